What follows belongs to an exercise in optimizing a design on an open flow for small area; a production flow would make more cautious choices.
Where RTL was checked, it was by simulation tests only, not by an equivalence proof against the original.
Order is by start time. A run may have started before the one above it ended, and the first run may already hold edits.
Some runs may be left out. An edit can pass the tests and still lose a function that they never use.
No functional check of the RTL was part of runs 3 to 6, 9, 10, 14 and 20.
No activity file was given, so power comes from the tool's default toggle rates.

<file path="config.mk">
export PLATFORM = sky130hd
export DESIGN_NAME = moving_average_deviation_detector_unit
export DESIGN_NICKNAME = moving_average_deviation_detector_unit
export VERILOG_FILES = /design/flow/design.v
export SDC_FILE = /design/flow/constraint.sdc
export NUM_CORES = 4
export LEC_CHECK = 0
export CAP_MARGIN = 20
export CORE_MARGIN = 2
export CORE_UTILIZATION = 40
export SLEW_MARGIN = 20
</file>
<file path="constraint.sdc">
create_clock -name core_clock -period 4.5 [get_ports {clk_i}]
set_input_delay 0.9000 -clock core_clock [delete_from_list [all_inputs] [get_ports {clk_i}]]
set_output_delay 0.9000 -clock core_clock [all_outputs]
set_load 0.01 [all_outputs]
</file>
<file path="design.v">
package madd_pkg;
  localparam int WinLen    = 16;
  localparam int WinLog    = $clog2(WinLen);
  localparam int SmpW      = 16;
  localparam int SumW      = SmpW + WinLog;
  localparam int DevW      = SumW + 1;
  localparam int ThrW      = 15;
  localparam int HoldW     = 8;
  localparam int LimW      = ThrW + WinLog;
  localparam int CfgIdxW   = 1;
  localparam int CfgDataW  = 15;
  localparam int EvtW      = 2;
  localparam int OutTdataW = 8;
  localparam logic [ThrW-1:0]  ThrRst  = ThrW'(768);
  localparam logic [HoldW-1:0] HoldRst = HoldW'(30);
  typedef enum logic [CfgIdxW-1:0] {
    CfgThreshold = 1'b0,
    CfgHoldoff   = 1'b1
  } cfg_idx_e;
  typedef enum logic [EvtW-1:0] {
    EvtNone    = 2'd0,
    EvtBump    = 2'd1,
    EvtPothole = 2'd2
  } evt_e;
  typedef struct packed {
    logic                   vld;
    logic signed [SmpW-1:0] data;
  } cell_t;
endpackage
module madd_cell (
  input  logic            clk_i,
  input  logic            rst_ni,
  input  logic            en_i,
  input  madd_pkg::cell_t d_i,
  output madd_pkg::cell_t q_o
);
  madd_pkg::cell_t cell_d, cell_q;
  always_comb begin
    cell_d = cell_q;
    if (en_i) begin
      cell_d = d_i;
    end
  end
  always_ff @(posedge clk_i or negedge rst_ni) begin
    if (!rst_ni) begin
      cell_q <= '0;
    end else begin
      cell_q <= cell_d;
    end
  end
  assign q_o = cell_q;
endmodule
module madd_eval (
  input  logic                                clk_i,
  input  logic                                rst_ni,
  input  logic                                in_vld_i,
  output logic                                in_rdy_o,
  input  logic signed [madd_pkg::SmpW-1:0]    in_smp_i,
  input  logic signed [madd_pkg::SumW-1:0]    in_sum_i,
  input  logic                                in_fill_i,
  input  logic        [madd_pkg::ThrW-1:0]    thr_i,
  input  logic        [madd_pkg::HoldW-1:0]   hold_len_i,
  output logic                                out_vld_o,
  input  logic                                out_rdy_i,
  output madd_pkg::evt_e                      out_evt_o
);
  localparam int DevW = madd_pkg::DevW;
  localparam int LimW = madd_pkg::LimW;
  localparam logic signed [DevW-1:0] WinMul = DevW'(madd_pkg::WinLen);
  logic                   p2_vld_d, p2_vld_q;
  logic signed [DevW-1:0] p2_dev_d, p2_dev_q;
  logic                   p2_fill_q;
  logic                   ovld_d, ovld_q;
  madd_pkg::evt_e         evt_d, evt_q;
  logic [madd_pkg::HoldW-1:0] hold_d, hold_q;
  logic                   out_rdy, p2_rdy, p2_adv;
  logic [LimW-1:0]        lim;
  logic signed [DevW-1:0] lim_s;
  logic                   hit_pos, hit_neg;
  assign out_rdy  = !ovld_q || out_rdy_i;
  assign p2_rdy   = !p2_vld_q || out_rdy;
  assign p2_adv   = p2_vld_q && out_rdy;
  assign in_rdy_o = p2_rdy;
  always_comb begin
    p2_dev_d = DevW'(in_smp_i) * WinMul - DevW'(in_sum_i);
    p2_vld_d = p2_vld_q;
    if (p2_rdy) begin
      p2_vld_d = in_vld_i;
    end
  end
  assign lim     = LimW'(thr_i) * LimW'(madd_pkg::WinLen);
  assign lim_s   = $signed(DevW'(lim));
  assign hit_pos = p2_dev_q > lim_s;
  assign hit_neg = p2_dev_q < -lim_s;
  always_comb begin
    hold_d = hold_q;
    evt_d  = evt_q;
    ovld_d = ovld_q;
    if (out_rdy) begin
      ovld_d = p2_vld_q;
    end
    if (p2_adv) begin
      evt_d = madd_pkg::EvtNone;
      if (!p2_fill_q) begin
        evt_d = madd_pkg::EvtNone;
      end else if (hold_q != '0) begin
        hold_d = hold_q - 1'b1;
      end else if (hit_pos) begin
        evt_d  = madd_pkg::EvtBump;
        hold_d = hold_len_i;
      end else if (hit_neg) begin
        evt_d  = madd_pkg::EvtPothole;
        hold_d = hold_len_i;
      end
    end
  end
  always_ff @(posedge clk_i or negedge rst_ni) begin
    if (!rst_ni) begin
      p2_vld_q <= 1'b0;
      ovld_q   <= 1'b0;
      hold_q   <= '0;
    end else begin
      p2_vld_q <= p2_vld_d;
      ovld_q   <= ovld_d;
      hold_q   <= hold_d;
    end
  end
  always_ff @(posedge clk_i) begin
    if (p2_rdy && in_vld_i) begin
      p2_dev_q  <= p2_dev_d;
      p2_fill_q <= in_fill_i;
    end
    evt_q <= evt_d;
  end
  assign out_vld_o = ovld_q;
  assign out_evt_o = evt_q;
endmodule
module moving_average_deviation_detector_unit (
  input  logic                               clk_i,
  input  logic                               rst_ni,
  input  logic                               cfg_we_i,
  input  logic [madd_pkg::CfgIdxW-1:0]       cfg_idx_i,
  input  logic [madd_pkg::CfgDataW-1:0]      cfg_wdata_i,
  input  logic                               s_axis_tvalid,
  output logic                               s_axis_tready,
  input  logic [madd_pkg::SmpW-1:0]          s_axis_tdata,   
  output logic                               m_axis_tvalid,
  input  logic                               m_axis_tready,
  output logic [madd_pkg::OutTdataW-1:0]     m_axis_tdata    
);
  localparam int WinLen = madd_pkg::WinLen;
  localparam int SumW   = madd_pkg::SumW;
  localparam int SmpW   = madd_pkg::SmpW;
  logic [madd_pkg::ThrW-1:0]  thr_d, thr_q;
  logic [madd_pkg::HoldW-1:0] hold_len_d, hold_len_q;
  always_comb begin
    thr_d      = thr_q;
    hold_len_d = hold_len_q;
    if (cfg_we_i) begin
      case (cfg_idx_i)
        madd_pkg::CfgThreshold: thr_d      = cfg_wdata_i[madd_pkg::ThrW-1:0];
        madd_pkg::CfgHoldoff:   hold_len_d = cfg_wdata_i[madd_pkg::HoldW-1:0];
        default: ;
      endcase
    end
  end
  always_ff @(posedge clk_i or negedge rst_ni) begin
    if (!rst_ni) begin
      thr_q      <= madd_pkg::ThrRst;
      hold_len_q <= madd_pkg::HoldRst;
    end else begin
      thr_q      <= thr_d;
      hold_len_q <= hold_len_d;
    end
  end
  logic                   p1_vld_d, p1_vld_q;
  logic signed [SmpW-1:0] p1_smp_q;
  logic signed [SumW-1:0] p1_sum_q;
  logic                   p1_fill_q;
  logic accept;
  logic p1_rdy;
  logic eval_rdy;
  assign p1_rdy        = !p1_vld_q || eval_rdy;
  assign s_axis_tready = p1_rdy;
  assign accept        = s_axis_tvalid && s_axis_tready;
  logic [SmpW:0] chain [WinLen+1];
  assign chain[0] = {1'b1, s_axis_tdata};   
  for (genvar k = 0; k < WinLen; k++) begin : g_cell
    madd_cell u_cell (
      .clk_i  (clk_i),
      .rst_ni (rst_ni),
      .en_i   (accept),
      .d_i    (chain[k]),
      .q_o    (chain[k+1])
    );
  end
  logic signed [SumW-1:0] sum_d, sum_q;
  always_comb begin
    sum_d = sum_q;
    if (accept) begin
      sum_d = sum_q - SumW'($signed(chain[WinLen][SmpW-1:0])) + SumW'($signed(chain[0][SmpW-1:0]));
    end
  end
  always_ff @(posedge clk_i or negedge rst_ni) begin
    if (!rst_ni) begin
      sum_q <= '0;
    end else begin
      sum_q <= sum_d;
    end
  end
  always_comb begin
    p1_vld_d = p1_vld_q;
    if (p1_rdy) begin
      p1_vld_d = accept;
    end
  end
  always_ff @(posedge clk_i or negedge rst_ni) begin
    if (!rst_ni) begin
      p1_vld_q <= 1'b0;
    end else begin
      p1_vld_q <= p1_vld_d;
    end
  end
  always_ff @(posedge clk_i) begin
    if (accept) begin
      p1_smp_q  <= chain[0][SmpW-1:0];
      p1_sum_q  <= sum_d;
      p1_fill_q <= chain[WinLen-1][SmpW];
    end
  end
  madd_pkg::evt_e evt;
  madd_eval u_eval (
    .clk_i      (clk_i),
    .rst_ni     (rst_ni),
    .in_vld_i   (p1_vld_q),
    .in_rdy_o   (eval_rdy),
    .in_smp_i   (p1_smp_q),
    .in_sum_i   (p1_sum_q),
    .in_fill_i  (p1_fill_q),
    .thr_i      (thr_q),
    .hold_len_i (hold_len_q),
    .out_vld_o  (m_axis_tvalid),
    .out_rdy_i  (m_axis_tready),
    .out_evt_o  (evt)
  );
  assign m_axis_tdata = madd_pkg::OutTdataW'(evt);
endmodule
</file>
<file path="run.sh">
#!/bin/bash
# synth_recipe.tcl (not shown) runs the flow's synth.tcl, then flattens the netlist and writes it again
# the make line also repeats each setting of config.mk as NAME=value (left out here)
make -C /OpenROAD-flow-scripts/flow DESIGN_CONFIG=/design/flow/config.mk WORK_HOME=/design/flow/orfs CLKGATE_MAP_FILE= SYNTH_SCRIPT=/design/flow/synth_recipe.tcl finish
</file>
==> impl_summary.txt, run 1 <==
----------------------------------------------------
[GRT]
  Antenna violations before repair ... 0
  Maximum number of pins on one net before global-route repair ... 198
  Sum of overflow across all layers after global routing ... 0
  Global routing usage summed across all routing layers ... 14.93%
  Number of global-route vias before repair ... ~12000
  First-pass GRT wire length ... about 56000 um

[Synthesis]
  Number of synthesis warnings ... 5
  Total standard cell area after synthesis ... 17510 um2
  Synth cell types ... 69
  Number of enable-type register cells in the synthesized netlist ... 61
  Number of standard cells after synthesis ... roughly 1900
  Sequential share of the synthesized area ... 56.95%
  Portion of synthesized cell area occupied by the leading cell type ... 45.59%
  Seq cells post-synth ... around 390
  Largest cells by area after synthesis ... sky130_fd_sc_hd__dfrtp_1 46%, sky130_fd_sc_hd__nand2_1 18%, sky130_fd_sc_hd__edfxtp_1 10%
  Largest area contributor in the netlist ... sky130_fd_sc_hd__dfrtp_1
  Synthesized area divided by synthesized cell count ... between 9 and 10 um2
  Post-synth ARST share ... 84.20%
  Commonest register cell after synthesis ... sky130_fd_sc_hd__dfrtp_1

[Floorplan]
  Num rows ... 76
  # IOs ... 47
  Die area ... between 40000 and 50000 um2
  Std-Cell Core Area ... 43170 um2
  Height of the chip ... around 210 um
  Initial cell density of the core ... 40.56%
  Chip width ... 213.2 um

[Job]
  Max capacitance violation total ... 0

[Detailed routing]
  Routed Wire Length ... 32590 um
  DRT Pass-1 Iters ... 5
  Post-route ant nets ... 0
  Vias/cell ... 4.679
  Number of remaining DRC errors ... 0
  Starting DRT DRC Count ... 854
  Routed len/inst ... 12.98 um
  Routed vias ... 11750

[Clocking]
  H-tree depth ... 2
  CTS Sinks ... roughly 390
  Number of resized instances in the post-cts repair step ... 0
  Post-CTS repair timing setup buffer count ... 0
  Root buf cell ... sky130_fd_sc_hd__clkbuf_16
  Number of buffers inserted during clock tree synthesis ... 43
  Count of hold buffers inserted by post-cts repair ... 0
  Insertion delay of the later-clocked pin in the worst-skew pair ... 0.53 ns
  Reg clk slew, reported paths ... around 0.060 ns
  CTS tree ... done
  Maximum root-to-sink buffer count ... 3

[Worst setup path]
  Capture instance of the worst register-to-register path ... u_eval.hold_q[6]
  Type of element capturing the critical path ... flip-flop
  Worst reg2reg path depth ... 16
  Data arrival at the endpoint of the critical path ... 4.46 ns
  Setup Crit Path Kind ... reg -> reg
  Worst reg2reg setup slack ... 0.45 ns
  Launching instance or port of the critical path ... thr_q[2]
  Worst reg2reg startpoint ... thr_q[2]
  Highest net fanout along the worst path ... 11
  Kind of start point of the critical path ... flip-flop
  Worst setup path endpoint ... u_eval.hold_q[6]
  Worst Path Required ... 4.91 ns

[STA]
  Maximum operating frequency ... 247.2 MHz
  Final period demand of the worst path ... 4.046 ns
  Final worst setup slack ... 0.4541 ns
  Least-Margin Pin Slew ... 1.086 ns
  RSZ-0062 raised after global routing ... no
  Setup-violating endpoint count in the final report ... 0
  Max-Slew Margin vs Limit ... 27.63%
  Maximum clock skew at final layout ... a little under 0.009 ns
  Final-layout setup total negative slack ... 0 ns
  Hold violation count in the final report ... 0
  Max-slew violation total from the final report ... 0
  Final worst path period share ... 89.91%
  Worst hold margin ... around 0.38 ns

[Place]
  Routability-driven placement congestion ratio ... 0.9160
  Count of buffers inserted at the top-level ports ... 40
  Pre-CTS WS ... 0.1138 ns
  DP Wirelength ... 20350 um
  Placed insts ... 2432

[Layout]
  Area growth from synthesis to final layout ... 14.18%
  Antenna Cells ... 0
  Ratio of cells with drive above 1 in the final layout ... under 10%
  Net total in the final layout ... 2021
  Final std cells w/o fill ... 2511

[Pwr]
  P per Cell Area ... around 640 nW/um2
  Leakage power of the design ... 0.01017 uW
  IR drop worst, VDD ... around 350 uV

[Worst hold path]
  Class of the tightest hold or removal check ... in -> async

[Outcome]
  Outcome ... complete, no violations

----------------------------------------------------
-- report_power, final --
group	switching (uW)	leakage, uW	total, uW	internal, uW
sequential	523	0.00482	5150	4630
combinational	2340	0.00462	4070	1730
clock	1390	0.000725	3550	2160
total	4250	0.0102	12800	8520
-- metal layers --
| metal | GRT usage, % | share of wire [%] | up-vias | wire length [um] |
|---|---|---|---|---|
| met1 | 20.39 | 48 | 5533 | 15600 |
| met5 | 0 | 0 | - | 0 |
| li1 | - | - | 5992 | - |
| met2 | 24.21 | 46 | 159 | 14960 |
| met4 | 5.101 | 3.0 | 0 | 974 |
| met3 | 2.471 | 3.2 | 65 | 1055 |
-- stage by stage --
stage,utilization (%),total power (uW),instance area [um2]
2_1_floorplan,-,8214,17530
3_3_place_gp,42.93,9090,18540
3_5_place_dp,42.93,9258,18540
4_1_cts,46.31,12910,19990
5_1_grt,46.31,13740,19990
6_report,46.31,12780,19990
-- area by class of cell --
cell class | count | area (um2)
Timing Repair Buffer | 52 | 570.5
Clock buffer | 66 | 1336
Fill cell | 4061 | 23180
Multi-Input combinational cell | 1285 | 6788
Tap cell | 585 | 732.0
Sequential cell | 386 | 9972
Inverter | 124 | 473.0
Clock inverter | 13 | 121.4
-- synthesized netlist by cell type (9+ instances only) --
cell and count:
sky130_fd_sc_hd__o21ai_0 62, sky130_fd_sc_hd__nand2b_1 11, sky130_fd_sc_hd__a21oi_1 32, sky130_fd_sc_hd__nor3_1 15, sky130_fd_sc_hd__inv_1 123, sky130_fd_sc_hd__nor2_1 22
sky130_fd_sc_hd__a21o_1 17, sky130_fd_sc_hd__nor2b_1 9, sky130_fd_sc_hd__clkbuf_1 63, sky130_fd_sc_hd__xor2_1 11, sky130_fd_sc_hd__ha_1 73, sky130_fd_sc_hd__xnor2_1 31
sky130_fd_sc_hd__edfxtp_1 61, sky130_fd_sc_hd__nand2_1 840, sky130_fd_sc_hd__nand3_1 16, sky130_fd_sc_hd__fa_1 19, sky130_fd_sc_hd__dfrtp_1 319
-- worst min path at each step --
| stage | cells past startpoint | slack (ns) | to | from |
|---|---|---|---|---|
| detailed placement | 0 | 0.40 | u_eval.p2_fill_q | p1_fill_q |
| global placement | 0 | 0.40 | u_eval.p2_fill_q | p1_fill_q |
| global route | 0 | 0.42 | u_eval.p2_fill_q | p1_fill_q |
| finish | 1 | 0.38 | g_cell[0].u_cell.cell_q[14] | rst_ni |
| CTS | 0 | 0.42 | u_eval.p2_fill_q | p1_fill_q |
| floorplan | 0 | 0.40 | u_eval.p2_fill_q | p1_fill_q |
-- worst max-delay path, stage by stage, from the launching register on --
cell	delay [ns]
sky130_fd_sc_hd__dfrtp_1	0.42
sky130_fd_sc_hd__or3_1	0.41
sky130_fd_sc_hd__nand2b_1	0.20
sky130_fd_sc_hd__nor3_2	0.17
sky130_fd_sc_hd__nand4_1	0.21
sky130_fd_sc_hd__nor3_1	0.30
sky130_fd_sc_hd__nand2_1	0.14
sky130_fd_sc_hd__nor2_1	0.13
sky130_fd_sc_hd__xnor2_1	0.08
sky130_fd_sc_hd__ha_1	0.29
sky130_fd_sc_hd__nand2_1	0.07
sky130_fd_sc_hd__or2_0	0.27
sky130_fd_sc_hd__a2111o_1	0.39
sky130_fd_sc_hd__a22oi_1	0.23
sky130_fd_sc_hd__buf_4	0.21
sky130_fd_sc_hd__and4b_1	0.20
sky130_fd_sc_hd__a211o_1	0.22
-- cells by family (layout without fill, tap and decap cells) --
kind of cell	count (synthesis)	count (layout)	synth area share [%]
buf+inv	200	255	4.430
mux	8	8	0.5145
other cells	1	6	0.02142
compound gates	172	172	6.331
fa+ha+maj	92	92	7.389
flops	386	386	56.95
xor+xnor	42	42	2.101
simple gates	965	965	22.26
-- flip-flops by register name, summed over array words and instances, names as in the netlist, 2 cells and up --
name	flops
thr_q	15
g_cell.u_cell.cell_q	271
u_eval.hold_q	8
u_eval.p2_dev_q	21
u_eval.evt_q	2
sum_q	20
hold_len_q	8
p1_smp_q	16
p1_sum_q	20
-- layout by cell type, fill, tap and decap left out, types with 4 or more instances in the layout --
| cell | n |
|---|---|
| sky130_fd_sc_hd__conb_1 | 6 |
| sky130_fd_sc_hd__a21oi_1 | 32 |
| sky130_fd_sc_hd__nor2_1 | 22 |
| sky130_fd_sc_hd__dfrtp_1 | 319 |
| sky130_fd_sc_hd__dfstp_2 | 6 |
| sky130_fd_sc_hd__buf_4 | 6 |
| sky130_fd_sc_hd__clkbuf_1 | 9 |
| sky130_fd_sc_hd__and3_1 | 6 |
| sky130_fd_sc_hd__nor2b_1 | 9 |
| sky130_fd_sc_hd__o21ai_0 | 62 |
| sky130_fd_sc_hd__xor2_1 | 11 |
| sky130_fd_sc_hd__a21o_1 | 17 |
| sky130_fd_sc_hd__inv_1 | 123 |
| sky130_fd_sc_hd__edfxtp_1 | 61 |
| sky130_fd_sc_hd__or2_2 | 6 |
| sky130_fd_sc_hd__or3_1 | 6 |
| sky130_fd_sc_hd__clkbuf_8 | 11 |
| sky130_fd_sc_hd__clkinv_2 | 9 |
| sky130_fd_sc_hd__fa_1 | 19 |
| sky130_fd_sc_hd__mux2_2 | 8 |
| sky130_fd_sc_hd__o211ai_1 | 4 |
| sky130_fd_sc_hd__a31oi_1 | 6 |
| sky130_fd_sc_hd__o31ai_1 | 4 |
| sky130_fd_sc_hd__buf_12 | 6 |
| sky130_fd_sc_hd__a211oi_1 | 5 |
| sky130_fd_sc_hd__clkbuf_16 | 46 |
| sky130_fd_sc_hd__ha_1 | 73 |
| sky130_fd_sc_hd__clkdlybuf4s50_1 | 39 |
| sky130_fd_sc_hd__nand3_1 | 16 |
| sky130_fd_sc_hd__and2_1 | 4 |
| sky130_fd_sc_hd__nand2_1 | 839 |
| sky130_fd_sc_hd__o311a_1 | 4 |
| sky130_fd_sc_hd__nand4_1 | 5 |
| sky130_fd_sc_hd__nand2b_1 | 11 |
| sky130_fd_sc_hd__xnor2_1 | 31 |
| sky130_fd_sc_hd__o21a_1 | 8 |
| sky130_fd_sc_hd__nor3_1 | 15 |
==> inputs of run 2 (changes only) <==
==> design.v (replaced) <==
package madd_pkg;
  localparam int WinLen    = 16;
  localparam int WinLog    = $clog2(WinLen);
  localparam int SmpW      = 16;
  localparam int SumW      = SmpW + WinLog;
  localparam int DevW      = SumW + 1;
  localparam int ThrW      = 15;
  localparam int HoldW     = 8;
  localparam int LimW      = ThrW + WinLog;
  localparam int CfgIdxW   = 1;
  localparam int CfgDataW  = 15;
  localparam int EvtW      = 2;
  localparam int OutTdataW = 8;
  localparam logic [ThrW-1:0]  ThrRst  = ThrW'(768);
  localparam logic [HoldW-1:0] HoldRst = HoldW'(30);
  typedef enum logic [CfgIdxW-1:0] {
    CfgThreshold = 1'b0,
    CfgHoldoff   = 1'b1
  } cfg_idx_e;
  typedef enum logic [EvtW-1:0] {
    EvtNone    = 2'd0,
    EvtBump    = 2'd1,
    EvtPothole = 2'd2
  } evt_e;
  typedef struct packed {
    logic                   vld;
    logic signed [SmpW-1:0] data;
  } cell_t;
endpackage
module madd_cell (
  input  logic                        clk_i,
  input  logic                        en_i,
  input  logic [madd_pkg::SmpW-1:0]   d_i,
  output logic [madd_pkg::SmpW-1:0]   q_o
);
  always_ff @(posedge clk_i) begin
    if (en_i) begin
      q_o <= d_i;
    end
  end
endmodule
module madd_eval (
  input  logic signed [madd_pkg::SmpW-1:0]  smp_i,
  input  logic signed [madd_pkg::SumW-1:0]  sum_i,
  input  logic        [madd_pkg::ThrW-1:0]  thr_i,
  output logic                              hit_pos_o,
  output logic                              hit_neg_o
);
  localparam int SmpW = madd_pkg::SmpW;
  localparam int SumW = madd_pkg::SumW;
  localparam int ThrW = madd_pkg::ThrW;
  localparam int EW   = SmpW + 1;
  localparam int CW   = EW + 1;
  logic [SmpW-1:0] q;
  logic            nz;
  logic [EW-1:0]   e;
  logic [CW-1:0]   c_pos, c_neg;
  assign q  = sum_i[SumW-1:SumW-SmpW];
  assign nz = |sum_i[SumW-SmpW-1:0];
  assign e  = {smp_i[SmpW-1], smp_i} + {~q[SmpW-1], ~q};
  assign c_pos = {e[EW-1], e} + {1'b1, 2'b11, ~thr_i} + CW'(1);
  assign c_neg = {~e[EW-1], ~e} + {1'b1, 2'b11, ~thr_i} + CW'(nz);
  assign hit_pos_o = !c_pos[CW-1];
  assign hit_neg_o = !c_neg[CW-1];
endmodule
module moving_average_deviation_detector_unit (
  input  logic                               clk_i,
  input  logic                               rst_ni,
  input  logic                               cfg_we_i,
  input  logic [madd_pkg::CfgIdxW-1:0]       cfg_idx_i,
  input  logic [madd_pkg::CfgDataW-1:0]      cfg_wdata_i,
  input  logic                               s_axis_tvalid,
  output logic                               s_axis_tready,
  input  logic [madd_pkg::SmpW-1:0]          s_axis_tdata,   
  output logic                               m_axis_tvalid,
  input  logic                               m_axis_tready,
  output logic [madd_pkg::OutTdataW-1:0]     m_axis_tdata    
);
  localparam int WinLen = madd_pkg::WinLen;
  localparam int SumW   = madd_pkg::SumW;
  localparam int SmpW   = madd_pkg::SmpW;
  localparam int HoldW  = madd_pkg::HoldW;
  logic [madd_pkg::ThrW-1:0] thr_q;
  logic [HoldW-1:0]          hold_len_q;
  always_ff @(posedge clk_i or negedge rst_ni) begin
    if (!rst_ni) begin
      thr_q      <= madd_pkg::ThrRst;
      hold_len_q <= madd_pkg::HoldRst;
    end else if (cfg_we_i) begin
      if (cfg_idx_i == madd_pkg::CfgHoldoff) begin
        hold_len_q <= cfg_wdata_i[HoldW-1:0];
      end else begin
        thr_q <= cfg_wdata_i[madd_pkg::ThrW-1:0];
      end
    end
  end
  logic ovld_q;
  logic accept;
  assign s_axis_tready = !ovld_q || m_axis_tready;
  assign accept        = s_axis_tvalid && s_axis_tready;
  logic [SmpW-1:0] win [WinLen];
  assign win[0] = s_axis_tdata;
  for (genvar k = 0; k < WinLen - 1; k++) begin : g_cell
    madd_cell u_cell (
      .clk_i (clk_i),
      .en_i  (accept),
      .d_i   (win[k]),
      .q_o   (win[k+1])
    );
  end
  logic                   fill_q;
  logic signed [SumW-1:0] sum_q;
  logic signed [SumW-1:0] sum_all;
  logic [SmpW-1:0]        smp_in, smp_out;
  assign smp_in  = accept ? s_axis_tdata : '0;
  assign smp_out = (accept && fill_q) ? win[WinLen-1] : '0;
  assign sum_all = sum_q + SumW'($signed(smp_in));
  always_ff @(posedge clk_i or negedge rst_ni) begin
    if (!rst_ni) begin
      sum_q <= '0;
    end else begin
      sum_q <= sum_all - SumW'($signed(smp_out));
    end
  end
  logic hit_pos, hit_neg;
  madd_eval u_eval (
    .smp_i     (s_axis_tdata),
    .sum_i     (sum_all),
    .thr_i     (thr_q),
    .hit_pos_o (hit_pos),
    .hit_neg_o (hit_neg)
  );
  logic [HoldW-1:0] hold_q;
  madd_pkg::evt_e   evt_q;
  always_ff @(posedge clk_i or negedge rst_ni) begin
    if (!rst_ni) begin
      hold_q <= HoldW'(WinLen - 1);
      fill_q <= 1'b0;
      ovld_q <= 1'b0;
    end else begin
      if (accept) begin
        if (hold_q != '0) begin
          hold_q <= hold_q - 1'b1;
        end else if (hit_pos || hit_neg) begin
          hold_q <= hold_len_q;
        end
        if (hold_q == HoldW'(1)) begin
          fill_q <= 1'b1;
        end
      end
      ovld_q <= accept || (ovld_q && !m_axis_tready);
    end
  end
  always_ff @(posedge clk_i) begin
    if (accept) begin
      if (hold_q != '0) begin
        evt_q <= madd_pkg::EvtNone;
      end else if (hit_pos) begin
        evt_q <= madd_pkg::EvtBump;
      end else if (hit_neg) begin
        evt_q <= madd_pkg::EvtPothole;
      end else begin
        evt_q <= madd_pkg::EvtNone;
      end
    end
  end
  assign m_axis_tvalid = ovld_q;
  assign m_axis_tdata  = madd_pkg::OutTdataW'(evt_q);
endmodule
==> run 2 against run 1 <==
Against the previous run:
- now fails the layout checks on negative setup slack
- clock-buffer cell count down 32
- synthesized cell count shrank 47%
- critical path depth grew 19
- cell count is 32% lower
- maximum frequency fell by 39%
- first-iteration DRC count shrank 45%
- via count down 28%
- sequential share of layout area is 0.50 points lower
- routed wire length fell by 16%
- combinational power up 93%
- critical endpoint is now hold_q[5]
==> impl_summary.txt, run 2 <==
----------------------------------------------------
[Floorplan]
  # IOs ... 47 (unchanged)
  Initial cell density of the core ... 40.82% (+0.26 points)
  Std-Cell Core Area ... 32700 um2 (-24%)
  Height of the chip ... 186.7 um (-12%)
  Die area ... 34850 um2 (-23%)
  Chip width ... 186.7 um (-12%)
  Num rows ... 66 (-13%)

[STA]
  Hold violation count in the final report ... 0 (unchanged)
  Max-slew violation total from the final report ... 0 (unchanged)
  Setup-violating endpoint count in the final report ... 17 (+17)
  Maximum operating frequency ... 151.5 MHz (-39%)
  Final period demand of the worst path ... 6.602 ns (+2.556 ns)
  Least-Margin Pin Slew ... 0.9431 ns (-0.1425 ns)
  RSZ-0062 raised after global routing ... yes
  Maximum clock skew at final layout ... 0.01838 ns (+0.009435 ns)
  Max-Slew Margin vs Limit ... 36.84% (+9.2 points)
  Final worst setup slack ... -2.102 ns (-2.556 ns)
  Final worst path period share ... 146.7% (+57 points)

[Detailed routing]
  Routed vias ... 8477 (-28%)
  DRT Pass-1 Iters ... 5 (unchanged)
  Routed Wire Length ... 27360 um (-16%)
  Starting DRT DRC Count ... 471 (-45%)
  Number of remaining DRC errors ... 0 (unchanged)
  Vias/cell ... 4.937 (+5.5%)
  Routed len/inst ... 15.94 um (+23%)
  Post-route ant nets ... 0 (unchanged)

[Pwr]
  P per Cell Area ... 797.6 nW/um2 (+25%)
  Leakage power of the design ... 0.006905 uW (-32%)
  Switching power of the nets ... 5050 uW (+19%)
  Clock network fraction of design power ... 18.4% (-9.4 points)
  Power consumption ... 13900 uW (+8.8%)
  IR drop worst, VDD ... 437.7 uV (+26%)
  Switching share of power ... 36.33% (+3.0 points)
  Internal power component ... 8851 uW (+3.8%)
  Combinational cell fraction of total power ... 56.6% (+25 points)
  Sequential fraction of design power ... 24.9% (-15 points)

[Outcome]
  Layout Check Fail Reasons ... negative setup slack
  Outcome ... finished with violations

[Clocking]
  CTS tree ... done
  CTS Sinks ... 295 (-24%)
  Reg clk slew, reported paths ... 0.07 ns (about the same)
  Root buf cell ... sky130_fd_sc_hd__clkbuf_16
  Number of buffers inserted during clock tree synthesis ... 31 (-28%)
  H-tree depth ... 1 (-1)
  Insertion delay of the later-clocked pin in the worst-skew pair ... 0.56 ns (+0.03 ns)
  Maximum root-to-sink buffer count ... 3 (unchanged)

[GRT]
  First-pass GRT wire length ... 44600 um (-20%)
  Antenna violations before repair ... 1 (+1)
  GR Util met3 ... 2.332% (-0.14 points)
  Busiest layer in global routing ... met2
  GR met1 Demand/Resource ... 23.34% (+3.0 points)
  Sum of overflow across all layers after global routing ... 0 (unchanged)
  Number of global-route vias before repair ... 8531 (-26%)
  Global routing usage summed across all routing layers ... 15.81% (+0.88 points)
  Maximum number of pins on one net before global-route repair ... 125 (-37%)
  Global-route track usage on met2 ... 24.58% (+0.37 points)

[Synthesis]
  Sequential share of the synthesized area ... 64.47% (+7.5 points)
  Post-synth ARST share ... 17.97% (-66 points)
  Largest cells by area after synthesis ... sky130_fd_sc_hd__edfxtp_1 54%, sky130_fd_sc_hd__dfrtp_1 8.1%, sky130_fd_sc_hd__ha_1 6.9%
  Number of standard cells after synthesis ... 985 (-47%)
  Number of synthesis warnings ... 4 (-1)
  Commonest register cell after synthesis ... sky130_fd_sc_hd__edfxtp_1
  Portion of synthesized cell area occupied by the leading cell type ... 54.44% (+8.8 points)
  Synthesized area divided by synthesized cell count ... 13.55 um2 (+44%)
  Largest area contributor in the netlist ... sky130_fd_sc_hd__edfxtp_1
  Synth cell types ... 85 (+23%)
  Most numerous cell in the Yosys netlist ... sky130_fd_sc_hd__edfxtp_1
  Number of enable-type register cells in the synthesized netlist ... 242 (+300%)
  Seq cells post-synth ... 295 (-24%)
  Total standard cell area after synthesis ... 13350 um2 (-24%)
  Cell types with the highest counts after synthesis ... 242 x sky130_fd_sc_hd__edfxtp_1, 78 x sky130_fd_sc_hd__nand2_1, 74 x sky130_fd_sc_hd__ha_1

[Layout]
  Antenna Cells ... 0 (unchanged)
  Post-Layout Inst Area ... 17430 um2 (-13%)
  Regs by FF count ... g_cell.u_cell.q_o x240, sum_q x20, thr_q x15
  Register ranked first by flip-flop count ... g_cell.u_cell.q_o
  Net total in the final layout ... 1364 (-33%)
  Commonest non-fill, non-tap cell in the layout ... sky130_fd_sc_hd__edfxtp_1
  Ratio of cells with drive above 1 in the final layout ... 30.27% (+24 points)
  Area growth from synthesis to final layout ... 30.56%
  Most frequent cells in the layout ... 242 x sky130_fd_sc_hd__edfxtp_1, 205 x sky130_fd_sc_hd__buf_4, 77 x sky130_fd_sc_hd__nand2_1
  Number of flip-flops in the largest register ... 240 (-11%)

[Worst setup path]
  Worst Path Required ... 4.98 ns (+0.07 ns)
  Family with the most delay on the worst path ... compound AO/OA/AOI/OAI gates
  Data arrival at the endpoint of the critical path ... 7.08 ns (+2.62 ns)
  Critical path buffer and inverter count ... 2 (+1)
  Setup Crit Path Kind ... in -> reg
  Max incr delay on CP ... 0.44 ns (+0.02 ns)
  Kind of start point of the critical path ... primary input
  Worst reg2reg setup slack ... -2.01 ns (-2.46 ns)
  Highest net fanout along the worst path ... 6 (-5)
  Type of element capturing the critical path ... flip-flop
  Critical-path top delay cell ... sky130_fd_sc_hd__or4_4

[Job]
  Max capacitance violation total ... 0 (unchanged)

[Place]
  DP Wirelength ... 18610 um (-8.5%)
  Count of buffers inserted at the top-level ports ... 40 (unchanged)
  Routability-driven placement congestion ratio ... 0.9032 (-1.4%)
  Post-Place Cell Area ... 15880 um2 (-14%)

[Worst hold path]
  Class of the tightest hold or removal check ... in -> async

----------------------------------------------------
[run 2: cell count changes in the layout (fill, tap and decap cells not counted), moves of 23 or more]
| cell | previous run | this run |
|---|---|---|
| sky130_fd_sc_hd__o21ai_0 | 62 | 34 |
| sky130_fd_sc_hd__edfxtp_1 | 61 | 242 |
| sky130_fd_sc_hd__nor2_1 | 22 | 45 |
| sky130_fd_sc_hd__buf_4 | 6 | 205 |
| sky130_fd_sc_hd__nand2_1 | 839 | 77 |
| sky130_fd_sc_hd__inv_1 | 123 | 64 |
| sky130_fd_sc_hd__dfrtp_1 | 319 | 43 |
[run 2: cell type report]
class                   count  area (um2)
flip-flops and latches    295        8606
repair buffers            256        2072
clock inverters            24       246.5
fillers                  2763       15270
inverters                  67       261.5
multi-input cells         599        4902
well taps                 442       553.0
clock buffers              34       787.0
[run 2: stage by stage]
step / utilization, % / cells / hold WS, ns / TNS, ns / setup slack (ns)
floorplan: - / 990 / 0.4003 / -27.47 / -2.612
global placement: 48.57 / 1638 / 0.4005 / -38.01 / -2.914
detailed placement: 48.57 / 1638 / 0.4045 / -41.10 / -3.081
CTS: 53.24 / 1724 / 0.3540 / -32.31 / -2.015
global route: 53.29 / 1717 / 0.3662 / -29.74 / -2.534
finish: 53.29 / 1717 / 0.3526 / -23.38 / -2.102
[run 2: worst paths after layout]
check	endpoint	start	cells past startpoint
worst max-delay path	hold_q[5]	m_axis_tready	35
worst min-delay path	sum_q[19]	rst_ni	1
worst max register to register	hold_q[5]	ovld_q	34
worst min register to register	g_cell[12].u_cell.q_o[9]	g_cell[11].u_cell.q_o[9]	0
max in group asynchronous	hold_q[3]	rst_ni	2
min in group core_clock	g_cell[12].u_cell.q_o[9]	g_cell[11].u_cell.q_o[9]	0
[run 2: cells by family (layout without fill, tap and decap cells)]
kind of cell               Yosys count  after routing  share of synthesized area [%]
xor gates and xnor gates            60             60                          4.143
muxes                               14             14                          1.172
buffers and inverters               96            381                          2.943
AOI/OAI and AO/OA                  213            213                          11.27
DFF                                295            295                          64.47
and+or+nand+nor                    223            223                          8.136
other                                1              6                        0.02809
adders and majority gates           83             83                          7.845
[run 2: per-layer routing]
metal | up-vias | wire length (um)
met3 | 33 | 1104
li1 | 4183 | -
met2 | 156 | 12330
met4 | 0 | 443
met1 | 4105 | 13490
met5 | - | 0
[run 2: repair_timing]
action	in CTS	in global routing
cloned	0	0
gates resized for setup	76	21
endpoints found under the setup margin	19	24
setup buffers	33	7
pin swaps	47	36
hold buffers	0	0
[run 2: power by group through the flow]
| stage | clock [uW] | sequential [uW] | combinational, uW |
|---|---|---|---|
| floorplan | 0 | 3450 | 4170 |
| global placement | 0 | 3510 | 6760 |
| detailed placement | 0 | 3500 | 6870 |
| CTS | 2640 | 3460 | 7740 |
| global route | 2750 | 3500 | 8680 |
| finish | 2560 | 3470 | 7870 |
==> inputs of run 3 (changes only) <==
--- a/design.v
+++ b/design.v
@@ -42,7 +42,7 @@
 module madd_eval (
-  input  logic signed [madd_pkg::SmpW-1:0]  smp_i,
-  input  logic signed [madd_pkg::SumW-1:0]  sum_i,
-  input  logic        [madd_pkg::ThrW-1:0]  thr_i,
-  output logic                              hit_pos_o,
-  output logic                              hit_neg_o
+  input  logic [madd_pkg::SmpW-1:0]  smp_i,
+  input  logic [madd_pkg::SumW-1:0]  sum_i,
+  input  logic [madd_pkg::ThrW-1:0]  thr_i,
+  output logic                       hit_pos_o,
+  output logic                       hit_neg_o
 );
@@ -51,15 +51,15 @@
   localparam int ThrW = madd_pkg::ThrW;
-  localparam int EW   = SmpW + 1;
-  localparam int CW   = EW + 1;
-  logic [SmpW-1:0] q;
-  logic            nz;
-  logic [EW-1:0]   e;
-  logic [CW-1:0]   c_pos, c_neg;
-  assign q  = sum_i[SumW-1:SumW-SmpW];
+  localparam int BW   = SmpW + 2;
+  logic [BW-1:0] x, t, q, lo, hi, c_pos, c_neg;
+  logic          nz;
+  assign x  = {{2{smp_i[SmpW-1]}}, smp_i};
+  assign t  = BW'(thr_i);
+  assign q  = {{2{sum_i[SumW-1]}}, sum_i[SumW-1:SumW-SmpW]};
   assign nz = |sum_i[SumW-SmpW-1:0];
-  assign e  = {smp_i[SmpW-1], smp_i} + {~q[SmpW-1], ~q};
-  assign c_pos = {e[EW-1], e} + {1'b1, 2'b11, ~thr_i} + CW'(1);
-  assign c_neg = {~e[EW-1], ~e} + {1'b1, 2'b11, ~thr_i} + CW'(nz);
-  assign hit_pos_o = !c_pos[CW-1];
-  assign hit_neg_o = !c_neg[CW-1];
+  assign lo = x + ~t;           
+  assign hi = x + t;            
+  assign c_pos = lo + ~q + BW'(1);
+  assign c_neg = q + ~hi + BW'(nz);
+  assign hit_pos_o = !c_pos[BW-1];
+  assign hit_neg_o = !c_neg[BW-1];
 endmodule
@@ -110,9 +110,7 @@
   end
-  logic                   fill_q;
-  logic signed [SumW-1:0] sum_q;
-  logic signed [SumW-1:0] sum_all;
-  logic [SmpW-1:0]        smp_in, smp_out;
-  assign smp_in  = accept ? s_axis_tdata : '0;
-  assign smp_out = (accept && fill_q) ? win[WinLen-1] : '0;
-  assign sum_all = sum_q + SumW'($signed(smp_in));
+  logic            fill_q;
+  logic [SumW-1:0] sum_q, sum_all, smp_ext, out_ext;
+  assign smp_ext = {{(SumW-SmpW){s_axis_tdata[SmpW-1]}}, s_axis_tdata};
+  assign out_ext = fill_q ? {{(SumW-SmpW){win[WinLen-1][SmpW-1]}}, win[WinLen-1]} : '0;
+  assign sum_all = sum_q + smp_ext;
   always_ff @(posedge clk_i or negedge rst_ni) begin
@@ -120,4 +118,4 @@
       sum_q <= '0;
-    end else begin
-      sum_q <= sum_all - SumW'($signed(smp_out));
+    end else if (accept) begin
+      sum_q <= sum_all - out_ext;
     end
==> run 3 against run 2 <==
Against the previous run:
- the layout still fails its checks (negative setup slack)
- power down 11%
- die area down 2.8%
- sequential share of layout area up 3.1 points
- first-iteration DRC count down 6.4%
- synthesized cell count down 11%
- highest routed layer unchanged
==> impl_summary.txt, run 3 <==
----------------------------------------------------
[Synthesis]
  Post-synth ARST share ... 17.97% (unchanged)
  Most numerous cell in the Yosys netlist ... sky130_fd_sc_hd__edfxtp_1
  Cell types with the highest counts after synthesis ... 242 x sky130_fd_sc_hd__edfxtp_1, 90 x sky130_fd_sc_hd__ha_1, 65 x sky130_fd_sc_hd__nand2_1
  Number of standard cells after synthesis ... 877 (-11%)
  Largest cells by area after synthesis ... sky130_fd_sc_hd__edfxtp_1 56%, sky130_fd_sc_hd__ha_1 8.7%, sky130_fd_sc_hd__dfrtp_1 8.3%
  Seq cells post-synth ... 295 (unchanged)
  Number of synthesis warnings ... 4 (unchanged)
  Largest area contributor in the netlist ... sky130_fd_sc_hd__edfxtp_1
  Portion of synthesized cell area occupied by the leading cell type ... 56.06% (+1.6 points)
  Number of enable-type register cells in the synthesized netlist ... 242 (unchanged)
  Total standard cell area after synthesis ... 12960 um2 (-2.9%)
  Sequential share of the synthesized area ... 66.38% (+1.9 points)
  Synthesized area divided by synthesized cell count ... 14.78 um2 (+9.1%)
  Commonest register cell after synthesis ... sky130_fd_sc_hd__edfxtp_1
  Synth cell types ... 64 (-25%)

[Pwr]
  P per Cell Area ... 756.8 nW/um2 (-5.1%)
  Power consumption ... 12410 uW (-11%)
  Leakage power of the design ... 0.006594 uW (-4.5%)
  IR drop worst, VDD ... 437.7 uV (unchanged)

[GRT]
  Number of global-route vias before repair ... 7531 (-12%)
  Maximum number of pins on one net before global-route repair ... 83 (-34%)
  Sum of overflow across all layers after global routing ... 0 (unchanged)
  First-pass GRT wire length ... 40790 um (-8.5%)
  Antenna violations before repair ... 0 (-1)
  Global routing usage summed across all routing layers ... 15.49% (-0.31 points)

[Outcome]
  Layout Check Fail Reasons ... negative setup slack
  Outcome ... finished with violations

[Worst setup path]
  Worst Path Required ... 4.98 ns (about the same)
  Worst reg2reg setup slack ... -0.16 ns (+1.85 ns)
  Type of element capturing the critical path ... flip-flop
  Kind of start point of the critical path ... primary input
  Launching instance or port of the critical path ... s_axis_tdata[0]
  Data arrival at the endpoint of the critical path ... 5.15 ns (-1.93 ns)
  Worst reg2reg startpoint ... sum_q[0]
  Highest net fanout along the worst path ... 5 (-1)
  Setup Crit Path Kind ... in -> reg
  Capture instance of the worst register-to-register path ... hold_q[0]
  Worst reg2reg path depth ... 21 (-38%)

[Floorplan]
  Std-Cell Core Area ... 31720 um2 (-3.0%)
  Height of the chip ... 184.0 um (-1.4%)
  Num rows ... 65 (-1.5%)
  Chip width ... 184.0 um (-1.4%)
  Die area ... 33870 um2 (-2.8%)
  Initial cell density of the core ... 40.87% (+0.051 points)
  # IOs ... 47 (unchanged)

[Clocking]
  CTS tree ... done
  Root buf cell ... sky130_fd_sc_hd__clkbuf_16
  Maximum root-to-sink buffer count ... 3 (unchanged)
  Number of buffers inserted during clock tree synthesis ... 30 (-3.2%)
  CTS Sinks ... 295 (unchanged)
  Count of hold buffers inserted by post-cts repair ... 0 (unchanged)
  H-tree depth ... 1 (unchanged)
  Reg clk slew, reported paths ... 0.07 ns (about the same)
  Insertion delay of the later-clocked pin in the worst-skew pair ... 0.56 ns (about the same)

[STA]
  Final worst path period share ... 103.8% (-43 points)
  Setup-violating endpoint count in the final report ... 5 (-12)
  Maximum clock skew at final layout ... 0.01656 ns (-0.001819 ns)
  Max-Slew Margin vs Limit ... 31.78% (-5.1 points)
  Max-slew violation total from the final report ... 0 (unchanged)
  Maximum operating frequency ... 214.2 MHz (+41%)
  Final worst setup slack ... -0.1690 ns (+1.933 ns)
  RSZ-0062 raised after global routing ... yes
  Final period demand of the worst path ... 4.669 ns (-1.933 ns)
  Least-Margin Pin Slew ... 1.019 ns (+0.07564 ns)
  Hold violation count in the final report ... 0 (unchanged)

[Detailed routing]
  Post-route ant nets ... 0 (unchanged)
  Routed vias ... 7448 (-12%)
  Routed len/inst ... 16.84 um (+5.7%)
  Routed Wire Length ... 25530 um (-6.7%)
  Number of remaining DRC errors ... 0 (unchanged)
  Starting DRT DRC Count ... 441 (-6.4%)
  DRT Pass-1 Iters ... 4 (-1)
  Vias/cell ... 4.913 (-0.49%)

[Layout]
  Number of flip-flops in the largest register ... 240 (unchanged)
  Commonest non-fill, non-tap cell in the layout ... sky130_fd_sc_hd__edfxtp_1
  Footprint of the multi-input gates ... 4497 um2 (-8.3%)
  Ratio of cells with drive above 1 in the final layout ... 27.11% (-3.2 points)
  Most frequent cells in the layout ... 242 x sky130_fd_sc_hd__edfxtp_1, 149 x sky130_fd_sc_hd__buf_4, 76 x sky130_fd_sc_hd__ha_1
  Register ranked first by flip-flop count ... g_cell.u_cell.q_o
  Area growth from synthesis to final layout ... 26.45%
  Area taken by flip-flops and latches ... 8606 um2 (unchanged)
  Post-Layout Inst Area ... 16390 um2 (-5.9%)
  Antenna Cells ... 0 (unchanged)
  Layout fillers ... 2698 (-2.4%)
  Net total in the final layout ... 1235 (-9.5%)
  Regs by FF count ... g_cell.u_cell.q_o x240, sum_q x20, thr_q x15

[Place]
  Post-Place Cell Area ... 14930 um2 (-6.0%)
  Routability-driven placement congestion ratio ... 0.8619 (-4.6%)
  DP Wirelength ... 17890 um (-3.9%)
  Pre-CTS WS ... -1.417 ns (+1.664 ns)
  Count of buffers inserted at the top-level ports ... 40 (unchanged)

[Worst hold path]
  Class of the tightest hold or removal check ... in -> async

[Job]
  Max capacitance violation total ... 0 (unchanged)

----------------------------------------------------
[run 3: cell types whose count changed after synthesis, moves of 11 or more]
cell	before	now
sky130_fd_sc_hd__nand2_1	78	65
sky130_fd_sc_hd__nor2_1	46	20
sky130_fd_sc_hd__and3_1	23	8
sky130_fd_sc_hd__a21o_1	15	34
sky130_fd_sc_hd__a31oi_1	13	2
sky130_fd_sc_hd__ha_1	74	90
sky130_fd_sc_hd__fa_1	3	17
[run 3: routing by layer]
metal  global-route usage [%]  vias to the layer above  part of all wire [%]
met3                    2.476                       32                   3.5
met5                        0                        -                     0
li1                         -                     3678                     -
met1                    21.55                     3654                    47
met4                    3.456                        0                   1.7
met2                    25.69                       84                    47
[run 3: critical path: stages]
cell and delay [ns]:
sky130_fd_sc_hd__buf_6 0.10, sky130_fd_sc_hd__ha_4 0.15, sky130_fd_sc_hd__fa_2 0.36, sky130_fd_sc_hd__a21oi_2 0.20
sky130_fd_sc_hd__o211ai_1 0.15, sky130_fd_sc_hd__a21oi_2 0.25, sky130_fd_sc_hd__o2111ai_2 0.14, sky130_fd_sc_hd__a31oi_2 0.20
sky130_fd_sc_hd__nor2b_1 0.08, sky130_fd_sc_hd__o21ai_2 0.15, sky130_fd_sc_hd__a21oi_2 0.09, sky130_fd_sc_hd__xor2_2 0.16
sky130_fd_sc_hd__fa_1 0.50, sky130_fd_sc_hd__inv_2 0.05, sky130_fd_sc_hd__ha_4 0.25, sky130_fd_sc_hd__a21o_1 0.11
sky130_fd_sc_hd__a211oi_2 0.07, sky130_fd_sc_hd__a221o_1 0.34, sky130_fd_sc_hd__a31o_4 0.23, sky130_fd_sc_hd__nor3b_4 0.18
sky130_fd_sc_hd__o31a_1 0.29, sky130_fd_sc_hd__a31o_1 0.19
[run 3: where the power goes]
group	switching, uW	internal, uW
registers	189	3300
logic	3120	3240
clock network	1020	1550
[run 3: cell type report]
class / instances / area share, %
Inverter: 58 / 1.374
Clock inverter: 20 / 1.458
Multi-Input combinational cell: 515 / 27.43
Sequential cell: 295 / 52.50
Tap cell: 402 / 3.068
Clock buffer: 35 / 4.824
Timing Repair Buffer: 191 / 9.350
[run 3: stage by stage]
step	util [%]	TNS (ns)	instances	hold slack (ns)
CTS	51.01	-0.8897	1513	0.3890
global route	51.68	-1.869	1516	0.4197
finish	51.68	-0.4662	1516	0.3845
detailed placement	47.06	-17.62	1450	0.4045
floorplan	-	-2.817	882	0.4003
global placement	47.06	-17.01	1450	0.4004
[run 3: what timing repair did]
action,4_1_cts,5_1_grt
resized for setup,42,41
setup buffers,7,3
pin swaps,32,31
cloned,1,0
setup endpoints to repair,15,13
[run 3: worst max-delay path by stage]
stage | endpoint | depth (start not counted)
after floorplan | hold_q[0] | 21
after global placement | hold_q[6] | 22
after detailed placement | hold_q[0] | 22
after CTS | hold_q[0] | 21
after global routing | hold_q[0] | 21
final | hold_q[0] | 22
[run 3: logic make-up after synthesis]
logic type / count (synthesis) / synth area share (%)
compound gates: 179 / 9.227
buf+inv: 73 / 2.287
flops: 295 / 66.38
xor+xnor: 50 / 3.484
mux: 18 / 1.554
fa+ha+maj: 107 / 11.31
other cells: 1 / 0.02893
simple gates: 154 / 5.723
==> inputs of run 4 (changes only) <==
--- a/config.mk
+++ b/config.mk
@@ -10,2 +10,3 @@
 export CORE_UTILIZATION = 40
+export GPL_TIMING_DRIVEN = 0
 export SLEW_MARGIN = 20
==> run 4 against run 3 <==
Against the previous run:
- the layout still fails its checks (negative setup slack)
- via count down 5.3%
- maximum frequency down 2.7%
- critical path type unchanged
- setup slack worse by 0.13 ns
- sequential power about the same
- routed wire length down 6.0%
- clock skew down 0.0035 ns
- register-to-register slack worse by 0.12 ns
- core utilization down 3.3 points
- largest power group unchanged
- combinational power down 21%
- synthesized cell count unchanged
- first-iteration DRC count up 4.8%
- largest cell class unchanged
==> impl_summary.txt, run 4 <==
----------------------------------------------------
[Clocking]
  H-tree depth ... 1 (unchanged)
  Maximum root-to-sink buffer count ... 3 (unchanged)
  Insertion delay of the later-clocked pin in the worst-skew pair ... 0.55 ns (about the same)
  Number of buffers inserted during clock tree synthesis ... 31 (+3.3%)
  CTS Sinks ... 295 (unchanged)
  Root buf cell ... sky130_fd_sc_hd__clkbuf_16
  CTS tree ... done
  Reg clk slew, reported paths ... 0.06 ns (about the same)

[Place]
  Pre-CTS WS ... -1.911 ns (-0.4944 ns)
  DP Wirelength ... 16120 um (-9.9%)
  Count of buffers inserted at the top-level ports ... 40 (unchanged)
  Post-Place Cell Area ... 13980 um2 (-6.4%)
  Routability-driven placement congestion ratio ... 0.8489 (-1.5%)

[Synthesis]
  Number of standard cells after synthesis ... 877 (unchanged)
  Sequential share of the synthesized area ... 66.38% (unchanged)
  Largest cells by area after synthesis ... sky130_fd_sc_hd__edfxtp_1 56%, sky130_fd_sc_hd__ha_1 8.7%, sky130_fd_sc_hd__dfrtp_1 8.3%
  Cell types with the highest counts after synthesis ... 242 x sky130_fd_sc_hd__edfxtp_1, 90 x sky130_fd_sc_hd__ha_1, 65 x sky130_fd_sc_hd__nand2_1
  Number of enable-type register cells in the synthesized netlist ... 242 (unchanged)
  Synthesized area divided by synthesized cell count ... 14.78 um2 (unchanged)
  Most numerous cell in the Yosys netlist ... sky130_fd_sc_hd__edfxtp_1
  Seq cells post-synth ... 295 (unchanged)
  Synth cell types ... 64 (unchanged)
  Total standard cell area after synthesis ... 12960 um2 (unchanged)
  Number of synthesis warnings ... 4 (unchanged)
  Commonest register cell after synthesis ... sky130_fd_sc_hd__edfxtp_1
  Portion of synthesized cell area occupied by the leading cell type ... 56.06% (unchanged)
  Largest area contributor in the netlist ... sky130_fd_sc_hd__edfxtp_1
  Post-synth ARST share ... 17.97% (unchanged)

[Pwr]
  Leakage power of the design ... 0.005958 uW (-9.7%)
  P per Cell Area ... 707.3 nW/um2 (-6.5%)
  Internal power component ... 6914 uW (-14%)
  Switching power of the nets ... 3934 uW (-9.1%)
  Clock network fraction of design power ... 21.4% (+0.7 points)
  Combinational cell fraction of total power ... 46.6% (-4.6 points)
  Sequential fraction of design power ... 32.1% (+4.0 points)
  Switching share of power ... 36.27% (+1.4 points)
  IR drop worst, VDD ... 383.0 uV (-12%)

[Worst setup path]
  Highest net fanout along the worst path ... 7 (+2)
  Worst setup path endpoint ... hold_q[0]
  Kind of start point of the critical path ... primary input
  Worst reg2reg setup slack ... -0.28 ns (-0.12 ns)
  Capture instance of the worst register-to-register path ... hold_q[0]
  Worst reg2reg startpoint ... sum_q[0]
  Setup Crit Path Kind ... in -> reg
  Type of element capturing the critical path ... flip-flop
  Worst Path Required ... 4.98 ns (about the same)
  Data arrival at the endpoint of the critical path ... 5.28 ns (+0.13 ns)
  Worst reg2reg path depth ... 22 (+4.8%)
  Launching instance or port of the critical path ... s_axis_tdata[0]

[Detailed routing]
  Number of remaining DRC errors ... 0 (unchanged)
  Post-route ant nets ... 0 (unchanged)
  Starting DRT DRC Count ... 462 (+4.8%)
  Routed len/inst ... 17.13 um (+1.7%)
  Wl on met1 ... 11700 um (-3.3%)
  Highest routed metal layer ... met4
  DRT Pass-1 Iters ... 4 (unchanged)
  Vias/cell ... 5.035 (+2.5%)
  Metal3 WL ... 773 um (-14%)
  Routed Wire Length ... 24010 um (-6.0%)
  Routed vias ... 7054 (-5.3%)
  Total length of routed met2 wires ... 10750 um (-11%)

[Floorplan]
  Std-Cell Core Area ... 31720 um2 (unchanged)
  Num rows ... 65 (unchanged)
  Initial cell density of the core ... 40.87% (unchanged)
  Height of the chip ... 184.0 um (unchanged)
  Die area ... 33870 um2 (unchanged)
  Chip width ... 184.0 um (unchanged)
  # IOs ... 47 (unchanged)

[Layout]
  Antenna Cells ... 0 (unchanged)
  Register ranked first by flip-flop count ... g_cell.u_cell.q_o
  Layout fillers ... 2799 (+3.7%)
  Number of flip-flops in the largest register ... 240 (unchanged)
  Post-Layout Inst Area ... 15340 um2 (-6.4%)
  Footprint of the multi-input gates ... 4400 um2 (-2.1%)
  Commonest non-fill, non-tap cell in the layout ... sky130_fd_sc_hd__edfxtp_1
  Area growth from synthesis to final layout ... 18.30%
  Area taken by flip-flops and latches ... 8606 um2 (unchanged)
  Net total in the final layout ... 1122 (-9.1%)
  Ratio of cells with drive above 1 in the final layout ... 16.22% (-11 points)
  Regs by FF count ... g_cell.u_cell.q_o x240, sum_q x20, thr_q x15
  Most frequent cells in the layout ... 242 x sky130_fd_sc_hd__edfxtp_1, 79 x sky130_fd_sc_hd__ha_1, 65 x sky130_fd_sc_hd__nand2_1
  Fin util ... 48.35% (-3.3 points)

[STA]
  Hold violation count in the final report ... 0 (unchanged)
  Max-slew violation total from the final report ... 0 (unchanged)
  RSZ-0062 raised after global routing ... yes
  Least-Margin Pin Slew ... 0.8423 ns (-0.1764 ns)
  Setup-violating endpoint count in the final report ... 8 (+3)
  Final-layout setup total negative slack ... -1.526 ns (-1.060 ns)
  Max-Slew Margin vs Limit ... 43.85% (+12 points)
  Final worst setup slack ... -0.3009 ns (-0.1319 ns)
  Maximum operating frequency ... 208.3 MHz (-2.7%)
  Final period demand of the worst path ... 4.801 ns (+0.1319 ns)
  Final worst path period share ... 106.7% (+2.9 points)
  Worst hold margin ... 0.2836 ns (-0.1009 ns)
  Maximum clock skew at final layout ... 0.01306 ns (-0.003505 ns)

[GRT]
  Antenna violations before repair ... 0 (unchanged)
  Maximum number of pins on one net before global-route repair ... 163 (+96%)
  Global routing usage summed across all routing layers ... 14.54% (-0.95 points)
  First-pass GRT wire length ... 38370 um (-5.9%)
  Number of global-route vias before repair ... 7190 (-4.5%)
  Sum of overflow across all layers after global routing ... 0 (unchanged)

[Worst hold path]
  Class of the tightest hold or removal check ... in -> async

[Job]
  Max capacitance violation total ... 0 (unchanged)

[Outcome]
  Outcome ... finished with violations
  Layout Check Fail Reasons ... negative setup slack

----------------------------------------------------
run 4: worst min-delay path by stage:
stage,startpoint,to,slack [ns],depth (start not counted)
floorplan,g_cell[9].u_cell.q_o[0],g_cell[10].u_cell.q_o[0],0.40,0
global placement,g_cell[5].u_cell.q_o[6],g_cell[6].u_cell.q_o[6],0.40,0
detailed placement,g_cell[10].u_cell.q_o[6],g_cell[11].u_cell.q_o[6],0.40,0
CTS,rst_ni,thr_q[14],0.28,1
global route,rst_ni,sum_q[19],0.30,1
finish,rst_ni,sum_q[17],0.28,1
run 4: per-stage QoR:
step,instances,power [uW]
after global placement,1324,7910
after global routing,1401,11750
after floorplan,882,6959
after detailed placement,1326,7983
after CTS,1391,10680
final,1401,10850
run 4: cell families (layout without fill, tap and decap cells):
family / count (synthesis) / after routing / synth area share (%)
flip-flops: 295 / 295 / 66.38
AO/OA/AOI/OAI: 179 / 179 / 9.227
AND/OR/NAND/NOR: 154 / 154 / 5.723
adder cells (fa/ha/maj): 107 / 107 / 11.31
buffers and inverters: 73 / 190 / 2.287
XOR/XNOR: 50 / 50 / 3.484
multiplexers: 18 / 18 / 1.554
other: 1 / 6 / 0.02893
run 4: cell type report:
type,instances,share of cell area [%]
plain buffers,15,0.5140
clock buffers,36,5.181
clock inverters,18,0.7995
inverters,58,1.526
multi-input cells,514,28.69
flip-flops and latches,295,56.11
well taps,402,3.280
repair buffers,63,3.892
run 4: power by group through the flow:
stage                     sequential, uW  combinational [uW]  clock, uW
after floorplan                     3460                3500          0
after global placement              3520                4390          0
after detailed placement            3510                4470          0
after CTS                           3470                4810       2400
after global routing                3510                5750       2490
final                               3480                5050       2320
run 4: layer usage:
metal  up-vias  track usage (%)
met5         -                0
met4         0            4.800
met3        45            2.516
met2        94            22.81
met1      3468            20.62
li1       3447                -
run 4: worst max-delay path, cell delays in order:
cell and delay, ns:
sky130_fd_sc_hd__buf_8 0.11, sky130_fd_sc_hd__ha_4 0.16, sky130_fd_sc_hd__fa_2 0.36, sky130_fd_sc_hd__a21oi_2 0.19
sky130_fd_sc_hd__o211ai_1 0.14, sky130_fd_sc_hd__a21oi_2 0.20, sky130_fd_sc_hd__o2111ai_2 0.15, sky130_fd_sc_hd__a31oi_2 0.21
sky130_fd_sc_hd__nor2b_1 0.08, sky130_fd_sc_hd__o21ai_2 0.22, sky130_fd_sc_hd__a21oi_2 0.10, sky130_fd_sc_hd__xor2_2 0.17
sky130_fd_sc_hd__fa_1 0.51, sky130_fd_sc_hd__inv_2 0.05, sky130_fd_sc_hd__ha_4 0.26, sky130_fd_sc_hd__a21o_1 0.13
sky130_fd_sc_hd__a211oi_2 0.07, sky130_fd_sc_hd__a221o_1 0.32, sky130_fd_sc_hd__a31o_4 0.25, sky130_fd_sc_hd__nor3b_4 0.16
sky130_fd_sc_hd__buf_6 0.15, sky130_fd_sc_hd__o31a_1 0.23, sky130_fd_sc_hd__a31o_1 0.18
run 4: timing repair:
| item | CTS | global route |
|---|---|---|
| pin swaps | 22 | 17 |
| hold buffers | 0 | 0 |
| cloned | 0 | 0 |
| endpoints found under the setup margin | 15 | 11 |
| setup buffers | 11 | 10 |
| gates resized for setup | 61 | 31 |
==> inputs of run 5 (changes only) <==
--- a/config.mk
+++ b/config.mk
@@ -9,3 +9,5 @@
 export CORE_MARGIN = 2
-export CORE_UTILIZATION = 40
+export CORE_UTILIZATION = 60
+export CTS_BUF_LIST = sky130_fd_sc_hd__clkbuf_8
+export CTS_CLUSTER_SIZE = 30
 export GPL_TIMING_DRIVEN = 0
==> run 5 against run 4 <==
Against the previous run:
- the layout still fails its checks (negative setup slack)
- power fell by 1.5%
- cell count down 7.6%
- synthesized area did not move
- setup slack lost 0.0016 ns
- routed wire length is 0.71% higher
- largest cell class unchanged
- highest routed layer unchanged
==> impl_summary.txt, run 5 <==
----------------------------------------------------
[Place]
  Pre-CTS WS ... -1.803 ns (+0.1088 ns)
  Placed insts ... 1198 (-9.7%)
  Routability-driven placement congestion ratio ... 0.9038 (+6.5%)
  Count of buffers inserted at the top-level ports ... 40 (unchanged)
  DP Wirelength ... 16020 um (-0.61%)

[STA]
  Final period demand of the worst path ... 4.803 ns (+0.001566 ns)
  RSZ-0062 raised after global routing ... yes
  Least-Margin Pin Slew ... 0.7341 ns (-0.1082 ns)
  Hold violation count in the final report ... 0 (unchanged)
  Maximum clock skew at final layout ... 0.02861 ns (+0.01555 ns)
  Maximum operating frequency ... 208.2 MHz (about the same)
  Final worst setup slack ... -0.3025 ns (-0.001566 ns)
  Max-Slew Margin vs Limit ... 51.06% (+7.2 points)
  Setup-violating endpoint count in the final report ... 10 (+2)
  Max-slew violation total from the final report ... 0 (unchanged)
  Worst hold margin ... 0.4006 ns (+0.1170 ns)
  Final worst path period share ... 106.7% (about the same)

[Synthesis]
  Post-synth ARST share ... 17.97% (unchanged)
  Cell types with the highest counts after synthesis ... 242 x sky130_fd_sc_hd__edfxtp_1, 90 x sky130_fd_sc_hd__ha_1, 65 x sky130_fd_sc_hd__nand2_1
  Number of standard cells after synthesis ... 877 (unchanged)
  Total standard cell area after synthesis ... 12960 um2 (unchanged)
  Sequential share of the synthesized area ... 66.38% (unchanged)
  Synthesized area divided by synthesized cell count ... 14.78 um2 (unchanged)
  Commonest register cell after synthesis ... sky130_fd_sc_hd__edfxtp_1
  Seq cells post-synth ... 295 (unchanged)
  Most numerous cell in the Yosys netlist ... sky130_fd_sc_hd__edfxtp_1
  Largest area contributor in the netlist ... sky130_fd_sc_hd__edfxtp_1
  Number of synthesis warnings ... 4 (unchanged)
  Portion of synthesized cell area occupied by the leading cell type ... 56.06% (unchanged)
  Synth cell types ... 64 (unchanged)
  Number of enable-type register cells in the synthesized netlist ... 242 (unchanged)
  Largest cells by area after synthesis ... sky130_fd_sc_hd__edfxtp_1 56%, sky130_fd_sc_hd__ha_1 8.7%, sky130_fd_sc_hd__dfrtp_1 8.3%

[Layout]
  Commonest non-fill, non-tap cell in the layout ... sky130_fd_sc_hd__edfxtp_1
  Regs by FF count ... g_cell.u_cell.q_o x240, sum_q x20, thr_q x15
  Fin util ... 70.98% (+23 points)
  Register ranked first by flip-flop count ... g_cell.u_cell.q_o
  Ratio of cells with drive above 1 in the final layout ... 16.39% (+0.17 points)
  Most frequent cells in the layout ... 242 x sky130_fd_sc_hd__edfxtp_1, 79 x sky130_fd_sc_hd__ha_1, 67 x sky130_fd_sc_hd__inv_1
  Final std cells w/o fill ... 1294 (-7.6%)
  Antenna Cells ... 0 (unchanged)
  Net total in the final layout ... 1132 (+0.89%)
  Number of flip-flops in the largest register ... 240 (unchanged)
  Area growth from synthesis to final layout ... 15.46%

[Worst setup path]
  Kind of start point of the critical path ... primary input
  Worst Path Required ... 4.99 ns (about the same)
  Highest net fanout along the worst path ... 5 (-2)
  Setup Crit Path Kind ... in -> reg
  Data arrival at the endpoint of the critical path ... 5.30 ns (+0.02 ns)
  Worst reg2reg setup slack ... -0.27 ns (about the same)
  Type of element capturing the critical path ... flip-flop

[GRT]
  Global routing usage summed across all routing layers ... 22.11% (+7.6 points)
  Antenna violations before repair ... 0 (unchanged)
  First-pass GRT wire length ... 38660 um (+0.76%)
  Sum of overflow across all layers after global routing ... 0 (unchanged)
  Number of global-route vias before repair ... 7477 (+4.0%)
  Maximum number of pins on one net before global-route repair ... 144 (-12%)

[Detailed routing]
  Routed Wire Length ... 24180 um (+0.71%)
  Routed len/inst ... 18.68 um (+9.0%)
  Starting DRT DRC Count ... 449 (-2.8%)
  DRT Pass-1 Iters ... 5 (+1)
  Number of remaining DRC errors ... 0 (unchanged)
  Vias/cell ... 5.634 (+12%)
  Routed vias ... 7290 (+3.3%)
  Post-route ant nets ... 0 (unchanged)

[Floorplan]
  Num rows ... 53 (-18%)
  Die area ... 22800 um2 (-33%)
  Chip width ... 151.0 um (-18%)
  # IOs ... 47 (unchanged)
  Height of the chip ... 151.0 um (-18%)
  Initial cell density of the core ... 61.48% (+21 points)
  Std-Cell Core Area ... 21090 um2 (-34%)

[Outcome]
  Layout Check Fail Reasons ... negative setup slack
  Outcome ... finished with violations

[Clocking]
  Reg clk slew, reported paths ... 0.06 ns (about the same)
  Count of hold buffers inserted by post-cts repair ... 0 (unchanged)
  H-tree depth ... 2 (+1)
  Root buf cell ... sky130_fd_sc_hd__clkbuf_8
  CTS Sinks ... 295 (unchanged)
  Insertion delay of the later-clocked pin in the worst-skew pair ... 0.56 ns (about the same)
  Maximum root-to-sink buffer count ... 3 (unchanged)
  CTS tree ... done
  Number of buffers inserted during clock tree synthesis ... 45 (+45%)

[Pwr]
  Leakage power of the design ... 0.005919 uW (-0.64%)
  IR drop worst, VDD ... 426.7 uV (+11%)
  P per Cell Area ... 713.8 nW/um2 (+0.91%)

[Worst hold path]
  Class of the tightest hold or removal check ... in -> async

[Job]
  Max capacitance violation total ... 0 (unchanged)

----------------------------------------------------
==> run 5: cell types whose count changed in the layout (fill, tap and decap cells not counted), moves of 2 or more <==
cell                        before  now
sky130_fd_sc_hd__clkinv_1       10   13
sky130_fd_sc_hd__clkbuf_8        0   45
sky130_fd_sc_hd__o31ai_1         3    5
sky130_fd_sc_hd__inv_6           3    1
sky130_fd_sc_hd__inv_1          56   67
sky130_fd_sc_hd__buf_4          26   23
sky130_fd_sc_hd__o31ai_2         2    0
sky130_fd_sc_hd__clkinv_2        1    6
sky130_fd_sc_hd__clkbuf_1       14    9
sky130_fd_sc_hd__o21ai_2         3    1
sky130_fd_sc_hd__clkbuf_16      31    0
sky130_fd_sc_hd__clkbuf_4        2    0
==> run 5: stage by stage <==
stage          instance area, um2  setup TNS [ns]  total power (uW)
3_3_place_gp                13760          -19.35              7877
4_1_cts                     14850          -1.007             10490
2_1_floorplan               13020          -2.817              6959
6_report                    14970          -1.814             10680
5_1_grt                     14970          -3.176             11470
3_5_place_dp                13790          -21.88              8117
==> run 5: path summary, 6_finish.rpt <==
| path | cells after the start | start | endpoint |
|---|---|---|---|
| setup reg to reg | 21 | sum_q[0] | hold_q[0] |
| max in group asynchronous | 1 | rst_ni | sum_q[0] |
| setup / recovery | 22 | s_axis_tdata[0] | hold_q[0] |
| hold reg to reg | 0 | g_cell[2].u_cell.q_o[7] | g_cell[3].u_cell.q_o[7] |
| min in group core_clock | 0 | g_cell[2].u_cell.q_o[7] | g_cell[3].u_cell.q_o[7] |
| hold / removal | 1 | rst_ni | hold_q[5] |
==> run 5: critical path, cell delays in order <==
cell	delay [ns]
sky130_fd_sc_hd__buf_8	0.10
sky130_fd_sc_hd__ha_4	0.16
sky130_fd_sc_hd__fa_2	0.37
sky130_fd_sc_hd__a21oi_2	0.18
sky130_fd_sc_hd__o211ai_1	0.17
sky130_fd_sc_hd__a21oi_2	0.21
sky130_fd_sc_hd__o2111ai_2	0.16
sky130_fd_sc_hd__a31oi_1	0.21
sky130_fd_sc_hd__nor2b_1	0.07
sky130_fd_sc_hd__o21ai_1	0.19
sky130_fd_sc_hd__a21oi_2	0.10
sky130_fd_sc_hd__xor2_2	0.19
sky130_fd_sc_hd__fa_1	0.52
sky130_fd_sc_hd__inv_2	0.05
sky130_fd_sc_hd__ha_4	0.25
sky130_fd_sc_hd__a21o_1	0.14
sky130_fd_sc_hd__a211oi_2	0.08
sky130_fd_sc_hd__a221o_1	0.34
sky130_fd_sc_hd__a31o_4	0.23
sky130_fd_sc_hd__nor3b_4	0.18
sky130_fd_sc_hd__o31a_1	0.30
sky130_fd_sc_hd__a31o_1	0.19
==> run 5: cell families after synthesis <==
group                    Yosys count  synth area share, %
flip-flops                       295                66.38
AND/OR/NAND/NOR                  154                5.723
AO/OA/AOI/OAI                    179                9.227
multiplexers                      18                1.554
adder cells (fa/ha/maj)          107                11.31
buffers and inverters             73                2.287
other                              1              0.02893
XOR/XNOR                          50                3.484
==> run 5: final cells by class <==
cell class                      instances  area (um2)
Buffer                                 15       78.83
Clock buffer                           45       619.3
Clock inverter                         33       152.6
Fill cell                            1380        6120
Inverter                               58       230.2
Multi-Input combinational cell        515        4389
Sequential cell                       295        8606
Tap cell                              275       344.1
Timing Repair Buffer                   58       548.0
==> run 5: power by group <==
part	internal [uW]	switching, uW
sequential	3300	188
clock	937	984
combinational	2350	2930
total	6590	4100
==> run 5: routing by layer <==
metal	part of all wire, %	vias up	GRT usage, %
met5	0	-	0
met4	1.9	0	6.168
met3	4.5	42	4.157
met2	47	185	34.80
met1	47	3577	32.06
li1	-	3486	-
==> run 5: repair_timing <==
item / in CTS / in global routing
setup buffers: 10 / 7
hold endpoints to repair: 0 / 0
gates cloned: 1 / 0
pin swaps: 27 / 11
setup endpoints to repair: 15 / 11
resized for setup: 59 / 17
==> inputs of run 6 (changes only) <==
--- a/design.v
+++ b/design.v
@@ -51,15 +51,11 @@
   localparam int ThrW = madd_pkg::ThrW;
-  localparam int BW   = SmpW + 2;
-  logic [BW-1:0] x, t, q, lo, hi, c_pos, c_neg;
-  logic          nz;
-  assign x  = {{2{smp_i[SmpW-1]}}, smp_i};
-  assign t  = BW'(thr_i);
-  assign q  = {{2{sum_i[SumW-1]}}, sum_i[SumW-1:SumW-SmpW]};
-  assign nz = |sum_i[SumW-SmpW-1:0];
-  assign lo = x + ~t;           
-  assign hi = x + t;            
-  assign c_pos = lo + ~q + BW'(1);
-  assign c_neg = q + ~hi + BW'(nz);
-  assign hit_pos_o = !c_pos[BW-1];
-  assign hit_neg_o = !c_neg[BW-1];
+  localparam int CW   = SumW + 3;
+  logic signed [CW-1:0] x, r, t, c_pos, c_neg;
+  assign x = CW'($signed(smp_i));
+  assign r = CW'($signed(sum_i));
+  assign t = CW'(thr_i);
+  assign c_pos = (x <<< 4) - x - r - (t <<< 4) - CW'(1);
+  assign c_neg = (x <<< 4) - x - r + (t <<< 4);
+  assign hit_pos_o = !c_pos[CW-1];
+  assign hit_neg_o = c_neg[CW-1];
 endmodule
@@ -125,3 +121,3 @@
     .smp_i     (s_axis_tdata),
-    .sum_i     (sum_all),
+    .sum_i     (sum_q),
     .thr_i     (thr_q),
==> run 6 against run 5 <==
Against the previous run:
- the layout still fails its checks (negative setup slack)
- non-clock buffer count increased by 3
- critical path type unchanged
- largest power group unchanged
- largest cell class unchanged
- register-to-register slack improved by 0.13 ns
- critical path depth decreased by 1
- worst hold slack got worse by 0.13 ns
==> impl_summary.txt, run 6 <==
----------------------------------------------------
[Clocking]
  Maximum root-to-sink buffer count ... 3 (unchanged)
  Insertion delay of the later-clocked pin in the worst-skew pair ... 0.55 ns (about the same)
  H-tree depth ... 2 (unchanged)
  CTS tree ... done
  Reg clk slew, reported paths ... 0.06 ns (about the same)
  Number of buffers inserted during clock tree synthesis ... 46 (+2.2%)
  Root buf cell ... sky130_fd_sc_hd__clkbuf_8
  CTS Sinks ... 295 (unchanged)

[Pwr]
  Combinational cell fraction of total power ... 51.2% (+1.8 points)
  Power consumption ... 11260 uW (+5.4%)
  Switching power of the nets ... 4280 uW (+4.4%)
  Clock network fraction of design power ... 18.3% (+0.3 points)
  Switching share of power ... 37.99% (-0.37 points)
  P per Cell Area ... 736.8 nW/um2 (+3.2%)
  Internal power component ... 6984 uW (+6.1%)
  Sequential fraction of design power ... 30.6% (-2.0 points)
  IR drop worst, VDD ... 343.1 uV (-20%)
  Leakage power of the design ... 0.006085 uW (+2.8%)

[STA]
  RSZ-0062 raised after global routing ... yes
  Setup-violating endpoint count in the final report ... 9 (-1)
  Final worst setup slack ... -0.2300 ns (+0.07248 ns)
  Worst hold margin ... 0.2670 ns (-0.1336 ns)
  Least-Margin Pin Slew ... 0.8207 ns (+0.08655 ns)
  Hold violation count in the final report ... 0 (unchanged)
  Maximum clock skew at final layout ... 0.01672 ns (-0.01189 ns)
  Final period demand of the worst path ... 4.730 ns (-0.07248 ns)
  Final worst path period share ... 105.1% (-1.6 points)
  Max-slew violation total from the final report ... 0 (unchanged)
  Max-Slew Margin vs Limit ... 45.29% (-5.8 points)
  Maximum operating frequency ... 211.4 MHz (+1.5%)

[Synthesis]
  Largest cells by area after synthesis ... sky130_fd_sc_hd__edfxtp_1 55%, sky130_fd_sc_hd__dfrtp_1 8.2%, sky130_fd_sc_hd__ha_1 7.5%
  Most numerous cell in the Yosys netlist ... sky130_fd_sc_hd__edfxtp_1
  Number of synthesis warnings ... 4 (unchanged)
  Synthesized area divided by synthesized cell count ... 14.29 um2 (-3.3%)
  Post-synth ARST share ... 17.97% (unchanged)
  Number of enable-type register cells in the synthesized netlist ... 242 (unchanged)
  Seq cells post-synth ... 295 (unchanged)
  Sequential share of the synthesized area ... 65.23% (-1.2 points)
  Portion of synthesized cell area occupied by the leading cell type ... 55.08% (-0.97 points)
  Cell types with the highest counts after synthesis ... 242 x sky130_fd_sc_hd__edfxtp_1, 115 x sky130_fd_sc_hd__inv_1, 79 x sky130_fd_sc_hd__ha_1
  Largest area contributor in the netlist ... sky130_fd_sc_hd__edfxtp_1
  Total standard cell area after synthesis ... 13190 um2 (+1.8%)
  Synth cell types ... 74 (+16%)
  Number of standard cells after synthesis ... 923 (+5.2%)
  Commonest register cell after synthesis ... sky130_fd_sc_hd__edfxtp_1

[GRT]
  Maximum number of pins on one net before global-route repair ... 162 (+13%)
  Sum of overflow across all layers after global routing ... 0 (unchanged)
  Antenna violations before repair ... 0 (unchanged)
  Number of global-route vias before repair ... 7871 (+5.3%)
  Global routing usage summed across all routing layers ... 21.18% (-0.93 points)
  First-pass GRT wire length ... 39320 um (+1.7%)

[Floorplan]
  Std-Cell Core Area ... 21690 um2 (+2.8%)
  Initial cell density of the core ... 60.83% (-0.65 points)
  Num rows ... 54 (+1.9%)
  Chip width ... 152.3 um (+0.85%)
  Die area ... 23190 um2 (+1.7%)
  # IOs ... 47 (unchanged)
  Height of the chip ... 152.3 um (+0.85%)

[Detailed routing]
  Routed len/inst ... 17.78 um (-4.8%)
  Starting DRT DRC Count ... 404 (-10%)
  Routed Wire Length ... 23970 um (-0.87%)
  DRT Pass-1 Iters ... 5 (unchanged)
  Post-route ant nets ... 0 (unchanged)
  Routed vias ... 7419 (+1.8%)
  Number of remaining DRC errors ... 0 (unchanged)
  Vias/cell ... 5.504 (-2.3%)

[Worst setup path]
  Highest net fanout along the worst path ... 5 (unchanged)
  Setup Crit Path Kind ... in -> reg
  Type of element capturing the critical path ... flip-flop
  Kind of start point of the critical path ... primary input
  Data arrival at the endpoint of the critical path ... 5.20 ns (-0.10 ns)
  Worst Path Required ... 4.97 ns (-0.02 ns)

[Layout]
  Number of flip-flops in the largest register ... 240 (unchanged)
  Most frequent cells in the layout ... 242 x sky130_fd_sc_hd__edfxtp_1, 119 x sky130_fd_sc_hd__inv_1, 64 x sky130_fd_sc_hd__ha_1
  Regs by FF count ... g_cell.u_cell.q_o x240, sum_q x20, thr_q x15
  Antenna Cells ... 0 (unchanged)
  Ratio of cells with drive above 1 in the final layout ... 18.63% (+2.2 points)
  Net total in the final layout ... 1187 (+4.9%)
  Register ranked first by flip-flop count ... g_cell.u_cell.q_o
  Commonest non-fill, non-tap cell in the layout ... sky130_fd_sc_hd__edfxtp_1
  Area growth from synthesis to final layout ... 15.89%

[Place]
  DP Wirelength ... 15680 um (-2.1%)
  Routability-driven placement congestion ratio ... 0.8625 (-4.6%)
  Count of buffers inserted at the top-level ports ... 40 (unchanged)

[Outcome]
  Layout Check Fail Reasons ... negative setup slack
  Outcome ... finished with violations

[Worst hold path]
  Class of the tightest hold or removal check ... in -> async

[Job]
  Max capacitance violation total ... 0 (unchanged)

----------------------------------------------------
[run 6: cell types whose count changed after synthesis, moves of 6 or more]
cell / change
sky130_fd_sc_hd__xnor2_1: -7
sky130_fd_sc_hd__fa_1: +18
sky130_fd_sc_hd__mux2_2: -9
sky130_fd_sc_hd__o21ai_0: +23
sky130_fd_sc_hd__nand2_1: -8
sky130_fd_sc_hd__a21o_1: -16
sky130_fd_sc_hd__and2_1: +14
sky130_fd_sc_hd__ha_1: -11
sky130_fd_sc_hd__xor2_1: -7
sky130_fd_sc_hd__o21ai_1: -8
sky130_fd_sc_hd__inv_1: +58
sky130_fd_sc_hd__a21oi_1: +6
[run 6: metrics by stage]
| stage | util [%] | TNS, ns | setup WS, ns | instances | instance area [um2] |
|---|---|---|---|---|---|
| after floorplan | - | -1.618 | -0.3278 | 928 | 13310 |
| after global placement | 64.83 | -82.18 | -1.523 | 1248 | 14060 |
| after detailed placement | 65.11 | -14.10 | -1.576 | 1250 | 14120 |
| after CTS | 70.02 | -0.1144 | -0.06320 | 1343 | 15190 |
| after global routing | 70.49 | -2.527 | -0.3444 | 1348 | 15290 |
| final | 70.49 | -1.594 | -0.2300 | 1348 | 15290 |
[run 6: routing by layer]
layer  wire length, um  share of wire (%)  vias to the layer above  track usage, %
met5                 0                  0                        -               0
met4               453                1.9                        0           6.542
met3               889                3.7                       48           3.527
met2             11680                 49                      177           34.62
met1             10940                 46                     3689           29.69
li1                  -                  -                     3505               -
[run 6: cells by family after synthesis]
family                   share of synthesized area (%)
other                                          0.02842
AND/OR/NAND/NOR                                  6.554
adder cells (fa/ha/maj)                          12.80
AO/OA/AOI/OAI                                    8.403
flip-flops                                       65.23
buffers and inverters                            3.898
multiplexers                                    0.7588
XOR/XNOR                                         2.324
[run 6: critical path: stages]
cell	delay (ns)
sky130_fd_sc_hd__buf_8	0.08
sky130_fd_sc_hd__inv_4	0.03
sky130_fd_sc_hd__fa_1	0.55
sky130_fd_sc_hd__inv_2	0.05
sky130_fd_sc_hd__ha_4	0.23
sky130_fd_sc_hd__o211a_4	0.24
sky130_fd_sc_hd__o31ai_4	0.07
sky130_fd_sc_hd__a21oi_2	0.12
sky130_fd_sc_hd__or3_4	0.40
sky130_fd_sc_hd__a21o_1	0.18
sky130_fd_sc_hd__a21oi_2	0.19
sky130_fd_sc_hd__xnor2_2	0.11
sky130_fd_sc_hd__ha_1	0.33
sky130_fd_sc_hd__nor2_1	0.11
sky130_fd_sc_hd__a221o_1	0.24
sky130_fd_sc_hd__o21ai_1	0.08
sky130_fd_sc_hd__o31a_2	0.39
sky130_fd_sc_hd__nor4_4	0.35
sky130_fd_sc_hd__a32oi_4	0.12
sky130_fd_sc_hd__o21ai_4	0.22
sky130_fd_sc_hd__mux2i_1	0.21
[run 6: cell type report]
cell class              instances  area, um2
clock buffers                  50      688.2
clock inverters                30      152.6
inverters                     115      437.9
well taps                     280      350.3
multi-input cells             502       4403
fillers                      1465       6400
plain buffers                  16      103.9
repair buffers                 60      546.8
flip-flops and latches        295       8606
[run 6: repair_timing]
item,CTS,global route
pin swaps,30,20
endpoints found under the setup margin,10,10
gates resized for setup,102,14
setup buffers,13,5
hold buffers,0,0
[run 6: power by group through the flow]
stage          registers [uW]  clock network (uW)  logic [uW]
2_1_floorplan            3440                   0        3970
3_3_place_gp             3490                   0        4800
3_5_place_dp             3490                   0        5030
4_1_cts                  3440                2140        5500
5_1_grt                  3470                2260        6390
6_report                 3440                2060        5760
[run 6: path summary, 6_finish.rpt]
check	from	endpoint	slack [ns]	depth (start not counted)
max in group asynchronous	rst_ni	thr_q[8]	3.65	2
setup reg to reg	sum_q[4]	hold_q[1]	-0.14	19
hold / removal	rst_ni	sum_q[18]	0.27	1
min in group core_clock	g_cell[2].u_cell.q_o[2]	g_cell[3].u_cell.q_o[2]	0.41	0
setup / recovery	s_axis_tdata[0]	hold_q[1]	-0.23	21
hold reg to reg	g_cell[2].u_cell.q_o[2]	g_cell[3].u_cell.q_o[2]	0.41	0
==> inputs of run 7 (changes only) <==
--- a/design.v
+++ b/design.v
@@ -51,4 +51,4 @@
   localparam int ThrW = madd_pkg::ThrW;
-  localparam int CW   = SumW + 3;
-  logic signed [CW-1:0] x, r, t, c_pos, c_neg;
+  localparam int CW   = SumW + 2;
+  logic signed [CW-1:0] x, r, t, m, k_pos, k_neg;
   assign x = CW'($signed(smp_i));
@@ -56,6 +56,7 @@
   assign t = CW'(thr_i);
-  assign c_pos = (x <<< 4) - x - r - (t <<< 4) - CW'(1);
-  assign c_neg = (x <<< 4) - x - r + (t <<< 4);
-  assign hit_pos_o = !c_pos[CW-1];
-  assign hit_neg_o = c_neg[CW-1];
+  assign m     = (x <<< 4) - x;
+  assign k_pos = r + (t <<< 4);
+  assign k_neg = r - (t <<< 4);
+  assign hit_pos_o = m > k_pos;
+  assign hit_neg_o = m < k_neg;
 endmodule
@@ -126,17 +127,20 @@
   );
-  logic [HoldW-1:0] hold_q;
-  madd_pkg::evt_e   evt_q;
+  logic [HoldW-1:0] hold_q, hold_cur;
+  logic             hold_dirty_q, blank_q, hit_pos_q, hit_neg_q, blank;
+  assign hold_cur = (hold_dirty_q && !blank_q && (hit_pos_q || hit_neg_q)) ? hold_len_q : hold_q;
+  assign blank    = hold_cur != '0;
   always_ff @(posedge clk_i or negedge rst_ni) begin
     if (!rst_ni) begin
-      hold_q <= HoldW'(WinLen - 1);
-      fill_q <= 1'b0;
-      ovld_q <= 1'b0;
+      hold_q       <= HoldW'(WinLen - 1);
+      hold_dirty_q <= 1'b0;
+      fill_q       <= 1'b0;
+      ovld_q       <= 1'b0;
     end else begin
+      hold_q       <= hold_cur;
+      hold_dirty_q <= accept;
       if (accept) begin
-        if (hold_q != '0) begin
-          hold_q <= hold_q - 1'b1;
-        end else if (hit_pos || hit_neg) begin
-          hold_q <= hold_len_q;
+        if (blank) begin
+          hold_q <= hold_cur - 1'b1;
         end
-        if (hold_q == HoldW'(1)) begin
+        if (hold_cur == HoldW'(1)) begin
           fill_q <= 1'b1;
@@ -149,11 +153,17 @@
     if (accept) begin
-      if (hold_q != '0) begin
-        evt_q <= madd_pkg::EvtNone;
-      end else if (hit_pos) begin
-        evt_q <= madd_pkg::EvtBump;
-      end else if (hit_neg) begin
-        evt_q <= madd_pkg::EvtPothole;
-      end else begin
-        evt_q <= madd_pkg::EvtNone;
-      end
+      blank_q   <= blank;
+      hit_pos_q <= hit_pos;
+      hit_neg_q <= hit_neg;
+    end
+  end
+  madd_pkg::evt_e evt;
+  always_comb begin
+    if (blank_q) begin
+      evt = madd_pkg::EvtNone;
+    end else if (hit_pos_q) begin
+      evt = madd_pkg::EvtBump;
+    end else if (hit_neg_q) begin
+      evt = madd_pkg::EvtPothole;
+    end else begin
+      evt = madd_pkg::EvtNone;
     end
@@ -161,3 +171,3 @@
   assign m_axis_tvalid = ovld_q;
-  assign m_axis_tdata  = madd_pkg::OutTdataW'(evt_q);
+  assign m_axis_tdata  = madd_pkg::OutTdataW'(evt);
 endmodule
==> run 7 against run 6 <==
Against the previous run:
- now clean on timing, DRC and antenna
- die area up 7.3%
- core utilization down 1.5 points
- setup slack better by 0.40 ns
- first-iteration DRC count up 35%
- non-clock buffer count down 2
- worst hold slack worse by 0.0045 ns
- critical endpoint is now sum_q[19]
- largest power group unchanged
==> impl_summary.txt, run 7 <==
----------------------------------------------------
[Synthesis]
  Compound-cell area share of the yosys netlist ... 9.086% (+0.68 points)
  Dominant combinational cell family by area after synthesis ... adder cells
  Total standard cell area after synthesis ... 14180 um2 (+7.5%)
  Post-synthesis simple-gate area fraction ... 8.072% (+1.5 points)
  Post-synth ARST share ... 18.18% (+0.22 points)
  Portion of synthesized cell area occupied by the leading cell type ... 51.45% (-3.6 points)
  Synth cell types ... 69 (-6.8%)
  Mux share of post-synthesis cell area ... 1.711% (+0.95 points)
  Sequential share of the synthesized area ... 61.06% (-4.2 points)
  Seq cells post-synth ... 297 (+0.68%)
  Number of standard cells after synthesis ... 1084 (+17%)
  Most numerous cell in the Yosys netlist ... sky130_fd_sc_hd__edfxtp_1
  Cell types with the highest counts after synthesis ... 243 x sky130_fd_sc_hd__edfxtp_1, 114 x sky130_fd_sc_hd__inv_1, 98 x sky130_fd_sc_hd__ha_1
  Number of enable-type register cells in the synthesized netlist ... 243 (+0.41%)
  Synthesized area divided by synthesized cell count ... 13.08 um2 (-8.5%)
  Largest area contributor in the netlist ... sky130_fd_sc_hd__edfxtp_1
  Area share of xor/xnor cells in the synthesized design ... 4.261% (+1.9 points)
  Number of synthesis warnings ... 4 (unchanged)
  Adder and majority cell fraction of the synthesized area ... 11.99% (-0.82 points)
  Commonest register cell after synthesis ... sky130_fd_sc_hd__edfxtp_1
  Largest cells by area after synthesis ... sky130_fd_sc_hd__edfxtp_1 51%, sky130_fd_sc_hd__ha_1 8.6%, sky130_fd_sc_hd__dfrtp_1 7.8%

[Clocking]
  Insertion delay of the later-clocked pin in the worst-skew pair ... 0.57 ns (+0.02 ns)
  CTS tree ... done
  H-tree depth ... 2 (unchanged)
  Root buf cell ... sky130_fd_sc_hd__clkbuf_8
  Number of buffers inserted during clock tree synthesis ... 47 (+2.2%)
  Count of hold buffers inserted by post-cts repair ... 0 (unchanged)
  Maximum root-to-sink buffer count ... 3 (unchanged)
  Reg clk slew, reported paths ... 0.06 ns (about the same)
  CTS Sinks ... 297 (+0.68%)

[Detailed routing]
  Starting DRT DRC Count ... 546 (+35%)
  Post-route ant nets ... 0 (unchanged)
  Routed Wire Length ... 26390 um (+10%)
  Number of remaining DRC errors ... 0 (unchanged)
  Routed vias ... 8365 (+13%)
  Routed len/inst ... 17.07 um (-4.0%)
  DRT Pass-1 Iters ... 5 (unchanged)
  Vias/cell ... 5.411 (-1.7%)

[Place]
  Count of buffers inserted at the top-level ports ... 40 (unchanged)
  Placed insts ... 1451 (+16%)
  Routability-driven placement congestion ratio ... 0.8823 (+2.3%)
  DP Wirelength ... 18600 um (+19%)
  Pre-CTS WS ... -1.099 ns (+0.4772 ns)

[Worst setup path]
  Type of element capturing the critical path ... flip-flop
  Family with the most delay on the worst path ... compound AO/OA/AOI/OAI gates
  Max incr delay on CP ... 0.65 ns (+0.10 ns)
  Critical-path top delay cell ... sky130_fd_sc_hd__clkbuf_1
  Critical-path cell list ... clkbuf_1 > and2_1 > fa_1 > inv_1 > ha_1 > o21a_1 > o21ai_0 > a21oi_1 > o211ai_1 > a21oi_1 > a211oi_1 > a21oi_1 > xnor2_1 > nor2_1 > xnor2_1
  Kind of start point of the critical path ... flip-flop
  Data arrival at the endpoint of the critical path ... 4.76 ns (-0.44 ns)
  Setup Crit Path Kind ... reg -> reg
  Critical path buffer and inverter count ... 2 (-1)
  Worst path most repeated cell ... sky130_fd_sc_hd__a21oi_1
  Worst Path Required ... 4.94 ns (-0.03 ns)
  Highest net fanout along the worst path ... 10 (+5)

[STA]
  Final worst setup slack ... 0.1712 ns (+0.4012 ns)
  Final period demand of the worst path ... 4.329 ns (-0.4012 ns)
  Max-Slew Margin vs Limit ... 35.00% (-10 points)
  Maximum operating frequency ... 231.0 MHz (+9.3%)
  Hold violation count in the final report ... 0 (unchanged)
  Max-slew violation total from the final report ... 0 (unchanged)
  Setup-violating endpoint count in the final report ... 0 (-9)
  RSZ-0062 raised after global routing ... no
  Maximum clock skew at final layout ... 0.01720 ns (+0.0004784 ns)
  Final worst path period share ... 96.19% (-8.9 points)
  Least-Margin Pin Slew ... 0.9750 ns (+0.1543 ns)

[Outcome]
  Outcome ... complete, no violations

[Layout]
  Most frequent cells in the layout ... 243 x sky130_fd_sc_hd__edfxtp_1, 132 x sky130_fd_sc_hd__inv_1, 93 x sky130_fd_sc_hd__ha_1
  Area growth from synthesis to final layout ... 13.57%
  Regs by FF count ... g_cell.u_cell.q_o x240, sum_q x20, thr_q x15
  Final std cells w/o fill ... 1546 (+15%)
  Commonest non-fill, non-tap cell in the layout ... sky130_fd_sc_hd__edfxtp_1
  Net total in the final layout ... 1345 (+13%)
  Register ranked first by flip-flop count ... g_cell.u_cell.q_o
  Antenna Cells ... 0 (unchanged)
  Number of flip-flops in the largest register ... 240 (unchanged)
  Ratio of cells with drive above 1 in the final layout ... 11.49% (-7.1 points)

[Floorplan]
  Std-Cell Core Area ... 23330 um2 (+7.6%)
  Num rows ... 56 (+3.7%)
  Chip width ... 157.8 um (+3.6%)
  Height of the chip ... 157.8 um (+3.6%)
  # IOs ... 47 (unchanged)
  Initial cell density of the core ... 60.79% (about the same)
  Die area ... 24890 um2 (+7.3%)

[Pwr]
  Power consumption ... 9602 uW (-15%)
  Leakage power of the design ... 0.006565 uW (+7.9%)
  IR drop worst, VDD ... 350.8 uV (+2.3%)
  P per Cell Area ... 596.1 nW/um2 (-19%)

[GRT]
  Number of global-route vias before repair ... 8133 (+3.3%)
  Maximum number of pins on one net before global-route repair ... 97 (-40%)
  First-pass GRT wire length ... 41680 um (+6.0%)
  Sum of overflow across all layers after global routing ... 0 (unchanged)
  Antenna violations before repair ... 1 (+1)
  Global routing usage summed across all routing layers ... 21.87% (+0.68 points)

[Worst hold path]
  Class of the tightest hold or removal check ... in -> async

[Job]
  Max capacitance violation total ... 0 (unchanged)

----------------------------------------------------
run 7: changes by cell type after synthesis, sizes merged, moves of 6 or more:
cell and change:
ha +19, nand2b +8, o21bai +7, xnor2 +29, mux2i +12, fa -14
nand3 +13, nor2 +27, o211ai +7, o21a +6, nor3 +8
run 7: final cells by class:
type	count	area, um2
clock inverter	39	256.5
inverter	114	427.9
buffer	23	121.4
fill	1716	7224
multi-input combinational	655	5094
timing repair buffer	51	488.0
sequential	297	8661
tap	319	399.1
clock buffer	48	660.6
run 7: metrics by stage:
| stage | hold WS (ns) | TNS, ns | util, % | cell area [um2] |
|---|---|---|---|---|
| floorplan | 0.4003 | 0 | - | 14210 |
| global placement | 0.4006 | -66.79 | 64.31 | 15010 |
| detailed placement | 0.4045 | -3.481 | 64.66 | 15090 |
| CTS | 0.2269 | 0 | 68.84 | 16060 |
| global route | 0.2447 | 0 | 69.04 | 16110 |
| finish | 0.2625 | 0 | 69.04 | 16110 |
run 7: repair_timing:
action                                  CTS  global route
gates resized for setup                  24            37
pin swaps                                 4             7
setup buffers                             5             3
endpoints found under the setup margin    2             1
endpoints found under the hold margin     0             0
run 7: worst reg2reg max path, stage by stage (launching register included):
cell                       delay (ns)
sky130_fd_sc_hd__dfrtp_1         0.50
sky130_fd_sc_hd__clkbuf_1        0.65
sky130_fd_sc_hd__and2_1          0.25
sky130_fd_sc_hd__fa_1            0.41
sky130_fd_sc_hd__inv_1           0.07
sky130_fd_sc_hd__ha_1            0.25
sky130_fd_sc_hd__o21a_1          0.13
sky130_fd_sc_hd__o21ai_0         0.22
sky130_fd_sc_hd__a21oi_1         0.12
sky130_fd_sc_hd__o211ai_1        0.16
sky130_fd_sc_hd__a21oi_1         0.23
sky130_fd_sc_hd__a211oi_1        0.60
sky130_fd_sc_hd__a21oi_1         0.16
sky130_fd_sc_hd__xnor2_1         0.23
sky130_fd_sc_hd__nor2_1          0.07
sky130_fd_sc_hd__xnor2_1         0.16
run 7: logic make-up (layout without fill, tap and decap cells):
logic type	after synthesis	in the layout
xor gates and xnor gates	69	69
adders and majority gates	124	124
DFF	297	297
and+or+nand+nor	232	232
AOI/OAI and AO/OA	201	201
buffers and inverters	137	275
other	1	6
muxes	23	23
run 7: metal layers:
metal	part of all wire (%)	global-route usage (%)	wire length, um
met4	2.6	7.749	689
met5	0	0	0
met3	4.3	3.805	1131
met1	50	32.86	13090
met2	44	32.32	11480
run 7: final timing paths:
kind                                                 from                        end  slack, ns  cells past startpoint
worst max-delay path                               fill_q                  sum_q[19]       0.17                     15
worst min-delay path                               rst_ni                  sum_q[13]       0.26                      1
worst max register to register                     fill_q                  sum_q[19]       0.17                     15
worst min register to register  g_cell[12].u_cell.q_o[12]  g_cell[13].u_cell.q_o[12]       0.40                      0
max in group asynchronous                          rst_ni                  hold_q[2]       3.66                      2
min in group core_clock         g_cell[12].u_cell.q_o[12]  g_cell[13].u_cell.q_o[12]       0.40                      0
run 7: report_power, final:
part	internal [uW]	leakage [uW]	switching [uW]
sequential	3320	0.00295	170
combinational	1730	0.00307	2190
clock	1180	0.000547	1020
total	6230	0.00657	3370
==> inputs of run 8 (changes only) <==
==> flow/run.sh (new file) <==
#!/bin/bash
# Own layout flow: the standard flow (standard.sh), with the standard
# synthesis unchanged, and these changes to the later steps:
#  - ports get a buf_1 each instead of the default port buffer;
#  - clock tree synthesis inserts no dummy loads, and uses clkbuf_4/clkbuf_8.
# Each step's full output goes to a log file of its own in this folder.
set -euo pipefail
bash standard.sh synth > synth.log 2>&1
export BUFFER_PORTS_ARGS="-buffer_cell sky130_fd_sc_hd__buf_1"
export CTS_ARGS="-sink_clustering_enable -repair_clock_nets -dont_use_dummy_load -buf_list {sky130_fd_sc_hd__clkbuf_4 sky130_fd_sc_hd__clkbuf_8} -sink_clustering_size 30"
bash standard.sh floorplan > floorplan.log 2>&1
bash standard.sh place > place.log 2>&1
bash standard.sh cts > cts.log 2>&1
bash standard.sh route > route.log 2>&1
bash standard.sh finish > finish.log 2>&1
==> standard.sh (new file) <==
#!/bin/bash
# synth_recipe.tcl (not shown) runs the flow's synth.tcl, then flattens the netlist and writes it again
# the make line also repeats each setting of config.mk as NAME=value (left out here)
make -C /OpenROAD-flow-scripts/flow DESIGN_CONFIG=/design/flow/config.mk WORK_HOME=/design/flow/orfs CLKGATE_MAP_FILE= SYNTH_SCRIPT=/design/flow/synth_recipe.tcl "${@:-finish}"
removed: run.sh
==> run 8 against run 7 <==
Against the previous run:
- critical endpoint is now hit_neg_q
- largest cell class unchanged
- clock power decreased by 19%
- die area unchanged
- sequential power about the same
- still clean
- synthesized area unchanged
- setup slack got worse by 0.020 ns
==> impl_summary.txt, run 8 <==
----------------------------------------------------
[Job]
  Max capacitance violation total ... 0 (unchanged)

[Synthesis]
  Number of enable-type register cells in the synthesized netlist ... 243 (unchanged)
  Largest cells by area after synthesis ... sky130_fd_sc_hd__edfxtp_1 51%, sky130_fd_sc_hd__ha_1 8.6%, sky130_fd_sc_hd__dfrtp_1 7.8%
  Portion of synthesized cell area occupied by the leading cell type ... 51.45% (unchanged)
  Cell types with the highest counts after synthesis ... 243 x sky130_fd_sc_hd__edfxtp_1, 114 x sky130_fd_sc_hd__inv_1, 98 x sky130_fd_sc_hd__ha_1
  Commonest register cell after synthesis ... sky130_fd_sc_hd__edfxtp_1
  Post-synth ARST share ... 18.18% (unchanged)
  Synth cell types ... 69 (unchanged)
  Largest area contributor in the netlist ... sky130_fd_sc_hd__edfxtp_1
  Number of standard cells after synthesis ... 1084 (unchanged)
  Synthesized area divided by synthesized cell count ... 13.08 um2 (unchanged)
  Most numerous cell in the Yosys netlist ... sky130_fd_sc_hd__edfxtp_1
  Sequential share of the synthesized area ... 61.06% (unchanged)
  Number of synthesis warnings ... 4 (unchanged)
  Seq cells post-synth ... 297 (unchanged)
  Total standard cell area after synthesis ... 14180 um2 (unchanged)

[Detailed routing]
  Routed len/inst ... 17.25 um (+1.1%)
  Routed vias ... 8170 (-2.3%)
  Vias/cell ... 5.436 (+0.46%)
  DRT Pass-1 Iters ... 5 (unchanged)
  Number of remaining DRC errors ... 0 (unchanged)
  Post-route ant nets ... 0 (unchanged)
  Starting DRT DRC Count ... 483 (-12%)
  Routed Wire Length ... 25930 um (-1.8%)

[Clocking]
  CTS Sinks ... 297 (unchanged)
  CTS tree ... done
  Maximum root-to-sink buffer count ... 3 (unchanged)
  Count of hold buffers inserted by post-cts repair ... 0 (unchanged)
  Reg clk slew, reported paths ... 0.06 ns (about the same)
  Root buf cell ... sky130_fd_sc_hd__clkbuf_8
  H-tree depth ... 2 (unchanged)
  Number of buffers inserted during clock tree synthesis ... 47 (unchanged)
  Insertion delay of the later-clocked pin in the worst-skew pair ... 0.56 ns (about the same)

[Floorplan]
  Initial cell density of the core ... 60.79% (unchanged)
  Height of the chip ... 157.8 um (unchanged)
  Chip width ... 157.8 um (unchanged)
  # IOs ... 47 (unchanged)
  Die area ... 24890 um2 (unchanged)
  Std-Cell Core Area ... 23330 um2 (unchanged)
  Num rows ... 56 (unchanged)

[STA]
  Maximum clock skew at final layout ... 0.05620 ns (+0.03901 ns)
  Final period demand of the worst path ... 4.348 ns (+0.01957 ns)
  Maximum operating frequency ... 230.0 MHz (-0.45%)
  Setup-violating endpoint count in the final report ... 0 (unchanged)
  Max-Slew Margin vs Limit ... 41.76% (+6.8 points)
  Final worst path period share ... 96.63% (+0.43 points)
  Hold violation count in the final report ... 0 (unchanged)
  Max-slew violation total from the final report ... 0 (unchanged)
  Least-Margin Pin Slew ... 0.8735 ns (-0.1014 ns)

[GRT]
  Maximum number of pins on one net before global-route repair ... 112 (+15%)
  Antenna violations before repair ... 0 (-1)
  Global routing usage summed across all routing layers ... 21.37% (-0.50 points)
  Number of global-route vias before repair ... 7741 (-4.8%)
  First-pass GRT wire length ... 40440 um (-3.0%)
  Sum of overflow across all layers after global routing ... 0 (unchanged)

[Layout]
  Fin util ... 66.88% (-2.2 points)
  Area growth from synthesis to final layout ... 10.02%
  Commonest non-fill, non-tap cell in the layout ... sky130_fd_sc_hd__edfxtp_1
  Antenna Cells ... 0 (unchanged)
  Most frequent cells in the layout ... 243 x sky130_fd_sc_hd__edfxtp_1, 111 x sky130_fd_sc_hd__inv_1, 95 x sky130_fd_sc_hd__ha_1
  Post-Layout Inst Area ... 15610 um2 (-3.1%)
  Layout fillers ... 1717 (+0.058%)
  Ratio of cells with drive above 1 in the final layout ... 10.56% (-0.93 points)
  Net total in the final layout ... 1342 (-0.22%)
  Register ranked first by flip-flop count ... g_cell.u_cell.q_o
  Number of flip-flops in the largest register ... 240 (unchanged)
  Regs by FF count ... g_cell.u_cell.q_o x240, sum_q x20, thr_q x15

[Pwr]
  IR drop worst, VDD ... 299.2 uV (-15%)
  P per Cell Area ... 585.7 nW/um2 (-1.8%)
  Leakage power of the design ... 0.006260 uW (-4.6%)
  Power consumption ... 9139 uW (-4.8%)

[Place]
  DP Wirelength ... 18520 um (-0.44%)
  Post-Place Cell Area ... 14840 um2 (-1.6%)
  Count of buffers inserted at the top-level ports ... 40 (unchanged)
  Routability-driven placement congestion ratio ... 0.8820 (about the same)

[Worst setup path]
  Highest net fanout along the worst path ... 3 (-7)
  Setup Crit Path Kind ... in -> reg
  Worst reg2reg setup slack ... 0.26 ns (+0.09 ns)
  Type of element capturing the critical path ... flip-flop
  Worst reg2reg startpoint ... fill_q
  Capture instance of the worst register-to-register path ... sum_q[19]
  Launching instance or port of the critical path ... s_axis_tdata[4]
  Kind of start point of the critical path ... primary input
  Worst setup path endpoint ... hit_neg_q
  Worst Path Required ... 4.85 ns (-0.09 ns)
  Data arrival at the endpoint of the critical path ... 4.69 ns (-0.07 ns)
  Worst reg2reg path depth ... 15 (unchanged)

[Worst hold path]
  Class of the tightest hold or removal check ... reg -> reg

[Outcome]
  Outcome ... complete, no violations

----------------------------------------------------
run 8: cell types whose count changed in the layout (fill, tap and decap cells not counted), moves of 2 or more:
cell / delta
sky130_fd_sc_hd__inv_1: -21
sky130_fd_sc_hd__inv_2: -2
sky130_fd_sc_hd__clkdlybuf4s15_1: -2
sky130_fd_sc_hd__ha_1: +2
sky130_fd_sc_hd__o21ai_1: -2
sky130_fd_sc_hd__bufinv_16: -3
sky130_fd_sc_hd__clkinv_1: -9
sky130_fd_sc_hd__clkdlybuf4s50_1: -28
sky130_fd_sc_hd__buf_4: -4
sky130_fd_sc_hd__o21ai_0: +2
sky130_fd_sc_hd__buf_1: +31
sky130_fd_sc_hd__ha_4: -2
run 8: repair_timing:
item,4_1_cts,5_1_grt
pin swaps,2,3
endpoints found under the setup margin,1,1
setup buffers,3,2
gates resized for setup,4,23
run 8: where the power goes:
group | total [uW] | internal [uW] | leakage, uW | switching, uW
clock | 1780 | 918 | 0.000338 | 865
sequential | 3490 | 3320 | 0.00295 | 169
combinational | 3860 | 1700 | 0.00298 | 2170
run 8: stage by stage:
| stage | setup TNS (ns) | cells | setup slack [ns] | hold WS (ns) |
|---|---|---|---|---|
| after CTS | 0 | 1501 | 0.002340 | 0.3929 |
| after detailed placement | -1.250 | 1451 | -0.7644 | 0.4045 |
| after floorplan | 0 | 1089 | 0.1442 | 0.4003 |
| after global routing | -0.03367 | 1503 | -0.03367 | 0.3849 |
| final | 0 | 1503 | 0.1517 | 0.3991 |
| after global placement | -1.366 | 1448 | -0.7583 | 0.4007 |
run 8: how the worst min path moves through the flow:
stage	slack, ns	endpoint	cells after the start	startpoint
6_report	0.40	g_cell[14].u_cell.q_o[7]	0	g_cell[13].u_cell.q_o[7]
3_3_place_gp	0.40	g_cell[11].u_cell.q_o[3]	0	g_cell[10].u_cell.q_o[3]
3_5_place_dp	0.40	g_cell[10].u_cell.q_o[2]	0	g_cell[9].u_cell.q_o[2]
5_1_grt	0.38	g_cell[6].u_cell.q_o[11]	0	g_cell[5].u_cell.q_o[11]
4_1_cts	0.39	g_cell[14].u_cell.q_o[7]	0	g_cell[13].u_cell.q_o[7]
2_1_floorplan	0.40	g_cell[10].u_cell.q_o[0]	0	g_cell[9].u_cell.q_o[0]
run 8: layout make-up:
type	instances	area (um2)	share of cell area (%)
Multi-Input combinational cell	655	5072	32.50
Inverter	114	427.9	2.742
Tap cell	319	399.1	2.558
Clock buffer	47	646.9	4.145
Buffer	23	121.4	0.7777
Timing Repair Buffer	48	276.5	1.772
Sequential cell	297	8661	55.50
run 8: worst max-delay path, cell delays in order:
cell and delay, ns:
sky130_fd_sc_hd__buf_2 0.16, sky130_fd_sc_hd__inv_2 0.10, sky130_fd_sc_hd__ha_4 0.29, sky130_fd_sc_hd__or3b_1 0.40
sky130_fd_sc_hd__nor2_2 0.14, sky130_fd_sc_hd__a21oi_1 0.08, sky130_fd_sc_hd__o21ai_0 0.16, sky130_fd_sc_hd__a21oi_1 0.09
sky130_fd_sc_hd__o21bai_1 0.13, sky130_fd_sc_hd__a21o_1 0.15, sky130_fd_sc_hd__a21oi_2 0.07, sky130_fd_sc_hd__xnor2_2 0.17
sky130_fd_sc_hd__ha_1 0.32, sky130_fd_sc_hd__o2111ai_1 0.11, sky130_fd_sc_hd__a21oi_1 0.09, sky130_fd_sc_hd__a221oi_1 0.26
sky130_fd_sc_hd__o21ai_1 0.13, sky130_fd_sc_hd__maj3_1 0.38, sky130_fd_sc_hd__a21o_1 0.21, sky130_fd_sc_hd__a21oi_2 0.13
sky130_fd_sc_hd__mux2i_1 0.20
run 8: kinds of logic (layout without fill, tap and decap cells):
logic type | after synthesis | in the layout | synth area share [%]
AOI/OAI and AO/OA | 201 | 201 | 9.086
xor gates and xnor gates | 69 | 69 | 4.261
adders and majority gates | 124 | 124 | 11.99
buffers and inverters | 137 | 232 | 3.793
DFF | 297 | 297 | 61.06
muxes | 23 | 23 | 1.711
other | 1 | 6 | 0.02644
and+or+nand+nor | 232 | 232 | 8.072
run 8: metal layers:
metal	GRT usage [%]	wire length, um
met1	31.82	12720
met2	32.98	11740
met3	3.477	1058
met4	5.628	406
met5	0	0
==> inputs of run 9 (changes only) <==
--- a/design.v
+++ b/design.v
@@ -51,4 +51,4 @@
   localparam int ThrW = madd_pkg::ThrW;
-  localparam int CW   = SumW + 2;
-  logic signed [CW-1:0] x, r, t, m, k_pos, k_neg;
+  localparam int CW   = SumW + 3;
+  logic signed [CW-1:0] x, r, t, c_pos, c_neg;
   assign x = CW'($signed(smp_i));
@@ -56,7 +56,6 @@
   assign t = CW'(thr_i);
-  assign m     = (x <<< 4) - x;
-  assign k_pos = r + (t <<< 4);
-  assign k_neg = r - (t <<< 4);
-  assign hit_pos_o = m > k_pos;
-  assign hit_neg_o = m < k_neg;
+  assign c_pos = (x <<< 4) - x - r - (t <<< 4) - CW'(1);
+  assign c_neg = (x <<< 4) - x - r + (t <<< 4);
+  assign hit_pos_o = !c_pos[CW-1];
+  assign hit_neg_o = c_neg[CW-1];
 endmodule
@@ -108,6 +107,8 @@
   logic            fill_q;
-  logic [SumW-1:0] sum_q, sum_all, smp_ext, out_ext;
-  assign smp_ext = {{(SumW-SmpW){s_axis_tdata[SmpW-1]}}, s_axis_tdata};
-  assign out_ext = fill_q ? {{(SumW-SmpW){win[WinLen-1][SmpW-1]}}, win[WinLen-1]} : '0;
-  assign sum_all = sum_q + smp_ext;
+  logic [SumW-1:0] sum_q, smp_ext, out_ext;
+  logic [SmpW-1:0] smp_in, smp_out;
+  assign smp_in  = accept ? s_axis_tdata : '0;
+  assign smp_out = (accept && fill_q) ? win[WinLen-1] : '0;
+  assign smp_ext = {{(SumW-SmpW){smp_in[SmpW-1]}}, smp_in};
+  assign out_ext = {{(SumW-SmpW){smp_out[SmpW-1]}}, smp_out};
   always_ff @(posedge clk_i or negedge rst_ni) begin
@@ -115,4 +116,4 @@
       sum_q <= '0;
-    end else if (accept) begin
-      sum_q <= sum_all - out_ext;
+    end else begin
+      sum_q <= sum_q + smp_ext - out_ext;
     end
@@ -128,4 +129,4 @@
   logic [HoldW-1:0] hold_q, hold_cur;
-  logic             hold_dirty_q, blank_q, hit_pos_q, hit_neg_q, blank;
-  assign hold_cur = (hold_dirty_q && !blank_q && (hit_pos_q || hit_neg_q)) ? hold_len_q : hold_q;
+  logic             hold_dirty_q, evt_pos_q, evt_neg_q, blank;
+  assign hold_cur = (hold_dirty_q && (evt_pos_q || evt_neg_q)) ? hold_len_q : hold_q;
   assign blank    = hold_cur != '0;
@@ -153,17 +154,4 @@
     if (accept) begin
-      blank_q   <= blank;
-      hit_pos_q <= hit_pos;
-      hit_neg_q <= hit_neg;
-    end
-  end
-  madd_pkg::evt_e evt;
-  always_comb begin
-    if (blank_q) begin
-      evt = madd_pkg::EvtNone;
-    end else if (hit_pos_q) begin
-      evt = madd_pkg::EvtBump;
-    end else if (hit_neg_q) begin
-      evt = madd_pkg::EvtPothole;
-    end else begin
-      evt = madd_pkg::EvtNone;
+      evt_pos_q <= hit_pos && !blank;
+      evt_neg_q <= hit_neg && !blank;
     end
@@ -171,3 +159,3 @@
   assign m_axis_tvalid = ovld_q;
-  assign m_axis_tdata  = madd_pkg::OutTdataW'(evt);
+  assign m_axis_tdata  = madd_pkg::OutTdataW'({evt_neg_q, evt_pos_q});
 endmodule
==> run.sh (new file) <==
#!/bin/bash
# synth_recipe.tcl (not shown) runs the flow's synth.tcl, then flattens the netlist and writes it again
# the make line also repeats each setting of config.mk as NAME=value (left out here)
make -C /OpenROAD-flow-scripts/flow DESIGN_CONFIG=/design/flow/config.mk WORK_HOME=/design/flow/orfs CLKGATE_MAP_FILE= SYNTH_SCRIPT=/design/flow/synth_recipe.tcl finish
removed: flow/run.sh
removed: standard.sh
==> run 9 against run 8 <==
Against the previous run:
- the layout now fails its checks (negative setup slack)
- die area is 7.6% lower
- power up 16%
- routed wire length down 11%
- maximum frequency shrank 9.8%
- non-clock buffer count increased by 3
- setup slack lost 0.47 ns
- clock power increased by about 20%
- clock-buffer cell count grew 3
- synthesized area shrank 7.8%
- clock skew shrank 0.038 ns
- largest cell class unchanged
==> impl_summary.txt, run 9 <==
----------------------------------------------------
[STA]
  RSZ-0062 raised after global routing ... yes
  Max-slew violation total from the final report ... 0 (unchanged)
  Hold violation count in the final report ... 0 (unchanged)
  Worst hold margin ... 0.4058 ns (+0.006666 ns)
  Final-layout setup total negative slack ... -0.3188 ns (-0.3188 ns)
  Final worst setup slack ... -0.3188 ns (-0.4704 ns)
  Least-Margin Pin Slew ... 0.9347 ns (+0.06111 ns)
  Maximum operating frequency ... 207.5 MHz (-9.8%)
  Setup-violating endpoint count in the final report ... 1 (+1)
  Max-Slew Margin vs Limit ... 37.69% (-4.1 points)
  Final worst path period share ... 107.1% (+10 points)
  Final period demand of the worst path ... 4.819 ns (+0.4704 ns)
  Maximum clock skew at final layout ... 0.01789 ns (-0.03831 ns)

[GRT]
  Antenna violations before repair ... 0 (unchanged)
  Sum of overflow across all layers after global routing ... 0 (unchanged)
  Number of global-route vias before repair ... 7394 (-4.5%)
  First-pass GRT wire length ... 36220 um (-10%)
  Global routing usage summed across all routing layers ... 20.69% (-0.68 points)
  Maximum number of pins on one net before global-route repair ... 127 (+13%)

[Floorplan]
  Num rows ... 54 (-3.6%)
  # IOs ... 47 (unchanged)
  Chip width ... 151.6 um (-3.9%)
  Die area ... 22990 um2 (-7.6%)
  Height of the chip ... 151.6 um (-3.9%)
  Std-Cell Core Area ... 21620 um2 (-7.3%)
  Initial cell density of the core ... 60.49% (-0.30 points)

[Worst setup path]
  Critical-path cell list ... clkdlybuf4s15_2 > inv_1 > fa_1 > ha_2 > nand2_1 > nor3_2 > a21oi_2 > nor3_2 > mux2_2 > nor2_1 > ha_1 > or4_4 > a2111oi_4 > o21ai_2 > buf_4 > a211oi_2 > nor3_1
  Highest net fanout along the worst path ... 5 (+2)
  Kind of start point of the critical path ... primary input
  Setup Crit Path Kind ... in -> reg
  Worst Path Required ... 4.81 ns (-0.04 ns)
  Worst path most repeated cell ... sky130_fd_sc_hd__nor3_2
  Data arrival at the endpoint of the critical path ... 5.13 ns (+0.44 ns)
  Type of element capturing the critical path ... flip-flop
  Critical path buffer and inverter count ... 3 (+1)
  Critical-path top delay cell ... sky130_fd_sc_hd__or4_4
  Max incr delay on CP ... 0.54 ns (+0.14 ns)
  Family with the most delay on the worst path ... simple AND/OR/NAND/NOR gates

[Synthesis]
  Commonest register cell after synthesis ... sky130_fd_sc_hd__edfxtp_1
  Total standard cell area after synthesis ... 13080 um2 (-7.8%)
  Largest cells by area after synthesis ... sky130_fd_sc_hd__edfxtp_1 56%, sky130_fd_sc_hd__dfrtp_1 8.4%, sky130_fd_sc_hd__ha_1 7.7%
  Synth cell types ... 57 (-17%)
  Portion of synthesized cell area occupied by the leading cell type ... 55.57% (+4.1 points)
  Post-synth ARST share ... 18.24% (+0.061 points)
  Area share of xor/xnor cells in the synthesized design ... 2.880% (-1.4 points)
  Number of synthesis warnings ... 4 (unchanged)
  Cell types with the highest counts after synthesis ... 242 x sky130_fd_sc_hd__edfxtp_1, 113 x sky130_fd_sc_hd__inv_1, 81 x sky130_fd_sc_hd__ha_1
  Sequential share of the synthesized area ... 66.00% (+4.9 points)
  Post-synthesis simple-gate area fraction ... 6.142% (-1.9 points)
  Number of standard cells after synthesis ... 905 (-17%)
  Synthesized area divided by synthesized cell count ... 14.45 um2 (+10%)
  Dominant combinational cell family by area after synthesis ... adder cells
  Seq cells post-synth ... 296 (-0.34%)
  Adder and majority cell fraction of the synthesized area ... 13.11% (+1.1 points)
  Mux share of post-synthesis cell area ... 1.387% (-0.32 points)
  Largest area contributor in the netlist ... sky130_fd_sc_hd__edfxtp_1
  Compound-cell area share of the yosys netlist ... 6.496% (-2.6 points)
  Number of enable-type register cells in the synthesized netlist ... 242 (-0.41%)
  Most numerous cell in the Yosys netlist ... sky130_fd_sc_hd__edfxtp_1

[Pwr]
  IR drop worst, VDD ... 442.0 uV (+48%)
  P per Cell Area ... 701.9 nW/um2 (+20%)
  Leakage power of the design ... 0.006167 uW (-1.5%)

[Layout]
  Register ranked first by flip-flop count ... g_cell.u_cell.q_o
  Post-Layout Inst Area ... 15160 um2 (-2.9%)
  Fin util ... 70.11% (+3.2 points)
  Commonest non-fill, non-tap cell in the layout ... sky130_fd_sc_hd__edfxtp_1
  Area growth from synthesis to final layout ... 15.91%
  Net total in the final layout ... 1170 (-13%)
  Most frequent cells in the layout ... 242 x sky130_fd_sc_hd__edfxtp_1, 124 x sky130_fd_sc_hd__inv_1, 73 x sky130_fd_sc_hd__ha_1
  Number of flip-flops in the largest register ... 240 (unchanged)
  Layout fillers ... 1508 (-12%)
  Antenna Cells ... 0 (unchanged)
  Ratio of cells with drive above 1 in the final layout ... 16.38% (+5.8 points)
  Regs by FF count ... g_cell.u_cell.q_o x240, sum_q x20, thr_q x15

[Detailed routing]
  Number of remaining DRC errors ... 0 (unchanged)
  Starting DRT DRC Count ... 475 (-1.7%)
  Routed len/inst ... 17.23 um (-0.12%)
  DRT Pass-1 Iters ... 5 (unchanged)
  Routed Wire Length ... 23020 um (-11%)
  Routed vias ... 7156 (-12%)
  Post-route ant nets ... 0 (unchanged)
  Vias/cell ... 5.356 (-1.5%)

[Clocking]
  H-tree depth ... 2 (unchanged)
  Reg clk slew, reported paths ... 0.06 ns (about the same)
  Maximum root-to-sink buffer count ... 3 (unchanged)
  CTS Sinks ... 296 (-0.34%)
  Insertion delay of the later-clocked pin in the worst-skew pair ... 0.57 ns (about the same)
  Root buf cell ... sky130_fd_sc_hd__clkbuf_8
  Number of buffers inserted during clock tree synthesis ... 48 (+2.1%)
  CTS tree ... done

[Job]
  Max capacitance violation total ... 0 (unchanged)

[Place]
  Post-Place Cell Area ... 13910 um2 (-6.2%)
  Count of buffers inserted at the top-level ports ... 40 (unchanged)
  Routability-driven placement congestion ratio ... 0.9493 (+7.6%)
  DP Wirelength ... 14410 um (-22%)

[Worst hold path]
  Class of the tightest hold or removal check ... in -> async

[Outcome]
  Outcome ... finished with violations
  Layout Check Fail Reasons ... negative setup slack

----------------------------------------------------
## run 9: cells by family (layout without fill, tap and decap cells)
| kind of cell | Yosys count | count (layout) |
|---|---|---|
| flops | 296 | 296 |
| simple gates | 167 | 167 |
| compound gates | 135 | 135 |
| buf+inv | 130 | 276 |
| fa+ha+maj | 116 | 116 |
| xor+xnor | 43 | 43 |
| mux | 17 | 17 |
| other cells | 1 | 6 |
## run 9: routing by layer
layer	global-route usage [%]	up-vias	share of wire (%)	wire length, um
li1	-	3425	-	-
met1	28.35	3514	45	10370
met2	32.35	156	47	10920
met3	4.012	61	4.2	957
met4	9.722	0	3.4	774
met5	0	-	0	0
## run 9: power by group
group	switching (uW)	internal [uW]	total, uW
combinational	2830	2220	5050
clock	1030	1100	2130
sequential	124	3330	3450
total	3990	6650	10600
## run 9: what timing repair did
action / 4_1_cts / 5_1_grt
pin swaps: 19 / 9
setup endpoints to repair: 15 / 7
gates resized for setup: 68 / 33
setup buffers: 9 / 4
hold buffers: 0 / 0
gates cloned: 3 / 1
## run 9: per-stage QoR
stage,cells,setup slack [ns],power [uW]
3_5_place_dp,1230,-1.683,8007
5_1_grt,1336,-0.5217,11470
3_3_place_gp,1230,-1.663,7799
4_1_cts,1331,-0.3882,10510
6_report,1336,-0.3188,10640
2_1_floorplan,910,-0.5777,6992
## run 9: area by class of cell
cell class                      instances  area, um2  share of cell area [%]
Multi-Input combinational cell        484       4178                   27.56
Sequential cell                       296       8631                   56.94
Clock inverter                         39      210.2                   1.387
Timing Repair Buffer                   57      545.5                   3.599
Inverter                              113      424.2                   2.798
Clock buffer                           50      688.2                   4.540
Tap cell                              280      350.3                   2.311
Buffer                                 17      131.4                  0.8667
## run 9: worst paths after layout
| check | start | end | slack, ns | depth (start not counted) |
|---|---|---|---|---|
| hold reg to reg | g_cell[1].u_cell.q_o[8] | g_cell[2].u_cell.q_o[8] | 0.41 | 0 |
| max in group asynchronous | rst_ni | hold_dirty_q | 3.59 | 1 |
| hold / removal | rst_ni | hold_q[6] | 0.41 | 1 |
| setup reg to reg | sum_q[1] | evt_neg_q | -0.27 | 20 |
| setup / recovery | s_axis_tdata[9] | evt_neg_q | -0.32 | 17 |
| min in group core_clock | g_cell[1].u_cell.q_o[8] | g_cell[2].u_cell.q_o[8] | 0.41 | 0 |
==> inputs of run 10 (changes only) <==
--- a/design.v
+++ b/design.v
@@ -48,14 +48,251 @@
 );
-  localparam int SmpW = madd_pkg::SmpW;
-  localparam int SumW = madd_pkg::SumW;
-  localparam int ThrW = madd_pkg::ThrW;
-  localparam int CW   = SumW + 3;
-  logic signed [CW-1:0] x, r, t, c_pos, c_neg;
-  assign x = CW'($signed(smp_i));
-  assign r = CW'($signed(sum_i));
-  assign t = CW'(thr_i);
-  assign c_pos = (x <<< 4) - x - r - (t <<< 4) - CW'(1);
-  assign c_neg = (x <<< 4) - x - r + (t <<< 4);
-  assign hit_pos_o = !c_pos[CW-1];
-  assign hit_neg_o = c_neg[CW-1];
+  logic [madd_pkg::SmpW-1:0] x;
+  logic [madd_pkg::SumW-1:0] r;
+  logic [madd_pkg::ThrW-1:0] t;
+  logic [21:0] f_pos, f_neg;
+  logic nc1;
+  logic nc10;
+  logic nc11;
+  logic nc12;
+  logic nc13;
+  logic nc14;
+  logic nc15;
+  logic nc16;
+  logic nc17;
+  logic nc18;
+  logic nc19;
+  logic nc2;
+  logic nc3;
+  logic nc4;
+  logic nc5;
+  logic nc6;
+  logic nc7;
+  logic nc8;
+  logic nc9;
+  logic ns1;
+  logic ns10;
+  logic ns11;
+  logic ns12;
+  logic ns13;
+  logic ns14;
+  logic ns15;
+  logic ns16;
+  logic ns17;
+  logic ns18;
+  logic ns19;
+  logic ns2;
+  logic ns3;
+  logic ns4;
+  logic ns5;
+  logic ns6;
+  logic ns7;
+  logic ns8;
+  logic ns9;
+  logic pc0;
+  logic pc1;
+  logic pc10;
+  logic pc11;
+  logic pc12;
+  logic pc13;
+  logic pc14;
+  logic pc15;
+  logic pc16;
+  logic pc17;
+  logic pc18;
+  logic pc19;
+  logic pc2;
+  logic pc3;
+  logic pc4;
+  logic pc5;
+  logic pc6;
+  logic pc7;
+  logic pc8;
+  logic pc9;
+  logic ps0;
+  logic ps1;
+  logic ps10;
+  logic ps11;
+  logic ps12;
+  logic ps13;
+  logic ps14;
+  logic ps15;
+  logic ps16;
+  logic ps17;
+  logic ps18;
+  logic ps19;
+  logic ps2;
+  logic ps3;
+  logic ps4;
+  logic ps5;
+  logic ps6;
+  logic ps7;
+  logic ps8;
+  logic ps9;
+  logic wc0;
+  logic wc1;
+  logic wc10;
+  logic wc11;
+  logic wc12;
+  logic wc13;
+  logic wc14;
+  logic wc15;
+  logic wc16;
+  logic wc17;
+  logic wc18;
+  logic wc19;
+  logic wc2;
+  logic wc3;
+  logic wc4;
+  logic wc5;
+  logic wc6;
+  logic wc7;
+  logic wc8;
+  logic wc9;
+  logic ws0;
+  logic ws1;
+  logic ws10;
+  logic ws11;
+  logic ws12;
+  logic ws13;
+  logic ws14;
+  logic ws15;
+  logic ws16;
+  logic ws17;
+  logic ws18;
+  logic ws19;
+  logic ws2;
+  logic ws3;
+  logic ws4;
+  logic ws5;
+  logic ws6;
+  logic ws7;
+  logic ws8;
+  logic ws9;
+  assign x = smp_i;
+  assign r = sum_i;
+  assign t = thr_i;
+  assign ws0 = ~x[0] ^ ~r[0];
+  assign wc0 = ~x[0] & ~r[0];
+  assign ws1 = ~x[1] ^ ~r[1] ^ 1'b1;
+  assign wc1 = (~x[1] & ~r[1]) | (~x[1] & 1'b1) | (~r[1] & 1'b1);
+  assign ws2 = ~x[2] ^ ~r[2];
+  assign wc2 = ~x[2] & ~r[2];
+  assign ws3 = ~x[3] ^ ~r[3];
+  assign wc3 = ~x[3] & ~r[3];
+  assign ws4 = x[0] ^ ~x[4] ^ ~r[4];
+  assign wc4 = (x[0] & ~x[4]) | (x[0] & ~r[4]) | (~x[4] & ~r[4]);
+  assign ws5 = x[1] ^ ~x[5] ^ ~r[5];
+  assign wc5 = (x[1] & ~x[5]) | (x[1] & ~r[5]) | (~x[5] & ~r[5]);
+  assign ws6 = x[2] ^ ~x[6] ^ ~r[6];
+  assign wc6 = (x[2] & ~x[6]) | (x[2] & ~r[6]) | (~x[6] & ~r[6]);
+  assign ws7 = x[3] ^ ~x[7] ^ ~r[7];
+  assign wc7 = (x[3] & ~x[7]) | (x[3] & ~r[7]) | (~x[7] & ~r[7]);
+  assign ws8 = x[4] ^ ~x[8] ^ ~r[8];
+  assign wc8 = (x[4] & ~x[8]) | (x[4] & ~r[8]) | (~x[8] & ~r[8]);
+  assign ws9 = x[5] ^ ~x[9] ^ ~r[9];
+  assign wc9 = (x[5] & ~x[9]) | (x[5] & ~r[9]) | (~x[9] & ~r[9]);
+  assign ws10 = x[6] ^ ~x[10] ^ ~r[10];
+  assign wc10 = (x[6] & ~x[10]) | (x[6] & ~r[10]) | (~x[10] & ~r[10]);
+  assign ws11 = x[7] ^ ~x[11] ^ ~r[11];
+  assign wc11 = (x[7] & ~x[11]) | (x[7] & ~r[11]) | (~x[11] & ~r[11]);
+  assign ws12 = x[8] ^ ~x[12] ^ ~r[12];
+  assign wc12 = (x[8] & ~x[12]) | (x[8] & ~r[12]) | (~x[12] & ~r[12]);
+  assign ws13 = x[9] ^ ~x[13] ^ ~r[13];
+  assign wc13 = (x[9] & ~x[13]) | (x[9] & ~r[13]) | (~x[13] & ~r[13]);
+  assign ws14 = x[10] ^ ~x[14] ^ ~r[14];
+  assign wc14 = (x[10] & ~x[14]) | (x[10] & ~r[14]) | (~x[14] & ~r[14]);
+  assign ws15 = x[11] ^ ~x[15] ^ ~r[15];
+  assign wc15 = (x[11] & ~x[15]) | (x[11] & ~r[15]) | (~x[15] & ~r[15]);
+  assign ws16 = x[12] ^ ~x[15] ^ ~r[16];
+  assign wc16 = (x[12] & ~x[15]) | (x[12] & ~r[16]) | (~x[15] & ~r[16]);
+  assign ws17 = x[13] ^ ~x[15] ^ ~r[17];
+  assign wc17 = (x[13] & ~x[15]) | (x[13] & ~r[17]) | (~x[15] & ~r[17]);
+  assign ws18 = x[14] ^ ~x[15] ^ ~r[18];
+  assign wc18 = (x[14] & ~x[15]) | (x[14] & ~r[18]) | (~x[15] & ~r[18]);
+  assign ws19 = ~x[15] ^ x[15] ^ r[19];
+  assign wc19 = (~x[15] & x[15]) | (~x[15] & r[19]) | (x[15] & r[19]);
+  assign ps0 = ws0 ^ 1'b1;
+  assign pc0 = ws0 & 1'b1;
+  assign ps1 = wc0 ^ ws1 ^ 1'b1;
+  assign pc1 = (wc0 & ws1) | (wc0 & 1'b1) | (ws1 & 1'b1);
+  assign ps2 = wc1 ^ ws2 ^ 1'b1;
+  assign pc2 = (wc1 & ws2) | (wc1 & 1'b1) | (ws2 & 1'b1);
+  assign ps3 = wc2 ^ ws3 ^ 1'b1;
+  assign pc3 = (wc2 & ws3) | (wc2 & 1'b1) | (ws3 & 1'b1);
+  assign ps4 = wc3 ^ ws4 ^ ~t[0];
+  assign pc4 = (wc3 & ws4) | (wc3 & ~t[0]) | (ws4 & ~t[0]);
+  assign ps5 = wc4 ^ ws5 ^ ~t[1];
+  assign pc5 = (wc4 & ws5) | (wc4 & ~t[1]) | (ws5 & ~t[1]);
+  assign ps6 = wc5 ^ ws6 ^ ~t[2];
+  assign pc6 = (wc5 & ws6) | (wc5 & ~t[2]) | (ws6 & ~t[2]);
+  assign ps7 = wc6 ^ ws7 ^ ~t[3];
+  assign pc7 = (wc6 & ws7) | (wc6 & ~t[3]) | (ws7 & ~t[3]);
+  assign ps8 = wc7 ^ ws8 ^ ~t[4];
+  assign pc8 = (wc7 & ws8) | (wc7 & ~t[4]) | (ws8 & ~t[4]);
+  assign ps9 = wc8 ^ ws9 ^ ~t[5];
+  assign pc9 = (wc8 & ws9) | (wc8 & ~t[5]) | (ws9 & ~t[5]);
+  assign ps10 = wc9 ^ ws10 ^ ~t[6];
+  assign pc10 = (wc9 & ws10) | (wc9 & ~t[6]) | (ws10 & ~t[6]);
+  assign ps11 = wc10 ^ ws11 ^ ~t[7];
+  assign pc11 = (wc10 & ws11) | (wc10 & ~t[7]) | (ws11 & ~t[7]);
+  assign ps12 = wc11 ^ ws12 ^ ~t[8];
+  assign pc12 = (wc11 & ws12) | (wc11 & ~t[8]) | (ws12 & ~t[8]);
+  assign ps13 = wc12 ^ ws13 ^ ~t[9];
+  assign pc13 = (wc12 & ws13) | (wc12 & ~t[9]) | (ws13 & ~t[9]);
+  assign ps14 = wc13 ^ ws14 ^ ~t[10];
+  assign pc14 = (wc13 & ws14) | (wc13 & ~t[10]) | (ws14 & ~t[10]);
+  assign ps15 = wc14 ^ ws15 ^ ~t[11];
+  assign pc15 = (wc14 & ws15) | (wc14 & ~t[11]) | (ws15 & ~t[11]);
+  assign ps16 = wc15 ^ ws16 ^ ~t[12];
+  assign pc16 = (wc15 & ws16) | (wc15 & ~t[12]) | (ws16 & ~t[12]);
+  assign ps17 = wc16 ^ ws17 ^ ~t[13];
+  assign pc17 = (wc16 & ws17) | (wc16 & ~t[13]) | (ws17 & ~t[13]);
+  assign ps18 = wc17 ^ ws18 ^ ~t[14];
+  assign pc18 = (wc17 & ws18) | (wc17 & ~t[14]) | (ws18 & ~t[14]);
+  assign ps19 = wc18 ^ ws19;
+  assign pc19 = wc18 & ws19;
+  assign f_pos = {1'b1, pc19, pc18, pc17, pc16, pc15, pc14, pc13, pc12, pc11, pc10, pc9, pc8, pc7, pc6, pc5, pc4, pc3, pc2, pc1, pc0, ps0}
+                 + {1'b0, wc19, ps19, ps18, ps17, ps16, ps15, ps14, ps13, ps12, ps11, ps10, ps9, ps8, ps7, ps6, ps5, ps4, ps3, ps2, ps1, 1'b0};
+  assign ns1 = wc0 ^ ws1;
+  assign nc1 = wc0 & ws1;
+  assign ns2 = wc1 ^ ws2;
+  assign nc2 = wc1 & ws2;
+  assign ns3 = wc2 ^ ws3;
+  assign nc3 = wc2 & ws3;
+  assign ns4 = wc3 ^ ws4 ^ t[0];
+  assign nc4 = (wc3 & ws4) | (wc3 & t[0]) | (ws4 & t[0]);
+  assign ns5 = wc4 ^ ws5 ^ t[1];
+  assign nc5 = (wc4 & ws5) | (wc4 & t[1]) | (ws5 & t[1]);
+  assign ns6 = wc5 ^ ws6 ^ t[2];
+  assign nc6 = (wc5 & ws6) | (wc5 & t[2]) | (ws6 & t[2]);
+  assign ns7 = wc6 ^ ws7 ^ t[3];
+  assign nc7 = (wc6 & ws7) | (wc6 & t[3]) | (ws7 & t[3]);
+  assign ns8 = wc7 ^ ws8 ^ t[4];
+  assign nc8 = (wc7 & ws8) | (wc7 & t[4]) | (ws8 & t[4]);
+  assign ns9 = wc8 ^ ws9 ^ t[5];
+  assign nc9 = (wc8 & ws9) | (wc8 & t[5]) | (ws9 & t[5]);
+  assign ns10 = wc9 ^ ws10 ^ t[6];
+  assign nc10 = (wc9 & ws10) | (wc9 & t[6]) | (ws10 & t[6]);
+  assign ns11 = wc10 ^ ws11 ^ t[7];
+  assign nc11 = (wc10 & ws11) | (wc10 & t[7]) | (ws11 & t[7]);
+  assign ns12 = wc11 ^ ws12 ^ t[8];
+  assign nc12 = (wc11 & ws12) | (wc11 & t[8]) | (ws12 & t[8]);
+  assign ns13 = wc12 ^ ws13 ^ t[9];
+  assign nc13 = (wc12 & ws13) | (wc12 & t[9]) | (ws13 & t[9]);
+  assign ns14 = wc13 ^ ws14 ^ t[10];
+  assign nc14 = (wc13 & ws14) | (wc13 & t[10]) | (ws14 & t[10]);
+  assign ns15 = wc14 ^ ws15 ^ t[11];
+  assign nc15 = (wc14 & ws15) | (wc14 & t[11]) | (ws15 & t[11]);
+  assign ns16 = wc15 ^ ws16 ^ t[12];
+  assign nc16 = (wc15 & ws16) | (wc15 & t[12]) | (ws16 & t[12]);
+  assign ns17 = wc16 ^ ws17 ^ t[13];
+  assign nc17 = (wc16 & ws17) | (wc16 & t[13]) | (ws17 & t[13]);
+  assign ns18 = wc17 ^ ws18 ^ t[14];
+  assign nc18 = (wc17 & ws18) | (wc17 & t[14]) | (ws18 & t[14]);
+  assign ns19 = wc18 ^ ws19 ^ 1'b1;
+  assign nc19 = (wc18 & ws19) | (wc18 & 1'b1) | (ws19 & 1'b1);
+  assign f_neg = {1'b1, nc19, nc18, nc17, nc16, nc15, nc14, nc13, nc12, nc11, nc10, nc9, nc8, nc7, nc6, nc5, nc4, nc3, nc2, nc1, ns1, ws0}
+                 + {1'b0, wc19, ns19, ns18, ns17, ns16, ns15, ns14, ns13, ns12, ns11, ns10, ns9, ns8, ns7, ns6, ns5, ns4, ns3, ns2, 1'b0, 1'b0};
+  assign hit_pos_o = !f_pos[21];
+  assign hit_neg_o = f_neg[21];
 endmodule
==> run 10 against run 9 <==
Against the previous run:
- now clean on timing, DRC and antenna
- power shrank 11%
- maximum frequency grew 9.7%
- clock-buffer cell count grew 1
- via count shrank 2.4%
- combinational power shrank 24%
- clock power is essentially flat
- cell count shrank 1.4%
- critical path depth is the same
- clock skew shrank 0.00078 ns
- core utilization shrank 0.60 points
- largest cell class unchanged
==> impl_summary.txt, run 10 <==
----------------------------------------------------
[Outcome]
  Outcome ... complete, no violations

[Pwr]
  Combinational cell fraction of total power ... 40.7% (-6.8 points)
  Switching share of power ... 35.10% (-2.4 points)
  Switching power of the nets ... 3310 uW (-17%)
  Internal power component ... 6120 uW (-7.9%)
  Sequential fraction of design power ... 36.4% (+3.9 points)
  Leakage power of the design ... 0.006424 uW (+4.2%)
  Clock network fraction of design power ... 22.9% (+2.9 points)
  IR drop worst, VDD ... 339.7 uV (-23%)
  P per Cell Area ... 623.6 nW/um2 (-11%)

[STA]
  Setup-violating endpoint count in the final report ... 0 (-1)
  Maximum clock skew at final layout ... 0.01712 ns (-0.0007765 ns)
  Final period demand of the worst path ... 4.391 ns (-0.4278 ns)
  Final worst path period share ... 97.58% (-9.5 points)
  RSZ-0062 raised after global routing ... yes
  Least-Margin Pin Slew ... 0.9474 ns (+0.01276 ns)
  Final worst setup slack ... 0.1090 ns (+0.4278 ns)
  Max-slew violation total from the final report ... 0 (unchanged)
  Maximum operating frequency ... 227.7 MHz (+9.7%)
  Max-Slew Margin vs Limit ... 36.84% (-0.85 points)
  Hold violation count in the final report ... 0 (unchanged)

[Floorplan]
  # IOs ... 47 (unchanged)
  Die area ... 23330 um2 (+1.5%)
  Chip width ... 152.7 um (+0.73%)
  Initial cell density of the core ... 61.01% (+0.53 points)
  Height of the chip ... 152.7 um (+0.73%)
  Std-Cell Core Area ... 21760 um2 (+0.63%)
  Num rows ... 54 (unchanged)

[Clocking]
  H-tree depth ... 2 (unchanged)
  Insertion delay of the later-clocked pin in the worst-skew pair ... 0.56 ns (about the same)
  Post-CTS repair timing setup buffer count ... 0 (-9)
  CTS tree ... done
  Number of buffers inserted during clock tree synthesis ... 47 (-2.1%)
  Maximum root-to-sink buffer count ... 3 (unchanged)
  Root buf cell ... sky130_fd_sc_hd__clkbuf_8
  Reg clk slew, reported paths ... 0.06 ns (about the same)
  Count of hold buffers inserted by post-cts repair ... 0 (unchanged)
  CTS Sinks ... 296 (unchanged)

[Layout]
  Post-Layout Inst Area ... 15120 um2 (-0.24%)
  Regs by FF count ... g_cell.u_cell.q_o x240, sum_q x20, thr_q x15
  Most frequent cells in the layout ... 242 x sky130_fd_sc_hd__edfxtp_1, 178 x sky130_fd_sc_hd__inv_1, 71 x sky130_fd_sc_hd__ha_1
  Area growth from synthesis to final layout ... 13.92%
  Layout fillers ... 1474 (-2.3%)
  Register ranked first by flip-flop count ... g_cell.u_cell.q_o
  Final std cells w/o fill ... 1317 (-1.4%)
  Area taken by flip-flops and latches ... 8631 um2 (unchanged)
  Net total in the final layout ... 1172 (+0.17%)
  Antenna Cells ... 0 (unchanged)
  Ratio of cells with drive above 1 in the final layout ... 11.48% (-4.9 points)
  Footprint of the multi-input gates ... 3975 um2 (-4.9%)
  Commonest non-fill, non-tap cell in the layout ... sky130_fd_sc_hd__edfxtp_1
  Number of flip-flops in the largest register ... 240 (unchanged)

[Worst setup path]
  Worst setup path endpoint ... sum_q[18]
  Highest net fanout along the worst path ... 13 (+8)
  Worst reg2reg startpoint ... fill_q
  Max incr delay on CP ... 0.49 ns (-0.05 ns)
  Setup Crit Path Kind ... in -> reg
  Data arrival at the endpoint of the critical path ... 4.81 ns (-0.32 ns)
  Capture instance of the worst register-to-register path ... sum_q[17]
  Worst reg2reg path depth ... 12 (-40%)
  Worst reg2reg setup slack ... 0.50 ns (+0.77 ns)
  Critical Path Stages ... 17 (unchanged)
  Critical-path top delay cell ... sky130_fd_sc_hd__fa_1
  Type of element capturing the critical path ... flip-flop
  Family with the most delay on the worst path ... compound AO/OA/AOI/OAI gates
  Critical path buffer and inverter count ... 5 (+2)
  Worst Path Required ... 4.92 ns (+0.11 ns)
  Critical-path cell list ... clkdlybuf4s50_1 > nand2b_4 > nand2_1 > inv_1 > buf_8 > clkbuf_8 > nand2_1 > fa_1 > inv_1 > fa_1 > a21o_1 > a221oi_4 > or3_1 > a21oi_2 > a31oi_1 > a31oi_1 > xor2_1
  Kind of start point of the critical path ... primary input
  Launching instance or port of the critical path ... m_axis_tready

[Detailed routing]
  Routed vias ... 6987 (-2.4%)
  DRT Pass-1 Iters ... 4 (-1)
  Post-route ant nets ... 0 (unchanged)
  Routed Wire Length ... 23130 um (+0.48%)
  Number of remaining DRC errors ... 0 (unchanged)
  Vias/cell ... 5.305 (-0.95%)
  Starting DRT DRC Count ... 383 (-19%)
  Routed len/inst ... 17.56 um (+1.9%)

[Synthesis]
  Commonest register cell after synthesis ... sky130_fd_sc_hd__edfxtp_1
  Portion of synthesized cell area occupied by the leading cell type ... 54.75% (-0.82 points)
  Adder and majority cell fraction of the synthesized area ... 16.44% (+3.3 points)
  Synthesized area divided by synthesized cell count ... 14.72 um2 (+1.8%)
  Synth cell types ... 49 (-14%)
  Number of enable-type register cells in the synthesized netlist ... 242 (unchanged)
  Sequential share of the synthesized area ... 65.02% (-0.98 points)
  Area share of xor/xnor cells in the synthesized design ... 1.518% (-1.4 points)
  Total standard cell area after synthesis ... 13270 um2 (+1.5%)
  Largest area contributor in the netlist ... sky130_fd_sc_hd__edfxtp_1
  Largest cells by area after synthesis ... sky130_fd_sc_hd__edfxtp_1 55%, sky130_fd_sc_hd__fa_1 9.7%, sky130_fd_sc_hd__dfrtp_1 8.3%
  Number of standard cells after synthesis ... 902 (-0.33%)
  Compound-cell area share of the yosys netlist ... 4.939% (-1.6 points)
  Dominant combinational cell family by area after synthesis ... adder cells
  Cell types with the highest counts after synthesis ... 242 x sky130_fd_sc_hd__edfxtp_1, 168 x sky130_fd_sc_hd__inv_1, 72 x sky130_fd_sc_hd__ha_1
  Mux share of post-synthesis cell area ... 1.508% (+0.12 points)
  Post-synthesis simple-gate area fraction ... 4.967% (-1.2 points)
  Number of synthesis warnings ... 4 (unchanged)
  Most numerous cell in the Yosys netlist ... sky130_fd_sc_hd__edfxtp_1
  Post-synth ARST share ... 18.24% (unchanged)
  Seq cells post-synth ... 296 (unchanged)

[Place]
  Placed insts ... 1228 (-0.16%)
  Count of buffers inserted at the top-level ports ... 40 (unchanged)
  Post-Place Cell Area ... 14120 um2 (+1.5%)
  Routability-driven placement congestion ratio ... 0.8207 (-14%)
  Pre-CTS WS ... -1.283 ns (+0.4000 ns)
  DP Wirelength ... 14930 um (+3.7%)

[GRT]
  Number of global-route vias before repair ... 7458 (+0.87%)
  Global routing usage summed across all routing layers ... 20.86% (+0.17 points)
  First-pass GRT wire length ... 38090 um (+5.2%)
  Sum of overflow across all layers after global routing ... 0 (unchanged)
  Maximum number of pins on one net before global-route repair ... 127 (unchanged)
  Antenna violations before repair ... 0 (unchanged)

[Worst hold path]
  Class of the tightest hold or removal check ... in -> async

[Job]
  Max capacitance violation total ... 0 (unchanged)

----------------------------------------------------
-- run 10: repair_timing --
action | in CTS | in global routing
gates cloned | 2 | 1
endpoints found under the setup margin | 12 | 5
pin swaps | 0 | 0
resized for setup | 8 | 12
-- run 10: metrics by stage --
step	total power (uW)	setup TNS, ns	hold WS [ns]	util, %
after global placement	6967	-10.91	0.4040	64.80
after floorplan	6295	0	0.4003	-
after detailed placement	7201	-12.56	0.4045	64.91
final	9430	0	0.3299	69.51
after CTS	9465	0	0.3115	69.33
after global routing	10240	-0.006113	0.3199	69.51
-- run 10: cell type report --
cell class	instances	share of cell area (%)
clock buffers	51	4.642
plain buffers	20	1.026
well taps	280	2.317
repair buffers	44	3.119
multi-input cells	422	26.29
clock inverters	36	1.365
flip-flops and latches	296	57.07
inverters	168	4.170
-- run 10: cell families after synthesis --
logic type	count (synthesis)
flops	296
buf+inv	189
fa+ha+maj	136
simple gates	134
compound gates	104
xor+xnor	23
mux	19
other cells	1
-- run 10: how the worst min path moves through the flow --
stage	from	to	depth (start not counted)
global route	rst_ni	sum_q[4]	2
floorplan	g_cell[9].u_cell.q_o[0]	g_cell[10].u_cell.q_o[0]	0
global placement	g_cell[0].u_cell.q_o[8]	g_cell[1].u_cell.q_o[8]	0
detailed placement	g_cell[10].u_cell.q_o[0]	g_cell[11].u_cell.q_o[0]	0
CTS	rst_ni	sum_q[3]	2
finish	rst_ni	sum_q[4]	2
-- run 10: layer usage --
metal  vias to the layer above  wire (um)  GRT usage (%)
met2                       171      10930          33.03
met1                      3486      10710          30.16
met3                        45        969          3.413
met5                         -          0              0
li1                       3285          -              -
met4                         0        512          6.834
-- run 10: power by group through the flow --
stage / sequential (uW) / combinational [uW] / clock, uW
after floorplan: 3440 / 2850 / 0
after global placement: 3480 / 3490 / 0
after detailed placement: 3490 / 3720 / 0
after CTS: 3430 / 3800 / 2230
after global routing: 3460 / 4430 / 2360
final: 3430 / 3840 / 2160
==> inputs of run 11 (changes only) <==
--- a/design.v
+++ b/design.v
@@ -298,2 +298,189 @@
 endmodule
+module madd_upd (
+  input  logic [madd_pkg::SumW-1:0]  sum_i,
+  input  logic [madd_pkg::SmpW-1:0]  add_i,
+  input  logic [madd_pkg::SmpW-1:0]  sub_i,
+  output logic [madd_pkg::SumW-1:0]  sum_o
+);
+  logic [madd_pkg::SumW-1:0] r, s, c, p, g;
+  logic [madd_pkg::SmpW-1:0] a, b;
+  logic kg0;
+  logic kg1;
+  logic kg10;
+  logic kg11;
+  logic kg12;
+  logic kg13;
+  logic kg14;
+  logic kg15;
+  logic kg16;
+  logic kg17;
+  logic kg18;
+  logic kg19;
+  logic kg2;
+  logic kg20;
+  logic kg21;
+  logic kg22;
+  logic kg23;
+  logic kg24;
+  logic kg25;
+  logic kg26;
+  logic kg27;
+  logic kg28;
+  logic kg29;
+  logic kg3;
+  logic kg30;
+  logic kg31;
+  logic kg32;
+  logic kg4;
+  logic kg5;
+  logic kg6;
+  logic kg7;
+  logic kg8;
+  logic kg9;
+  logic kp0;
+  logic kp1;
+  logic kp10;
+  logic kp11;
+  logic kp12;
+  logic kp13;
+  logic kp14;
+  logic kp15;
+  logic kp16;
+  logic kp17;
+  logic kp18;
+  logic kp19;
+  logic kp2;
+  logic kp20;
+  logic kp21;
+  logic kp22;
+  logic kp23;
+  logic kp24;
+  logic kp25;
+  logic kp26;
+  logic kp27;
+  logic kp28;
+  logic kp29;
+  logic kp3;
+  logic kp30;
+  logic kp31;
+  logic kp32;
+  logic kp4;
+  logic kp5;
+  logic kp6;
+  logic kp7;
+  logic kp8;
+  logic kp9;
+  assign r = sum_i;
+  assign a = add_i;
+  assign b = sub_i;
+  assign s[0] = (r[0] ^ a[0] ^ ~b[0]);
+  assign c[0] = 1'b1;
+  assign s[1] = (r[1] ^ a[1] ^ ~b[1]);
+  assign c[1] = ((r[0] & a[0]) | (r[0] & ~b[0]) | (a[0] & ~b[0]));
+  assign s[2] = (r[2] ^ a[2] ^ ~b[2]);
+  assign c[2] = ((r[1] & a[1]) | (r[1] & ~b[1]) | (a[1] & ~b[1]));
+  assign s[3] = (r[3] ^ a[3] ^ ~b[3]);
+  assign c[3] = ((r[2] & a[2]) | (r[2] & ~b[2]) | (a[2] & ~b[2]));
+  assign s[4] = (r[4] ^ a[4] ^ ~b[4]);
+  assign c[4] = ((r[3] & a[3]) | (r[3] & ~b[3]) | (a[3] & ~b[3]));
+  assign s[5] = (r[5] ^ a[5] ^ ~b[5]);
+  assign c[5] = ((r[4] & a[4]) | (r[4] & ~b[4]) | (a[4] & ~b[4]));
+  assign s[6] = (r[6] ^ a[6] ^ ~b[6]);
+  assign c[6] = ((r[5] & a[5]) | (r[5] & ~b[5]) | (a[5] & ~b[5]));
+  assign s[7] = (r[7] ^ a[7] ^ ~b[7]);
+  assign c[7] = ((r[6] & a[6]) | (r[6] & ~b[6]) | (a[6] & ~b[6]));
+  assign s[8] = (r[8] ^ a[8] ^ ~b[8]);
+  assign c[8] = ((r[7] & a[7]) | (r[7] & ~b[7]) | (a[7] & ~b[7]));
+  assign s[9] = (r[9] ^ a[9] ^ ~b[9]);
+  assign c[9] = ((r[8] & a[8]) | (r[8] & ~b[8]) | (a[8] & ~b[8]));
+  assign s[10] = (r[10] ^ a[10] ^ ~b[10]);
+  assign c[10] = ((r[9] & a[9]) | (r[9] & ~b[9]) | (a[9] & ~b[9]));
+  assign s[11] = (r[11] ^ a[11] ^ ~b[11]);
+  assign c[11] = ((r[10] & a[10]) | (r[10] & ~b[10]) | (a[10] & ~b[10]));
+  assign s[12] = (r[12] ^ a[12] ^ ~b[12]);
+  assign c[12] = ((r[11] & a[11]) | (r[11] & ~b[11]) | (a[11] & ~b[11]));
+  assign s[13] = (r[13] ^ a[13] ^ ~b[13]);
+  assign c[13] = ((r[12] & a[12]) | (r[12] & ~b[12]) | (a[12] & ~b[12]));
+  assign s[14] = (r[14] ^ a[14] ^ ~b[14]);
+  assign c[14] = ((r[13] & a[13]) | (r[13] & ~b[13]) | (a[13] & ~b[13]));
+  assign s[15] = (r[15] ^ ~a[15] ^ b[15]);
+  assign c[15] = ((r[14] & a[14]) | (r[14] & ~b[14]) | (a[14] & ~b[14]));
+  assign s[16] = ~r[16];
+  assign c[16] = ((r[15] & ~a[15]) | (r[15] & b[15]) | (~a[15] & b[15]));
+  assign s[17] = ~r[17];
+  assign c[17] = r[16];
+  assign s[18] = ~r[18];
+  assign c[18] = r[17];
+  assign s[19] = ~r[19];
+  assign c[19] = r[18];
+  assign p = s ^ c;
+  assign g = s & c;
+  assign kg0 = g[1] | (p[1] & g[0]);
+  assign kp0 = p[1] & p[0];
+  assign kg1 = g[3] | (p[3] & g[2]);
+  assign kp1 = p[3] & p[2];
+  assign kg2 = g[5] | (p[5] & g[4]);
+  assign kp2 = p[5] & p[4];
+  assign kg3 = g[7] | (p[7] & g[6]);
+  assign kp3 = p[7] & p[6];
+  assign kg4 = g[9] | (p[9] & g[8]);
+  assign kp4 = p[9] & p[8];
+  assign kg5 = g[11] | (p[11] & g[10]);
+  assign kp5 = p[11] & p[10];
+  assign kg6 = g[13] | (p[13] & g[12]);
+  assign kp6 = p[13] & p[12];
+  assign kg7 = g[15] | (p[15] & g[14]);
+  assign kp7 = p[15] & p[14];
+  assign kg8 = g[17] | (p[17] & g[16]);
+  assign kp8 = p[17] & p[16];
+  assign kg9 = g[19] | (p[19] & g[18]);
+  assign kp9 = p[19] & p[18];
+  assign kg10 = kg1 | (kp1 & kg0);
+  assign kp10 = kp1 & kp0;
+  assign kg11 = kg3 | (kp3 & kg2);
+  assign kp11 = kp3 & kp2;
+  assign kg12 = kg5 | (kp5 & kg4);
+  assign kp12 = kp5 & kp4;
+  assign kg13 = kg7 | (kp7 & kg6);
+  assign kp13 = kp7 & kp6;
+  assign kg14 = kg9 | (kp9 & kg8);
+  assign kp14 = kp9 & kp8;
+  assign kg15 = kg11 | (kp11 & kg10);
+  assign kp15 = kp11 & kp10;
+  assign kg16 = kg13 | (kp13 & kg12);
+  assign kp16 = kp13 & kp12;
+  assign kg17 = kg16 | (kp16 & kg15);
+  assign kp17 = kp16 & kp15;
+  assign kg18 = kg12 | (kp12 & kg15);
+  assign kp18 = kp12 & kp15;
+  assign kg19 = kg14 | (kp14 & kg17);
+  assign kp19 = kp14 & kp17;
+  assign kg20 = kg2 | (kp2 & kg10);
+  assign kp20 = kp2 & kp10;
+  assign kg21 = kg4 | (kp4 & kg15);
+  assign kp21 = kp4 & kp15;
+  assign kg22 = kg6 | (kp6 & kg18);
+  assign kp22 = kp6 & kp18;
+  assign kg23 = kg8 | (kp8 & kg17);
+  assign kp23 = kp8 & kp17;
+  assign kg24 = g[2] | (p[2] & kg0);
+  assign kp24 = p[2] & kp0;
+  assign kg25 = g[4] | (p[4] & kg10);
+  assign kp25 = p[4] & kp10;
+  assign kg26 = g[6] | (p[6] & kg20);
+  assign kp26 = p[6] & kp20;
+  assign kg27 = g[8] | (p[8] & kg15);
+  assign kp27 = p[8] & kp15;
+  assign kg28 = g[10] | (p[10] & kg21);
+  assign kp28 = p[10] & kp21;
+  assign kg29 = g[12] | (p[12] & kg18);
+  assign kp29 = p[12] & kp18;
+  assign kg30 = g[14] | (p[14] & kg22);
+  assign kp30 = p[14] & kp22;
+  assign kg31 = g[16] | (p[16] & kg17);
+  assign kp31 = p[16] & kp17;
+  assign kg32 = g[18] | (p[18] & kg23);
+  assign kp32 = p[18] & kp23;
+  assign sum_o = p ^ {kg32, kg23, kg31, kg17, kg30, kg22, kg29, kg18, kg28, kg21, kg27, kg15, kg26, kg20, kg25, kg10, kg24, kg0, g[0], 1'b0};
+endmodule
 module moving_average_deviation_detector_unit (
==> run 11 against run 10 <==
Against the previous run:
- non-clock buffer count fell by 2
- routed wire length fell by 1.8%
- clock skew rose by 0.0049 ns
- setup slack improved by 0.065 ns
- critical path depth fell by 2
- sequential power barely moved
- combinational power barely moved
- sequential share of layout area rose by 0.72 points
- maximum frequency rose by 1.5%
- via count fell by 3.4%
- synthesized area fell by 0.52%
- largest cell class unchanged
==> impl_summary.txt, run 11 <==
----------------------------------------------------
[Outcome]
  Outcome ... complete, no violations

[Synthesis]
  Total standard cell area after synthesis ... 13210 um2 (-0.52%)
  Portion of synthesized cell area occupied by the leading cell type ... 55.03% (+0.29 points)
  Seq cells post-synth ... 296 (unchanged)
  Synthesized area divided by synthesized cell count ... 15.07 um2 (+2.4%)
  Most numerous cell in the Yosys netlist ... sky130_fd_sc_hd__edfxtp_1
  Largest cells by area after synthesis ... sky130_fd_sc_hd__edfxtp_1 55%, sky130_fd_sc_hd__fa_1 9.7%, sky130_fd_sc_hd__dfrtp_1 8.3%
  Sequential share of the synthesized area ... 65.36% (+0.34 points)
  Number of standard cells after synthesis ... 876 (-2.9%)
  Number of enable-type register cells in the synthesized netlist ... 242 (unchanged)
  Synth cell types ... 54 (+10%)
  Post-synth ARST share ... 18.24% (unchanged)
  Largest area contributor in the netlist ... sky130_fd_sc_hd__edfxtp_1
  Cell types with the highest counts after synthesis ... 242 x sky130_fd_sc_hd__edfxtp_1, 168 x sky130_fd_sc_hd__inv_1, 72 x sky130_fd_sc_hd__ha_1
  Commonest register cell after synthesis ... sky130_fd_sc_hd__edfxtp_1
  Number of synthesis warnings ... 4 (unchanged)

[Clocking]
  Root buf cell ... sky130_fd_sc_hd__clkbuf_8
  Maximum root-to-sink buffer count ... 3 (unchanged)
  CTS tree ... done
  Number of buffers inserted during clock tree synthesis ... 46 (-2.1%)
  H-tree depth ... 2 (unchanged)
  Insertion delay of the later-clocked pin in the worst-skew pair ... 0.57 ns (about the same)
  Count of hold buffers inserted by post-cts repair ... 0 (unchanged)
  Post-CTS repair timing setup buffer count ... 0 (unchanged)
  Reg clk slew, reported paths ... 0.06 ns (about the same)
  CTS Sinks ... 296 (unchanged)

[Worst hold path]
  Class of the tightest hold or removal check ... in -> async

[Pwr]
  P per Cell Area ... 629.2 nW/um2 (+0.89%)
  Leakage power of the design ... 0.006321 uW (-1.6%)
  Power consumption ... 9395 uW (-0.37%)
  IR drop worst, VDD ... 306.3 uV (-9.8%)

[STA]
  Max-slew violation total from the final report ... 0 (unchanged)
  Setup-violating endpoint count in the final report ... 0 (unchanged)
  Maximum operating frequency ... 231.1 MHz (+1.5%)
  Least-Margin Pin Slew ... 1.051 ns (+0.1041 ns)
  Final period demand of the worst path ... 4.326 ns (-0.06457 ns)
  Maximum clock skew at final layout ... 0.02204 ns (+0.004920 ns)
  Final worst path period share ... 96.14% (-1.4 points)
  Worst hold margin ... 0.2562 ns (-0.07375 ns)
  Max-Slew Margin vs Limit ... 29.90% (-6.9 points)
  Hold violation count in the final report ... 0 (unchanged)
  RSZ-0062 raised after global routing ... no

[Place]
  Routability-driven placement congestion ratio ... 0.8582 (+4.6%)
  Count of buffers inserted at the top-level ports ... 40 (unchanged)
  Post-Place Cell Area ... 14010 um2 (-0.76%)
  DP Wirelength ... 14700 um (-1.6%)
  Placed insts ... 1202 (-2.1%)

[Detailed routing]
  Vias/cell ... 5.256 (-0.92%)
  Total length of routed met2 wires ... 11080 um (+1.4%)
  Number of remaining DRC errors ... 0 (unchanged)
  Routed len/inst ... 17.70 um (+0.77%)
  Metal3 WL ... 1144 um (+18%)
  DRT Pass-1 Iters ... 4 (unchanged)
  Post-route ant nets ... 0 (unchanged)
  Wl on met1 ... 10090 um (-5.8%)
  Routed vias ... 6749 (-3.4%)
  Highest routed metal layer ... met4
  Starting DRT DRC Count ... 348 (-9.1%)
  Routed Wire Length ... 22720 um (-1.8%)

[GRT]
  Global routing usage summed across all routing layers ... 20.54% (-0.32 points)
  Maximum number of pins on one net before global-route repair ... 127 (unchanged)
  Sum of overflow across all layers after global routing ... 0 (unchanged)
  Antenna violations before repair ... 0 (unchanged)
  First-pass GRT wire length ... 37050 um (-2.7%)
  Number of global-route vias before repair ... 7127 (-4.4%)

[Floorplan]
  Chip width ... 152.4 um (-0.26%)
  # IOs ... 47 (unchanged)
  Height of the chip ... 152.4 um (-0.26%)
  Die area ... 23210 um2 (-0.51%)
  Std-Cell Core Area ... 21690 um2 (-0.31%)
  Num rows ... 54 (unchanged)
  Initial cell density of the core ... 60.89% (-0.13 points)

[Worst setup path]
  Kind of start point of the critical path ... primary input
  Launching instance or port of the critical path ... m_axis_tready
  Type of element capturing the critical path ... flip-flop
  Setup Crit Path Kind ... in -> reg
  Highest net fanout along the worst path ... 12 (-1)
  Worst reg2reg startpoint ... ovld_q
  Data arrival at the endpoint of the critical path ... 4.75 ns (-0.06 ns)
  Worst Path Required ... 4.93 ns (about the same)

[Layout]
  Ratio of cells with drive above 1 in the final layout ... 10.86% (-0.62 points)
  Number of flip-flops in the largest register ... 240 (unchanged)
  Commonest non-fill, non-tap cell in the layout ... sky130_fd_sc_hd__edfxtp_1
  Regs by FF count ... g_cell.u_cell.q_o x240, sum_q x20, thr_q x15
  Most frequent cells in the layout ... 242 x sky130_fd_sc_hd__edfxtp_1, 177 x sky130_fd_sc_hd__inv_1, 72 x sky130_fd_sc_hd__ha_1
  Area growth from synthesis to final layout ... 13.09%
  Post-Layout Inst Area ... 14930 um2 (-1.2%)
  Net total in the final layout ... 1145 (-2.3%)
  Final std cells w/o fill ... 1284 (-2.5%)
  Antenna Cells ... 0 (unchanged)
  Register ranked first by flip-flop count ... g_cell.u_cell.q_o

[Job]
  Max capacitance violation total ... 0 (unchanged)

----------------------------------------------------
run 11: path summary, 6_finish.rpt:
kind	end	slack [ns]	cells past startpoint
setup / recovery	sum_q[18]	0.17	15
hold / removal	sum_q[16]	0.26	1
setup reg to reg	sum_q[18]	0.59	14
hold reg to reg	g_cell[7].u_cell.q_o[7]	0.41	0
max in group asynchronous	hold_len_q[1]	3.67	2
min in group core_clock	g_cell[7].u_cell.q_o[7]	0.41	0
run 11: cell type report:
cell class / count / area, um2
buffer: 19 / 145.1
clock buffer: 46 / 633.1
clock inverter: 34 / 225.2
fill: 1474 / 6755
inverter: 168 / 630.6
multi-input combinational: 398 / 3872
sequential: 296 / 8631
tap: 280 / 350.3
timing repair buffer: 43 / 445.4
run 11: kinds of logic (layout without fill, tap and decap cells):
kind of cell	after synthesis	in the layout	share of synthesized area, %
adders and majority gates	136	136	16.52
other	1	6	0.02840
DFF	296	296	65.36
AOI/OAI and AO/OA	108	108	5.202
and+or+nand+nor	106	106	4.046
muxes	17	17	1.582
buffers and inverters	187	310	5.600
xor gates and xnor gates	25	25	1.658
run 11: critical path: stages:
cell and delay (ns):
sky130_fd_sc_hd__clkdlybuf4s50_1 0.44, sky130_fd_sc_hd__nand2b_1 0.20, sky130_fd_sc_hd__and2_2 0.24, sky130_fd_sc_hd__clkbuf_8 0.23, sky130_fd_sc_hd__clkbuf_4 0.28, sky130_fd_sc_hd__nand2_1 0.10, sky130_fd_sc_hd__fa_1 0.48, sky130_fd_sc_hd__inv_1 0.07
sky130_fd_sc_hd__fa_1 0.47, sky130_fd_sc_hd__a21o_1 0.23, sky130_fd_sc_hd__a311oi_2 0.36, sky130_fd_sc_hd__nor4_2 0.12, sky130_fd_sc_hd__o31ai_2 0.28, sky130_fd_sc_hd__a31oi_1 0.16, sky130_fd_sc_hd__xor2_1 0.17
run 11: through the flow:
step	TNS, ns	setup WS, ns	util (%)
final	0	0.1736	68.85
after detailed placement	-14.05	-1.250	64.62
after global placement	-13.06	-1.240	64.54
after floorplan	0	0.08376	-
after CTS	0	0.05882	68.76
after global routing	0	0.008280	68.85
run 11: report_power, final:
group / switching, uW / internal, uW / leakage (uW)
registers: 115 / 3330 / 0.00293
logic: 2160 / 1670 / 0.00291
clock network: 1040 / 1080 / 0.000477
run 11: routing by layer:
layer / up-vias / global-route usage, %
li1: 3198 / -
met5: - / 0
met4: 0 / 6.409
met1: 3381 / 29.23
met2: 131 / 32.82
met3: 39 / 3.896
run 11: repair_timing:
action / in CTS / in global routing
endpoints found under the hold margin: 0 / 0
endpoints found under the setup margin: 13 / 5
cloned: 2 / 0
pin swaps: 1 / 0
gates resized for setup: 4 / 6
==> inputs of run 12 (changes only) <==
--- a/design.v
+++ b/design.v
@@ -531,3 +531,3 @@
   logic            fill_q;
-  logic [SumW-1:0] sum_q, smp_ext, out_ext;
+  logic [SumW-1:0] sum_q, sum_d;
   logic [SmpW-1:0] smp_in, smp_out;
@@ -535,4 +535,8 @@
   assign smp_out = (accept && fill_q) ? win[WinLen-1] : '0;
-  assign smp_ext = {{(SumW-SmpW){smp_in[SmpW-1]}}, smp_in};
-  assign out_ext = {{(SumW-SmpW){smp_out[SmpW-1]}}, smp_out};
+  madd_upd u_upd (
+    .sum_i (sum_q),
+    .add_i (smp_in),
+    .sub_i (smp_out),
+    .sum_o (sum_d)
+  );
   always_ff @(posedge clk_i or negedge rst_ni) begin
@@ -541,3 +545,3 @@
     end else begin
-      sum_q <= sum_q + smp_ext - out_ext;
+      sum_q <= sum_d;
     end
==> flow/run.sh (new file) <==
#!/bin/bash
# Own layout flow: the standard flow (standard.sh) with the standard
# synthesis unchanged, and these changes to the later steps:
#  - every port gets a buf_1 as its port buffer;
#  - clock tree synthesis uses clkbuf_8, clusters of up to 16 registers within
#    80 um, and inserts no dummy loads.
# Each step's full output goes to a log file of its own in this folder.
set -euo pipefail
bash standard.sh synth > synth.log 2>&1
export BUFFER_PORTS_ARGS="-buffer_cell sky130_fd_sc_hd__buf_1"
export CTS_ARGS="-sink_clustering_enable -repair_clock_nets -dont_use_dummy_load -buf_list sky130_fd_sc_hd__clkbuf_8 -sink_clustering_size 16 -sink_clustering_max_diameter 80"
bash standard.sh floorplan > floorplan.log 2>&1
bash standard.sh place > place.log 2>&1
bash standard.sh cts > cts.log 2>&1
bash standard.sh route > route.log 2>&1
bash standard.sh finish > finish.log 2>&1
==> standard.sh (new file) <==
#!/bin/bash
# synth_recipe.tcl (not shown) runs the flow's synth.tcl, then flattens the netlist and writes it again
# the make line also repeats each setting of config.mk as NAME=value (left out here)
make -C /OpenROAD-flow-scripts/flow DESIGN_CONFIG=/design/flow/config.mk WORK_HOME=/design/flow/orfs CLKGATE_MAP_FILE= SYNTH_SCRIPT=/design/flow/synth_recipe.tcl "${@:-finish}"
removed: run.sh
==> run 12 against run 11 <==
Against the previous run:
- register-to-register slack worse by 0.16 ns
- clock power shrank 43%
- sequential share of layout area rose by 4.0 points
- critical path type unchanged
- critical endpoint is now sum_q[19]
- highest routed layer unchanged
==> impl_summary.txt, run 12 <==
----------------------------------------------------
[Layout]
  Number of flip-flops in the largest register ... 240 (unchanged)
  Area growth from synthesis to final layout ... 7.326%
  Regs by FF count ... g_cell.u_cell.q_o x240, sum_q x20, thr_q x15
  Commonest non-fill, non-tap cell in the layout ... sky130_fd_sc_hd__edfxtp_1
  Most frequent cells in the layout ... 242 x sky130_fd_sc_hd__edfxtp_1, 168 x sky130_fd_sc_hd__inv_1, 70 x sky130_fd_sc_hd__fa_1
  Ratio of cells with drive above 1 in the final layout ... 8.361% (-2.5 points)
  Post-Layout Inst Area ... 13970 um2 (-6.5%)
  Antenna Cells ... 0 (unchanged)
  Register ranked first by flip-flop count ... g_cell.u_cell.q_o
  Layout fillers ... 1463 (-0.75%)
  Net total in the final layout ... 1087 (-5.1%)

[Clocking]
  CTS tree ... done
  Insertion delay of the later-clocked pin in the worst-skew pair ... 0.58 ns (about the same)
  Reg clk slew, reported paths ... 0.11 ns (+0.05 ns)
  CTS Sinks ... 296 (unchanged)
  Number of resized instances in the post-cts repair step ... 0 (-4)
  Root buf cell ... sky130_fd_sc_hd__clkbuf_8
  Maximum root-to-sink buffer count ... 3 (unchanged)
  H-tree depth ... 1 (-1)
  Count of hold buffers inserted by post-cts repair ... 0 (unchanged)
  Number of buffers inserted during clock tree synthesis ... 22 (-52%)

[Pwr]
  IR drop worst, VDD ... 383.2 uV (+25%)
  P per Cell Area ... 572.7 nW/um2 (-9.0%)
  Leakage power of the design ... 0.005753 uW (-9.0%)

[STA]
  Final-layout setup total negative slack ... 0 ns (unchanged)
  Hold violation count in the final report ... 0 (unchanged)
  Maximum clock skew at final layout ... 0.06616 ns (+0.04412 ns)
  Final worst path period share ... 93.00% (-3.1 points)
  Max-Slew Margin vs Limit ... 34.73% (+4.8 points)
  RSZ-0062 raised after global routing ... no
  Least-Margin Pin Slew ... 0.9790 ns (-0.07245 ns)
  Maximum operating frequency ... 239.0 MHz (+3.4%)
  Max-slew violation total from the final report ... 0 (unchanged)
  Setup-violating endpoint count in the final report ... 0 (unchanged)
  Final period demand of the worst path ... 4.185 ns (-0.1415 ns)

[Job]
  Max capacitance violation total ... 0 (unchanged)

[GRT]
  First-pass GRT wire length ... 34900 um (-5.8%)
  Sum of overflow across all layers after global routing ... 0 (unchanged)
  Maximum number of pins on one net before global-route repair ... 127 (unchanged)
  Number of global-route vias before repair ... 6594 (-7.5%)
  Antenna violations before repair ... 0 (unchanged)
  Global routing usage summed across all routing layers ... 20.21% (-0.33 points)

[Worst hold path]
  Class of the tightest hold or removal check ... in -> async

[Floorplan]
  Std-Cell Core Area ... 21150 um2 (-2.5%)
  Initial cell density of the core ... 61.52% (+0.63 points)
  Die area ... 22880 um2 (-1.4%)
  Num rows ... 53 (-1.9%)
  Height of the chip ... 151.3 um (-0.71%)
  # IOs ... 47 (unchanged)
  Chip width ... 151.3 um (-0.71%)

[Detailed routing]
  Starting DRT DRC Count ... 384 (+10%)
  DRT Pass-1 Iters ... 4 (unchanged)
  Post-route ant nets ... 0 (unchanged)
  Routed len/inst ... 18.78 um (+6.1%)
  Number of remaining DRC errors ... 0 (unchanged)
  Routed Wire Length ... 22240 um (-2.1%)
  Vias/cell ... 5.323 (+1.3%)
  Routed vias ... 6303 (-6.6%)

[Place]
  Count of buffers inserted at the top-level ports ... 40 (unchanged)
  Routability-driven placement congestion ratio ... 0.8758 (+2.1%)
  DP Wirelength ... 15370 um (+4.6%)
  Post-Place Cell Area ... 13640 um2 (-2.7%)

[Worst setup path]
  Type of element capturing the critical path ... flip-flop
  Critical path buffer and inverter count ... 4 (unchanged)
  Setup Crit Path Kind ... in -> reg
  Max incr delay on CP ... 0.50 ns (+0.02 ns)
  Worst Path Required ... 4.95 ns (+0.02 ns)
  Critical-path cell list ... buf_1 > nand2b_4 > nand2_4 > clkinv_4 > clkbuf_1 > and3_1 > fa_1 > inv_1 > fa_2 > a211oi_2 > o211ai_1 > a21o_1 > a31o_2 > o31ai_2 > fa_1 > xnor2_1 > xnor2_1
  Kind of start point of the critical path ... primary input
  Highest net fanout along the worst path ... 11 (-1)
  Critical-path top delay cell ... sky130_fd_sc_hd__fa_1
  Family with the most delay on the worst path ... compound AO/OA/AOI/OAI gates
  Data arrival at the endpoint of the critical path ... 4.63 ns (-0.12 ns)

[Synthesis]
  Number of enable-type register cells in the synthesized netlist ... 242 (unchanged)
  Commonest register cell after synthesis ... sky130_fd_sc_hd__edfxtp_1
  Number of synthesis warnings ... 4 (unchanged)
  Synthesized area divided by synthesized cell count ... 15.53 um2 (+3.0%)
  Synth cell types ... 47 (-13%)
  Cell types with the highest counts after synthesis ... 242 x sky130_fd_sc_hd__edfxtp_1, 168 x sky130_fd_sc_hd__inv_1, 71 x sky130_fd_sc_hd__fa_1
  Total standard cell area after synthesis ... 13010 um2 (-1.4%)
  Portion of synthesized cell area occupied by the leading cell type ... 55.84% (+0.81 points)
  Largest area contributor in the netlist ... sky130_fd_sc_hd__edfxtp_1
  Post-synth ARST share ... 18.24% (unchanged)
  Most numerous cell in the Yosys netlist ... sky130_fd_sc_hd__edfxtp_1
  Number of standard cells after synthesis ... 838 (-4.3%)
  Sequential share of the synthesized area ... 66.32% (+0.96 points)
  Largest cells by area after synthesis ... sky130_fd_sc_hd__edfxtp_1 56%, sky130_fd_sc_hd__fa_1 11%, sky130_fd_sc_hd__dfrtp_1 8.5%
  Seq cells post-synth ... 296 (unchanged)

[Outcome]
  Outcome ... complete, no violations

----------------------------------------------------
## run 12: layout make-up
type,instances,area (um2),area share (%)
repair buffers,44,216.5,1.550
multi-input cells,361,3717,26.61
clock buffers,22,302.8,2.168
inverters,169,639.4,4.578
flip-flops and latches,296,8631,61.79
well taps,275,344.1,2.464
plain buffers,17,116.4,0.8331
## run 12: per-layer routing
layer / global-route usage [%] / vias to the layer above / part of all wire (%)
met1: 30.74 / 3198 / 47
met2: 31.24 / 111 / 47
met4: 4.579 / 0 / 1.7
li1: - / 2961 / -
met5: 0 / - / 0
met3: 3.283 / 33 / 4.3
## run 12: cells by family after synthesis
group                    Yosys count  share of synthesized area (%)
flip-flops                       296                          66.32
adder cells (fa/ha/maj)          139                          17.46
XOR/XNOR                          16                          1.077
AND/OR/NAND/NOR                   97                          3.731
AO/OA/AOI/OAI                     85                          4.298
other                              1                        0.02882
multiplexers                      18                          1.481
buffers and inverters            186                          5.605
## run 12: power breakdown
part           total (uW)  internal (uW)  switching [uW]
sequential           3460           3320             138
clock                1210            439             770
combinational        3330           1430            1910
total                8000           5180            2810
## run 12: metrics by stage
step / cells / total power (uW) / setup slack, ns / utilization, % / hold WS (ns)
6_report: 1184 / 7999 / 0.3151 / 66.03 / 0.1826
5_1_grt: 1184 / 8696 / 0.1543 / 66.03 / 0.1637
4_1_cts: 1183 / 8069 / 0.1848 / 65.97 / 0.1581
3_5_place_dp: 1160 / 6824 / -0.7455 / 64.48 / 0.4045
3_3_place_gp: 1158 / 6574 / -0.6344 / 64.28 / 0.4007
2_1_floorplan: 843 / 5937 / 0.02066 / - / 0.4003
## run 12: worst paths after layout
path | from | to | slack, ns | cells after the start
setup / recovery | m_axis_tready | sum_q[19] | 0.32 | 17
hold / removal | rst_ni | thr_q[7] | 0.18 | 1
setup reg to reg | ovld_q | sum_q[19] | 0.43 | 16
hold reg to reg | g_cell[7].u_cell.q_o[4] | g_cell[8].u_cell.q_o[4] | 0.38 | 0
max in group asynchronous | rst_ni | sum_q[7] | 3.62 | 3
min in group core_clock | g_cell[7].u_cell.q_o[4] | g_cell[8].u_cell.q_o[4] | 0.38 | 0
## run 12: repair_timing
| action | in CTS | in global routing |
|---|---|---|
| cloned | 1 | 1 |
| setup buffers | 0 | 0 |
| endpoints found under the setup margin | 2 | 1 |
==> inputs of run 13 (changes only) <==
--- a/config.mk
+++ b/config.mk
@@ -9,5 +9,3 @@
 export CORE_MARGIN = 2
-export CORE_UTILIZATION = 60
-export CTS_BUF_LIST = sky130_fd_sc_hd__clkbuf_8
-export CTS_CLUSTER_SIZE = 30
+export CORE_UTILIZATION = 75
 export GPL_TIMING_DRIVEN = 0
==> run 13 against run 12 <==
Against the previous run:
- still clean
- routed wire length up 6.4%
- global-route usage increased by 7.2 points
- critical endpoint is now sum_q[18]
- flip-flop and latch count stayed put
- critical path depth down 1
- setup slack got worse by 0.20 ns
- register-to-register slack got worse by 0.20 ns
- core utilization up 15 points
==> impl_summary.txt, run 13 <==
----------------------------------------------------
[Outcome]
  Outcome ... complete, no violations

[STA]
  Final-layout setup total negative slack ... 0 ns (unchanged)
  Final worst path period share ... 97.55% (+4.6 points)
  RSZ-0062 raised after global routing ... no
  Hold violation count in the final report ... 0 (unchanged)
  Max-Slew Margin vs Limit ... 34.57% (-0.16 points)
  Maximum operating frequency ... 227.8 MHz (-4.7%)
  Final period demand of the worst path ... 4.390 ns (+0.2049 ns)
  Maximum clock skew at final layout ... 0.05771 ns (-0.008442 ns)
  Least-Margin Pin Slew ... 0.9814 ns (+0.002394 ns)
  Setup-violating endpoint count in the final report ... 0 (unchanged)
  Max-slew violation total from the final report ... 0 (unchanged)

[Worst setup path]
  Data arrival at the endpoint of the critical path ... 4.84 ns (+0.21 ns)
  Critical-path top delay cell ... sky130_fd_sc_hd__fa_1
  Setup Crit Path Kind ... in -> reg
  Worst reg2reg path depth ... 15 (-1)
  Kind of start point of the critical path ... primary input
  Worst Path Required ... 4.95 ns (about the same)
  Max incr delay on CP ... 0.52 ns (+0.02 ns)
  Highest net fanout along the worst path ... 11 (unchanged)
  Type of element capturing the critical path ... flip-flop
  Critical-path cell list ... buf_1 > nand2b_4 > nand2_4 > clkinv_4 > clkbuf_1 > and3_1 > fa_1 > inv_1 > fa_2 > a211oi_2 > o211ai_1 > a21o_1 > a31o_2 > o31ai_2 > fa_1 > inv_1

[Layout]
  Commonest non-fill, non-tap cell in the layout ... sky130_fd_sc_hd__edfxtp_1
  Final std cells w/o fill ... 1133 (-4.3%)
  Antenna Cells ... 0 (unchanged)
  Net total in the final layout ... 1086 (-0.092%)
  Number of flip-flops in the largest register ... 240 (unchanged)
  Register ranked first by flip-flop count ... g_cell.u_cell.q_o
  Regs by FF count ... g_cell.u_cell.q_o x240, sum_q x20, thr_q x15
  Ratio of cells with drive above 1 in the final layout ... 8.260% (-0.10 points)
  Most frequent cells in the layout ... 242 x sky130_fd_sc_hd__edfxtp_1, 168 x sky130_fd_sc_hd__inv_1, 70 x sky130_fd_sc_hd__fa_1
  Post-Layout Inst Area ... 13880 um2 (-0.59%)
  Fin util ... 81.12% (+15 points)
  Area growth from synthesis to final layout ... 6.692%

[GRT]
  Antenna violations before repair ... 0 (unchanged)
  Maximum number of pins on one net before global-route repair ... 127 (unchanged)
  Number of global-route vias before repair ... 7230 (+9.6%)
  First-pass GRT wire length ... 37160 um (+6.5%)
  Sum of overflow across all layers after global routing ... 0 (unchanged)
  Global routing usage summed across all routing layers ... 27.39% (+7.2 points)

[Clocking]
  Number of resized instances in the post-cts repair step ... 0 (unchanged)
  Maximum root-to-sink buffer count ... 3 (unchanged)
  CTS tree ... done
  Root buf cell ... sky130_fd_sc_hd__clkbuf_8
  Reg clk slew, reported paths ... 0.11 ns (about the same)
  Count of hold buffers inserted by post-cts repair ... 0 (unchanged)
  H-tree depth ... 1 (unchanged)
  CTS Sinks ... 296 (unchanged)
  Number of buffers inserted during clock tree synthesis ... 22 (unchanged)
  Insertion delay of the later-clocked pin in the worst-skew pair ... 0.56 ns (-0.02 ns)

[Synthesis]
  Cell types with the highest counts after synthesis ... 242 x sky130_fd_sc_hd__edfxtp_1, 168 x sky130_fd_sc_hd__inv_1, 71 x sky130_fd_sc_hd__fa_1
  Largest cells by area after synthesis ... sky130_fd_sc_hd__edfxtp_1 56%, sky130_fd_sc_hd__fa_1 11%, sky130_fd_sc_hd__dfrtp_1 8.5%
  Seq cells post-synth ... 296 (unchanged)
  Commonest register cell after synthesis ... sky130_fd_sc_hd__edfxtp_1
  Portion of synthesized cell area occupied by the leading cell type ... 55.84% (unchanged)
  Number of enable-type register cells in the synthesized netlist ... 242 (unchanged)
  Sequential share of the synthesized area ... 66.32% (unchanged)
  Synthesized area divided by synthesized cell count ... 15.53 um2 (unchanged)
  Largest area contributor in the netlist ... sky130_fd_sc_hd__edfxtp_1
  Most numerous cell in the Yosys netlist ... sky130_fd_sc_hd__edfxtp_1
  Synth cell types ... 47 (unchanged)
  Total standard cell area after synthesis ... 13010 um2 (unchanged)
  Number of synthesis warnings ... 4 (unchanged)
  Post-synth ARST share ... 18.24% (unchanged)
  Number of standard cells after synthesis ... 838 (unchanged)

[Worst hold path]
  Class of the tightest hold or removal check ... reg -> reg
  Number of cells on the worst hold path ... 0

[Floorplan]
  Height of the chip ... 135.7 um (-10%)
  Die area ... 18420 um2 (-20%)
  Chip width ... 135.7 um (-10%)
  Std-Cell Core Area ... 17120 um2 (-19%)
  # IOs ... 47 (unchanged)
  Initial cell density of the core ... 76.03% (+15 points)
  Num rows ... 48 (-9.4%)

[Pwr]
  Leakage power of the design ... 0.005743 uW (-0.16%)
  IR drop worst, VDD ... 411.6 uV (+7.4%)
  P per Cell Area ... 588.8 nW/um2 (+2.8%)

[Place]
  Routability-driven placement congestion ratio ... 0.8645 (-1.3%)
  DP Wirelength ... 16580 um (+7.9%)
  Placed insts ... 1109 (-4.4%)
  Count of buffers inserted at the top-level ports ... 40 (unchanged)
  Post-Place Cell Area ... 13560 um2 (-0.60%)

[Detailed routing]
  Routed Wire Length ... 23670 um (+6.4%)
  Post-route ant nets ... 0 (unchanged)
  Number of remaining DRC errors ... 0 (unchanged)
  Vias/cell ... 5.822 (+9.4%)
  Routed vias ... 6596 (+4.6%)
  Starting DRT DRC Count ... 607 (+58%)
  Routed len/inst ... 20.89 um (+11%)
  DRT Pass-1 Iters ... 5 (+1)

[Job]
  Max capacitance violation total ... 0 (unchanged)

----------------------------------------------------
## run 13: cell counts after synthesis
No cell type changed its count.
## run 13: logic make-up after synthesis
| kind of cell | Yosys count | share of synthesized area, % |
|---|---|---|
| multiplexers | 18 | 1.481 |
| XOR/XNOR | 16 | 1.077 |
| other | 1 | 0.02882 |
| AND/OR/NAND/NOR | 97 | 3.731 |
| adder cells (fa/ha/maj) | 139 | 17.46 |
| AO/OA/AOI/OAI | 85 | 4.298 |
| buffers and inverters | 186 | 5.605 |
| flip-flops | 296 | 66.32 |
## run 13: timing repair
action / in CTS / in global routing
setup endpoints to repair: 3 / 2
setup buffers: 0 / 0
gates cloned: 1 / 1
## run 13: power by group
| group | internal (uW) | switching [uW] |
|---|---|---|
| clock network | 440 | 767 |
| logic | 1470 | 2040 |
| registers | 3320 | 135 |
## run 13: final timing paths
kind,from,slack [ns],endpoint
worst max-delay path,m_axis_tready,0.11,sum_q[18]
worst min-delay path,g_cell[13].u_cell.q_o[14],0.37,g_cell[14].u_cell.q_o[14]
worst max register to register,ovld_q,0.23,sum_q[18]
worst min register to register,g_cell[13].u_cell.q_o[14],0.37,g_cell[14].u_cell.q_o[14]
max in group asynchronous,rst_ni,3.36,hold_q[1]
min in group asynchronous,rst_ni,0.42,thr_q[10]
## run 13: metal layers
metal | global-route usage, % | part of all wire [%]
met1 | 36.72 | 39
met2 | 45.34 | 50
met3 | 5.499 | 7.1
met4 | 10.47 | 3.5
met5 | 0 | 0
## run 13: final cells by class
class | instances | area [um2]
fill | 876 | 3232
buffer | 17 | 116.4
timing repair buffer | 43 | 196.4
inverter | 169 | 639.4
sequential | 296 | 8631
multi-input combinational | 361 | 3717
tap | 225 | 281.5
clock buffer | 22 | 302.8
## run 13: stage by stage
| stage | power [uW] | hold WS (ns) | setup slack (ns) |
|---|---|---|---|
| after floorplan | 5937 | 0.4003 | 0.02066 |
| after global placement | 6514 | 0.4016 | -0.5165 |
| after detailed placement | 6950 | 0.4045 | -0.7628 |
| after CTS | 8193 | 0.3511 | 0.1372 |
| after global routing | 8808 | 0.3522 | 0.01082 |
| final | 8175 | 0.3715 | 0.1103 |
## run 13: worst max-delay path, delay by kind of cell
kind	cells	cell delay, ns
compound gates	5	1.29
buf+inv	5	0.66
simple gates	3	0.58
fa+ha+maj	3	1.41
==> inputs of run 14 (changes only) <==
--- a/design.v
+++ b/design.v
@@ -52,2 +52,3 @@
   logic [21:0] f_pos, f_neg;
+  logic nc0;
   logic nc1;
@@ -71,2 +72,3 @@
   logic nc9;
+  logic ns0;
   logic ns1;
@@ -141,3 +143,2 @@
   logic wc18;
-  logic wc19;
   logic wc2;
@@ -161,3 +162,2 @@
   logic ws18;
-  logic ws19;
   logic ws2;
@@ -173,126 +173,126 @@
   assign t = thr_i;
-  assign ws0 = ~x[0] ^ ~r[0];
-  assign wc0 = ~x[0] & ~r[0];
-  assign ws1 = ~x[1] ^ ~r[1] ^ 1'b1;
-  assign wc1 = (~x[1] & ~r[1]) | (~x[1] & 1'b1) | (~r[1] & 1'b1);
-  assign ws2 = ~x[2] ^ ~r[2];
-  assign wc2 = ~x[2] & ~r[2];
-  assign ws3 = ~x[3] ^ ~r[3];
-  assign wc3 = ~x[3] & ~r[3];
-  assign ws4 = x[0] ^ ~x[4] ^ ~r[4];
-  assign wc4 = (x[0] & ~x[4]) | (x[0] & ~r[4]) | (~x[4] & ~r[4]);
-  assign ws5 = x[1] ^ ~x[5] ^ ~r[5];
-  assign wc5 = (x[1] & ~x[5]) | (x[1] & ~r[5]) | (~x[5] & ~r[5]);
-  assign ws6 = x[2] ^ ~x[6] ^ ~r[6];
-  assign wc6 = (x[2] & ~x[6]) | (x[2] & ~r[6]) | (~x[6] & ~r[6]);
-  assign ws7 = x[3] ^ ~x[7] ^ ~r[7];
-  assign wc7 = (x[3] & ~x[7]) | (x[3] & ~r[7]) | (~x[7] & ~r[7]);
-  assign ws8 = x[4] ^ ~x[8] ^ ~r[8];
-  assign wc8 = (x[4] & ~x[8]) | (x[4] & ~r[8]) | (~x[8] & ~r[8]);
-  assign ws9 = x[5] ^ ~x[9] ^ ~r[9];
-  assign wc9 = (x[5] & ~x[9]) | (x[5] & ~r[9]) | (~x[9] & ~r[9]);
-  assign ws10 = x[6] ^ ~x[10] ^ ~r[10];
-  assign wc10 = (x[6] & ~x[10]) | (x[6] & ~r[10]) | (~x[10] & ~r[10]);
-  assign ws11 = x[7] ^ ~x[11] ^ ~r[11];
-  assign wc11 = (x[7] & ~x[11]) | (x[7] & ~r[11]) | (~x[11] & ~r[11]);
-  assign ws12 = x[8] ^ ~x[12] ^ ~r[12];
-  assign wc12 = (x[8] & ~x[12]) | (x[8] & ~r[12]) | (~x[12] & ~r[12]);
-  assign ws13 = x[9] ^ ~x[13] ^ ~r[13];
-  assign wc13 = (x[9] & ~x[13]) | (x[9] & ~r[13]) | (~x[13] & ~r[13]);
-  assign ws14 = x[10] ^ ~x[14] ^ ~r[14];
-  assign wc14 = (x[10] & ~x[14]) | (x[10] & ~r[14]) | (~x[14] & ~r[14]);
-  assign ws15 = x[11] ^ ~x[15] ^ ~r[15];
-  assign wc15 = (x[11] & ~x[15]) | (x[11] & ~r[15]) | (~x[15] & ~r[15]);
-  assign ws16 = x[12] ^ ~x[15] ^ ~r[16];
-  assign wc16 = (x[12] & ~x[15]) | (x[12] & ~r[16]) | (~x[15] & ~r[16]);
-  assign ws17 = x[13] ^ ~x[15] ^ ~r[17];
-  assign wc17 = (x[13] & ~x[15]) | (x[13] & ~r[17]) | (~x[15] & ~r[17]);
-  assign ws18 = x[14] ^ ~x[15] ^ ~r[18];
-  assign wc18 = (x[14] & ~x[15]) | (x[14] & ~r[18]) | (~x[15] & ~r[18]);
-  assign ws19 = ~x[15] ^ x[15] ^ r[19];
-  assign wc19 = (~x[15] & x[15]) | (~x[15] & r[19]) | (x[15] & r[19]);
+  assign ws0 = r[0] ^ x[0] ^ 1'b1;
+  assign wc0 = (r[0] & x[0]) | (r[0] & 1'b1) | (x[0] & 1'b1);
+  assign ws1 = r[1] ^ x[1] ^ 1'b1;
+  assign wc1 = (r[1] & x[1]) | (r[1] & 1'b1) | (x[1] & 1'b1);
+  assign ws2 = r[2] ^ x[2] ^ 1'b1;
+  assign wc2 = (r[2] & x[2]) | (r[2] & 1'b1) | (x[2] & 1'b1);
+  assign ws3 = r[3] ^ x[3] ^ 1'b1;
+  assign wc3 = (r[3] & x[3]) | (r[3] & 1'b1) | (x[3] & 1'b1);
+  assign ws4 = r[4] ^ x[4] ^ ~x[0];
+  assign wc4 = (r[4] & x[4]) | (r[4] & ~x[0]) | (x[4] & ~x[0]);
+  assign ws5 = r[5] ^ x[5] ^ ~x[1];
+  assign wc5 = (r[5] & x[5]) | (r[5] & ~x[1]) | (x[5] & ~x[1]);
+  assign ws6 = r[6] ^ x[6] ^ ~x[2];
+  assign wc6 = (r[6] & x[6]) | (r[6] & ~x[2]) | (x[6] & ~x[2]);
+  assign ws7 = r[7] ^ x[7] ^ ~x[3];
+  assign wc7 = (r[7] & x[7]) | (r[7] & ~x[3]) | (x[7] & ~x[3]);
+  assign ws8 = r[8] ^ x[8] ^ ~x[4];
+  assign wc8 = (r[8] & x[8]) | (r[8] & ~x[4]) | (x[8] & ~x[4]);
+  assign ws9 = r[9] ^ x[9] ^ ~x[5];
+  assign wc9 = (r[9] & x[9]) | (r[9] & ~x[5]) | (x[9] & ~x[5]);
+  assign ws10 = r[10] ^ x[10] ^ ~x[6];
+  assign wc10 = (r[10] & x[10]) | (r[10] & ~x[6]) | (x[10] & ~x[6]);
+  assign ws11 = r[11] ^ x[11] ^ ~x[7];
+  assign wc11 = (r[11] & x[11]) | (r[11] & ~x[7]) | (x[11] & ~x[7]);
+  assign ws12 = r[12] ^ x[12] ^ ~x[8];
+  assign wc12 = (r[12] & x[12]) | (r[12] & ~x[8]) | (x[12] & ~x[8]);
+  assign ws13 = r[13] ^ x[13] ^ ~x[9];
+  assign wc13 = (r[13] & x[13]) | (r[13] & ~x[9]) | (x[13] & ~x[9]);
+  assign ws14 = r[14] ^ x[14] ^ ~x[10];
+  assign wc14 = (r[14] & x[14]) | (r[14] & ~x[10]) | (x[14] & ~x[10]);
+  assign ws15 = r[15] ^ x[15] ^ ~x[11];
+  assign wc15 = (r[15] & x[15]) | (r[15] & ~x[11]) | (x[15] & ~x[11]);
+  assign ws16 = r[16] ^ x[15] ^ ~x[12];
+  assign wc16 = (r[16] & x[15]) | (r[16] & ~x[12]) | (x[15] & ~x[12]);
+  assign ws17 = r[17] ^ x[15] ^ ~x[13];
+  assign wc17 = (r[17] & x[15]) | (r[17] & ~x[13]) | (x[15] & ~x[13]);
+  assign ws18 = r[18] ^ x[15] ^ ~x[14];
+  assign wc18 = (r[18] & x[15]) | (r[18] & ~x[14]) | (x[15] & ~x[14]);
   assign ps0 = ws0 ^ 1'b1;
   assign pc0 = ws0 & 1'b1;
-  assign ps1 = wc0 ^ ws1 ^ 1'b1;
-  assign pc1 = (wc0 & ws1) | (wc0 & 1'b1) | (ws1 & 1'b1);
-  assign ps2 = wc1 ^ ws2 ^ 1'b1;
-  assign pc2 = (wc1 & ws2) | (wc1 & 1'b1) | (ws2 & 1'b1);
-  assign ps3 = wc2 ^ ws3 ^ 1'b1;
-  assign pc3 = (wc2 & ws3) | (wc2 & 1'b1) | (ws3 & 1'b1);
-  assign ps4 = wc3 ^ ws4 ^ ~t[0];
-  assign pc4 = (wc3 & ws4) | (wc3 & ~t[0]) | (ws4 & ~t[0]);
-  assign ps5 = wc4 ^ ws5 ^ ~t[1];
-  assign pc5 = (wc4 & ws5) | (wc4 & ~t[1]) | (ws5 & ~t[1]);
-  assign ps6 = wc5 ^ ws6 ^ ~t[2];
-  assign pc6 = (wc5 & ws6) | (wc5 & ~t[2]) | (ws6 & ~t[2]);
-  assign ps7 = wc6 ^ ws7 ^ ~t[3];
-  assign pc7 = (wc6 & ws7) | (wc6 & ~t[3]) | (ws7 & ~t[3]);
-  assign ps8 = wc7 ^ ws8 ^ ~t[4];
-  assign pc8 = (wc7 & ws8) | (wc7 & ~t[4]) | (ws8 & ~t[4]);
-  assign ps9 = wc8 ^ ws9 ^ ~t[5];
-  assign pc9 = (wc8 & ws9) | (wc8 & ~t[5]) | (ws9 & ~t[5]);
-  assign ps10 = wc9 ^ ws10 ^ ~t[6];
-  assign pc10 = (wc9 & ws10) | (wc9 & ~t[6]) | (ws10 & ~t[6]);
-  assign ps11 = wc10 ^ ws11 ^ ~t[7];
-  assign pc11 = (wc10 & ws11) | (wc10 & ~t[7]) | (ws11 & ~t[7]);
-  assign ps12 = wc11 ^ ws12 ^ ~t[8];
-  assign pc12 = (wc11 & ws12) | (wc11 & ~t[8]) | (ws12 & ~t[8]);
-  assign ps13 = wc12 ^ ws13 ^ ~t[9];
-  assign pc13 = (wc12 & ws13) | (wc12 & ~t[9]) | (ws13 & ~t[9]);
-  assign ps14 = wc13 ^ ws14 ^ ~t[10];
-  assign pc14 = (wc13 & ws14) | (wc13 & ~t[10]) | (ws14 & ~t[10]);
-  assign ps15 = wc14 ^ ws15 ^ ~t[11];
-  assign pc15 = (wc14 & ws15) | (wc14 & ~t[11]) | (ws15 & ~t[11]);
-  assign ps16 = wc15 ^ ws16 ^ ~t[12];
-  assign pc16 = (wc15 & ws16) | (wc15 & ~t[12]) | (ws16 & ~t[12]);
-  assign ps17 = wc16 ^ ws17 ^ ~t[13];
-  assign pc17 = (wc16 & ws17) | (wc16 & ~t[13]) | (ws17 & ~t[13]);
-  assign ps18 = wc17 ^ ws18 ^ ~t[14];
-  assign pc18 = (wc17 & ws18) | (wc17 & ~t[14]) | (ws18 & ~t[14]);
-  assign ps19 = wc18 ^ ws19;
-  assign pc19 = wc18 & ws19;
+  assign ps1 = wc0 ^ ws1;
+  assign pc1 = wc0 & ws1;
+  assign ps2 = wc1 ^ ws2;
+  assign pc2 = wc1 & ws2;
+  assign ps3 = wc2 ^ ws3;
+  assign pc3 = wc2 & ws3;
+  assign ps4 = wc3 ^ ws4 ^ t[0];
+  assign pc4 = (wc3 & ws4) | (wc3 & t[0]) | (ws4 & t[0]);
+  assign ps5 = wc4 ^ ws5 ^ t[1];
+  assign pc5 = (wc4 & ws5) | (wc4 & t[1]) | (ws5 & t[1]);
+  assign ps6 = wc5 ^ ws6 ^ t[2];
+  assign pc6 = (wc5 & ws6) | (wc5 & t[2]) | (ws6 & t[2]);
+  assign ps7 = wc6 ^ ws7 ^ t[3];
+  assign pc7 = (wc6 & ws7) | (wc6 & t[3]) | (ws7 & t[3]);
+  assign ps8 = wc7 ^ ws8 ^ t[4];
+  assign pc8 = (wc7 & ws8) | (wc7 & t[4]) | (ws8 & t[4]);
+  assign ps9 = wc8 ^ ws9 ^ t[5];
+  assign pc9 = (wc8 & ws9) | (wc8 & t[5]) | (ws9 & t[5]);
+  assign ps10 = wc9 ^ ws10 ^ t[6];
+  assign pc10 = (wc9 & ws10) | (wc9 & t[6]) | (ws10 & t[6]);
+  assign ps11 = wc10 ^ ws11 ^ t[7];
+  assign pc11 = (wc10 & ws11) | (wc10 & t[7]) | (ws11 & t[7]);
+  assign ps12 = wc11 ^ ws12 ^ t[8];
+  assign pc12 = (wc11 & ws12) | (wc11 & t[8]) | (ws12 & t[8]);
+  assign ps13 = wc12 ^ ws13 ^ t[9];
+  assign pc13 = (wc12 & ws13) | (wc12 & t[9]) | (ws13 & t[9]);
+  assign ps14 = wc13 ^ ws14 ^ t[10];
+  assign pc14 = (wc13 & ws14) | (wc13 & t[10]) | (ws14 & t[10]);
+  assign ps15 = wc14 ^ ws15 ^ t[11];
+  assign pc15 = (wc14 & ws15) | (wc14 & t[11]) | (ws15 & t[11]);
+  assign ps16 = wc15 ^ ws16 ^ t[12];
+  assign pc16 = (wc15 & ws16) | (wc15 & t[12]) | (ws16 & t[12]);
+  assign ps17 = wc16 ^ ws17 ^ t[13];
+  assign pc17 = (wc16 & ws17) | (wc16 & t[13]) | (ws17 & t[13]);
+  assign ps18 = wc17 ^ ws18 ^ t[14];
+  assign pc18 = (wc17 & ws18) | (wc17 & t[14]) | (ws18 & t[14]);
+  assign ps19 = wc18 ^ ~r[19];
+  assign pc19 = wc18 & ~r[19];
   assign f_pos = {1'b1, pc19, pc18, pc17, pc16, pc15, pc14, pc13, pc12, pc11, pc10, pc9, pc8, pc7, pc6, pc5, pc4, pc3, pc2, pc1, pc0, ps0}
-                 + {1'b0, wc19, ps19, ps18, ps17, ps16, ps15, ps14, ps13, ps12, ps11, ps10, ps9, ps8, ps7, ps6, ps5, ps4, ps3, ps2, ps1, 1'b0};
-  assign ns1 = wc0 ^ ws1;
-  assign nc1 = wc0 & ws1;
-  assign ns2 = wc1 ^ ws2;
-  assign nc2 = wc1 & ws2;
-  assign ns3 = wc2 ^ ws3;
-  assign nc3 = wc2 & ws3;
-  assign ns4 = wc3 ^ ws4 ^ t[0];
-  assign nc4 = (wc3 & ws4) | (wc3 & t[0]) | (ws4 & t[0]);
-  assign ns5 = wc4 ^ ws5 ^ t[1];
-  assign nc5 = (wc4 & ws5) | (wc4 & t[1]) | (ws5 & t[1]);
-  assign ns6 = wc5 ^ ws6 ^ t[2];
-  assign nc6 = (wc5 & ws6) | (wc5 & t[2]) | (ws6 & t[2]);
-  assign ns7 = wc6 ^ ws7 ^ t[3];
-  assign nc7 = (wc6 & ws7) | (wc6 & t[3]) | (ws7 & t[3]);
-  assign ns8 = wc7 ^ ws8 ^ t[4];
-  assign nc8 = (wc7 & ws8) | (wc7 & t[4]) | (ws8 & t[4]);
-  assign ns9 = wc8 ^ ws9 ^ t[5];
-  assign nc9 = (wc8 & ws9) | (wc8 & t[5]) | (ws9 & t[5]);
-  assign ns10 = wc9 ^ ws10 ^ t[6];
-  assign nc10 = (wc9 & ws10) | (wc9 & t[6]) | (ws10 & t[6]);
-  assign ns11 = wc10 ^ ws11 ^ t[7];
-  assign nc11 = (wc10 & ws11) | (wc10 & t[7]) | (ws11 & t[7]);
-  assign ns12 = wc11 ^ ws12 ^ t[8];
-  assign nc12 = (wc11 & ws12) | (wc11 & t[8]) | (ws12 & t[8]);
-  assign ns13 = wc12 ^ ws13 ^ t[9];
-  assign nc13 = (wc12 & ws13) | (wc12 & t[9]) | (ws13 & t[9]);
-  assign ns14 = wc13 ^ ws14 ^ t[10];
-  assign nc14 = (wc13 & ws14) | (wc13 & t[10]) | (ws14 & t[10]);
-  assign ns15 = wc14 ^ ws15 ^ t[11];
-  assign nc15 = (wc14 & ws15) | (wc14 & t[11]) | (ws15 & t[11]);
-  assign ns16 = wc15 ^ ws16 ^ t[12];
-  assign nc16 = (wc15 & ws16) | (wc15 & t[12]) | (ws16 & t[12]);
-  assign ns17 = wc16 ^ ws17 ^ t[13];
-  assign nc17 = (wc16 & ws17) | (wc16 & t[13]) | (ws17 & t[13]);
-  assign ns18 = wc17 ^ ws18 ^ t[14];
-  assign nc18 = (wc17 & ws18) | (wc17 & t[14]) | (ws18 & t[14]);
-  assign ns19 = wc18 ^ ws19 ^ 1'b1;
-  assign nc19 = (wc18 & ws19) | (wc18 & 1'b1) | (ws19 & 1'b1);
-  assign f_neg = {1'b1, nc19, nc18, nc17, nc16, nc15, nc14, nc13, nc12, nc11, nc10, nc9, nc8, nc7, nc6, nc5, nc4, nc3, nc2, nc1, ns1, ws0}
-                 + {1'b0, wc19, ns19, ns18, ns17, ns16, ns15, ns14, ns13, ns12, ns11, ns10, ns9, ns8, ns7, ns6, ns5, ns4, ns3, ns2, 1'b0, 1'b0};
-  assign hit_pos_o = !f_pos[21];
-  assign hit_neg_o = f_neg[21];
+                 + {1'b0, 1'b1, ps19, ps18, ps17, ps16, ps15, ps14, ps13, ps12, ps11, ps10, ps9, ps8, ps7, ps6, ps5, ps4, ps3, ps2, ps1, 1'b0};
+  assign ns0 = ws0 ^ 1'b1 ^ 1'b1;
+  assign nc0 = (ws0 & 1'b1) | (ws0 & 1'b1) | (1'b1 & 1'b1);
+  assign ns1 = wc0 ^ ws1 ^ 1'b1;
+  assign nc1 = (wc0 & ws1) | (wc0 & 1'b1) | (ws1 & 1'b1);
+  assign ns2 = wc1 ^ ws2 ^ 1'b1;
+  assign nc2 = (wc1 & ws2) | (wc1 & 1'b1) | (ws2 & 1'b1);
+  assign ns3 = wc2 ^ ws3 ^ 1'b1;
+  assign nc3 = (wc2 & ws3) | (wc2 & 1'b1) | (ws3 & 1'b1);
+  assign ns4 = wc3 ^ ws4 ^ ~t[0];
+  assign nc4 = (wc3 & ws4) | (wc3 & ~t[0]) | (ws4 & ~t[0]);
+  assign ns5 = wc4 ^ ws5 ^ ~t[1];
+  assign nc5 = (wc4 & ws5) | (wc4 & ~t[1]) | (ws5 & ~t[1]);
+  assign ns6 = wc5 ^ ws6 ^ ~t[2];
+  assign nc6 = (wc5 & ws6) | (wc5 & ~t[2]) | (ws6 & ~t[2]);
+  assign ns7 = wc6 ^ ws7 ^ ~t[3];
+  assign nc7 = (wc6 & ws7) | (wc6 & ~t[3]) | (ws7 & ~t[3]);
+  assign ns8 = wc7 ^ ws8 ^ ~t[4];
+  assign nc8 = (wc7 & ws8) | (wc7 & ~t[4]) | (ws8 & ~t[4]);
+  assign ns9 = wc8 ^ ws9 ^ ~t[5];
+  assign nc9 = (wc8 & ws9) | (wc8 & ~t[5]) | (ws9 & ~t[5]);
+  assign ns10 = wc9 ^ ws10 ^ ~t[6];
+  assign nc10 = (wc9 & ws10) | (wc9 & ~t[6]) | (ws10 & ~t[6]);
+  assign ns11 = wc10 ^ ws11 ^ ~t[7];
+  assign nc11 = (wc10 & ws11) | (wc10 & ~t[7]) | (ws11 & ~t[7]);
+  assign ns12 = wc11 ^ ws12 ^ ~t[8];
+  assign nc12 = (wc11 & ws12) | (wc11 & ~t[8]) | (ws12 & ~t[8]);
+  assign ns13 = wc12 ^ ws13 ^ ~t[9];
+  assign nc13 = (wc12 & ws13) | (wc12 & ~t[9]) | (ws13 & ~t[9]);
+  assign ns14 = wc13 ^ ws14 ^ ~t[10];
+  assign nc14 = (wc13 & ws14) | (wc13 & ~t[10]) | (ws14 & ~t[10]);
+  assign ns15 = wc14 ^ ws15 ^ ~t[11];
+  assign nc15 = (wc14 & ws15) | (wc14 & ~t[11]) | (ws15 & ~t[11]);
+  assign ns16 = wc15 ^ ws16 ^ ~t[12];
+  assign nc16 = (wc15 & ws16) | (wc15 & ~t[12]) | (ws16 & ~t[12]);
+  assign ns17 = wc16 ^ ws17 ^ ~t[13];
+  assign nc17 = (wc16 & ws17) | (wc16 & ~t[13]) | (ws17 & ~t[13]);
+  assign ns18 = wc17 ^ ws18 ^ ~t[14];
+  assign nc18 = (wc17 & ws18) | (wc17 & ~t[14]) | (ws18 & ~t[14]);
+  assign ns19 = wc18 ^ ~r[19] ^ 1'b1;
+  assign nc19 = (wc18 & ~r[19]) | (wc18 & 1'b1) | (~r[19] & 1'b1);
+  assign f_neg = {1'b1, nc19, nc18, nc17, nc16, nc15, nc14, nc13, nc12, nc11, nc10, nc9, nc8, nc7, nc6, nc5, nc4, nc3, nc2, nc1, nc0, ns0}
+                 + {1'b0, 1'b0, ns19, ns18, ns17, ns16, ns15, ns14, ns13, ns12, ns11, ns10, ns9, ns8, ns7, ns6, ns5, ns4, ns3, ns2, ns1, 1'b0};
+  assign hit_pos_o = f_pos[21];
+  assign hit_neg_o = !f_neg[21];
 endmodule
@@ -301,3 +301,3 @@
   input  logic [madd_pkg::SmpW-1:0]  add_i,
-  input  logic [madd_pkg::SmpW-1:0]  sub_i,
+  input  logic [madd_pkg::SmpW-1:0]  subn_i,
   output logic [madd_pkg::SumW-1:0]  sum_o
@@ -305,3 +305,3 @@
   logic [madd_pkg::SumW-1:0] r, s, c, p, g;
-  logic [madd_pkg::SmpW-1:0] a, b;
+  logic [madd_pkg::SmpW-1:0] a, bn;
   logic kg0;
@@ -372,45 +372,45 @@
   logic kp9;
-  assign r = sum_i;
-  assign a = add_i;
-  assign b = sub_i;
-  assign s[0] = (r[0] ^ a[0] ^ ~b[0]);
+  assign r  = sum_i;
+  assign a  = add_i;
+  assign bn = subn_i;
+  assign s[0] = (r[0] ^ a[0] ^ bn[0]);
   assign c[0] = 1'b1;
-  assign s[1] = (r[1] ^ a[1] ^ ~b[1]);
-  assign c[1] = ((r[0] & a[0]) | (r[0] & ~b[0]) | (a[0] & ~b[0]));
-  assign s[2] = (r[2] ^ a[2] ^ ~b[2]);
-  assign c[2] = ((r[1] & a[1]) | (r[1] & ~b[1]) | (a[1] & ~b[1]));
-  assign s[3] = (r[3] ^ a[3] ^ ~b[3]);
-  assign c[3] = ((r[2] & a[2]) | (r[2] & ~b[2]) | (a[2] & ~b[2]));
-  assign s[4] = (r[4] ^ a[4] ^ ~b[4]);
-  assign c[4] = ((r[3] & a[3]) | (r[3] & ~b[3]) | (a[3] & ~b[3]));
-  assign s[5] = (r[5] ^ a[5] ^ ~b[5]);
-  assign c[5] = ((r[4] & a[4]) | (r[4] & ~b[4]) | (a[4] & ~b[4]));
-  assign s[6] = (r[6] ^ a[6] ^ ~b[6]);
-  assign c[6] = ((r[5] & a[5]) | (r[5] & ~b[5]) | (a[5] & ~b[5]));
-  assign s[7] = (r[7] ^ a[7] ^ ~b[7]);
-  assign c[7] = ((r[6] & a[6]) | (r[6] & ~b[6]) | (a[6] & ~b[6]));
-  assign s[8] = (r[8] ^ a[8] ^ ~b[8]);
-  assign c[8] = ((r[7] & a[7]) | (r[7] & ~b[7]) | (a[7] & ~b[7]));
-  assign s[9] = (r[9] ^ a[9] ^ ~b[9]);
-  assign c[9] = ((r[8] & a[8]) | (r[8] & ~b[8]) | (a[8] & ~b[8]));
-  assign s[10] = (r[10] ^ a[10] ^ ~b[10]);
-  assign c[10] = ((r[9] & a[9]) | (r[9] & ~b[9]) | (a[9] & ~b[9]));
-  assign s[11] = (r[11] ^ a[11] ^ ~b[11]);
-  assign c[11] = ((r[10] & a[10]) | (r[10] & ~b[10]) | (a[10] & ~b[10]));
-  assign s[12] = (r[12] ^ a[12] ^ ~b[12]);
-  assign c[12] = ((r[11] & a[11]) | (r[11] & ~b[11]) | (a[11] & ~b[11]));
-  assign s[13] = (r[13] ^ a[13] ^ ~b[13]);
-  assign c[13] = ((r[12] & a[12]) | (r[12] & ~b[12]) | (a[12] & ~b[12]));
-  assign s[14] = (r[14] ^ a[14] ^ ~b[14]);
-  assign c[14] = ((r[13] & a[13]) | (r[13] & ~b[13]) | (a[13] & ~b[13]));
-  assign s[15] = (r[15] ^ ~a[15] ^ b[15]);
-  assign c[15] = ((r[14] & a[14]) | (r[14] & ~b[14]) | (a[14] & ~b[14]));
-  assign s[16] = ~r[16];
-  assign c[16] = ((r[15] & ~a[15]) | (r[15] & b[15]) | (~a[15] & b[15]));
-  assign s[17] = ~r[17];
-  assign c[17] = r[16];
-  assign s[18] = ~r[18];
-  assign c[18] = r[17];
-  assign s[19] = ~r[19];
-  assign c[19] = r[18];
+  assign s[1] = (r[1] ^ a[1] ^ bn[1]);
+  assign c[1] = ((r[0] & a[0]) | (r[0] & bn[0]) | (a[0] & bn[0]));
+  assign s[2] = (r[2] ^ a[2] ^ bn[2]);
+  assign c[2] = ((r[1] & a[1]) | (r[1] & bn[1]) | (a[1] & bn[1]));
+  assign s[3] = (r[3] ^ a[3] ^ bn[3]);
+  assign c[3] = ((r[2] & a[2]) | (r[2] & bn[2]) | (a[2] & bn[2]));
+  assign s[4] = (r[4] ^ a[4] ^ bn[4]);
+  assign c[4] = ((r[3] & a[3]) | (r[3] & bn[3]) | (a[3] & bn[3]));
+  assign s[5] = (r[5] ^ a[5] ^ bn[5]);
+  assign c[5] = ((r[4] & a[4]) | (r[4] & bn[4]) | (a[4] & bn[4]));
+  assign s[6] = (r[6] ^ a[6] ^ bn[6]);
+  assign c[6] = ((r[5] & a[5]) | (r[5] & bn[5]) | (a[5] & bn[5]));
+  assign s[7] = (r[7] ^ a[7] ^ bn[7]);
+  assign c[7] = ((r[6] & a[6]) | (r[6] & bn[6]) | (a[6] & bn[6]));
+  assign s[8] = (r[8] ^ a[8] ^ bn[8]);
+  assign c[8] = ((r[7] & a[7]) | (r[7] & bn[7]) | (a[7] & bn[7]));
+  assign s[9] = (r[9] ^ a[9] ^ bn[9]);
+  assign c[9] = ((r[8] & a[8]) | (r[8] & bn[8]) | (a[8] & bn[8]));
+  assign s[10] = (r[10] ^ a[10] ^ bn[10]);
+  assign c[10] = ((r[9] & a[9]) | (r[9] & bn[9]) | (a[9] & bn[9]));
+  assign s[11] = (r[11] ^ a[11] ^ bn[11]);
+  assign c[11] = ((r[10] & a[10]) | (r[10] & bn[10]) | (a[10] & bn[10]));
+  assign s[12] = (r[12] ^ a[12] ^ bn[12]);
+  assign c[12] = ((r[11] & a[11]) | (r[11] & bn[11]) | (a[11] & bn[11]));
+  assign s[13] = (r[13] ^ a[13] ^ bn[13]);
+  assign c[13] = ((r[12] & a[12]) | (r[12] & bn[12]) | (a[12] & bn[12]));
+  assign s[14] = (r[14] ^ a[14] ^ bn[14]);
+  assign c[14] = ((r[13] & a[13]) | (r[13] & bn[13]) | (a[13] & bn[13]));
+  assign s[15] = (r[15] ^ a[15] ^ bn[15]);
+  assign c[15] = ((r[14] & a[14]) | (r[14] & bn[14]) | (a[14] & bn[14]));
+  assign s[16] = (r[16] ^ a[15] ^ bn[15]);
+  assign c[16] = ((r[15] & a[15]) | (r[15] & bn[15]) | (a[15] & bn[15]));
+  assign s[17] = (r[17] ^ a[15] ^ bn[15]);
+  assign c[17] = ((r[16] & a[15]) | (r[16] & bn[15]) | (a[15] & bn[15]));
+  assign s[18] = (r[18] ^ a[15] ^ bn[15]);
+  assign c[18] = ((r[17] & a[15]) | (r[17] & bn[15]) | (a[15] & bn[15]));
+  assign s[19] = (r[19] ^ a[15] ^ bn[15]);
+  assign c[19] = ((r[18] & a[15]) | (r[18] & bn[15]) | (a[15] & bn[15]));
   assign p = s ^ c;
@@ -532,10 +532,10 @@
   logic [SumW-1:0] sum_q, sum_d;
-  logic [SmpW-1:0] smp_in, smp_out;
-  assign smp_in  = accept ? s_axis_tdata : '0;
-  assign smp_out = (accept && fill_q) ? win[WinLen-1] : '0;
+  logic [SmpW-1:0] smp_in, smp_out_n;
+  assign smp_in    = {SmpW{accept}} & s_axis_tdata;
+  assign smp_out_n = {SmpW{!(accept && fill_q)}} | ~win[WinLen-1];
   madd_upd u_upd (
-    .sum_i (sum_q),
-    .add_i (smp_in),
-    .sub_i (smp_out),
-    .sum_o (sum_d)
+    .sum_i  (sum_q),
+    .add_i  (smp_in),
+    .subn_i (smp_out_n),
+    .sum_o  (sum_d)
   );
--- a/config.mk
+++ b/config.mk
@@ -9,3 +9,5 @@
 export CORE_MARGIN = 2
-export CORE_UTILIZATION = 75
+export CORE_UTILIZATION = 60
+export CTS_BUF_LIST = sky130_fd_sc_hd__clkbuf_8
+export CTS_CLUSTER_SIZE = 30
 export GPL_TIMING_DRIVEN = 0
==> run 14 against run 13 <==
Against the previous run:
- critical endpoint is now sum_q[19]
- synthesized cell count is 0.24% lower
- cell count is 4.9% higher
- clock power is essentially flat
- setup slack gained 0.0043 ns
- core utilization shrank 14 points
- critical path type unchanged
- power rose by 0.80%
- non-clock buffer count is 9 higher
- first-iteration DRC count is 31% lower
- maximum frequency is essentially flat
- critical path depth increased by 4
- largest power group unchanged
==> impl_summary.txt, run 14 <==
----------------------------------------------------
[Outcome]
  Outcome ... complete, no violations

[Detailed routing]
  Routed len/inst ... 19.02 um (-8.9%)
  Starting DRT DRC Count ... 420 (-31%)
  Post-route ant nets ... 0 (unchanged)
  Number of remaining DRC errors ... 0 (unchanged)
  Routed vias ... 6452 (-2.2%)
  Vias/cell ... 5.426 (-6.8%)
  DRT Pass-1 Iters ... 5 (unchanged)
  Routed Wire Length ... 22620 um (-4.4%)

[STA]
  Final period demand of the worst path ... 4.385 ns (-0.004348 ns)
  Max-slew violation total from the final report ... 0 (unchanged)
  Maximum clock skew at final layout ... 0.05749 ns (-0.0002226 ns)
  Worst hold margin ... 0.3848 ns (+0.01329 ns)
  Final worst path period share ... 97.45% (about the same)
  Hold violation count in the final report ... 0 (unchanged)
  Maximum operating frequency ... 228.0 MHz (about the same)
  Max-Slew Margin vs Limit ... 36.52% (+2.0 points)
  Setup-violating endpoint count in the final report ... 0 (unchanged)
  Least-Margin Pin Slew ... 0.9522 ns (-0.02927 ns)
  Final-layout setup total negative slack ... 0 ns (unchanged)

[Layout]
  Ratio of cells with drive above 1 in the final layout ... 11.16% (+2.9 points)
  Footprint of the multi-input gates ... 3955 um2 (+6.4%)
  Number of flip-flops in the largest register ... 240 (unchanged)
  Layout fillers ... 1548 (+77%)
  Most frequent cells in the layout ... 242 x sky130_fd_sc_hd__edfxtp_1, 150 x sky130_fd_sc_hd__inv_1, 73 x sky130_fd_sc_hd__fa_1
  Commonest non-fill, non-tap cell in the layout ... sky130_fd_sc_hd__edfxtp_1
  Net total in the final layout ... 1094 (+0.74%)
  Regs by FF count ... g_cell.u_cell.q_o x240, sum_q x20, thr_q x15
  Area taken by flip-flops and latches ... 8631 um2 (unchanged)
  Antenna Cells ... 0 (unchanged)
  Area growth from synthesis to final layout ... 9.107%
  Register ranked first by flip-flop count ... g_cell.u_cell.q_o

[Pwr]
  IR drop worst, VDD ... 306.2 uV (-26%)
  P per Cell Area ... 578.0 nW/um2 (-1.8%)
  Leakage power of the design ... 0.005781 uW (+0.66%)

[Worst setup path]
  Type of element capturing the critical path ... flip-flop
  Highest net fanout along the worst path ... 10 (-1)
  Worst Path Required ... 4.98 ns (+0.03 ns)
  Worst reg2reg setup slack ... 0.15 ns (-0.08 ns)
  Worst reg2reg startpoint ... ovld_q
  Worst reg2reg path depth ... 19 (+4)
  Capture instance of the worst register-to-register path ... sum_q[19]
  Data arrival at the endpoint of the critical path ... 4.86 ns (+0.02 ns)
  Kind of start point of the critical path ... primary input
  Setup Crit Path Kind ... in -> reg

[Clocking]
  Number of buffers inserted during clock tree synthesis ... 22 (unchanged)
  CTS tree ... done
  Reg clk slew, reported paths ... 0.11 ns (about the same)
  Maximum root-to-sink buffer count ... 3 (unchanged)
  CTS Sinks ... 296 (unchanged)
  Root buf cell ... sky130_fd_sc_hd__clkbuf_8
  H-tree depth ... 1 (unchanged)
  Insertion delay of the later-clocked pin in the worst-skew pair ... 0.56 ns (about the same)

[Worst hold path]
  Class of the tightest hold or removal check ... in -> async

[Synthesis]
  Seq cells post-synth ... 296 (unchanged)
  Sequential share of the synthesized area ... 66.05% (-0.27 points)
  Synth cell types ... 53 (+13%)
  Largest cells by area after synthesis ... sky130_fd_sc_hd__edfxtp_1 56%, sky130_fd_sc_hd__fa_1 11%, sky130_fd_sc_hd__dfrtp_1 8.4%
  Post-synth ARST share ... 18.24% (unchanged)
  Portion of synthesized cell area occupied by the leading cell type ... 55.62% (-0.22 points)
  Number of standard cells after synthesis ... 836 (-0.24%)
  Largest area contributor in the netlist ... sky130_fd_sc_hd__edfxtp_1
  Number of enable-type register cells in the synthesized netlist ... 242 (unchanged)
  Total standard cell area after synthesis ... 13070 um2 (+0.40%)
  Number of synthesis warnings ... 4 (unchanged)
  Cell types with the highest counts after synthesis ... 242 x sky130_fd_sc_hd__edfxtp_1, 153 x sky130_fd_sc_hd__inv_1, 75 x sky130_fd_sc_hd__fa_1
  Commonest register cell after synthesis ... sky130_fd_sc_hd__edfxtp_1
  Most numerous cell in the Yosys netlist ... sky130_fd_sc_hd__edfxtp_1
  Synthesized area divided by synthesized cell count ... 15.63 um2 (+0.64%)

[Floorplan]
  Height of the chip ... 151.6 um (+12%)
  Chip width ... 151.6 um (+12%)
  Std-Cell Core Area ... 21220 um2 (+24%)
  Die area ... 22970 um2 (+25%)
  Initial cell density of the core ... 61.57% (-14 points)
  Num rows ... 53 (+10%)
  # IOs ... 47 (unchanged)

[GRT]
  First-pass GRT wire length ... 35740 um (-3.8%)
  Number of global-route vias before repair ... 6749 (-6.7%)
  Maximum number of pins on one net before global-route repair ... 127 (unchanged)
  Antenna violations before repair ... 0 (unchanged)
  Global routing usage summed across all routing layers ... 20.83% (-6.6 points)
  Sum of overflow across all layers after global routing ... 0 (unchanged)

[Place]
  Count of buffers inserted at the top-level ports ... 40 (unchanged)
  Routability-driven placement congestion ratio ... 0.8612 (-0.38%)
  DP Wirelength ... 15120 um (-8.8%)

[Job]
  Max capacitance violation total ... 0 (unchanged)

----------------------------------------------------
## run 14: how the worst max path moves through the flow
stage | from | cells past startpoint | endpoint
after global routing | ovld_q | 19 | sum_q[19]
after floorplan | m_axis_tready | 19 | sum_q[19]
after CTS | m_axis_tready | 20 | sum_q[19]
final | m_axis_tready | 20 | sum_q[19]
after detailed placement | m_axis_tready | 19 | sum_q[19]
after global placement | s_axis_tvalid | 18 | sum_q[19]
## run 14: cell type report
cell class              count  share of cell area, %
inverters                 154                  4.090
clock buffers              22                  2.124
multi-input cells         373                  27.74
well taps                 275                  2.414
plain buffers              18                  1.141
repair buffers             51                  1.948
flip-flops and latches    296                  60.54
## run 14: power breakdown
group	leakage (uW)	total (uW)	internal [uW]	switching, uW
logic	0.00269	3570	1570	1990
registers	0.00293	3470	3320	150
clock network	0.000158	1200	440	762
## run 14: repair_timing
item / in CTS / in global routing
endpoints found under the setup margin: 1 / 1
setup buffers: 0 / 7
gates resized for setup: 7 / 17
pin swaps: 1 / 12
hold buffers: 0 / 0
cloned: 2 / 1
## run 14: critical path, cell delays in order
cell	delay [ns]
sky130_fd_sc_hd__buf_1	0.07
sky130_fd_sc_hd__nand2b_4	0.17
sky130_fd_sc_hd__nand2_8	0.09
sky130_fd_sc_hd__inv_6	0.05
sky130_fd_sc_hd__buf_12	0.13
sky130_fd_sc_hd__buf_6	0.14
sky130_fd_sc_hd__and3_4	0.18
sky130_fd_sc_hd__fa_1	0.53
sky130_fd_sc_hd__inv_2	0.06
sky130_fd_sc_hd__fa_2	0.39
sky130_fd_sc_hd__a21oi_2	0.17
sky130_fd_sc_hd__nand4b_1	0.18
sky130_fd_sc_hd__nand3_2	0.12
sky130_fd_sc_hd__a41o_4	0.29
sky130_fd_sc_hd__a211o_1	0.32
sky130_fd_sc_hd__fa_2	0.37
sky130_fd_sc_hd__xor2_2	0.18
sky130_fd_sc_hd__xnor2_1	0.21
sky130_fd_sc_hd__xnor2_1	0.16
sky130_fd_sc_hd__xnor2_1	0.14
## run 14: layer usage
metal / share of wire [%] / vias to the layer above / GRT usage (%)
met4: 1.9 / 0 / 4.815
met5: 0 / - / 0
met1: 45 / 3309 / 30.24
met3: 4.2 / 30 / 2.545
li1: - / 2983 / -
met2: 49 / 130 / 34.52
## run 14: cell families after synthesis
kind of cell | Yosys count | share of synthesized area (%)
compound gates | 80 | 3.802
xor+xnor | 17 | 1.139
fa+ha+maj | 141 | 17.81
buf+inv | 172 | 5.200
flops | 296 | 66.05
mux | 16 | 1.302
other cells | 1 | 0.02870
simple gates | 113 | 4.664
## run 14: through the flow
stage	cells	total power (uW)	cell area [um2]	setup slack (ns)	utilization [%]
floorplan	841	6086	13250	-0.3404	-
global placement	1156	6750	13750	-0.9194	64.78
detailed placement	1157	6990	13770	-1.040	64.88
CTS	1181	8256	14120	0.01150	66.56
global route	1189	8953	14260	-0.001661	67.18
finish	1189	8240	14260	0.1146	67.18
==> inputs of run 15 (changes only) <==
--- a/design.v
+++ b/design.v
@@ -301,3 +301,3 @@
   input  logic [madd_pkg::SmpW-1:0]  add_i,
-  input  logic [madd_pkg::SmpW-1:0]  subn_i,
+  input  logic [madd_pkg::SmpW-1:0]  sub_i,
   output logic [madd_pkg::SumW-1:0]  sum_o
@@ -305,3 +305,3 @@
   logic [madd_pkg::SumW-1:0] r, s, c, p, g;
-  logic [madd_pkg::SmpW-1:0] a, bn;
+  logic [madd_pkg::SmpW-1:0] a, b;
   logic kg0;
@@ -372,45 +372,45 @@
   logic kp9;
-  assign r  = sum_i;
-  assign a  = add_i;
-  assign bn = subn_i;
-  assign s[0] = (r[0] ^ a[0] ^ bn[0]);
+  assign r = sum_i;
+  assign a = add_i;
+  assign b = sub_i;
+  assign s[0] = (r[0] ^ a[0] ^ ~b[0]);
   assign c[0] = 1'b1;
-  assign s[1] = (r[1] ^ a[1] ^ bn[1]);
-  assign c[1] = ((r[0] & a[0]) | (r[0] & bn[0]) | (a[0] & bn[0]));
-  assign s[2] = (r[2] ^ a[2] ^ bn[2]);
-  assign c[2] = ((r[1] & a[1]) | (r[1] & bn[1]) | (a[1] & bn[1]));
-  assign s[3] = (r[3] ^ a[3] ^ bn[3]);
-  assign c[3] = ((r[2] & a[2]) | (r[2] & bn[2]) | (a[2] & bn[2]));
-  assign s[4] = (r[4] ^ a[4] ^ bn[4]);
-  assign c[4] = ((r[3] & a[3]) | (r[3] & bn[3]) | (a[3] & bn[3]));
-  assign s[5] = (r[5] ^ a[5] ^ bn[5]);
-  assign c[5] = ((r[4] & a[4]) | (r[4] & bn[4]) | (a[4] & bn[4]));
-  assign s[6] = (r[6] ^ a[6] ^ bn[6]);
-  assign c[6] = ((r[5] & a[5]) | (r[5] & bn[5]) | (a[5] & bn[5]));
-  assign s[7] = (r[7] ^ a[7] ^ bn[7]);
-  assign c[7] = ((r[6] & a[6]) | (r[6] & bn[6]) | (a[6] & bn[6]));
-  assign s[8] = (r[8] ^ a[8] ^ bn[8]);
-  assign c[8] = ((r[7] & a[7]) | (r[7] & bn[7]) | (a[7] & bn[7]));
-  assign s[9] = (r[9] ^ a[9] ^ bn[9]);
-  assign c[9] = ((r[8] & a[8]) | (r[8] & bn[8]) | (a[8] & bn[8]));
-  assign s[10] = (r[10] ^ a[10] ^ bn[10]);
-  assign c[10] = ((r[9] & a[9]) | (r[9] & bn[9]) | (a[9] & bn[9]));
-  assign s[11] = (r[11] ^ a[11] ^ bn[11]);
-  assign c[11] = ((r[10] & a[10]) | (r[10] & bn[10]) | (a[10] & bn[10]));
-  assign s[12] = (r[12] ^ a[12] ^ bn[12]);
-  assign c[12] = ((r[11] & a[11]) | (r[11] & bn[11]) | (a[11] & bn[11]));
-  assign s[13] = (r[13] ^ a[13] ^ bn[13]);
-  assign c[13] = ((r[12] & a[12]) | (r[12] & bn[12]) | (a[12] & bn[12]));
-  assign s[14] = (r[14] ^ a[14] ^ bn[14]);
-  assign c[14] = ((r[13] & a[13]) | (r[13] & bn[13]) | (a[13] & bn[13]));
-  assign s[15] = (r[15] ^ a[15] ^ bn[15]);
-  assign c[15] = ((r[14] & a[14]) | (r[14] & bn[14]) | (a[14] & bn[14]));
-  assign s[16] = (r[16] ^ a[15] ^ bn[15]);
-  assign c[16] = ((r[15] & a[15]) | (r[15] & bn[15]) | (a[15] & bn[15]));
-  assign s[17] = (r[17] ^ a[15] ^ bn[15]);
-  assign c[17] = ((r[16] & a[15]) | (r[16] & bn[15]) | (a[15] & bn[15]));
-  assign s[18] = (r[18] ^ a[15] ^ bn[15]);
-  assign c[18] = ((r[17] & a[15]) | (r[17] & bn[15]) | (a[15] & bn[15]));
-  assign s[19] = (r[19] ^ a[15] ^ bn[15]);
-  assign c[19] = ((r[18] & a[15]) | (r[18] & bn[15]) | (a[15] & bn[15]));
+  assign s[1] = (r[1] ^ a[1] ^ ~b[1]);
+  assign c[1] = ((r[0] & a[0]) | (r[0] & ~b[0]) | (a[0] & ~b[0]));
+  assign s[2] = (r[2] ^ a[2] ^ ~b[2]);
+  assign c[2] = ((r[1] & a[1]) | (r[1] & ~b[1]) | (a[1] & ~b[1]));
+  assign s[3] = (r[3] ^ a[3] ^ ~b[3]);
+  assign c[3] = ((r[2] & a[2]) | (r[2] & ~b[2]) | (a[2] & ~b[2]));
+  assign s[4] = (r[4] ^ a[4] ^ ~b[4]);
+  assign c[4] = ((r[3] & a[3]) | (r[3] & ~b[3]) | (a[3] & ~b[3]));
+  assign s[5] = (r[5] ^ a[5] ^ ~b[5]);
+  assign c[5] = ((r[4] & a[4]) | (r[4] & ~b[4]) | (a[4] & ~b[4]));
+  assign s[6] = (r[6] ^ a[6] ^ ~b[6]);
+  assign c[6] = ((r[5] & a[5]) | (r[5] & ~b[5]) | (a[5] & ~b[5]));
+  assign s[7] = (r[7] ^ a[7] ^ ~b[7]);
+  assign c[7] = ((r[6] & a[6]) | (r[6] & ~b[6]) | (a[6] & ~b[6]));
+  assign s[8] = (r[8] ^ a[8] ^ ~b[8]);
+  assign c[8] = ((r[7] & a[7]) | (r[7] & ~b[7]) | (a[7] & ~b[7]));
+  assign s[9] = (r[9] ^ a[9] ^ ~b[9]);
+  assign c[9] = ((r[8] & a[8]) | (r[8] & ~b[8]) | (a[8] & ~b[8]));
+  assign s[10] = (r[10] ^ a[10] ^ ~b[10]);
+  assign c[10] = ((r[9] & a[9]) | (r[9] & ~b[9]) | (a[9] & ~b[9]));
+  assign s[11] = (r[11] ^ a[11] ^ ~b[11]);
+  assign c[11] = ((r[10] & a[10]) | (r[10] & ~b[10]) | (a[10] & ~b[10]));
+  assign s[12] = (r[12] ^ a[12] ^ ~b[12]);
+  assign c[12] = ((r[11] & a[11]) | (r[11] & ~b[11]) | (a[11] & ~b[11]));
+  assign s[13] = (r[13] ^ a[13] ^ ~b[13]);
+  assign c[13] = ((r[12] & a[12]) | (r[12] & ~b[12]) | (a[12] & ~b[12]));
+  assign s[14] = (r[14] ^ a[14] ^ ~b[14]);
+  assign c[14] = ((r[13] & a[13]) | (r[13] & ~b[13]) | (a[13] & ~b[13]));
+  assign s[15] = (r[15] ^ ~a[15] ^ b[15]);
+  assign c[15] = ((r[14] & a[14]) | (r[14] & ~b[14]) | (a[14] & ~b[14]));
+  assign s[16] = ~r[16];
+  assign c[16] = ((r[15] & ~a[15]) | (r[15] & b[15]) | (~a[15] & b[15]));
+  assign s[17] = ~r[17];
+  assign c[17] = r[16];
+  assign s[18] = ~r[18];
+  assign c[18] = r[17];
+  assign s[19] = ~r[19];
+  assign c[19] = r[18];
   assign p = s ^ c;
@@ -532,10 +532,10 @@
   logic [SumW-1:0] sum_q, sum_d;
-  logic [SmpW-1:0] smp_in, smp_out_n;
-  assign smp_in    = {SmpW{accept}} & s_axis_tdata;
-  assign smp_out_n = {SmpW{!(accept && fill_q)}} | ~win[WinLen-1];
+  logic [SmpW-1:0] smp_in, smp_out;
+  assign smp_in  = accept ? s_axis_tdata : '0;
+  assign smp_out = (accept && fill_q) ? win[WinLen-1] : '0;
   madd_upd u_upd (
-    .sum_i  (sum_q),
-    .add_i  (smp_in),
-    .subn_i (smp_out_n),
-    .sum_o  (sum_d)
+    .sum_i (sum_q),
+    .add_i (smp_in),
+    .sub_i (smp_out),
+    .sum_o (sum_d)
   );
--- a/config.mk
+++ b/config.mk
@@ -9,5 +9,3 @@
 export CORE_MARGIN = 2
-export CORE_UTILIZATION = 60
-export CTS_BUF_LIST = sky130_fd_sc_hd__clkbuf_8
-export CTS_CLUSTER_SIZE = 30
+export CORE_UTILIZATION = 70
 export GPL_TIMING_DRIVEN = 0
==> run 15 against run 14 <==
Against the previous run:
- register-to-register slack hardly changed
- final area is 2.7% lower
- setup slack worse by 0.016 ns
- cell count is 5.6% lower
- power is 2.7% lower
- sequential share of layout area is 1.7 points higher
- non-clock buffer count stayed put
- maximum frequency is 0.35% lower
- clock power hardly changed
- die area is 15% lower
- critical endpoint is now sum_q[18]
==> impl_summary.txt, run 15 <==
----------------------------------------------------
[Worst hold path]
  Class of the tightest hold or removal check ... in -> async

[Place]
  DP Wirelength ... 14730 um (-2.6%)
  Routability-driven placement congestion ratio ... 0.8333 (-3.2%)
  Count of buffers inserted at the top-level ports ... 40 (unchanged)
  Placed insts ... 1092 (-5.6%)
  Post-Place Cell Area ... 13470 um2 (-2.2%)

[Synthesis]
  Commonest register cell after synthesis ... sky130_fd_sc_hd__edfxtp_1
  Largest area contributor in the netlist ... sky130_fd_sc_hd__edfxtp_1
  Total standard cell area after synthesis ... 12880 um2 (-1.4%)
  Number of standard cells after synthesis ... 816 (-2.4%)
  Seq cells post-synth ... 296 (unchanged)
  Number of enable-type register cells in the synthesized netlist ... 242 (unchanged)
  Synth cell types ... 51 (-3.8%)
  Largest cells by area after synthesis ... sky130_fd_sc_hd__edfxtp_1 56%, sky130_fd_sc_hd__fa_1 11%, sky130_fd_sc_hd__dfrtp_1 8.5%
  Synthesized area divided by synthesized cell count ... 15.79 um2 (+1.0%)
  Post-synth ARST share ... 18.24% (unchanged)
  Sequential share of the synthesized area ... 66.99% (+0.94 points)
  Number of synthesis warnings ... 4 (unchanged)
  Portion of synthesized cell area occupied by the leading cell type ... 56.40% (+0.79 points)
  Most numerous cell in the Yosys netlist ... sky130_fd_sc_hd__edfxtp_1
  Cell types with the highest counts after synthesis ... 242 x sky130_fd_sc_hd__edfxtp_1, 151 x sky130_fd_sc_hd__inv_1, 72 x sky130_fd_sc_hd__fa_1

[Worst setup path]
  Kind of start point of the critical path ... primary input
  Max incr delay on CP ... 0.50 ns (-0.03 ns)
  Family with the most delay on the worst path ... compound AO/OA/AOI/OAI gates
  Highest net fanout along the worst path ... 10 (unchanged)
  Data arrival at the endpoint of the critical path ... 4.86 ns (about the same)
  Worst Path Required ... 4.96 ns (-0.02 ns)
  Type of element capturing the critical path ... flip-flop
  Critical-path cell list ... buf_1 > nand2b_4 > and2_4 > clkbuf_8 > and3_1 > fa_1 > inv_1 > fa_2 > a211oi_2 > o21a_2 > a211oi_1 > a2111o_1 > a211o_1 > o31ai_2 > fa_2 > inv_1
  Critical path buffer and inverter count ... 4 (-1)
  Critical-path top delay cell ... sky130_fd_sc_hd__fa_1
  Setup Crit Path Kind ... in -> reg

[Layout]
  Commonest non-fill, non-tap cell in the layout ... sky130_fd_sc_hd__edfxtp_1
  Area growth from synthesis to final layout ... 7.672%
  Layout fillers ... 1073 (-31%)
  Most frequent cells in the layout ... 242 x sky130_fd_sc_hd__edfxtp_1, 151 x sky130_fd_sc_hd__inv_1, 68 x sky130_fd_sc_hd__fa_1
  Antenna Cells ... 0 (unchanged)
  Fin util ... 76.96% (+9.8 points)
  Footprint of the multi-input gates ... 3651 um2 (-7.7%)
  Final std cells w/o fill ... 1123 (-5.6%)
  Net total in the final layout ... 1071 (-2.1%)
  Register ranked first by flip-flop count ... g_cell.u_cell.q_o
  Regs by FF count ... g_cell.u_cell.q_o x240, sum_q x20, thr_q x15
  Ratio of cells with drive above 1 in the final layout ... 8.837% (-2.3 points)
  Area taken by flip-flops and latches ... 8631 um2 (unchanged)
  Number of flip-flops in the largest register ... 240 (unchanged)
  Post-Layout Inst Area ... 13870 um2 (-2.7%)

[STA]
  Max-slew violation total from the final report ... 0 (unchanged)
  Setup-violating endpoint count in the final report ... 0 (unchanged)
  RSZ-0062 raised after global routing ... no
  Least-Margin Pin Slew ... 0.9209 ns (-0.03126 ns)
  Hold violation count in the final report ... 0 (unchanged)
  Maximum clock skew at final layout ... 0.06400 ns (+0.006511 ns)
  Final worst path period share ... 97.80% (+0.34 points)
  Maximum operating frequency ... 227.2 MHz (-0.35%)
  Final period demand of the worst path ... 4.401 ns (+0.01552 ns)
  Max-Slew Margin vs Limit ... 38.61% (+2.1 points)

[Job]
  Max capacitance violation total ... 0 (unchanged)

[Detailed routing]
  Number of remaining DRC errors ... 0 (unchanged)
  Vias/cell ... 5.634 (+3.8%)
  Routed vias ... 6327 (-1.9%)
  Starting DRT DRC Count ... 459 (+9.3%)
  Post-route ant nets ... 0 (unchanged)
  DRT Pass-1 Iters ... 5 (unchanged)
  Routed Wire Length ... 21420 um (-5.3%)
  Routed len/inst ... 19.07 um (+0.25%)

[GRT]
  First-pass GRT wire length ... 35050 um (-1.9%)
  Maximum number of pins on one net before global-route repair ... 127 (unchanged)
  Global routing usage summed across all routing layers ... 23.35% (+2.5 points)
  Sum of overflow across all layers after global routing ... 0 (unchanged)
  Number of global-route vias before repair ... 6779 (+0.44%)
  Antenna violations before repair ... 0 (unchanged)

[Clocking]
  CTS Sinks ... 296 (unchanged)
  Root buf cell ... sky130_fd_sc_hd__clkbuf_8
  Reg clk slew, reported paths ... 0.11 ns (about the same)
  CTS tree ... done
  Insertion delay of the later-clocked pin in the worst-skew pair ... 0.56 ns (about the same)
  Maximum root-to-sink buffer count ... 3 (unchanged)
  H-tree depth ... 1 (unchanged)
  Number of buffers inserted during clock tree synthesis ... 22 (unchanged)

[Outcome]
  Outcome ... complete, no violations

[Floorplan]
  Chip width ... 139.7 um (-7.9%)
  Die area ... 19510 um2 (-15%)
  Num rows ... 49 (-7.5%)
  # IOs ... 47 (unchanged)
  Std-Cell Core Area ... 18020 um2 (-15%)
  Initial cell density of the core ... 71.48% (+9.9 points)
  Height of the chip ... 139.7 um (-7.9%)

[Pwr]
  IR drop worst, VDD ... 393.4 uV (+29%)
  P per Cell Area ... 577.7 nW/um2 (about the same)
  Leakage power of the design ... 0.005697 uW (-1.5%)

----------------------------------------------------
-- run 15: final cells by class --
cell class | instances | area share, %
Multi-Input combinational cell | 356 | 26.32
Buffer | 17 | 0.9200
Clock buffer | 22 | 2.183
Tap cell | 229 | 2.065
Sequential cell | 296 | 62.22
Timing Repair Buffer | 52 | 2.210
Inverter | 151 | 4.086
-- run 15: power by group --
part           switching (uW)  internal [uW]  total [uW]
Combinational            1880           1470        3350
Sequential                142           3330        3470
Clock                     755            440        1200
Total                    2780           5240        8010
-- run 15: routing by layer --
metal	share of wire [%]	wire length, um	vias to the layer above	track usage (%)
li1	-	-	2910	-
met1	43	9120	3206	33.63
met2	50	10680	166	37.90
met3	4.7	1004	45	3.648
met4	2.9	614	0	7.316
met5	0	0	-	0
-- run 15: worst paths after layout --
| path | start | end | slack (ns) | depth (start not counted) |
|---|---|---|---|---|
| min in group core_clock | g_cell[0].u_cell.q_o[3] | g_cell[1].u_cell.q_o[3] | 0.38 | 0 |
| hold reg to reg | g_cell[0].u_cell.q_o[3] | g_cell[1].u_cell.q_o[3] | 0.38 | 0 |
| setup / recovery | m_axis_tready | sum_q[18] | 0.1 | 16 |
| max in group asynchronous | rst_ni | thr_q[9] | 3.60 | 2 |
| hold / removal | rst_ni | thr_q[1] | 0.27 | 1 |
| setup reg to reg | fill_q | sum_q[18] | 0.15 | 13 |
-- run 15: through the flow --
| stage | power, uW | TNS [ns] | setup slack [ns] | hold WS (ns) |
|---|---|---|---|---|
| after global routing | 8730 | 0 | 0.003201 | 0.2736 |
| after floorplan | 5916 | -1.336 | -0.4394 | 0.4003 |
| after CTS | 8069 | 0 | 0.01070 | 0.2541 |
| final | 8014 | 0 | 0.09912 | 0.2738 |
| after detailed placement | 6787 | -8.124 | -1.181 | 0.4045 |
| after global placement | 6481 | -5.454 | -0.9570 | 0.4038 |
-- run 15: logic make-up (layout without fill, tap and decap cells) --
group | Yosys count | in the layout | synth area share [%]
flip-flops | 296 | 296 | 66.99
buffers and inverters | 169 | 242 | 5.166
adder cells (fa/ha/maj) | 138 | 138 | 17.60
AND/OR/NAND/NOR | 102 | 102 | 3.904
AO/OA/AOI/OAI | 77 | 77 | 3.826
multiplexers | 17 | 17 | 1.399
XOR/XNOR | 16 | 16 | 1.088
other | 1 | 6 | 0.02911
-- run 15: worst reg2reg max path, cell delays in order, from the launching register on --
cell and delay (ns):
sky130_fd_sc_hd__dfrtp_1 0.52, sky130_fd_sc_hd__clkbuf_1 0.45, sky130_fd_sc_hd__and3_1 0.26, sky130_fd_sc_hd__fa_2 0.47, sky130_fd_sc_hd__inv_1 0.09, sky130_fd_sc_hd__ha_1 0.26
sky130_fd_sc_hd__a211oi_2 0.29, sky130_fd_sc_hd__o21a_2 0.22, sky130_fd_sc_hd__a211oi_1 0.10, sky130_fd_sc_hd__a2111o_1 0.46, sky130_fd_sc_hd__a211o_1 0.39, sky130_fd_sc_hd__o31ai_2 0.23
sky130_fd_sc_hd__fa_2 0.47, sky130_fd_sc_hd__inv_1 0.07
-- run 15: what timing repair did --
item	in CTS	in global routing
pin swaps	6	0
gates resized for setup	4	1
hold buffers	0	0
gates cloned	4	0
setup endpoints to repair	7	5
setup buffers	3	3
==> inputs of run 16 (changes only) <==
--- a/flow/run.sh
+++ b/flow/run.sh
@@ -11,3 +11,3 @@
 export CTS_ARGS="-sink_clustering_enable -repair_clock_nets -dont_use_dummy_load -buf_list sky130_fd_sc_hd__clkbuf_8 -sink_clustering_size 16 -sink_clustering_max_diameter 80"
-bash standard.sh floorplan > floorplan.log 2>&1
+REMOVE_ABC_BUFFERS=1 bash standard.sh floorplan > floorplan.log 2>&1
 bash standard.sh place > place.log 2>&1
--- a/config.mk
+++ b/config.mk
@@ -9,3 +9,5 @@
 export CORE_MARGIN = 2
-export CORE_UTILIZATION = 70
+export CORE_UTILIZATION = 60
+export CTS_BUF_LIST = sky130_fd_sc_hd__clkbuf_8
+export CTS_CLUSTER_SIZE = 30
 export GPL_TIMING_DRIVEN = 0
==> run 16 against run 15 <==
Against the previous run:
- still clean
- power shrank 1.4%
- core utilization decreased by 11 points
- cell count grew 2.9%
- synthesized area did not move
==> impl_summary.txt, run 16 <==
----------------------------------------------------
[Outcome]
  Outcome ... complete, no violations

[Clocking]
  CTS tree ... done
  Number of buffers inserted during clock tree synthesis ... 22 (unchanged)
  H-tree depth ... 1 (unchanged)
  Maximum root-to-sink buffer count ... 3 (unchanged)
  Insertion delay of the later-clocked pin in the worst-skew pair ... 0.55 ns (about the same)
  Root buf cell ... sky130_fd_sc_hd__clkbuf_8
  CTS Sinks ... 296 (unchanged)
  Reg clk slew, reported paths ... 0.10 ns (about the same)

[Floorplan]
  Chip width ... 150.5 um (+7.8%)
  Initial cell density of the core ... 61.29% (-10 points)
  Height of the chip ... 150.5 um (+7.8%)
  Num rows ... 53 (+8.2%)
  Std-Cell Core Area ... 21020 um2 (+17%)
  Die area ... 22660 um2 (+16%)
  # IOs ... 47 (unchanged)

[Layout]
  Area growth from synthesis to final layout ... 7.973%
  Fin util ... 66.17% (-11 points)
  Net total in the final layout ... 1058 (-1.2%)
  Antenna Cells ... 0 (unchanged)
  Ratio of cells with drive above 1 in the final layout ... 7.719% (-1.1 points)
  Area taken by flip-flops and latches ... 8631 um2 (unchanged)
  Commonest non-fill, non-tap cell in the layout ... sky130_fd_sc_hd__edfxtp_1
  Final std cells w/o fill ... 1156 (+2.9%)
  Layout fillers ... 1468 (+37%)
  Number of flip-flops in the largest register ... 240 (unchanged)
  Regs by FF count ... g_cell.u_cell.q_o x240, sum_q x20, thr_q x15
  Register ranked first by flip-flop count ... g_cell.u_cell.q_o
  Footprint of the multi-input gates ... 3657 um2 (+0.17%)
  Most frequent cells in the layout ... 242 x sky130_fd_sc_hd__edfxtp_1, 151 x sky130_fd_sc_hd__inv_1, 71 x sky130_fd_sc_hd__fa_1

[STA]
  Max-slew violation total from the final report ... 0 (unchanged)
  Maximum operating frequency ... 230.8 MHz (+1.6%)
  Hold violation count in the final report ... 0 (unchanged)
  Maximum clock skew at final layout ... 0.03133 ns (-0.03267 ns)
  RSZ-0062 raised after global routing ... no
  Max-Slew Margin vs Limit ... 54.42% (+16 points)
  Setup-violating endpoint count in the final report ... 0 (unchanged)
  Final worst path period share ... 96.27% (-1.5 points)
  Final period demand of the worst path ... 4.332 ns (-0.06880 ns)
  Least-Margin Pin Slew ... 0.6836 ns (-0.2373 ns)
  Final-layout setup total negative slack ... 0 ns (unchanged)

[Worst setup path]
  Highest net fanout along the worst path ... 17 (+7)
  Worst Path Required ... 4.96 ns (about the same)
  Type of element capturing the critical path ... flip-flop
  Critical-path cell list ... buf_1 > nand2b_4 > and2_4 > buf_16 > and3_1 > fa_1 > inv_1 > fa_2 > a211oi_2 > o21a_2 > a211oi_1 > a2111o_1 > a211o_4 > o31ai_4 > fa_1 > xnor2_1 > xnor2_1
  Family with the most delay on the worst path ... compound AO/OA/AOI/OAI gates
  Critical-path top delay cell ... sky130_fd_sc_hd__fa_1
  Kind of start point of the critical path ... primary input
  Critical path buffer and inverter count ... 3 (-1)
  Max incr delay on CP ... 0.50 ns (about the same)
  Setup Crit Path Kind ... in -> reg
  Data arrival at the endpoint of the critical path ... 4.79 ns (-0.07 ns)

[Synthesis]
  Sequential share of the synthesized area ... 66.99% (unchanged)
  Cell types with the highest counts after synthesis ... 242 x sky130_fd_sc_hd__edfxtp_1, 151 x sky130_fd_sc_hd__inv_1, 72 x sky130_fd_sc_hd__fa_1
  Seq cells post-synth ... 296 (unchanged)
  Most numerous cell in the Yosys netlist ... sky130_fd_sc_hd__edfxtp_1
  Portion of synthesized cell area occupied by the leading cell type ... 56.40% (unchanged)
  Largest cells by area after synthesis ... sky130_fd_sc_hd__edfxtp_1 56%, sky130_fd_sc_hd__fa_1 11%, sky130_fd_sc_hd__dfrtp_1 8.5%
  Synth cell types ... 51 (unchanged)
  Commonest register cell after synthesis ... sky130_fd_sc_hd__edfxtp_1
  Total standard cell area after synthesis ... 12880 um2 (unchanged)
  Number of synthesis warnings ... 4 (unchanged)
  Largest area contributor in the netlist ... sky130_fd_sc_hd__edfxtp_1
  Post-synth ARST share ... 18.24% (unchanged)
  Number of enable-type register cells in the synthesized netlist ... 242 (unchanged)
  Number of standard cells after synthesis ... 816 (unchanged)
  Synthesized area divided by synthesized cell count ... 15.79 um2 (unchanged)

[Detailed routing]
  Routed vias ... 6119 (-3.3%)
  Vias/cell ... 5.293 (-6.0%)
  Post-route ant nets ... 0 (unchanged)
  Starting DRT DRC Count ... 303 (-34%)
  Routed Wire Length ... 20450 um (-4.5%)
  Routed len/inst ... 17.69 um (-7.2%)
  Number of remaining DRC errors ... 0 (unchanged)
  DRT Pass-1 Iters ... 7 (+2)

[Place]
  Routability-driven placement congestion ratio ... 0.8281 (-0.62%)
  DP Wirelength ... 13500 um (-8.3%)
  Placed insts ... 1125 (+3.0%)
  Count of buffers inserted at the top-level ports ... 40 (unchanged)

[GRT]
  First-pass GRT wire length ... 33070 um (-5.7%)
  Global routing usage summed across all routing layers ... 19.21% (-4.1 points)
  Number of global-route vias before repair ... 6376 (-5.9%)
  Sum of overflow across all layers after global routing ... 0 (unchanged)
  Maximum number of pins on one net before global-route repair ... 61 (-52%)
  Antenna violations before repair ... 0 (unchanged)

[Pwr]
  IR drop worst, VDD ... 371.6 uV (-5.6%)
  Leakage power of the design ... 0.005663 uW (-0.60%)
  P per Cell Area ... 568.2 nW/um2 (-1.6%)

[Worst hold path]
  Class of the tightest hold or removal check ... in -> async

[Job]
  Max capacitance violation total ... 0 (unchanged)

----------------------------------------------------
run 16: cell types whose count changed in the layout (fill, tap and decap cells not counted), moves of 3 or more:
cell | before | now
sky130_fd_sc_hd__buf_4 | 14 | 5
sky130_fd_sc_hd__clkbuf_1 | 5 | 0
sky130_fd_sc_hd__clkbuf_8 | 27 | 22
sky130_fd_sc_hd__fa_1 | 68 | 71
sky130_fd_sc_hd__fa_2 | 4 | 1
sky130_fd_sc_hd__nand2_1 | 32 | 36
sky130_fd_sc_hd__nand2_4 | 3 | 0
run 16: layout make-up:
cell class | instances | share of cell area (%)
repair buffers | 54 | 2.941
well taps | 275 | 2.473
multi-input cells | 358 | 26.29
clock buffers | 22 | 2.177
flip-flops and latches | 296 | 62.04
inverters | 151 | 4.074
run 16: report_power, final:
| group | switching [uW] | total, uW | internal [uW] |
|---|---|---|---|
| combinational | 1780 | 3240 | 1460 |
| clock | 760 | 1200 | 440 |
| sequential | 140 | 3460 | 3320 |
run 16: worst paths after layout:
check | endpoint | startpoint | slack [ns] | cells after the start
setup / recovery | sum_q[19] | m_axis_tready | 0.17 | 17
hold / removal | sum_q[1] | rst_ni | 0.24 | 1
setup reg to reg | sum_q[19] | ovld_q | 0.29 | 16
hold reg to reg | g_cell[7].u_cell.q_o[14] | g_cell[6].u_cell.q_o[14] | 0.41 | 0
max in group asynchronous | thr_q[9] | rst_ni | 3.58 | 3
min in group core_clock | g_cell[7].u_cell.q_o[14] | g_cell[6].u_cell.q_o[14] | 0.41 | 0
run 16: cells by family (layout without fill, tap and decap cells):
logic type,count (synthesis),count (layout),share of synthesized area (%)
buffers and inverters,169,227,5.166
adder cells (fa/ha/maj),138,138,17.60
AO/OA/AOI/OAI,77,77,3.826
XOR/XNOR,16,16,1.088
other,1,6,0.02911
multiplexers,17,17,1.399
flip-flops,296,296,66.99
AND/OR/NAND/NOR,102,104,3.904
run 16: metal layers:
layer	GRT usage (%)	share of wire (%)	up-vias	wire, um
met1	28.38	46	3089	9410
met2	30.52	47	118	9629
li1	-	-	2887	-
met4	5.330	2.0	0	403
met3	2.667	4.9	25	1006
met5	0	0	-	0
run 16: what timing repair did:
action	CTS	global route
gates resized for setup	3	3
setup buffers	1	4
gates cloned	3	1
hold buffers	0	0
pin swaps	1	3
setup endpoints to repair	7	2
run 16: through the flow:
stage | instance area (um2) | hold slack [ns] | total power (uW) | setup WS, ns
floorplan | 12800 | 0.4003 | 5927 | -6.415
global placement | 13300 | 0.4040 | 6517 | -8.776
detailed placement | 13470 | 0.4045 | 6670 | -1.184
CTS | 13830 | 0.1971 | 7928 | 0.01628
global route | 13910 | 0.2177 | 8632 | 0.003203
finish | 13910 | 0.2365 | 7904 | 0.1679
==> inputs of run 17 (changes only) <==
--- a/flow/run.sh
+++ b/flow/run.sh
@@ -11,3 +11,3 @@
 export CTS_ARGS="-sink_clustering_enable -repair_clock_nets -dont_use_dummy_load -buf_list sky130_fd_sc_hd__clkbuf_8 -sink_clustering_size 16 -sink_clustering_max_diameter 80"
-REMOVE_ABC_BUFFERS=1 bash standard.sh floorplan > floorplan.log 2>&1
+bash standard.sh floorplan > floorplan.log 2>&1
 bash standard.sh place > place.log 2>&1
==> run 17 against run 16 <==
Against the previous run:
- global-route usage up 0.56 points
- routed wire length up 2.7%
- worst hold slack worse by 0.021 ns
- largest power group unchanged
- sequential power about the same
- cell count up 0.78%
- non-clock buffer count up 11
- power up 0.62%
- critical path type unchanged
- clock power about the same
- via count up 1.3%
- final area about the same
- critical endpoint is now sum_q[18]
- register-to-register slack worse by 0.09 ns
==> impl_summary.txt, run 17 <==
----------------------------------------------------
[Pwr]
  IR drop worst, VDD ... 369.4 uV (-0.58%)
  Leakage power of the design ... 0.005672 uW (+0.16%)
  Power consumption ... 7953 uW (+0.62%)
  P per Cell Area ... 572.0 nW/um2 (+0.66%)

[Outcome]
  Outcome ... complete, no violations

[Detailed routing]
  Routed len/inst ... 18.02 um (+1.9%)
  Post-route ant nets ... 0 (unchanged)
  Vias/cell ... 5.320 (+0.51%)
  Number of remaining DRC errors ... 0 (unchanged)
  Starting DRT DRC Count ... 366 (+21%)
  Routed vias ... 6198 (+1.3%)
  Routed Wire Length ... 20990 um (+2.7%)
  DRT Pass-1 Iters ... 4 (-3)

[STA]
  Setup-violating endpoint count in the final report ... 0 (unchanged)
  Max-slew violation total from the final report ... 0 (unchanged)
  Maximum operating frequency ... 226.7 MHz (-1.8%)
  RSZ-0062 raised after global routing ... no
  Final period demand of the worst path ... 4.410 ns (+0.07827 ns)
  Final worst path period share ... 98.01% (+1.7 points)
  Maximum clock skew at final layout ... 0.04124 ns (+0.009901 ns)
  Hold violation count in the final report ... 0 (unchanged)
  Max-Slew Margin vs Limit ... 35.10% (-19 points)
  Least-Margin Pin Slew ... 0.9735 ns (+0.2899 ns)
  Final worst setup slack ... 0.08966 ns (-0.07827 ns)

[Synthesis]
  Largest cells by area after synthesis ... sky130_fd_sc_hd__edfxtp_1 56%, sky130_fd_sc_hd__fa_1 11%, sky130_fd_sc_hd__dfrtp_1 8.5%
  Seq cells post-synth ... 296 (unchanged)
  Total standard cell area after synthesis ... 12880 um2 (unchanged)
  Sequential share of the synthesized area ... 66.99% (unchanged)
  Synth cell types ... 51 (unchanged)
  Post-synth ARST share ... 18.24% (unchanged)
  Most numerous cell in the Yosys netlist ... sky130_fd_sc_hd__edfxtp_1
  Cell types with the highest counts after synthesis ... 242 x sky130_fd_sc_hd__edfxtp_1, 151 x sky130_fd_sc_hd__inv_1, 72 x sky130_fd_sc_hd__fa_1
  Synthesized area divided by synthesized cell count ... 15.79 um2 (unchanged)
  Number of standard cells after synthesis ... 816 (unchanged)
  Number of enable-type register cells in the synthesized netlist ... 242 (unchanged)
  Number of synthesis warnings ... 4 (unchanged)
  Largest area contributor in the netlist ... sky130_fd_sc_hd__edfxtp_1
  Commonest register cell after synthesis ... sky130_fd_sc_hd__edfxtp_1
  Portion of synthesized cell area occupied by the leading cell type ... 56.40% (unchanged)

[Job]
  Max capacitance violation total ... 0 (unchanged)

[GRT]
  Maximum number of pins on one net before global-route repair ... 127 (+110%)
  Global routing usage summed across all routing layers ... 19.77% (+0.56 points)
  Number of global-route vias before repair ... 6624 (+3.9%)
  Sum of overflow across all layers after global routing ... 0 (unchanged)
  Antenna violations before repair ... 0 (unchanged)
  First-pass GRT wire length ... 33940 um (+2.6%)

[Floorplan]
  # IOs ... 47 (unchanged)
  Die area ... 22660 um2 (unchanged)
  Chip width ... 150.5 um (unchanged)
  Std-Cell Core Area ... 21020 um2 (unchanged)
  Initial cell density of the core ... 61.29% (unchanged)
  Height of the chip ... 150.5 um (unchanged)
  Num rows ... 53 (unchanged)

[Worst setup path]
  Type of element capturing the critical path ... flip-flop
  Setup Crit Path Kind ... in -> reg
  Kind of start point of the critical path ... primary input
  Worst reg2reg path depth ... 16 (unchanged)
  Worst Path Required ... 4.97 ns (about the same)
  Highest net fanout along the worst path ... 12 (-5)
  Data arrival at the endpoint of the critical path ... 4.88 ns (+0.09 ns)

[Layout]
  Layout fillers ... 1470 (+0.14%)
  Most frequent cells in the layout ... 242 x sky130_fd_sc_hd__edfxtp_1, 151 x sky130_fd_sc_hd__inv_1, 68 x sky130_fd_sc_hd__fa_1
  Post-Layout Inst Area ... 13900 um2 (about the same)
  Area growth from synthesis to final layout ... 7.925% (about the same)
  Commonest non-fill, non-tap cell in the layout ... sky130_fd_sc_hd__edfxtp_1
  Number of flip-flops in the largest register ... 240 (unchanged)
  Net total in the final layout ... 1067 (+0.85%)
  Area taken by flip-flops and latches ... 8631 um2 (unchanged)
  Regs by FF count ... g_cell.u_cell.q_o x240, sum_q x20, thr_q x15
  Register ranked first by flip-flop count ... g_cell.u_cell.q_o
  Footprint of the multi-input gates ... 3669 um2 (+0.31%)
  Fin util ... 66.14% (about the same)
  Final std cells w/o fill ... 1165 (+0.78%)
  Ratio of cells with drive above 1 in the final layout ... 8.539% (+0.82 points)
  Antenna Cells ... 0 (unchanged)

[Place]
  Pre-CTS WS ... -1.128 ns (+0.05619 ns)
  DP Wirelength ... 14320 um (+6.1%)
  Routability-driven placement congestion ratio ... 0.8385 (+1.3%)
  Placed insts ... 1138 (+1.2%)
  Count of buffers inserted at the top-level ports ... 40 (unchanged)
  Post-Place Cell Area ... 13510 um2 (+0.34%)

[Clocking]
  Count of hold buffers inserted by post-cts repair ... 0 (unchanged)
  Maximum root-to-sink buffer count ... 3 (unchanged)
  Number of buffers inserted during clock tree synthesis ... 22 (unchanged)
  Reg clk slew, reported paths ... 0.10 ns (about the same)
  H-tree depth ... 1 (unchanged)
  Root buf cell ... sky130_fd_sc_hd__clkbuf_8
  CTS tree ... done
  Insertion delay of the later-clocked pin in the worst-skew pair ... 0.55 ns (about the same)
  CTS Sinks ... 296 (unchanged)

[Worst hold path]
  Class of the tightest hold or removal check ... in -> async

----------------------------------------------------
## run 17: cell counts after synthesis
Identical to the previous run, type by type.
## run 17: final timing paths
| kind | from | endpoint | slack, ns |
|---|---|---|---|
| max | m_axis_tready | sum_q[18] | 0.09 |
| min | rst_ni | sum_q[0] | 0.22 |
| max reg2reg | ovld_q | sum_q[18] | 0.20 |
| min reg2reg | g_cell[6].u_cell.q_o[13] | g_cell[7].u_cell.q_o[13] | 0.41 |
| max in group asynchronous | rst_ni | hold_q[3] | 3.57 |
| min in group core_clock | g_cell[6].u_cell.q_o[13] | g_cell[7].u_cell.q_o[13] | 0.41 |
## run 17: cell type report
type	count	share of cell area, %
Sequential cell	296	62.07
Multi-Input combinational cell	356	26.38
Inverter	151	4.076
Tap cell	275	2.475
Clock buffer	22	2.178
Timing Repair Buffer	47	1.782
Buffer	18	1.035
## run 17: what timing repair did
item / in CTS / in global routing
resized for setup: 6 / 3
endpoints found under the setup margin: 6 / 2
setup buffers: 2 / 0
pin swaps: 2 / 1
gates cloned: 3 / 0
## run 17: power breakdown
group	switching [uW]	leakage, uW	internal [uW]	total [uW]
registers	136	0.00293	3330	3460
logic	1830	0.00258	1470	3300
clock network	756	0.000158	439	1200
## run 17: stage by stage
step,hold slack [ns],setup TNS [ns]
6_report,0.2156,0
3_5_place_dp,0.4045,-7.311
4_1_cts,0.1977,0
2_1_floorplan,0.4003,-1.336
5_1_grt,0.2012,0
3_3_place_gp,0.4022,-6.035
## run 17: kinds of logic after synthesis
group / after synthesis / synth area share, %
DFF: 296 / 66.99
buffers and inverters: 169 / 5.166
adders and majority gates: 138 / 17.60
and+or+nand+nor: 102 / 3.904
AOI/OAI and AO/OA: 77 / 3.826
muxes: 17 / 1.399
xor gates and xnor gates: 16 / 1.088
other: 1 / 0.02911
## run 17: critical path, cell delays in order
cell	delay [ns]
sky130_fd_sc_hd__buf_1	0.07
sky130_fd_sc_hd__nand2b_4	0.15
sky130_fd_sc_hd__and2_4	0.15
sky130_fd_sc_hd__clkbuf_8	0.19
sky130_fd_sc_hd__clkbuf_8	0.19
sky130_fd_sc_hd__and3_1	0.21
sky130_fd_sc_hd__fa_1	0.51
sky130_fd_sc_hd__inv_1	0.06
sky130_fd_sc_hd__fa_2	0.41
sky130_fd_sc_hd__a211oi_2	0.23
sky130_fd_sc_hd__o21a_2	0.20
sky130_fd_sc_hd__a211oi_1	0.09
sky130_fd_sc_hd__a2111o_1	0.36
sky130_fd_sc_hd__a211o_4	0.39
sky130_fd_sc_hd__o31ai_4	0.24
sky130_fd_sc_hd__fa_2	0.47
sky130_fd_sc_hd__inv_1	0.06
## run 17: layer usage
layer / vias to the layer above / track usage [%] / part of all wire (%)
met5: - / 0 / 0
met4: 0 / 5.425 / 2.5
met3: 39 / 3.515 / 5.1
met2: 126 / 32.57 / 48
met1: 3136 / 27.56 / 44
li1: 2897 / - / -
==> inputs of run 18 (changes only) <==
--- a/design.v
+++ b/design.v
@@ -52,3 +52,2 @@
   logic [21:0] f_pos, f_neg;
-  logic nc0;
   logic nc1;
@@ -72,3 +71,2 @@
   logic nc9;
-  logic ns0;
   logic ns1;
@@ -175,4 +173,4 @@
   assign wc0 = (r[0] & x[0]) | (r[0] & 1'b1) | (x[0] & 1'b1);
-  assign ws1 = r[1] ^ x[1] ^ 1'b1;
-  assign wc1 = (r[1] & x[1]) | (r[1] & 1'b1) | (x[1] & 1'b1);
+  assign ws1 = r[1] ^ x[1];
+  assign wc1 = r[1] & x[1];
   assign ws2 = r[2] ^ x[2] ^ 1'b1;
@@ -213,4 +211,4 @@
   assign pc0 = ws0 & 1'b1;
-  assign ps1 = wc0 ^ ws1;
-  assign pc1 = wc0 & ws1;
+  assign ps1 = wc0 ^ ws1 ^ 1'b1;
+  assign pc1 = (wc0 & ws1) | (wc0 & 1'b1) | (ws1 & 1'b1);
   assign ps2 = wc1 ^ ws2;
@@ -253,46 +251,44 @@
                  + {1'b0, 1'b1, ps19, ps18, ps17, ps16, ps15, ps14, ps13, ps12, ps11, ps10, ps9, ps8, ps7, ps6, ps5, ps4, ps3, ps2, ps1, 1'b0};
-  assign ns0 = ws0 ^ 1'b1 ^ 1'b1;
-  assign nc0 = (ws0 & 1'b1) | (ws0 & 1'b1) | (1'b1 & 1'b1);
-  assign ns1 = wc0 ^ ws1 ^ 1'b1;
-  assign nc1 = (wc0 & ws1) | (wc0 & 1'b1) | (ws1 & 1'b1);
-  assign ns2 = wc1 ^ ws2 ^ 1'b1;
-  assign nc2 = (wc1 & ws2) | (wc1 & 1'b1) | (ws2 & 1'b1);
-  assign ns3 = wc2 ^ ws3 ^ 1'b1;
-  assign nc3 = (wc2 & ws3) | (wc2 & 1'b1) | (ws3 & 1'b1);
-  assign ns4 = wc3 ^ ws4 ^ ~t[0];
-  assign nc4 = (wc3 & ws4) | (wc3 & ~t[0]) | (ws4 & ~t[0]);
-  assign ns5 = wc4 ^ ws5 ^ ~t[1];
-  assign nc5 = (wc4 & ws5) | (wc4 & ~t[1]) | (ws5 & ~t[1]);
-  assign ns6 = wc5 ^ ws6 ^ ~t[2];
-  assign nc6 = (wc5 & ws6) | (wc5 & ~t[2]) | (ws6 & ~t[2]);
-  assign ns7 = wc6 ^ ws7 ^ ~t[3];
-  assign nc7 = (wc6 & ws7) | (wc6 & ~t[3]) | (ws7 & ~t[3]);
-  assign ns8 = wc7 ^ ws8 ^ ~t[4];
-  assign nc8 = (wc7 & ws8) | (wc7 & ~t[4]) | (ws8 & ~t[4]);
-  assign ns9 = wc8 ^ ws9 ^ ~t[5];
-  assign nc9 = (wc8 & ws9) | (wc8 & ~t[5]) | (ws9 & ~t[5]);
-  assign ns10 = wc9 ^ ws10 ^ ~t[6];
-  assign nc10 = (wc9 & ws10) | (wc9 & ~t[6]) | (ws10 & ~t[6]);
-  assign ns11 = wc10 ^ ws11 ^ ~t[7];
-  assign nc11 = (wc10 & ws11) | (wc10 & ~t[7]) | (ws11 & ~t[7]);
-  assign ns12 = wc11 ^ ws12 ^ ~t[8];
-  assign nc12 = (wc11 & ws12) | (wc11 & ~t[8]) | (ws12 & ~t[8]);
-  assign ns13 = wc12 ^ ws13 ^ ~t[9];
-  assign nc13 = (wc12 & ws13) | (wc12 & ~t[9]) | (ws13 & ~t[9]);
-  assign ns14 = wc13 ^ ws14 ^ ~t[10];
-  assign nc14 = (wc13 & ws14) | (wc13 & ~t[10]) | (ws14 & ~t[10]);
-  assign ns15 = wc14 ^ ws15 ^ ~t[11];
-  assign nc15 = (wc14 & ws15) | (wc14 & ~t[11]) | (ws15 & ~t[11]);
-  assign ns16 = wc15 ^ ws16 ^ ~t[12];
-  assign nc16 = (wc15 & ws16) | (wc15 & ~t[12]) | (ws16 & ~t[12]);
-  assign ns17 = wc16 ^ ws17 ^ ~t[13];
-  assign nc17 = (wc16 & ws17) | (wc16 & ~t[13]) | (ws17 & ~t[13]);
-  assign ns18 = wc17 ^ ws18 ^ ~t[14];
-  assign nc18 = (wc17 & ws18) | (wc17 & ~t[14]) | (ws18 & ~t[14]);
-  assign ns19 = wc18 ^ ~r[19] ^ 1'b1;
-  assign nc19 = (wc18 & ~r[19]) | (wc18 & 1'b1) | (~r[19] & 1'b1);
-  assign f_neg = {1'b1, nc19, nc18, nc17, nc16, nc15, nc14, nc13, nc12, nc11, nc10, nc9, nc8, nc7, nc6, nc5, nc4, nc3, nc2, nc1, nc0, ns0}
-                 + {1'b0, 1'b0, ns19, ns18, ns17, ns16, ns15, ns14, ns13, ns12, ns11, ns10, ns9, ns8, ns7, ns6, ns5, ns4, ns3, ns2, ns1, 1'b0};
+  assign ns1 = ~wc0 ^ ~ws1;
+  assign nc1 = ~wc0 & ~ws1;
+  assign ns2 = ~wc1 ^ ~ws2;
+  assign nc2 = ~wc1 & ~ws2;
+  assign ns3 = ~wc2 ^ ~ws3;
+  assign nc3 = ~wc2 & ~ws3;
+  assign ns4 = ~wc3 ^ ~ws4 ^ t[0];
+  assign nc4 = (~wc3 & ~ws4) | (~wc3 & t[0]) | (~ws4 & t[0]);
+  assign ns5 = ~wc4 ^ ~ws5 ^ t[1];
+  assign nc5 = (~wc4 & ~ws5) | (~wc4 & t[1]) | (~ws5 & t[1]);
+  assign ns6 = ~wc5 ^ ~ws6 ^ t[2];
+  assign nc6 = (~wc5 & ~ws6) | (~wc5 & t[2]) | (~ws6 & t[2]);
+  assign ns7 = ~wc6 ^ ~ws7 ^ t[3];
+  assign nc7 = (~wc6 & ~ws7) | (~wc6 & t[3]) | (~ws7 & t[3]);
+  assign ns8 = ~wc7 ^ ~ws8 ^ t[4];
+  assign nc8 = (~wc7 & ~ws8) | (~wc7 & t[4]) | (~ws8 & t[4]);
+  assign ns9 = ~wc8 ^ ~ws9 ^ t[5];
+  assign nc9 = (~wc8 & ~ws9) | (~wc8 & t[5]) | (~ws9 & t[5]);
+  assign ns10 = ~wc9 ^ ~ws10 ^ t[6];
+  assign nc10 = (~wc9 & ~ws10) | (~wc9 & t[6]) | (~ws10 & t[6]);
+  assign ns11 = ~wc10 ^ ~ws11 ^ t[7];
+  assign nc11 = (~wc10 & ~ws11) | (~wc10 & t[7]) | (~ws11 & t[7]);
+  assign ns12 = ~wc11 ^ ~ws12 ^ t[8];
+  assign nc12 = (~wc11 & ~ws12) | (~wc11 & t[8]) | (~ws12 & t[8]);
+  assign ns13 = ~wc12 ^ ~ws13 ^ t[9];
+  assign nc13 = (~wc12 & ~ws13) | (~wc12 & t[9]) | (~ws13 & t[9]);
+  assign ns14 = ~wc13 ^ ~ws14 ^ t[10];
+  assign nc14 = (~wc13 & ~ws14) | (~wc13 & t[10]) | (~ws14 & t[10]);
+  assign ns15 = ~wc14 ^ ~ws15 ^ t[11];
+  assign nc15 = (~wc14 & ~ws15) | (~wc14 & t[11]) | (~ws15 & t[11]);
+  assign ns16 = ~wc15 ^ ~ws16 ^ t[12];
+  assign nc16 = (~wc15 & ~ws16) | (~wc15 & t[12]) | (~ws16 & t[12]);
+  assign ns17 = ~wc16 ^ ~ws17 ^ t[13];
+  assign nc17 = (~wc16 & ~ws17) | (~wc16 & t[13]) | (~ws17 & t[13]);
+  assign ns18 = ~wc17 ^ ~ws18 ^ t[14];
+  assign nc18 = (~wc17 & ~ws18) | (~wc17 & t[14]) | (~ws18 & t[14]);
+  assign ns19 = ~wc18 ^ ~~r[19];
+  assign nc19 = ~wc18 & ~~r[19];
+  assign f_neg = {1'b1, nc19, nc18, nc17, nc16, nc15, nc14, nc13, nc12, nc11, nc10, nc9, nc8, nc7, nc6, nc5, nc4, nc3, nc2, nc1, ns1, ~ws0}
+                 + {1'b0, 1'b1, ns19, ns18, ns17, ns16, ns15, ns14, ns13, ns12, ns11, ns10, ns9, ns8, ns7, ns6, ns5, ns4, ns3, ns2, 1'b0, 1'b0};
   assign hit_pos_o = f_pos[21];
-  assign hit_neg_o = !f_neg[21];
+  assign hit_neg_o = f_neg[21];
 endmodule
==> run 18 against run 17 <==
Against the previous run:
- sequential share of layout area is 0.38 points higher
- sequential power is 1% higher
- global-route usage is 0.40 points lower
- routed wire length is 1.2% lower
- flip-flop and latch count stayed put
- via count is 2.2% lower
- critical path depth stayed put
- clock skew is 0.011 ns lower
- core utilization is 0.61 points lower
- clock-buffer cell count stayed put
- final area is 0.60% lower
- largest power group unchanged
==> impl_summary.txt, run 18 <==
----------------------------------------------------
[Worst setup path]
  Worst reg2reg setup slack ... 0.36 ns (+0.16 ns)
  Type of element capturing the critical path ... flip-flop
  Kind of start point of the critical path ... primary input
  Family with the most delay on the worst path ... adder cells
  Worst reg2reg path depth ... 16 (unchanged)
  Critical path buffer and inverter count ... 4 (-1)
  Worst Path Required ... 4.96 ns (about the same)
  Highest net fanout along the worst path ... 11 (-1)
  Max incr delay on CP ... 0.54 ns (+0.03 ns)
  Setup Crit Path Kind ... in -> reg
  Data arrival at the endpoint of the critical path ... 4.65 ns (-0.23 ns)
  Critical-path cell list ... buf_1 > nor2b_4 > inv_2 > and2_4 > buf_4 > and3_1 > fa_1 > inv_1 > ha_1 > a211oi_2 > o211ai_1 > nand4_1 > o21ai_2 > o31ai_1 > fa_1 > xnor2_1 > xnor2_1
  Critical Path Stages ... 17 (unchanged)
  Critical-path top delay cell ... sky130_fd_sc_hd__fa_1

[Detailed routing]
  DRT Pass-1 Iters ... 5 (+1)
  Number of remaining DRC errors ... 0 (unchanged)
  Post-route ant nets ... 0 (unchanged)
  Routed len/inst ... 18.52 um (+2.7%)
  Starting DRT DRC Count ... 379 (+3.6%)
  Vias/cell ... 5.410 (+1.7%)
  Routed Wire Length ... 20740 um (-1.2%)
  Routed vias ... 6059 (-2.2%)

[Clocking]
  Count of hold buffers inserted by post-cts repair ... 0 (unchanged)
  Root buf cell ... sky130_fd_sc_hd__clkbuf_8
  Post-CTS repair timing setup buffer count ... 0 (-2)
  Reg clk slew, reported paths ... 0.10 ns (about the same)
  CTS tree ... done
  Maximum root-to-sink buffer count ... 3 (unchanged)
  Number of buffers inserted during clock tree synthesis ... 22 (unchanged)
  CTS Sinks ... 296 (unchanged)
  H-tree depth ... 1 (unchanged)
  Insertion delay of the later-clocked pin in the worst-skew pair ... 0.55 ns (about the same)

[STA]
  Setup-violating endpoint count in the final report ... 0 (unchanged)
  Final worst path period share ... 93.32% (-4.7 points)
  Maximum operating frequency ... 238.1 MHz (+5.0%)
  Final-layout setup total negative slack ... 0 ns (unchanged)
  Maximum clock skew at final layout ... 0.03027 ns (-0.01097 ns)
  Least-Margin Pin Slew ... 0.9406 ns (-0.03285 ns)
  Worst hold margin ... 0.3409 ns (+0.1253 ns)
  Max-Slew Margin vs Limit ... 37.29% (+2.2 points)
  RSZ-0062 raised after global routing ... no
  Hold violation count in the final report ... 0 (unchanged)
  Final period demand of the worst path ... 4.199 ns (-0.2111 ns)
  Max-slew violation total from the final report ... 0 (unchanged)

[Synthesis]
  Post-synth ARST share ... 18.24% (unchanged)
  Portion of synthesized cell area occupied by the leading cell type ... 56.36% (about the same)
  Synthesized area divided by synthesized cell count ... 16.64 um2 (+5.4%)
  Commonest register cell after synthesis ... sky130_fd_sc_hd__edfxtp_1
  Most numerous cell in the Yosys netlist ... sky130_fd_sc_hd__edfxtp_1
  Cell types with the highest counts after synthesis ... 242 x sky130_fd_sc_hd__edfxtp_1, 115 x sky130_fd_sc_hd__inv_1, 73 x sky130_fd_sc_hd__fa_1
  Synth cell types ... 57 (+12%)
  Number of enable-type register cells in the synthesized netlist ... 242 (unchanged)
  Largest cells by area after synthesis ... sky130_fd_sc_hd__edfxtp_1 56%, sky130_fd_sc_hd__fa_1 11%, sky130_fd_sc_hd__dfrtp_1 8.5%
  Number of standard cells after synthesis ... 775 (-5.0%)
  Largest area contributor in the netlist ... sky130_fd_sc_hd__edfxtp_1
  Total standard cell area after synthesis ... 12890 um2 (about the same)
  Number of synthesis warnings ... 4 (unchanged)
  Seq cells post-synth ... 296 (unchanged)
  Sequential share of the synthesized area ... 66.93% (about the same)

[Floorplan]
  Num rows ... 53 (unchanged)
  Die area ... 22680 um2 (about the same)
  Std-Cell Core Area ... 21090 um2 (+0.32%)
  Initial cell density of the core ... 61.15% (-0.14 points)
  # IOs ... 47 (unchanged)
  Chip width ... 150.6 um (about the same)
  Height of the chip ... 150.6 um (about the same)

[Pwr]
  Power consumption ... 7853 uW (-1.3%)
  P per Cell Area ... 568.2 nW/um2 (-0.66%)
  IR drop worst, VDD ... 320.0 uV (-13%)
  Leakage power of the design ... 0.005430 uW (-4.3%)

[Layout]
  Ratio of cells with drive above 1 in the final layout ... 11.60% (+3.1 points)
  Number of flip-flops in the largest register ... 240 (unchanged)
  Commonest non-fill, non-tap cell in the layout ... sky130_fd_sc_hd__edfxtp_1
  Post-Layout Inst Area ... 13820 um2 (-0.60%)
  Regs by FF count ... g_cell.u_cell.q_o x240, sum_q x20, thr_q x15
  Most frequent cells in the layout ... 242 x sky130_fd_sc_hd__edfxtp_1, 115 x sky130_fd_sc_hd__inv_1, 72 x sky130_fd_sc_hd__fa_1
  Area growth from synthesis to final layout ... 7.181%
  Net total in the final layout ... 1021 (-4.3%)
  Register ranked first by flip-flop count ... g_cell.u_cell.q_o
  Fin util ... 65.54% (-0.61 points)
  Antenna Cells ... 0 (unchanged)

[GRT]
  Maximum number of pins on one net before global-route repair ... 127 (unchanged)
  Global routing usage summed across all routing layers ... 19.36% (-0.40 points)
  Number of global-route vias before repair ... 6362 (-4.0%)
  First-pass GRT wire length ... 33330 um (-1.8%)
  Sum of overflow across all layers after global routing ... 0 (unchanged)
  Antenna violations before repair ... 0 (unchanged)

[Place]
  Post-Place Cell Area ... 13480 um2 (-0.26%)
  DP Wirelength ... 13790 um (-3.7%)
  Count of buffers inserted at the top-level ports ... 40 (unchanged)
  Routability-driven placement congestion ratio ... 0.8701 (+3.8%)

[Outcome]
  Outcome ... complete, no violations

[Job]
  Max capacitance violation total ... 0 (unchanged)

[Worst hold path]
  Class of the tightest hold or removal check ... in -> async

----------------------------------------------------
[run 18: area by class of cell]
class                           instances  area, um2
Tap cell                              275      344.1
Inverter                              116      435.4
Fill cell                            1493       7267
Sequential cell                       296       8631
Clock buffer                           22      302.8
Timing Repair Buffer                   44      210.2
Buffer                                 16      128.9
Multi-Input combinational cell        351       3769
[run 18: cells by family (layout without fill, tap and decap cells)]
kind of cell | count (synthesis) | after routing | share of synthesized area, %
flops | 296 | 296 | 66.93
fa+ha+maj | 137 | 137 | 17.54
buf+inv | 133 | 198 | 4.211
simple gates | 99 | 99 | 4.221
compound gates | 60 | 60 | 3.231
mux | 29 | 29 | 2.474
xor+xnor | 20 | 20 | 1.358
other cells | 1 | 6 | 0.02908
[run 18: layer usage]
metal / routed length (um) / track usage, % / up-vias
met2: 10120 / 31.43 / 106
met1: 9271 / 28.26 / 3102
met4: 582 / 5.000 / 0
met3: 759 / 2.606 / 34
met5: 0 / 0 / -
li1: - / - / 2817
[run 18: per-stage QoR]
| step | worst slack [ns] | cells |
|---|---|---|
| 6_report | 0.3007 | 1120 |
| 5_1_grt | 0.08405 | 1120 |
| 4_1_cts | 0.04956 | 1120 |
| 3_5_place_dp | -1.059 | 1096 |
| 3_3_place_gp | -0.9309 | 1095 |
| 2_1_floorplan | 0.0007252 | 780 |
[run 18: worst paths after layout]
kind                                                 from                        end
worst max-delay path                        m_axis_tready                  sum_q[19]
worst min-delay path                               rst_ni                  sum_q[16]
worst max register to register                     ovld_q                  sum_q[19]
worst min register to register  g_cell[13].u_cell.q_o[15]  g_cell[14].u_cell.q_o[15]
max in group asynchronous                          rst_ni              hold_len_q[4]
min in group core_clock         g_cell[13].u_cell.q_o[15]  g_cell[14].u_cell.q_o[15]
[run 18: repair_timing]
| action | 4_1_cts | 5_1_grt |
|---|---|---|
| setup endpoints to repair | 9 | 2 |
| pin swaps | 0 | 3 |
| gates cloned | 2 | 1 |
| resized for setup | 1 | 8 |
| hold endpoints to repair | 0 | 0 |
[run 18: power by group]
group	switching (uW)	internal [uW]	total (uW)	leakage, uW
Clock	766	439	1210	0.000158
Sequential	170	3330	3500	0.00293
Combinational	1790	1360	3150	0.00235
==> inputs of run 19 (changes only) <==
--- a/flow/run.sh
+++ b/flow/run.sh
@@ -11,3 +11,3 @@
 export CTS_ARGS="-sink_clustering_enable -repair_clock_nets -dont_use_dummy_load -buf_list sky130_fd_sc_hd__clkbuf_8 -sink_clustering_size 16 -sink_clustering_max_diameter 80"
-bash standard.sh floorplan > floorplan.log 2>&1
+REMOVE_ABC_BUFFERS=1 SKIP_REPAIR_TIE_FANOUT=1 bash standard.sh floorplan > floorplan.log 2>&1
 bash standard.sh place > place.log 2>&1
==> run 19 against run 18 <==
Against the previous run:
- still clean on timing, DRC and antenna
- setup slack got worse by 0.0064 ns
- flip-flop and latch count stayed put
- clock-buffer cell count unchanged
- synthesized area did not move
- global-route usage hardly changed
- clock power about the same
- maximum frequency shrank 0.15%
- critical path type unchanged
- largest cell class unchanged
==> impl_summary.txt, run 19 <==
----------------------------------------------------
[Floorplan]
  Std-Cell Core Area ... 21090 um2 (unchanged)
  Initial cell density of the core ... 61.15% (unchanged)
  Die area ... 22680 um2 (unchanged)
  Chip width ... 150.6 um (unchanged)
  Num rows ... 53 (unchanged)
  # IOs ... 47 (unchanged)
  Height of the chip ... 150.6 um (unchanged)

[Layout]
  Number of flip-flops in the largest register ... 240 (unchanged)
  Final std cells w/o fill ... 1109 (-0.98%)
  Commonest non-fill, non-tap cell in the layout ... sky130_fd_sc_hd__edfxtp_1
  Antenna Cells ... 0 (unchanged)
  Ratio of cells with drive above 1 in the final layout ... 10.67% (-0.93 points)
  Regs by FF count ... g_cell.u_cell.q_o x240, sum_q x20, thr_q x15
  Post-Layout Inst Area ... 13840 um2 (+0.11%)
  Most frequent cells in the layout ... 242 x sky130_fd_sc_hd__edfxtp_1, 115 x sky130_fd_sc_hd__inv_1, 73 x sky130_fd_sc_hd__fa_1
  Area growth from synthesis to final layout ... 7.297%
  Register ranked first by flip-flop count ... g_cell.u_cell.q_o
  Net total in the final layout ... 1010 (-1.1%)

[Synthesis]
  Cell types with the highest counts after synthesis ... 242 x sky130_fd_sc_hd__edfxtp_1, 115 x sky130_fd_sc_hd__inv_1, 73 x sky130_fd_sc_hd__fa_1
  Number of enable-type register cells in the synthesized netlist ... 242 (unchanged)
  Seq cells post-synth ... 296 (unchanged)
  Commonest register cell after synthesis ... sky130_fd_sc_hd__edfxtp_1
  Sequential share of the synthesized area ... 66.93% (unchanged)
  Total standard cell area after synthesis ... 12890 um2 (unchanged)
  Number of synthesis warnings ... 4 (unchanged)
  Synthesized area divided by synthesized cell count ... 16.64 um2 (unchanged)
  Post-synth ARST share ... 18.24% (unchanged)
  Number of standard cells after synthesis ... 775 (unchanged)
  Most numerous cell in the Yosys netlist ... sky130_fd_sc_hd__edfxtp_1
  Portion of synthesized cell area occupied by the leading cell type ... 56.36% (unchanged)
  Largest area contributor in the netlist ... sky130_fd_sc_hd__edfxtp_1
  Synth cell types ... 57 (unchanged)
  Largest cells by area after synthesis ... sky130_fd_sc_hd__edfxtp_1 56%, sky130_fd_sc_hd__fa_1 11%, sky130_fd_sc_hd__dfrtp_1 8.5%

[STA]
  Maximum clock skew at final layout ... 0.03399 ns (+0.003726 ns)
  Hold violation count in the final report ... 0 (unchanged)
  Maximum operating frequency ... 237.8 MHz (-0.15%)
  Least-Margin Pin Slew ... 1.012 ns (+0.07097 ns)
  Final worst path period share ... 93.46% (+0.14 points)
  Setup-violating endpoint count in the final report ... 0 (unchanged)
  Max-Slew Margin vs Limit ... 32.11% (-5.2 points)
  Max-slew violation total from the final report ... 0 (unchanged)
  Final period demand of the worst path ... 4.206 ns (+0.006426 ns)
  RSZ-0062 raised after global routing ... no

[Detailed routing]
  Post-route ant nets ... 0 (unchanged)
  Routed Wire Length ... 20690 um (-0.21%)
  Vias/cell ... 5.439 (+0.54%)
  Number of remaining DRC errors ... 0 (unchanged)
  Starting DRT DRC Count ... 345 (-9.0%)
  Routed vias ... 6032 (-0.45%)
  DRT Pass-1 Iters ... 4 (-1)
  Routed len/inst ... 18.66 um (+0.78%)

[Clocking]
  Maximum root-to-sink buffer count ... 3 (unchanged)
  H-tree depth ... 1 (unchanged)
  CTS tree ... done
  Reg clk slew, reported paths ... 0.10 ns (about the same)
  Insertion delay of the later-clocked pin in the worst-skew pair ... 0.55 ns (about the same)
  Root buf cell ... sky130_fd_sc_hd__clkbuf_8
  CTS Sinks ... 296 (unchanged)
  Number of buffers inserted during clock tree synthesis ... 22 (unchanged)
  Count of hold buffers inserted by post-cts repair ... 0 (unchanged)

[GRT]
  Antenna violations before repair ... 0 (unchanged)
  Global routing usage summed across all routing layers ... 19.40% (+0.039 points)
  Sum of overflow across all layers after global routing ... 0 (unchanged)
  First-pass GRT wire length ... 33600 um (+0.79%)
  Maximum number of pins on one net before global-route repair ... 64 (-50%)
  Number of global-route vias before repair ... 6430 (+1.1%)

[Worst setup path]
  Kind of start point of the critical path ... primary input
  Data arrival at the endpoint of the critical path ... 4.66 ns (about the same)
  Type of element capturing the critical path ... flip-flop
  Worst reg2reg setup slack ... 0.37 ns (about the same)
  Capture instance of the worst register-to-register path ... sum_q[18]
  Worst Path Required ... 4.95 ns (about the same)
  Worst reg2reg startpoint ... ovld_q
  Highest net fanout along the worst path ... 34 (+23)
  Setup Crit Path Kind ... in -> reg
  Launching instance or port of the critical path ... m_axis_tready
  Worst reg2reg path depth ... 16 (unchanged)

[Pwr]
  P per Cell Area ... 568.3 nW/um2 (about the same)
  IR drop worst, VDD ... 342.6 uV (+7.1%)
  Leakage power of the design ... 0.005421 uW (-0.17%)

[Worst hold path]
  Class of the tightest hold or removal check ... in -> async

[Outcome]
  Outcome ... complete, no violations

[Job]
  Max capacitance violation total ... 0 (unchanged)

[Place]
  Placed insts ... 1078 (-1.6%)
  Routability-driven placement congestion ratio ... 0.8484 (-2.5%)
  DP Wirelength ... 14070 um (+2.0%)
  Post-Place Cell Area ... 13410 um2 (-0.49%)
  Count of buffers inserted at the top-level ports ... 40 (unchanged)

----------------------------------------------------
[run 19: cell counts after synthesis]
No cell type changed its count.
[run 19: timing repair]
item / in CTS / in global routing
resized for setup: 2 / 3
pin swaps: 1 / 1
gates cloned: 3 / 1
setup buffers: 0 / 5
hold endpoints to repair: 0 / 0
endpoints found under the setup margin: 5 / 2
[run 19: metal layers]
layer | vias to the layer above | GRT usage [%] | wire length [um]
met5 | - | 0 | 0
met4 | 0 | 5.047 | 484
met3 | 40 | 2.636 | 674
met2 | 97 | 30.84 | 9899
met1 | 3094 | 28.88 | 9635
li1 | 2801 | - | -
[run 19: through the flow]
stage          setup slack [ns]  setup TNS (ns)  utilization, %  power (uW)  hold slack, ns
4_1_cts                 0.05615               0           65.26        7922          0.3320
3_5_place_dp            -0.9546          -5.730           63.59        6684          0.4045
2_1_floorplan            -5.781         -921.64               -        5886          0.4003
6_report                 0.2943               0           65.61        7862          0.3552
3_3_place_gp             -8.537        -1490.93           62.98        6501          0.4012
5_1_grt                 0.03669               0           65.61        8550          0.3711
[run 19: logic make-up after synthesis]
logic type / count (synthesis) / synth area share, %
flops: 296 / 66.93
fa+ha+maj: 137 / 17.54
buf+inv: 133 / 4.211
simple gates: 99 / 4.221
compound gates: 60 / 3.231
mux: 29 / 2.474
xor+xnor: 20 / 1.358
other cells: 1 / 0.02908
[run 19: critical path, stage by stage]
cell,delay [ns]
sky130_fd_sc_hd__buf_1,0.10
sky130_fd_sc_hd__nor2b_4,0.20
sky130_fd_sc_hd__inv_4,0.12
sky130_fd_sc_hd__and2_4,0.24
sky130_fd_sc_hd__buf_16,0.19
sky130_fd_sc_hd__buf_16,0.19
sky130_fd_sc_hd__and3_1,0.23
sky130_fd_sc_hd__fa_1,0.48
sky130_fd_sc_hd__inv_1,0.04
sky130_fd_sc_hd__ha_1,0.33
sky130_fd_sc_hd__a21oi_1,0.20
sky130_fd_sc_hd__o21ai_0,0.16
sky130_fd_sc_hd__a41oi_1,0.28
sky130_fd_sc_hd__o21ai_2,0.13
sky130_fd_sc_hd__o31ai_1,0.28
sky130_fd_sc_hd__fa_1,0.46
sky130_fd_sc_hd__inv_1,0.08
[run 19: power breakdown]
part / leakage [uW] / switching (uW) / internal, uW
combinational: 0.00234 / 1790 / 1380
clock: 0.000158 / 751 / 440
sequential: 0.00293 / 177 / 3320
total: 0.00542 / 2720 / 5140
[run 19: layout make-up]
cell class	count	area, um2
Sequential cell	296	8631
Fill cell	1473	7252
Multi-Input combinational cell	348	3750
Inverter	116	437.9
Timing Repair Buffer	52	370.4
Tap cell	275	344.1
Clock buffer	22	302.8
[run 19: how the worst max path moves through the flow]
stage | endpoint | slack [ns] | cells after the start
2_1_floorplan | sum_q[18] | -5.78 | 14
3_3_place_gp | sum_q[18] | -8.54 | 15
3_5_place_dp | sum_q[19] | -0.95 | 16
4_1_cts | sum_q[19] | 0.06 | 17
5_1_grt | sum_q[19] | 0.04 | 17
6_report | sum_q[18] | 0.29 | 17
==> inputs of run 20 (changes only) <==
--- a/design.v
+++ b/design.v
@@ -297,3 +297,3 @@
   input  logic [madd_pkg::SmpW-1:0]  add_i,
-  input  logic [madd_pkg::SmpW-1:0]  sub_i,
+  input  logic [madd_pkg::SmpW-1:0]  subn_i,
   output logic [madd_pkg::SumW-1:0]  sum_o
@@ -301,3 +301,3 @@
   logic [madd_pkg::SumW-1:0] r, s, c, p, g;
-  logic [madd_pkg::SmpW-1:0] a, b;
+  logic [madd_pkg::SmpW-1:0] a, bn;
   logic kg0;
@@ -368,45 +368,45 @@
   logic kp9;
-  assign r = sum_i;
-  assign a = add_i;
-  assign b = sub_i;
-  assign s[0] = (r[0] ^ a[0] ^ ~b[0]);
+  assign r  = sum_i;
+  assign a  = add_i;
+  assign bn = subn_i;
+  assign s[0] = (r[0] ^ a[0] ^ bn[0]);
   assign c[0] = 1'b1;
-  assign s[1] = (r[1] ^ a[1] ^ ~b[1]);
-  assign c[1] = ((r[0] & a[0]) | (r[0] & ~b[0]) | (a[0] & ~b[0]));
-  assign s[2] = (r[2] ^ a[2] ^ ~b[2]);
-  assign c[2] = ((r[1] & a[1]) | (r[1] & ~b[1]) | (a[1] & ~b[1]));
-  assign s[3] = (r[3] ^ a[3] ^ ~b[3]);
-  assign c[3] = ((r[2] & a[2]) | (r[2] & ~b[2]) | (a[2] & ~b[2]));
-  assign s[4] = (r[4] ^ a[4] ^ ~b[4]);
-  assign c[4] = ((r[3] & a[3]) | (r[3] & ~b[3]) | (a[3] & ~b[3]));
-  assign s[5] = (r[5] ^ a[5] ^ ~b[5]);
-  assign c[5] = ((r[4] & a[4]) | (r[4] & ~b[4]) | (a[4] & ~b[4]));
-  assign s[6] = (r[6] ^ a[6] ^ ~b[6]);
-  assign c[6] = ((r[5] & a[5]) | (r[5] & ~b[5]) | (a[5] & ~b[5]));
-  assign s[7] = (r[7] ^ a[7] ^ ~b[7]);
-  assign c[7] = ((r[6] & a[6]) | (r[6] & ~b[6]) | (a[6] & ~b[6]));
-  assign s[8] = (r[8] ^ a[8] ^ ~b[8]);
-  assign c[8] = ((r[7] & a[7]) | (r[7] & ~b[7]) | (a[7] & ~b[7]));
-  assign s[9] = (r[9] ^ a[9] ^ ~b[9]);
-  assign c[9] = ((r[8] & a[8]) | (r[8] & ~b[8]) | (a[8] & ~b[8]));
-  assign s[10] = (r[10] ^ a[10] ^ ~b[10]);
-  assign c[10] = ((r[9] & a[9]) | (r[9] & ~b[9]) | (a[9] & ~b[9]));
-  assign s[11] = (r[11] ^ a[11] ^ ~b[11]);
-  assign c[11] = ((r[10] & a[10]) | (r[10] & ~b[10]) | (a[10] & ~b[10]));
-  assign s[12] = (r[12] ^ a[12] ^ ~b[12]);
-  assign c[12] = ((r[11] & a[11]) | (r[11] & ~b[11]) | (a[11] & ~b[11]));
-  assign s[13] = (r[13] ^ a[13] ^ ~b[13]);
-  assign c[13] = ((r[12] & a[12]) | (r[12] & ~b[12]) | (a[12] & ~b[12]));
-  assign s[14] = (r[14] ^ a[14] ^ ~b[14]);
-  assign c[14] = ((r[13] & a[13]) | (r[13] & ~b[13]) | (a[13] & ~b[13]));
-  assign s[15] = (r[15] ^ ~a[15] ^ b[15]);
-  assign c[15] = ((r[14] & a[14]) | (r[14] & ~b[14]) | (a[14] & ~b[14]));
-  assign s[16] = ~r[16];
-  assign c[16] = ((r[15] & ~a[15]) | (r[15] & b[15]) | (~a[15] & b[15]));
-  assign s[17] = ~r[17];
-  assign c[17] = r[16];
-  assign s[18] = ~r[18];
-  assign c[18] = r[17];
-  assign s[19] = ~r[19];
-  assign c[19] = r[18];
+  assign s[1] = (r[1] ^ a[1] ^ bn[1]);
+  assign c[1] = ((r[0] & a[0]) | (r[0] & bn[0]) | (a[0] & bn[0]));
+  assign s[2] = (r[2] ^ a[2] ^ bn[2]);
+  assign c[2] = ((r[1] & a[1]) | (r[1] & bn[1]) | (a[1] & bn[1]));
+  assign s[3] = (r[3] ^ a[3] ^ bn[3]);
+  assign c[3] = ((r[2] & a[2]) | (r[2] & bn[2]) | (a[2] & bn[2]));
+  assign s[4] = (r[4] ^ a[4] ^ bn[4]);
+  assign c[4] = ((r[3] & a[3]) | (r[3] & bn[3]) | (a[3] & bn[3]));
+  assign s[5] = (r[5] ^ a[5] ^ bn[5]);
+  assign c[5] = ((r[4] & a[4]) | (r[4] & bn[4]) | (a[4] & bn[4]));
+  assign s[6] = (r[6] ^ a[6] ^ bn[6]);
+  assign c[6] = ((r[5] & a[5]) | (r[5] & bn[5]) | (a[5] & bn[5]));
+  assign s[7] = (r[7] ^ a[7] ^ bn[7]);
+  assign c[7] = ((r[6] & a[6]) | (r[6] & bn[6]) | (a[6] & bn[6]));
+  assign s[8] = (r[8] ^ a[8] ^ bn[8]);
+  assign c[8] = ((r[7] & a[7]) | (r[7] & bn[7]) | (a[7] & bn[7]));
+  assign s[9] = (r[9] ^ a[9] ^ bn[9]);
+  assign c[9] = ((r[8] & a[8]) | (r[8] & bn[8]) | (a[8] & bn[8]));
+  assign s[10] = (r[10] ^ a[10] ^ bn[10]);
+  assign c[10] = ((r[9] & a[9]) | (r[9] & bn[9]) | (a[9] & bn[9]));
+  assign s[11] = (r[11] ^ a[11] ^ bn[11]);
+  assign c[11] = ((r[10] & a[10]) | (r[10] & bn[10]) | (a[10] & bn[10]));
+  assign s[12] = (r[12] ^ a[12] ^ bn[12]);
+  assign c[12] = ((r[11] & a[11]) | (r[11] & bn[11]) | (a[11] & bn[11]));
+  assign s[13] = (r[13] ^ a[13] ^ bn[13]);
+  assign c[13] = ((r[12] & a[12]) | (r[12] & bn[12]) | (a[12] & bn[12]));
+  assign s[14] = (r[14] ^ a[14] ^ bn[14]);
+  assign c[14] = ((r[13] & a[13]) | (r[13] & bn[13]) | (a[13] & bn[13]));
+  assign s[15] = (r[15] ^ a[15] ^ bn[15]);
+  assign c[15] = ((r[14] & a[14]) | (r[14] & bn[14]) | (a[14] & bn[14]));
+  assign s[16] = (r[16] ^ a[15] ^ bn[15]);
+  assign c[16] = ((r[15] & a[15]) | (r[15] & bn[15]) | (a[15] & bn[15]));
+  assign s[17] = (r[17] ^ a[15] ^ bn[15]);
+  assign c[17] = ((r[16] & a[15]) | (r[16] & bn[15]) | (a[15] & bn[15]));
+  assign s[18] = (r[18] ^ a[15] ^ bn[15]);
+  assign c[18] = ((r[17] & a[15]) | (r[17] & bn[15]) | (a[15] & bn[15]));
+  assign s[19] = (r[19] ^ a[15] ^ bn[15]);
+  assign c[19] = ((r[18] & a[15]) | (r[18] & bn[15]) | (a[15] & bn[15]));
   assign p = s ^ c;
@@ -528,10 +528,10 @@
   logic [SumW-1:0] sum_q, sum_d;
-  logic [SmpW-1:0] smp_in, smp_out;
-  assign smp_in  = accept ? s_axis_tdata : '0;
-  assign smp_out = (accept && fill_q) ? win[WinLen-1] : '0;
+  logic [SmpW-1:0] smp_in, smp_out_n;
+  assign smp_in    = {SmpW{accept}} & s_axis_tdata;
+  assign smp_out_n = {SmpW{!(accept && fill_q)}} | ~win[WinLen-1];
   madd_upd u_upd (
-    .sum_i (sum_q),
-    .add_i (smp_in),
-    .sub_i (smp_out),
-    .sum_o (sum_d)
+    .sum_i  (sum_q),
+    .add_i  (smp_in),
+    .subn_i (smp_out_n),
+    .sum_o  (sum_d)
   );
--- a/flow/run.sh
+++ b/flow/run.sh
@@ -11,3 +11,3 @@
 export CTS_ARGS="-sink_clustering_enable -repair_clock_nets -dont_use_dummy_load -buf_list sky130_fd_sc_hd__clkbuf_8 -sink_clustering_size 16 -sink_clustering_max_diameter 80"
-REMOVE_ABC_BUFFERS=1 SKIP_REPAIR_TIE_FANOUT=1 bash standard.sh floorplan > floorplan.log 2>&1
+bash standard.sh floorplan > floorplan.log 2>&1
 bash standard.sh place > place.log 2>&1
==> run 20 against run 19 <==
Against the previous run:
- clock power is essentially flat
- power rose by 0.13%
- cell count up 1.8%
- die area grew 0.38%
- maximum frequency fell by 3.9%
- global-route usage about the same
- routed wire length increased by 0.48%
- clock-buffer cell count is the same
- critical endpoint is now sum_q[19]
- largest power group unchanged
==> impl_summary.txt, run 20 <==
----------------------------------------------------
[Outcome]
  Outcome ... complete, no violations

[GRT]
  Antenna violations before repair ... 0 (unchanged)
  First-pass GRT wire length ... 33600 um (unchanged)
  Number of global-route vias before repair ... 6394 (-0.56%)
  Global routing usage summed across all routing layers ... 19.44% (+0.038 points)
  Sum of overflow across all layers after global routing ... 0 (unchanged)
  Maximum number of pins on one net before global-route repair ... 127 (+98%)

[STA]
  Least-Margin Pin Slew ... 0.9225 ns (-0.08907 ns)
  Max-Slew Margin vs Limit ... 38.50% (+6.4 points)
  Maximum clock skew at final layout ... 0.02644 ns (-0.007554 ns)
  Final worst setup slack ... 0.1246 ns (-0.1697 ns)
  Hold violation count in the final report ... 0 (unchanged)
  Maximum operating frequency ... 228.6 MHz (-3.9%)
  RSZ-0062 raised after global routing ... no
  Setup-violating endpoint count in the final report ... 0 (unchanged)
  Max-slew violation total from the final report ... 0 (unchanged)
  Final worst path period share ... 97.23% (+3.8 points)
  Final period demand of the worst path ... 4.375 ns (+0.1697 ns)

[Worst setup path]
  Kind of start point of the critical path ... primary input
  Type of element capturing the critical path ... flip-flop
  Worst Path Required ... 4.93 ns (-0.02 ns)
  Data arrival at the endpoint of the critical path ... 4.81 ns (+0.15 ns)
  Critical-path cell list ... buf_1 > nand2_4 > inv_4 > clkbuf_4 > nand2_1 > fa_1 > inv_1 > ha_1 > a21o_1 > a221o_1 > a31oi_1 > nand2_1 > a31o_1 > fa_2 > xor2_1 > xnor2_1 > xnor2_1 > xnor2_1
  Critical-path top delay cell ... sky130_fd_sc_hd__fa_1
  Worst path most repeated cell ... sky130_fd_sc_hd__xnor2_1
  Setup Crit Path Kind ... in -> reg
  Worst reg2reg setup slack ... 0.18 ns (-0.19 ns)
  Highest net fanout along the worst path ... 10 (-71%)
  Launching instance or port of the critical path ... s_axis_tvalid
  Worst reg2reg startpoint ... fill_q
  Max incr delay on CP ... 0.52 ns (+0.04 ns)

[Synthesis]
  Most numerous cell in the Yosys netlist ... sky130_fd_sc_hd__edfxtp_1
  Largest cells by area after synthesis ... sky130_fd_sc_hd__edfxtp_1 56%, sky130_fd_sc_hd__fa_1 12%, sky130_fd_sc_hd__dfrtp_1 8.5%
  Post-synth ARST share ... 18.24% (unchanged)
  Synthesized area divided by synthesized cell count ... 16.53 um2 (-0.64%)
  Portion of synthesized cell area occupied by the leading cell type ... 56.14% (-0.22 points)
  Commonest register cell after synthesis ... sky130_fd_sc_hd__edfxtp_1
  Number of synthesis warnings ... 4 (unchanged)
  Synth cell types ... 52 (-8.8%)
  Cell types with the highest counts after synthesis ... 242 x sky130_fd_sc_hd__edfxtp_1, 120 x sky130_fd_sc_hd__inv_1, 76 x sky130_fd_sc_hd__fa_1
  Number of standard cells after synthesis ... 783 (+1.0%)
  Seq cells post-synth ... 296 (unchanged)
  Number of enable-type register cells in the synthesized netlist ... 242 (unchanged)
  Largest area contributor in the netlist ... sky130_fd_sc_hd__edfxtp_1
  Sequential share of the synthesized area ... 66.67% (-0.26 points)
  Total standard cell area after synthesis ... 12940 um2 (+0.39%)

[Detailed routing]
  Highest routed metal layer ... met4
  Total length of routed met2 wires ... 9846 um (-0.54%)
  Routed Wire Length ... 20790 um (+0.48%)
  Metal3 WL ... 1056 um (+57%)
  Routed len/inst ... 18.42 um (-1.3%)
  Routed vias ... 6011 (-0.35%)
  Starting DRT DRC Count ... 372 (+7.8%)
  Vias/cell ... 5.324 (-2.1%)
  Wl on met1 ... 9465 um (-1.8%)
  Post-route ant nets ... 0 (unchanged)
  DRT Pass-1 Iters ... 4 (unchanged)
  Number of remaining DRC errors ... 0 (unchanged)

[Layout]
  Post-Layout Inst Area ... 13900 um2 (+0.49%)
  Fin util ... 65.93% (+0.32 points)
  Most frequent cells in the layout ... 242 x sky130_fd_sc_hd__edfxtp_1, 120 x sky130_fd_sc_hd__inv_1, 74 x sky130_fd_sc_hd__fa_1
  Area growth from synthesis to final layout ... 7.404% (about the same)
  Ratio of cells with drive above 1 in the final layout ... 9.602% (-1.1 points)
  Number of flip-flops in the largest register ... 240 (unchanged)
  Net total in the final layout ... 1033 (+2.3%)
  Regs by FF count ... g_cell.u_cell.q_o x240, sum_q x20, thr_q x15
  Final std cells w/o fill ... 1129 (+1.8%)
  Antenna Cells ... 0 (unchanged)
  Commonest non-fill, non-tap cell in the layout ... sky130_fd_sc_hd__edfxtp_1
  Register ranked first by flip-flop count ... g_cell.u_cell.q_o
  Layout fillers ... 1461 (-0.81%)

[Worst hold path]
  Class of the tightest hold or removal check ... in -> async

[Clocking]
  Count of hold buffers inserted by post-cts repair ... 0 (unchanged)
  H-tree depth ... 1 (unchanged)
  Number of buffers inserted during clock tree synthesis ... 22 (unchanged)
  CTS tree ... done
  Insertion delay of the later-clocked pin in the worst-skew pair ... 0.54 ns (about the same)
  Post-CTS repair timing setup buffer count ... 0 (unchanged)
  Root buf cell ... sky130_fd_sc_hd__clkbuf_8
  Maximum root-to-sink buffer count ... 3 (unchanged)
  Reg clk slew, reported paths ... 0.11 ns (about the same)
  CTS Sinks ... 296 (unchanged)

[Place]
  DP Wirelength ... 14170 um (+0.71%)
  Pre-CTS WS ... -1.033 ns (-0.07823 ns)
  Placed insts ... 1104 (+2.4%)
  Post-Place Cell Area ... 13560 um2 (+1.1%)
  Count of buffers inserted at the top-level ports ... 40 (unchanged)
  Routability-driven placement congestion ratio ... 0.8122 (-4.3%)

[Job]
  Max capacitance violation total ... 0 (unchanged)

[Floorplan]
  Num rows ... 53 (unchanged)
  Std-Cell Core Area ... 21090 um2 (unchanged)
  # IOs ... 47 (unchanged)
  Die area ... 22770 um2 (+0.38%)
  Chip width ... 150.9 um (+0.19%)
  Initial cell density of the core ... 61.39% (+0.24 points)
  Height of the chip ... 150.9 um (+0.19%)

[Pwr]
  P per Cell Area ... 566.2 nW/um2 (-0.36%)
  IR drop worst, VDD ... 431.8 uV (+26%)
  Leakage power of the design ... 0.005552 uW (+2.4%)

----------------------------------------------------
## run 20: cell types whose count changed in the layout (fill, tap and decap cells not counted), moves of 6 or more
cell / change
sky130_fd_sc_hd__o21ai_0: -6
sky130_fd_sc_hd__a21o_1: +6
sky130_fd_sc_hd__nor2_1: +11
sky130_fd_sc_hd__mux2_1: +10
sky130_fd_sc_hd__mux2_2: -9
sky130_fd_sc_hd__nand2_1: -6
## run 20: power by group
part / internal (uW) / leakage [uW] / switching (uW)
clock network: 440 / 0.000158 / 759
registers: 3330 / 0.00293 / 163
logic: 1400 / 0.00247 / 1790
## run 20: final cells by class
type	instances	area, um2	share of cell area (%)
multi-input cells	356	3841	27.63
plain buffers	15	117.6	0.8459
well taps	275	344.1	2.475
inverters	121	456.7	3.285
clock buffers	22	302.8	2.178
flip-flops and latches	296	8631	62.08
repair buffers	44	210.2	1.512
## run 20: logic make-up after synthesis
kind of cell             Yosys count  synth area share (%)
multiplexers                      33                 2.784
XOR/XNOR                          19                 1.286
AO/OA/AOI/OAI                     61                 3.305
adder cells (fa/ha/maj)          140                 17.94
AND/OR/NAND/NOR                   97                 3.770
buffers and inverters            136                 4.214
flip-flops                       296                 66.67
other                              1               0.02897
## run 20: worst paths after layout
kind | cells past startpoint | end
setup / recovery | 18 | sum_q[19]
hold / removal | 1 | thr_q[14]
setup reg to reg | 15 | sum_q[19]
hold reg to reg | 0 | g_cell[5].u_cell.q_o[12]
max in group asynchronous | 2 | hold_q[1]
min in group core_clock | 0 | g_cell[5].u_cell.q_o[12]
## run 20: per-stage QoR
step	hold WS (ns)	power, uW	setup TNS [ns]
floorplan	0.4003	5912	-0.08411
global placement	0.4002	6509	-4.789
detailed placement	0.4045	6740	-6.335
CTS	0.3521	7974	0
global route	0.3920	8554	0
finish	0.3780	7872	0
## run 20: timing repair
item                                    CTS  global route
gates cloned                              2             1
hold endpoints to repair                  0             0
endpoints found under the setup margin    3             1
resized for setup                         1             4
## run 20: critical path, delay by kind of cell
family	cells	cell delay (ns)
adder cells (fa/ha/maj)	3	1.19
AO/OA/AOI/OAI	4	0.89
buffers and inverters	4	0.74
XOR/XNOR	4	0.69
AND/OR/NAND/NOR	3	0.38
## run 20: metal layers
layer	vias up	GRT usage, %
li1	2824	-
met5	-	0
met3	29	3.193
met1	3041	28.50
met4	0	4.019
met2	117	31.48
==> inputs of run 21 (changes only) <==
--- a/design.v
+++ b/design.v
@@ -51,3 +51,3 @@
   logic [madd_pkg::ThrW-1:0] t;
-  logic [21:0] f_pos, f_neg;
+  logic f_pos, f_neg;   
   logic nc1;
@@ -71,2 +71,84 @@
   logic nc9;
+  logic nkG0;
+  logic nkG1;
+  logic nkG10;
+  logic nkG11;
+  logic nkG12;
+  logic nkG13;
+  logic nkG14;
+  logic nkG15;
+  logic nkG16;
+  logic nkG17;
+  logic nkG18;
+  logic nkG19;
+  logic nkG2;
+  logic nkG3;
+  logic nkG4;
+  logic nkG5;
+  logic nkG6;
+  logic nkG7;
+  logic nkG8;
+  logic nkG9;
+  logic nkT0;
+  logic nkT1;
+  logic nkT10;
+  logic nkT11;
+  logic nkT12;
+  logic nkT13;
+  logic nkT14;
+  logic nkT15;
+  logic nkT16;
+  logic nkT17;
+  logic nkT18;
+  logic nkT19;
+  logic nkT2;
+  logic nkT3;
+  logic nkT4;
+  logic nkT5;
+  logic nkT6;
+  logic nkT7;
+  logic nkT8;
+  logic nkT9;
+  logic nkg0;
+  logic nkg1;
+  logic nkg10;
+  logic nkg11;
+  logic nkg12;
+  logic nkg13;
+  logic nkg14;
+  logic nkg15;
+  logic nkg16;
+  logic nkg17;
+  logic nkg18;
+  logic nkg19;
+  logic nkg2;
+  logic nkg20;
+  logic nkg3;
+  logic nkg4;
+  logic nkg5;
+  logic nkg6;
+  logic nkg7;
+  logic nkg8;
+  logic nkg9;
+  logic nkt0;
+  logic nkt1;
+  logic nkt10;
+  logic nkt11;
+  logic nkt12;
+  logic nkt13;
+  logic nkt14;
+  logic nkt15;
+  logic nkt16;
+  logic nkt17;
+  logic nkt18;
+  logic nkt19;
+  logic nkt2;
+  logic nkt20;
+  logic nkt3;
+  logic nkt4;
+  logic nkt5;
+  logic nkt6;
+  logic nkt7;
+  logic nkt8;
+  logic nkt9;
   logic ns1;
@@ -110,2 +192,84 @@
   logic pc9;
+  logic pkG0;
+  logic pkG1;
+  logic pkG10;
+  logic pkG11;
+  logic pkG12;
+  logic pkG13;
+  logic pkG14;
+  logic pkG15;
+  logic pkG16;
+  logic pkG17;
+  logic pkG18;
+  logic pkG19;
+  logic pkG2;
+  logic pkG3;
+  logic pkG4;
+  logic pkG5;
+  logic pkG6;
+  logic pkG7;
+  logic pkG8;
+  logic pkG9;
+  logic pkT0;
+  logic pkT1;
+  logic pkT10;
+  logic pkT11;
+  logic pkT12;
+  logic pkT13;
+  logic pkT14;
+  logic pkT15;
+  logic pkT16;
+  logic pkT17;
+  logic pkT18;
+  logic pkT19;
+  logic pkT2;
+  logic pkT3;
+  logic pkT4;
+  logic pkT5;
+  logic pkT6;
+  logic pkT7;
+  logic pkT8;
+  logic pkT9;
+  logic pkg0;
+  logic pkg1;
+  logic pkg10;
+  logic pkg11;
+  logic pkg12;
+  logic pkg13;
+  logic pkg14;
+  logic pkg15;
+  logic pkg16;
+  logic pkg17;
+  logic pkg18;
+  logic pkg19;
+  logic pkg2;
+  logic pkg20;
+  logic pkg3;
+  logic pkg4;
+  logic pkg5;
+  logic pkg6;
+  logic pkg7;
+  logic pkg8;
+  logic pkg9;
+  logic pkt0;
+  logic pkt1;
+  logic pkt10;
+  logic pkt11;
+  logic pkt12;
+  logic pkt13;
+  logic pkt14;
+  logic pkt15;
+  logic pkt16;
+  logic pkt17;
+  logic pkt18;
+  logic pkt19;
+  logic pkt2;
+  logic pkt20;
+  logic pkt3;
+  logic pkt4;
+  logic pkt5;
+  logic pkt6;
+  logic pkt7;
+  logic pkt8;
+  logic pkt9;
   logic ps0;
@@ -249,4 +413,85 @@
   assign pc19 = wc18 & ~r[19];
-  assign f_pos = {1'b1, pc19, pc18, pc17, pc16, pc15, pc14, pc13, pc12, pc11, pc10, pc9, pc8, pc7, pc6, pc5, pc4, pc3, pc2, pc1, pc0, ps0}
-                 + {1'b0, 1'b1, ps19, ps18, ps17, ps16, ps15, ps14, ps13, ps12, ps11, ps10, ps9, ps8, ps7, ps6, ps5, ps4, ps3, ps2, ps1, 1'b0};
+  assign pkg0 = ps0 & 1'b0;
+  assign pkt0 = ps0 | 1'b0;
+  assign pkg1 = pc0 & ps1;
+  assign pkt1 = pc0 | ps1;
+  assign pkg2 = pc1 & ps2;
+  assign pkt2 = pc1 | ps2;
+  assign pkg3 = pc2 & ps3;
+  assign pkt3 = pc2 | ps3;
+  assign pkg4 = pc3 & ps4;
+  assign pkt4 = pc3 | ps4;
+  assign pkg5 = pc4 & ps5;
+  assign pkt5 = pc4 | ps5;
+  assign pkg6 = pc5 & ps6;
+  assign pkt6 = pc5 | ps6;
+  assign pkg7 = pc6 & ps7;
+  assign pkt7 = pc6 | ps7;
+  assign pkg8 = pc7 & ps8;
+  assign pkt8 = pc7 | ps8;
+  assign pkg9 = pc8 & ps9;
+  assign pkt9 = pc8 | ps9;
+  assign pkg10 = pc9 & ps10;
+  assign pkt10 = pc9 | ps10;
+  assign pkg11 = pc10 & ps11;
+  assign pkt11 = pc10 | ps11;
+  assign pkg12 = pc11 & ps12;
+  assign pkt12 = pc11 | ps12;
+  assign pkg13 = pc12 & ps13;
+  assign pkt13 = pc12 | ps13;
+  assign pkg14 = pc13 & ps14;
+  assign pkt14 = pc13 | ps14;
+  assign pkg15 = pc14 & ps15;
+  assign pkt15 = pc14 | ps15;
+  assign pkg16 = pc15 & ps16;
+  assign pkt16 = pc15 | ps16;
+  assign pkg17 = pc16 & ps17;
+  assign pkt17 = pc16 | ps17;
+  assign pkg18 = pc17 & ps18;
+  assign pkt18 = pc17 | ps18;
+  assign pkg19 = pc18 & ps19;
+  assign pkt19 = pc18 | ps19;
+  assign pkg20 = pc19 & 1'b1;
+  assign pkt20 = pc19 | 1'b1;
+  assign pkG0 = pkg1 | (pkt1 & pkg0);
+  assign pkT0 = pkt1 & pkt0;
+  assign pkG1 = pkg3 | (pkt3 & pkg2);
+  assign pkT1 = pkt3 & pkt2;
+  assign pkG2 = pkg5 | (pkt5 & pkg4);
+  assign pkT2 = pkt5 & pkt4;
+  assign pkG3 = pkg7 | (pkt7 & pkg6);
+  assign pkT3 = pkt7 & pkt6;
+  assign pkG4 = pkg9 | (pkt9 & pkg8);
+  assign pkT4 = pkt9 & pkt8;
+  assign pkG5 = pkg11 | (pkt11 & pkg10);
+  assign pkT5 = pkt11 & pkt10;
+  assign pkG6 = pkg13 | (pkt13 & pkg12);
+  assign pkT6 = pkt13 & pkt12;
+  assign pkG7 = pkg15 | (pkt15 & pkg14);
+  assign pkT7 = pkt15 & pkt14;
+  assign pkG8 = pkg17 | (pkt17 & pkg16);
+  assign pkT8 = pkt17 & pkt16;
+  assign pkG9 = pkg19 | (pkt19 & pkg18);
+  assign pkT9 = pkt19 & pkt18;
+  assign pkG10 = pkG1 | (pkT1 & pkG0);
+  assign pkT10 = pkT1 & pkT0;
+  assign pkG11 = pkG3 | (pkT3 & pkG2);
+  assign pkT11 = pkT3 & pkT2;
+  assign pkG12 = pkG5 | (pkT5 & pkG4);
+  assign pkT12 = pkT5 & pkT4;
+  assign pkG13 = pkG7 | (pkT7 & pkG6);
+  assign pkT13 = pkT7 & pkT6;
+  assign pkG14 = pkG9 | (pkT9 & pkG8);
+  assign pkT14 = pkT9 & pkT8;
+  assign pkG15 = pkG11 | (pkT11 & pkG10);
+  assign pkT15 = pkT11 & pkT10;
+  assign pkG16 = pkG13 | (pkT13 & pkG12);
+  assign pkT16 = pkT13 & pkT12;
+  assign pkG17 = pkg20 | (pkt20 & pkG14);
+  assign pkT17 = pkt20 & pkT14;
+  assign pkG18 = pkG16 | (pkT16 & pkG15);
+  assign pkT18 = pkT16 & pkT15;
+  assign pkG19 = pkG17 | (pkT17 & pkG18);
+  assign pkT19 = pkT17 & pkT18;
+  assign f_pos = 1'b1 ^ 1'b0 ^ pkG19;
   assign ns1 = ~wc0 ^ ~ws1;
@@ -289,6 +534,87 @@
   assign nc19 = ~wc18 & ~~r[19];
-  assign f_neg = {1'b1, nc19, nc18, nc17, nc16, nc15, nc14, nc13, nc12, nc11, nc10, nc9, nc8, nc7, nc6, nc5, nc4, nc3, nc2, nc1, ns1, ~ws0}
-                 + {1'b0, 1'b1, ns19, ns18, ns17, ns16, ns15, ns14, ns13, ns12, ns11, ns10, ns9, ns8, ns7, ns6, ns5, ns4, ns3, ns2, 1'b0, 1'b0};
-  assign hit_pos_o = f_pos[21];
-  assign hit_neg_o = f_neg[21];
+  assign nkg0 = ~ws0 & 1'b0;
+  assign nkt0 = ~ws0 | 1'b0;
+  assign nkg1 = ns1 & 1'b0;
+  assign nkt1 = ns1 | 1'b0;
+  assign nkg2 = nc1 & ns2;
+  assign nkt2 = nc1 | ns2;
+  assign nkg3 = nc2 & ns3;
+  assign nkt3 = nc2 | ns3;
+  assign nkg4 = nc3 & ns4;
+  assign nkt4 = nc3 | ns4;
+  assign nkg5 = nc4 & ns5;
+  assign nkt5 = nc4 | ns5;
+  assign nkg6 = nc5 & ns6;
+  assign nkt6 = nc5 | ns6;
+  assign nkg7 = nc6 & ns7;
+  assign nkt7 = nc6 | ns7;
+  assign nkg8 = nc7 & ns8;
+  assign nkt8 = nc7 | ns8;
+  assign nkg9 = nc8 & ns9;
+  assign nkt9 = nc8 | ns9;
+  assign nkg10 = nc9 & ns10;
+  assign nkt10 = nc9 | ns10;
+  assign nkg11 = nc10 & ns11;
+  assign nkt11 = nc10 | ns11;
+  assign nkg12 = nc11 & ns12;
+  assign nkt12 = nc11 | ns12;
+  assign nkg13 = nc12 & ns13;
+  assign nkt13 = nc12 | ns13;
+  assign nkg14 = nc13 & ns14;
+  assign nkt14 = nc13 | ns14;
+  assign nkg15 = nc14 & ns15;
+  assign nkt15 = nc14 | ns15;
+  assign nkg16 = nc15 & ns16;
+  assign nkt16 = nc15 | ns16;
+  assign nkg17 = nc16 & ns17;
+  assign nkt17 = nc16 | ns17;
+  assign nkg18 = nc17 & ns18;
+  assign nkt18 = nc17 | ns18;
+  assign nkg19 = nc18 & ns19;
+  assign nkt19 = nc18 | ns19;
+  assign nkg20 = nc19 & 1'b1;
+  assign nkt20 = nc19 | 1'b1;
+  assign nkG0 = nkg1 | (nkt1 & nkg0);
+  assign nkT0 = nkt1 & nkt0;
+  assign nkG1 = nkg3 | (nkt3 & nkg2);
+  assign nkT1 = nkt3 & nkt2;
+  assign nkG2 = nkg5 | (nkt5 & nkg4);
+  assign nkT2 = nkt5 & nkt4;
+  assign nkG3 = nkg7 | (nkt7 & nkg6);
+  assign nkT3 = nkt7 & nkt6;
+  assign nkG4 = nkg9 | (nkt9 & nkg8);
+  assign nkT4 = nkt9 & nkt8;
+  assign nkG5 = nkg11 | (nkt11 & nkg10);
+  assign nkT5 = nkt11 & nkt10;
+  assign nkG6 = nkg13 | (nkt13 & nkg12);
+  assign nkT6 = nkt13 & nkt12;
+  assign nkG7 = nkg15 | (nkt15 & nkg14);
+  assign nkT7 = nkt15 & nkt14;
+  assign nkG8 = nkg17 | (nkt17 & nkg16);
+  assign nkT8 = nkt17 & nkt16;
+  assign nkG9 = nkg19 | (nkt19 & nkg18);
+  assign nkT9 = nkt19 & nkt18;
+  assign nkG10 = nkG1 | (nkT1 & nkG0);
+  assign nkT10 = nkT1 & nkT0;
+  assign nkG11 = nkG3 | (nkT3 & nkG2);
+  assign nkT11 = nkT3 & nkT2;
+  assign nkG12 = nkG5 | (nkT5 & nkG4);
+  assign nkT12 = nkT5 & nkT4;
+  assign nkG13 = nkG7 | (nkT7 & nkG6);
+  assign nkT13 = nkT7 & nkT6;
+  assign nkG14 = nkG9 | (nkT9 & nkG8);
+  assign nkT14 = nkT9 & nkT8;
+  assign nkG15 = nkG11 | (nkT11 & nkG10);
+  assign nkT15 = nkT11 & nkT10;
+  assign nkG16 = nkG13 | (nkT13 & nkG12);
+  assign nkT16 = nkT13 & nkT12;
+  assign nkG17 = nkg20 | (nkt20 & nkG14);
+  assign nkT17 = nkt20 & nkT14;
+  assign nkG18 = nkG16 | (nkT16 & nkG15);
+  assign nkT18 = nkT16 & nkT15;
+  assign nkG19 = nkG17 | (nkT17 & nkG18);
+  assign nkT19 = nkT17 & nkT18;
+  assign f_neg = 1'b1 ^ 1'b0 ^ nkG19;
+  assign hit_pos_o = f_pos;
+  assign hit_neg_o = f_neg;
 endmodule
@@ -297,3 +623,3 @@
   input  logic [madd_pkg::SmpW-1:0]  add_i,
-  input  logic [madd_pkg::SmpW-1:0]  subn_i,
+  input  logic [madd_pkg::SmpW-1:0]  sub_i,
   output logic [madd_pkg::SumW-1:0]  sum_o
@@ -301,3 +627,3 @@
   logic [madd_pkg::SumW-1:0] r, s, c, p, g;
-  logic [madd_pkg::SmpW-1:0] a, bn;
+  logic [madd_pkg::SmpW-1:0] a, b;
   logic kg0;
@@ -368,45 +694,45 @@
   logic kp9;
-  assign r  = sum_i;
-  assign a  = add_i;
-  assign bn = subn_i;
-  assign s[0] = (r[0] ^ a[0] ^ bn[0]);
+  assign r = sum_i;
+  assign a = add_i;
+  assign b = sub_i;
+  assign s[0] = (r[0] ^ a[0] ^ ~b[0]);
   assign c[0] = 1'b1;
-  assign s[1] = (r[1] ^ a[1] ^ bn[1]);
-  assign c[1] = ((r[0] & a[0]) | (r[0] & bn[0]) | (a[0] & bn[0]));
-  assign s[2] = (r[2] ^ a[2] ^ bn[2]);
-  assign c[2] = ((r[1] & a[1]) | (r[1] & bn[1]) | (a[1] & bn[1]));
-  assign s[3] = (r[3] ^ a[3] ^ bn[3]);
-  assign c[3] = ((r[2] & a[2]) | (r[2] & bn[2]) | (a[2] & bn[2]));
-  assign s[4] = (r[4] ^ a[4] ^ bn[4]);
-  assign c[4] = ((r[3] & a[3]) | (r[3] & bn[3]) | (a[3] & bn[3]));
-  assign s[5] = (r[5] ^ a[5] ^ bn[5]);
-  assign c[5] = ((r[4] & a[4]) | (r[4] & bn[4]) | (a[4] & bn[4]));
-  assign s[6] = (r[6] ^ a[6] ^ bn[6]);
-  assign c[6] = ((r[5] & a[5]) | (r[5] & bn[5]) | (a[5] & bn[5]));
-  assign s[7] = (r[7] ^ a[7] ^ bn[7]);
-  assign c[7] = ((r[6] & a[6]) | (r[6] & bn[6]) | (a[6] & bn[6]));
-  assign s[8] = (r[8] ^ a[8] ^ bn[8]);
-  assign c[8] = ((r[7] & a[7]) | (r[7] & bn[7]) | (a[7] & bn[7]));
-  assign s[9] = (r[9] ^ a[9] ^ bn[9]);
-  assign c[9] = ((r[8] & a[8]) | (r[8] & bn[8]) | (a[8] & bn[8]));
-  assign s[10] = (r[10] ^ a[10] ^ bn[10]);
-  assign c[10] = ((r[9] & a[9]) | (r[9] & bn[9]) | (a[9] & bn[9]));
-  assign s[11] = (r[11] ^ a[11] ^ bn[11]);
-  assign c[11] = ((r[10] & a[10]) | (r[10] & bn[10]) | (a[10] & bn[10]));
-  assign s[12] = (r[12] ^ a[12] ^ bn[12]);
-  assign c[12] = ((r[11] & a[11]) | (r[11] & bn[11]) | (a[11] & bn[11]));
-  assign s[13] = (r[13] ^ a[13] ^ bn[13]);
-  assign c[13] = ((r[12] & a[12]) | (r[12] & bn[12]) | (a[12] & bn[12]));
-  assign s[14] = (r[14] ^ a[14] ^ bn[14]);
-  assign c[14] = ((r[13] & a[13]) | (r[13] & bn[13]) | (a[13] & bn[13]));
-  assign s[15] = (r[15] ^ a[15] ^ bn[15]);
-  assign c[15] = ((r[14] & a[14]) | (r[14] & bn[14]) | (a[14] & bn[14]));
-  assign s[16] = (r[16] ^ a[15] ^ bn[15]);
-  assign c[16] = ((r[15] & a[15]) | (r[15] & bn[15]) | (a[15] & bn[15]));
-  assign s[17] = (r[17] ^ a[15] ^ bn[15]);
-  assign c[17] = ((r[16] & a[15]) | (r[16] & bn[15]) | (a[15] & bn[15]));
-  assign s[18] = (r[18] ^ a[15] ^ bn[15]);
-  assign c[18] = ((r[17] & a[15]) | (r[17] & bn[15]) | (a[15] & bn[15]));
-  assign s[19] = (r[19] ^ a[15] ^ bn[15]);
-  assign c[19] = ((r[18] & a[15]) | (r[18] & bn[15]) | (a[15] & bn[15]));
+  assign s[1] = (r[1] ^ a[1] ^ ~b[1]);
+  assign c[1] = ((r[0] & a[0]) | (r[0] & ~b[0]) | (a[0] & ~b[0]));
+  assign s[2] = (r[2] ^ a[2] ^ ~b[2]);
+  assign c[2] = ((r[1] & a[1]) | (r[1] & ~b[1]) | (a[1] & ~b[1]));
+  assign s[3] = (r[3] ^ a[3] ^ ~b[3]);
+  assign c[3] = ((r[2] & a[2]) | (r[2] & ~b[2]) | (a[2] & ~b[2]));
+  assign s[4] = (r[4] ^ a[4] ^ ~b[4]);
+  assign c[4] = ((r[3] & a[3]) | (r[3] & ~b[3]) | (a[3] & ~b[3]));
+  assign s[5] = (r[5] ^ a[5] ^ ~b[5]);
+  assign c[5] = ((r[4] & a[4]) | (r[4] & ~b[4]) | (a[4] & ~b[4]));
+  assign s[6] = (r[6] ^ a[6] ^ ~b[6]);
+  assign c[6] = ((r[5] & a[5]) | (r[5] & ~b[5]) | (a[5] & ~b[5]));
+  assign s[7] = (r[7] ^ a[7] ^ ~b[7]);
+  assign c[7] = ((r[6] & a[6]) | (r[6] & ~b[6]) | (a[6] & ~b[6]));
+  assign s[8] = (r[8] ^ a[8] ^ ~b[8]);
+  assign c[8] = ((r[7] & a[7]) | (r[7] & ~b[7]) | (a[7] & ~b[7]));
+  assign s[9] = (r[9] ^ a[9] ^ ~b[9]);
+  assign c[9] = ((r[8] & a[8]) | (r[8] & ~b[8]) | (a[8] & ~b[8]));
+  assign s[10] = (r[10] ^ a[10] ^ ~b[10]);
+  assign c[10] = ((r[9] & a[9]) | (r[9] & ~b[9]) | (a[9] & ~b[9]));
+  assign s[11] = (r[11] ^ a[11] ^ ~b[11]);
+  assign c[11] = ((r[10] & a[10]) | (r[10] & ~b[10]) | (a[10] & ~b[10]));
+  assign s[12] = (r[12] ^ a[12] ^ ~b[12]);
+  assign c[12] = ((r[11] & a[11]) | (r[11] & ~b[11]) | (a[11] & ~b[11]));
+  assign s[13] = (r[13] ^ a[13] ^ ~b[13]);
+  assign c[13] = ((r[12] & a[12]) | (r[12] & ~b[12]) | (a[12] & ~b[12]));
+  assign s[14] = (r[14] ^ a[14] ^ ~b[14]);
+  assign c[14] = ((r[13] & a[13]) | (r[13] & ~b[13]) | (a[13] & ~b[13]));
+  assign s[15] = (r[15] ^ ~a[15] ^ b[15]);
+  assign c[15] = ((r[14] & a[14]) | (r[14] & ~b[14]) | (a[14] & ~b[14]));
+  assign s[16] = ~r[16];
+  assign c[16] = ((r[15] & ~a[15]) | (r[15] & b[15]) | (~a[15] & b[15]));
+  assign s[17] = ~r[17];
+  assign c[17] = r[16];
+  assign s[18] = ~r[18];
+  assign c[18] = r[17];
+  assign s[19] = ~r[19];
+  assign c[19] = r[18];
   assign p = s ^ c;
@@ -528,10 +854,10 @@
   logic [SumW-1:0] sum_q, sum_d;
-  logic [SmpW-1:0] smp_in, smp_out_n;
-  assign smp_in    = {SmpW{accept}} & s_axis_tdata;
-  assign smp_out_n = {SmpW{!(accept && fill_q)}} | ~win[WinLen-1];
+  logic [SmpW-1:0] smp_in, smp_out;
+  assign smp_in  = accept ? s_axis_tdata : '0;
+  assign smp_out = (accept && fill_q) ? win[WinLen-1] : '0;
   madd_upd u_upd (
-    .sum_i  (sum_q),
-    .add_i  (smp_in),
-    .subn_i (smp_out_n),
-    .sum_o  (sum_d)
+    .sum_i (sum_q),
+    .add_i (smp_in),
+    .sub_i (smp_out),
+    .sum_o (sum_d)
   );
==> run 21 against run 20 <==
Against the previous run:
- largest cell class unchanged
- non-clock buffer count grew 1
- sequential share of layout area grew 1.6 points
- synthesized area fell by 2.9%
- register-to-register slack gained 0.16 ns
- critical endpoint unchanged
- sequential power barely moved
- worst hold slack lost 0.072 ns
- highest routed layer is now met5
==> impl_summary.txt, run 21 <==
----------------------------------------------------
[Clocking]
  Insertion delay of the later-clocked pin in the worst-skew pair ... 0.53 ns (about the same)
  CTS Sinks ... 296 (unchanged)
  Count of hold buffers inserted by post-cts repair ... 0 (unchanged)
  Root buf cell ... sky130_fd_sc_hd__clkbuf_8
  Number of buffers inserted during clock tree synthesis ... 22 (unchanged)
  CTS tree ... done
  Reg clk slew, reported paths ... 0.10 ns (about the same)
  Post-CTS repair timing setup buffer count ... 0 (unchanged)
  H-tree depth ... 1 (unchanged)
  Maximum root-to-sink buffer count ... 3 (unchanged)

[Worst setup path]
  Max incr delay on CP ... 0.60 ns (+0.08 ns)
  Kind of start point of the critical path ... primary input
  Worst Path Required ... 4.96 ns (+0.03 ns)
  Capture instance of the worst register-to-register path ... sum_q[19]
  Highest net fanout along the worst path ... 10 (unchanged)
  Worst reg2reg startpoint ... ovld_q
  Family with the most delay on the worst path ... adder cells
  Type of element capturing the critical path ... flip-flop
  Worst reg2reg setup slack ... 0.34 ns (+0.16 ns)
  Critical-path top delay cell ... sky130_fd_sc_hd__fa_1
  Launching instance or port of the critical path ... m_axis_tready
  Critical path buffer and inverter count ... 4 (unchanged)
  Setup Crit Path Kind ... in -> reg
  Worst reg2reg path depth ... 16 (+1)
  Worst setup path endpoint ... sum_q[19]
  Critical Path Stages ... 17 (-1)
  Data arrival at the endpoint of the critical path ... 4.68 ns (-0.13 ns)
  Critical-path cell list ... buf_1 > nand2b_2 > nand2_2 > inv_4 > clkbuf_2 > and3_1 > fa_1 > inv_1 > ha_1 > and4_1 > nand3_1 > a21oi_2 > o21ai_0 > a311o_1 > fa_1 > xnor2_1 > xnor2_1

[Layout]
  Register ranked first by flip-flop count ... g_cell.u_cell.q_o
  Net total in the final layout ... 987 (-4.5%)
  Number of flip-flops in the largest register ... 240 (unchanged)
  Commonest non-fill, non-tap cell in the layout ... sky130_fd_sc_hd__edfxtp_1
  Final std cells w/o fill ... 1117 (-1.1%)
  Area growth from synthesis to final layout ... 7.781%
  Layout fillers ... 1455 (-0.41%)
  Regs by FF count ... g_cell.u_cell.q_o x240, sum_q x20, thr_q x15
  Most frequent cells in the layout ... 242 x sky130_fd_sc_hd__edfxtp_1, 123 x sky130_fd_sc_hd__inv_1, 71 x sky130_fd_sc_hd__fa_1
  Ratio of cells with drive above 1 in the final layout ... 10.52% (+0.92 points)

[STA]
  Final-layout setup total negative slack ... 0 ns (unchanged)
  Max-Slew Margin vs Limit ... 51.10% (+13 points)
  Final worst path period share ... 93.82% (-3.4 points)
  Least-Margin Pin Slew ... 0.7336 ns (-0.1890 ns)
  Maximum operating frequency ... 236.9 MHz (+3.6%)
  Max-slew violation total from the final report ... 0 (unchanged)
  Maximum clock skew at final layout ... 0.03248 ns (+0.006041 ns)
  Setup-violating endpoint count in the final report ... 0 (unchanged)
  RSZ-0062 raised after global routing ... no
  Hold violation count in the final report ... 0 (unchanged)
  Final period demand of the worst path ... 4.222 ns (-0.1534 ns)

[Synthesis]
  Cell types with the highest counts after synthesis ... 242 x sky130_fd_sc_hd__edfxtp_1, 124 x sky130_fd_sc_hd__inv_1, 71 x sky130_fd_sc_hd__fa_1
  Post-synth ARST share ... 18.24% (unchanged)
  Sequential share of the synthesized area ... 68.64% (+2.0 points)
  Dominant combinational cell family by area after synthesis ... adder cells
  Largest area contributor in the netlist ... sky130_fd_sc_hd__edfxtp_1
  Commonest register cell after synthesis ... sky130_fd_sc_hd__edfxtp_1
  Adder and majority cell fraction of the synthesized area ... 14.47% (-3.5 points)
  Area share of xor/xnor cells in the synthesized design ... 1.184% (-0.10 points)
  Number of standard cells after synthesis ... 775 (-1.0%)
  Synthesized area divided by synthesized cell count ... 16.22 um2 (-1.9%)
  Number of synthesis warnings ... 4 (unchanged)
  Synth cell types ... 57 (+9.6%)
  Mux share of post-synthesis cell area ... 2.418% (-0.37 points)
  Compound-cell area share of the yosys netlist ... 4.428% (+1.1 points)
  Largest cells by area after synthesis ... sky130_fd_sc_hd__edfxtp_1 58%, sky130_fd_sc_hd__fa_1 11%, sky130_fd_sc_hd__dfrtp_1 8.8%
  Number of enable-type register cells in the synthesized netlist ... 242 (unchanged)
  Portion of synthesized cell area occupied by the leading cell type ... 57.80% (+1.7 points)
  Post-synthesis simple-gate area fraction ... 4.388% (+0.62 points)
  Most numerous cell in the Yosys netlist ... sky130_fd_sc_hd__edfxtp_1
  Seq cells post-synth ... 296 (unchanged)
  Total standard cell area after synthesis ... 12570 um2 (-2.9%)

[Place]
  Count of buffers inserted at the top-level ports ... 40 (unchanged)
  Routability-driven placement congestion ratio ... 0.9396 (+16%)
  Placed insts ... 1092 (-1.1%)
  DP Wirelength ... 13680 um (-3.5%)

[Job]
  Max capacitance violation total ... 0 (unchanged)

[Floorplan]
  Initial cell density of the core ... 61.54% (+0.16 points)
  Num rows ... 52 (-1.9%)
  Height of the chip ... 148.8 um (-1.4%)
  Chip width ... 148.8 um (-1.4%)
  Die area ... 22130 um2 (-2.8%)
  # IOs ... 47 (unchanged)
  Std-Cell Core Area ... 20430 um2 (-3.1%)

[Pwr]
  Sequential fraction of design power ... 45.0% (+0.7 points)
  Combinational cell fraction of total power ... 39.5% (-0.9 points)
  IR drop worst, VDD ... 276.8 uV (-36%)
  Leakage power of the design ... 0.005322 uW (-4.1%)
  P per Cell Area ... 569.4 nW/um2 (+0.56%)
  Switching power of the nets ... 2632 uW (-2.9%)
  Switching share of power ... 34.12% (-0.31 points)
  Clock network fraction of design power ... 15.5% (+0.3 points)
  Internal power component ... 5084 uW (-1.5%)

[Detailed routing]
  Routed len/inst ... 18.18 um (-1.3%)
  Routed Wire Length ... 20300 um (-2.4%)
  Number of remaining DRC errors ... 0 (unchanged)
  Post-route ant nets ... 0 (unchanged)
  Routed vias ... 6063 (+0.87%)
  Starting DRT DRC Count ... 305 (-18%)
  DRT Pass-1 Iters ... 4 (unchanged)
  Vias/cell ... 5.428 (+1.9%)

[GRT]
  Number of global-route vias before repair ... 6351 (-0.67%)
  Antenna violations before repair ... 2 (+2)
  Maximum number of pins on one net before global-route repair ... 127 (unchanged)
  Sum of overflow across all layers after global routing ... 0 (unchanged)
  Global routing usage summed across all routing layers ... 19.57% (+0.13 points)
  First-pass GRT wire length ... 33480 um (-0.35%)

[Worst hold path]
  Class of the tightest hold or removal check ... in -> async

[Outcome]
  Outcome ... complete, no violations

----------------------------------------------------
-- run 21: cell types whose count changed in the layout (fill, tap and decap cells not counted), sizes merged, moves of 4 or more --
cell / delta
o22ai: +7
nor3: +11
a211oi: -4
o21ai: +4
xor2: -5
nor2: +7
ha: -33
fa: -5
a22oi: +9
mux2: -5
-- run 21: metrics by stage --
step	setup WS, ns	cell area (um2)	power [uW]	hold slack, ns	utilization (%)
after floorplan	-0.01547	12640	5823	0.4003	-
after global placement	-0.8505	13130	6332	0.4003	64.25
after detailed placement	-0.9088	13180	6535	0.4045	64.53
after CTS	0.01582	13520	7762	0.2781	66.17
after global routing	0.02454	13550	8345	0.2844	66.32
final	0.2781	13550	7716	0.3061	66.33
-- run 21: how the worst min path moves through the flow --
stage	from	end	slack (ns)	cells past startpoint
final	rst_ni	hold_len_q[5]	0.31	1
after global routing	rst_ni	hold_len_q[5]	0.28	1
after CTS	rst_ni	hold_len_q[5]	0.28	1
after detailed placement	g_cell[9].u_cell.q_o[13]	g_cell[10].u_cell.q_o[13]	0.40	0
after global placement	g_cell[0].u_cell.q_o[2]	g_cell[1].u_cell.q_o[2]	0.40	0
after floorplan	g_cell[9].u_cell.q_o[0]	g_cell[10].u_cell.q_o[0]	0.40	0
-- run 21: cells by family after synthesis --
logic type	after synthesis
AO/OA/AOI/OAI	80
XOR/XNOR	17
adder cells (fa/ha/maj)	103
buffers and inverters	140
flip-flops	296
multiplexers	28
other	1
AND/OR/NAND/NOR	110
-- run 21: layer usage --
layer,up-vias,global-route usage (%),wire length (um)
li1,2806,-,-
met1,3091,29.94,9522
met2,131,30.14,9513
met3,33,3.028,796
met4,2,5.286,456
met5,-,0,13
-- run 21: cell type report --
class	instances	area, um2	area share (%)
timing repair buffer	44	264.0	1.948
antenna	1	2.502	0.01847
clock buffer	22	302.8	2.234
tap	270	337.8	2.493
multi-input combinational	344	3427	25.29
inverter	124	467.9	3.453
buffer	16	118.9	0.8771
sequential	296	8631	63.69
-- run 21: power groups by stage --
stage               clock network [uW]  logic, uW  registers (uW)
finish                            1200       3050            3470
global placement                     0       2810            3520
CTS                               1250       3040            3470
floorplan                            0       2340            3480
global route                      1350       3490            3500
detailed placement                   0       3000            3530
-- run 21: what timing repair did --
action                                  in CTS  in global routing
resized for setup                            0                  5
hold endpoints to repair                     0                  0
endpoints found under the setup margin       7                  5
gates cloned                                 1                  1
==> inputs of run 22 (changes only) <==
--- a/flow/run.sh
+++ b/flow/run.sh
@@ -10,3 +10,3 @@
 export BUFFER_PORTS_ARGS="-buffer_cell sky130_fd_sc_hd__buf_1"
-export CTS_ARGS="-sink_clustering_enable -repair_clock_nets -dont_use_dummy_load -buf_list sky130_fd_sc_hd__clkbuf_8 -sink_clustering_size 16 -sink_clustering_max_diameter 80"
+export CTS_ARGS="-sink_clustering_enable -repair_clock_nets -dont_use_dummy_load -buf_list sky130_fd_sc_hd__clkbuf_8 -sink_clustering_size 18 -sink_clustering_max_diameter 90"
 bash standard.sh floorplan > floorplan.log 2>&1
==> run 22 against run 21 <==
Against the previous run:
- still clean
- clock-buffer cell count shrank 2
- non-clock buffer count is the same
- critical path depth stayed put
- critical path type unchanged
==> impl_summary.txt, run 22 <==
----------------------------------------------------
[Floorplan]
  # IOs ... 47 (unchanged)
  Std-Cell Core Area ... 20430 um2 (unchanged)
  Die area ... 22130 um2 (unchanged)
  Initial cell density of the core ... 61.54% (unchanged)
  Num rows ... 52 (unchanged)
  Chip width ... 148.8 um (unchanged)
  Height of the chip ... 148.8 um (unchanged)

[Synthesis]
  Commonest register cell after synthesis ... sky130_fd_sc_hd__edfxtp_1
  Number of synthesis warnings ... 4 (unchanged)
  Post-synth ARST share ... 18.24% (unchanged)
  Largest cells by area after synthesis ... sky130_fd_sc_hd__edfxtp_1 58%, sky130_fd_sc_hd__fa_1 11%, sky130_fd_sc_hd__dfrtp_1 8.8%
  Largest area contributor in the netlist ... sky130_fd_sc_hd__edfxtp_1
  Sequential share of the synthesized area ... 68.64% (unchanged)
  Number of enable-type register cells in the synthesized netlist ... 242 (unchanged)
  Cell types with the highest counts after synthesis ... 242 x sky130_fd_sc_hd__edfxtp_1, 124 x sky130_fd_sc_hd__inv_1, 71 x sky130_fd_sc_hd__fa_1
  Portion of synthesized cell area occupied by the leading cell type ... 57.80% (unchanged)
  Number of standard cells after synthesis ... 775 (unchanged)
  Synth cell types ... 57 (unchanged)
  Most numerous cell in the Yosys netlist ... sky130_fd_sc_hd__edfxtp_1
  Synthesized area divided by synthesized cell count ... 16.22 um2 (unchanged)
  Seq cells post-synth ... 296 (unchanged)
  Total standard cell area after synthesis ... 12570 um2 (unchanged)

[Layout]
  Net total in the final layout ... 985 (-0.20%)
  Final std cells w/o fill ... 1115 (-0.18%)
  Ratio of cells with drive above 1 in the final layout ... 10.31% (-0.21 points)
  Most frequent cells in the layout ... 242 x sky130_fd_sc_hd__edfxtp_1, 123 x sky130_fd_sc_hd__inv_1, 71 x sky130_fd_sc_hd__fa_1
  Commonest non-fill, non-tap cell in the layout ... sky130_fd_sc_hd__edfxtp_1
  Number of flip-flops in the largest register ... 240 (unchanged)
  Register ranked first by flip-flop count ... g_cell.u_cell.q_o
  Layout fillers ... 1455 (unchanged)
  Fin util ... 66.20% (-0.13 points)
  Regs by FF count ... g_cell.u_cell.q_o x240, sum_q x20, thr_q x15
  Area growth from synthesis to final layout ... 7.563%
  Post-Layout Inst Area ... 13520 um2 (-0.20%)

[Place]
  Post-Place Cell Area ... 13180 um2 (unchanged)
  DP Wirelength ... 13680 um (unchanged)
  Placed insts ... 1092 (unchanged)
  Routability-driven placement congestion ratio ... 0.9396 (unchanged)
  Count of buffers inserted at the top-level ports ... 40 (unchanged)

[STA]
  Maximum operating frequency ... 235.5 MHz (-0.57%)
  Final worst path period share ... 94.35% (+0.53 points)
  Max-Slew Margin vs Limit ... 50.51% (-0.58 points)
  Least-Margin Pin Slew ... 0.7423 ns (+0.008726 ns)
  Maximum clock skew at final layout ... 0.04164 ns (+0.009159 ns)
  Max-slew violation total from the final report ... 0 (unchanged)
  Final period demand of the worst path ... 4.246 ns (+0.02399 ns)
  Hold violation count in the final report ... 0 (unchanged)
  Setup-violating endpoint count in the final report ... 0 (unchanged)
  RSZ-0062 raised after global routing ... no

[Clocking]
  Count of hold buffers inserted by post-cts repair ... 0 (unchanged)
  Number of buffers inserted during clock tree synthesis ... 20 (-9.1%)
  CTS tree ... done
  H-tree depth ... 1 (unchanged)
  CTS Sinks ... 296 (unchanged)
  Insertion delay of the later-clocked pin in the worst-skew pair ... 0.52 ns (about the same)
  Maximum root-to-sink buffer count ... 3 (unchanged)
  Reg clk slew, reported paths ... 0.11 ns (about the same)
  Root buf cell ... sky130_fd_sc_hd__clkbuf_8

[GRT]
  Antenna violations before repair ... 3 (+1)
  GR met1 Demand/Resource ... 29.76% (-0.18 points)
  Maximum number of pins on one net before global-route repair ... 127 (unchanged)
  Busiest layer in global routing ... met2
  Number of global-route vias before repair ... 6323 (-0.44%)
  Sum of overflow across all layers after global routing ... 0 (unchanged)
  Global-route track usage on met2 ... 30.32% (+0.19 points)
  Global routing usage summed across all routing layers ... 19.56% (about the same)
  First-pass GRT wire length ... 33350 um (-0.37%)
  GR Util met3 ... 3.242% (+0.21 points)

[Worst setup path]
  Highest net fanout along the worst path ... 10 (unchanged)
  Critical-path cell list ... buf_1 > nand2b_2 > nand2_2 > inv_4 > clkbuf_2 > and3_1 > fa_1 > inv_1 > ha_1 > and4_1 > nand3_1 > a21oi_2 > o21ai_0 > a311o_1 > fa_1 > xnor2_1 > xnor2_1
  Worst Path Required ... 4.94 ns (-0.02 ns)
  Data arrival at the endpoint of the critical path ... 4.69 ns (about the same)
  Max incr delay on CP ... 0.60 ns (about the same)
  Kind of start point of the critical path ... primary input
  Setup Crit Path Kind ... in -> reg
  Critical-path top delay cell ... sky130_fd_sc_hd__fa_1
  Type of element capturing the critical path ... flip-flop

[Outcome]
  Outcome ... complete, no violations

[Detailed routing]
  Post-route ant nets ... 0 (unchanged)
  Routed Wire Length ... 20380 um (+0.38%)
  Routed len/inst ... 18.28 um (+0.56%)
  Vias/cell ... 5.413 (-0.28%)
  Starting DRT DRC Count ... 364 (+19%)
  DRT Pass-1 Iters ... 4 (unchanged)
  Number of remaining DRC errors ... 0 (unchanged)
  Routed vias ... 6035 (-0.46%)

[Pwr]
  Leakage power of the design ... 0.005308 uW (-0.27%)
  P per Cell Area ... 566.8 nW/um2 (-0.45%)
  IR drop worst, VDD ... 314.9 uV (+14%)
  Power consumption ... 7666 uW (-0.65%)

[Job]
  Max capacitance violation total ... 0 (unchanged)

[Worst hold path]
  Class of the tightest hold or removal check ... in -> async

----------------------------------------------------
[run 22: final timing paths]
check,endpoint,slack [ns],cells past startpoint,start
hold reg to reg,g_cell[5].u_cell.q_o[4],0.37,0,g_cell[4].u_cell.q_o[4]
setup reg to reg,sum_q[19],0.34,16,ovld_q
setup / recovery,sum_q[19],0.25,17,m_axis_tready
max in group asynchronous,hold_q[2],3.63,2,rst_ni
hold / removal,thr_q[13],0.31,1,rst_ni
min in group core_clock,g_cell[5].u_cell.q_o[4],0.37,0,g_cell[4].u_cell.q_o[4]
[run 22: routing by layer]
metal  vias up  part of all wire (%)
met5         -                 0.064
met4         2                   1.9
met3        30                   4.1
met2       122                    47
met1      3078                    47
li1       2803                     -
[run 22: final cells by class]
class                           instances  area [um2]  area share, %
Buffer                                 16       118.9         0.8789
Timing Repair Buffer                   44       264.0          1.952
Inverter                              124       467.9          3.460
Tap cell                              270       337.8          2.498
Multi-Input combinational cell        344        3427          25.34
Antenna cell                            1       2.502        0.01850
Clock buffer                           20       275.3          2.035
Sequential cell                       296        8631          63.82
[run 22: through the flow]
stage	hold slack, ns	TNS, ns	setup WS, ns
6_report	0.3112	0	0.2541
5_1_grt	0.2950	0	0.003073
3_5_place_dp	0.4045	-8.289	-0.9088
4_1_cts	0.2909	0	0.03774
2_1_floorplan	0.4003	-0.01547	-0.01547
3_3_place_gp	0.4003	-7.323	-0.8505
[run 22: repair_timing]
item / 4_1_cts / 5_1_grt
setup endpoints to repair: 7 / 5
setup buffers: 0 / 0
resized for setup: 1 / 3
gates cloned: 1 / 1
[run 22: worst max-delay path, delay by kind of cell]
| kind | cells | cell delay (ns) |
|---|---|---|
| compound gates | 3 | 0.70 |
| xor+xnor | 2 | 0.32 |
| fa+ha+maj | 3 | 1.33 |
| buf+inv | 4 | 0.47 |
| simple gates | 5 | 0.95 |
[run 22: logic make-up after synthesis]
kind of cell,Yosys count,synth area share [%]
AO/OA/AOI/OAI,80,4.428
flip-flops,296,68.64
adder cells (fa/ha/maj),103,14.47
buffers and inverters,140,4.438
multiplexers,28,2.418
AND/OR/NAND/NOR,110,4.389
other,1,0.02983
XOR/XNOR,17,1.184
[run 22: where the power goes]
part / internal, uW / switching (uW)
sequential: 3330 / 144
clock: 402 / 746
combinational: 1320 / 1730
total: 5050 / 2620
==> inputs of run 23 (changes only) <==
--- a/flow/run.sh
+++ b/flow/run.sh
@@ -10,6 +10,6 @@
 export BUFFER_PORTS_ARGS="-buffer_cell sky130_fd_sc_hd__buf_1"
-export CTS_ARGS="-sink_clustering_enable -repair_clock_nets -dont_use_dummy_load -buf_list sky130_fd_sc_hd__clkbuf_8 -sink_clustering_size 18 -sink_clustering_max_diameter 90"
+export CTS_ARGS="-sink_clustering_enable -repair_clock_nets -dont_use_dummy_load -buf_list sky130_fd_sc_hd__clkbuf_8 -sink_clustering_size 16 -sink_clustering_max_diameter 80"
 bash standard.sh floorplan > floorplan.log 2>&1
 bash standard.sh place > place.log 2>&1
-bash standard.sh cts > cts.log 2>&1
+SKIP_GATE_CLONING=1 bash standard.sh cts > cts.log 2>&1
 bash standard.sh route > route.log 2>&1
==> run 23 against run 22 <==
Against the previous run:
- synthesized cell count did not move
- clock skew shrank 0.011 ns
- maximum frequency up 0.55%
- power rose by 0.68%
- final area up 0.17%
- combinational power about the same
- routed wire length is 0.21% higher
- setup slack improved by 0.023 ns
==> impl_summary.txt, run 23 <==
----------------------------------------------------
[Worst setup path]
  Type of element capturing the critical path ... flip-flop
  Data arrival at the endpoint of the critical path ... 4.68 ns (about the same)
  Kind of start point of the critical path ... primary input
  Highest net fanout along the worst path ... 10 (unchanged)
  Setup Crit Path Kind ... in -> reg
  Worst Path Required ... 4.96 ns (+0.02 ns)

[Pwr]
  Clock network fraction of design power ... 15.5% (+0.5 points)
  P per Cell Area ... 569.8 nW/um2 (+0.51%)
  IR drop worst, VDD ... 276.8 uV (-12%)
  Switching power of the nets ... 2635 uW (+0.58%)
  Internal power component ... 5083 uW (+0.73%)
  Leakage power of the design ... 0.005317 uW (+0.16%)
  Combinational cell fraction of total power ... 39.5% (-0.3 points)
  Switching share of power ... 34.14% (about the same)
  Sequential fraction of design power ... 45.0% (-0.3 points)

[GRT]
  Antenna violations before repair ... 2 (-1)
  Global routing usage summed across all routing layers ... 19.57% (about the same)
  Number of global-route vias before repair ... 6346 (+0.36%)
  First-pass GRT wire length ... 33480 um (+0.37%)
  Maximum number of pins on one net before global-route repair ... 128 (+0.79%)
  Sum of overflow across all layers after global routing ... 0 (unchanged)

[Floorplan]
  Initial cell density of the core ... 61.54% (unchanged)
  Chip width ... 148.8 um (unchanged)
  Height of the chip ... 148.8 um (unchanged)
  Die area ... 22130 um2 (unchanged)
  Num rows ... 52 (unchanged)
  # IOs ... 47 (unchanged)
  Std-Cell Core Area ... 20430 um2 (unchanged)

[STA]
  Final period demand of the worst path ... 4.223 ns (-0.02327 ns)
  Max-slew violation total from the final report ... 0 (unchanged)
  RSZ-0062 raised after global routing ... no
  Maximum clock skew at final layout ... 0.03110 ns (-0.01054 ns)
  Maximum operating frequency ... 236.8 MHz (+0.55%)
  Max-Slew Margin vs Limit ... 50.90% (+0.39 points)
  Least-Margin Pin Slew ... 0.7364 ns (-0.005858 ns)
  Setup-violating endpoint count in the final report ... 0 (unchanged)
  Final worst setup slack ... 0.2774 ns (+0.02327 ns)
  Hold violation count in the final report ... 0 (unchanged)
  Worst hold margin ... 0.3055 ns (-0.005671 ns)
  Final worst path period share ... 93.84% (-0.52 points)

[Synthesis]
  Most numerous cell in the Yosys netlist ... sky130_fd_sc_hd__edfxtp_1
  Total standard cell area after synthesis ... 12570 um2 (unchanged)
  Synth cell types ... 57 (unchanged)
  Post-synth ARST share ... 18.24% (unchanged)
  Sequential share of the synthesized area ... 68.64% (unchanged)
  Largest cells by area after synthesis ... sky130_fd_sc_hd__edfxtp_1 58%, sky130_fd_sc_hd__fa_1 11%, sky130_fd_sc_hd__dfrtp_1 8.8%
  Seq cells post-synth ... 296 (unchanged)
  Cell types with the highest counts after synthesis ... 242 x sky130_fd_sc_hd__edfxtp_1, 124 x sky130_fd_sc_hd__inv_1, 71 x sky130_fd_sc_hd__fa_1
  Largest area contributor in the netlist ... sky130_fd_sc_hd__edfxtp_1
  Commonest register cell after synthesis ... sky130_fd_sc_hd__edfxtp_1
  Number of standard cells after synthesis ... 775 (unchanged)
  Synthesized area divided by synthesized cell count ... 16.22 um2 (unchanged)
  Number of enable-type register cells in the synthesized netlist ... 242 (unchanged)
  Portion of synthesized cell area occupied by the leading cell type ... 57.80% (unchanged)
  Number of synthesis warnings ... 4 (unchanged)

[Detailed routing]
  Routed vias ... 6054 (+0.31%)
  Post-route ant nets ... 0 (unchanged)
  Routed Wire Length ... 20420 um (+0.21%)
  Number of remaining DRC errors ... 0 (unchanged)
  Starting DRT DRC Count ... 338 (-7.1%)
  Routed len/inst ... 18.28 um (about the same)
  DRT Pass-1 Iters ... 4 (unchanged)
  Vias/cell ... 5.420 (+0.14%)

[Layout]
  Layout fillers ... 1457 (+0.14%)
  Net total in the final layout ... 987 (+0.20%)
  Post-Layout Inst Area ... 13550 um2 (+0.17%)
  Ratio of cells with drive above 1 in the final layout ... 10.52% (+0.21 points)
  Regs by FF count ... g_cell.u_cell.q_o x240, sum_q x20, thr_q x15
  Most frequent cells in the layout ... 242 x sky130_fd_sc_hd__edfxtp_1, 123 x sky130_fd_sc_hd__inv_1, 71 x sky130_fd_sc_hd__fa_1
  Area growth from synthesis to final layout ... 7.742%
  Register ranked first by flip-flop count ... g_cell.u_cell.q_o
  Commonest non-fill, non-tap cell in the layout ... sky130_fd_sc_hd__edfxtp_1
  Number of flip-flops in the largest register ... 240 (unchanged)

[Clocking]
  CTS Sinks ... 296 (unchanged)
  CTS tree ... done
  Reg clk slew, reported paths ... 0.10 ns (about the same)
  Number of buffers inserted during clock tree synthesis ... 22 (+10%)
  H-tree depth ... 1 (unchanged)
  Insertion delay of the later-clocked pin in the worst-skew pair ... 0.53 ns (about the same)
  Root buf cell ... sky130_fd_sc_hd__clkbuf_8
  Maximum root-to-sink buffer count ... 3 (unchanged)
  Count of hold buffers inserted by post-cts repair ... 0 (unchanged)

[Place]
  DP Wirelength ... 13680 um (unchanged)
  Routability-driven placement congestion ratio ... 0.9396 (unchanged)
  Count of buffers inserted at the top-level ports ... 40 (unchanged)
  Pre-CTS WS ... -0.9088 ns (unchanged)
  Post-Place Cell Area ... 13180 um2 (unchanged)

[Worst hold path]
  Class of the tightest hold or removal check ... in -> async

[Outcome]
  Outcome ... complete, no violations

[Job]
  Max capacitance violation total ... 0 (unchanged)

----------------------------------------------------
run 23: critical path, stage by stage:
cell and delay (ns):
sky130_fd_sc_hd__buf_1 0.06, sky130_fd_sc_hd__nand2b_2 0.21, sky130_fd_sc_hd__nand2_2 0.17, sky130_fd_sc_hd__inv_4 0.13, sky130_fd_sc_hd__clkbuf_2 0.22, sky130_fd_sc_hd__and3_1 0.24
sky130_fd_sc_hd__fa_1 0.60, sky130_fd_sc_hd__inv_1 0.06, sky130_fd_sc_hd__ha_1 0.29, sky130_fd_sc_hd__and4_1 0.22, sky130_fd_sc_hd__nand3_1 0.10, sky130_fd_sc_hd__a21oi_2 0.18
sky130_fd_sc_hd__o21ai_0 0.18, sky130_fd_sc_hd__a311o_1 0.34, sky130_fd_sc_hd__fa_1 0.44, sky130_fd_sc_hd__xnor2_1 0.18, sky130_fd_sc_hd__xnor2_1 0.14
run 23: cell type report:
cell class	instances	area (um2)	share of cell area, %
Sequential cell	296	8631	63.71
Buffer	16	118.9	0.8774
Clock buffer	22	302.8	2.235
Antenna cell	1	2.502	0.01847
Multi-Input combinational cell	344	3427	25.30
Tap cell	270	337.8	2.494
Inverter	124	467.9	3.454
Timing Repair Buffer	44	259.0	1.912
run 23: final timing paths:
check                                        start                       to  slack [ns]  depth (start not counted)
max in group asynchronous                   rst_ni                hold_q[2]        3.64                          2
setup / recovery                     m_axis_tready                sum_q[19]        0.28                         17
min in group core_clock    g_cell[3].u_cell.q_o[4]  g_cell[4].u_cell.q_o[4]        0.40                          0
setup reg to reg                            ovld_q                sum_q[19]        0.35                         16
hold reg to reg            g_cell[3].u_cell.q_o[4]  g_cell[4].u_cell.q_o[4]        0.40                          0
hold / removal                              rst_ni            hold_len_q[5]        0.31                          1
run 23: power groups by stage:
stage,clock network [uW],registers (uW),logic [uW]
5_1_grt,1350,3500,3490
3_3_place_gp,0,3520,2810
4_1_cts,1250,3470,3040
3_5_place_dp,0,3530,3000
6_report,1200,3470,3050
2_1_floorplan,0,3480,2340
run 23: stage by stage:
| stage | TNS [ns] | utilization [%] | instances | power, uW |
|---|---|---|---|---|
| 2_1_floorplan | -0.01547 | - | 780 | 5823 |
| 3_3_place_gp | -7.323 | 64.25 | 1090 | 6332 |
| 3_5_place_dp | -8.289 | 64.53 | 1092 | 6535 |
| 4_1_cts | 0 | 66.14 | 1115 | 7762 |
| 5_1_grt | 0 | 66.30 | 1116 | 8345 |
| 6_report | 0 | 66.31 | 1117 | 7718 |
run 23: logic make-up (layout without fill, tap and decap cells):
| family | Yosys count | after routing | share of synthesized area [%] |
|---|---|---|---|
| buffers and inverters | 140 | 206 | 4.438 |
| other | 1 | 7 | 0.02983 |
| AOI/OAI and AO/OA | 80 | 80 | 4.428 |
| muxes | 28 | 28 | 2.418 |
| adders and majority gates | 103 | 103 | 14.47 |
| and+or+nand+nor | 110 | 110 | 4.389 |
| DFF | 296 | 296 | 68.64 |
| xor gates and xnor gates | 17 | 17 | 1.184 |
run 23: timing repair:
| item | CTS | global route |
|---|---|---|
| setup endpoints to repair | 7 | 5 |
| setup buffers | 1 | 0 |
| resized for setup | 0 | 5 |
| gates cloned | 0 | 1 |
| pin swaps | 0 | 0 |
run 23: metal layers:
layer,track usage [%],vias to the layer above,part of all wire [%]
met1,30.16,3085,47
met5,0,-,0.064
li1,-,2806,-
met4,5.238,2,2.3
met2,29.93,126,46
met3,3.028,35,3.9
==> inputs of run 24 (changes only) <==
==> flow/run.sh (replaced) <==
#!/bin/bash
# Own layout flow: the standard flow (standard.sh) with the standard
# synthesis unchanged, and these changes to the later steps:
#  - every port gets a buf_1 as its port buffer;
#  - clock tree synthesis uses clkbuf_8, clusters of up to 18 registers within
#    90 um, and inserts no dummy loads.
# Each step's full output goes to a log file of its own in this folder.
set -euo pipefail
bash standard.sh synth > synth.log 2>&1
export BUFFER_PORTS_ARGS="-buffer_cell sky130_fd_sc_hd__buf_1"
export CTS_ARGS="-sink_clustering_enable -repair_clock_nets -dont_use_dummy_load -buf_list sky130_fd_sc_hd__clkbuf_8 -sink_clustering_size 18 -sink_clustering_max_diameter 90"
bash standard.sh floorplan > floorplan.log 2>&1
bash standard.sh place > place.log 2>&1
bash standard.sh cts > cts.log 2>&1
bash standard.sh route > route.log 2>&1
bash standard.sh finish > finish.log 2>&1
--- a/config.mk
+++ b/config.mk
@@ -9,5 +9,3 @@
 export CORE_MARGIN = 2
-export CORE_UTILIZATION = 60
-export CTS_BUF_LIST = sky130_fd_sc_hd__clkbuf_8
-export CTS_CLUSTER_SIZE = 30
+export CORE_UTILIZATION = 50
 export GPL_TIMING_DRIVEN = 0
==> run 24 against run 23 <==
Against the previous run:
- power shrank 0.13%
- clock skew increased by 0.022 ns
- core utilization down 12 points
- synthesized cell count did not move
- largest power group unchanged
==> impl_summary.txt, run 24 <==
----------------------------------------------------
[Synthesis]
  Commonest register cell after synthesis ... sky130_fd_sc_hd__edfxtp_1
  Total standard cell area after synthesis ... 12570 um2 (unchanged)
  Largest area contributor in the netlist ... sky130_fd_sc_hd__edfxtp_1
  Cell types with the highest counts after synthesis ... 242 x sky130_fd_sc_hd__edfxtp_1, 124 x sky130_fd_sc_hd__inv_1, 71 x sky130_fd_sc_hd__fa_1
  Synth cell types ... 57 (unchanged)
  Portion of synthesized cell area occupied by the leading cell type ... 57.80% (unchanged)
  Post-synth ARST share ... 18.24% (unchanged)
  Number of synthesis warnings ... 4 (unchanged)
  Largest cells by area after synthesis ... sky130_fd_sc_hd__edfxtp_1 58%, sky130_fd_sc_hd__fa_1 11%, sky130_fd_sc_hd__dfrtp_1 8.8%
  Sequential share of the synthesized area ... 68.64% (unchanged)
  Number of standard cells after synthesis ... 775 (unchanged)
  Seq cells post-synth ... 296 (unchanged)
  Synthesized area divided by synthesized cell count ... 16.22 um2 (unchanged)
  Number of enable-type register cells in the synthesized netlist ... 242 (unchanged)
  Most numerous cell in the Yosys netlist ... sky130_fd_sc_hd__edfxtp_1

[Worst setup path]
  Highest net fanout along the worst path ... 10 (unchanged)
  Worst Path Required ... 4.94 ns (-0.02 ns)
  Setup Crit Path Kind ... in -> reg
  Kind of start point of the critical path ... primary input
  Data arrival at the endpoint of the critical path ... 4.66 ns (-0.02 ns)
  Type of element capturing the critical path ... flip-flop

[Layout]
  Most frequent cells in the layout ... 242 x sky130_fd_sc_hd__edfxtp_1, 123 x sky130_fd_sc_hd__inv_1, 71 x sky130_fd_sc_hd__fa_1
  Area growth from synthesis to final layout ... 7.921%
  Ratio of cells with drive above 1 in the final layout ... 10.20% (-0.32 points)
  Layout fillers ... 2046 (+40%)
  Footprint of the multi-input gates ... 3427 um2 (unchanged)
  Net total in the final layout ... 984 (-0.30%)
  Post-Layout Inst Area ... 13570 um2 (+0.17%)
  Final std cells w/o fill ... 1173 (+5.0%)
  Area taken by flip-flops and latches ... 8631 um2 (unchanged)
  Antenna Cells ... 0 (-1)
  Register ranked first by flip-flop count ... g_cell.u_cell.q_o
  Commonest non-fill, non-tap cell in the layout ... sky130_fd_sc_hd__edfxtp_1
  Regs by FF count ... g_cell.u_cell.q_o x240, sum_q x20, thr_q x15
  Number of flip-flops in the largest register ... 240 (unchanged)

[Pwr]
  P per Cell Area ... 568.0 nW/um2 (-0.30%)
  Combinational cell fraction of total power ... 39.8% (+0.3 points)
  Sequential fraction of design power ... 45.1% (about the same)
  Switching power of the nets ... 2661 uW (+1.0%)
  Power consumption ... 7708 uW (-0.13%)
  Switching share of power ... 34.53% (+0.39 points)
  Leakage power of the design ... 0.005298 uW (-0.35%)
  Clock network fraction of design power ... 15.1% (-0.4 points)
  IR drop worst, VDD ... 252.7 uV (-8.7%)
  Internal power component ... 5047 uW (-0.72%)

[STA]
  Least-Margin Pin Slew ... 0.7740 ns (+0.03754 ns)
  Max-slew violation total from the final report ... 0 (unchanged)
  RSZ-0062 raised after global routing ... no
  Final worst path period share ... 93.62% (-0.21 points)
  Final period demand of the worst path ... 4.213 ns (-0.009570 ns)
  Max-Slew Margin vs Limit ... 48.40% (-2.5 points)
  Maximum operating frequency ... 237.4 MHz (+0.23%)
  Maximum clock skew at final layout ... 0.05290 ns (+0.02180 ns)
  Setup-violating endpoint count in the final report ... 0 (unchanged)
  Hold violation count in the final report ... 0 (unchanged)

[Detailed routing]
  Post-route ant nets ... 0 (unchanged)
  Starting DRT DRC Count ... 305 (-9.8%)
  Routed Wire Length ... 21260 um (+4.1%)
  Number of remaining DRC errors ... 0 (unchanged)
  Vias/cell ... 5.193 (-4.2%)
  Routed vias ... 6091 (+0.61%)
  DRT Pass-1 Iters ... 5 (+1)
  Routed len/inst ... 18.13 um (-0.86%)

[GRT]
  First-pass GRT wire length ... 34270 um (+2.4%)
  Sum of overflow across all layers after global routing ... 0 (unchanged)
  Number of global-route vias before repair ... 6457 (+1.7%)
  Global routing usage summed across all routing layers ... 16.86% (-2.7 points)
  Antenna violations before repair ... 2 (unchanged)
  Maximum number of pins on one net before global-route repair ... 127 (-0.78%)

[Clocking]
  CTS tree ... done
  Reg clk slew, reported paths ... 0.12 ns (+0.02 ns)
  Insertion delay of the later-clocked pin in the worst-skew pair ... 0.55 ns (+0.02 ns)
  Maximum root-to-sink buffer count ... 3 (unchanged)
  Count of hold buffers inserted by post-cts repair ... 0 (unchanged)
  CTS Sinks ... 296 (unchanged)
  Root buf cell ... sky130_fd_sc_hd__clkbuf_8
  Number of buffers inserted during clock tree synthesis ... 20 (-9.1%)
  H-tree depth ... 1 (unchanged)

[Floorplan]
  Height of the chip ... 162.6 um (+9.3%)
  Std-Cell Core Area ... 24960 um2 (+22%)
  Num rows ... 58 (+12%)
  Initial cell density of the core ... 50.37% (-11 points)
  # IOs ... 47 (unchanged)
  Chip width ... 162.6 um (+9.3%)
  Die area ... 26430 um2 (+19%)

[Outcome]
  Outcome ... complete, no violations

[Job]
  Max capacitance violation total ... 0 (unchanged)

[Place]
  Placed insts ... 1151 (+5.4%)
  Count of buffers inserted at the top-level ports ... 40 (unchanged)
  Post-Place Cell Area ... 13220 um2 (+0.30%)
  DP Wirelength ... 13930 um (+1.9%)
  Routability-driven placement congestion ratio ... 0.8311 (-12%)

[Worst hold path]
  Class of the tightest hold or removal check ... in -> async

----------------------------------------------------
[run 24: per-layer routing]
layer	wire (um)	vias to the layer above	GRT usage, %
li1	-	2800	-
met1	9707	3102	24.74
met2	9881	133	26.00
met3	989	52	2.776
met4	654	4	5.833
met5	30	-	0
[run 24: logic make-up (layout without fill, tap and decap cells)]
family	after synthesis	count (layout)	synth area share, %
other	1	6	0.02983
buffers and inverters	140	203	4.438
adder cells (fa/ha/maj)	103	103	14.47
XOR/XNOR	17	17	1.184
AO/OA/AOI/OAI	80	80	4.428
multiplexers	28	28	2.418
AND/OR/NAND/NOR	110	110	4.389
flip-flops	296	296	68.64
[run 24: worst max-delay path: stages]
cell	delay, ns
sky130_fd_sc_hd__buf_1	0.07
sky130_fd_sc_hd__nand2b_2	0.21
sky130_fd_sc_hd__nand2_2	0.18
sky130_fd_sc_hd__inv_4	0.13
sky130_fd_sc_hd__clkbuf_2	0.21
sky130_fd_sc_hd__and3_1	0.24
sky130_fd_sc_hd__fa_1	0.60
sky130_fd_sc_hd__inv_1	0.06
sky130_fd_sc_hd__ha_1	0.30
sky130_fd_sc_hd__and4_1	0.23
sky130_fd_sc_hd__nand3_1	0.10
sky130_fd_sc_hd__a21oi_2	0.17
sky130_fd_sc_hd__o21ai_1	0.15
sky130_fd_sc_hd__a311o_1	0.33
sky130_fd_sc_hd__fa_1	0.44
sky130_fd_sc_hd__xnor2_1	0.18
sky130_fd_sc_hd__xnor2_1	0.14
[run 24: stage by stage]
stage / utilization (%) / setup WS [ns] / setup TNS [ns] / hold slack, ns
after floorplan: - / -0.01547 / -0.01547 / 0.4003
after global placement: 52.88 / -0.8789 / -7.707 / 0.4005
after detailed placement: 52.97 / -1.038 / -10.30 / 0.4045
after CTS: 54.34 / 0.03765 / 0 / 0.3440
after global routing: 54.36 / 0.08840 / 0 / 0.3719
final: 54.36 / 0.2869 / 0 / 0.3686
[run 24: timing repair]
action	4_1_cts	5_1_grt
resized for setup	1	4
endpoints found under the setup margin	11	1
setup buffers	0	0
cloned	2	0
[run 24: worst paths after layout]
kind / from / endpoint / slack, ns / cells after the start
worst max-delay path: m_axis_tready / sum_q[19] / 0.29 / 17
worst min-delay path: rst_ni / hold_dirty_q / 0.37 / 1
worst max register to register: ovld_q / sum_q[19] / 0.33 / 16
worst min register to register: g_cell[5].u_cell.q_o[4] / g_cell[6].u_cell.q_o[4] / 0.38 / 0
max in group asynchronous: rst_ni / hold_q[1] / 3.39 / 2
min in group core_clock: g_cell[5].u_cell.q_o[4] / g_cell[6].u_cell.q_o[4] / 0.38 / 0
[run 24: cell type report]
| class | instances | share of cell area, % |
|---|---|---|
| Inverter | 124 | 3.449 |
| Clock buffer | 20 | 2.029 |
| Buffer | 16 | 0.8760 |
| Multi-Input combinational cell | 344 | 25.26 |
| Tap cell | 330 | 3.043 |
| Timing Repair Buffer | 43 | 1.743 |
| Sequential cell | 296 | 63.61 |
[run 24: power by group through the flow]
| stage | sequential [uW] | combinational, uW | clock [uW] |
|---|---|---|---|
| 6_report | 3480 | 3070 | 1170 |
| 3_3_place_gp | 3520 | 2830 | 0 |
| 3_5_place_dp | 3540 | 3040 | 0 |
| 5_1_grt | 3510 | 3510 | 1320 |
| 2_1_floorplan | 3480 | 2340 | 0 |
| 4_1_cts | 3480 | 3070 | 1230 |
==> inputs of run 25 (changes only) <==
==> flow/run.sh (replaced) <==
#!/bin/bash
# Own layout flow: the standard flow (standard.sh) with the standard
# synthesis unchanged, and these changes to the later steps:
#  - every port gets a buf_1 as its port buffer;
#  - clock tree synthesis uses clkbuf_8, clusters of up to 16 registers within
#    80 um, and inserts no dummy loads.
# Each step's full output goes to a log file of its own in this folder.
set -euo pipefail
bash standard.sh synth > synth.log 2>&1
export BUFFER_PORTS_ARGS="-buffer_cell sky130_fd_sc_hd__buf_1"
export CTS_ARGS="-sink_clustering_enable -repair_clock_nets -dont_use_dummy_load -buf_list sky130_fd_sc_hd__clkbuf_8 -sink_clustering_size 16 -sink_clustering_max_diameter 80"
bash standard.sh floorplan > floorplan.log 2>&1
bash standard.sh place > place.log 2>&1
bash standard.sh cts > cts.log 2>&1
bash standard.sh route > route.log 2>&1
bash standard.sh finish > finish.log 2>&1
==> run 25 against run 24 <==
Against the previous run:
- via count is 0.33% lower
- largest cell class unchanged
- synthesized cell count is the same
- sequential share of layout area down 0.13 points
- clock skew is 0.024 ns lower
- global-route usage up 0.089 points
- critical path depth stayed put
- critical endpoint unchanged
- still clean on timing, DRC and antenna
- first-iteration DRC count rose by 0.98%
- flip-flop and latch count unchanged
- core utilization increased by 0.11 points
- combinational power barely moved
- register-to-register slack worse by 0.10 ns
- cell count is 0.17% higher
==> impl_summary.txt, run 25 <==
----------------------------------------------------
[Layout]
  Register ranked first by flip-flop count ... g_cell.u_cell.q_o
  Final std cells w/o fill ... 1175 (+0.17%)
  Net total in the final layout ... 986 (+0.20%)
  Regs by FF count ... g_cell.u_cell.q_o x240, sum_q x20, thr_q x15
  Number of flip-flops in the largest register ... 240 (unchanged)
  Area taken by flip-flops and latches ... 8631 um2 (unchanged)
  Antenna Cells ... 0 (unchanged)
  Most frequent cells in the layout ... 242 x sky130_fd_sc_hd__edfxtp_1, 123 x sky130_fd_sc_hd__inv_1, 71 x sky130_fd_sc_hd__fa_1
  Post-Layout Inst Area ... 13600 um2 (+0.20%)
  Area growth from synthesis to final layout ... 8.140%
  Layout fillers ... 2036 (-0.49%)
  Ratio of cells with drive above 1 in the final layout ... 10.41% (+0.21 points)
  Commonest non-fill, non-tap cell in the layout ... sky130_fd_sc_hd__edfxtp_1
  Footprint of the multi-input gates ... 3427 um2 (unchanged)
  Fin util ... 54.47% (+0.11 points)

[Synthesis]
  Sequential share of the synthesized area ... 68.64% (unchanged)
  Number of enable-type register cells in the synthesized netlist ... 242 (unchanged)
  Synth cell types ... 57 (unchanged)
  Largest area contributor in the netlist ... sky130_fd_sc_hd__edfxtp_1
  Portion of synthesized cell area occupied by the leading cell type ... 57.80% (unchanged)
  Number of standard cells after synthesis ... 775 (unchanged)
  Seq cells post-synth ... 296 (unchanged)
  Synthesized area divided by synthesized cell count ... 16.22 um2 (unchanged)
  Largest cells by area after synthesis ... sky130_fd_sc_hd__edfxtp_1 58%, sky130_fd_sc_hd__fa_1 11%, sky130_fd_sc_hd__dfrtp_1 8.8%
  Most numerous cell in the Yosys netlist ... sky130_fd_sc_hd__edfxtp_1
  Total standard cell area after synthesis ... 12570 um2 (unchanged)
  Number of synthesis warnings ... 4 (unchanged)
  Post-synth ARST share ... 18.24% (unchanged)
  Commonest register cell after synthesis ... sky130_fd_sc_hd__edfxtp_1
  Cell types with the highest counts after synthesis ... 242 x sky130_fd_sc_hd__edfxtp_1, 124 x sky130_fd_sc_hd__inv_1, 71 x sky130_fd_sc_hd__fa_1

[STA]
  RSZ-0062 raised after global routing ... no
  Setup-violating endpoint count in the final report ... 0 (unchanged)
  Maximum operating frequency ... 230.9 MHz (-2.7%)
  Maximum clock skew at final layout ... 0.02908 ns (-0.02383 ns)
  Hold violation count in the final report ... 0 (unchanged)
  Least-Margin Pin Slew ... 0.7503 ns (-0.02367 ns)
  Max-Slew Margin vs Limit ... 49.98% (+1.6 points)
  Max-slew violation total from the final report ... 0 (unchanged)
  Final period demand of the worst path ... 4.331 ns (+0.1175 ns)
  Final-layout setup total negative slack ... 0 ns (unchanged)
  Final worst path period share ... 96.23% (+2.6 points)

[Job]
  Max capacitance violation total ... 0 (unchanged)

[Place]
  Placed insts ... 1151 (unchanged)
  Count of buffers inserted at the top-level ports ... 40 (unchanged)
  DP Wirelength ... 13930 um (unchanged)
  Routability-driven placement congestion ratio ... 0.8311 (unchanged)
  Post-Place Cell Area ... 13220 um2 (unchanged)

[Clocking]
  Post-CTS repair timing setup buffer count ... 0 (unchanged)
  Reg clk slew, reported paths ... 0.11 ns (about the same)
  Maximum root-to-sink buffer count ... 3 (unchanged)
  Insertion delay of the later-clocked pin in the worst-skew pair ... 0.54 ns (about the same)
  CTS Sinks ... 296 (unchanged)
  Number of buffers inserted during clock tree synthesis ... 22 (+10%)
  H-tree depth ... 1 (unchanged)
  CTS tree ... done
  Root buf cell ... sky130_fd_sc_hd__clkbuf_8

[GRT]
  Sum of overflow across all layers after global routing ... 0 (unchanged)
  Antenna violations before repair ... 1 (-1)
  First-pass GRT wire length ... 34390 um (+0.34%)
  Maximum number of pins on one net before global-route repair ... 127 (unchanged)
  Number of global-route vias before repair ... 6475 (+0.28%)
  Global routing usage summed across all routing layers ... 16.95% (+0.089 points)

[Worst setup path]
  Worst Path Required ... 4.95 ns (about the same)
  Highest net fanout along the worst path ... 10 (unchanged)
  Kind of start point of the critical path ... primary input
  Data arrival at the endpoint of the critical path ... 4.78 ns (+0.12 ns)
  Worst reg2reg setup slack ... 0.23 ns (-0.10 ns)
  Setup Crit Path Kind ... in -> reg
  Type of element capturing the critical path ... flip-flop

[Floorplan]
  Height of the chip ... 162.6 um (unchanged)
  Std-Cell Core Area ... 24960 um2 (unchanged)
  # IOs ... 47 (unchanged)
  Initial cell density of the core ... 50.37% (unchanged)
  Chip width ... 162.6 um (unchanged)
  Die area ... 26430 um2 (unchanged)
  Num rows ... 58 (unchanged)

[Pwr]
  Leakage power of the design ... 0.005313 uW (+0.27%)
  P per Cell Area ... 570.2 nW/um2 (+0.37%)
  Power consumption ... 7752 uW (+0.57%)
  IR drop worst, VDD ... 250.9 uV (-0.69%)

[Detailed routing]
  Routed Wire Length ... 21150 um (-0.55%)
  Number of remaining DRC errors ... 0 (unchanged)
  Vias/cell ... 5.167 (-0.50%)
  Routed len/inst ... 18.00 um (-0.72%)
  Post-route ant nets ... 0 (unchanged)
  Routed vias ... 6071 (-0.33%)
  DRT Pass-1 Iters ... 5 (unchanged)
  Starting DRT DRC Count ... 308 (+0.98%)

[Outcome]
  Outcome ... complete, no violations

[Worst hold path]
  Class of the tightest hold or removal check ... in -> async

----------------------------------------------------
==> run 25: cell counts after synthesis <==
Identical to the previous run, type by type.
==> run 25: metrics by stage <==
step / hold slack, ns / setup slack, ns
2_1_floorplan: 0.4003 / -0.01547
3_3_place_gp: 0.4005 / -0.8789
3_5_place_dp: 0.4045 / -1.038
4_1_cts: 0.3394 / 0.05298
5_1_grt: 0.3823 / 0.03649
6_report: 0.3712 / 0.1695
==> run 25: kinds of logic (layout without fill, tap and decap cells) <==
| group | after synthesis | in the layout | synth area share, % |
|---|---|---|---|
| other | 1 | 6 | 0.02983 |
| AO/OA/AOI/OAI | 80 | 80 | 4.428 |
| AND/OR/NAND/NOR | 110 | 110 | 4.389 |
| XOR/XNOR | 17 | 17 | 1.184 |
| multiplexers | 28 | 28 | 2.418 |
| adder cells (fa/ha/maj) | 103 | 103 | 14.47 |
| buffers and inverters | 140 | 205 | 4.438 |
| flip-flops | 296 | 296 | 68.64 |
==> run 25: critical path: stages <==
cell and delay (ns):
sky130_fd_sc_hd__buf_1 0.06, sky130_fd_sc_hd__nand2b_2 0.16, sky130_fd_sc_hd__nand2_2 0.15, sky130_fd_sc_hd__inv_4 0.22, sky130_fd_sc_hd__clkbuf_2 0.30, sky130_fd_sc_hd__nand2_1 0.12
sky130_fd_sc_hd__fa_1 0.54, sky130_fd_sc_hd__inv_1 0.04, sky130_fd_sc_hd__ha_1 0.35, sky130_fd_sc_hd__a21o_1 0.19, sky130_fd_sc_hd__a21o_1 0.18, sky130_fd_sc_hd__a221o_1 0.39
sky130_fd_sc_hd__o21ai_0 0.41, sky130_fd_sc_hd__a311o_1 0.28, sky130_fd_sc_hd__fa_1 0.19, sky130_fd_sc_hd__xnor2_1 0.13, sky130_fd_sc_hd__xnor2_1 0.14
==> run 25: repair_timing <==
action,4_1_cts,5_1_grt
gates resized for setup,1,3
endpoints found under the setup margin,11,1
cloned,2,0
pin swaps,0,0
hold buffers,0,0
==> run 25: cell type report <==
| class | count | share of cell area (%) |
|---|---|---|
| Sequential cell | 296 | 63.48 |
| Multi-Input combinational cell | 344 | 25.20 |
| Inverter | 124 | 3.442 |
| Tap cell | 330 | 3.037 |
| Clock buffer | 22 | 2.227 |
| Timing Repair Buffer | 43 | 1.739 |
| Buffer | 16 | 0.8742 |
==> run 25: path summary, 6_finish.rpt <==
kind                                          from                       to  depth (start not counted)
min                                         rst_ni             hold_dirty_q                          1
min in group core_clock    g_cell[5].u_cell.q_o[0]  g_cell[6].u_cell.q_o[0]                          0
max in group asynchronous                   rst_ni                hold_q[1]                          2
max                                  m_axis_tready                sum_q[19]                         17
max reg2reg                                 ovld_q                sum_q[19]                         16
min reg2reg                g_cell[5].u_cell.q_o[0]  g_cell[6].u_cell.q_o[0]                          0
==> run 25: per-layer routing <==
metal | share of wire (%) | vias up | track usage [%]
met5 | 0.061 | - | 0
li1 | - | 2801 | -
met3 | 4.5 | 42 | 2.827
met2 | 46 | 128 | 25.96
met1 | 46 | 3098 | 25.02
met4 | 2.8 | 2 | 5.833
==> run 25: power breakdown <==
| group | leakage [uW] | internal (uW) | switching, uW |
|---|---|---|---|
| logic | 0.00223 | 1320 | 1750 |
| clock network | 0.000158 | 440 | 773 |
| registers | 0.00293 | 3330 | 148 |
==> inputs of run 26 (changes only) <==
--- a/config.mk
+++ b/config.mk
@@ -7,3 +7,3 @@
 export LEC_CHECK = 0
-export CAP_MARGIN = 20
+export CAP_MARGIN = 5
 export CORE_MARGIN = 2
@@ -11,2 +11,2 @@
 export GPL_TIMING_DRIVEN = 0
-export SLEW_MARGIN = 20
+export SLEW_MARGIN = 5
==> run 26 against run 25 <==
Against the previous run:
- non-clock buffer count did not move
- first-iteration DRC count down 12%
- combinational power about the same
- critical path depth shrank 1
- sequential power about the same
- routed wire length is 0.58% higher
- via count down 0.28%
- setup slack gained 0.035 ns
- critical endpoint is now sum_q[17]
- final area hardly changed
- maximum frequency rose by 0.81%
==> impl_summary.txt, run 26 <==
----------------------------------------------------
[Outcome]
  Outcome ... complete, no violations

[Worst setup path]
  Highest net fanout along the worst path ... 10 (unchanged)
  Data arrival at the endpoint of the critical path ... 4.71 ns (-0.07 ns)
  Worst reg2reg startpoint ... ovld_q
  Worst Path Required ... 4.91 ns (-0.04 ns)
  Type of element capturing the critical path ... flip-flop
  Launching instance or port of the critical path ... m_axis_tready
  Kind of start point of the critical path ... primary input
  Setup Crit Path Kind ... in -> reg

[GRT]
  Sum of overflow across all layers after global routing ... 0 (unchanged)
  Antenna violations before repair ... 2 (+1)
  Global routing usage summed across all routing layers ... 16.88% (-0.075 points)
  Number of global-route vias before repair ... 6406 (-1.1%)
  First-pass GRT wire length ... 34250 um (-0.40%)
  Maximum number of pins on one net before global-route repair ... 127 (unchanged)

[Layout]
  Ratio of cells with drive above 1 in the final layout ... 10.30% (-0.12 points)
  Number of flip-flops in the largest register ... 240 (unchanged)
  Regs by FF count ... g_cell.u_cell.q_o x240, sum_q x20, thr_q x15
  Net total in the final layout ... 986 (unchanged)
  Register ranked first by flip-flop count ... g_cell.u_cell.q_o
  Fin util ... 54.46% (about the same)
  Post-Layout Inst Area ... 13600 um2 (about the same)
  Antenna Cells ... 0 (unchanged)
  Area growth from synthesis to final layout ... 8.130% (about the same)
  Most frequent cells in the layout ... 242 x sky130_fd_sc_hd__edfxtp_1, 123 x sky130_fd_sc_hd__inv_1, 71 x sky130_fd_sc_hd__fa_1
  Commonest non-fill, non-tap cell in the layout ... sky130_fd_sc_hd__edfxtp_1

[Synthesis]
  Portion of synthesized cell area occupied by the leading cell type ... 57.80% (unchanged)
  Total standard cell area after synthesis ... 12570 um2 (unchanged)
  Seq cells post-synth ... 296 (unchanged)
  Post-synth ARST share ... 18.24% (unchanged)
  Synth cell types ... 57 (unchanged)
  Largest area contributor in the netlist ... sky130_fd_sc_hd__edfxtp_1
  Sequential share of the synthesized area ... 68.64% (unchanged)
  Number of enable-type register cells in the synthesized netlist ... 242 (unchanged)
  Number of standard cells after synthesis ... 775 (unchanged)
  Number of synthesis warnings ... 4 (unchanged)
  Most numerous cell in the Yosys netlist ... sky130_fd_sc_hd__edfxtp_1
  Largest cells by area after synthesis ... sky130_fd_sc_hd__edfxtp_1 58%, sky130_fd_sc_hd__fa_1 11%, sky130_fd_sc_hd__dfrtp_1 8.8%
  Cell types with the highest counts after synthesis ... 242 x sky130_fd_sc_hd__edfxtp_1, 124 x sky130_fd_sc_hd__inv_1, 71 x sky130_fd_sc_hd__fa_1
  Commonest register cell after synthesis ... sky130_fd_sc_hd__edfxtp_1
  Synthesized area divided by synthesized cell count ... 16.22 um2 (unchanged)

[Worst hold path]
  Class of the tightest hold or removal check ... in -> async

[Place]
  Pre-CTS WS ... -1.030 ns (+0.007950 ns)
  Post-Place Cell Area ... 13220 um2 (unchanged)
  DP Wirelength ... 13920 um (-0.12%)
  Count of buffers inserted at the top-level ports ... 40 (unchanged)
  Routability-driven placement congestion ratio ... 0.8311 (unchanged)

[STA]
  Max-Slew Margin vs Limit ... 47.02% (-3.0 points)
  Final period demand of the worst path ... 4.296 ns (-0.03466 ns)
  Least-Margin Pin Slew ... 0.7946 ns (+0.04432 ns)
  Maximum clock skew at final layout ... 0.03558 ns (+0.006508 ns)
  Hold violation count in the final report ... 0 (unchanged)
  Final worst path period share ... 95.46% (-0.77 points)
  Final worst setup slack ... 0.2042 ns (+0.03466 ns)
  RSZ-0062 raised after global routing ... no
  Setup-violating endpoint count in the final report ... 0 (unchanged)
  Worst hold margin ... 0.3272 ns (-0.04397 ns)
  Maximum operating frequency ... 232.8 MHz (+0.81%)
  Max-slew violation total from the final report ... 0 (unchanged)

[Clocking]
  CTS tree ... done
  H-tree depth ... 1 (unchanged)
  Number of buffers inserted during clock tree synthesis ... 22 (unchanged)
  Reg clk slew, reported paths ... 0.10 ns (about the same)
  Maximum root-to-sink buffer count ... 3 (unchanged)
  CTS Sinks ... 296 (unchanged)
  Count of hold buffers inserted by post-cts repair ... 0 (unchanged)
  Insertion delay of the later-clocked pin in the worst-skew pair ... 0.55 ns (about the same)
  Root buf cell ... sky130_fd_sc_hd__clkbuf_8

[Pwr]
  IR drop worst, VDD ... 269.4 uV (+7.4%)
  Leakage power of the design ... 0.005309 uW (about the same)
  P per Cell Area ... 568.8 nW/um2 (-0.23%)
  Power consumption ... 7734 uW (-0.24%)

[Floorplan]
  Initial cell density of the core ... 50.37% (unchanged)
  Die area ... 26430 um2 (unchanged)
  Std-Cell Core Area ... 24960 um2 (unchanged)
  Height of the chip ... 162.6 um (unchanged)
  # IOs ... 47 (unchanged)
  Chip width ... 162.6 um (unchanged)
  Num rows ... 58 (unchanged)

[Detailed routing]
  Starting DRT DRC Count ... 270 (-12%)
  DRT Pass-1 Iters ... 4 (-1)
  Routed len/inst ... 18.10 um (+0.58%)
  Post-route ant nets ... 0 (unchanged)
  Vias/cell ... 5.152 (-0.28%)
  Routed vias ... 6054 (-0.28%)
  Routed Wire Length ... 21270 um (+0.58%)
  Number of remaining DRC errors ... 0 (unchanged)

[Job]
  Max capacitance violation total ... 0 (unchanged)

----------------------------------------------------
==> run 26: worst paths after layout <==
kind / endpoint / slack, ns / depth (start not counted)
setup / recovery: sum_q[17] / 0.20 / 16
hold / removal: sum_q[7] / 0.33 / 1
setup reg to reg: sum_q[17] / 0.30 / 15
hold reg to reg: g_cell[6].u_cell.q_o[0] / 0.38 / 0
max in group asynchronous: hold_q[0] / 3.52 / 2
min in group core_clock: g_cell[6].u_cell.q_o[0] / 0.38 / 0
==> run 26: cell families (layout without fill, tap and decap cells) <==
group | count (synthesis) | after routing | synth area share [%]
buf+inv | 140 | 205 | 4.438
flops | 296 | 296 | 68.64
xor+xnor | 17 | 17 | 1.184
mux | 28 | 28 | 2.418
other cells | 1 | 6 | 0.02983
fa+ha+maj | 103 | 103 | 14.47
compound gates | 80 | 80 | 4.428
simple gates | 110 | 110 | 4.389
==> run 26: through the flow <==
step | instances | setup TNS [ns]
detailed placement | 1151 | -10.31
finish | 1175 | 0
floorplan | 780 | -0.01547
global placement | 1150 | -7.707
CTS | 1175 | 0
global route | 1175 | 0
==> run 26: area by class of cell <==
class	instances	area (um2)
flip-flops and latches	296	8631
inverters	124	467.9
plain buffers	16	117.6
clock buffers	22	302.8
well taps	330	412.9
repair buffers	43	236.5
multi-input cells	344	3427
fillers	2061	11370
==> run 26: worst max-delay path, stage by stage <==
cell and delay [ns]:
sky130_fd_sc_hd__buf_1 0.07, sky130_fd_sc_hd__nand2b_2 0.21, sky130_fd_sc_hd__nand2_2 0.18, sky130_fd_sc_hd__inv_4 0.12
sky130_fd_sc_hd__clkbuf_1 0.24, sky130_fd_sc_hd__and3_1 0.26, sky130_fd_sc_hd__fa_1 0.50, sky130_fd_sc_hd__inv_1 0.04
sky130_fd_sc_hd__ha_1 0.34, sky130_fd_sc_hd__a21o_1 0.19, sky130_fd_sc_hd__a21o_1 0.17, sky130_fd_sc_hd__a221o_1 0.38
sky130_fd_sc_hd__o21ai_0 0.38, sky130_fd_sc_hd__nand2_1 0.14, sky130_fd_sc_hd__fa_1 0.42, sky130_fd_sc_hd__xor2_1 0.15
==> run 26: power breakdown <==
group,leakage (uW),switching [uW],total [uW],internal (uW)
registers,0.00293,150,3480,3330
clock network,0.000158,770,1210,440
logic,0.00222,1730,3050,1310
==> run 26: repair_timing <==
action / 4_1_cts / 5_1_grt
cloned: 2 / 0
resized for setup: 1 / 1
setup buffers: 0 / 0
endpoints found under the setup margin: 11 / 1
==> run 26: layer usage <==
layer	vias to the layer above	wire length [um]	global-route usage (%)
met5	-	29	0
met1	3098	9920	24.48
met2	106	9935	26.52
met4	4	558	5.390
met3	42	824	2.801
li1	2804	-	-

[port drivers added, routing unchanged]
In the flow no input, the clock included, has a driving cell. The finished layouts below were timed again as built, in two steps. Step 1: set_driving_cell puts a clkbuf_16 on clk_i and a buf_2 on each other input, an assumption about the parent block. Step 2 adds t to the input delays and takes it off the output delays; t is the mean of the earliest and latest rising clock arrival at the registers after step 1. Input paths then give back, and output paths get back, about the clock's delay inside the block. Three values: ideal ports, drivers, drivers and shift; two values: the first two.
| run | t, ns | setup slack, ns | latest minus earliest clock arrival (ns) | slew at the worst register clock pin (ns) |
|---|---|---|---|---|
| run 1 | 0.581 | 0.454 / 0.454 / 0.042 | 0.011 / 0.011 | 0.06 / 0.06 |
| run 2 | 0.598 | -2.102 / -2.086 / -2.684 | 0.019 / 0.020 | 0.07 / 0.07 |
| run 3 | 0.595 | -0.169 / -0.158 / -0.750 | 0.019 / 0.019 | 0.07 / 0.07 |
| run 4 | 0.592 | -0.301 / -0.302 / -0.894 | 0.013 / 0.014 | 0.07 / 0.07 |
| run 5 | 0.589 | -0.302 / -0.305 / -0.894 | 0.031 / 0.031 | 0.07 / 0.07 |
| run 6 | 0.581 | -0.230 / -0.267 / -0.848 | 0.017 / 0.016 | 0.07 / 0.07 |
| run 7 | 0.601 | 0.171 / 0.171 / -0.363 | 0.017 / 0.017 | 0.07 / 0.07 |
| run 8 | 0.571 | 0.152 / 0.162 / -0.409 | 0.061 / 0.061 | 0.06 / 0.06 |
| run 9 | 0.600 | -0.319 / -0.318 / -0.918 | 0.018 / 0.018 | 0.07 / 0.07 |
| run 10 | 0.595 | 0.109 / 0.120 / -0.475 | 0.024 / 0.024 | 0.06 / 0.06 |
| run 11 | 0.601 | 0.174 / 0.189 / -0.411 | 0.025 / 0.025 | 0.07 / 0.07 |
| run 12 | 0.584 | 0.315 / 0.333 / -0.251 | 0.073 / 0.074 | 0.11 / 0.11 |
| run 13 | 0.572 | 0.110 / 0.130 / -0.441 | 0.059 / 0.059 | 0.11 / 0.11 |
| run 14 | 0.575 | 0.115 / 0.132 / -0.443 | 0.058 / 0.057 | 0.11 / 0.11 |
| run 15 | 0.568 | 0.099 / 0.118 / -0.450 | 0.064 / 0.064 | 0.11 / 0.11 |
| run 16 | 0.578 | 0.168 / 0.188 / -0.390 | 0.033 / 0.033 | 0.10 / 0.10 |
| run 17 | 0.566 | 0.090 / 0.108 / -0.458 | 0.041 / 0.042 | 0.11 / 0.11 |
| run 18 | 0.577 | 0.301 / 0.321 / -0.256 | 0.035 / 0.035 | 0.11 / 0.11 |
| run 19 | 0.570 | 0.294 / 0.311 / -0.259 | 0.034 / 0.034 | 0.10 / 0.10 |
| run 20 | 0.567 | 0.125 / 0.144 / -0.423 | 0.027 / 0.027 | 0.11 / 0.11 |
| run 21 | 0.566 | 0.278 / 0.299 / -0.267 | 0.052 / 0.052 | 0.11 / 0.11 |
| run 22 | 0.549 | 0.254 / 0.276 / -0.274 | 0.069 / 0.069 | 0.11 / 0.11 |
| run 23 | 0.566 | 0.277 / 0.298 / -0.268 | 0.050 / 0.050 | 0.11 / 0.11 |
| run 24 | 0.569 | 0.287 / 0.309 / -0.260 | 0.053 / 0.053 | 0.12 / 0.12 |
| run 25 | 0.573 | 0.169 / 0.190 / -0.383 | 0.041 / 0.041 | 0.11 / 0.11 |
| run 26 | 0.575 | 0.204 / 0.227 / -0.348 | 0.040 / 0.040 | 0.11 / 0.11 |
Met with ideal ports but missed after step 2: setup timing in 19 of these runs. For run 6, which loses most, drivers alone change the setup slack by -0.037 ns; drivers and shift together by -0.618 ns.
